Context: an optimization exercise on an open-source flow, tuned for small area, a short achievable clock period and few clock cycles. The choices shown serve that exercise and are no tape-out recipe. RTL that was checked went through simulation tests only; none was proved equivalent to the original. The runs stand in the order in which they began. Some may have run side by side, so a run need not build on the results above it, and the first need not be the original design. The series may have gaps, and a smaller design here may also do less where the tests do not look. Only the layout flow was run in runs 4, 6, 12, 13 and 15 to 17; the RTL was not checked for function there.

[design/flow/config.mk]
export PLATFORM = sky130hd
export DESIGN_NAME = fp32_mac_core
export DESIGN_NICKNAME = fp32_mac_core
export VERILOG_FILES = /design/flow/design.v
export SDC_FILE = /design/flow/constraint.sdc
export NUM_CORES = 4
export LEC_CHECK = 0
export CAP_MARGIN = 20
export CORE_MARGIN = 2
export CORE_UTILIZATION = 40
export SLEW_MARGIN = 20
[design/flow/constraint.sdc]
create_clock -name core_clock -period 10.0 [get_ports {CLK_I}]
set_input_delay 2.0000 -clock core_clock [delete_from_list [all_inputs] [get_ports {CLK_I}]]
set_output_delay 2.0000 -clock core_clock [all_outputs]
set_load 0.01 [all_outputs]
[design/flow/design.v]
module fp32_mac_core #(
   parameter logic [31:0] CANON_NAN = 32'h7FC00000
) (
   input  logic        CLK_I,
   input  logic        RSTL_I,
   input  logic        IN_VALID_I,
   input  logic [95:0] IN_DATA_I,
   output logic        IN_READY_O,
   output logic        OUT_VALID_O,
   input  logic        OUT_READY_I,
   output logic [31:0] OUT_DATA_O,
   output logic        OVERRUN_O
);
   typedef enum logic [2:0] {
      IDLE, MUL, PRND, ALIGN, ADD, NORM, RND, HOLD
   } state_t;
   state_t state, state_next;
   logic valid_prev;
   logic rise;
   logic [31:0] a_q, b_q, c_q;
   logic        spec_q;
   logic [31:0] spec_val_q;
   logic        prod_sign_q;
   logic signed [10:0] pexp_q;
   logic [47:0] pman_q;
   logic signed [10:0] re_q;
   logic [23:0] rm_q;
   logic [26:0] al_lg_q, al_sm_q;
   logic signed [10:0] al_exp_q;
   logic        al_sign_q, al_sub_q;
   logic [27:0] sum_q;
   logic        sum_zero_q;
   logic [26:0] norm_q;
   logic signed [10:0] norm_exp_q;
   logic [31:0] res_q;
   assign rise       = IN_VALID_I & ~valid_prev;
   assign IN_READY_O = (state == IDLE);
   always_ff @(posedge CLK_I or negedge RSTL_I) begin
      if (!RSTL_I) state <= IDLE;
      else         state <= state_next;
   end
   always_comb begin
      state_next = state;
      case (state)
         IDLE:    if (rise) state_next = MUL;
         MUL:     state_next = PRND;
         PRND:    state_next = ALIGN;
         ALIGN:   state_next = ADD;
         ADD:     state_next = NORM;
         NORM:    state_next = RND;
         RND:     state_next = HOLD;
         HOLD:    if (OUT_VALID_O && OUT_READY_I) state_next = IDLE;
         default: state_next = IDLE;
      endcase
   end
   logic        a_zero, b_zero, c_zero, a_inf, b_inf, c_inf, a_nan, b_nan, c_nan;
   logic        mul_sign, mul_spec;
   logic [31:0] mul_spec_val;
   logic [47:0] mul_man;
   logic signed [10:0] mul_exp;
   assign a_zero   = (a_q[30:23] == 8'h00);
   assign b_zero   = (b_q[30:23] == 8'h00);
   assign c_zero   = (c_q[30:23] == 8'h00);
   assign a_inf    = (a_q[30:23] == 8'hFF) && (a_q[22:0] == 23'd0);
   assign b_inf    = (b_q[30:23] == 8'hFF) && (b_q[22:0] == 23'd0);
   assign c_inf    = (c_q[30:23] == 8'hFF) && (c_q[22:0] == 23'd0);
   assign a_nan    = (a_q[30:23] == 8'hFF) && (a_q[22:0] != 23'd0);
   assign b_nan    = (b_q[30:23] == 8'hFF) && (b_q[22:0] != 23'd0);
   assign c_nan    = (c_q[30:23] == 8'hFF) && (c_q[22:0] != 23'd0);
   assign mul_sign = a_q[31] ^ b_q[31];
   assign mul_man  = {1'b1, a_q[22:0]} * {1'b1, b_q[22:0]};
   assign mul_exp  = $signed({3'b000, a_q[30:23]}) + $signed({3'b000, b_q[30:23]}) - 11'sd127;
   always_comb begin
      mul_spec     = 1'b1;
      mul_spec_val = CANON_NAN;
      if (a_nan || b_nan || c_nan || (a_inf && b_zero) || (b_inf && a_zero) ||
          ((a_inf || b_inf) && c_inf && (mul_sign != c_q[31])))
         mul_spec_val = CANON_NAN;
      else if (a_inf || b_inf)
         mul_spec_val = {mul_sign, 8'hFF, 23'd0};
      else if (c_inf)
         mul_spec_val = {c_q[31], 8'hFF, 23'd0};
      else if (a_zero || b_zero)
         mul_spec_val = c_zero ? {c_q[31], 31'd0} : c_q;
      else begin
         mul_spec     = 1'b0;
         mul_spec_val = 32'd0;
      end
   end
   logic [23:0] pr_m;
   logic        pr_g, pr_st, pr_inc;
   logic [24:0] pr_m25;
   logic signed [10:0] pr_e;
   logic [23:0] prnd_m;
   logic signed [10:0] prnd_e;
   always_comb begin
      if (pman_q[47]) begin
         pr_m  = pman_q[47:24];
         pr_g  = pman_q[23];
         pr_st = |pman_q[22:0];
         pr_e  = pexp_q + 11'sd1;
      end else begin
         pr_m  = pman_q[46:23];
         pr_g  = pman_q[22];
         pr_st = |pman_q[21:0];
         pr_e  = pexp_q;
      end
      pr_inc = pr_g & (pr_st | pr_m[0]);
      pr_m25 = {1'b0, pr_m} + {24'd0, pr_inc};
      if (pr_m25[24]) begin
         prnd_m = pr_m25[24:1];
         prnd_e = pr_e + 11'sd1;
      end else begin
         prnd_m = pr_m25[23:0];
         prnd_e = pr_e;
      end
   end
   logic signed [10:0] c_exp, lg_e, sm_e, al_diff;
   logic [23:0] c_man, lg_m, sm_m;
   logic        lg_s, sm_s, c_bigger;
   logic [53:0] al_wide;
   logic [26:0] al_small;
   assign c_exp    = $signed({3'b000, c_q[30:23]});
   assign c_man    = c_zero ? 24'd0 : {1'b1, c_q[22:0]};
   assign c_bigger = (c_man != 24'd0) && ((c_exp > re_q) || ((c_exp == re_q) && (c_man > rm_q)));
   always_comb begin
      if (c_bigger) begin
         lg_m = c_man;  lg_e = c_exp; lg_s = c_q[31];
         sm_m = rm_q;   sm_e = re_q;  sm_s = prod_sign_q;
      end else begin
         lg_m = rm_q;   lg_e = re_q;  lg_s = prod_sign_q;
         sm_m = c_man;  sm_e = c_exp; sm_s = c_q[31];
      end
      al_diff = lg_e - sm_e;
      al_wide = 54'd0;
      if (al_diff >= 11'sd27) begin
         al_small = {26'd0, |sm_m};
      end else begin
         al_wide  = {sm_m, 3'b000, 27'd0} >> al_diff[4:0];
         al_small = {al_wide[53:28], al_wide[27] | (|al_wide[26:0])};
      end
   end
   logic [27:0] add_sum;
   assign add_sum = al_sub_q ? ({1'b0, al_lg_q} - {1'b0, al_sm_q})
                             : ({1'b0, al_lg_q} + {1'b0, al_sm_q});
   logic [4:0]  norm_lz;
   logic [26:0] norm_n;
   logic signed [10:0] norm_e;
   always_comb begin
      norm_lz = 5'd27;
      for (int i = 0; i < 27; i++)
         if (sum_q[i]) norm_lz = 5'(26 - i);
      if (sum_q[27]) begin
         norm_n = {sum_q[27:2], sum_q[1] | sum_q[0]};
         norm_e = al_exp_q + 11'sd1;
      end else begin
         norm_n = sum_q[26:0] << norm_lz;
         norm_e = al_exp_q - $signed({6'd0, norm_lz});
      end
   end
   logic [23:0] rn_m, rnd_m;
   logic        rn_inc;
   logic [24:0] rn_m25;
   logic signed [10:0] rnd_e;
   logic [31:0] rnd_res;
   always_comb begin
      rn_m   = norm_q[26:3];
      rn_inc = norm_q[2] & (norm_q[1] | norm_q[0] | rn_m[0]);
      rn_m25 = {1'b0, rn_m} + {24'd0, rn_inc};
      if (rn_m25[24]) begin
         rnd_m = rn_m25[24:1];
         rnd_e = norm_exp_q + 11'sd1;
      end else begin
         rnd_m = rn_m25[23:0];
         rnd_e = norm_exp_q;
      end
      if (spec_q)
         rnd_res = spec_val_q;
      else if (sum_zero_q)
         rnd_res = 32'd0;
      else if (rnd_e >= 11'sd255)
         rnd_res = {al_sign_q, 8'hFF, 23'd0};
      else if (rnd_e <= 11'sd0)
         rnd_res = {al_sign_q, 31'd0};
      else
         rnd_res = {al_sign_q, rnd_e[7:0], rnd_m[22:0]};
   end
   always_ff @(posedge CLK_I or negedge RSTL_I) begin
      if (!RSTL_I) begin
         a_q         <= '0;
         b_q         <= '0;
         c_q         <= '0;
         spec_q      <= 1'b0;
         spec_val_q  <= '0;
         prod_sign_q <= 1'b0;
         pexp_q      <= '0;
         pman_q      <= '0;
         re_q        <= '0;
         rm_q        <= '0;
         al_lg_q     <= '0;
         al_sm_q     <= '0;
         al_exp_q    <= '0;
         al_sign_q   <= 1'b0;
         al_sub_q    <= 1'b0;
         sum_q       <= '0;
         sum_zero_q  <= 1'b0;
         norm_q      <= '0;
         norm_exp_q  <= '0;
         res_q       <= '0;
      end else begin
         case (state)
            IDLE: if (rise) begin
               a_q <= IN_DATA_I[31:0];
               b_q <= IN_DATA_I[63:32];
               c_q <= IN_DATA_I[95:64];
            end
            MUL: begin
               spec_q      <= mul_spec;
               spec_val_q  <= mul_spec_val;
               prod_sign_q <= mul_sign;
               pexp_q      <= mul_exp;
               pman_q      <= mul_man;
            end
            PRND: begin
               re_q <= prnd_e;
               rm_q <= prnd_m;
            end
            ALIGN: begin
               al_lg_q   <= {lg_m, 3'b000};
               al_sm_q   <= al_small;
               al_exp_q  <= lg_e;
               al_sign_q <= lg_s;
               al_sub_q  <= (lg_s != sm_s);
            end
            ADD: begin
               sum_q      <= add_sum;
               sum_zero_q <= (add_sum == 28'd0);
            end
            NORM: begin
               norm_q     <= norm_n;
               norm_exp_q <= norm_e;
            end
            RND: res_q <= rnd_res;
            default: ;
         endcase
      end
   end
   always_ff @(posedge CLK_I or negedge RSTL_I) begin
      if (!RSTL_I) begin
         valid_prev  <= 1'b1;
         OVERRUN_O   <= 1'b0;
         OUT_VALID_O <= 1'b0;
         OUT_DATA_O  <= '0;
      end else begin
         valid_prev <= IN_VALID_I;
         if (rise && (state != IDLE))
            OVERRUN_O <= 1'b1;
         if (state == HOLD) begin
            if (!OUT_VALID_O) begin
               OUT_VALID_O <= 1'b1;
               OUT_DATA_O  <= res_q;
            end else if (OUT_READY_I) begin
               OUT_VALID_O <= 1'b0;
            end
         end
      end
   end
endmodule
[design/flow/run.sh]
#!/bin/bash
# synth_recipe.tcl (not shown) runs the flow's synth.tcl, then flattens the netlist and writes it again
# the make line also repeats each setting of config.mk as NAME=value (left out here)
make -C /OpenROAD-flow-scripts/flow DESIGN_CONFIG=/design/flow/config.mk WORK_HOME=/design/flow/orfs CLKGATE_MAP_FILE= SYNTH_SCRIPT=/design/flow/synth_recipe.tcl finish
==> flow_metrics.tcl, run 1 <==
set metrics [dict create \
    antenna_left 0 \
    gr-total-overflow 0 \
    status "no timing/DRC/antenna violations" \
    drt-wirelength-per-cell_um 20.95 \
    min_path_type "flip-flop to flip-flop" \
    cts_sinks 424 \
    cp_slowest_cell "dfrtp_1" \
    worstMarginPinSlew_ps 1074 \
    syn_to_final_growth_pct 10.60 \
    setup_tns_ps 0 \
    place.gp.congestion 0.9465 \
    rows 123 \
    slew_viol_final 0 \
    fmax_ghz 0.1149 \
    met2_usage_pct 37.90 \
    netlist.area_leader.share_pct 23.29 \
    maxCapViolations 0 \
    insertedDiodeCount 0 \
    cts_tree "done" \
    finalSetupViolCount 0 \
    crit_arrival_ps 9180 \
    core-area_um2 112700 \
    die_w_um 341.1 \
    grt_max_degree 146 \
    rsz0062_at_grt "no" \
    syn_nets 5932 \
    critPathLaunchType "flip-flop" \
    end_kind "flip-flop" \
    path_buf_inv 6 \
    vias 36120 \
    fp.dieH_um 341.1 \
    synthTopCellsByArea "dfrtp_1 23%, fa_1 21%, ha_1 7.9%" \
    crit_family "adder cells" \
    track_usage_pct 23.74 \
    relSlewSlack_pct 27.76 \
    synth_warnings 1 \
    use_met3_pct 4.050 \
    ys_seq_area_share_pct 23.35 \
    instances_no_fill 6578 \
    synth-edff-count 0 \
    worstSetupPathType "flip-flop to flip-flop" \
    dp.cells 6485 \
    cpMostUsedCell "fa_1" \
    clockBufferDepth 3 \
    synth.avg_cell_area_um2 8.983 \
    antenna_found_initial 3 \
    skew_ps 30.06 \
    ys_seq_elements 424 \
    clk_pin_slew_ps 70 \
    syn_area_um2 45450 \
    hold_violations 0 \
    io_pins 135 \
    drt_iter0_markers 2947 \
    drc_errors 0 \
    cts_setup_buffers 0 \
    dieArea_um2 116300 \
    cts_hold_buffers 0 \
    cts_made_buffers 50 \
    period_share_pct 87.04 \
    detail_route.vias_per_cell 5.491 \
    ctsHtreeMaxLevel 2 \
    synthFlopType "dfrtp_1" \
    cts_resized 0 \
    finalNetCount 5910 \
    drtPass1Iterations 6 \
    min_period_ps 8704 \
    grt_pass1_wl_um 216000 \
    slowest_delay_ps 780 \
    wirelength_um 137800 \
    top_usage_layer "met2" \
    hpwlAfterDp_um 106600 \
    final_common_cell "nand2_1" \
    drive_gt1_share_pct 8.232 \
    cp_max_fo 17 \
    first_global_vias 36420 \
    clk_latency_ps 640 \
    grtUsageMet1_pct 32.85 \
    portBuffers 134 \
    yosysTopAreaCell "dfrtp_1" \
    initial_utilization_pct 40.35 \
    nFillCells 11020 \
    final_cell_mix "709 x nand2_1, 649 x inv_1, 485 x fa_1, 419 x dfrtp_1, 287 x ha_1" \
    crit_required_ps 10480 \
    synthArstFlopShare_pct 100.0 \
    clock-root-buffer "clkbuf_16" \
    synth_cells 5060 \
    synth.distinct_cells 101 \
]
[metrics by stage]
step	util (%)	cell area, µm²	setup WS [ps]	hold slack [ps]
2_1_floorplan	-	45450	2452	439.6
3_3_place_gp	42.86	48280	1262	448.9
3_5_place_dp	42.86	48280	1144	458.3
4_1_cts	44.60	50250	1098	472.0
5_1_grt	44.62	50270	766.7	498.1
6_report	44.62	50270	1296	466.5
[cells in the mapped netlist (20+ instances only)]
cell type	count
buf_1	32
dfrtp_1	423
o211ai_1	23
o31ai_1	31
inv_1	649
o21ai_0	279
nor2_1	214
a221oi_1	21
nand3_1	73
nand2_1	710
nor3_1	63
mux2_2	153
and3_1	29
and2_1	254
a21o_1	46
ha_1	287
a21oi_1	220
clkbuf_1	255
xor2_1	67
a211oi_1	35
fa_1	485
nor2b_1	28
mux2i_1	92
nand2b_1	26
o22ai_1	20
nand4_1	32
o21bai_1	23
nor4_1	41
a22oi_1	22
xnor2_1	103
a22o_1	33
a31oi_1	37
[cells by family (layout without fill, tap and decap cells)]
| group | Yosys count | after routing | synth area share [%] |
|---|---|---|---|
| muxes | 261 | 261 | 6.609 |
| AOI/OAI and AO/OA | 934 | 934 | 13.41 |
| DFF | 424 | 424 | 23.35 |
| and+or+nand+nor | 1536 | 1536 | 16.00 |
| xor gates and xnor gates | 171 | 171 | 3.312 |
| buffers and inverters | 962 | 980 | 8.063 |
| adders and majority gates | 772 | 772 | 29.26 |
[area by class of cell]
cell class / count / area (µm²) / area share (%)
clock buffers: 64 / 1395 / 2.775
multi-input cells: 3674 / 31230 / 62.13
well taps: 1500 / 1877 / 3.733
repair buffers: 235 / 2128 / 4.234
clock inverters: 28 / 571.8 / 1.137
inverters: 653 / 2451 / 4.876
flip-flops and latches: 424 / 10620 / 21.12
[worst reg2reg max path, delay by kind of cell, from the launching register on]
kind,cells,cell delay (ps)
and+or+nand+nor,1,100
DFF,1,780
buffers and inverters,6,600
xor gates and xnor gates,1,170
AOI/OAI and AO/OA,13,3160
adders and majority gates,8,3790
[final timing paths]
path	depth (start not counted)	slack [ps]	from	endpoint
setup / recovery	29	1300	b_q[4]	pman_q[46]
hold / removal	2	470	pman_q[0]	pman_q[0]
setup reg to reg	29	1300	b_q[4]	pman_q[46]
hold reg to reg	2	470	pman_q[0]	pman_q[0]
max in group asynchronous	3	6660	RSTL_I	pman_q[47]
min in group asynchronous	1	1420	RSTL_I	OUT_DATA_O[5]
[metal layers]
layer  vias to the layer above  part of all wire (%)
met1                     17970                    44
met4                         2                   3.3
met3                       235                   7.1
met5                         -                0.0094
met2                      1270                    45
li1                      16640                     -
[sequential cells by signal, indices dropped and copies added, names as in the netlist, 10 cells and up]
register and cells:
OUT_DATA_O 32, rm_q 24, c_q 32, norm_q 27, norm_exp_q 11, res_q 32
pexp_q 10, spec_val_q 32, al_exp_q 11, al_lg_q 24, al_sm_q 27, b_q 32
pman_q 48, re_q 11, a_q 32, sum_q 28
Testbench counts, summed over its fixed seeds: cycles 21,600.
Power of run 1 is not shown: the default activity estimate is doubtful for this run.
==> inputs of run 2 (changes only) <==
==> design/flow/design.v (replaced) <==
module fp32_mac_core #(
   parameter logic [31:0] CANON_NAN = 32'h7FC00000
) (
   input  logic        CLK_I,
   input  logic        RSTL_I,
   input  logic        IN_VALID_I,
   input  logic [95:0] IN_DATA_I,
   output logic        IN_READY_O,
   output logic        OUT_VALID_O,
   input  logic        OUT_READY_I,
   output logic [31:0] OUT_DATA_O,
   output logic        OVERRUN_O
);
   localparam logic [1:0] K_NUM = 2'd0, K_NAN = 2'd1, K_INF = 2'd2, K_ZERO = 2'd3;
   logic       valid_prev;
   logic       rise, acc;
   logic [2:0] cnt_q;         
   logic       v0_q, v1_q;    
   logic       v2_q, v3_q, v4_q;
   logic       en_o, en4, en3, en2;
   logic       take;
   assign rise       = IN_VALID_I & ~valid_prev;
   assign IN_READY_O = ~cnt_q[2];
   assign acc        = rise & ~cnt_q[2];
   assign take       = OUT_VALID_O & OUT_READY_I;
   assign en_o = ~OUT_VALID_O | OUT_READY_I;
   assign en4  = ~v4_q | en_o;
   assign en3  = ~v3_q | en4;
   assign en2  = ~v2_q | en3;
   always_ff @(posedge CLK_I or negedge RSTL_I) begin
      if (!RSTL_I) begin
         valid_prev  <= 1'b1;
         OVERRUN_O   <= 1'b0;
         OUT_VALID_O <= 1'b0;
         cnt_q       <= 3'd0;
         v0_q        <= 1'b0;
         v1_q        <= 1'b0;
         v2_q        <= 1'b0;
         v3_q        <= 1'b0;
         v4_q        <= 1'b0;
      end else begin
         valid_prev <= IN_VALID_I;
         if (rise & cnt_q[2]) OVERRUN_O <= 1'b1;
         cnt_q <= cnt_q + {2'd0, acc} - {2'd0, take};
         v0_q  <= acc;
         v1_q  <= v0_q;
         if (en2) v2_q <= v1_q;
         if (en3) v3_q <= v2_q;
         if (en4) v4_q <= v3_q;
         if (en_o) OUT_VALID_O <= v4_q;
      end
   end
   logic [95:0] fr_q;
   always_ff @(posedge CLK_I) begin
      if (!v0_q) fr_q <= IN_DATA_I;
   end
   logic [31:0] a, b, c;
   assign a = fr_q[31:0];
   assign b = fr_q[63:32];
   assign c = fr_q[95:64];
   logic [23:0] am, bm;
   logic [11:0] mop;
   logic [23:0] madd;
   logic [35:0] mres;
   logic [23:0] p0_q;
   logic        p0st_q;
   assign am   = {1'b1, a[22:0]};
   assign bm   = {1'b1, b[22:0]};
   assign mop  = v1_q ? bm[23:12] : bm[11:0];
   assign madd = v1_q ? p0_q : 24'd0;
   assign mres = am * mop + {12'd0, madd};
   always_ff @(posedge CLK_I) begin
      p0_q   <= mres[35:12];
      p0st_q <= |mres[11:0];
   end
   logic a_zero, b_zero, c_zero, a_inf, b_inf, c_inf, a_nan, b_nan, c_nan;
   logic mul_sign;
   logic [1:0] kind_m;
   logic       ksign_m, kill_m;
   logic signed [10:0] ep_m;
   assign a_zero   = (a[30:23] == 8'h00);
   assign b_zero   = (b[30:23] == 8'h00);
   assign c_zero   = (c[30:23] == 8'h00);
   assign a_inf    = (a[30:23] == 8'hFF) && (a[22:0] == 23'd0);
   assign b_inf    = (b[30:23] == 8'hFF) && (b[22:0] == 23'd0);
   assign c_inf    = (c[30:23] == 8'hFF) && (c[22:0] == 23'd0);
   assign a_nan    = (a[30:23] == 8'hFF) && (a[22:0] != 23'd0);
   assign b_nan    = (b[30:23] == 8'hFF) && (b[22:0] != 23'd0);
   assign c_nan    = (c[30:23] == 8'hFF) && (c[22:0] != 23'd0);
   assign mul_sign = a[31] ^ b[31];
   assign ep_m     = $signed({3'b000, a[30:23]}) + $signed({3'b000, b[30:23]}) - 11'sd127;
   always_comb begin
      kind_m  = K_NUM;
      ksign_m = 1'b0;
      kill_m  = 1'b0;
      if (a_nan || b_nan || c_nan || (a_inf && b_zero) || (b_inf && a_zero) ||
          ((a_inf || b_inf) && c_inf && (mul_sign != c[31])))
         kind_m = K_NAN;
      else if (a_inf || b_inf) begin
         kind_m = K_INF; ksign_m = mul_sign;
      end else if (c_inf) begin
         kind_m = K_INF; ksign_m = c[31];
      end else if (a_zero || b_zero) begin
         if (c_zero) begin
            kind_m = K_ZERO; ksign_m = c[31];
         end else
            kill_m = 1'b1;
      end
   end
   logic [25:0] pm_q;         
   logic        pst_q;        
   logic signed [10:0] ep_q;
   logic        ps_q;
   logic [31:0] c2_q;
   logic [1:0]  kind2_q;
   logic        ks2_q, kill2_q;
   always_ff @(posedge CLK_I) begin
      if (en2) begin
         pm_q    <= mres[35:10];
         pst_q   <= p0st_q | (|mres[9:0]);
         ep_q    <= ep_m;
         ps_q    <= mul_sign;
         c2_q    <= c;
         kind2_q <= kind_m;
         ks2_q   <= ksign_m;
         kill2_q <= kill_m;
      end
   end
   logic [23:0] pr_m, rm;
   logic        pr_g, pr_st, pr_inc;
   logic [24:0] pr_m25;
   logic signed [10:0] pr_e, re;
   always_comb begin
      if (pm_q[25]) begin
         pr_m  = pm_q[25:2];
         pr_g  = pm_q[1];
         pr_st = pm_q[0] | pst_q;
         pr_e  = ep_q + 11'sd1;
      end else begin
         pr_m  = pm_q[24:1];
         pr_g  = pm_q[0];
         pr_st = pst_q;
         pr_e  = ep_q;
      end
      pr_inc = pr_g & (pr_st | pr_m[0]);
      pr_m25 = {1'b0, pr_m} + {24'd0, pr_inc};
      if (pr_m25[24]) begin
         rm = pr_m25[24:1];
         re = pr_e + 11'sd1;
      end else begin
         rm = pr_m25[23:0];
         re = pr_e;
      end
   end
   logic signed [10:0] c_exp, lg_e, sm_e, al_diff;
   logic [23:0] c_man, lg_m, sm_m;
   logic        lg_s, sm_s, c_bigger;
   logic [53:0] al_wide;
   logic [26:0] al_small;
   assign c_exp    = $signed({3'b000, c2_q[30:23]});
   assign c_man    = (c2_q[30:23] == 8'h00) ? 24'd0 : {1'b1, c2_q[22:0]};
   assign c_bigger = kill2_q ||
                     ((c_man != 24'd0) && ((c_exp > re) || ((c_exp == re) && (c_man > rm))));
   always_comb begin
      if (c_bigger) begin
         lg_m = c_man;  lg_e = c_exp; lg_s = c2_q[31];
         sm_m = kill2_q ? 24'd0 : rm;
         sm_e = re;     sm_s = ps_q;
      end else begin
         lg_m = rm;     lg_e = re;    lg_s = ps_q;
         sm_m = c_man;  sm_e = c_exp; sm_s = c2_q[31];
      end
      al_diff = lg_e - sm_e;
      al_wide = 54'd0;
      if (al_diff >= 11'sd27) begin
         al_small = {26'd0, |sm_m};
      end else begin
         al_wide  = {sm_m, 3'b000, 27'd0} >> al_diff[4:0];
         al_small = {al_wide[53:28], al_wide[27] | (|al_wide[26:0])};
      end
   end
   logic [23:0] lg3_q;
   logic [26:0] sm3_q;
   logic signed [10:0] e3_q;
   logic        s3_q, sub3_q;
   logic [1:0]  kind3_q;
   logic        ks3_q;
   always_ff @(posedge CLK_I) begin
      if (en3) begin
         lg3_q   <= lg_m;
         sm3_q   <= al_small;
         e3_q    <= lg_e;
         s3_q    <= lg_s;
         sub3_q  <= (lg_s != sm_s);
         kind3_q <= kind2_q;
         ks3_q   <= ks2_q;
      end
   end
   logic [27:0] add_sum;
   logic [4:0]  norm_lz;
   logic [26:0] norm_n;
   logic signed [10:0] norm_e;
   assign add_sum = sub3_q ? ({1'b0, lg3_q, 3'b000} - {1'b0, sm3_q})
                           : ({1'b0, lg3_q, 3'b000} + {1'b0, sm3_q});
   always_comb begin
      norm_lz = 5'd27;
      for (int i = 0; i < 27; i++)
         if (add_sum[i]) norm_lz = 5'(26 - i);
      if (add_sum[27]) begin
         norm_n = {add_sum[27:2], add_sum[1] | add_sum[0]};
         norm_e = e3_q + 11'sd1;
      end else begin
         norm_n = add_sum[26:0] << norm_lz;
         norm_e = e3_q - $signed({6'd0, norm_lz});
      end
   end
   logic [26:0] n4_q;
   logic signed [10:0] e4_q;
   logic        s4_q, z4_q;
   logic [1:0]  kind4_q;
   logic        ks4_q;
   always_ff @(posedge CLK_I) begin
      if (en4) begin
         n4_q    <= norm_n;
         e4_q    <= norm_e;
         s4_q    <= s3_q;
         z4_q    <= (add_sum == 28'd0);
         kind4_q <= kind3_q;
         ks4_q   <= ks3_q;
      end
   end
   logic [23:0] rn_m, rnd_m;
   logic        rn_inc;
   logic [24:0] rn_m25;
   logic signed [10:0] rnd_e;
   logic [31:0] rnd_res;
   always_comb begin
      rn_m   = n4_q[26:3];
      rn_inc = n4_q[2] & (n4_q[1] | n4_q[0] | rn_m[0]);
      rn_m25 = {1'b0, rn_m} + {24'd0, rn_inc};
      if (rn_m25[24]) begin
         rnd_m = rn_m25[24:1];
         rnd_e = e4_q + 11'sd1;
      end else begin
         rnd_m = rn_m25[23:0];
         rnd_e = e4_q;
      end
      case (kind4_q)
         K_NAN:  rnd_res = CANON_NAN;
         K_INF:  rnd_res = {ks4_q, 8'hFF, 23'd0};
         K_ZERO: rnd_res = {ks4_q, 31'd0};
         default:
            if (z4_q)
               rnd_res = 32'd0;
            else if (rnd_e >= 11'sd255)
               rnd_res = {s4_q, 8'hFF, 23'd0};
            else if (rnd_e <= 11'sd0)
               rnd_res = {s4_q, 31'd0};
            else
               rnd_res = {s4_q, rnd_e[7:0], rnd_m[22:0]};
      endcase
   end
   always_ff @(posedge CLK_I) begin
      if (en_o & v4_q) OUT_DATA_O <= rnd_res;
   end
endmodule
==> flow_metrics.tcl, run 2 <==
set metrics [dict create \
    dieArea_um2 82020 \
    min_period_ps 9264 \
    slew_viol_final 0 \
    die_w_um 286.4 \
    synth.avg_cell_area_um2 9.722 \
    cts_hold_buffers 0 \
    clk_latency_ps 590 \
    setup_tns_ps 0 \
    rows 103 \
    track_usage_pct 20.26 \
    hold_violations 0 \
    crit_arrival_ps 9570 \
    yosysTopAreaCell "edfxtp_1" \
    end_kind "flip-flop" \
    grt_max_degree 76 \
    ctsHtreeMaxLevel 2 \
    worstSetupPathType "flip-flop to flip-flop" \
    vias 24110 \
    fp.dieH_um 286.4 \
    nFillCells 7532 \
    min_path_type "flip-flop to flip-flop" \
    wirelength_um 82740 \
    synth_common_cells "389 x nand2_1, 353 x inv_1, 312 x edfxtp_1" \
    worstMarginPinSlew_ps 1025 \
    syn_nets 3828 \
    drt-wirelength-per-cell_um 18.69 \
    io_pins 135 \
    synth_warnings 1 \
    maxCapViolations 0 \
    yosysMostFrequentCell "nand2_1" \
    syn_to_final_growth_pct 11.81 \
    antenna_left 0 \
    initial_utilization_pct 40.38 \
    drive_gt1_share_pct 6.100 \
    cts_resized 0 \
    clk_pin_slew_ps 60 \
    finalNetCount 3893 \
    cp_slowest_cell "or3b_2" \
    gr-total-overflow 0 \
    slowest_delay_ps 540 \
    ys_seq_elements 348 \
    core-area_um2 79000 \
    cts_tree "done" \
    antenna_found_initial 0 \
    fmax_ghz 0.1079 \
    insertedDiodeCount 0 \
    cts_setup_buffers 0 \
    status "no timing/DRC/antenna violations" \
    grt_pass1_wl_um 133100 \
    cp_max_fo 52 \
    hpwlAfterDp_um 65730 \
    finalSetupViolCount 0 \
    regMostFlops "fr_q" \
    ys_seq_area_share_pct 31.81 \
    final_common_cell "nand2_1" \
    syn_area_um2 31900 \
    netlist.area_leader.share_pct 29.37 \
    synth.distinct_cells 96 \
    cpMostUsedCell "nand2_1" \
    top_regs "fr_q x96, OUT_DATA_O x32, c2_q x32" \
    final_cell_mix "388 x nand2_1, 352 x inv_1, 312 x edfxtp_1, 247 x fa_1, 224 x nor2_1" \
    largest_register_ffs 96 \
    crit_required_ps 10310 \
    period_share_pct 92.64 \
    critPathLaunchType "flip-flop" \
    detail_route.vias_per_cell 5.446 \
    drtPass1Iterations 6 \
    synthArstFlopShare_pct 3.161 \
    synth_cells 3281 \
    drc_errors 0 \
    cts_made_buffers 43 \
    skew_ps 25.11 \
    relSlewSlack_pct 31.42 \
    synth-edff-count 312 \
    synthFlopType "edfxtp_1" \
    clock-root-buffer "clkbuf_16" \
    synthTopCellsByArea "edfxtp_1 29%, fa_1 16%, ha_1 7.8%" \
    place.gp.congestion 0.9265 \
    first_global_vias 24200 \
    cts_sinks 348 \
    rsz0062_at_grt "no" \
    portBuffers 134 \
    clockBufferDepth 3 \
    drt_iter0_markers 1903 \
]
run 2: area by class of cell:
cell class / instances / area (µm²) / share of cell area [%]
multi-input combinational: 2430 / 19870 / 55.71
sequential: 348 / 10150 / 28.45
clock buffer: 54 / 1147 / 3.217
tap: 1050 / 1314 / 3.684
inverter: 354 / 1331 / 3.733
timing repair buffer: 169 / 1604 / 4.498
clock inverter: 22 / 252.7 / 0.7087
run 2: kinds of logic after synthesis:
group | count (synthesis) | synth area share [%]
and+or+nand+nor | 1115 | 17.03
buffers and inverters | 503 | 6.084
adders and majority gates | 447 | 23.35
xor gates and xnor gates | 144 | 3.954
muxes | 169 | 6.323
AOI/OAI and AO/OA | 555 | 11.45
DFF | 348 | 31.81
run 2: path summary, 6_finish.rpt:
path                                 start  slack, ps  cells after the start    endpoint
worst max-delay path              pm_q[25]        740                     32    sm3_q[0]
worst max register to register    pm_q[25]        740                     32    sm3_q[0]
worst min register to register  kind2_q[1]        410                      0  kind3_q[1]
max in group asynchronous           RSTL_I       7860                      1  valid_prev
worst min-delay path            kind2_q[1]        410                      0  kind3_q[1]
min in group asynchronous           RSTL_I       1770                      1    cnt_q[1]
run 2: worst max-delay path: cells and delay by family (launching register included):
kind / cells / cell delay [ps]
buf+inv: 2 / 790
flops: 1 / 410
fa+ha+maj: 3 / 810
compound gates: 10 / 2720
simple gates: 15 / 3930
mux: 1 / 120
xor+xnor: 1 / 200
run 2: per-layer routing:
metal | routed length, µm | vias up | global-route usage [%]
li1 | - | 11520 | -
met1 | 36100 | 11850 | 26.61
met2 | 40250 | 605 | 34.74
met3 | 3729 | 136 | 2.520
met4 | 2653 | 0 | 6.558
met5 | 0 | - | 0
run 2: stage by stage:
stage | utilization, % | instance area (µm²) | cells | hold slack, ps | worst slack, ps
finish | 45.14 | 35660 | 4427 | 414.1 | 735.7
global route | 45.14 | 35660 | 4427 | 420.4 | 58.59
CTS | 45.14 | 35660 | 4427 | 411.5 | 823.9
detailed placement | 43.37 | 34260 | 4351 | 404.5 | 851.6
global placement | 43.37 | 34260 | 4351 | 405.6 | 987.8
floorplan | - | 31900 | 3281 | 353.7 | 256.9
Testbench counts for the RTL of run 2, summed over its fixed seeds: cycles 4,840.
Power of run 2 is not shown: default switching activity piles up to over one toggle a cycle in this logic, so the estimate is an artifact.
==> inputs of run 3 (changes only) <==
==> design/flow/design.v (replaced) <==
module fp32_mac_core #(
   parameter logic [31:0] CANON_NAN = 32'h7FC00000
) (
   input  logic        CLK_I,
   input  logic        RSTL_I,
   input  logic        IN_VALID_I,
   input  logic [95:0] IN_DATA_I,
   output logic        IN_READY_O,
   output logic        OUT_VALID_O,
   input  logic        OUT_READY_I,
   output logic [31:0] OUT_DATA_O,
   output logic        OVERRUN_O
);
   localparam logic [1:0] K_NUM = 2'd0, K_NAN = 2'd1, K_INF = 2'd2, K_ZERO = 2'd3;
   logic       valid_prev;
   logic       rise, acc, take;
   logic [2:0] cnt_q, cnt_n;    
   logic       v0_q, v1_q, v2_q, v3_q, v4_q, v5_q;
   logic       en_o, en5, en4, en3;
   assign rise  = IN_VALID_I & ~valid_prev;
   assign acc   = rise & IN_READY_O;
   assign take  = OUT_VALID_O & OUT_READY_I;
   assign cnt_n = cnt_q + {2'd0, acc} - {2'd0, take};
   assign en_o = ~OUT_VALID_O;
   assign en5  = ~v5_q | en_o;
   assign en4  = ~v4_q | en5;
   assign en3  = ~v3_q | en4;
   always_ff @(posedge CLK_I or negedge RSTL_I) begin
      if (!RSTL_I) begin
         valid_prev  <= 1'b1;
         IN_READY_O  <= 1'b1;
         OVERRUN_O   <= 1'b0;
         OUT_VALID_O <= 1'b0;
         cnt_q       <= 3'd0;
         v0_q        <= 1'b0;
         v1_q        <= 1'b0;
         v2_q        <= 1'b0;
         v3_q        <= 1'b0;
         v4_q        <= 1'b0;
         v5_q        <= 1'b0;
      end else begin
         valid_prev <= IN_VALID_I;
         if (rise & ~IN_READY_O) OVERRUN_O <= 1'b1;
         cnt_q      <= cnt_n;
         IN_READY_O <= ~cnt_n[2];
         v0_q       <= acc;
         v1_q       <= v0_q;
         v2_q       <= v1_q;
         if (en3) v3_q <= v2_q;
         if (en4) v4_q <= v3_q;
         else if (en5) v4_q <= 1'b0;
         if (en5) v5_q <= v4_q;
         else if (en_o) v5_q <= 1'b0;
         if (en_o) OUT_VALID_O <= v5_q;
         else if (OUT_READY_I) OUT_VALID_O <= 1'b0;
      end
   end
   logic [31:0] a, c;
   logic [31:13] b;
   logic [12:0] mop;
   always_ff @(posedge CLK_I) begin
      if (!v0_q) begin
         a <= IN_DATA_I[31:0];
         b <= IN_DATA_I[63:45];
         c <= IN_DATA_I[95:64];
      end
      mop <= v0_q ? {3'b001, b[22:13]} : IN_DATA_I[44:32];
   end
   logic [23:0] am;
   logic        v1;
   logic [36:0] p0s, p0c;       
   logic [36:0] ts, tc;
   logic [334:0] tx;
   assign am = {1'b1, a[22:0]};
   assign v1 = v1_q;
   assign tx[0] = am[0] & mop[0];
   assign tx[1] = am[1] & mop[0];
   assign tx[2] = am[2] & mop[0];
   assign tx[3] = am[3] & mop[0];
   assign tx[4] = am[4] & mop[0];
   assign tx[5] = am[5] & mop[0];
   assign tx[6] = am[6] & mop[0];
   assign tx[7] = am[7] & mop[0];
   assign tx[8] = am[8] & mop[0];
   assign tx[9] = am[9] & mop[0];
   assign tx[10] = am[10] & mop[0];
   assign tx[11] = am[11] & mop[0];
   assign tx[12] = am[12] & mop[0];
   assign tx[13] = am[13] & mop[0];
   assign tx[14] = am[14] & mop[0];
   assign tx[15] = am[15] & mop[0];
   assign tx[16] = am[16] & mop[0];
   assign tx[17] = am[17] & mop[0];
   assign tx[18] = am[18] & mop[0];
   assign tx[19] = am[19] & mop[0];
   assign tx[20] = am[20] & mop[0];
   assign tx[21] = am[21] & mop[0];
   assign tx[22] = am[22] & mop[0];
   assign tx[23] = am[23] & mop[0];
   assign tx[24] = am[0] & mop[1];
   assign tx[25] = am[1] & mop[1];
   assign tx[26] = am[2] & mop[1];
   assign tx[27] = am[3] & mop[1];
   assign tx[28] = am[4] & mop[1];
   assign tx[29] = am[5] & mop[1];
   assign tx[30] = am[6] & mop[1];
   assign tx[31] = am[7] & mop[1];
   assign tx[32] = am[8] & mop[1];
   assign tx[33] = am[9] & mop[1];
   assign tx[34] = am[10] & mop[1];
   assign tx[35] = am[11] & mop[1];
   assign tx[36] = am[12] & mop[1];
   assign tx[37] = am[13] & mop[1];
   assign tx[38] = am[14] & mop[1];
   assign tx[39] = am[15] & mop[1];
   assign tx[40] = am[16] & mop[1];
   assign tx[41] = am[17] & mop[1];
   assign tx[42] = am[18] & mop[1];
   assign tx[43] = am[19] & mop[1];
   assign tx[44] = am[20] & mop[1];
   assign tx[45] = am[21] & mop[1];
   assign tx[46] = am[22] & mop[1];
   assign tx[47] = am[23] & mop[1];
   assign tx[48] = am[0] & mop[2];
   assign tx[49] = am[1] & mop[2];
   assign tx[50] = am[2] & mop[2];
   assign tx[51] = am[3] & mop[2];
   assign tx[52] = am[4] & mop[2];
   assign tx[53] = am[5] & mop[2];
   assign tx[54] = am[6] & mop[2];
   assign tx[55] = am[7] & mop[2];
   assign tx[56] = am[8] & mop[2];
   assign tx[57] = am[9] & mop[2];
   assign tx[58] = am[10] & mop[2];
   assign tx[59] = am[11] & mop[2];
   assign tx[60] = am[12] & mop[2];
   assign tx[61] = am[13] & mop[2];
   assign tx[62] = am[14] & mop[2];
   assign tx[63] = am[15] & mop[2];
   assign tx[64] = am[16] & mop[2];
   assign tx[65] = am[17] & mop[2];
   assign tx[66] = am[18] & mop[2];
   assign tx[67] = am[19] & mop[2];
   assign tx[68] = am[20] & mop[2];
   assign tx[69] = am[21] & mop[2];
   assign tx[70] = am[22] & mop[2];
   assign tx[71] = am[23] & mop[2];
   assign tx[72] = am[0] & mop[3];
   assign tx[73] = am[1] & mop[3];
   assign tx[74] = am[2] & mop[3];
   assign tx[75] = am[3] & mop[3];
   assign tx[76] = am[4] & mop[3];
   assign tx[77] = am[5] & mop[3];
   assign tx[78] = am[6] & mop[3];
   assign tx[79] = am[7] & mop[3];
   assign tx[80] = am[8] & mop[3];
   assign tx[81] = am[9] & mop[3];
   assign tx[82] = am[10] & mop[3];
   assign tx[83] = am[11] & mop[3];
   assign tx[84] = am[12] & mop[3];
   assign tx[85] = am[13] & mop[3];
   assign tx[86] = am[14] & mop[3];
   assign tx[87] = am[15] & mop[3];
   assign tx[88] = am[16] & mop[3];
   assign tx[89] = am[17] & mop[3];
   assign tx[90] = am[18] & mop[3];
   assign tx[91] = am[19] & mop[3];
   assign tx[92] = am[20] & mop[3];
   assign tx[93] = am[21] & mop[3];
   assign tx[94] = am[22] & mop[3];
   assign tx[95] = am[23] & mop[3];
   assign tx[96] = am[0] & mop[4];
   assign tx[97] = am[1] & mop[4];
   assign tx[98] = am[2] & mop[4];
   assign tx[99] = am[3] & mop[4];
   assign tx[100] = am[4] & mop[4];
   assign tx[101] = am[5] & mop[4];
   assign tx[102] = am[6] & mop[4];
   assign tx[103] = am[7] & mop[4];
   assign tx[104] = am[8] & mop[4];
   assign tx[105] = am[9] & mop[4];
   assign tx[106] = am[10] & mop[4];
   assign tx[107] = am[11] & mop[4];
   assign tx[108] = am[12] & mop[4];
   assign tx[109] = am[13] & mop[4];
   assign tx[110] = am[14] & mop[4];
   assign tx[111] = am[15] & mop[4];
   assign tx[112] = am[16] & mop[4];
   assign tx[113] = am[17] & mop[4];
   assign tx[114] = am[18] & mop[4];
   assign tx[115] = am[19] & mop[4];
   assign tx[116] = am[20] & mop[4];
   assign tx[117] = am[21] & mop[4];
   assign tx[118] = am[22] & mop[4];
   assign tx[119] = am[23] & mop[4];
   assign tx[120] = am[0] & mop[5];
   assign tx[121] = am[1] & mop[5];
   assign tx[122] = am[2] & mop[5];
   assign tx[123] = am[3] & mop[5];
   assign tx[124] = am[4] & mop[5];
   assign tx[125] = am[5] & mop[5];
   assign tx[126] = am[6] & mop[5];
   assign tx[127] = am[7] & mop[5];
   assign tx[128] = am[8] & mop[5];
   assign tx[129] = am[9] & mop[5];
   assign tx[130] = am[10] & mop[5];
   assign tx[131] = am[11] & mop[5];
   assign tx[132] = am[12] & mop[5];
   assign tx[133] = am[13] & mop[5];
   assign tx[134] = am[14] & mop[5];
   assign tx[135] = am[15] & mop[5];
   assign tx[136] = am[16] & mop[5];
   assign tx[137] = am[17] & mop[5];
   assign tx[138] = am[18] & mop[5];
   assign tx[139] = am[19] & mop[5];
   assign tx[140] = am[20] & mop[5];
   assign tx[141] = am[21] & mop[5];
   assign tx[142] = am[22] & mop[5];
   assign tx[143] = am[23] & mop[5];
   assign tx[144] = am[0] & mop[6];
   assign tx[145] = am[1] & mop[6];
   assign tx[146] = am[2] & mop[6];
   assign tx[147] = am[3] & mop[6];
   assign tx[148] = am[4] & mop[6];
   assign tx[149] = am[5] & mop[6];
   assign tx[150] = am[6] & mop[6];
   assign tx[151] = am[7] & mop[6];
   assign tx[152] = am[8] & mop[6];
   assign tx[153] = am[9] & mop[6];
   assign tx[154] = am[10] & mop[6];
   assign tx[155] = am[11] & mop[6];
   assign tx[156] = am[12] & mop[6];
   assign tx[157] = am[13] & mop[6];
   assign tx[158] = am[14] & mop[6];
   assign tx[159] = am[15] & mop[6];
   assign tx[160] = am[16] & mop[6];
   assign tx[161] = am[17] & mop[6];
   assign tx[162] = am[18] & mop[6];
   assign tx[163] = am[19] & mop[6];
   assign tx[164] = am[20] & mop[6];
   assign tx[165] = am[21] & mop[6];
   assign tx[166] = am[22] & mop[6];
   assign tx[167] = am[23] & mop[6];
   assign tx[168] = am[0] & mop[7];
   assign tx[169] = am[1] & mop[7];
   assign tx[170] = am[2] & mop[7];
   assign tx[171] = am[3] & mop[7];
   assign tx[172] = am[4] & mop[7];
   assign tx[173] = am[5] & mop[7];
   assign tx[174] = am[6] & mop[7];
   assign tx[175] = am[7] & mop[7];
   assign tx[176] = am[8] & mop[7];
   assign tx[177] = am[9] & mop[7];
   assign tx[178] = am[10] & mop[7];
   assign tx[179] = am[11] & mop[7];
   assign tx[180] = am[12] & mop[7];
   assign tx[181] = am[13] & mop[7];
   assign tx[182] = am[14] & mop[7];
   assign tx[183] = am[15] & mop[7];
   assign tx[184] = am[16] & mop[7];
   assign tx[185] = am[17] & mop[7];
   assign tx[186] = am[18] & mop[7];
   assign tx[187] = am[19] & mop[7];
   assign tx[188] = am[20] & mop[7];
   assign tx[189] = am[21] & mop[7];
   assign tx[190] = am[22] & mop[7];
   assign tx[191] = am[23] & mop[7];
   assign tx[192] = am[0] & mop[8];
   assign tx[193] = am[1] & mop[8];
   assign tx[194] = am[2] & mop[8];
   assign tx[195] = am[3] & mop[8];
   assign tx[196] = am[4] & mop[8];
   assign tx[197] = am[5] & mop[8];
   assign tx[198] = am[6] & mop[8];
   assign tx[199] = am[7] & mop[8];
   assign tx[200] = am[8] & mop[8];
   assign tx[201] = am[9] & mop[8];
   assign tx[202] = am[10] & mop[8];
   assign tx[203] = am[11] & mop[8];
   assign tx[204] = am[12] & mop[8];
   assign tx[205] = am[13] & mop[8];
   assign tx[206] = am[14] & mop[8];
   assign tx[207] = am[15] & mop[8];
   assign tx[208] = am[16] & mop[8];
   assign tx[209] = am[17] & mop[8];
   assign tx[210] = am[18] & mop[8];
   assign tx[211] = am[19] & mop[8];
   assign tx[212] = am[20] & mop[8];
   assign tx[213] = am[21] & mop[8];
   assign tx[214] = am[22] & mop[8];
   assign tx[215] = am[23] & mop[8];
   assign tx[216] = am[0] & mop[9];
   assign tx[217] = am[1] & mop[9];
   assign tx[218] = am[2] & mop[9];
   assign tx[219] = am[3] & mop[9];
   assign tx[220] = am[4] & mop[9];
   assign tx[221] = am[5] & mop[9];
   assign tx[222] = am[6] & mop[9];
   assign tx[223] = am[7] & mop[9];
   assign tx[224] = am[8] & mop[9];
   assign tx[225] = am[9] & mop[9];
   assign tx[226] = am[10] & mop[9];
   assign tx[227] = am[11] & mop[9];
   assign tx[228] = am[12] & mop[9];
   assign tx[229] = am[13] & mop[9];
   assign tx[230] = am[14] & mop[9];
   assign tx[231] = am[15] & mop[9];
   assign tx[232] = am[16] & mop[9];
   assign tx[233] = am[17] & mop[9];
   assign tx[234] = am[18] & mop[9];
   assign tx[235] = am[19] & mop[9];
   assign tx[236] = am[20] & mop[9];
   assign tx[237] = am[21] & mop[9];
   assign tx[238] = am[22] & mop[9];
   assign tx[239] = am[23] & mop[9];
   assign tx[240] = am[0] & mop[10];
   assign tx[241] = am[1] & mop[10];
   assign tx[242] = am[2] & mop[10];
   assign tx[243] = am[3] & mop[10];
   assign tx[244] = am[4] & mop[10];
   assign tx[245] = am[5] & mop[10];
   assign tx[246] = am[6] & mop[10];
   assign tx[247] = am[7] & mop[10];
   assign tx[248] = am[8] & mop[10];
   assign tx[249] = am[9] & mop[10];
   assign tx[250] = am[10] & mop[10];
   assign tx[251] = am[11] & mop[10];
   assign tx[252] = am[12] & mop[10];
   assign tx[253] = am[13] & mop[10];
   assign tx[254] = am[14] & mop[10];
   assign tx[255] = am[15] & mop[10];
   assign tx[256] = am[16] & mop[10];
   assign tx[257] = am[17] & mop[10];
   assign tx[258] = am[18] & mop[10];
   assign tx[259] = am[19] & mop[10];
   assign tx[260] = am[20] & mop[10];
   assign tx[261] = am[21] & mop[10];
   assign tx[262] = am[22] & mop[10];
   assign tx[263] = am[23] & mop[10];
   assign tx[264] = (p0s[13] & v1);
   assign tx[265] = (p0s[14] & v1);
   assign tx[266] = (p0s[15] & v1);
   assign tx[267] = (p0s[16] & v1);
   assign tx[268] = (p0s[17] & v1);
   assign tx[269] = (p0s[18] & v1);
   assign tx[270] = (p0s[19] & v1);
   assign tx[271] = (p0s[20] & v1);
   assign tx[272] = (p0s[21] & v1);
   assign tx[273] = (p0s[22] & v1);
   assign tx[274] = (p0s[23] & v1);
   assign tx[275] = (am[0] & mop[11]) | (p0s[24] & v1);
   assign tx[276] = (am[1] & mop[11]) | (p0s[25] & v1);
   assign tx[277] = (am[2] & mop[11]) | (p0s[26] & v1);
   assign tx[278] = (am[3] & mop[11]) | (p0s[27] & v1);
   assign tx[279] = (am[4] & mop[11]) | (p0s[28] & v1);
   assign tx[280] = (am[5] & mop[11]) | (p0s[29] & v1);
   assign tx[281] = (am[6] & mop[11]) | (p0s[30] & v1);
   assign tx[282] = (am[7] & mop[11]) | (p0s[31] & v1);
   assign tx[283] = (am[8] & mop[11]) | (p0s[32] & v1);
   assign tx[284] = (am[9] & mop[11]) | (p0s[33] & v1);
   assign tx[285] = (am[10] & mop[11]) | (p0s[34] & v1);
   assign tx[286] = (am[11] & mop[11]) | (p0s[35] & v1);
   assign tx[287] = (am[12] & mop[11]) | (p0s[36] & v1);
   assign tx[288] = (am[13] & mop[11]);
   assign tx[289] = (am[14] & mop[11]);
   assign tx[290] = (am[15] & mop[11]);
   assign tx[291] = (am[16] & mop[11]);
   assign tx[292] = (am[17] & mop[11]);
   assign tx[293] = (am[18] & mop[11]);
   assign tx[294] = (am[19] & mop[11]);
   assign tx[295] = (am[20] & mop[11]);
   assign tx[296] = (am[21] & mop[11]);
   assign tx[297] = (am[22] & mop[11]);
   assign tx[298] = (am[23] & mop[11]);
   assign tx[299] = (p0c[13] & v1);
   assign tx[300] = (p0c[14] & v1);
   assign tx[301] = (p0c[15] & v1);
   assign tx[302] = (p0c[16] & v1);
   assign tx[303] = (p0c[17] & v1);
   assign tx[304] = (p0c[18] & v1);
   assign tx[305] = (p0c[19] & v1);
   assign tx[306] = (p0c[20] & v1);
   assign tx[307] = (p0c[21] & v1);
   assign tx[308] = (p0c[22] & v1);
   assign tx[309] = (p0c[23] & v1);
   assign tx[310] = (p0c[24] & v1);
   assign tx[311] = (am[0] & mop[12]) | (p0c[25] & v1);
   assign tx[312] = (am[1] & mop[12]) | (p0c[26] & v1);
   assign tx[313] = (am[2] & mop[12]) | (p0c[27] & v1);
   assign tx[314] = (am[3] & mop[12]) | (p0c[28] & v1);
   assign tx[315] = (am[4] & mop[12]) | (p0c[29] & v1);
   assign tx[316] = (am[5] & mop[12]) | (p0c[30] & v1);
   assign tx[317] = (am[6] & mop[12]) | (p0c[31] & v1);
   assign tx[318] = (am[7] & mop[12]) | (p0c[32] & v1);
   assign tx[319] = (am[8] & mop[12]) | (p0c[33] & v1);
   assign tx[320] = (am[9] & mop[12]) | (p0c[34] & v1);
   assign tx[321] = (am[10] & mop[12]) | (p0c[35] & v1);
   assign tx[322] = (am[11] & mop[12]) | (p0c[36] & v1);
   assign tx[323] = (am[12] & mop[12]);
   assign tx[324] = (am[13] & mop[12]);
   assign tx[325] = (am[14] & mop[12]);
   assign tx[326] = (am[15] & mop[12]);
   assign tx[327] = (am[16] & mop[12]);
   assign tx[328] = (am[17] & mop[12]);
   assign tx[329] = (am[18] & mop[12]);
   assign tx[330] = (am[19] & mop[12]);
   assign tx[331] = (am[20] & mop[12]);
   assign tx[332] = (am[21] & mop[12]);
   assign tx[333] = (am[22] & mop[12]);
   assign tx[334] = (am[23] & mop[12]);
   mul_tree u_tree (.x(tx), .s(ts), .c(tc));
   always_ff @(posedge CLK_I) begin
      p0s <= ts;
      p0c <= tc;
   end
   logic [12:0] lo13;
   logic        lo13_c;
   ks_add #(13, 4) u_lo13 (.a(p0s[12:0]), .b(p0c[12:0]), .ci(1'b0), .s(lo13), .co(lo13_c));
   logic blo_zero;
   always_ff @(posedge CLK_I) begin
      blo_zero <= (mop == 13'd0);
   end
   logic a_zero, b_zero, c_zero, a_inf, b_inf, c_inf, a_nan, b_nan, c_nan;
   logic mul_sign;
   logic [1:0] kind_m;
   logic       ksign_m, kill_m;
   logic [9:0] ep_m;
   logic [10:0] t_m;
   assign a_zero   = (a[30:23] == 8'h00);
   assign b_zero   = (b[30:23] == 8'h00);
   assign c_zero   = (c[30:23] == 8'h00);
   assign a_inf    = (a[30:23] == 8'hFF) && (a[22:0] == 23'd0);
   assign b_inf    = (b[30:23] == 8'hFF) && (b[22:13] == 10'd0) && blo_zero;
   assign c_inf    = (c[30:23] == 8'hFF) && (c[22:0] == 23'd0);
   assign a_nan    = (a[30:23] == 8'hFF) && (a[22:0] != 23'd0);
   assign b_nan    = (b[30:23] == 8'hFF) && !b_inf;
   assign c_nan    = (c[30:23] == 8'hFF) && (c[22:0] != 23'd0);
   assign mul_sign = a[31] ^ b[31];
   assign ep_m     = {2'b00, a[30:23]} + {2'b00, b[30:23]} - 10'd127;
   assign t_m      = {3'b000, c[30:23]} + 11'd127 - {3'b000, a[30:23]} - {3'b000, b[30:23]};
   always_comb begin
      kind_m  = K_NUM;
      ksign_m = 1'b0;
      kill_m  = 1'b0;
      if (a_nan || b_nan || c_nan || (a_inf && b_zero) || (b_inf && a_zero) ||
          ((a_inf || b_inf) && c_inf && (mul_sign != c[31])))
         kind_m = K_NAN;
      else if (a_inf || b_inf) begin
         kind_m = K_INF; ksign_m = mul_sign;
      end else if (c_inf) begin
         kind_m = K_INF; ksign_m = c[31];
      end else if (a_zero || b_zero) begin
         if (c_zero) begin
            kind_m = K_ZERO; ksign_m = c[31];
         end else
            kill_m = 1'b1;
      end
   end
   logic [34:0] s2, c2;
   logic        cy2, st2;
   logic [9:0]  ep2;
   logic [10:0] t2;
   logic        ps2;
   logic [31:0] cc2;
   logic [1:0]  kind2;
   logic        ks2, kill2;
   always_ff @(posedge CLK_I) begin
      s2    <= ts[34:0];
      c2    <= tc[34:0];
      cy2   <= lo13_c;
      st2   <= |lo13;
      ep2   <= ep_m;
      t2    <= t_m;
      ps2   <= mul_sign;
      cc2   <= c;
      kind2 <= kind_m;
      ks2   <= ksign_m;
      kill2 <= kill_m;
   end
   logic [34:0] q;             
   logic        q_co;
   logic [23:0] pr_m;
   logic        pr_g, pr_st, pr_inc, pr_ovf;
   logic [22:0] pr_r;
   logic [23:0] rm;
   logic [9:0]  re;
   logic [1:0]  rk;
   logic [10:0] dk0, dk1, dk2, dsel, dneg;
   logic        dpos, dzero;
   logic [4:0]  shamt;
   ks_add #(35, 6) u_qadd (.a(s2), .b(c2), .ci(cy2), .s(q), .co(q_co));
   always_comb begin
      if (q[34]) begin
         pr_m  = q[34:11];
         pr_g  = q[10];
         pr_st = (|q[9:0]) | st2;
      end else begin
         pr_m  = q[33:10];
         pr_g  = q[9];
         pr_st = (|q[8:0]) | st2;
      end
   end
   assign pr_inc = pr_g & (pr_st | pr_m[0]);
   assign pr_ovf = pr_inc & (&pr_m);
   inc_pfx #(23, 5) u_pinc (.a(pr_m[22:0]), .ci(pr_inc), .s(pr_r));
   assign rm = {1'b1, pr_r};
   assign rk  = {1'b0, q[34]} + {1'b0, pr_ovf};
   assign dk0 = t2;
   assign dk1 = t2 - 11'd1;
   assign dk2 = t2 - 11'd2;
   logic [9:0] ek0, ek1, ek2;
   assign ek0 = ep2;
   assign ek1 = ep2 + 10'd1;
   assign ek2 = ep2 + 10'd2;
   always_comb begin
      case (rk)
         2'd0:    begin dsel = dk0; re = ek0; end
         2'd1:    begin dsel = dk1; re = ek1; end
         default: begin dsel = dk2; re = ek2; end
      endcase
   end
   function automatic logic [4:0] sat_abs(input logic [10:0] d);
      logic [10:0] m;
      m = d[10] ? (11'd0 - d) : d;
      if (m > 11'd31) sat_abs = 5'd31;
      else            sat_abs = m[4:0];
   endfunction
   logic [4:0] sk0, sk1, sk2;
   assign sk0 = sat_abs(dk0);
   assign sk1 = sat_abs(dk1);
   assign sk2 = sat_abs(dk2);
   always_comb begin
      case (rk)
         2'd0:    shamt = sk0;
         2'd1:    shamt = sk1;
         default: shamt = sk2;
      endcase
   end
   assign dpos  = ~dsel[10] & (dsel != 11'd0);
   assign dzero = (dsel == 11'd0);
   logic [23:0] rm3;
   logic [9:0]  re3;
   logic        ps3;
   logic [31:0] cc3;
   logic [1:0]  kind3;
   logic        ks3, kill3;
   logic        dpos3, dzero3;
   logic [4:0]  sh3;
   always_ff @(posedge CLK_I) begin
      if (en3) begin
         rm3    <= rm;
         re3    <= re;
         ps3    <= ps2;
         cc3    <= cc2;
         kind3  <= kind2;
         ks3    <= ks2;
         kill3  <= kill2;
         dpos3  <= dpos;
         dzero3 <= dzero;
         sh3    <= shamt;
      end
   end
   logic [23:0] c_man, sm_in, lg_m;
   logic        c_nz, c_gt, c_bigger, sm_ok;
   logic [26:0] al_x, al_sh, al_mask, al_small;
   logic        al_st;
   logic [24:0] cmp_d;
   logic        cmp_co;
   assign c_nz  = (cc3[30:23] != 8'h00);
   assign c_man = {c_nz, cc3[22:0]};
   ks_add #(24, 5) u_cmp (.a(rm3), .b(~c_man), .ci(1'b1), .s(cmp_d[23:0]), .co(cmp_co));
   assign c_gt     = ~cmp_co;
   assign c_bigger = kill3 | (c_nz & (dpos3 | (dzero3 & c_gt)));
   assign sm_ok    = c_nz & ~kill3;
   assign sm_in   = (dpos3 ? rm3 : c_man) & {24{sm_ok}};
   assign al_x    = {sm_in, 3'b000};
   assign al_sh   = al_x >> sh3;
   assign al_mask = ~(27'h7FFFFFF << sh3);
   assign al_st   = |(al_x & al_mask);
   always_comb begin
      if (dzero3 & c_gt & sm_ok)
         al_small = {rm3, 3'b000};
      else
         al_small = {al_sh[26:1], al_sh[0] | al_st};
   end
   assign lg_m = c_bigger ? c_man : rm3;
   logic [23:0] lg4;
   logic [26:0] sm4;
   logic [9:0]  e4;
   logic        s4, sub4;
   logic [1:0]  kind4;
   logic        ks4;
   always_ff @(posedge CLK_I) begin
      if (en4) begin
         lg4   <= lg_m;
         sm4   <= al_small;
         e4    <= c_bigger ? {2'b00, cc3[30:23]} : re3;
         s4    <= c_bigger ? cc3[31] : ps3;
         sub4  <= cc3[31] ^ ps3;
         kind4 <= kind3;
         ks4   <= ks3;
      end
   end
   logic [26:0] add_s;
   logic        add_co;
   logic [27:0] add_sum;
   logic [26:0] pre;
   logic [4:0]  lz;
   ks_add #(27, 5) u_add (.a({lg4, 3'b000}), .b(sm4 ^ {27{sub4}}), .ci(sub4), .s(add_s), .co(add_co));
   assign add_sum = {add_co & ~sub4, add_s};
   always_comb begin
      lz = 5'd27;
      for (int i = 0; i < 27; i++)
         if (add_sum[i]) lz = 5'(26 - i);
   end
   assign pre = add_sum[27] ? {add_sum[27:2], add_sum[1] | add_sum[0]} : add_sum[26:0];
   logic [26:0] pre5;
   logic [4:0]  lz5;
   logic        up5;
   logic [9:0]  e5;
   logic        s5;
   logic [1:0]  kind5;
   logic        ks5;
   always_ff @(posedge CLK_I) begin
      if (en5) begin
         pre5  <= pre;
         lz5   <= add_sum[27] ? 5'd0 : lz;
         up5   <= add_sum[27];
         e5    <= e4;
         s5    <= s4;
         kind5 <= kind4;
         ks5   <= ks4;
      end
   end
   logic [26:0] norm;
   logic [9:0]  ne, ne1;
   logic [22:0] rn_r;
   logic        rn_inc, rn_ovf, zero5;
   logic        big0, big1, small0, small1, ovr, unr;
   logic [9:0]  rnd_e;
   logic [31:0] res;
   assign norm   = pre5 << lz5;
   assign rn_inc = norm[2] & (norm[1] | norm[0] | norm[3]);
   assign rn_ovf = rn_inc & (&norm[26:3]);
   inc_pfx #(23, 5) u_rinc (.a(norm[25:3]), .ci(rn_inc), .s(rn_r));
   assign zero5  = ~up5 & (lz5 == 5'd27);
   assign ne     = e5 + {9'd0, up5} - {5'd0, lz5};
   assign ne1    = ne + 10'd1;
   assign big0   = ~ne[9]  & (ne  >= 10'd255);
   assign big1   = ~ne1[9] & (ne1 >= 10'd255);
   assign small0 = ne[9]  | (ne  == 10'd0);
   assign small1 = ne1[9] | (ne1 == 10'd0);
   assign ovr    = rn_ovf ? big1 : big0;
   assign unr    = rn_ovf ? small1 : small0;
   assign rnd_e  = rn_ovf ? ne1 : ne;
   always_comb begin
      case (kind5)
         K_NAN:  res = CANON_NAN;
         K_INF:  res = {ks5, 8'hFF, 23'd0};
         K_ZERO: res = {ks5, 31'd0};
         default:
            if (zero5)
               res = 32'd0;
            else if (ovr)
               res = {s5, 8'hFF, 23'd0};
            else if (unr)
               res = {s5, 31'd0};
            else
               res = {s5, rnd_e[7:0], rn_r};
      endcase
   end
   always_ff @(posedge CLK_I) begin
      if (en_o) OUT_DATA_O <= res;
   end
endmodule
module ks_add #(
   parameter int W = 8,
   parameter int L = 4       
) (
   input  logic [W-1:0] a,
   input  logic [W-1:0] b,
   input  logic         ci,
   output logic [W-1:0] s,
   output logic         co
);
   logic [W:0] g [0:L];
   logic [W:0] p [0:L];
   logic [W-1:0] hp;
   assign hp = a ^ b;
   always_comb begin
      g[0] = {a & b, ci};
      p[0] = {hp, 1'b0};
      for (int l = 0; l < L; l++) begin
         for (int i = 0; i <= W; i++) begin
            if (i >= (1 << l)) begin
               g[l+1][i] = g[l][i] | (p[l][i] & g[l][i - (1 << l)]);
               p[l+1][i] = p[l][i] & p[l][i - (1 << l)];
            end else begin
               g[l+1][i] = g[l][i];
               p[l+1][i] = p[l][i];
            end
         end
      end
   end
   assign s  = hp ^ g[L][W-1:0];
   assign co = g[L][W];
endmodule
module inc_pfx #(
   parameter int W = 8,
   parameter int L = 3       
) (
   input  logic [W-1:0] a,
   input  logic         ci,
   output logic [W-1:0] s
);
   logic [W-1:0] t [0:L];
   always_comb begin
      t[0] = a;
      for (int l = 0; l < L; l++)
         for (int i = 0; i < W; i++)
            t[l+1][i] = (i >= (1 << l)) ? (t[l][i] & t[l][i - (1 << l)]) : t[l][i];
   end
   assign s = a ^ ({t[L][W-2:0], 1'b1} & {W{ci}});
endmodule
module mul_tree (
   input  logic [334:0] x,
   output logic [36:0] s,
   output logic [36:0] c
);
   wire hs1, hc2;
   assign hs1 = x[7] ^ x[30];
   assign hc2 = x[7] & x[30];
   wire fs3, fc4;
   assign fs3 = x[8] ^ x[31] ^ x[54];
   assign fc4 = (x[8] & x[31]) | (x[8] & x[54]) | (x[31] & x[54]);
   wire hs5, hc6;
   assign hs5 = x[77] ^ x[100];
   assign hc6 = x[77] & x[100];
   wire fs7, fc8;
   assign fs7 = x[9] ^ x[32] ^ x[55];
   assign fc8 = (x[9] & x[32]) | (x[9] & x[55]) | (x[32] & x[55]);
   wire fs9, fc10;
   assign fs9 = x[78] ^ x[101] ^ x[124];
   assign fc10 = (x[78] & x[101]) | (x[78] & x[124]) | (x[101] & x[124]);
   wire hs11, hc12;
   assign hs11 = x[147] ^ x[170];
   assign hc12 = x[147] & x[170];
   wire fs13, fc14;
   assign fs13 = x[10] ^ x[33] ^ x[56];
   assign fc14 = (x[10] & x[33]) | (x[10] & x[56]) | (x[33] & x[56]);
   wire fs15, fc16;
   assign fs15 = x[79] ^ x[102] ^ x[125];
   assign fc16 = (x[79] & x[102]) | (x[79] & x[125]) | (x[102] & x[125]);
   wire fs17, fc18;
   assign fs17 = x[148] ^ x[171] ^ x[194];
   assign fc18 = (x[148] & x[171]) | (x[148] & x[194]) | (x[171] & x[194]);
   wire hs19, hc20;
   assign hs19 = x[217] ^ x[240];
   assign hc20 = x[217] & x[240];
   wire fs21, fc22;
   assign fs21 = x[11] ^ x[34] ^ x[57];
   assign fc22 = (x[11] & x[34]) | (x[11] & x[57]) | (x[34] & x[57]);
   wire fs23, fc24;
   assign fs23 = x[80] ^ x[103] ^ x[126];
   assign fc24 = (x[80] & x[103]) | (x[80] & x[126]) | (x[103] & x[126]);
   wire fs25, fc26;
   assign fs25 = x[149] ^ x[172] ^ x[195];
   assign fc26 = (x[149] & x[172]) | (x[149] & x[195]) | (x[172] & x[195]);
   wire fs27, fc28;
   assign fs27 = x[218] ^ x[241] ^ x[275];
   assign fc28 = (x[218] & x[241]) | (x[218] & x[275]) | (x[241] & x[275]);
   wire fs29, fc30;
   assign fs29 = x[12] ^ x[35] ^ x[58];
   assign fc30 = (x[12] & x[35]) | (x[12] & x[58]) | (x[35] & x[58]);
   wire fs31, fc32;
   assign fs31 = x[81] ^ x[104] ^ x[127];
   assign fc32 = (x[81] & x[104]) | (x[81] & x[127]) | (x[104] & x[127]);
   wire fs33, fc34;
   assign fs33 = x[150] ^ x[173] ^ x[196];
   assign fc34 = (x[150] & x[173]) | (x[150] & x[196]) | (x[173] & x[196]);
   wire fs35, fc36;
   assign fs35 = x[219] ^ x[242] ^ x[276];
   assign fc36 = (x[219] & x[242]) | (x[219] & x[276]) | (x[242] & x[276]);
   wire fs37, fc38;
   assign fs37 = x[13] ^ x[36] ^ x[59];
   assign fc38 = (x[13] & x[36]) | (x[13] & x[59]) | (x[36] & x[59]);
   wire fs39, fc40;
   assign fs39 = x[82] ^ x[105] ^ x[128];
   assign fc40 = (x[82] & x[105]) | (x[82] & x[128]) | (x[105] & x[128]);
   wire fs41, fc42;
   assign fs41 = x[151] ^ x[174] ^ x[197];
   assign fc42 = (x[151] & x[174]) | (x[151] & x[197]) | (x[174] & x[197]);
   wire fs43, fc44;
   assign fs43 = x[220] ^ x[243] ^ x[277];
   assign fc44 = (x[220] & x[243]) | (x[220] & x[277]) | (x[243] & x[277]);
   wire fs45, fc46;
   assign fs45 = x[14] ^ x[37] ^ x[60];
   assign fc46 = (x[14] & x[37]) | (x[14] & x[60]) | (x[37] & x[60]);
   wire fs47, fc48;
   assign fs47 = x[83] ^ x[106] ^ x[129];
   assign fc48 = (x[83] & x[106]) | (x[83] & x[129]) | (x[106] & x[129]);
   wire fs49, fc50;
   assign fs49 = x[152] ^ x[175] ^ x[198];
   assign fc50 = (x[152] & x[175]) | (x[152] & x[198]) | (x[175] & x[198]);
   wire fs51, fc52;
   assign fs51 = x[221] ^ x[244] ^ x[278];
   assign fc52 = (x[221] & x[244]) | (x[221] & x[278]) | (x[244] & x[278]);
   wire fs53, fc54;
   assign fs53 = x[15] ^ x[38] ^ x[61];
   assign fc54 = (x[15] & x[38]) | (x[15] & x[61]) | (x[38] & x[61]);
   wire fs55, fc56;
   assign fs55 = x[84] ^ x[107] ^ x[130];
   assign fc56 = (x[84] & x[107]) | (x[84] & x[130]) | (x[107] & x[130]);
   wire fs57, fc58;
   assign fs57 = x[153] ^ x[176] ^ x[199];
   assign fc58 = (x[153] & x[176]) | (x[153] & x[199]) | (x[176] & x[199]);
   wire fs59, fc60;
   assign fs59 = x[222] ^ x[245] ^ x[279];
   assign fc60 = (x[222] & x[245]) | (x[222] & x[279]) | (x[245] & x[279]);
   wire fs61, fc62;
   assign fs61 = x[16] ^ x[39] ^ x[62];
   assign fc62 = (x[16] & x[39]) | (x[16] & x[62]) | (x[39] & x[62]);
   wire fs63, fc64;
   assign fs63 = x[85] ^ x[108] ^ x[131];
   assign fc64 = (x[85] & x[108]) | (x[85] & x[131]) | (x[108] & x[131]);
   wire fs65, fc66;
   assign fs65 = x[154] ^ x[177] ^ x[200];
   assign fc66 = (x[154] & x[177]) | (x[154] & x[200]) | (x[177] & x[200]);
   wire fs67, fc68;
   assign fs67 = x[223] ^ x[246] ^ x[280];
   assign fc68 = (x[223] & x[246]) | (x[223] & x[280]) | (x[246] & x[280]);
   wire fs69, fc70;
   assign fs69 = x[17] ^ x[40] ^ x[63];
   assign fc70 = (x[17] & x[40]) | (x[17] & x[63]) | (x[40] & x[63]);
   wire fs71, fc72;
   assign fs71 = x[86] ^ x[109] ^ x[132];
   assign fc72 = (x[86] & x[109]) | (x[86] & x[132]) | (x[109] & x[132]);
   wire fs73, fc74;
   assign fs73 = x[155] ^ x[178] ^ x[201];
   assign fc74 = (x[155] & x[178]) | (x[155] & x[201]) | (x[178] & x[201]);
   wire fs75, fc76;
   assign fs75 = x[224] ^ x[247] ^ x[281];
   assign fc76 = (x[224] & x[247]) | (x[224] & x[281]) | (x[247] & x[281]);
   wire fs77, fc78;
   assign fs77 = x[18] ^ x[41] ^ x[64];
   assign fc78 = (x[18] & x[41]) | (x[18] & x[64]) | (x[41] & x[64]);
   wire fs79, fc80;
   assign fs79 = x[87] ^ x[110] ^ x[133];
   assign fc80 = (x[87] & x[110]) | (x[87] & x[133]) | (x[110] & x[133]);
   wire fs81, fc82;
   assign fs81 = x[156] ^ x[179] ^ x[202];
   assign fc82 = (x[156] & x[179]) | (x[156] & x[202]) | (x[179] & x[202]);
   wire fs83, fc84;
   assign fs83 = x[225] ^ x[248] ^ x[282];
   assign fc84 = (x[225] & x[248]) | (x[225] & x[282]) | (x[248] & x[282]);
   wire fs85, fc86;
   assign fs85 = x[19] ^ x[42] ^ x[65];
   assign fc86 = (x[19] & x[42]) | (x[19] & x[65]) | (x[42] & x[65]);
   wire fs87, fc88;
   assign fs87 = x[88] ^ x[111] ^ x[134];
   assign fc88 = (x[88] & x[111]) | (x[88] & x[134]) | (x[111] & x[134]);
   wire fs89, fc90;
   assign fs89 = x[157] ^ x[180] ^ x[203];
   assign fc90 = (x[157] & x[180]) | (x[157] & x[203]) | (x[180] & x[203]);
   wire fs91, fc92;
   assign fs91 = x[226] ^ x[249] ^ x[283];
   assign fc92 = (x[226] & x[249]) | (x[226] & x[283]) | (x[249] & x[283]);
   wire fs93, fc94;
   assign fs93 = x[20] ^ x[43] ^ x[66];
   assign fc94 = (x[20] & x[43]) | (x[20] & x[66]) | (x[43] & x[66]);
   wire fs95, fc96;
   assign fs95 = x[89] ^ x[112] ^ x[135];
   assign fc96 = (x[89] & x[112]) | (x[89] & x[135]) | (x[112] & x[135]);
   wire fs97, fc98;
   assign fs97 = x[158] ^ x[181] ^ x[204];
   assign fc98 = (x[158] & x[181]) | (x[158] & x[204]) | (x[181] & x[204]);
   wire fs99, fc100;
   assign fs99 = x[227] ^ x[250] ^ x[284];
   assign fc100 = (x[227] & x[250]) | (x[227] & x[284]) | (x[250] & x[284]);
   wire fs101, fc102;
   assign fs101 = x[21] ^ x[44] ^ x[67];
   assign fc102 = (x[21] & x[44]) | (x[21] & x[67]) | (x[44] & x[67]);
   wire fs103, fc104;
   assign fs103 = x[90] ^ x[113] ^ x[136];
   assign fc104 = (x[90] & x[113]) | (x[90] & x[136]) | (x[113] & x[136]);
   wire fs105, fc106;
   assign fs105 = x[159] ^ x[182] ^ x[205];
   assign fc106 = (x[159] & x[182]) | (x[159] & x[205]) | (x[182] & x[205]);
   wire fs107, fc108;
   assign fs107 = x[228] ^ x[251] ^ x[285];
   assign fc108 = (x[228] & x[251]) | (x[228] & x[285]) | (x[251] & x[285]);
   wire fs109, fc110;
   assign fs109 = x[22] ^ x[45] ^ x[68];
   assign fc110 = (x[22] & x[45]) | (x[22] & x[68]) | (x[45] & x[68]);
   wire fs111, fc112;
   assign fs111 = x[91] ^ x[114] ^ x[137];
   assign fc112 = (x[91] & x[114]) | (x[91] & x[137]) | (x[114] & x[137]);
   wire fs113, fc114;
   assign fs113 = x[160] ^ x[183] ^ x[206];
   assign fc114 = (x[160] & x[183]) | (x[160] & x[206]) | (x[183] & x[206]);
   wire fs115, fc116;
   assign fs115 = x[229] ^ x[252] ^ x[286];
   assign fc116 = (x[229] & x[252]) | (x[229] & x[286]) | (x[252] & x[286]);
   wire fs117, fc118;
   assign fs117 = x[23] ^ x[46] ^ x[69];
   assign fc118 = (x[23] & x[46]) | (x[23] & x[69]) | (x[46] & x[69]);
   wire fs119, fc120;
   assign fs119 = x[92] ^ x[115] ^ x[138];
   assign fc120 = (x[92] & x[115]) | (x[92] & x[138]) | (x[115] & x[138]);
   wire fs121, fc122;
   assign fs121 = x[161] ^ x[184] ^ x[207];
   assign fc122 = (x[161] & x[184]) | (x[161] & x[207]) | (x[184] & x[207]);
   wire fs123, fc124;
   assign fs123 = x[230] ^ x[253] ^ x[287];
   assign fc124 = (x[230] & x[253]) | (x[230] & x[287]) | (x[253] & x[287]);
   wire fs125, fc126;
   assign fs125 = x[47] ^ x[70] ^ x[93];
   assign fc126 = (x[47] & x[70]) | (x[47] & x[93]) | (x[70] & x[93]);
   wire fs127, fc128;
   assign fs127 = x[116] ^ x[139] ^ x[162];
   assign fc128 = (x[116] & x[139]) | (x[116] & x[162]) | (x[139] & x[162]);
   wire fs129, fc130;
   assign fs129 = x[185] ^ x[208] ^ x[231];
   assign fc130 = (x[185] & x[208]) | (x[185] & x[231]) | (x[208] & x[231]);
   wire hs131, hc132;
   assign hs131 = x[254] ^ x[288];
   assign hc132 = x[254] & x[288];
   wire fs133, fc134;
   assign fs133 = x[71] ^ x[94] ^ x[117];
   assign fc134 = (x[71] & x[94]) | (x[71] & x[117]) | (x[94] & x[117]);
   wire fs135, fc136;
   assign fs135 = x[140] ^ x[163] ^ x[186];
   assign fc136 = (x[140] & x[163]) | (x[140] & x[186]) | (x[163] & x[186]);
   wire fs137, fc138;
   assign fs137 = x[209] ^ x[232] ^ x[255];
   assign fc138 = (x[209] & x[232]) | (x[209] & x[255]) | (x[232] & x[255]);
   wire fs139, fc140;
   assign fs139 = x[95] ^ x[118] ^ x[141];
   assign fc140 = (x[95] & x[118]) | (x[95] & x[141]) | (x[118] & x[141]);
   wire fs141, fc142;
   assign fs141 = x[164] ^ x[187] ^ x[210];
   assign fc142 = (x[164] & x[187]) | (x[164] & x[210]) | (x[187] & x[210]);
   wire fs143, fc144;
   assign fs143 = x[119] ^ x[142] ^ x[165];
   assign fc144 = (x[119] & x[142]) | (x[119] & x[165]) | (x[142] & x[165]);
   wire hs145, hc146;
   assign hs145 = x[4] ^ x[27];
   assign hc146 = x[4] & x[27];
   wire fs147, fc148;
   assign fs147 = x[5] ^ x[28] ^ x[51];
   assign fc148 = (x[5] & x[28]) | (x[5] & x[51]) | (x[28] & x[51]);
   wire hs149, hc150;
   assign hs149 = x[74] ^ x[97];
   assign hc150 = x[74] & x[97];
   wire fs151, fc152;
   assign fs151 = x[6] ^ x[29] ^ x[52];
   assign fc152 = (x[6] & x[29]) | (x[6] & x[52]) | (x[29] & x[52]);
   wire fs153, fc154;
   assign fs153 = x[75] ^ x[98] ^ x[121];
   assign fc154 = (x[75] & x[98]) | (x[75] & x[121]) | (x[98] & x[121]);
   wire hs155, hc156;
   assign hs155 = x[144] ^ x[270];
   assign hc156 = x[144] & x[270];
   wire fs157, fc158;
   assign fs157 = hs1 ^ x[53] ^ x[76];
   assign fc158 = (hs1 & x[53]) | (hs1 & x[76]) | (x[53] & x[76]);
   wire fs159, fc160;
   assign fs159 = x[99] ^ x[122] ^ x[145];
   assign fc160 = (x[99] & x[122]) | (x[99] & x[145]) | (x[122] & x[145]);
   wire fs161, fc162;
   assign fs161 = x[168] ^ x[271] ^ x[306];
   assign fc162 = (x[168] & x[271]) | (x[168] & x[306]) | (x[271] & x[306]);
   wire fs163, fc164;
   assign fs163 = hc2 ^ fs3 ^ hs5;
   assign fc164 = (hc2 & fs3) | (hc2 & hs5) | (fs3 & hs5);
   wire fs165, fc166;
   assign fs165 = x[123] ^ x[146] ^ x[169];
   assign fc166 = (x[123] & x[146]) | (x[123] & x[169]) | (x[146] & x[169]);
   wire fs167, fc168;
   assign fs167 = x[192] ^ x[272] ^ x[307];
   assign fc168 = (x[192] & x[272]) | (x[192] & x[307]) | (x[272] & x[307]);
   wire fs169, fc170;
   assign fs169 = fc4 ^ hc6 ^ fs7;
   assign fc170 = (fc4 & hc6) | (fc4 & fs7) | (hc6 & fs7);
   wire fs171, fc172;
   assign fs171 = fs9 ^ hs11 ^ x[193];
   assign fc172 = (fs9 & hs11) | (fs9 & x[193]) | (hs11 & x[193]);
   wire fs173, fc174;
   assign fs173 = x[216] ^ x[273] ^ x[308];
   assign fc174 = (x[216] & x[273]) | (x[216] & x[308]) | (x[273] & x[308]);
   wire fs175, fc176;
   assign fs175 = fc8 ^ fc10 ^ hc12;
   assign fc176 = (fc8 & fc10) | (fc8 & hc12) | (fc10 & hc12);
   wire fs177, fc178;
   assign fs177 = fs13 ^ fs15 ^ fs17;
   assign fc178 = (fs13 & fs15) | (fs13 & fs17) | (fs15 & fs17);
   wire fs179, fc180;
   assign fs179 = hs19 ^ x[274] ^ x[309];
   assign fc180 = (hs19 & x[274]) | (hs19 & x[309]) | (x[274] & x[309]);
   wire fs181, fc182;
   assign fs181 = fc14 ^ fc16 ^ fc18;
   assign fc182 = (fc14 & fc16) | (fc14 & fc18) | (fc16 & fc18);
   wire fs183, fc184;
   assign fs183 = hc20 ^ fs21 ^ fs23;
   assign fc184 = (hc20 & fs21) | (hc20 & fs23) | (fs21 & fs23);
   wire fs185, fc186;
   assign fs185 = fs25 ^ fs27 ^ x[310];
   assign fc186 = (fs25 & fs27) | (fs25 & x[310]) | (fs27 & x[310]);
   wire fs187, fc188;
   assign fs187 = fc22 ^ fc24 ^ fc26;
   assign fc188 = (fc22 & fc24) | (fc22 & fc26) | (fc24 & fc26);
   wire fs189, fc190;
   assign fs189 = fc28 ^ fs29 ^ fs31;
   assign fc190 = (fc28 & fs29) | (fc28 & fs31) | (fs29 & fs31);
   wire fs191, fc192;
   assign fs191 = fs33 ^ fs35 ^ x[311];
   assign fc192 = (fs33 & fs35) | (fs33 & x[311]) | (fs35 & x[311]);
   wire fs193, fc194;
   assign fs193 = fc30 ^ fc32 ^ fc34;
   assign fc194 = (fc30 & fc32) | (fc30 & fc34) | (fc32 & fc34);
   wire fs195, fc196;
   assign fs195 = fc36 ^ fs37 ^ fs39;
   assign fc196 = (fc36 & fs37) | (fc36 & fs39) | (fs37 & fs39);
   wire fs197, fc198;
   assign fs197 = fs41 ^ fs43 ^ x[312];
   assign fc198 = (fs41 & fs43) | (fs41 & x[312]) | (fs43 & x[312]);
   wire fs199, fc200;
   assign fs199 = fc38 ^ fc40 ^ fc42;
   assign fc200 = (fc38 & fc40) | (fc38 & fc42) | (fc40 & fc42);
   wire fs201, fc202;
   assign fs201 = fc44 ^ fs45 ^ fs47;
   assign fc202 = (fc44 & fs45) | (fc44 & fs47) | (fs45 & fs47);
   wire fs203, fc204;
   assign fs203 = fs49 ^ fs51 ^ x[313];
   assign fc204 = (fs49 & fs51) | (fs49 & x[313]) | (fs51 & x[313]);
   wire fs205, fc206;
   assign fs205 = fc46 ^ fc48 ^ fc50;
   assign fc206 = (fc46 & fc48) | (fc46 & fc50) | (fc48 & fc50);
   wire fs207, fc208;
   assign fs207 = fc52 ^ fs53 ^ fs55;
   assign fc208 = (fc52 & fs53) | (fc52 & fs55) | (fs53 & fs55);
   wire fs209, fc210;
   assign fs209 = fs57 ^ fs59 ^ x[314];
   assign fc210 = (fs57 & fs59) | (fs57 & x[314]) | (fs59 & x[314]);
   wire fs211, fc212;
   assign fs211 = fc54 ^ fc56 ^ fc58;
   assign fc212 = (fc54 & fc56) | (fc54 & fc58) | (fc56 & fc58);
   wire fs213, fc214;
   assign fs213 = fc60 ^ fs61 ^ fs63;
   assign fc214 = (fc60 & fs61) | (fc60 & fs63) | (fs61 & fs63);
   wire fs215, fc216;
   assign fs215 = fs65 ^ fs67 ^ x[315];
   assign fc216 = (fs65 & fs67) | (fs65 & x[315]) | (fs67 & x[315]);
   wire fs217, fc218;
   assign fs217 = fc62 ^ fc64 ^ fc66;
   assign fc218 = (fc62 & fc64) | (fc62 & fc66) | (fc64 & fc66);
   wire fs219, fc220;
   assign fs219 = fc68 ^ fs69 ^ fs71;
   assign fc220 = (fc68 & fs69) | (fc68 & fs71) | (fs69 & fs71);
   wire fs221, fc222;
   assign fs221 = fs73 ^ fs75 ^ x[316];
   assign fc222 = (fs73 & fs75) | (fs73 & x[316]) | (fs75 & x[316]);
   wire fs223, fc224;
   assign fs223 = fc70 ^ fc72 ^ fc74;
   assign fc224 = (fc70 & fc72) | (fc70 & fc74) | (fc72 & fc74);
   wire fs225, fc226;
   assign fs225 = fc76 ^ fs77 ^ fs79;
   assign fc226 = (fc76 & fs77) | (fc76 & fs79) | (fs77 & fs79);
   wire fs227, fc228;
   assign fs227 = fs81 ^ fs83 ^ x[317];
   assign fc228 = (fs81 & fs83) | (fs81 & x[317]) | (fs83 & x[317]);
   wire fs229, fc230;
   assign fs229 = fc78 ^ fc80 ^ fc82;
   assign fc230 = (fc78 & fc80) | (fc78 & fc82) | (fc80 & fc82);
   wire fs231, fc232;
   assign fs231 = fc84 ^ fs85 ^ fs87;
   assign fc232 = (fc84 & fs85) | (fc84 & fs87) | (fs85 & fs87);
   wire fs233, fc234;
   assign fs233 = fs89 ^ fs91 ^ x[318];
   assign fc234 = (fs89 & fs91) | (fs89 & x[318]) | (fs91 & x[318]);
   wire fs235, fc236;
   assign fs235 = fc86 ^ fc88 ^ fc90;
   assign fc236 = (fc86 & fc88) | (fc86 & fc90) | (fc88 & fc90);
   wire fs237, fc238;
   assign fs237 = fc92 ^ fs93 ^ fs95;
   assign fc238 = (fc92 & fs93) | (fc92 & fs95) | (fs93 & fs95);
   wire fs239, fc240;
   assign fs239 = fs97 ^ fs99 ^ x[319];
   assign fc240 = (fs97 & fs99) | (fs97 & x[319]) | (fs99 & x[319]);
   wire fs241, fc242;
   assign fs241 = fc94 ^ fc96 ^ fc98;
   assign fc242 = (fc94 & fc96) | (fc94 & fc98) | (fc96 & fc98);
   wire fs243, fc244;
   assign fs243 = fc100 ^ fs101 ^ fs103;
   assign fc244 = (fc100 & fs101) | (fc100 & fs103) | (fs101 & fs103);
   wire fs245, fc246;
   assign fs245 = fs105 ^ fs107 ^ x[320];
   assign fc246 = (fs105 & fs107) | (fs105 & x[320]) | (fs107 & x[320]);
   wire fs247, fc248;
   assign fs247 = fc102 ^ fc104 ^ fc106;
   assign fc248 = (fc102 & fc104) | (fc102 & fc106) | (fc104 & fc106);
   wire fs249, fc250;
   assign fs249 = fc108 ^ fs109 ^ fs111;
   assign fc250 = (fc108 & fs109) | (fc108 & fs111) | (fs109 & fs111);
   wire fs251, fc252;
   assign fs251 = fs113 ^ fs115 ^ x[321];
   assign fc252 = (fs113 & fs115) | (fs113 & x[321]) | (fs115 & x[321]);
   wire fs253, fc254;
   assign fs253 = fc110 ^ fc112 ^ fc114;
   assign fc254 = (fc110 & fc112) | (fc110 & fc114) | (fc112 & fc114);
   wire fs255, fc256;
   assign fs255 = fc116 ^ fs117 ^ fs119;
   assign fc256 = (fc116 & fs117) | (fc116 & fs119) | (fs117 & fs119);
   wire fs257, fc258;
   assign fs257 = fs121 ^ fs123 ^ x[322];
   assign fc258 = (fs121 & fs123) | (fs121 & x[322]) | (fs123 & x[322]);
   wire fs259, fc260;
   assign fs259 = fc118 ^ fc120 ^ fc122;
   assign fc260 = (fc118 & fc120) | (fc118 & fc122) | (fc120 & fc122);
   wire fs261, fc262;
   assign fs261 = fc124 ^ fs125 ^ fs127;
   assign fc262 = (fc124 & fs125) | (fc124 & fs127) | (fs125 & fs127);
   wire fs263, fc264;
   assign fs263 = fs129 ^ hs131 ^ x[323];
   assign fc264 = (fs129 & hs131) | (fs129 & x[323]) | (hs131 & x[323]);
   wire fs265, fc266;
   assign fs265 = fc126 ^ fc128 ^ fc130;
   assign fc266 = (fc126 & fc128) | (fc126 & fc130) | (fc128 & fc130);
   wire fs267, fc268;
   assign fs267 = hc132 ^ fs133 ^ fs135;
   assign fc268 = (hc132 & fs133) | (hc132 & fs135) | (fs133 & fs135);
   wire fs269, fc270;
   assign fs269 = fs137 ^ x[289] ^ x[324];
   assign fc270 = (fs137 & x[289]) | (fs137 & x[324]) | (x[289] & x[324]);
   wire fs271, fc272;
   assign fs271 = fc134 ^ fc136 ^ fc138;
   assign fc272 = (fc134 & fc136) | (fc134 & fc138) | (fc136 & fc138);
   wire fs273, fc274;
   assign fs273 = fs139 ^ fs141 ^ x[233];
   assign fc274 = (fs139 & fs141) | (fs139 & x[233]) | (fs141 & x[233]);
   wire fs275, fc276;
   assign fs275 = x[256] ^ x[290] ^ x[325];
   assign fc276 = (x[256] & x[290]) | (x[256] & x[325]) | (x[290] & x[325]);
   wire fs277, fc278;
   assign fs277 = fc140 ^ fc142 ^ fs143;
   assign fc278 = (fc140 & fc142) | (fc140 & fs143) | (fc142 & fs143);
   wire fs279, fc280;
   assign fs279 = x[188] ^ x[211] ^ x[234];
   assign fc280 = (x[188] & x[211]) | (x[188] & x[234]) | (x[211] & x[234]);
   wire fs281, fc282;
   assign fs281 = x[257] ^ x[291] ^ x[326];
   assign fc282 = (x[257] & x[291]) | (x[257] & x[326]) | (x[291] & x[326]);
   wire fs283, fc284;
   assign fs283 = fc144 ^ x[143] ^ x[166];
   assign fc284 = (fc144 & x[143]) | (fc144 & x[166]) | (x[143] & x[166]);
   wire fs285, fc286;
   assign fs285 = x[189] ^ x[212] ^ x[235];
   assign fc286 = (x[189] & x[212]) | (x[189] & x[235]) | (x[212] & x[235]);
   wire fs287, fc288;
   assign fs287 = x[258] ^ x[292] ^ x[327];
   assign fc288 = (x[258] & x[292]) | (x[258] & x[327]) | (x[292] & x[327]);
   wire fs289, fc290;
   assign fs289 = x[167] ^ x[190] ^ x[213];
   assign fc290 = (x[167] & x[190]) | (x[167] & x[213]) | (x[190] & x[213]);
   wire fs291, fc292;
   assign fs291 = x[236] ^ x[259] ^ x[293];
   assign fc292 = (x[236] & x[259]) | (x[236] & x[293]) | (x[259] & x[293]);
   wire fs293, fc294;
   assign fs293 = x[191] ^ x[214] ^ x[237];
   assign fc294 = (x[191] & x[214]) | (x[191] & x[237]) | (x[214] & x[237]);
   wire hs295, hc296;
   assign hs295 = x[2] ^ x[25];
   assign hc296 = x[2] & x[25];
   wire fs297, fc298;
   assign fs297 = x[3] ^ x[26] ^ x[49];
   assign fc298 = (x[3] & x[26]) | (x[3] & x[49]) | (x[26] & x[49]);
   wire hs299, hc300;
   assign hs299 = x[72] ^ x[267];
   assign hc300 = x[72] & x[267];
   wire fs301, fc302;
   assign fs301 = hs145 ^ x[50] ^ x[73];
   assign fc302 = (hs145 & x[50]) | (hs145 & x[73]) | (x[50] & x[73]);
   wire fs303, fc304;
   assign fs303 = x[96] ^ x[268] ^ x[303];
   assign fc304 = (x[96] & x[268]) | (x[96] & x[303]) | (x[268] & x[303]);
   wire fs305, fc306;
   assign fs305 = hc146 ^ fs147 ^ hs149;
   assign fc306 = (hc146 & fs147) | (hc146 & hs149) | (fs147 & hs149);
   wire fs307, fc308;
   assign fs307 = x[120] ^ x[269] ^ x[304];
   assign fc308 = (x[120] & x[269]) | (x[120] & x[304]) | (x[269] & x[304]);
   wire fs309, fc310;
   assign fs309 = fc148 ^ hc150 ^ fs151;
   assign fc310 = (fc148 & hc150) | (fc148 & fs151) | (hc150 & fs151);
   wire fs311, fc312;
   assign fs311 = fs153 ^ hs155 ^ x[305];
   assign fc312 = (fs153 & hs155) | (fs153 & x[305]) | (hs155 & x[305]);
   wire fs313, fc314;
   assign fs313 = fc152 ^ fc154 ^ hc156;
   assign fc314 = (fc152 & fc154) | (fc152 & hc156) | (fc154 & hc156);
   wire fs315, fc316;
   assign fs315 = fs157 ^ fs159 ^ fs161;
   assign fc316 = (fs157 & fs159) | (fs157 & fs161) | (fs159 & fs161);
   wire fs317, fc318;
   assign fs317 = fc158 ^ fc160 ^ fc162;
   assign fc318 = (fc158 & fc160) | (fc158 & fc162) | (fc160 & fc162);
   wire fs319, fc320;
   assign fs319 = fs163 ^ fs165 ^ fs167;
   assign fc320 = (fs163 & fs165) | (fs163 & fs167) | (fs165 & fs167);
   wire fs321, fc322;
   assign fs321 = fc164 ^ fc166 ^ fc168;
   assign fc322 = (fc164 & fc166) | (fc164 & fc168) | (fc166 & fc168);
   wire fs323, fc324;
   assign fs323 = fs169 ^ fs171 ^ fs173;
   assign fc324 = (fs169 & fs171) | (fs169 & fs173) | (fs171 & fs173);
   wire fs325, fc326;
   assign fs325 = fc170 ^ fc172 ^ fc174;
   assign fc326 = (fc170 & fc172) | (fc170 & fc174) | (fc172 & fc174);
   wire fs327, fc328;
   assign fs327 = fs175 ^ fs177 ^ fs179;
   assign fc328 = (fs175 & fs177) | (fs175 & fs179) | (fs177 & fs179);
   wire fs329, fc330;
   assign fs329 = fc176 ^ fc178 ^ fc180;
   assign fc330 = (fc176 & fc178) | (fc176 & fc180) | (fc178 & fc180);
   wire fs331, fc332;
   assign fs331 = fs181 ^ fs183 ^ fs185;
   assign fc332 = (fs181 & fs183) | (fs181 & fs185) | (fs183 & fs185);
   wire fs333, fc334;
   assign fs333 = fc182 ^ fc184 ^ fc186;
   assign fc334 = (fc182 & fc184) | (fc182 & fc186) | (fc184 & fc186);
   wire fs335, fc336;
   assign fs335 = fs187 ^ fs189 ^ fs191;
   assign fc336 = (fs187 & fs189) | (fs187 & fs191) | (fs189 & fs191);
   wire fs337, fc338;
   assign fs337 = fc188 ^ fc190 ^ fc192;
   assign fc338 = (fc188 & fc190) | (fc188 & fc192) | (fc190 & fc192);
   wire fs339, fc340;
   assign fs339 = fs193 ^ fs195 ^ fs197;
   assign fc340 = (fs193 & fs195) | (fs193 & fs197) | (fs195 & fs197);
   wire fs341, fc342;
   assign fs341 = fc194 ^ fc196 ^ fc198;
   assign fc342 = (fc194 & fc196) | (fc194 & fc198) | (fc196 & fc198);
   wire fs343, fc344;
   assign fs343 = fs199 ^ fs201 ^ fs203;
   assign fc344 = (fs199 & fs201) | (fs199 & fs203) | (fs201 & fs203);
   wire fs345, fc346;
   assign fs345 = fc200 ^ fc202 ^ fc204;
   assign fc346 = (fc200 & fc202) | (fc200 & fc204) | (fc202 & fc204);
   wire fs347, fc348;
   assign fs347 = fs205 ^ fs207 ^ fs209;
   assign fc348 = (fs205 & fs207) | (fs205 & fs209) | (fs207 & fs209);
   wire fs349, fc350;
   assign fs349 = fc206 ^ fc208 ^ fc210;
   assign fc350 = (fc206 & fc208) | (fc206 & fc210) | (fc208 & fc210);
   wire fs351, fc352;
   assign fs351 = fs211 ^ fs213 ^ fs215;
   assign fc352 = (fs211 & fs213) | (fs211 & fs215) | (fs213 & fs215);
   wire fs353, fc354;
   assign fs353 = fc212 ^ fc214 ^ fc216;
   assign fc354 = (fc212 & fc214) | (fc212 & fc216) | (fc214 & fc216);
   wire fs355, fc356;
   assign fs355 = fs217 ^ fs219 ^ fs221;
   assign fc356 = (fs217 & fs219) | (fs217 & fs221) | (fs219 & fs221);
   wire fs357, fc358;
   assign fs357 = fc218 ^ fc220 ^ fc222;
   assign fc358 = (fc218 & fc220) | (fc218 & fc222) | (fc220 & fc222);
   wire fs359, fc360;
   assign fs359 = fs223 ^ fs225 ^ fs227;
   assign fc360 = (fs223 & fs225) | (fs223 & fs227) | (fs225 & fs227);
   wire fs361, fc362;
   assign fs361 = fc224 ^ fc226 ^ fc228;
   assign fc362 = (fc224 & fc226) | (fc224 & fc228) | (fc226 & fc228);
   wire fs363, fc364;
   assign fs363 = fs229 ^ fs231 ^ fs233;
   assign fc364 = (fs229 & fs231) | (fs229 & fs233) | (fs231 & fs233);
   wire fs365, fc366;
   assign fs365 = fc230 ^ fc232 ^ fc234;
   assign fc366 = (fc230 & fc232) | (fc230 & fc234) | (fc232 & fc234);
   wire fs367, fc368;
   assign fs367 = fs235 ^ fs237 ^ fs239;
   assign fc368 = (fs235 & fs237) | (fs235 & fs239) | (fs237 & fs239);
   wire fs369, fc370;
   assign fs369 = fc236 ^ fc238 ^ fc240;
   assign fc370 = (fc236 & fc238) | (fc236 & fc240) | (fc238 & fc240);
   wire fs371, fc372;
   assign fs371 = fs241 ^ fs243 ^ fs245;
   assign fc372 = (fs241 & fs243) | (fs241 & fs245) | (fs243 & fs245);
   wire fs373, fc374;
   assign fs373 = fc242 ^ fc244 ^ fc246;
   assign fc374 = (fc242 & fc244) | (fc242 & fc246) | (fc244 & fc246);
   wire fs375, fc376;
   assign fs375 = fs247 ^ fs249 ^ fs251;
   assign fc376 = (fs247 & fs249) | (fs247 & fs251) | (fs249 & fs251);
   wire fs377, fc378;
   assign fs377 = fc248 ^ fc250 ^ fc252;
   assign fc378 = (fc248 & fc250) | (fc248 & fc252) | (fc250 & fc252);
   wire fs379, fc380;
   assign fs379 = fs253 ^ fs255 ^ fs257;
   assign fc380 = (fs253 & fs255) | (fs253 & fs257) | (fs255 & fs257);
   wire fs381, fc382;
   assign fs381 = fc254 ^ fc256 ^ fc258;
   assign fc382 = (fc254 & fc256) | (fc254 & fc258) | (fc256 & fc258);
   wire fs383, fc384;
   assign fs383 = fs259 ^ fs261 ^ fs263;
   assign fc384 = (fs259 & fs261) | (fs259 & fs263) | (fs261 & fs263);
   wire fs385, fc386;
   assign fs385 = fc260 ^ fc262 ^ fc264;
   assign fc386 = (fc260 & fc262) | (fc260 & fc264) | (fc262 & fc264);
   wire fs387, fc388;
   assign fs387 = fs265 ^ fs267 ^ fs269;
   assign fc388 = (fs265 & fs267) | (fs265 & fs269) | (fs267 & fs269);
   wire fs389, fc390;
   assign fs389 = fc266 ^ fc268 ^ fc270;
   assign fc390 = (fc266 & fc268) | (fc266 & fc270) | (fc268 & fc270);
   wire fs391, fc392;
   assign fs391 = fs271 ^ fs273 ^ fs275;
   assign fc392 = (fs271 & fs273) | (fs271 & fs275) | (fs273 & fs275);
   wire fs393, fc394;
   assign fs393 = fc272 ^ fc274 ^ fc276;
   assign fc394 = (fc272 & fc274) | (fc272 & fc276) | (fc274 & fc276);
   wire fs395, fc396;
   assign fs395 = fs277 ^ fs279 ^ fs281;
   assign fc396 = (fs277 & fs279) | (fs277 & fs281) | (fs279 & fs281);
   wire fs397, fc398;
   assign fs397 = fc278 ^ fc280 ^ fc282;
   assign fc398 = (fc278 & fc280) | (fc278 & fc282) | (fc280 & fc282);
   wire fs399, fc400;
   assign fs399 = fs283 ^ fs285 ^ fs287;
   assign fc400 = (fs283 & fs285) | (fs283 & fs287) | (fs285 & fs287);
   wire fs401, fc402;
   assign fs401 = fc284 ^ fc286 ^ fc288;
   assign fc402 = (fc284 & fc286) | (fc284 & fc288) | (fc286 & fc288);
   wire fs403, fc404;
   assign fs403 = fs289 ^ fs291 ^ x[328];
   assign fc404 = (fs289 & fs291) | (fs289 & x[328]) | (fs291 & x[328]);
   wire fs405, fc406;
   assign fs405 = fc290 ^ fc292 ^ fs293;
   assign fc406 = (fc290 & fc292) | (fc290 & fs293) | (fc292 & fs293);
   wire fs407, fc408;
   assign fs407 = x[260] ^ x[294] ^ x[329];
   assign fc408 = (x[260] & x[294]) | (x[260] & x[329]) | (x[294] & x[329]);
   wire fs409, fc410;
   assign fs409 = fc294 ^ x[215] ^ x[238];
   assign fc410 = (fc294 & x[215]) | (fc294 & x[238]) | (x[215] & x[238]);
   wire fs411, fc412;
   assign fs411 = x[261] ^ x[295] ^ x[330];
   assign fc412 = (x[261] & x[295]) | (x[261] & x[330]) | (x[295] & x[330]);
   wire fs413, fc414;
   assign fs413 = x[239] ^ x[262] ^ x[296];
   assign fc414 = (x[239] & x[262]) | (x[239] & x[296]) | (x[262] & x[296]);
   wire hs415, hc416;
   assign hs415 = x[1] ^ x[24];
   assign hc416 = x[1] & x[24];
   wire fs417, fc418;
   assign fs417 = hs295 ^ x[48] ^ x[266];
   assign fc418 = (hs295 & x[48]) | (hs295 & x[266]) | (x[48] & x[266]);
   wire fs419, fc420;
   assign fs419 = hc296 ^ fs297 ^ hs299;
   assign fc420 = (hc296 & fs297) | (hc296 & hs299) | (fs297 & hs299);
   wire fs421, fc422;
   assign fs421 = fc298 ^ hc300 ^ fs301;
   assign fc422 = (fc298 & hc300) | (fc298 & fs301) | (hc300 & fs301);
   wire fs423, fc424;
   assign fs423 = fc302 ^ fc304 ^ fs305;
   assign fc424 = (fc302 & fc304) | (fc302 & fs305) | (fc304 & fs305);
   wire fs425, fc426;
   assign fs425 = fc306 ^ fc308 ^ fs309;
   assign fc426 = (fc306 & fc308) | (fc306 & fs309) | (fc308 & fs309);
   wire fs427, fc428;
   assign fs427 = fc310 ^ fc312 ^ fs313;
   assign fc428 = (fc310 & fc312) | (fc310 & fs313) | (fc312 & fs313);
   wire fs429, fc430;
   assign fs429 = fc314 ^ fc316 ^ fs317;
   assign fc430 = (fc314 & fc316) | (fc314 & fs317) | (fc316 & fs317);
   wire fs431, fc432;
   assign fs431 = fc318 ^ fc320 ^ fs321;
   assign fc432 = (fc318 & fc320) | (fc318 & fs321) | (fc320 & fs321);
   wire fs433, fc434;
   assign fs433 = fc322 ^ fc324 ^ fs325;
   assign fc434 = (fc322 & fc324) | (fc322 & fs325) | (fc324 & fs325);
   wire fs435, fc436;
   assign fs435 = fc326 ^ fc328 ^ fs329;
   assign fc436 = (fc326 & fc328) | (fc326 & fs329) | (fc328 & fs329);
   wire fs437, fc438;
   assign fs437 = fc330 ^ fc332 ^ fs333;
   assign fc438 = (fc330 & fc332) | (fc330 & fs333) | (fc332 & fs333);
   wire fs439, fc440;
   assign fs439 = fc334 ^ fc336 ^ fs337;
   assign fc440 = (fc334 & fc336) | (fc334 & fs337) | (fc336 & fs337);
   wire fs441, fc442;
   assign fs441 = fc338 ^ fc340 ^ fs341;
   assign fc442 = (fc338 & fc340) | (fc338 & fs341) | (fc340 & fs341);
   wire fs443, fc444;
   assign fs443 = fc342 ^ fc344 ^ fs345;
   assign fc444 = (fc342 & fc344) | (fc342 & fs345) | (fc344 & fs345);
   wire fs445, fc446;
   assign fs445 = fc346 ^ fc348 ^ fs349;
   assign fc446 = (fc346 & fc348) | (fc346 & fs349) | (fc348 & fs349);
   wire fs447, fc448;
   assign fs447 = fc350 ^ fc352 ^ fs353;
   assign fc448 = (fc350 & fc352) | (fc350 & fs353) | (fc352 & fs353);
   wire fs449, fc450;
   assign fs449 = fc354 ^ fc356 ^ fs357;
   assign fc450 = (fc354 & fc356) | (fc354 & fs357) | (fc356 & fs357);
   wire fs451, fc452;
   assign fs451 = fc358 ^ fc360 ^ fs361;
   assign fc452 = (fc358 & fc360) | (fc358 & fs361) | (fc360 & fs361);
   wire fs453, fc454;
   assign fs453 = fc362 ^ fc364 ^ fs365;
   assign fc454 = (fc362 & fc364) | (fc362 & fs365) | (fc364 & fs365);
   wire fs455, fc456;
   assign fs455 = fc366 ^ fc368 ^ fs369;
   assign fc456 = (fc366 & fc368) | (fc366 & fs369) | (fc368 & fs369);
   wire fs457, fc458;
   assign fs457 = fc370 ^ fc372 ^ fs373;
   assign fc458 = (fc370 & fc372) | (fc370 & fs373) | (fc372 & fs373);
   wire fs459, fc460;
   assign fs459 = fc374 ^ fc376 ^ fs377;
   assign fc460 = (fc374 & fc376) | (fc374 & fs377) | (fc376 & fs377);
   wire fs461, fc462;
   assign fs461 = fc378 ^ fc380 ^ fs381;
   assign fc462 = (fc378 & fc380) | (fc378 & fs381) | (fc380 & fs381);
   wire fs463, fc464;
   assign fs463 = fc382 ^ fc384 ^ fs385;
   assign fc464 = (fc382 & fc384) | (fc382 & fs385) | (fc384 & fs385);
   wire fs465, fc466;
   assign fs465 = fc386 ^ fc388 ^ fs389;
   assign fc466 = (fc386 & fc388) | (fc386 & fs389) | (fc388 & fs389);
   wire fs467, fc468;
   assign fs467 = fc390 ^ fc392 ^ fs393;
   assign fc468 = (fc390 & fc392) | (fc390 & fs393) | (fc392 & fs393);
   wire fs469, fc470;
   assign fs469 = fc394 ^ fc396 ^ fs397;
   assign fc470 = (fc394 & fc396) | (fc394 & fs397) | (fc396 & fs397);
   wire fs471, fc472;
   assign fs471 = fc398 ^ fc400 ^ fs401;
   assign fc472 = (fc398 & fc400) | (fc398 & fs401) | (fc400 & fs401);
   wire fs473, fc474;
   assign fs473 = fc402 ^ fc404 ^ fs405;
   assign fc474 = (fc402 & fc404) | (fc402 & fs405) | (fc404 & fs405);
   wire fs475, fc476;
   assign fs475 = fc406 ^ fc408 ^ fs409;
   assign fc476 = (fc406 & fc408) | (fc406 & fs409) | (fc408 & fs409);
   wire fs477, fc478;
   assign fs477 = fc410 ^ fc412 ^ fs413;
   assign fc478 = (fc410 & fc412) | (fc410 & fs413) | (fc412 & fs413);
   wire fs479, fc480;
   assign fs479 = fc414 ^ x[263] ^ x[297];
   assign fc480 = (fc414 & x[263]) | (fc414 & x[297]) | (x[263] & x[297]);
   wire hs481, hc482;
   assign hs481 = x[0] ^ x[264];
   assign hc482 = x[0] & x[264];
   wire fs483, fc484;
   assign fs483 = hs415 ^ x[265] ^ x[300];
   assign fc484 = (hs415 & x[265]) | (hs415 & x[300]) | (x[265] & x[300]);
   wire fs485, fc486;
   assign fs485 = hc416 ^ fs417 ^ x[301];
   assign fc486 = (hc416 & fs417) | (hc416 & x[301]) | (fs417 & x[301]);
   wire fs487, fc488;
   assign fs487 = fc418 ^ fs419 ^ x[302];
   assign fc488 = (fc418 & fs419) | (fc418 & x[302]) | (fs419 & x[302]);
   wire fs489, fc490;
   assign fs489 = fc420 ^ fs421 ^ fs303;
   assign fc490 = (fc420 & fs421) | (fc420 & fs303) | (fs421 & fs303);
   wire fs491, fc492;
   assign fs491 = fc422 ^ fs423 ^ fs307;
   assign fc492 = (fc422 & fs423) | (fc422 & fs307) | (fs423 & fs307);
   wire fs493, fc494;
   assign fs493 = fc424 ^ fs425 ^ fs311;
   assign fc494 = (fc424 & fs425) | (fc424 & fs311) | (fs425 & fs311);
   wire fs495, fc496;
   assign fs495 = fc426 ^ fs427 ^ fs315;
   assign fc496 = (fc426 & fs427) | (fc426 & fs315) | (fs427 & fs315);
   wire fs497, fc498;
   assign fs497 = fc428 ^ fs429 ^ fs319;
   assign fc498 = (fc428 & fs429) | (fc428 & fs319) | (fs429 & fs319);
   wire fs499, fc500;
   assign fs499 = fc430 ^ fs431 ^ fs323;
   assign fc500 = (fc430 & fs431) | (fc430 & fs323) | (fs431 & fs323);
   wire fs501, fc502;
   assign fs501 = fc432 ^ fs433 ^ fs327;
   assign fc502 = (fc432 & fs433) | (fc432 & fs327) | (fs433 & fs327);
   wire fs503, fc504;
   assign fs503 = fc434 ^ fs435 ^ fs331;
   assign fc504 = (fc434 & fs435) | (fc434 & fs331) | (fs435 & fs331);
   wire fs505, fc506;
   assign fs505 = fc436 ^ fs437 ^ fs335;
   assign fc506 = (fc436 & fs437) | (fc436 & fs335) | (fs437 & fs335);
   wire fs507, fc508;
   assign fs507 = fc438 ^ fs439 ^ fs339;
   assign fc508 = (fc438 & fs439) | (fc438 & fs339) | (fs439 & fs339);
   wire fs509, fc510;
   assign fs509 = fc440 ^ fs441 ^ fs343;
   assign fc510 = (fc440 & fs441) | (fc440 & fs343) | (fs441 & fs343);
   wire fs511, fc512;
   assign fs511 = fc442 ^ fs443 ^ fs347;
   assign fc512 = (fc442 & fs443) | (fc442 & fs347) | (fs443 & fs347);
   wire fs513, fc514;
   assign fs513 = fc444 ^ fs445 ^ fs351;
   assign fc514 = (fc444 & fs445) | (fc444 & fs351) | (fs445 & fs351);
   wire fs515, fc516;
   assign fs515 = fc446 ^ fs447 ^ fs355;
   assign fc516 = (fc446 & fs447) | (fc446 & fs355) | (fs447 & fs355);
   wire fs517, fc518;
   assign fs517 = fc448 ^ fs449 ^ fs359;
   assign fc518 = (fc448 & fs449) | (fc448 & fs359) | (fs449 & fs359);
   wire fs519, fc520;
   assign fs519 = fc450 ^ fs451 ^ fs363;
   assign fc520 = (fc450 & fs451) | (fc450 & fs363) | (fs451 & fs363);
   wire fs521, fc522;
   assign fs521 = fc452 ^ fs453 ^ fs367;
   assign fc522 = (fc452 & fs453) | (fc452 & fs367) | (fs453 & fs367);
   wire fs523, fc524;
   assign fs523 = fc454 ^ fs455 ^ fs371;
   assign fc524 = (fc454 & fs455) | (fc454 & fs371) | (fs455 & fs371);
   wire fs525, fc526;
   assign fs525 = fc456 ^ fs457 ^ fs375;
   assign fc526 = (fc456 & fs457) | (fc456 & fs375) | (fs457 & fs375);
   wire fs527, fc528;
   assign fs527 = fc458 ^ fs459 ^ fs379;
   assign fc528 = (fc458 & fs459) | (fc458 & fs379) | (fs459 & fs379);
   wire fs529, fc530;
   assign fs529 = fc460 ^ fs461 ^ fs383;
   assign fc530 = (fc460 & fs461) | (fc460 & fs383) | (fs461 & fs383);
   wire fs531, fc532;
   assign fs531 = fc462 ^ fs463 ^ fs387;
   assign fc532 = (fc462 & fs463) | (fc462 & fs387) | (fs463 & fs387);
   wire fs533, fc534;
   assign fs533 = fc464 ^ fs465 ^ fs391;
   assign fc534 = (fc464 & fs465) | (fc464 & fs391) | (fs465 & fs391);
   wire fs535, fc536;
   assign fs535 = fc466 ^ fs467 ^ fs395;
   assign fc536 = (fc466 & fs467) | (fc466 & fs395) | (fs467 & fs395);
   wire fs537, fc538;
   assign fs537 = fc468 ^ fs469 ^ fs399;
   assign fc538 = (fc468 & fs469) | (fc468 & fs399) | (fs469 & fs399);
   wire fs539, fc540;
   assign fs539 = fc470 ^ fs471 ^ fs403;
   assign fc540 = (fc470 & fs471) | (fc470 & fs403) | (fs471 & fs403);
   wire fs541, fc542;
   assign fs541 = fc472 ^ fs473 ^ fs407;
   assign fc542 = (fc472 & fs473) | (fc472 & fs407) | (fs473 & fs407);
   wire fs543, fc544;
   assign fs543 = fc474 ^ fs475 ^ fs411;
   assign fc544 = (fc474 & fs475) | (fc474 & fs411) | (fs475 & fs411);
   wire fs545, fc546;
   assign fs545 = fc476 ^ fs477 ^ x[331];
   assign fc546 = (fc476 & fs477) | (fc476 & x[331]) | (fs477 & x[331]);
   wire fs547, fc548;
   assign fs547 = fc478 ^ fs479 ^ x[332];
   assign fc548 = (fc478 & fs479) | (fc478 & x[332]) | (fs479 & x[332]);
   wire fs549, fc550;
   assign fs549 = fc480 ^ x[298] ^ x[333];
   assign fc550 = (fc480 & x[298]) | (fc480 & x[333]) | (x[298] & x[333]);
   assign s[0] = hs481;
   assign c[0] = x[299];
   assign s[1] = hc482;
   assign c[1] = fs483;
   assign s[2] = fc484;
   assign c[2] = fs485;
   assign s[3] = fc486;
   assign c[3] = fs487;
   assign s[4] = fc488;
   assign c[4] = fs489;
   assign s[5] = fc490;
   assign c[5] = fs491;
   assign s[6] = fc492;
   assign c[6] = fs493;
   assign s[7] = fc494;
   assign c[7] = fs495;
   assign s[8] = fc496;
   assign c[8] = fs497;
   assign s[9] = fc498;
   assign c[9] = fs499;
   assign s[10] = fc500;
   assign c[10] = fs501;
   assign s[11] = fc502;
   assign c[11] = fs503;
   assign s[12] = fc504;
   assign c[12] = fs505;
   assign s[13] = fc506;
   assign c[13] = fs507;
   assign s[14] = fc508;
   assign c[14] = fs509;
   assign s[15] = fc510;
   assign c[15] = fs511;
   assign s[16] = fc512;
   assign c[16] = fs513;
   assign s[17] = fc514;
   assign c[17] = fs515;
   assign s[18] = fc516;
   assign c[18] = fs517;
   assign s[19] = fc518;
   assign c[19] = fs519;
   assign s[20] = fc520;
   assign c[20] = fs521;
   assign s[21] = fc522;
   assign c[21] = fs523;
   assign s[22] = fc524;
   assign c[22] = fs525;
   assign s[23] = fc526;
   assign c[23] = fs527;
   assign s[24] = fc528;
   assign c[24] = fs529;
   assign s[25] = fc530;
   assign c[25] = fs531;
   assign s[26] = fc532;
   assign c[26] = fs533;
   assign s[27] = fc534;
   assign c[27] = fs535;
   assign s[28] = fc536;
   assign c[28] = fs537;
   assign s[29] = fc538;
   assign c[29] = fs539;
   assign s[30] = fc540;
   assign c[30] = fs541;
   assign s[31] = fc542;
   assign c[31] = fs543;
   assign s[32] = fc544;
   assign c[32] = fs545;
   assign s[33] = fc546;
   assign c[33] = fs547;
   assign s[34] = fc548;
   assign c[34] = fs549;
   assign s[35] = fc550;
   assign c[35] = x[334];
   assign s[36] = 1'b0;
   assign c[36] = 1'b0;
endmodule
==> flow_metrics.tcl, run 3 <==
set metrics [dict create \
    status "no timing/DRC/antenna violations" \
    syn_area_um2 36190 \
    yosysMostFrequentCell "inv_1" \
    fp.dieH_um 304.8 \
    dieArea_um2 92910 \
    maxCapViolations 0 \
    synth_cells 3655 \
    clk_latency_ps 620 \
    finalSetupViolCount 0 \
    top_regs "c2 x34, s2 x34" \
    worstMarginPinSlew_ps 1156 \
    synthTopCellsByArea "edfxtp_1 25%, fa_1 15%, dfxtp_1 8.1%" \
    place.gp.congestion 0.9269 \
    critPathLaunchType "flip-flop" \
    worstPathCellList "ha_1 > inv_1 > fa_1 > nand2b_1 > a21oi_1 > o21ai_0 > nand2_1 > a31oi_1 > a311o_2 > inv_2 > nand2_1 > a2111oi_0 > and4_1 > and3_1 > nand2_1 > nor2_1 > ha_1 > o22ai_1 > a21oi_1 > a21oi_1 > a2111oi_0" \
    die_w_um 304.8 \
    synth_warnings 15 \
    synth.distinct_cells 112 \
    crit_start "s2[0]" \
    ys_seq_elements 464 \
    syn_nets 4194 \
    min_path_type "flip-flop to flip-flop" \
    track_usage_pct 19.47 \
    cts_made_buffers 53 \
    core-area_um2 89870 \
    relSlewSlack_pct 22.86 \
    wirelength_um 90420 \
    drt-wirelength-per-cell_um 18.45 \
    crit_end "dpos3" \
    nFillCells 8642 \
    hpwlAfterDp_um 69670 \
    grt_max_degree 68 \
    cts_setup_buffers 0 \
    min_period_ps 6472 \
    io_pins 135 \
    yosysTopAreaCell "edfxtp_1" \
    ys_seq_area_share_pct 34.29 \
    skew_ps 29.55 \
    drc_errors 0 \
    drt_iter0_markers 1660 \
    finalNetCount 4221 \
    vias 25960 \
    synthArstFlopShare_pct 2.802 \
    synth.avg_cell_area_um2 9.902 \
    initial_utilization_pct 40.27 \
    worstSetupPathType "flip-flop to flip-flop" \
    synth-edff-count 305 \
    clock-root-buffer "clkbuf_16" \
    period_share_pct 64.72 \
    clockBufferDepth 3 \
    synthFlopType "edfxtp_1" \
    drive_gt1_share_pct 6.897 \
    crit_arrival_ps 6870 \
    hold_violations 0 \
    cp_slowest_cell "ha_1" \
    antenna_left 0 \
    clk_pin_slew_ps 60 \
    end_kind "flip-flop" \
    gr-total-overflow 0 \
    cts_hold_buffers 0 \
    grt_pass1_wl_um 144900 \
    detail_route.vias_per_cell 5.296 \
    rsz0062_at_grt "no" \
    cts_tree "done" \
    rows 110 \
    crit_required_ps 10400 \
    fmax_ghz 0.1545 \
    final_common_cell "inv_1" \
    slew_viol_final 0 \
    portBuffers 134 \
    drtPass1Iterations 5 \
    cts_sinks 464 \
    reg2reg_to "dpos3" \
    r2r-start "s2[0]" \
    cts_resized 0 \
    min-delay-start "c[10]" \
    ctsHtreeMaxLevel 2 \
    syn_to_final_growth_pct 10.81 \
    slowest_delay_ps 790 \
    netlist.area_leader.share_pct 25.31 \
    synth_common_cells "418 x inv_1, 358 x nand2_1, 305 x edfxtp_1" \
    insertedDiodeCount 0 \
    antenna_found_initial 2 \
    r2r_slack_ps 3530 \
    cp_max_fo 30 \
    reg2reg_depth 21 \
    first_global_vias 26360 \
    setup_tns_ps 0 \
    final_cell_mix "417 x inv_1, 357 x nand2_1, 305 x edfxtp_1, 270 x fa_1, 250 x and2_1" \
]
==> run 3: cell types whose count changed after synthesis, sizes merged, moves of 18 or more <==
| cell | change |
|---|---|
| dfxtp | +121 |
| ha | -31 |
| inv | +69 |
| o21ai | +35 |
| a22o | +18 |
| and2 | +109 |
| mux2i | -58 |
| nor2 | -37 |
| fa | +23 |
| xor2 | +47 |
| buf | +37 |
| and3 | -27 |
| nand2 | -29 |
| o21a | +23 |
==> run 3: metal layers <==
layer / up-vias / routed length [µm] / track usage, %
met1: 12590 / 39550 / 25.12
li1: 12580 / - / -
met5: - / 0 / 0
met4: 0 / 2489 / 6.056
met3: 158 / 3943 / 2.580
met2: 635 / 44440 / 33.89
==> run 3: worst min-delay path by stage <==
stage | end | cells after the start
after floorplan | cc2[10] | 0
after global placement | cc2[19] | 0
after detailed placement | cc2[4] | 0
after CTS | cc2[10] | 0
after global routing | cc2[10] | 0
final | cc2[10] | 0
==> run 3: area by class of cell <==
type | count | area, µm² | area share, %
inverters | 424 | 1594 | 3.975
multi-input cells | 2584 | 21400 | 53.36
clock inverters | 32 | 320.3 | 0.7987
repair buffers | 155 | 1499 | 3.737
clock buffers | 67 | 1409 | 3.513
well taps | 1176 | 1471 | 3.669
flip-flops and latches | 464 | 12410 | 30.95
==> run 3: cell families (layout without fill, tap and decap cells) <==
kind of cell	Yosys count	count (layout)	synth area share (%)
and+or+nand+nor	1131	1131	15.96
AOI/OAI and AO/OA	677	677	12.47
DFF	464	464	34.29
muxes	133	133	4.930
buffers and inverters	607	678	6.641
xor gates and xnor gates	204	204	4.937
adders and majority gates	439	439	20.78
==> run 3: worst max-delay path: cells and delay by family (launching register included) <==
| kind | cells | cell delay (ps) |
|---|---|---|
| buf+inv | 2 | 550 |
| compound gates | 9 | 2550 |
| fa+ha+maj | 3 | 1430 |
| simple gates | 7 | 1330 |
| flops | 1 | 340 |
==> run 3: metrics by stage <==
step / utilization (%) / cell area [µm²] / std cells / worst slack (ps) / hold WS, ps
4_1_cts: 44.62 / 40100 / 4902 / 3565 / 375.5
6_report: 44.62 / 40110 / 4902 / 3528 / 373.0
2_1_floorplan: - / 36190 / 3655 / 5390 / 348.4
5_1_grt: 44.62 / 40110 / 4902 / 2863 / 384.2
3_5_place_dp: 42.69 / 38370 / 4803 / 3585 / 362.5
3_3_place_gp: 42.69 / 38370 / 4803 / 3665 / 357.4
Testbench counts for the RTL of run 3, summed over its fixed seeds: cycles 4,848.
Power of run 3 is not shown: the default activity estimate is doubtful for this run.
==> inputs of run 4 (changes only) <==
--- a/design/flow/design.v
+++ b/design/flow/design.v
@@ -439,3 +439,7 @@
    assign ep_m     = {2'b00, a[30:23]} + {2'b00, b[30:23]} - 10'd127;
-   assign t_m      = {3'b000, c[30:23]} + 11'd127 - {3'b000, a[30:23]} - {3'b000, b[30:23]};
+   logic [10:0] t1;
+   always_ff @(posedge CLK_I) begin
+      t1 <= {3'b000, c[30:23]} + 11'd127 - {3'b000, a[30:23]} - {3'b000, b[30:23]};
+   end
+   assign t_m      = t1;
    always_comb begin
@@ -458,2 +462,14 @@
    end
+   logic [14:0] sk_m;        
+   logic [2:0] dp_m, dz_m;
+   always_comb begin
+      for (int k = 0; k < 3; k++) begin
+         logic [10:0] d, m;
+         d = t_m - 11'(k);
+         m = d[10] ? (11'd0 - d) : d;
+         sk_m[5*k +: 5] = (m > 11'd31) ? 5'd31 : m[4:0];
+         dp_m[k] = ~d[10] & (d != 11'd0);
+         dz_m[k] = (d == 11'd0);
+      end
+   end
    logic [34:0] s2, c2;
@@ -461,3 +477,4 @@
    logic [9:0]  ep2;
-   logic [10:0] t2;
+   logic [14:0] sk2;
+   logic [2:0]  dp2, dz2;
    logic        ps2;
@@ -472,3 +489,5 @@
       ep2   <= ep_m;
-      t2    <= t_m;
+      sk2   <= sk_m;
+      dp2   <= dp_m;
+      dz2   <= dz_m;
       ps2   <= mul_sign;
@@ -487,3 +506,2 @@
    logic [1:0]  rk;
-   logic [10:0] dk0, dk1, dk2, dsel, dneg;
    logic        dpos, dzero;
@@ -506,8 +524,4 @@
    assign rm = {1'b1, pr_r};
-   assign rk  = {1'b0, q[34]} + {1'b0, pr_ovf};
-   assign dk0 = t2;
-   assign dk1 = t2 - 11'd1;
-   assign dk2 = t2 - 11'd2;
-   logic [9:0] ek0, ek1, ek2;
-   assign ek0 = ep2;
+   assign rk = {1'b0, q[34]} + {1'b0, pr_ovf};
+   logic [9:0] ek1, ek2;
    assign ek1 = ep2 + 10'd1;
@@ -516,26 +530,7 @@
       case (rk)
-         2'd0:    begin dsel = dk0; re = ek0; end
-         2'd1:    begin dsel = dk1; re = ek1; end
-         default: begin dsel = dk2; re = ek2; end
-      endcase
-   end
-   function automatic logic [4:0] sat_abs(input logic [10:0] d);
-      logic [10:0] m;
-      m = d[10] ? (11'd0 - d) : d;
-      if (m > 11'd31) sat_abs = 5'd31;
-      else            sat_abs = m[4:0];
-   endfunction
-   logic [4:0] sk0, sk1, sk2;
-   assign sk0 = sat_abs(dk0);
-   assign sk1 = sat_abs(dk1);
-   assign sk2 = sat_abs(dk2);
-   always_comb begin
-      case (rk)
-         2'd0:    shamt = sk0;
-         2'd1:    shamt = sk1;
-         default: shamt = sk2;
+         2'd0:    begin re = ep2; shamt = sk2[4:0];   dpos = dp2[0]; dzero = dz2[0]; end
+         2'd1:    begin re = ek1; shamt = sk2[9:5];   dpos = dp2[1]; dzero = dz2[1]; end
+         default: begin re = ek2; shamt = sk2[14:10]; dpos = dp2[2]; dzero = dz2[2]; end
       endcase
    end
-   assign dpos  = ~dsel[10] & (dsel != 11'd0);
-   assign dzero = (dsel == 11'd0);
    logic [23:0] rm3;
==> design/flow/flow/run.sh (new file) <==
#!/bin/bash
# The standard layout (standard.sh: the standard synthesis and ORFS flow, unchanged),
# with a tighter setup target for the timing repair steps: repair_timing works until the
# setup slack at the fixed 10 ns clock is at least SETUP_SLACK_MARGIN.
set -euo pipefail
MARGIN=$(cat flow/margin.txt)
bash standard.sh SETUP_SLACK_MARGIN=$MARGIN finish > standard_flow.log 2>&1
==> design/flow/flow/margin.txt (new file) <==
6.5
==> design/flow/standard.sh (new file) <==
#!/bin/bash
# synth_recipe.tcl (not shown) runs the flow's synth.tcl, then flattens the netlist and writes it again
# the make line also repeats each setting of config.mk as NAME=value (left out here)
make -C /OpenROAD-flow-scripts/flow DESIGN_CONFIG=/design/flow/config.mk WORK_HOME=/design/flow/orfs CLKGATE_MAP_FILE= SYNTH_SCRIPT=/design/flow/synth_recipe.tcl "${@:-finish}"
removed: design/flow/run.sh
==> flow_metrics.tcl, run 4 <==
set metrics [dict create \
    insertedDiodeCount 0 \
    drt_iter0_markers 1761 \
    hold_violations 0 \
    critPathLaunchType "flip-flop" \
    cts_made_buffers 57 \
    final_common_cell "inv_1" \
    synthTopCellsByArea "edfxtp_1 25%, fa_1 15%, dfxtp_1 9.2%" \
    worstSetupPathType "flip-flop to flip-flop" \
    yosysTopAreaCell "edfxtp_1" \
    slew_viol_final 0 \
    place.gp.congestion 0.9015 \
    nFillCells 8048 \
    gr-total-overflow 0 \
    maxCapViolations 0 \
    min_period_ps 4616 \
    synth-edff-count 305 \
    fmax_ghz 0.2166 \
    setup_tns_ps 0 \
    grt_max_degree 72 \
    synth_cells 3631 \
    cts_sinks 485 \
    drc_errors 0 \
    initial_utilization_pct 40.37 \
    drt-wirelength-per-cell_um 19.56 \
    vias 27680 \
    clock-root-buffer "clkbuf_16" \
    dieArea_um2 93270 \
    end_kind "flip-flop" \
    synthArstFlopShare_pct 2.680 \
    synth_common_cells "427 x inv_1, 321 x nand2_1, 305 x edfxtp_1" \
    portBuffers 134 \
    drive_gt1_share_pct 23.54 \
    clk_latency_ps 680 \
    worstMarginPinSlew_ps 1006 \
    relSlewSlack_pct 32.92 \
    synth_mux_area_share_pct 5.468 \
    crit_required_ps 10400 \
    period_share_pct 46.16 \
    detail_route.vias_per_cell 5.332 \
    yosysMostFrequentCell "inv_1" \
    skew_ps 54.23 \
    syn_nets 4170 \
    drtPass1Iterations 5 \
    antenna_left 0 \
    min_path_cells 0 \
    wirelength_um 101500 \
    ctsHtreeMaxLevel 2 \
    finalNetCount 4505 \
    grt_pass1_wl_um 156700 \
    netlist.area_leader.share_pct 25.20 \
    cts_tree "done" \
    io_pins 135 \
    synthFlopType "edfxtp_1" \
    rows 110 \
    synth_comb_area_leader "adder cells" \
    synth.distinct_cells 98 \
    first_global_vias 27970 \
    finalSetupViolCount 0 \
    crit_arrival_ps 5010 \
    cp_max_fo 8 \
    synth_fa_ha_area_share_pct 20.69 \
    yosys.area_share.simple_pct 15.87 \
    fp.dieH_um 305.4 \
    synth_compound_area_share_pct 11.35 \
    hpwlAfterDp_um 69270 \
    antenna_found_initial 1 \
    track_usage_pct 21.14 \
    reg2reg_depth 22 \
    ys_seq_elements 485 \
    syn_to_final_growth_pct 26.39 \
    core-area_um2 90010 \
    synth-xor-area-share_pct 4.793 \
    rsz0062_at_grt "yes" \
    top_regs "c2 x34, s2 x34" \
    ys_seq_area_share_pct 35.31 \
    clockBufferDepth 3 \
    clk_pin_slew_ps 60 \
    min_path_type "flip-flop to flip-flop" \
    status "no timing/DRC/antenna violations" \
    die_w_um 305.4 \
    syn_area_um2 36340 \
    synth_warnings 15 \
    final_cell_mix "375 x inv_1, 305 x edfxtp_1, 301 x nand2_1, 241 x and2_1, 195 x fa_1" \
    synth.avg_cell_area_um2 10.01 \
]
-- run 4: area by class of cell --
class                   instances  area, µm²  share of cell area (%)
clock inverters                44      529.3                   1.152
well taps                    1176       1471                   3.204
repair buffers                436       4516                   9.832
clock buffers                  64       1505                   3.277
repair inverters                3      21.27                 0.04631
multi-input cells            2552      23370                   50.89
inverters                     431       1653                   3.599
flip-flops and latches        485      12860                   28.00
-- run 4: path summary, 6_finish.rpt --
path,startpoint,slack [ps],endpoint
hold / removal,c[16],370,cc2[16]
setup reg to reg,s2[0],5380,re3[6]
max in group asynchronous,RSTL_I,7740,v1_q
hold reg to reg,c[16],370,cc2[16]
min in group asynchronous,RSTL_I,1780,OVERRUN_O
setup / recovery,s2[0],5380,re3[6]
-- run 4: critical path, cell delays in order (launching register included) --
cell and delay [ps]:
dfxtp_2 350, ha_4 140, inv_2 40, fa_2 350, nand2b_4 150, a21oi_4 190, o21ai_4 90, and4b_2 280
or3_4 380, nand3_4 150, nand3_4 110, a2111oi_4 460, nand4_4 140, or3_1 330, or4_4 450, ha_4 180
buf_8 130, inv_4 60, a31oi_1 60, a21oi_1 130, nor2_1 50, o22ai_1 100, a21oi_1 60
-- run 4: metal layers --
metal	vias to the layer above	GRT usage [%]	routed length (µm)
met5	-	0	0
met4	0	7.504	3662
met3	205	3.044	5354
met2	768	35.19	48310
met1	13600	28.13	44220
li1	13110	-	-
-- run 4: through the flow --
| step | setup slack (ps) | cell area (µm²) | hold WS, ps | instances | utilization, % |
|---|---|---|---|---|---|
| after floorplan | 5463 | 36930 | 348.4 | 3631 | - |
| after global placement | 4197 | 39120 | 358.3 | 4806 | 43.46 |
| after detailed placement | 4119 | 39120 | 365.1 | 4806 | 43.46 |
| after CTS | 5361 | 44020 | 377.4 | 5097 | 48.90 |
| after global routing | 5163 | 45930 | 387.1 | 5191 | 51.02 |
| final | 5384 | 45930 | 371.3 | 5191 | 51.02 |
-- run 4: logic make-up (layout without fill, tap and decap cells) --
kind of cell,Yosys count,count (layout)
AOI/OAI and AO/OA,638,638
buffers and inverters,599,978
xor gates and xnor gates,198,198
adders and majority gates,439,439
and+or+nand+nor,1119,1124
muxes,153,153
DFF,485,485
-- run 4: timing repair --
item / in CTS / in global routing
hold buffers: 0 / 0
pin swaps: 109 / 163
endpoints found under the setup margin: 234 / 171
resized for setup: 310 / 303
setup buffers: 166 / 87
gates cloned: 17 / 7
Power of run 4 is not shown: the default activity estimate is doubtful for this run.
==> inputs of run 5 (changes only) <==
--- a/design/flow/design.v
+++ b/design/flow/design.v
@@ -504,6 +504,2 @@
    logic [23:0] rm;
-   logic [9:0]  re;
-   logic [1:0]  rk;
-   logic        dpos, dzero;
-   logic [4:0]  shamt;
    ks_add #(35, 6) u_qadd (.a(s2), .b(c2), .ci(cy2), .s(q), .co(q_co));
@@ -524,15 +520,16 @@
    assign rm = {1'b1, pr_r};
-   assign rk = {1'b0, q[34]} + {1'b0, pr_ovf};
-   logic [9:0] ek1, ek2;
-   assign ek1 = ep2 + 10'd1;
-   assign ek2 = ep2 + 10'd2;
-   always_comb begin
-      case (rk)
-         2'd0:    begin re = ep2; shamt = sk2[4:0];   dpos = dp2[0]; dzero = dz2[0]; end
-         2'd1:    begin re = ek1; shamt = sk2[9:5];   dpos = dp2[1]; dzero = dz2[1]; end
-         default: begin re = ek2; shamt = sk2[14:10]; dpos = dp2[2]; dzero = dz2[2]; end
-      endcase
+   logic [4:0] sha, shb;
+   logic       dpa, dpb, dza, dzb;
+   always_comb begin
+      if (q[34]) begin
+         sha = sk2[9:5];   dpa = dp2[1]; dza = dz2[1];
+         shb = sk2[14:10]; dpb = dp2[2]; dzb = dz2[2];
+      end else begin
+         sha = sk2[4:0];   dpa = dp2[0]; dza = dz2[0];
+         shb = sk2[9:5];   dpb = dp2[1]; dzb = dz2[1];
+      end
    end
    logic [23:0] rm3;
-   logic [9:0]  re3;
+   logic [9:0]  ep3;
+   logic        n3, ovf3;
    logic        ps3;
@@ -541,4 +538,4 @@
    logic        ks3, kill3;
-   logic        dpos3, dzero3;
-   logic [4:0]  sh3;
+   logic        dpa3, dpb3, dza3, dzb3;
+   logic [4:0]  sha3, shb3;
    always_ff @(posedge CLK_I) begin
@@ -546,3 +543,5 @@
          rm3    <= rm;
-         re3    <= re;
+         ep3    <= ep2;
+         n3     <= q[34];
+         ovf3   <= pr_ovf;
          ps3    <= ps2;
@@ -552,5 +551,8 @@
          kill3  <= kill2;
-         dpos3  <= dpos;
-         dzero3 <= dzero;
-         sh3    <= shamt;
+         dpa3   <= dpa;
+         dpb3   <= dpb;
+         dza3   <= dza;
+         dzb3   <= dzb;
+         sha3   <= sha;
+         shb3   <= shb;
       end
@@ -563,2 +565,9 @@
    logic        cmp_co;
+   logic       dpos3, dzero3;
+   logic [4:0] sh3;
+   logic [9:0] re3;
+   assign dpos3  = ovf3 ? dpb3 : dpa3;
+   assign dzero3 = ovf3 ? dzb3 : dza3;
+   assign sh3    = ovf3 ? shb3 : sha3;
+   assign re3    = ep3 + {9'd0, n3} + {9'd0, ovf3};
    assign c_nz  = (cc3[30:23] != 8'h00);
@@ -605,7 +614,5 @@
    assign add_sum = {add_co & ~sub4, add_s};
-   always_comb begin
-      lz = 5'd27;
-      for (int i = 0; i < 27; i++)
-         if (add_sum[i]) lz = 5'(26 - i);
-   end
+   lzc32 u_lzc (.x({add_sum[26:0], 5'b10000}), .n(lz));
+   logic [9:0] e4p1;
+   assign e4p1 = e4 + 10'd1;
    assign pre = add_sum[27] ? {add_sum[27:2], add_sum[1] | add_sum[0]} : add_sum[26:0];
@@ -613,3 +620,2 @@
    logic [4:0]  lz5;
-   logic        up5;
    logic [9:0]  e5;
@@ -622,4 +628,3 @@
          lz5   <= add_sum[27] ? 5'd0 : lz;
-         up5   <= add_sum[27];
-         e5    <= e4;
+         e5    <= add_sum[27] ? e4p1 : e4;
          s5    <= s4;
@@ -630,7 +635,9 @@
    logic [26:0] norm;
-   logic [9:0]  ne, ne1;
+   logic [9:0]  ne;
+   logic        ne_co;
+   logic [7:0]  ne_p1;
    logic [22:0] rn_r;
    logic        rn_inc, rn_ovf, zero5;
-   logic        big0, big1, small0, small1, ovr, unr;
-   logic [9:0]  rnd_e;
+   logic        ge254, ge255, le0, ovr, unr;
+   logic [7:0]  rnd_e;
    logic [31:0] res;
@@ -640,12 +647,11 @@
    inc_pfx #(23, 5) u_rinc (.a(norm[25:3]), .ci(rn_inc), .s(rn_r));
-   assign zero5  = ~up5 & (lz5 == 5'd27);
-   assign ne     = e5 + {9'd0, up5} - {5'd0, lz5};
-   assign ne1    = ne + 10'd1;
-   assign big0   = ~ne[9]  & (ne  >= 10'd255);
-   assign big1   = ~ne1[9] & (ne1 >= 10'd255);
-   assign small0 = ne[9]  | (ne  == 10'd0);
-   assign small1 = ne1[9] | (ne1 == 10'd0);
-   assign ovr    = rn_ovf ? big1 : big0;
-   assign unr    = rn_ovf ? small1 : small0;
-   assign rnd_e  = rn_ovf ? ne1 : ne;
+   assign zero5 = (lz5 == 5'd27);
+   ks_add #(10, 4) u_ne (.a(e5), .b(~{5'd0, lz5}), .ci(1'b1), .s(ne), .co(ne_co));
+   assign ne_p1 = ne[7:0] + 8'd1;
+   assign ge255 = ~ne[9] & (ne[8] | (&ne[7:0]));
+   assign ge254 = ~ne[9] & (ne[8] | (&ne[7:1]));
+   assign le0   = ne[9] | (ne == 10'd0);
+   assign ovr   = rn_ovf ? ge254 : ge255;
+   assign unr   = rn_ovf ? ne[9] : le0;
+   assign rnd_e = rn_ovf ? ne_p1 : ne[7:0];
    always_comb begin
@@ -663,3 +669,3 @@
             else
-               res = {s5, rnd_e[7:0], rn_r};
+               res = {s5, rnd_e, rn_r};
       endcase
@@ -719,2 +725,30 @@
 endmodule
+module lzc32 (
+   input  logic [31:0] x,
+   output logic [4:0]  n
+);
+   logic [15:0] v1;  logic [15:0] c1;          
+   logic [7:0]  v2;  logic [15:0] c2;          
+   logic [3:0]  v3;  logic [11:0] c3;          
+   logic [1:0]  v4;  logic [7:0]  c4;          
+   always_comb begin
+      for (int g = 0; g < 16; g++) begin
+         v1[g] = x[2*g+1] | x[2*g];
+         c1[g] = ~x[2*g+1];
+      end
+      for (int g = 0; g < 8; g++) begin
+         v2[g] = v1[2*g+1] | v1[2*g];
+         c2[2*g +: 2] = v1[2*g+1] ? {1'b0, c1[2*g+1]} : {1'b1, c1[2*g]};
+      end
+      for (int g = 0; g < 4; g++) begin
+         v3[g] = v2[2*g+1] | v2[2*g];
+         c3[3*g +: 3] = v2[2*g+1] ? {1'b0, c2[2*(2*g+1) +: 2]} : {1'b1, c2[2*(2*g) +: 2]};
+      end
+      for (int g = 0; g < 2; g++) begin
+         v4[g] = v3[2*g+1] | v3[2*g];
+         c4[4*g +: 4] = v3[2*g+1] ? {1'b0, c3[3*(2*g+1) +: 3]} : {1'b1, c3[3*(2*g) +: 3]};
+      end
+      n = v4[1] ? {1'b0, c4[7:4]} : {1'b1, c4[3:0]};
+   end
+endmodule
 module mul_tree (
==> design/flow/flow/margin.txt (replaced) <==
6.0
--- a/design/flow/config.mk
+++ b/design/flow/config.mk
@@ -10,2 +10,3 @@
 export CORE_UTILIZATION = 40
+export CTS_BUF_LIST = sky130_fd_sc_hd__clkbuf_8
 export SLEW_MARGIN = 20
==> flow_metrics.tcl, run 5 <==
set metrics [dict create \
    status "no timing/DRC/antenna violations" \
    vias 27730 \
    die_w_um 307.5 \
    wirelength_um 98340 \
    final_common_cell "nand2_1" \
    netlist.area_leader.share_pct 25.50 \
    drive_gt1_share_pct 11.17 \
    drtPass1Iterations 6 \
    syn_to_final_growth_pct 15.66 \
    fp.dieH_um 307.5 \
    critPathLaunchType "flip-flop" \
    hold_violations 0 \
    relSlewSlack_pct 36.64 \
    final_cell_mix "456 x nand2_1, 436 x inv_1, 313 x edfxtp_1, 268 x fa_1, 251 x and2_1" \
    syn_area_um2 36860 \
    drt-wirelength-per-cell_um 18.98 \
    place.gp.congestion 0.9070 \
    grt_max_degree 73 \
    cts_sinks 493 \
    min_path_type "flip-flop to flip-flop" \
    synth.distinct_cells 103 \
    rsz0062_at_grt "yes" \
    antenna_left 0 \
    clockBufferDepth 3 \
    synthArstFlopShare_pct 2.637 \
    detail_route.vias_per_cell 5.351 \
    cp_max_fo 5 \
    met2_usage_pct 33.86 \
    worstMarginPinSlew_ps 950.3 \
    io_pins 135 \
    drt_iter0_markers 1910 \
    initial_utilization_pct 40.27 \
    synth.avg_cell_area_um2 9.717 \
    setup_tns_ps 0 \
    grtUsageMet1_pct 28.02 \
    crit_arrival_ps 4610 \
    clock-root-buffer "clkbuf_8" \
    antenna_found_initial 3 \
    skew_ps 65.78 \
    portBuffers 134 \
    cts_tree "done" \
    ctsHtreeMaxLevel 3 \
    top_regs "c2 x34, s2 x34" \
    finalNetCount 4446 \
    clk_pin_slew_ps 60 \
    synth_warnings 19 \
    drc_errors 0 \
    cts_hold_buffers 0 \
    synth-edff-count 313 \
    core-area_um2 91520 \
    fmax_ghz 0.2409 \
    rows 111 \
    worstSetupPathType "flip-flop to flip-flop" \
    yosysTopAreaCell "edfxtp_1" \
    slew_viol_final 0 \
    crit_required_ps 10460 \
    synth_common_cells "459 x nand2_1, 415 x inv_1, 313 x edfxtp_1" \
    gr-total-overflow 0 \
    synthFlopType "edfxtp_1" \
    cts_made_buffers 88 \
    use_met3_pct 3.193 \
    finalSetupViolCount 0 \
    track_usage_pct 20.65 \
    top_usage_layer "met2" \
    ys_seq_elements 493 \
    synth_cells 3793 \
    dieArea_um2 94580 \
    syn_nets 4319 \
    hpwlAfterDp_um 71910 \
    yosysMostFrequentCell "nand2_1" \
    ys_seq_area_share_pct 35.46 \
    period_share_pct 41.51 \
    clk_latency_ps 730 \
    maxCapViolations 0 \
    min_period_ps 4151 \
    first_global_vias 27530 \
    synthTopCellsByArea "edfxtp_1 26%, fa_1 15%, dfxtp_1 9.1%" \
    end_kind "flip-flop" \
    grt_pass1_wl_um 154700 \
]
## run 5: cell types whose count changed after synthesis, moves of 16 or more
cell,delta
nand2_1,+138
nor3_1,+21
nand4_1,+16
o31ai_1,-21
a31oi_1,+17
mux2_2,-30
a211oi_1,+16
## run 5: layout make-up
class / count / area [µm²]
Clock buffer: 103 / 1418
Inverter: 417 / 1585
Timing Repair Buffer: 216 / 2056
Antenna cell: 2 / 5.005
Timing Repair inverter: 2 / 10.01
Clock inverter: 61 / 494.2
Tap cell: 1186 / 1484
Sequential cell: 493 / 13080
Fill cell: 8526 / 48900
Multi-Input combinational cell: 2702 / 22500
## run 5: repair_timing
| item | in CTS | in global routing |
|---|---|---|
| setup buffers | 18 | 34 |
| cloned | 2 | 3 |
| endpoints found under the setup margin | 98 | 89 |
| resized for setup | 95 | 99 |
| pin swaps | 16 | 41 |
## run 5: final timing paths
kind | startpoint | to | slack [ps] | cells past startpoint
worst max-delay path | s2[0] | rm3[22] | 5850 | 13
max in group asynchronous | RSTL_I | cnt_q[1] | 7850 | 1
worst min register to register | c[15] | cc2[15] | 360 | 0
worst max register to register | s2[0] | rm3[22] | 5850 | 13
min in group asynchronous | RSTL_I | OVERRUN_O | 1710 | 1
worst min-delay path | c[15] | cc2[15] | 360 | 0
## run 5: stage by stage
step / util (%) / instance area, µm² / instances / setup WS [ps] / hold slack [ps]
after CTS: 45.59 / 41730 / 5143 / 5776 / 368.9
after floorplan: - / 36910 / 3793 / 5935 / 348.4
final: 46.58 / 42630 / 5182 / 5849 / 362.9
after global placement: 42.86 / 39230 / 4959 / 5028 / 354.9
after global routing: 46.58 / 42630 / 5182 / 5735 / 371.0
after detailed placement: 42.86 / 39230 / 4959 / 4982 / 360.1
## run 5: logic make-up after synthesis
| group | Yosys count | share of synthesized area (%) |
|---|---|---|
| AND/OR/NAND/NOR | 1275 | 17.29 |
| AO/OA/AOI/OAI | 669 | 11.71 |
| buffers and inverters | 600 | 6.369 |
| flip-flops | 493 | 35.46 |
| adder cells (fa/ha/maj) | 427 | 19.99 |
| XOR/XNOR | 204 | 4.848 |
| multiplexers | 125 | 4.328 |
## run 5: critical path, stage by stage (launching register included)
cell and delay [ps]:
dfxtp_2 330, ha_4 160, fa_2 360, a21oi_4 170, o221ai_4 160, a21oi_4 280
nor4b_4 70, or3_4 340, a211o_1 340, a211o_1 310, or4_4 540, or4_4 440
nor3b_4 160, a311o_1 270
## run 5: metal layers
metal	wire, µm	share of wire [%]	up-vias
met5	13	0.013	-
met4	2741	2.8	2
met2	45970	47	817
met3	5588	5.7	184
li1	-	-	13260
met1	44030	45	13470
Testbench counts for the RTL of run 5, summed over its fixed seeds: cycles 4,848.
Power of run 5 is not shown: the default activity estimate is doubtful for this run.
==> inputs of run 6 (changes only) <==
==> design/flow/design.v (replaced) <==
module fp32_mac_core #(
   parameter logic [31:0] CANON_NAN = 32'h7FC00000
) (
   input  logic        CLK_I,
   input  logic        RSTL_I,
   input  logic        IN_VALID_I,
   input  logic [95:0] IN_DATA_I,
   output logic        IN_READY_O,
   output logic        OUT_VALID_O,
   input  logic        OUT_READY_I,
   output logic [31:0] OUT_DATA_O,
   output logic        OVERRUN_O
);
   localparam logic [1:0] K_NUM = 2'd0, K_NAN = 2'd1, K_INF = 2'd2, K_ZERO = 2'd3;
   logic       valid_prev;
   logic       rise, acc, take;
   logic [2:0] cnt_q, cnt_n;    
   logic       v0_q, v1_q, v2_q, v3_q, v4_q, v5_q;
   logic       en_o, en5, en4, en3;
   assign rise  = IN_VALID_I & ~valid_prev;
   assign acc   = rise & IN_READY_O;
   assign take  = OUT_VALID_O & OUT_READY_I;
   assign cnt_n = cnt_q + {2'd0, acc} - {2'd0, take};
   assign en_o = ~OUT_VALID_O;
   assign en5  = ~v5_q | en_o;
   assign en4  = ~v4_q | en5;
   assign en3  = ~v3_q | en4;
   always_ff @(posedge CLK_I or negedge RSTL_I) begin
      if (!RSTL_I) begin
         valid_prev  <= 1'b1;
         IN_READY_O  <= 1'b1;
         OVERRUN_O   <= 1'b0;
         OUT_VALID_O <= 1'b0;
         cnt_q       <= 3'd0;
         v0_q        <= 1'b0;
         v1_q        <= 1'b0;
         v2_q        <= 1'b0;
         v3_q        <= 1'b0;
         v4_q        <= 1'b0;
         v5_q        <= 1'b0;
      end else begin
         valid_prev <= IN_VALID_I;
         if (rise & ~IN_READY_O) OVERRUN_O <= 1'b1;
         cnt_q      <= cnt_n;
         IN_READY_O <= ~cnt_n[2];
         v0_q       <= acc;
         v1_q       <= v0_q;
         v2_q       <= v1_q;
         if (en3) v3_q <= v2_q;
         if (en4) v4_q <= v3_q;
         else if (en5) v4_q <= 1'b0;
         if (en5) v5_q <= v4_q;
         else if (en_o) v5_q <= 1'b0;
         if (en_o) OUT_VALID_O <= v5_q;
         else if (OUT_READY_I) OUT_VALID_O <= 1'b0;
      end
   end
   logic [31:0] a, c;
   logic [31:13] b;
   logic [19:0] bd;
   function automatic logic [2:0] booth(input logic [2:0] x);
      booth[0] = x[1] ^ x[0];
      booth[1] = (x[2] & ~x[1] & ~x[0]) | (~x[2] & x[1] & x[0]);
      booth[2] = x[2];
   endfunction
   logic [19:0] bd_lo, bd_hi;
   logic [13:0] blx;      
   logic [12:0] bhx;      
   assign blx = {1'b0, IN_DATA_I[44:32], 1'b0};
   assign bhx = {2'b01, b[22:13], 1'b0};
   always_comb begin
      for (int i = 0; i < 6; i++) begin
         bd_lo[3*i +: 3] = booth(blx[2*i +: 3]);
         bd_hi[3*i +: 3] = booth(bhx[2*i +: 3]);
      end
      bd_lo[19:18] = booth({1'b0, blx[13:12]}) & 2'b11;
      bd_hi[19:18] = 2'b00;
   end
   always_ff @(posedge CLK_I) begin
      if (!v0_q) begin
         a <= IN_DATA_I[31:0];
         b <= IN_DATA_I[63:45];
         c <= IN_DATA_I[95:64];
      end
      bd <= v0_q ? bd_hi : bd_lo;
   end
   logic [23:0] am;
   logic        v1;
   logic [47:0] p0s, p0c;       
   logic [47:0] ts, tc;
   logic [251:0] tx;
   assign am = {1'b1, a[22:0]};
   assign v1 = v1_q;
   assign tx[0] = (((bd[0] & am[0])) ^ bd[2]);
   assign tx[1] = (((bd[0] & am[1]) | (bd[1] & am[0])) ^ bd[2]);
   assign tx[2] = (((bd[0] & am[2]) | (bd[1] & am[1])) ^ bd[2]);
   assign tx[3] = (((bd[0] & am[3]) | (bd[1] & am[2])) ^ bd[2]);
   assign tx[4] = (((bd[0] & am[4]) | (bd[1] & am[3])) ^ bd[2]);
   assign tx[5] = (((bd[0] & am[5]) | (bd[1] & am[4])) ^ bd[2]);
   assign tx[6] = (((bd[0] & am[6]) | (bd[1] & am[5])) ^ bd[2]);
   assign tx[7] = (((bd[0] & am[7]) | (bd[1] & am[6])) ^ bd[2]);
   assign tx[8] = (((bd[0] & am[8]) | (bd[1] & am[7])) ^ bd[2]);
   assign tx[9] = (((bd[0] & am[9]) | (bd[1] & am[8])) ^ bd[2]);
   assign tx[10] = (((bd[0] & am[10]) | (bd[1] & am[9])) ^ bd[2]);
   assign tx[11] = (((bd[0] & am[11]) | (bd[1] & am[10])) ^ bd[2]);
   assign tx[12] = (((bd[0] & am[12]) | (bd[1] & am[11])) ^ bd[2]);
   assign tx[13] = (((bd[0] & am[13]) | (bd[1] & am[12])) ^ bd[2]);
   assign tx[14] = (((bd[0] & am[14]) | (bd[1] & am[13])) ^ bd[2]);
   assign tx[15] = (((bd[0] & am[15]) | (bd[1] & am[14])) ^ bd[2]);
   assign tx[16] = (((bd[0] & am[16]) | (bd[1] & am[15])) ^ bd[2]);
   assign tx[17] = (((bd[0] & am[17]) | (bd[1] & am[16])) ^ bd[2]);
   assign tx[18] = (((bd[0] & am[18]) | (bd[1] & am[17])) ^ bd[2]);
   assign tx[19] = (((bd[0] & am[19]) | (bd[1] & am[18])) ^ bd[2]);
   assign tx[20] = (((bd[0] & am[20]) | (bd[1] & am[19])) ^ bd[2]);
   assign tx[21] = (((bd[0] & am[21]) | (bd[1] & am[20])) ^ bd[2]);
   assign tx[22] = (((bd[0] & am[22]) | (bd[1] & am[21])) ^ bd[2]);
   assign tx[23] = (((bd[0] & am[23]) | (bd[1] & am[22])) ^ bd[2]);
   assign tx[24] = (((bd[1] & am[23])) ^ bd[2]);
   assign tx[25] = bd[2];
   assign tx[26] = ~bd[2];
   assign tx[27] = (((bd[3] & am[0])) ^ bd[5]);
   assign tx[28] = (((bd[3] & am[1]) | (bd[4] & am[0])) ^ bd[5]);
   assign tx[29] = (((bd[3] & am[2]) | (bd[4] & am[1])) ^ bd[5]);
   assign tx[30] = (((bd[3] & am[3]) | (bd[4] & am[2])) ^ bd[5]);
   assign tx[31] = (((bd[3] & am[4]) | (bd[4] & am[3])) ^ bd[5]);
   assign tx[32] = (((bd[3] & am[5]) | (bd[4] & am[4])) ^ bd[5]);
   assign tx[33] = (((bd[3] & am[6]) | (bd[4] & am[5])) ^ bd[5]);
   assign tx[34] = (((bd[3] & am[7]) | (bd[4] & am[6])) ^ bd[5]);
   assign tx[35] = (((bd[3] & am[8]) | (bd[4] & am[7])) ^ bd[5]);
   assign tx[36] = (((bd[3] & am[9]) | (bd[4] & am[8])) ^ bd[5]);
   assign tx[37] = (((bd[3] & am[10]) | (bd[4] & am[9])) ^ bd[5]);
   assign tx[38] = (((bd[3] & am[11]) | (bd[4] & am[10])) ^ bd[5]);
   assign tx[39] = (((bd[3] & am[12]) | (bd[4] & am[11])) ^ bd[5]);
   assign tx[40] = (((bd[3] & am[13]) | (bd[4] & am[12])) ^ bd[5]);
   assign tx[41] = (((bd[3] & am[14]) | (bd[4] & am[13])) ^ bd[5]);
   assign tx[42] = (((bd[3] & am[15]) | (bd[4] & am[14])) ^ bd[5]);
   assign tx[43] = (((bd[3] & am[16]) | (bd[4] & am[15])) ^ bd[5]);
   assign tx[44] = (((bd[3] & am[17]) | (bd[4] & am[16])) ^ bd[5]);
   assign tx[45] = (((bd[3] & am[18]) | (bd[4] & am[17])) ^ bd[5]);
   assign tx[46] = (((bd[3] & am[19]) | (bd[4] & am[18])) ^ bd[5]);
   assign tx[47] = (((bd[3] & am[20]) | (bd[4] & am[19])) ^ bd[5]);
   assign tx[48] = (((bd[3] & am[21]) | (bd[4] & am[20])) ^ bd[5]);
   assign tx[49] = (((bd[3] & am[22]) | (bd[4] & am[21])) ^ bd[5]);
   assign tx[50] = (((bd[3] & am[23]) | (bd[4] & am[22])) ^ bd[5]);
   assign tx[51] = (((bd[4] & am[23])) ^ bd[5]);
   assign tx[52] = bd[5];
   assign tx[53] = ~bd[5];
   assign tx[54] = (((bd[6] & am[0])) ^ bd[8]);
   assign tx[55] = (((bd[6] & am[1]) | (bd[7] & am[0])) ^ bd[8]);
   assign tx[56] = (((bd[6] & am[2]) | (bd[7] & am[1])) ^ bd[8]);
   assign tx[57] = (((bd[6] & am[3]) | (bd[7] & am[2])) ^ bd[8]);
   assign tx[58] = (((bd[6] & am[4]) | (bd[7] & am[3])) ^ bd[8]);
   assign tx[59] = (((bd[6] & am[5]) | (bd[7] & am[4])) ^ bd[8]);
   assign tx[60] = (((bd[6] & am[6]) | (bd[7] & am[5])) ^ bd[8]);
   assign tx[61] = (((bd[6] & am[7]) | (bd[7] & am[6])) ^ bd[8]);
   assign tx[62] = (((bd[6] & am[8]) | (bd[7] & am[7])) ^ bd[8]);
   assign tx[63] = (((bd[6] & am[9]) | (bd[7] & am[8])) ^ bd[8]);
   assign tx[64] = (((bd[6] & am[10]) | (bd[7] & am[9])) ^ bd[8]);
   assign tx[65] = (((bd[6] & am[11]) | (bd[7] & am[10])) ^ bd[8]);
   assign tx[66] = (((bd[6] & am[12]) | (bd[7] & am[11])) ^ bd[8]);
   assign tx[67] = (((bd[6] & am[13]) | (bd[7] & am[12])) ^ bd[8]);
   assign tx[68] = (((bd[6] & am[14]) | (bd[7] & am[13])) ^ bd[8]);
   assign tx[69] = (((bd[6] & am[15]) | (bd[7] & am[14])) ^ bd[8]);
   assign tx[70] = (((bd[6] & am[16]) | (bd[7] & am[15])) ^ bd[8]);
   assign tx[71] = (((bd[6] & am[17]) | (bd[7] & am[16])) ^ bd[8]);
   assign tx[72] = (((bd[6] & am[18]) | (bd[7] & am[17])) ^ bd[8]);
   assign tx[73] = (((bd[6] & am[19]) | (bd[7] & am[18])) ^ bd[8]);
   assign tx[74] = (((bd[6] & am[20]) | (bd[7] & am[19])) ^ bd[8]);
   assign tx[75] = (((bd[6] & am[21]) | (bd[7] & am[20])) ^ bd[8]);
   assign tx[76] = (((bd[6] & am[22]) | (bd[7] & am[21])) ^ bd[8]);
   assign tx[77] = (((bd[6] & am[23]) | (bd[7] & am[22])) ^ bd[8]);
   assign tx[78] = (((bd[7] & am[23])) ^ bd[8]);
   assign tx[79] = bd[8];
   assign tx[80] = ~bd[8];
   assign tx[81] = (((bd[9] & am[0])) ^ bd[11]);
   assign tx[82] = (((bd[9] & am[1]) | (bd[10] & am[0])) ^ bd[11]);
   assign tx[83] = (((bd[9] & am[2]) | (bd[10] & am[1])) ^ bd[11]);
   assign tx[84] = (((bd[9] & am[3]) | (bd[10] & am[2])) ^ bd[11]);
   assign tx[85] = (((bd[9] & am[4]) | (bd[10] & am[3])) ^ bd[11]);
   assign tx[86] = (((bd[9] & am[5]) | (bd[10] & am[4])) ^ bd[11]);
   assign tx[87] = (((bd[9] & am[6]) | (bd[10] & am[5])) ^ bd[11]);
   assign tx[88] = (((bd[9] & am[7]) | (bd[10] & am[6])) ^ bd[11]);
   assign tx[89] = (((bd[9] & am[8]) | (bd[10] & am[7])) ^ bd[11]);
   assign tx[90] = (((bd[9] & am[9]) | (bd[10] & am[8])) ^ bd[11]);
   assign tx[91] = (((bd[9] & am[10]) | (bd[10] & am[9])) ^ bd[11]);
   assign tx[92] = (((bd[9] & am[11]) | (bd[10] & am[10])) ^ bd[11]);
   assign tx[93] = (((bd[9] & am[12]) | (bd[10] & am[11])) ^ bd[11]);
   assign tx[94] = (((bd[9] & am[13]) | (bd[10] & am[12])) ^ bd[11]);
   assign tx[95] = (((bd[9] & am[14]) | (bd[10] & am[13])) ^ bd[11]);
   assign tx[96] = (((bd[9] & am[15]) | (bd[10] & am[14])) ^ bd[11]);
   assign tx[97] = (((bd[9] & am[16]) | (bd[10] & am[15])) ^ bd[11]);
   assign tx[98] = (((bd[9] & am[17]) | (bd[10] & am[16])) ^ bd[11]);
   assign tx[99] = (((bd[9] & am[18]) | (bd[10] & am[17])) ^ bd[11]);
   assign tx[100] = (((bd[9] & am[19]) | (bd[10] & am[18])) ^ bd[11]);
   assign tx[101] = (((bd[9] & am[20]) | (bd[10] & am[19])) ^ bd[11]);
   assign tx[102] = (((bd[9] & am[21]) | (bd[10] & am[20])) ^ bd[11]);
   assign tx[103] = (((bd[9] & am[22]) | (bd[10] & am[21])) ^ bd[11]);
   assign tx[104] = (((bd[9] & am[23]) | (bd[10] & am[22])) ^ bd[11]);
   assign tx[105] = (((bd[10] & am[23])) ^ bd[11]);
   assign tx[106] = bd[11];
   assign tx[107] = ~bd[11];
   assign tx[108] = (((bd[12] & am[0])) ^ bd[14]);
   assign tx[109] = (((bd[12] & am[1]) | (bd[13] & am[0])) ^ bd[14]);
   assign tx[110] = (((bd[12] & am[2]) | (bd[13] & am[1])) ^ bd[14]);
   assign tx[111] = (((bd[12] & am[3]) | (bd[13] & am[2])) ^ bd[14]);
   assign tx[112] = (((bd[12] & am[4]) | (bd[13] & am[3])) ^ bd[14]);
   assign tx[113] = (((bd[12] & am[5]) | (bd[13] & am[4])) ^ bd[14]);
   assign tx[114] = (((bd[12] & am[6]) | (bd[13] & am[5])) ^ bd[14]);
   assign tx[115] = (((bd[12] & am[7]) | (bd[13] & am[6])) ^ bd[14]);
   assign tx[116] = (((bd[12] & am[8]) | (bd[13] & am[7])) ^ bd[14]);
   assign tx[117] = (((bd[12] & am[9]) | (bd[13] & am[8])) ^ bd[14]);
   assign tx[118] = (((bd[12] & am[10]) | (bd[13] & am[9])) ^ bd[14]);
   assign tx[119] = (((bd[12] & am[11]) | (bd[13] & am[10])) ^ bd[14]);
   assign tx[120] = (((bd[12] & am[12]) | (bd[13] & am[11])) ^ bd[14]);
   assign tx[121] = (((bd[12] & am[13]) | (bd[13] & am[12])) ^ bd[14]);
   assign tx[122] = (((bd[12] & am[14]) | (bd[13] & am[13])) ^ bd[14]);
   assign tx[123] = (((bd[12] & am[15]) | (bd[13] & am[14])) ^ bd[14]);
   assign tx[124] = (((bd[12] & am[16]) | (bd[13] & am[15])) ^ bd[14]);
   assign tx[125] = (((bd[12] & am[17]) | (bd[13] & am[16])) ^ bd[14]);
   assign tx[126] = (((bd[12] & am[18]) | (bd[13] & am[17])) ^ bd[14]);
   assign tx[127] = (((bd[12] & am[19]) | (bd[13] & am[18])) ^ bd[14]);
   assign tx[128] = (((bd[12] & am[20]) | (bd[13] & am[19])) ^ bd[14]);
   assign tx[129] = (((bd[12] & am[21]) | (bd[13] & am[20])) ^ bd[14]);
   assign tx[130] = (((bd[12] & am[22]) | (bd[13] & am[21])) ^ bd[14]);
   assign tx[131] = (((bd[12] & am[23]) | (bd[13] & am[22])) ^ bd[14]);
   assign tx[132] = (((bd[13] & am[23])) ^ bd[14]);
   assign tx[133] = bd[14];
   assign tx[134] = ~bd[14];
   assign tx[135] = (((bd[15] & am[0])) ^ bd[17]);
   assign tx[136] = (((bd[15] & am[1]) | (bd[16] & am[0])) ^ bd[17]);
   assign tx[137] = (((bd[15] & am[2]) | (bd[16] & am[1])) ^ bd[17]);
   assign tx[138] = (((bd[15] & am[3]) | (bd[16] & am[2])) ^ bd[17]);
   assign tx[139] = (((bd[15] & am[4]) | (bd[16] & am[3])) ^ bd[17]);
   assign tx[140] = (((bd[15] & am[5]) | (bd[16] & am[4])) ^ bd[17]);
   assign tx[141] = (((bd[15] & am[6]) | (bd[16] & am[5])) ^ bd[17]);
   assign tx[142] = (((bd[15] & am[7]) | (bd[16] & am[6])) ^ bd[17]);
   assign tx[143] = (((bd[15] & am[8]) | (bd[16] & am[7])) ^ bd[17]);
   assign tx[144] = (((bd[15] & am[9]) | (bd[16] & am[8])) ^ bd[17]);
   assign tx[145] = (((bd[15] & am[10]) | (bd[16] & am[9])) ^ bd[17]);
   assign tx[146] = (((bd[15] & am[11]) | (bd[16] & am[10])) ^ bd[17]);
   assign tx[147] = (((bd[15] & am[12]) | (bd[16] & am[11])) ^ bd[17]);
   assign tx[148] = (((bd[15] & am[13]) | (bd[16] & am[12])) ^ bd[17]);
   assign tx[149] = (((bd[15] & am[14]) | (bd[16] & am[13])) ^ bd[17]);
   assign tx[150] = (((bd[15] & am[15]) | (bd[16] & am[14])) ^ bd[17]);
   assign tx[151] = (((bd[15] & am[16]) | (bd[16] & am[15])) ^ bd[17]);
   assign tx[152] = (((bd[15] & am[17]) | (bd[16] & am[16])) ^ bd[17]);
   assign tx[153] = (((bd[15] & am[18]) | (bd[16] & am[17])) ^ bd[17]);
   assign tx[154] = (((bd[15] & am[19]) | (bd[16] & am[18])) ^ bd[17]);
   assign tx[155] = (((bd[15] & am[20]) | (bd[16] & am[19])) ^ bd[17]);
   assign tx[156] = (((bd[15] & am[21]) | (bd[16] & am[20])) ^ bd[17]);
   assign tx[157] = (((bd[15] & am[22]) | (bd[16] & am[21])) ^ bd[17]);
   assign tx[158] = (((bd[15] & am[23]) | (bd[16] & am[22])) ^ bd[17]);
   assign tx[159] = (((bd[16] & am[23])) ^ bd[17]);
   assign tx[160] = bd[17];
   assign tx[161] = ~bd[17];
   assign tx[162] = (p0s[13] & v1);
   assign tx[163] = (p0s[14] & v1);
   assign tx[164] = (p0s[15] & v1);
   assign tx[165] = (p0s[16] & v1);
   assign tx[166] = (p0s[17] & v1);
   assign tx[167] = (p0s[18] & v1);
   assign tx[168] = (p0s[19] & v1);
   assign tx[169] = (p0s[20] & v1);
   assign tx[170] = (p0s[21] & v1);
   assign tx[171] = (p0s[22] & v1);
   assign tx[172] = (p0s[23] & v1);
   assign tx[173] = (p0s[24] & v1);
   assign tx[174] = ((bd[18] & am[0])) | (p0s[25] & v1);
   assign tx[175] = ((bd[18] & am[1]) | (bd[19] & am[0])) | (p0s[26] & v1);
   assign tx[176] = ((bd[18] & am[2]) | (bd[19] & am[1])) | (p0s[27] & v1);
   assign tx[177] = ((bd[18] & am[3]) | (bd[19] & am[2])) | (p0s[28] & v1);
   assign tx[178] = ((bd[18] & am[4]) | (bd[19] & am[3])) | (p0s[29] & v1);
   assign tx[179] = ((bd[18] & am[5]) | (bd[19] & am[4])) | (p0s[30] & v1);
   assign tx[180] = ((bd[18] & am[6]) | (bd[19] & am[5])) | (p0s[31] & v1);
   assign tx[181] = ((bd[18] & am[7]) | (bd[19] & am[6])) | (p0s[32] & v1);
   assign tx[182] = ((bd[18] & am[8]) | (bd[19] & am[7])) | (p0s[33] & v1);
   assign tx[183] = ((bd[18] & am[9]) | (bd[19] & am[8])) | (p0s[34] & v1);
   assign tx[184] = ((bd[18] & am[10]) | (bd[19] & am[9])) | (p0s[35] & v1);
   assign tx[185] = ((bd[18] & am[11]) | (bd[19] & am[10])) | (p0s[36] & v1);
   assign tx[186] = ((bd[18] & am[12]) | (bd[19] & am[11])) | (p0s[37] & v1);
   assign tx[187] = ((bd[18] & am[13]) | (bd[19] & am[12])) | (p0s[38] & v1);
   assign tx[188] = ((bd[18] & am[14]) | (bd[19] & am[13])) | (p0s[39] & v1);
   assign tx[189] = ((bd[18] & am[15]) | (bd[19] & am[14])) | (p0s[40] & v1);
   assign tx[190] = ((bd[18] & am[16]) | (bd[19] & am[15])) | (p0s[41] & v1);
   assign tx[191] = ((bd[18] & am[17]) | (bd[19] & am[16])) | (p0s[42] & v1);
   assign tx[192] = ((bd[18] & am[18]) | (bd[19] & am[17])) | (p0s[43] & v1);
   assign tx[193] = ((bd[18] & am[19]) | (bd[19] & am[18])) | (p0s[44] & v1);
   assign tx[194] = ((bd[18] & am[20]) | (bd[19] & am[19])) | (p0s[45] & v1);
   assign tx[195] = ((bd[18] & am[21]) | (bd[19] & am[20])) | (p0s[46] & v1);
   assign tx[196] = ((bd[18] & am[22]) | (bd[19] & am[21])) | (p0s[47] & v1);
   assign tx[197] = ((bd[18] & am[23]) | (bd[19] & am[22]));
   assign tx[198] = ((bd[19] & am[23]));
   assign tx[199] = (p0c[13] & v1);
   assign tx[200] = (p0c[14] & v1);
   assign tx[201] = (p0c[15] & v1);
   assign tx[202] = (p0c[16] & v1);
   assign tx[203] = (p0c[17] & v1);
   assign tx[204] = (p0c[18] & v1);
   assign tx[205] = (p0c[19] & v1);
   assign tx[206] = (p0c[20] & v1);
   assign tx[207] = (p0c[21] & v1);
   assign tx[208] = (p0c[22] & v1);
   assign tx[209] = (p0c[23] & v1);
   assign tx[210] = (p0c[24] & v1);
   assign tx[211] = (p0c[25] & v1);
   assign tx[212] = (p0c[26] & v1);
   assign tx[213] = (p0c[27] & v1);
   assign tx[214] = (p0c[28] & v1);
   assign tx[215] = (p0c[29] & v1);
   assign tx[216] = (p0c[30] & v1);
   assign tx[217] = (p0c[31] & v1);
   assign tx[218] = (p0c[32] & v1);
   assign tx[219] = (p0c[33] & v1);
   assign tx[220] = (p0c[34] & v1);
   assign tx[221] = (p0c[35] & v1);
   assign tx[222] = (p0c[36] & v1);
   assign tx[223] = (p0c[37] & v1);
   assign tx[224] = (p0c[38] & v1);
   assign tx[225] = (p0c[39] & v1);
   assign tx[226] = (p0c[40] & v1);
   assign tx[227] = (p0c[41] & v1);
   assign tx[228] = (p0c[42] & v1);
   assign tx[229] = (p0c[43] & v1);
   assign tx[230] = (p0c[44] & v1);
   assign tx[231] = (p0c[45] & v1);
   assign tx[232] = (p0c[46] & v1);
   assign tx[233] = (p0c[47] & v1);
   assign tx[234] = 1'b1;
   assign tx[235] = 1'b1;
   assign tx[236] = 1'b1;
   assign tx[237] = 1'b1;
   assign tx[238] = 1'b1;
   assign tx[239] = 1'b1;
   assign tx[240] = 1'b1;
   assign tx[241] = 1'b1;
   assign tx[242] = 1'b1;
   assign tx[243] = 1'b1;
   assign tx[244] = 1'b1;
   assign tx[245] = 1'b1;
   assign tx[246] = 1'b1;
   assign tx[247] = 1'b1;
   assign tx[248] = 1'b1;
   assign tx[249] = 1'b1;
   assign tx[250] = 1'b1;
   assign tx[251] = 1'b1;
   mul_tree u_tree (.x(tx), .s(ts), .c(tc));
   always_ff @(posedge CLK_I) begin
      p0s <= ts;
      p0c <= tc;
   end
   logic [12:0] lo13;
   logic        lo13_c;
   ks_add #(13, 4) u_lo13 (.a(p0s[12:0]), .b(p0c[12:0]), .ci(1'b0), .s(lo13), .co(lo13_c));
   logic blo_zero;
   always_ff @(posedge CLK_I) begin
      blo_zero <= (bd == 20'd0);
   end
   logic a_zero, b_zero, c_zero, a_inf, b_inf, c_inf, a_nan, b_nan, c_nan;
   logic mul_sign;
   logic [1:0] kind_m;
   logic       ksign_m, kill_m;
   logic [9:0] ep_m;
   logic [10:0] t_m;
   assign a_zero   = (a[30:23] == 8'h00);
   assign b_zero   = (b[30:23] == 8'h00);
   assign c_zero   = (c[30:23] == 8'h00);
   assign a_inf    = (a[30:23] == 8'hFF) && (a[22:0] == 23'd0);
   assign b_inf    = (b[30:23] == 8'hFF) && (b[22:13] == 10'd0) && blo_zero;
   assign c_inf    = (c[30:23] == 8'hFF) && (c[22:0] == 23'd0);
   assign a_nan    = (a[30:23] == 8'hFF) && (a[22:0] != 23'd0);
   assign b_nan    = (b[30:23] == 8'hFF) && !b_inf;
   assign c_nan    = (c[30:23] == 8'hFF) && (c[22:0] != 23'd0);
   assign mul_sign = a[31] ^ b[31];
   assign ep_m     = {2'b00, a[30:23]} + {2'b00, b[30:23]} - 10'd127;
   logic [10:0] t1;
   always_ff @(posedge CLK_I) begin
      t1 <= {3'b000, c[30:23]} + 11'd127 - {3'b000, a[30:23]} - {3'b000, b[30:23]};
   end
   assign t_m      = t1;
   always_comb begin
      kind_m  = K_NUM;
      ksign_m = 1'b0;
      kill_m  = 1'b0;
      if (a_nan || b_nan || c_nan || (a_inf && b_zero) || (b_inf && a_zero) ||
          ((a_inf || b_inf) && c_inf && (mul_sign != c[31])))
         kind_m = K_NAN;
      else if (a_inf || b_inf) begin
         kind_m = K_INF; ksign_m = mul_sign;
      end else if (c_inf) begin
         kind_m = K_INF; ksign_m = c[31];
      end else if (a_zero || b_zero) begin
         if (c_zero) begin
            kind_m = K_ZERO; ksign_m = c[31];
         end else
            kill_m = 1'b1;
      end
   end
   logic [14:0] sk_m;        
   logic [2:0] dp_m, dz_m;
   always_comb begin
      for (int k = 0; k < 3; k++) begin
         logic [10:0] d, m;
         d = t_m - 11'(k);
         m = d[10] ? (11'd0 - d) : d;
         sk_m[5*k +: 5] = (m > 11'd31) ? 5'd31 : m[4:0];
         dp_m[k] = ~d[10] & (d != 11'd0);
         dz_m[k] = (d == 11'd0);
      end
   end
   logic [34:0] s2, c2;
   logic        cy2, st2;
   logic [9:0]  ep2;
   logic [14:0] sk2;
   logic [2:0]  dp2, dz2;
   logic        ps2;
   logic [31:0] cc2;
   logic [1:0]  kind2;
   logic        ks2, kill2;
   always_ff @(posedge CLK_I) begin
      s2    <= ts[34:0];
      c2    <= tc[34:0];
      cy2   <= lo13_c;
      st2   <= |lo13;
      ep2   <= ep_m;
      sk2   <= sk_m;
      dp2   <= dp_m;
      dz2   <= dz_m;
      ps2   <= mul_sign;
      cc2   <= c;
      kind2 <= kind_m;
      ks2   <= ksign_m;
      kill2 <= kill_m;
   end
   logic [34:0] q;             
   logic        q_co;
   logic [23:0] pr_m;
   logic        pr_g, pr_st, pr_inc, pr_ovf;
   logic [22:0] pr_r;
   logic [23:0] rm;
   ks_add #(35, 6) u_qadd (.a(s2), .b(c2), .ci(cy2), .s(q), .co(q_co));
   always_comb begin
      if (q[34]) begin
         pr_m  = q[34:11];
         pr_g  = q[10];
         pr_st = (|q[9:0]) | st2;
      end else begin
         pr_m  = q[33:10];
         pr_g  = q[9];
         pr_st = (|q[8:0]) | st2;
      end
   end
   assign pr_inc = pr_g & (pr_st | pr_m[0]);
   assign pr_ovf = pr_inc & (&pr_m);
   inc_pfx #(23, 5) u_pinc (.a(pr_m[22:0]), .ci(pr_inc), .s(pr_r));
   assign rm = {1'b1, pr_r};
   logic [4:0] sha, shb;
   logic       dpa, dpb, dza, dzb;
   always_comb begin
      if (q[34]) begin
         sha = sk2[9:5];   dpa = dp2[1]; dza = dz2[1];
         shb = sk2[14:10]; dpb = dp2[2]; dzb = dz2[2];
      end else begin
         sha = sk2[4:0];   dpa = dp2[0]; dza = dz2[0];
         shb = sk2[9:5];   dpb = dp2[1]; dzb = dz2[1];
      end
   end
   logic [23:0] rm3;
   logic [9:0]  ep3;
   logic        n3, ovf3;
   logic        ps3;
   logic [31:0] cc3;
   logic [1:0]  kind3;
   logic        ks3, kill3;
   logic        dpa3, dpb3, dza3, dzb3;
   logic [4:0]  sha3, shb3;
   always_ff @(posedge CLK_I) begin
      if (en3) begin
         rm3    <= rm;
         ep3    <= ep2;
         n3     <= q[34];
         ovf3   <= pr_ovf;
         ps3    <= ps2;
         cc3    <= cc2;
         kind3  <= kind2;
         ks3    <= ks2;
         kill3  <= kill2;
         dpa3   <= dpa;
         dpb3   <= dpb;
         dza3   <= dza;
         dzb3   <= dzb;
         sha3   <= sha;
         shb3   <= shb;
      end
   end
   logic [23:0] c_man, sm_in, lg_m;
   logic        c_nz, c_gt, c_bigger, sm_ok;
   logic [26:0] al_x, al_sh, al_mask, al_small;
   logic        al_st;
   logic [24:0] cmp_d;
   logic        cmp_co;
   logic       dpos3, dzero3;
   logic [4:0] sh3;
   logic [9:0] re3;
   assign dpos3  = ovf3 ? dpb3 : dpa3;
   assign dzero3 = ovf3 ? dzb3 : dza3;
   assign sh3    = ovf3 ? shb3 : sha3;
   assign re3    = ep3 + {9'd0, n3} + {9'd0, ovf3};
   assign c_nz  = (cc3[30:23] != 8'h00);
   assign c_man = {c_nz, cc3[22:0]};
   ks_add #(24, 5) u_cmp (.a(rm3), .b(~c_man), .ci(1'b1), .s(cmp_d[23:0]), .co(cmp_co));
   assign c_gt     = ~cmp_co;
   assign c_bigger = kill3 | (c_nz & (dpos3 | (dzero3 & c_gt)));
   assign sm_ok    = c_nz & ~kill3;
   assign sm_in   = (dpos3 ? rm3 : c_man) & {24{sm_ok}};
   assign al_x    = {sm_in, 3'b000};
   assign al_sh   = al_x >> sh3;
   assign al_mask = ~(27'h7FFFFFF << sh3);
   assign al_st   = |(al_x & al_mask);
   always_comb begin
      if (dzero3 & c_gt & sm_ok)
         al_small = {rm3, 3'b000};
      else
         al_small = {al_sh[26:1], al_sh[0] | al_st};
   end
   assign lg_m = c_bigger ? c_man : rm3;
   logic [23:0] lg4;
   logic [26:0] sm4;
   logic [9:0]  e4;
   logic        s4, sub4;
   logic [1:0]  kind4;
   logic        ks4;
   always_ff @(posedge CLK_I) begin
      if (en4) begin
         lg4   <= lg_m;
         sm4   <= al_small;
         e4    <= c_bigger ? {2'b00, cc3[30:23]} : re3;
         s4    <= c_bigger ? cc3[31] : ps3;
         sub4  <= cc3[31] ^ ps3;
         kind4 <= kind3;
         ks4   <= ks3;
      end
   end
   logic [26:0] add_s;
   logic        add_co;
   logic [27:0] add_sum;
   logic [26:0] pre;
   logic [4:0]  lz;
   ks_add #(27, 5) u_add (.a({lg4, 3'b000}), .b(sm4 ^ {27{sub4}}), .ci(sub4), .s(add_s), .co(add_co));
   assign add_sum = {add_co & ~sub4, add_s};
   lzc32 u_lzc (.x({add_sum[26:0], 5'b10000}), .n(lz));
   logic [9:0] e4p1;
   assign e4p1 = e4 + 10'd1;
   assign pre = add_sum[27] ? {add_sum[27:2], add_sum[1] | add_sum[0]} : add_sum[26:0];
   logic [26:0] pre5;
   logic [4:0]  lz5;
   logic [9:0]  e5;
   logic        s5;
   logic [1:0]  kind5;
   logic        ks5;
   always_ff @(posedge CLK_I) begin
      if (en5) begin
         pre5  <= pre;
         lz5   <= add_sum[27] ? 5'd0 : lz;
         e5    <= add_sum[27] ? e4p1 : e4;
         s5    <= s4;
         kind5 <= kind4;
         ks5   <= ks4;
      end
   end
   logic [26:0] norm;
   logic [9:0]  ne;
   logic        ne_co;
   logic [7:0]  ne_p1;
   logic [22:0] rn_r;
   logic        rn_inc, rn_ovf, zero5;
   logic        ge254, ge255, le0, ovr, unr;
   logic [7:0]  rnd_e;
   logic [31:0] res;
   assign norm   = pre5 << lz5;
   assign rn_inc = norm[2] & (norm[1] | norm[0] | norm[3]);
   assign rn_ovf = rn_inc & (&norm[26:3]);
   inc_pfx #(23, 5) u_rinc (.a(norm[25:3]), .ci(rn_inc), .s(rn_r));
   assign zero5 = (lz5 == 5'd27);
   ks_add #(10, 4) u_ne (.a(e5), .b(~{5'd0, lz5}), .ci(1'b1), .s(ne), .co(ne_co));
   assign ne_p1 = ne[7:0] + 8'd1;
   assign ge255 = ~ne[9] & (ne[8] | (&ne[7:0]));
   assign ge254 = ~ne[9] & (ne[8] | (&ne[7:1]));
   assign le0   = ne[9] | (ne == 10'd0);
   assign ovr   = rn_ovf ? ge254 : ge255;
   assign unr   = rn_ovf ? ne[9] : le0;
   assign rnd_e = rn_ovf ? ne_p1 : ne[7:0];
   always_comb begin
      case (kind5)
         K_NAN:  res = CANON_NAN;
         K_INF:  res = {ks5, 8'hFF, 23'd0};
         K_ZERO: res = {ks5, 31'd0};
         default:
            if (zero5)
               res = 32'd0;
            else if (ovr)
               res = {s5, 8'hFF, 23'd0};
            else if (unr)
               res = {s5, 31'd0};
            else
               res = {s5, rnd_e, rn_r};
      endcase
   end
   always_ff @(posedge CLK_I) begin
      if (en_o) OUT_DATA_O <= res;
   end
endmodule
module ks_add #(
   parameter int W = 8,
   parameter int L = 4       
) (
   input  logic [W-1:0] a,
   input  logic [W-1:0] b,
   input  logic         ci,
   output logic [W-1:0] s,
   output logic         co
);
   logic [W:0] g [0:L];
   logic [W:0] p [0:L];
   logic [W-1:0] hp;
   assign hp = a ^ b;
   always_comb begin
      g[0] = {a & b, ci};
      p[0] = {hp, 1'b0};
      for (int l = 0; l < L; l++) begin
         for (int i = 0; i <= W; i++) begin
            if (i >= (1 << l)) begin
               g[l+1][i] = g[l][i] | (p[l][i] & g[l][i - (1 << l)]);
               p[l+1][i] = p[l][i] & p[l][i - (1 << l)];
            end else begin
               g[l+1][i] = g[l][i];
               p[l+1][i] = p[l][i];
            end
         end
      end
   end
   assign s  = hp ^ g[L][W-1:0];
   assign co = g[L][W];
endmodule
module inc_pfx #(
   parameter int W = 8,
   parameter int L = 3       
) (
   input  logic [W-1:0] a,
   input  logic         ci,
   output logic [W-1:0] s
);
   logic [W-1:0] t [0:L];
   always_comb begin
      t[0] = a;
      for (int l = 0; l < L; l++)
         for (int i = 0; i < W; i++)
            t[l+1][i] = (i >= (1 << l)) ? (t[l][i] & t[l][i - (1 << l)]) : t[l][i];
   end
   assign s = a ^ ({t[L][W-2:0], 1'b1} & {W{ci}});
endmodule
module lzc32 (
   input  logic [31:0] x,
   output logic [4:0]  n
);
   logic [15:0] v1;  logic [15:0] c1;          
   logic [7:0]  v2;  logic [15:0] c2;          
   logic [3:0]  v3;  logic [11:0] c3;          
   logic [1:0]  v4;  logic [7:0]  c4;          
   always_comb begin
      for (int g = 0; g < 16; g++) begin
         v1[g] = x[2*g+1] | x[2*g];
         c1[g] = ~x[2*g+1];
      end
      for (int g = 0; g < 8; g++) begin
         v2[g] = v1[2*g+1] | v1[2*g];
         c2[2*g +: 2] = v1[2*g+1] ? {1'b0, c1[2*g+1]} : {1'b1, c1[2*g]};
      end
      for (int g = 0; g < 4; g++) begin
         v3[g] = v2[2*g+1] | v2[2*g];
         c3[3*g +: 3] = v2[2*g+1] ? {1'b0, c2[2*(2*g+1) +: 2]} : {1'b1, c2[2*(2*g) +: 2]};
      end
      for (int g = 0; g < 2; g++) begin
         v4[g] = v3[2*g+1] | v3[2*g];
         c4[4*g +: 4] = v3[2*g+1] ? {1'b0, c3[3*(2*g+1) +: 3]} : {1'b1, c3[3*(2*g) +: 3]};
      end
      n = v4[1] ? {1'b0, c4[7:4]} : {1'b1, c4[3:0]};
   end
endmodule
module mul_tree (
   input  logic [251:0] x,
   output logic [47:0] s,
   output logic [47:0] c
);
   wire hs1, hc2;
   assign hs1 = x[6] ^ x[31];
   assign hc2 = x[6] & x[31];
   wire hs3, hc4;
   assign hs3 = x[7] ^ x[32];
   assign hc4 = x[7] & x[32];
   wire fs5, fc6;
   assign fs5 = x[8] ^ x[33] ^ x[58];
   assign fc6 = (x[8] & x[33]) | (x[8] & x[58]) | (x[33] & x[58]);
   wire hs7, hc8;
   assign hs7 = x[83] ^ x[108];
   assign hc8 = x[83] & x[108];
   wire fs9, fc10;
   assign fs9 = x[9] ^ x[34] ^ x[59];
   assign fc10 = (x[9] & x[34]) | (x[9] & x[59]) | (x[34] & x[59]);
   wire hs11, hc12;
   assign hs11 = x[84] ^ x[109];
   assign hc12 = x[84] & x[109];
   wire fs13, fc14;
   assign fs13 = x[10] ^ x[35] ^ x[60];
   assign fc14 = (x[10] & x[35]) | (x[10] & x[60]) | (x[35] & x[60]);
   wire fs15, fc16;
   assign fs15 = x[85] ^ x[110] ^ x[135];
   assign fc16 = (x[85] & x[110]) | (x[85] & x[135]) | (x[110] & x[135]);
   wire hs17, hc18;
   assign hs17 = x[160] ^ x[172];
   assign hc18 = x[160] & x[172];
   wire fs19, fc20;
   assign fs19 = x[11] ^ x[36] ^ x[61];
   assign fc20 = (x[11] & x[36]) | (x[11] & x[61]) | (x[36] & x[61]);
   wire fs21, fc22;
   assign fs21 = x[86] ^ x[111] ^ x[136];
   assign fc22 = (x[86] & x[111]) | (x[86] & x[136]) | (x[111] & x[136]);
   wire hs23, hc24;
   assign hs23 = x[173] ^ x[210];
   assign hc24 = x[173] & x[210];
   wire fs25, fc26;
   assign fs25 = x[12] ^ x[37] ^ x[62];
   assign fc26 = (x[12] & x[37]) | (x[12] & x[62]) | (x[37] & x[62]);
   wire fs27, fc28;
   assign fs27 = x[87] ^ x[112] ^ x[137];
   assign fc28 = (x[87] & x[112]) | (x[87] & x[137]) | (x[112] & x[137]);
   wire hs29, hc30;
   assign hs29 = x[174] ^ x[211];
   assign hc30 = x[174] & x[211];
   wire fs31, fc32;
   assign fs31 = x[13] ^ x[38] ^ x[63];
   assign fc32 = (x[13] & x[38]) | (x[13] & x[63]) | (x[38] & x[63]);
   wire fs33, fc34;
   assign fs33 = x[88] ^ x[113] ^ x[138];
   assign fc34 = (x[88] & x[113]) | (x[88] & x[138]) | (x[113] & x[138]);
   wire hs35, hc36;
   assign hs35 = x[175] ^ x[212];
   assign hc36 = x[175] & x[212];
   wire fs37, fc38;
   assign fs37 = x[14] ^ x[39] ^ x[64];
   assign fc38 = (x[14] & x[39]) | (x[14] & x[64]) | (x[39] & x[64]);
   wire fs39, fc40;
   assign fs39 = x[89] ^ x[114] ^ x[139];
   assign fc40 = (x[89] & x[114]) | (x[89] & x[139]) | (x[114] & x[139]);
   wire hs41, hc42;
   assign hs41 = x[176] ^ x[213];
   assign hc42 = x[176] & x[213];
   wire fs43, fc44;
   assign fs43 = x[15] ^ x[40] ^ x[65];
   assign fc44 = (x[15] & x[40]) | (x[15] & x[65]) | (x[40] & x[65]);
   wire fs45, fc46;
   assign fs45 = x[90] ^ x[115] ^ x[140];
   assign fc46 = (x[90] & x[115]) | (x[90] & x[140]) | (x[115] & x[140]);
   wire hs47, hc48;
   assign hs47 = x[177] ^ x[214];
   assign hc48 = x[177] & x[214];
   wire fs49, fc50;
   assign fs49 = x[16] ^ x[41] ^ x[66];
   assign fc50 = (x[16] & x[41]) | (x[16] & x[66]) | (x[41] & x[66]);
   wire fs51, fc52;
   assign fs51 = x[91] ^ x[116] ^ x[141];
   assign fc52 = (x[91] & x[116]) | (x[91] & x[141]) | (x[116] & x[141]);
   wire hs53, hc54;
   assign hs53 = x[178] ^ x[215];
   assign hc54 = x[178] & x[215];
   wire fs55, fc56;
   assign fs55 = x[17] ^ x[42] ^ x[67];
   assign fc56 = (x[17] & x[42]) | (x[17] & x[67]) | (x[42] & x[67]);
   wire fs57, fc58;
   assign fs57 = x[92] ^ x[117] ^ x[142];
   assign fc58 = (x[92] & x[117]) | (x[92] & x[142]) | (x[117] & x[142]);
   wire hs59, hc60;
   assign hs59 = x[179] ^ x[216];
   assign hc60 = x[179] & x[216];
   wire fs61, fc62;
   assign fs61 = x[18] ^ x[43] ^ x[68];
   assign fc62 = (x[18] & x[43]) | (x[18] & x[68]) | (x[43] & x[68]);
   wire fs63, fc64;
   assign fs63 = x[93] ^ x[118] ^ x[143];
   assign fc64 = (x[93] & x[118]) | (x[93] & x[143]) | (x[118] & x[143]);
   wire hs65, hc66;
   assign hs65 = x[180] ^ x[217];
   assign hc66 = x[180] & x[217];
   wire fs67, fc68;
   assign fs67 = x[19] ^ x[44] ^ x[69];
   assign fc68 = (x[19] & x[44]) | (x[19] & x[69]) | (x[44] & x[69]);
   wire fs69, fc70;
   assign fs69 = x[94] ^ x[119] ^ x[144];
   assign fc70 = (x[94] & x[119]) | (x[94] & x[144]) | (x[119] & x[144]);
   wire hs71, hc72;
   assign hs71 = x[181] ^ x[218];
   assign hc72 = x[181] & x[218];
   wire fs73, fc74;
   assign fs73 = x[20] ^ x[45] ^ x[70];
   assign fc74 = (x[20] & x[45]) | (x[20] & x[70]) | (x[45] & x[70]);
   wire fs75, fc76;
   assign fs75 = x[95] ^ x[120] ^ x[145];
   assign fc76 = (x[95] & x[120]) | (x[95] & x[145]) | (x[120] & x[145]);
   wire hs77, hc78;
   assign hs77 = x[182] ^ x[219];
   assign hc78 = x[182] & x[219];
   wire fs79, fc80;
   assign fs79 = x[21] ^ x[46] ^ x[71];
   assign fc80 = (x[21] & x[46]) | (x[21] & x[71]) | (x[46] & x[71]);
   wire fs81, fc82;
   assign fs81 = x[96] ^ x[121] ^ x[146];
   assign fc82 = (x[96] & x[121]) | (x[96] & x[146]) | (x[121] & x[146]);
   wire hs83, hc84;
   assign hs83 = x[183] ^ x[220];
   assign hc84 = x[183] & x[220];
   wire fs85, fc86;
   assign fs85 = x[22] ^ x[47] ^ x[72];
   assign fc86 = (x[22] & x[47]) | (x[22] & x[72]) | (x[47] & x[72]);
   wire fs87, fc88;
   assign fs87 = x[97] ^ x[122] ^ x[147];
   assign fc88 = (x[97] & x[122]) | (x[97] & x[147]) | (x[122] & x[147]);
   wire hs89, hc90;
   assign hs89 = x[184] ^ x[221];
   assign hc90 = x[184] & x[221];
   wire fs91, fc92;
   assign fs91 = x[23] ^ x[48] ^ x[73];
   assign fc92 = (x[23] & x[48]) | (x[23] & x[73]) | (x[48] & x[73]);
   wire fs93, fc94;
   assign fs93 = x[98] ^ x[123] ^ x[148];
   assign fc94 = (x[98] & x[123]) | (x[98] & x[148]) | (x[123] & x[148]);
   wire hs95, hc96;
   assign hs95 = x[185] ^ x[222];
   assign hc96 = x[185] & x[222];
   wire fs97, fc98;
   assign fs97 = x[24] ^ x[49] ^ x[74];
   assign fc98 = (x[24] & x[49]) | (x[24] & x[74]) | (x[49] & x[74]);
   wire fs99, fc100;
   assign fs99 = x[99] ^ x[124] ^ x[149];
   assign fc100 = (x[99] & x[124]) | (x[99] & x[149]) | (x[124] & x[149]);
   wire hs101, hc102;
   assign hs101 = x[186] ^ x[223];
   assign hc102 = x[186] & x[223];
   wire fs103, fc104;
   assign fs103 = x[26] ^ x[50] ^ x[75];
   assign fc104 = (x[26] & x[50]) | (x[26] & x[75]) | (x[50] & x[75]);
   wire fs105, fc106;
   assign fs105 = x[100] ^ x[125] ^ x[150];
   assign fc106 = (x[100] & x[125]) | (x[100] & x[150]) | (x[125] & x[150]);
   wire fs107, fc108;
   assign fs107 = x[187] ^ x[224] ^ x[234];
   assign fc108 = (x[187] & x[224]) | (x[187] & x[234]) | (x[224] & x[234]);
   wire fs109, fc110;
   assign fs109 = x[51] ^ x[76] ^ x[101];
   assign fc110 = (x[51] & x[76]) | (x[51] & x[101]) | (x[76] & x[101]);
   wire fs111, fc112;
   assign fs111 = x[126] ^ x[151] ^ x[188];
   assign fc112 = (x[126] & x[151]) | (x[126] & x[188]) | (x[151] & x[188]);
   wire hs113, hc114;
   assign hs113 = x[225] ^ x[235];
   assign hc114 = x[225] & x[235];
   wire fs115, fc116;
   assign fs115 = x[53] ^ x[77] ^ x[102];
   assign fc116 = (x[53] & x[77]) | (x[53] & x[102]) | (x[77] & x[102]);
   wire fs117, fc118;
   assign fs117 = x[127] ^ x[152] ^ x[189];
   assign fc118 = (x[127] & x[152]) | (x[127] & x[189]) | (x[152] & x[189]);
   wire fs119, fc120;
   assign fs119 = x[78] ^ x[103] ^ x[128];
   assign fc120 = (x[78] & x[103]) | (x[78] & x[128]) | (x[103] & x[128]);
   wire hs121, hc122;
   assign hs121 = x[153] ^ x[190];
   assign hc122 = x[153] & x[190];
   wire fs123, fc124;
   assign fs123 = x[80] ^ x[104] ^ x[129];
   assign fc124 = (x[80] & x[104]) | (x[80] & x[129]) | (x[104] & x[129]);
   wire hs125, hc126;
   assign hs125 = x[105] ^ x[130];
   assign hc126 = x[105] & x[130];
   wire hs127, hc128;
   assign hs127 = x[2] ^ x[27];
   assign hc128 = x[2] & x[27];
   wire hs129, hc130;
   assign hs129 = x[3] ^ x[28];
   assign hc130 = x[3] & x[28];
   wire fs131, fc132;
   assign fs131 = x[4] ^ x[29] ^ x[54];
   assign fc132 = (x[4] & x[29]) | (x[4] & x[54]) | (x[29] & x[54]);
   wire hs133, hc134;
   assign hs133 = x[79] ^ x[166];
   assign hc134 = x[79] & x[166];
   wire fs135, fc136;
   assign fs135 = x[5] ^ x[30] ^ x[55];
   assign fc136 = (x[5] & x[30]) | (x[5] & x[55]) | (x[30] & x[55]);
   wire hs137, hc138;
   assign hs137 = x[167] ^ x[204];
   assign hc138 = x[167] & x[204];
   wire fs139, fc140;
   assign fs139 = hs1 ^ x[56] ^ x[81];
   assign fc140 = (hs1 & x[56]) | (hs1 & x[81]) | (x[56] & x[81]);
   wire fs141, fc142;
   assign fs141 = x[106] ^ x[168] ^ x[205];
   assign fc142 = (x[106] & x[168]) | (x[106] & x[205]) | (x[168] & x[205]);
   wire fs143, fc144;
   assign fs143 = hc2 ^ hs3 ^ x[57];
   assign fc144 = (hc2 & hs3) | (hc2 & x[57]) | (hs3 & x[57]);
   wire fs145, fc146;
   assign fs145 = x[82] ^ x[169] ^ x[206];
   assign fc146 = (x[82] & x[169]) | (x[82] & x[206]) | (x[169] & x[206]);
   wire fs147, fc148;
   assign fs147 = hc4 ^ fs5 ^ hs7;
   assign fc148 = (hc4 & fs5) | (hc4 & hs7) | (fs5 & hs7);
   wire fs149, fc150;
   assign fs149 = x[133] ^ x[170] ^ x[207];
   assign fc150 = (x[133] & x[170]) | (x[133] & x[207]) | (x[170] & x[207]);
   wire fs151, fc152;
   assign fs151 = fc6 ^ hc8 ^ fs9;
   assign fc152 = (fc6 & hc8) | (fc6 & fs9) | (hc8 & fs9);
   wire fs153, fc154;
   assign fs153 = hs11 ^ x[171] ^ x[208];
   assign fc154 = (hs11 & x[171]) | (hs11 & x[208]) | (x[171] & x[208]);
   wire fs155, fc156;
   assign fs155 = fc10 ^ hc12 ^ fs13;
   assign fc156 = (fc10 & hc12) | (fc10 & fs13) | (hc12 & fs13);
   wire fs157, fc158;
   assign fs157 = fs15 ^ hs17 ^ x[209];
   assign fc158 = (fs15 & hs17) | (fs15 & x[209]) | (hs17 & x[209]);
   wire fs159, fc160;
   assign fs159 = fc14 ^ fc16 ^ hc18;
   assign fc160 = (fc14 & fc16) | (fc14 & hc18) | (fc16 & hc18);
   wire fs161, fc162;
   assign fs161 = fs19 ^ fs21 ^ hs23;
   assign fc162 = (fs19 & fs21) | (fs19 & hs23) | (fs21 & hs23);
   wire fs163, fc164;
   assign fs163 = fc20 ^ fc22 ^ hc24;
   assign fc164 = (fc20 & fc22) | (fc20 & hc24) | (fc22 & hc24);
   wire fs165, fc166;
   assign fs165 = fs25 ^ fs27 ^ hs29;
   assign fc166 = (fs25 & fs27) | (fs25 & hs29) | (fs27 & hs29);
   wire fs167, fc168;
   assign fs167 = fc26 ^ fc28 ^ hc30;
   assign fc168 = (fc26 & fc28) | (fc26 & hc30) | (fc28 & hc30);
   wire fs169, fc170;
   assign fs169 = fs31 ^ fs33 ^ hs35;
   assign fc170 = (fs31 & fs33) | (fs31 & hs35) | (fs33 & hs35);
   wire fs171, fc172;
   assign fs171 = fc32 ^ fc34 ^ hc36;
   assign fc172 = (fc32 & fc34) | (fc32 & hc36) | (fc34 & hc36);
   wire fs173, fc174;
   assign fs173 = fs37 ^ fs39 ^ hs41;
   assign fc174 = (fs37 & fs39) | (fs37 & hs41) | (fs39 & hs41);
   wire fs175, fc176;
   assign fs175 = fc38 ^ fc40 ^ hc42;
   assign fc176 = (fc38 & fc40) | (fc38 & hc42) | (fc40 & hc42);
   wire fs177, fc178;
   assign fs177 = fs43 ^ fs45 ^ hs47;
   assign fc178 = (fs43 & fs45) | (fs43 & hs47) | (fs45 & hs47);
   wire fs179, fc180;
   assign fs179 = fc44 ^ fc46 ^ hc48;
   assign fc180 = (fc44 & fc46) | (fc44 & hc48) | (fc46 & hc48);
   wire fs181, fc182;
   assign fs181 = fs49 ^ fs51 ^ hs53;
   assign fc182 = (fs49 & fs51) | (fs49 & hs53) | (fs51 & hs53);
   wire fs183, fc184;
   assign fs183 = fc50 ^ fc52 ^ hc54;
   assign fc184 = (fc50 & fc52) | (fc50 & hc54) | (fc52 & hc54);
   wire fs185, fc186;
   assign fs185 = fs55 ^ fs57 ^ hs59;
   assign fc186 = (fs55 & fs57) | (fs55 & hs59) | (fs57 & hs59);
   wire fs187, fc188;
   assign fs187 = fc56 ^ fc58 ^ hc60;
   assign fc188 = (fc56 & fc58) | (fc56 & hc60) | (fc58 & hc60);
   wire fs189, fc190;
   assign fs189 = fs61 ^ fs63 ^ hs65;
   assign fc190 = (fs61 & fs63) | (fs61 & hs65) | (fs63 & hs65);
   wire fs191, fc192;
   assign fs191 = fc62 ^ fc64 ^ hc66;
   assign fc192 = (fc62 & fc64) | (fc62 & hc66) | (fc64 & hc66);
   wire fs193, fc194;
   assign fs193 = fs67 ^ fs69 ^ hs71;
   assign fc194 = (fs67 & fs69) | (fs67 & hs71) | (fs69 & hs71);
   wire fs195, fc196;
   assign fs195 = fc68 ^ fc70 ^ hc72;
   assign fc196 = (fc68 & fc70) | (fc68 & hc72) | (fc70 & hc72);
   wire fs197, fc198;
   assign fs197 = fs73 ^ fs75 ^ hs77;
   assign fc198 = (fs73 & fs75) | (fs73 & hs77) | (fs75 & hs77);
   wire fs199, fc200;
   assign fs199 = fc74 ^ fc76 ^ hc78;
   assign fc200 = (fc74 & fc76) | (fc74 & hc78) | (fc76 & hc78);
   wire fs201, fc202;
   assign fs201 = fs79 ^ fs81 ^ hs83;
   assign fc202 = (fs79 & fs81) | (fs79 & hs83) | (fs81 & hs83);
   wire fs203, fc204;
   assign fs203 = fc80 ^ fc82 ^ hc84;
   assign fc204 = (fc80 & fc82) | (fc80 & hc84) | (fc82 & hc84);
   wire fs205, fc206;
   assign fs205 = fs85 ^ fs87 ^ hs89;
   assign fc206 = (fs85 & fs87) | (fs85 & hs89) | (fs87 & hs89);
   wire fs207, fc208;
   assign fs207 = fc86 ^ fc88 ^ hc90;
   assign fc208 = (fc86 & fc88) | (fc86 & hc90) | (fc88 & hc90);
   wire fs209, fc210;
   assign fs209 = fs91 ^ fs93 ^ hs95;
   assign fc210 = (fs91 & fs93) | (fs91 & hs95) | (fs93 & hs95);
   wire fs211, fc212;
   assign fs211 = fc92 ^ fc94 ^ hc96;
   assign fc212 = (fc92 & fc94) | (fc92 & hc96) | (fc94 & hc96);
   wire fs213, fc214;
   assign fs213 = fs97 ^ fs99 ^ hs101;
   assign fc214 = (fs97 & fs99) | (fs97 & hs101) | (fs99 & hs101);
   wire fs215, fc216;
   assign fs215 = fc98 ^ fc100 ^ hc102;
   assign fc216 = (fc98 & fc100) | (fc98 & hc102) | (fc100 & hc102);
   wire fs217, fc218;
   assign fs217 = fs103 ^ fs105 ^ fs107;
   assign fc218 = (fs103 & fs105) | (fs103 & fs107) | (fs105 & fs107);
   wire fs219, fc220;
   assign fs219 = fc104 ^ fc106 ^ fc108;
   assign fc220 = (fc104 & fc106) | (fc104 & fc108) | (fc106 & fc108);
   wire fs221, fc222;
   assign fs221 = fs109 ^ fs111 ^ hs113;
   assign fc222 = (fs109 & fs111) | (fs109 & hs113) | (fs111 & hs113);
   wire fs223, fc224;
   assign fs223 = fc110 ^ fc112 ^ hc114;
   assign fc224 = (fc110 & fc112) | (fc110 & hc114) | (fc112 & hc114);
   wire fs225, fc226;
   assign fs225 = fs115 ^ fs117 ^ x[226];
   assign fc226 = (fs115 & fs117) | (fs115 & x[226]) | (fs117 & x[226]);
   wire fs227, fc228;
   assign fs227 = fc116 ^ fc118 ^ fs119;
   assign fc228 = (fc116 & fc118) | (fc116 & fs119) | (fc118 & fs119);
   wire fs229, fc230;
   assign fs229 = hs121 ^ x[227] ^ x[236];
   assign fc230 = (hs121 & x[227]) | (hs121 & x[236]) | (x[227] & x[236]);
   wire fs231, fc232;
   assign fs231 = fc120 ^ hc122 ^ fs123;
   assign fc232 = (fc120 & hc122) | (fc120 & fs123) | (hc122 & fs123);
   wire fs233, fc234;
   assign fs233 = x[154] ^ x[191] ^ x[228];
   assign fc234 = (x[154] & x[191]) | (x[154] & x[228]) | (x[191] & x[228]);
   wire fs235, fc236;
   assign fs235 = fc124 ^ hs125 ^ x[155];
   assign fc236 = (fc124 & hs125) | (fc124 & x[155]) | (hs125 & x[155]);
   wire fs237, fc238;
   assign fs237 = x[192] ^ x[229] ^ x[237];
   assign fc238 = (x[192] & x[229]) | (x[192] & x[237]) | (x[229] & x[237]);
   wire fs239, fc240;
   assign fs239 = hc126 ^ x[107] ^ x[131];
   assign fc240 = (hc126 & x[107]) | (hc126 & x[131]) | (x[107] & x[131]);
   wire fs241, fc242;
   assign fs241 = x[156] ^ x[193] ^ x[230];
   assign fc242 = (x[156] & x[193]) | (x[156] & x[230]) | (x[193] & x[230]);
   wire fs243, fc244;
   assign fs243 = x[132] ^ x[157] ^ x[194];
   assign fc244 = (x[132] & x[157]) | (x[132] & x[194]) | (x[157] & x[194]);
   wire hs245, hc246;
   assign hs245 = x[231] ^ x[238];
   assign hc246 = x[231] & x[238];
   wire fs247, fc248;
   assign fs247 = x[134] ^ x[158] ^ x[195];
   assign fc248 = (x[134] & x[158]) | (x[134] & x[195]) | (x[158] & x[195]);
   wire hs249, hc250;
   assign hs249 = x[159] ^ x[196];
   assign hc250 = x[159] & x[196];
   wire hs251, hc252;
   assign hs251 = x[0] ^ x[25];
   assign hc252 = x[0] & x[25];
   wire hs253, hc254;
   assign hs253 = x[1] ^ x[163];
   assign hc254 = x[1] & x[163];
   wire fs255, fc256;
   assign fs255 = hs127 ^ x[52] ^ x[164];
   assign fc256 = (hs127 & x[52]) | (hs127 & x[164]) | (x[52] & x[164]);
   wire fs257, fc258;
   assign fs257 = hc128 ^ hs129 ^ x[165];
   assign fc258 = (hc128 & hs129) | (hc128 & x[165]) | (hs129 & x[165]);
   wire fs259, fc260;
   assign fs259 = hc130 ^ fs131 ^ hs133;
   assign fc260 = (hc130 & fs131) | (hc130 & hs133) | (fs131 & hs133);
   wire fs261, fc262;
   assign fs261 = fc132 ^ hc134 ^ fs135;
   assign fc262 = (fc132 & hc134) | (fc132 & fs135) | (hc134 & fs135);
   wire fs263, fc264;
   assign fs263 = fc136 ^ hc138 ^ fs139;
   assign fc264 = (fc136 & hc138) | (fc136 & fs139) | (hc138 & fs139);
   wire fs265, fc266;
   assign fs265 = fc140 ^ fc142 ^ fs143;
   assign fc266 = (fc140 & fc142) | (fc140 & fs143) | (fc142 & fs143);
   wire fs267, fc268;
   assign fs267 = fc144 ^ fc146 ^ fs147;
   assign fc268 = (fc144 & fc146) | (fc144 & fs147) | (fc146 & fs147);
   wire fs269, fc270;
   assign fs269 = fc148 ^ fc150 ^ fs151;
   assign fc270 = (fc148 & fc150) | (fc148 & fs151) | (fc150 & fs151);
   wire fs271, fc272;
   assign fs271 = fc152 ^ fc154 ^ fs155;
   assign fc272 = (fc152 & fc154) | (fc152 & fs155) | (fc154 & fs155);
   wire fs273, fc274;
   assign fs273 = fc156 ^ fc158 ^ fs159;
   assign fc274 = (fc156 & fc158) | (fc156 & fs159) | (fc158 & fs159);
   wire fs275, fc276;
   assign fs275 = fc160 ^ fc162 ^ fs163;
   assign fc276 = (fc160 & fc162) | (fc160 & fs163) | (fc162 & fs163);
   wire fs277, fc278;
   assign fs277 = fc164 ^ fc166 ^ fs167;
   assign fc278 = (fc164 & fc166) | (fc164 & fs167) | (fc166 & fs167);
   wire fs279, fc280;
   assign fs279 = fc168 ^ fc170 ^ fs171;
   assign fc280 = (fc168 & fc170) | (fc168 & fs171) | (fc170 & fs171);
   wire fs281, fc282;
   assign fs281 = fc172 ^ fc174 ^ fs175;
   assign fc282 = (fc172 & fc174) | (fc172 & fs175) | (fc174 & fs175);
   wire fs283, fc284;
   assign fs283 = fc176 ^ fc178 ^ fs179;
   assign fc284 = (fc176 & fc178) | (fc176 & fs179) | (fc178 & fs179);
   wire fs285, fc286;
   assign fs285 = fc180 ^ fc182 ^ fs183;
   assign fc286 = (fc180 & fc182) | (fc180 & fs183) | (fc182 & fs183);
   wire fs287, fc288;
   assign fs287 = fc184 ^ fc186 ^ fs187;
   assign fc288 = (fc184 & fc186) | (fc184 & fs187) | (fc186 & fs187);
   wire fs289, fc290;
   assign fs289 = fc188 ^ fc190 ^ fs191;
   assign fc290 = (fc188 & fc190) | (fc188 & fs191) | (fc190 & fs191);
   wire fs291, fc292;
   assign fs291 = fc192 ^ fc194 ^ fs195;
   assign fc292 = (fc192 & fc194) | (fc192 & fs195) | (fc194 & fs195);
   wire fs293, fc294;
   assign fs293 = fc196 ^ fc198 ^ fs199;
   assign fc294 = (fc196 & fc198) | (fc196 & fs199) | (fc198 & fs199);
   wire fs295, fc296;
   assign fs295 = fc200 ^ fc202 ^ fs203;
   assign fc296 = (fc200 & fc202) | (fc200 & fs203) | (fc202 & fs203);
   wire fs297, fc298;
   assign fs297 = fc204 ^ fc206 ^ fs207;
   assign fc298 = (fc204 & fc206) | (fc204 & fs207) | (fc206 & fs207);
   wire fs299, fc300;
   assign fs299 = fc208 ^ fc210 ^ fs211;
   assign fc300 = (fc208 & fc210) | (fc208 & fs211) | (fc210 & fs211);
   wire fs301, fc302;
   assign fs301 = fc212 ^ fc214 ^ fs215;
   assign fc302 = (fc212 & fc214) | (fc212 & fs215) | (fc214 & fs215);
   wire fs303, fc304;
   assign fs303 = fc216 ^ fc218 ^ fs219;
   assign fc304 = (fc216 & fc218) | (fc216 & fs219) | (fc218 & fs219);
   wire fs305, fc306;
   assign fs305 = fc220 ^ fc222 ^ fs223;
   assign fc306 = (fc220 & fc222) | (fc220 & fs223) | (fc222 & fs223);
   wire fs307, fc308;
   assign fs307 = fc224 ^ fc226 ^ fs227;
   assign fc308 = (fc224 & fc226) | (fc224 & fs227) | (fc226 & fs227);
   wire fs309, fc310;
   assign fs309 = fc228 ^ fc230 ^ fs231;
   assign fc310 = (fc228 & fc230) | (fc228 & fs231) | (fc230 & fs231);
   wire fs311, fc312;
   assign fs311 = fc232 ^ fc234 ^ fs235;
   assign fc312 = (fc232 & fc234) | (fc232 & fs235) | (fc234 & fs235);
   wire fs313, fc314;
   assign fs313 = fc236 ^ fc238 ^ fs239;
   assign fc314 = (fc236 & fc238) | (fc236 & fs239) | (fc238 & fs239);
   wire fs315, fc316;
   assign fs315 = fc240 ^ fc242 ^ fs243;
   assign fc316 = (fc240 & fc242) | (fc240 & fs243) | (fc242 & fs243);
   wire fs317, fc318;
   assign fs317 = fc244 ^ hc246 ^ fs247;
   assign fc318 = (fc244 & hc246) | (fc244 & fs247) | (hc246 & fs247);
   wire fs319, fc320;
   assign fs319 = fc248 ^ hs249 ^ x[233];
   assign fc320 = (fc248 & hs249) | (fc248 & x[233]) | (hs249 & x[233]);
   wire hs321, hc322;
   assign hs321 = hc250 ^ x[161];
   assign hc322 = hc250 & x[161];
   wire hs323, hc324;
   assign hs323 = hs251 ^ x[162];
   assign hc324 = hs251 & x[162];
   wire fs325, fc326;
   assign fs325 = hc252 ^ hs253 ^ x[200];
   assign fc326 = (hc252 & hs253) | (hc252 & x[200]) | (hs253 & x[200]);
   wire fs327, fc328;
   assign fs327 = hc254 ^ fs255 ^ x[201];
   assign fc328 = (hc254 & fs255) | (hc254 & x[201]) | (fs255 & x[201]);
   wire fs329, fc330;
   assign fs329 = fc256 ^ fs257 ^ x[202];
   assign fc330 = (fc256 & fs257) | (fc256 & x[202]) | (fs257 & x[202]);
   wire fs331, fc332;
   assign fs331 = fc258 ^ fs259 ^ x[203];
   assign fc332 = (fc258 & fs259) | (fc258 & x[203]) | (fs259 & x[203]);
   wire fs333, fc334;
   assign fs333 = fc260 ^ fs261 ^ hs137;
   assign fc334 = (fc260 & fs261) | (fc260 & hs137) | (fs261 & hs137);
   wire fs335, fc336;
   assign fs335 = fc262 ^ fs263 ^ fs141;
   assign fc336 = (fc262 & fs263) | (fc262 & fs141) | (fs263 & fs141);
   wire fs337, fc338;
   assign fs337 = fc264 ^ fs265 ^ fs145;
   assign fc338 = (fc264 & fs265) | (fc264 & fs145) | (fs265 & fs145);
   wire fs339, fc340;
   assign fs339 = fc266 ^ fs267 ^ fs149;
   assign fc340 = (fc266 & fs267) | (fc266 & fs149) | (fs267 & fs149);
   wire fs341, fc342;
   assign fs341 = fc268 ^ fs269 ^ fs153;
   assign fc342 = (fc268 & fs269) | (fc268 & fs153) | (fs269 & fs153);
   wire fs343, fc344;
   assign fs343 = fc270 ^ fs271 ^ fs157;
   assign fc344 = (fc270 & fs271) | (fc270 & fs157) | (fs271 & fs157);
   wire fs345, fc346;
   assign fs345 = fc272 ^ fs273 ^ fs161;
   assign fc346 = (fc272 & fs273) | (fc272 & fs161) | (fs273 & fs161);
   wire fs347, fc348;
   assign fs347 = fc274 ^ fs275 ^ fs165;
   assign fc348 = (fc274 & fs275) | (fc274 & fs165) | (fs275 & fs165);
   wire fs349, fc350;
   assign fs349 = fc276 ^ fs277 ^ fs169;
   assign fc350 = (fc276 & fs277) | (fc276 & fs169) | (fs277 & fs169);
   wire fs351, fc352;
   assign fs351 = fc278 ^ fs279 ^ fs173;
   assign fc352 = (fc278 & fs279) | (fc278 & fs173) | (fs279 & fs173);
   wire fs353, fc354;
   assign fs353 = fc280 ^ fs281 ^ fs177;
   assign fc354 = (fc280 & fs281) | (fc280 & fs177) | (fs281 & fs177);
   wire fs355, fc356;
   assign fs355 = fc282 ^ fs283 ^ fs181;
   assign fc356 = (fc282 & fs283) | (fc282 & fs181) | (fs283 & fs181);
   wire fs357, fc358;
   assign fs357 = fc284 ^ fs285 ^ fs185;
   assign fc358 = (fc284 & fs285) | (fc284 & fs185) | (fs285 & fs185);
   wire fs359, fc360;
   assign fs359 = fc286 ^ fs287 ^ fs189;
   assign fc360 = (fc286 & fs287) | (fc286 & fs189) | (fs287 & fs189);
   wire fs361, fc362;
   assign fs361 = fc288 ^ fs289 ^ fs193;
   assign fc362 = (fc288 & fs289) | (fc288 & fs193) | (fs289 & fs193);
   wire fs363, fc364;
   assign fs363 = fc290 ^ fs291 ^ fs197;
   assign fc364 = (fc290 & fs291) | (fc290 & fs197) | (fs291 & fs197);
   wire fs365, fc366;
   assign fs365 = fc292 ^ fs293 ^ fs201;
   assign fc366 = (fc292 & fs293) | (fc292 & fs201) | (fs293 & fs201);
   wire fs367, fc368;
   assign fs367 = fc294 ^ fs295 ^ fs205;
   assign fc368 = (fc294 & fs295) | (fc294 & fs205) | (fs295 & fs205);
   wire fs369, fc370;
   assign fs369 = fc296 ^ fs297 ^ fs209;
   assign fc370 = (fc296 & fs297) | (fc296 & fs209) | (fs297 & fs209);
   wire fs371, fc372;
   assign fs371 = fc298 ^ fs299 ^ fs213;
   assign fc372 = (fc298 & fs299) | (fc298 & fs213) | (fs299 & fs213);
   wire fs373, fc374;
   assign fs373 = fc300 ^ fs301 ^ fs217;
   assign fc374 = (fc300 & fs301) | (fc300 & fs217) | (fs301 & fs217);
   wire fs375, fc376;
   assign fs375 = fc302 ^ fs303 ^ fs221;
   assign fc376 = (fc302 & fs303) | (fc302 & fs221) | (fs303 & fs221);
   wire fs377, fc378;
   assign fs377 = fc304 ^ fs305 ^ fs225;
   assign fc378 = (fc304 & fs305) | (fc304 & fs225) | (fs305 & fs225);
   wire fs379, fc380;
   assign fs379 = fc306 ^ fs307 ^ fs229;
   assign fc380 = (fc306 & fs307) | (fc306 & fs229) | (fs307 & fs229);
   wire fs381, fc382;
   assign fs381 = fc308 ^ fs309 ^ fs233;
   assign fc382 = (fc308 & fs309) | (fc308 & fs233) | (fs309 & fs233);
   wire fs383, fc384;
   assign fs383 = fc310 ^ fs311 ^ fs237;
   assign fc384 = (fc310 & fs311) | (fc310 & fs237) | (fs311 & fs237);
   wire fs385, fc386;
   assign fs385 = fc312 ^ fs313 ^ fs241;
   assign fc386 = (fc312 & fs313) | (fc312 & fs241) | (fs313 & fs241);
   wire fs387, fc388;
   assign fs387 = fc314 ^ fs315 ^ hs245;
   assign fc388 = (fc314 & fs315) | (fc314 & hs245) | (fs315 & hs245);
   wire fs389, fc390;
   assign fs389 = fc316 ^ fs317 ^ x[232];
   assign fc390 = (fc316 & fs317) | (fc316 & x[232]) | (fs317 & x[232]);
   wire fs391, fc392;
   assign fs391 = fc318 ^ fs319 ^ x[239];
   assign fc392 = (fc318 & fs319) | (fc318 & x[239]) | (fs319 & x[239]);
   wire fs393, fc394;
   assign fs393 = fc320 ^ hs321 ^ x[197];
   assign fc394 = (fc320 & hs321) | (fc320 & x[197]) | (hs321 & x[197]);
   wire fs395, fc396;
   assign fs395 = hc322 ^ x[198] ^ x[240];
   assign fc396 = (hc322 & x[198]) | (hc322 & x[240]) | (x[198] & x[240]);
   assign s[0] = hs323;
   assign c[0] = x[199];
   assign s[1] = hc324;
   assign c[1] = fs325;
   assign s[2] = fc326;
   assign c[2] = fs327;
   assign s[3] = fc328;
   assign c[3] = fs329;
   assign s[4] = fc330;
   assign c[4] = fs331;
   assign s[5] = fc332;
   assign c[5] = fs333;
   assign s[6] = fc334;
   assign c[6] = fs335;
   assign s[7] = fc336;
   assign c[7] = fs337;
   assign s[8] = fc338;
   assign c[8] = fs339;
   assign s[9] = fc340;
   assign c[9] = fs341;
   assign s[10] = fc342;
   assign c[10] = fs343;
   assign s[11] = fc344;
   assign c[11] = fs345;
   assign s[12] = fc346;
   assign c[12] = fs347;
   assign s[13] = fc348;
   assign c[13] = fs349;
   assign s[14] = fc350;
   assign c[14] = fs351;
   assign s[15] = fc352;
   assign c[15] = fs353;
   assign s[16] = fc354;
   assign c[16] = fs355;
   assign s[17] = fc356;
   assign c[17] = fs357;
   assign s[18] = fc358;
   assign c[18] = fs359;
   assign s[19] = fc360;
   assign c[19] = fs361;
   assign s[20] = fc362;
   assign c[20] = fs363;
   assign s[21] = fc364;
   assign c[21] = fs365;
   assign s[22] = fc366;
   assign c[22] = fs367;
   assign s[23] = fc368;
   assign c[23] = fs369;
   assign s[24] = fc370;
   assign c[24] = fs371;
   assign s[25] = fc372;
   assign c[25] = fs373;
   assign s[26] = fc374;
   assign c[26] = fs375;
   assign s[27] = fc376;
   assign c[27] = fs377;
   assign s[28] = fc378;
   assign c[28] = fs379;
   assign s[29] = fc380;
   assign c[29] = fs381;
   assign s[30] = fc382;
   assign c[30] = fs383;
   assign s[31] = fc384;
   assign c[31] = fs385;
   assign s[32] = fc386;
   assign c[32] = fs387;
   assign s[33] = fc388;
   assign c[33] = fs389;
   assign s[34] = fc390;
   assign c[34] = fs391;
   assign s[35] = fc392;
   assign c[35] = fs393;
   assign s[36] = fc394;
   assign c[36] = fs395;
   assign s[37] = fc396;
   assign c[37] = x[241];
   assign s[38] = x[242];
   assign c[38] = 1'b0;
   assign s[39] = x[243];
   assign c[39] = 1'b0;
   assign s[40] = x[244];
   assign c[40] = 1'b0;
   assign s[41] = x[245];
   assign c[41] = 1'b0;
   assign s[42] = x[246];
   assign c[42] = 1'b0;
   assign s[43] = x[247];
   assign c[43] = 1'b0;
   assign s[44] = x[248];
   assign c[44] = 1'b0;
   assign s[45] = x[249];
   assign c[45] = 1'b0;
   assign s[46] = x[250];
   assign c[46] = 1'b0;
   assign s[47] = x[251];
   assign c[47] = 1'b0;
endmodule
--- a/design/flow/config.mk
+++ b/design/flow/config.mk
@@ -10,3 +10,2 @@
 export CORE_UTILIZATION = 40
-export CTS_BUF_LIST = sky130_fd_sc_hd__clkbuf_8
 export SLEW_MARGIN = 20
==> flow_metrics.tcl, run 6 <==
set metrics [dict create \
    synth-edff-count 313 \
    crit_family "compound AO/OA/AOI/OAI gates" \
    synth_cells 3609 \
    grt_max_degree 73 \
    path_buf_inv 1 \
    crit_required_ps 10400 \
    ctsHtreeMaxLevel 2 \
    finalNetCount 4164 \
    core-area_um2 89740 \
    rsz0062_at_grt "yes" \
    wirelength_um 96130 \
    place.gp.congestion 0.9231 \
    netlist.area_leader.share_pct 26.05 \
    first_global_vias 26440 \
    track_usage_pct 20.26 \
    end_kind "flip-flop" \
    cp_max_fo 4 \
    slowest_delay_ps 430 \
    syn_nets 4055 \
    slew_viol_final 0 \
    fp.dieH_um 304.4 \
    io_pins 135 \
    synth_common_cells "329 x inv_1, 319 x nand2_1, 313 x edfxtp_1" \
    skew_ps 36.65 \
    cts_hold_buffers 0 \
    drt-wirelength-per-cell_um 19.45 \
    final_common_cell "inv_1" \
    cp_slowest_cell "a221o_2" \
    final_cell_mix "326 x inv_1, 315 x nand2_1, 313 x edfxtp_1, 244 x xnor2_1, 180 x ha_1" \
    portBuffers 134 \
    finalSetupViolCount 0 \
    drive_gt1_share_pct 11.92 \
    synthArstFlopShare_pct 2.584 \
    hpwlAfterDp_um 68660 \
    yosysMostFrequentCell "inv_1" \
    yosysTopAreaCell "edfxtp_1" \
    worstPathCellList "ha_4 > fa_2 > a21o_1 > a221o_2 > a221oi_4 > buf_4 > o211ai_1 > nand3_1 > a22oi_2 > a211o_1 > nor4_4 > nand2_2 > or4_1 > and3_4" \
    min-delay-start "c[12]" \
    gr-total-overflow 0 \
    dieArea_um2 92630 \
    worstMarginPinSlew_ps 1103 \
    synthTopCellsByArea "edfxtp_1 26%, dfxtp_1 9.8%, fa_1 8.8%" \
    fmax_ghz 0.2509 \
    r2r-start "s2[0]" \
    ys_seq_area_share_pct 36.77 \
    drtPass1Iterations 6 \
    syn_to_final_growth_pct 15.69 \
    die_w_um 304.4 \
    initial_utilization_pct 40.21 \
    cts_sinks 503 \
    status "no timing/DRC/antenna violations" \
    crit_start "s2[0]" \
    worstSetupPathType "flip-flop to flip-flop" \
    synthFlopType "edfxtp_1" \
    clockBufferDepth 3 \
    clock-root-buffer "clkbuf_16" \
    cts_made_buffers 57 \
    rows 110 \
    hold_violations 0 \
    relSlewSlack_pct 26.39 \
    antenna_found_initial 0 \
    maxCapViolations 0 \
    insertedDiodeCount 0 \
    critPathLaunchType "flip-flop" \
    detail_route.vias_per_cell 5.502 \
    min_period_ps 3985 \
    period_share_pct 39.85 \
    synth.avg_cell_area_um2 9.999 \
    ys_seq_elements 503 \
    clk_latency_ps 670 \
    drc_errors 0 \
    min_path_type "flip-flop to flip-flop" \
    synth.distinct_cells 106 \
    setup_tns_ps 0 \
    clk_pin_slew_ps 60 \
    syn_area_um2 36090 \
    grt_pass1_wl_um 150000 \
    vias 27200 \
    antenna_left 0 \
    top_regs "c2 x34, s2 x34" \
    crit_arrival_ps 4390 \
    cts_tree "done" \
    synth_warnings 19 \
    drt_iter0_markers 2279 \
]
==> run 6: cell types whose count changed in the layout (fill, tap and decap cells not counted), moves of 110 or more <==
cell and change:
nand2_1 -141, a22oi_1 +131, xnor2_1 +153, fa_1 -111, and2_1 -196, inv_1 -110
==> run 6: through the flow <==
step | setup WS (ps) | hold slack, ps | util [%] | instance area (µm²) | cells
2_1_floorplan | 5972 | 348.4 | - | 36150 | 3609
5_1_grt | 5879 | 373.6 | 46.52 | 41750 | 4943
4_1_cts | 5938 | 368.8 | 45.74 | 41050 | 4909
3_5_place_dp | 4559 | 357.9 | 42.84 | 38440 | 4761
6_report | 6015 | 366.2 | 46.52 | 41750 | 4943
3_3_place_gp | 4680 | 355.9 | 42.84 | 38440 | 4761
==> run 6: metal layers <==
metal	wire length [µm]	up-vias	GRT usage, %
li1	-	13050	-
met1	42900	13000	27.79
met2	43440	968	32.43
met3	6744	184	3.412
met4	3048	0	6.919
met5	0	-	0
==> run 6: path summary, 6_finish.rpt <==
path | endpoint | slack, ps | cells past startpoint
max | rm3[19] | 6010 | 14
min | cc2[12] | 370 | 0
max reg2reg | rm3[19] | 6010 | 14
min reg2reg | cc2[12] | 370 | 0
max in group asynchronous | OUT_VALID_O | 7780 | 1
min in group asynchronous | OVERRUN_O | 1760 | 1
==> run 6: kinds of logic (layout without fill, tap and decap cells) <==
family          count (synthesis)  in the layout  share of synthesized area, %
fa+ha+maj                     346            346                         15.28
simple gates                  921            921                         12.68
mux                           159            159                         5.971
buf+inv                       531            688                         5.853
compound gates                793            794                         14.80
xor+xnor                      356            356                         8.641
flops                         503            503                         36.77
==> run 6: cell type report <==
cell class | count | area [µm²]
Fill cell | 8425 | 47990
Multi-Input combinational cell | 2576 | 21340
Sequential cell | 503 | 13280
Timing Repair Buffer | 245 | 2382
Clock buffer | 72 | 1578
Tap cell | 1176 | 1471
Inverter | 334 | 1270
Clock inverter | 36 | 419.2
Timing Repair inverter | 1 | 5.005
==> run 6: timing repair <==
action                                  CTS  global route
endpoints found under the setup margin   96            80
pin swaps                                24            41
gates resized for setup                  52            85
setup buffers                            36            31
gates cloned                              4             3
Power of run 6 is not shown: the default activity estimate is doubtful for this run.
==> inputs of run 7 (changes only) <==
==> design/flow/design.v: back to that of run 5 <==
==> flow_metrics.tcl, run 7 <==
set metrics [dict create \
    status "no timing/DRC/antenna violations" \
    die_w_um 307.5 \
    min_period_ps 4257 \
    ctsHtreeMaxLevel 2 \
    synthFlopType "edfxtp_1" \
    cts_hold_buffers 0 \
    final_common_cell "nand2_1" \
    fp.dieH_um 307.5 \
    crit_arrival_ps 4640 \
    rsz0062_at_grt "yes" \
    yosysMostFrequentCell "nand2_1" \
    drtPass1Iterations 5 \
    finalNetCount 4412 \
    synthArstFlopShare_pct 2.637 \
    synthTopCellsByArea "edfxtp_1 26%, fa_1 15%, dfxtp_1 9.1%" \
    antenna_left 0 \
    syn_area_um2 36860 \
    cts_sinks 493 \
    end_kind "flip-flop" \
    critPathLaunchType "flip-flop" \
    hpwlAfterDp_um 71910 \
    grt_pass1_wl_um 154400 \
    ys_seq_elements 493 \
    r2r_slack_ps 5740 \
    initial_utilization_pct 40.27 \
    slew_viol_final 0 \
    gr-total-overflow 0 \
    wirelength_um 97990 \
    clockBufferDepth 3 \
    synth_warnings 19 \
    fin_area_um2 42480 \
    vias 27580 \
    hold_ws_ps 372.8 \
    synth.avg_cell_area_um2 9.717 \
    cts_made_buffers 57 \
    crit_required_ps 10380 \
    track_usage_pct 20.54 \
    core-area_um2 91520 \
    placed_area_um2 39230 \
    finalSetupViolCount 0 \
    worstMarginPinSlew_ps 956.7 \
    clk_latency_ps 650 \
    cts_tree "done" \
    dieArea_um2 94580 \
    syn_to_final_growth_pct 15.25 \
    fmax_ghz 0.2349 \
    synth.distinct_cells 103 \
    clk_pin_slew_ps 60 \
    maxCapViolations 0 \
    detail_route.vias_per_cell 5.385 \
    worstSetupPathType "flip-flop to flip-flop" \
    portBuffers 134 \
    drt_iter0_markers 1974 \
    synth_common_cells "459 x nand2_1, 415 x inv_1, 313 x edfxtp_1" \
    skew_ps 38.13 \
    rows 111 \
    ys_seq_area_share_pct 35.46 \
    clock-root-buffer "clkbuf_16" \
    period_share_pct 42.57 \
    antenna_found_initial 2 \
    first_global_vias 27280 \
    io_pins 135 \
    drc_errors 0 \
    final_cell_mix "456 x nand2_1, 411 x inv_1, 313 x edfxtp_1, 268 x fa_1, 251 x and2_1" \
    hold_violations 0 \
    cp_max_fo 5 \
    syn_nets 4319 \
    yosysTopAreaCell "edfxtp_1" \
    drive_gt1_share_pct 9.936 \
    synth_cells 3793 \
    top_regs "c2 x34, s2 x34" \
    insertedDiodeCount 0 \
    min_path_type "flip-flop to flip-flop" \
    relSlewSlack_pct 36.22 \
    drt-wirelength-per-cell_um 19.14 \
    synth-edff-count 313 \
    setup_tns_ps 0 \
    place.gp.congestion 0.9070 \
    grt_max_degree 73 \
    netlist.area_leader.share_pct 25.50 \
]
-- run 7: cell count changes after synthesis, sizes merged, moves of 13 or more --
| cell | before | now |
|---|---|---|
| and2 | 56 | 253 |
| nand2 | 320 | 459 |
| ha | 188 | 156 |
| a31oi | 28 | 47 |
| a22oi | 146 | 15 |
| fa | 158 | 270 |
| mux2 | 50 | 25 |
| nand3 | 51 | 72 |
| inv | 330 | 415 |
| xnor2 | 253 | 98 |
| a222oi | 13 | 0 |
-- run 7: per-stage QoR --
step,setup WS [ps],utilization (%),std cells
after CTS,5747,45.52,5079
after global routing,5645,46.41,5121
after global placement,5028,42.86,4959
after detailed placement,4982,42.86,4959
after floorplan,5935,-,3793
final,5743,46.41,5121
-- run 7: kinds of logic after synthesis --
group,share of synthesized area (%)
and+or+nand+nor,17.29
AOI/OAI and AO/OA,11.71
buffers and inverters,6.369
DFF,35.46
adders and majority gates,19.99
xor gates and xnor gates,4.848
muxes,4.328
-- run 7: worst max-delay path: stages, from the launching register on --
cell and delay (ps):
dfxtp_2 340, ha_4 160, fa_2 390, a21oi_4 190
o221ai_4 160, a21oi_4 270, nor4b_4 70, or3_4 340
a211o_1 340, a211o_1 350, or4_4 540, or4_4 440
nor3b_4 160, a311o_1 270
-- run 7: area by class of cell --
| cell class | instances | area [µm²] |
|---|---|---|
| Tap cell | 1186 | 1484 |
| Fill cell | 8504 | 49050 |
| Sequential cell | 493 | 13080 |
| Multi-Input combinational cell | 2702 | 22310 |
| Clock inverter | 39 | 417.9 |
| Inverter | 417 | 1585 |
| Clock buffer | 69 | 1554 |
| Timing Repair Buffer | 213 | 2037 |
| Timing Repair inverter | 2 | 10.01 |
-- run 7: worst paths after layout --
| kind | depth (start not counted) | start | end |
|---|---|---|---|
| max in group asynchronous | 1 | RSTL_I | OUT_VALID_O |
| worst min register to register | 0 | c[20] | cc2[20] |
| min in group asynchronous | 1 | RSTL_I | OVERRUN_O |
| worst max-delay path | 13 | s2[0] | rm3[22] |
| worst min-delay path | 0 | c[20] | cc2[20] |
| worst max register to register | 13 | s2[0] | rm3[22] |
-- run 7: per-layer routing --
metal | wire (µm) | part of all wire (%) | track usage [%]
met4 | 2488 | 2.5 | 5.615
met1 | 44320 | 45 | 28.26
met2 | 46080 | 47 | 34.02
met5 | 13 | 0.013 | 0
met3 | 5085 | 5.2 | 2.698
-- run 7: timing repair --
| action | 4_1_cts | 5_1_grt |
|---|---|---|
| setup buffers | 10 | 39 |
| gates cloned | 2 | 3 |
| pin swaps | 12 | 34 |
| endpoints found under the setup margin | 91 | 87 |
| resized for setup | 84 | 81 |
Testbench counts for the RTL of run 7, summed over its fixed seeds: cycles 4,848.
Power of run 7 is not shown: the default activity estimate is doubtful for this run.
==> inputs of run 8 (changes only) <==
==> design/flow/design.v (replaced) <==
module fp32_mac_core #(
   parameter logic [31:0] CANON_NAN = 32'h7FC00000
) (
   input  logic        CLK_I,
   input  logic        RSTL_I,
   input  logic        IN_VALID_I,
   input  logic [95:0] IN_DATA_I,
   output logic        IN_READY_O,
   output logic        OUT_VALID_O,
   input  logic        OUT_READY_I,
   output logic [31:0] OUT_DATA_O,
   output logic        OVERRUN_O
);
   localparam logic [1:0] K_NUM = 2'd0, K_NAN = 2'd1, K_INF = 2'd2, K_ZERO = 2'd3;
   logic       valid_prev;
   logic       rise, acc, take;
   logic [2:0] cnt_q, cnt_n;    
   logic       v0_q, v1_q, v2_q, v3_q, v4_q, v5_q;
   logic       en_o, en5, en4, en3;
   assign rise  = IN_VALID_I & ~valid_prev;
   assign acc   = rise & IN_READY_O;
   assign take  = OUT_VALID_O & OUT_READY_I;
   assign cnt_n = cnt_q + {2'd0, acc} - {2'd0, take};
   assign en_o = ~OUT_VALID_O;
   assign en5  = ~v5_q | en_o;
   assign en4  = ~v4_q | en5;
   assign en3  = ~v3_q | en4;
   always_ff @(posedge CLK_I or negedge RSTL_I) begin
      if (!RSTL_I) begin
         valid_prev  <= 1'b1;
         IN_READY_O  <= 1'b1;
         OVERRUN_O   <= 1'b0;
         OUT_VALID_O <= 1'b0;
         cnt_q       <= 3'd0;
         v0_q        <= 1'b0;
         v1_q        <= 1'b0;
         v2_q        <= 1'b0;
         v3_q        <= 1'b0;
         v4_q        <= 1'b0;
         v5_q        <= 1'b0;
      end else begin
         valid_prev <= IN_VALID_I;
         if (rise & ~IN_READY_O) OVERRUN_O <= 1'b1;
         cnt_q      <= cnt_n;
         IN_READY_O <= ~cnt_n[2];
         v0_q       <= acc;
         v1_q       <= v0_q;
         v2_q       <= v1_q;
         if (en3) v3_q <= v2_q;
         if (en4) v4_q <= v3_q;
         else if (en5) v4_q <= 1'b0;
         if (en5) v5_q <= v4_q;
         else if (en_o) v5_q <= 1'b0;
         if (en_o) OUT_VALID_O <= v5_q;
         else if (OUT_READY_I) OUT_VALID_O <= 1'b0;
      end
   end
   logic [31:0] a, c;
   logic [31:13] b;
   logic [19:0] bd;
   function automatic logic [2:0] booth(input logic [2:0] x);
      booth[0] = x[1] ^ x[0];
      booth[1] = (x[2] & ~x[1] & ~x[0]) | (~x[2] & x[1] & x[0]);
      booth[2] = x[2];
   endfunction
   logic [19:0] bd_lo, bd_hi;
   logic [13:0] blx;      
   logic [12:0] bhx;      
   assign blx = {1'b0, IN_DATA_I[44:32], 1'b0};
   assign bhx = {2'b01, b[22:13], 1'b0};
   always_comb begin
      for (int i = 0; i < 6; i++) begin
         bd_lo[3*i +: 3] = booth(blx[2*i +: 3]);
         bd_hi[3*i +: 3] = booth(bhx[2*i +: 3]);
      end
      bd_lo[19:18] = booth({1'b0, blx[13:12]}) & 2'b11;
      bd_hi[19:18] = 2'b00;
   end
   always_ff @(posedge CLK_I) begin
      if (!v0_q) begin
         a <= IN_DATA_I[31:0];
         b <= IN_DATA_I[63:45];
         c <= IN_DATA_I[95:64];
      end
      bd <= v0_q ? bd_hi : bd_lo;
   end
   logic [23:0] am;
   logic        v1;
   logic [47:0] p0s, p0c;       
   logic [47:0] ts, tc;
   logic [251:0] tx;
   assign am = {1'b1, a[22:0]};
   assign v1 = v1_q;
   assign tx[0] = (((bd[0] & am[0])) ^ bd[2]);
   assign tx[1] = (((bd[0] & am[1]) | (bd[1] & am[0])) ^ bd[2]);
   assign tx[2] = (((bd[0] & am[2]) | (bd[1] & am[1])) ^ bd[2]);
   assign tx[3] = (((bd[0] & am[3]) | (bd[1] & am[2])) ^ bd[2]);
   assign tx[4] = (((bd[0] & am[4]) | (bd[1] & am[3])) ^ bd[2]);
   assign tx[5] = (((bd[0] & am[5]) | (bd[1] & am[4])) ^ bd[2]);
   assign tx[6] = (((bd[0] & am[6]) | (bd[1] & am[5])) ^ bd[2]);
   assign tx[7] = (((bd[0] & am[7]) | (bd[1] & am[6])) ^ bd[2]);
   assign tx[8] = (((bd[0] & am[8]) | (bd[1] & am[7])) ^ bd[2]);
   assign tx[9] = (((bd[0] & am[9]) | (bd[1] & am[8])) ^ bd[2]);
   assign tx[10] = (((bd[0] & am[10]) | (bd[1] & am[9])) ^ bd[2]);
   assign tx[11] = (((bd[0] & am[11]) | (bd[1] & am[10])) ^ bd[2]);
   assign tx[12] = (((bd[0] & am[12]) | (bd[1] & am[11])) ^ bd[2]);
   assign tx[13] = (((bd[0] & am[13]) | (bd[1] & am[12])) ^ bd[2]);
   assign tx[14] = (((bd[0] & am[14]) | (bd[1] & am[13])) ^ bd[2]);
   assign tx[15] = (((bd[0] & am[15]) | (bd[1] & am[14])) ^ bd[2]);
   assign tx[16] = (((bd[0] & am[16]) | (bd[1] & am[15])) ^ bd[2]);
   assign tx[17] = (((bd[0] & am[17]) | (bd[1] & am[16])) ^ bd[2]);
   assign tx[18] = (((bd[0] & am[18]) | (bd[1] & am[17])) ^ bd[2]);
   assign tx[19] = (((bd[0] & am[19]) | (bd[1] & am[18])) ^ bd[2]);
   assign tx[20] = (((bd[0] & am[20]) | (bd[1] & am[19])) ^ bd[2]);
   assign tx[21] = (((bd[0] & am[21]) | (bd[1] & am[20])) ^ bd[2]);
   assign tx[22] = (((bd[0] & am[22]) | (bd[1] & am[21])) ^ bd[2]);
   assign tx[23] = (((bd[0] & am[23]) | (bd[1] & am[22])) ^ bd[2]);
   assign tx[24] = (((bd[1] & am[23])) ^ bd[2]);
   assign tx[25] = bd[2];
   assign tx[26] = ~bd[2];
   assign tx[27] = (((bd[3] & am[0])) ^ bd[5]);
   assign tx[28] = (((bd[3] & am[1]) | (bd[4] & am[0])) ^ bd[5]);
   assign tx[29] = (((bd[3] & am[2]) | (bd[4] & am[1])) ^ bd[5]);
   assign tx[30] = (((bd[3] & am[3]) | (bd[4] & am[2])) ^ bd[5]);
   assign tx[31] = (((bd[3] & am[4]) | (bd[4] & am[3])) ^ bd[5]);
   assign tx[32] = (((bd[3] & am[5]) | (bd[4] & am[4])) ^ bd[5]);
   assign tx[33] = (((bd[3] & am[6]) | (bd[4] & am[5])) ^ bd[5]);
   assign tx[34] = (((bd[3] & am[7]) | (bd[4] & am[6])) ^ bd[5]);
   assign tx[35] = (((bd[3] & am[8]) | (bd[4] & am[7])) ^ bd[5]);
   assign tx[36] = (((bd[3] & am[9]) | (bd[4] & am[8])) ^ bd[5]);
   assign tx[37] = (((bd[3] & am[10]) | (bd[4] & am[9])) ^ bd[5]);
   assign tx[38] = (((bd[3] & am[11]) | (bd[4] & am[10])) ^ bd[5]);
   assign tx[39] = (((bd[3] & am[12]) | (bd[4] & am[11])) ^ bd[5]);
   assign tx[40] = (((bd[3] & am[13]) | (bd[4] & am[12])) ^ bd[5]);
   assign tx[41] = (((bd[3] & am[14]) | (bd[4] & am[13])) ^ bd[5]);
   assign tx[42] = (((bd[3] & am[15]) | (bd[4] & am[14])) ^ bd[5]);
   assign tx[43] = (((bd[3] & am[16]) | (bd[4] & am[15])) ^ bd[5]);
   assign tx[44] = (((bd[3] & am[17]) | (bd[4] & am[16])) ^ bd[5]);
   assign tx[45] = (((bd[3] & am[18]) | (bd[4] & am[17])) ^ bd[5]);
   assign tx[46] = (((bd[3] & am[19]) | (bd[4] & am[18])) ^ bd[5]);
   assign tx[47] = (((bd[3] & am[20]) | (bd[4] & am[19])) ^ bd[5]);
   assign tx[48] = (((bd[3] & am[21]) | (bd[4] & am[20])) ^ bd[5]);
   assign tx[49] = (((bd[3] & am[22]) | (bd[4] & am[21])) ^ bd[5]);
   assign tx[50] = (((bd[3] & am[23]) | (bd[4] & am[22])) ^ bd[5]);
   assign tx[51] = (((bd[4] & am[23])) ^ bd[5]);
   assign tx[52] = bd[5];
   assign tx[53] = ~bd[5];
   assign tx[54] = (((bd[6] & am[0])) ^ bd[8]);
   assign tx[55] = (((bd[6] & am[1]) | (bd[7] & am[0])) ^ bd[8]);
   assign tx[56] = (((bd[6] & am[2]) | (bd[7] & am[1])) ^ bd[8]);
   assign tx[57] = (((bd[6] & am[3]) | (bd[7] & am[2])) ^ bd[8]);
   assign tx[58] = (((bd[6] & am[4]) | (bd[7] & am[3])) ^ bd[8]);
   assign tx[59] = (((bd[6] & am[5]) | (bd[7] & am[4])) ^ bd[8]);
   assign tx[60] = (((bd[6] & am[6]) | (bd[7] & am[5])) ^ bd[8]);
   assign tx[61] = (((bd[6] & am[7]) | (bd[7] & am[6])) ^ bd[8]);
   assign tx[62] = (((bd[6] & am[8]) | (bd[7] & am[7])) ^ bd[8]);
   assign tx[63] = (((bd[6] & am[9]) | (bd[7] & am[8])) ^ bd[8]);
   assign tx[64] = (((bd[6] & am[10]) | (bd[7] & am[9])) ^ bd[8]);
   assign tx[65] = (((bd[6] & am[11]) | (bd[7] & am[10])) ^ bd[8]);
   assign tx[66] = (((bd[6] & am[12]) | (bd[7] & am[11])) ^ bd[8]);
   assign tx[67] = (((bd[6] & am[13]) | (bd[7] & am[12])) ^ bd[8]);
   assign tx[68] = (((bd[6] & am[14]) | (bd[7] & am[13])) ^ bd[8]);
   assign tx[69] = (((bd[6] & am[15]) | (bd[7] & am[14])) ^ bd[8]);
   assign tx[70] = (((bd[6] & am[16]) | (bd[7] & am[15])) ^ bd[8]);
   assign tx[71] = (((bd[6] & am[17]) | (bd[7] & am[16])) ^ bd[8]);
   assign tx[72] = (((bd[6] & am[18]) | (bd[7] & am[17])) ^ bd[8]);
   assign tx[73] = (((bd[6] & am[19]) | (bd[7] & am[18])) ^ bd[8]);
   assign tx[74] = (((bd[6] & am[20]) | (bd[7] & am[19])) ^ bd[8]);
   assign tx[75] = (((bd[6] & am[21]) | (bd[7] & am[20])) ^ bd[8]);
   assign tx[76] = (((bd[6] & am[22]) | (bd[7] & am[21])) ^ bd[8]);
   assign tx[77] = (((bd[6] & am[23]) | (bd[7] & am[22])) ^ bd[8]);
   assign tx[78] = (((bd[7] & am[23])) ^ bd[8]);
   assign tx[79] = bd[8];
   assign tx[80] = ~bd[8];
   assign tx[81] = (((bd[9] & am[0])) ^ bd[11]);
   assign tx[82] = (((bd[9] & am[1]) | (bd[10] & am[0])) ^ bd[11]);
   assign tx[83] = (((bd[9] & am[2]) | (bd[10] & am[1])) ^ bd[11]);
   assign tx[84] = (((bd[9] & am[3]) | (bd[10] & am[2])) ^ bd[11]);
   assign tx[85] = (((bd[9] & am[4]) | (bd[10] & am[3])) ^ bd[11]);
   assign tx[86] = (((bd[9] & am[5]) | (bd[10] & am[4])) ^ bd[11]);
   assign tx[87] = (((bd[9] & am[6]) | (bd[10] & am[5])) ^ bd[11]);
   assign tx[88] = (((bd[9] & am[7]) | (bd[10] & am[6])) ^ bd[11]);
   assign tx[89] = (((bd[9] & am[8]) | (bd[10] & am[7])) ^ bd[11]);
   assign tx[90] = (((bd[9] & am[9]) | (bd[10] & am[8])) ^ bd[11]);
   assign tx[91] = (((bd[9] & am[10]) | (bd[10] & am[9])) ^ bd[11]);
   assign tx[92] = (((bd[9] & am[11]) | (bd[10] & am[10])) ^ bd[11]);
   assign tx[93] = (((bd[9] & am[12]) | (bd[10] & am[11])) ^ bd[11]);
   assign tx[94] = (((bd[9] & am[13]) | (bd[10] & am[12])) ^ bd[11]);
   assign tx[95] = (((bd[9] & am[14]) | (bd[10] & am[13])) ^ bd[11]);
   assign tx[96] = (((bd[9] & am[15]) | (bd[10] & am[14])) ^ bd[11]);
   assign tx[97] = (((bd[9] & am[16]) | (bd[10] & am[15])) ^ bd[11]);
   assign tx[98] = (((bd[9] & am[17]) | (bd[10] & am[16])) ^ bd[11]);
   assign tx[99] = (((bd[9] & am[18]) | (bd[10] & am[17])) ^ bd[11]);
   assign tx[100] = (((bd[9] & am[19]) | (bd[10] & am[18])) ^ bd[11]);
   assign tx[101] = (((bd[9] & am[20]) | (bd[10] & am[19])) ^ bd[11]);
   assign tx[102] = (((bd[9] & am[21]) | (bd[10] & am[20])) ^ bd[11]);
   assign tx[103] = (((bd[9] & am[22]) | (bd[10] & am[21])) ^ bd[11]);
   assign tx[104] = (((bd[9] & am[23]) | (bd[10] & am[22])) ^ bd[11]);
   assign tx[105] = (((bd[10] & am[23])) ^ bd[11]);
   assign tx[106] = bd[11];
   assign tx[107] = ~bd[11];
   assign tx[108] = (((bd[12] & am[0])) ^ bd[14]);
   assign tx[109] = (((bd[12] & am[1]) | (bd[13] & am[0])) ^ bd[14]);
   assign tx[110] = (((bd[12] & am[2]) | (bd[13] & am[1])) ^ bd[14]);
   assign tx[111] = (((bd[12] & am[3]) | (bd[13] & am[2])) ^ bd[14]);
   assign tx[112] = (((bd[12] & am[4]) | (bd[13] & am[3])) ^ bd[14]);
   assign tx[113] = (((bd[12] & am[5]) | (bd[13] & am[4])) ^ bd[14]);
   assign tx[114] = (((bd[12] & am[6]) | (bd[13] & am[5])) ^ bd[14]);
   assign tx[115] = (((bd[12] & am[7]) | (bd[13] & am[6])) ^ bd[14]);
   assign tx[116] = (((bd[12] & am[8]) | (bd[13] & am[7])) ^ bd[14]);
   assign tx[117] = (((bd[12] & am[9]) | (bd[13] & am[8])) ^ bd[14]);
   assign tx[118] = (((bd[12] & am[10]) | (bd[13] & am[9])) ^ bd[14]);
   assign tx[119] = (((bd[12] & am[11]) | (bd[13] & am[10])) ^ bd[14]);
   assign tx[120] = (((bd[12] & am[12]) | (bd[13] & am[11])) ^ bd[14]);
   assign tx[121] = (((bd[12] & am[13]) | (bd[13] & am[12])) ^ bd[14]);
   assign tx[122] = (((bd[12] & am[14]) | (bd[13] & am[13])) ^ bd[14]);
   assign tx[123] = (((bd[12] & am[15]) | (bd[13] & am[14])) ^ bd[14]);
   assign tx[124] = (((bd[12] & am[16]) | (bd[13] & am[15])) ^ bd[14]);
   assign tx[125] = (((bd[12] & am[17]) | (bd[13] & am[16])) ^ bd[14]);
   assign tx[126] = (((bd[12] & am[18]) | (bd[13] & am[17])) ^ bd[14]);
   assign tx[127] = (((bd[12] & am[19]) | (bd[13] & am[18])) ^ bd[14]);
   assign tx[128] = (((bd[12] & am[20]) | (bd[13] & am[19])) ^ bd[14]);
   assign tx[129] = (((bd[12] & am[21]) | (bd[13] & am[20])) ^ bd[14]);
   assign tx[130] = (((bd[12] & am[22]) | (bd[13] & am[21])) ^ bd[14]);
   assign tx[131] = (((bd[12] & am[23]) | (bd[13] & am[22])) ^ bd[14]);
   assign tx[132] = (((bd[13] & am[23])) ^ bd[14]);
   assign tx[133] = bd[14];
   assign tx[134] = ~bd[14];
   assign tx[135] = (((bd[15] & am[0])) ^ bd[17]);
   assign tx[136] = (((bd[15] & am[1]) | (bd[16] & am[0])) ^ bd[17]);
   assign tx[137] = (((bd[15] & am[2]) | (bd[16] & am[1])) ^ bd[17]);
   assign tx[138] = (((bd[15] & am[3]) | (bd[16] & am[2])) ^ bd[17]);
   assign tx[139] = (((bd[15] & am[4]) | (bd[16] & am[3])) ^ bd[17]);
   assign tx[140] = (((bd[15] & am[5]) | (bd[16] & am[4])) ^ bd[17]);
   assign tx[141] = (((bd[15] & am[6]) | (bd[16] & am[5])) ^ bd[17]);
   assign tx[142] = (((bd[15] & am[7]) | (bd[16] & am[6])) ^ bd[17]);
   assign tx[143] = (((bd[15] & am[8]) | (bd[16] & am[7])) ^ bd[17]);
   assign tx[144] = (((bd[15] & am[9]) | (bd[16] & am[8])) ^ bd[17]);
   assign tx[145] = (((bd[15] & am[10]) | (bd[16] & am[9])) ^ bd[17]);
   assign tx[146] = (((bd[15] & am[11]) | (bd[16] & am[10])) ^ bd[17]);
   assign tx[147] = (((bd[15] & am[12]) | (bd[16] & am[11])) ^ bd[17]);
   assign tx[148] = (((bd[15] & am[13]) | (bd[16] & am[12])) ^ bd[17]);
   assign tx[149] = (((bd[15] & am[14]) | (bd[16] & am[13])) ^ bd[17]);
   assign tx[150] = (((bd[15] & am[15]) | (bd[16] & am[14])) ^ bd[17]);
   assign tx[151] = (((bd[15] & am[16]) | (bd[16] & am[15])) ^ bd[17]);
   assign tx[152] = (((bd[15] & am[17]) | (bd[16] & am[16])) ^ bd[17]);
   assign tx[153] = (((bd[15] & am[18]) | (bd[16] & am[17])) ^ bd[17]);
   assign tx[154] = (((bd[15] & am[19]) | (bd[16] & am[18])) ^ bd[17]);
   assign tx[155] = (((bd[15] & am[20]) | (bd[16] & am[19])) ^ bd[17]);
   assign tx[156] = (((bd[15] & am[21]) | (bd[16] & am[20])) ^ bd[17]);
   assign tx[157] = (((bd[15] & am[22]) | (bd[16] & am[21])) ^ bd[17]);
   assign tx[158] = (((bd[15] & am[23]) | (bd[16] & am[22])) ^ bd[17]);
   assign tx[159] = (((bd[16] & am[23])) ^ bd[17]);
   assign tx[160] = bd[17];
   assign tx[161] = ~bd[17];
   assign tx[162] = (p0s[13] & v1);
   assign tx[163] = (p0s[14] & v1);
   assign tx[164] = (p0s[15] & v1);
   assign tx[165] = (p0s[16] & v1);
   assign tx[166] = (p0s[17] & v1);
   assign tx[167] = (p0s[18] & v1);
   assign tx[168] = (p0s[19] & v1);
   assign tx[169] = (p0s[20] & v1);
   assign tx[170] = (p0s[21] & v1);
   assign tx[171] = (p0s[22] & v1);
   assign tx[172] = (p0s[23] & v1);
   assign tx[173] = (p0s[24] & v1);
   assign tx[174] = ((bd[18] & am[0])) | (p0s[25] & v1);
   assign tx[175] = ((bd[18] & am[1]) | (bd[19] & am[0])) | (p0s[26] & v1);
   assign tx[176] = ((bd[18] & am[2]) | (bd[19] & am[1])) | (p0s[27] & v1);
   assign tx[177] = ((bd[18] & am[3]) | (bd[19] & am[2])) | (p0s[28] & v1);
   assign tx[178] = ((bd[18] & am[4]) | (bd[19] & am[3])) | (p0s[29] & v1);
   assign tx[179] = ((bd[18] & am[5]) | (bd[19] & am[4])) | (p0s[30] & v1);
   assign tx[180] = ((bd[18] & am[6]) | (bd[19] & am[5])) | (p0s[31] & v1);
   assign tx[181] = ((bd[18] & am[7]) | (bd[19] & am[6])) | (p0s[32] & v1);
   assign tx[182] = ((bd[18] & am[8]) | (bd[19] & am[7])) | (p0s[33] & v1);
   assign tx[183] = ((bd[18] & am[9]) | (bd[19] & am[8])) | (p0s[34] & v1);
   assign tx[184] = ((bd[18] & am[10]) | (bd[19] & am[9])) | (p0s[35] & v1);
   assign tx[185] = ((bd[18] & am[11]) | (bd[19] & am[10])) | (p0s[36] & v1);
   assign tx[186] = ((bd[18] & am[12]) | (bd[19] & am[11])) | (p0s[37] & v1);
   assign tx[187] = ((bd[18] & am[13]) | (bd[19] & am[12])) | (p0s[38] & v1);
   assign tx[188] = ((bd[18] & am[14]) | (bd[19] & am[13])) | (p0s[39] & v1);
   assign tx[189] = ((bd[18] & am[15]) | (bd[19] & am[14])) | (p0s[40] & v1);
   assign tx[190] = ((bd[18] & am[16]) | (bd[19] & am[15])) | (p0s[41] & v1);
   assign tx[191] = ((bd[18] & am[17]) | (bd[19] & am[16])) | (p0s[42] & v1);
   assign tx[192] = ((bd[18] & am[18]) | (bd[19] & am[17])) | (p0s[43] & v1);
   assign tx[193] = ((bd[18] & am[19]) | (bd[19] & am[18])) | (p0s[44] & v1);
   assign tx[194] = ((bd[18] & am[20]) | (bd[19] & am[19])) | (p0s[45] & v1);
   assign tx[195] = ((bd[18] & am[21]) | (bd[19] & am[20])) | (p0s[46] & v1);
   assign tx[196] = ((bd[18] & am[22]) | (bd[19] & am[21])) | (p0s[47] & v1);
   assign tx[197] = ((bd[18] & am[23]) | (bd[19] & am[22]));
   assign tx[198] = ((bd[19] & am[23]));
   assign tx[199] = (p0c[13] & v1);
   assign tx[200] = (p0c[14] & v1);
   assign tx[201] = (p0c[15] & v1);
   assign tx[202] = (p0c[16] & v1);
   assign tx[203] = (p0c[17] & v1);
   assign tx[204] = (p0c[18] & v1);
   assign tx[205] = (p0c[19] & v1);
   assign tx[206] = (p0c[20] & v1);
   assign tx[207] = (p0c[21] & v1);
   assign tx[208] = (p0c[22] & v1);
   assign tx[209] = (p0c[23] & v1);
   assign tx[210] = (p0c[24] & v1);
   assign tx[211] = (p0c[25] & v1);
   assign tx[212] = (p0c[26] & v1);
   assign tx[213] = (p0c[27] & v1);
   assign tx[214] = (p0c[28] & v1);
   assign tx[215] = (p0c[29] & v1);
   assign tx[216] = (p0c[30] & v1);
   assign tx[217] = (p0c[31] & v1);
   assign tx[218] = (p0c[32] & v1);
   assign tx[219] = (p0c[33] & v1);
   assign tx[220] = (p0c[34] & v1);
   assign tx[221] = (p0c[35] & v1);
   assign tx[222] = (p0c[36] & v1);
   assign tx[223] = (p0c[37] & v1);
   assign tx[224] = (p0c[38] & v1);
   assign tx[225] = (p0c[39] & v1);
   assign tx[226] = (p0c[40] & v1);
   assign tx[227] = (p0c[41] & v1);
   assign tx[228] = (p0c[42] & v1);
   assign tx[229] = (p0c[43] & v1);
   assign tx[230] = (p0c[44] & v1);
   assign tx[231] = (p0c[45] & v1);
   assign tx[232] = (p0c[46] & v1);
   assign tx[233] = (p0c[47] & v1);
   assign tx[234] = 1'b1;
   assign tx[235] = 1'b1;
   assign tx[236] = 1'b1;
   assign tx[237] = 1'b1;
   assign tx[238] = 1'b1;
   assign tx[239] = 1'b1;
   assign tx[240] = 1'b1;
   assign tx[241] = 1'b1;
   assign tx[242] = 1'b1;
   assign tx[243] = 1'b1;
   assign tx[244] = 1'b1;
   assign tx[245] = 1'b1;
   assign tx[246] = 1'b1;
   assign tx[247] = 1'b1;
   assign tx[248] = 1'b1;
   assign tx[249] = 1'b1;
   assign tx[250] = 1'b1;
   assign tx[251] = 1'b1;
   mul_tree u_tree (.x(tx), .s(ts), .c(tc));
   always_ff @(posedge CLK_I) begin
      p0s <= ts;
      p0c <= tc;
   end
   logic [12:0] lo13;
   logic        lo13_c;
   ks_add #(13, 4) u_lo13 (.a(p0s[12:0]), .b(p0c[12:0]), .ci(1'b0), .s(lo13), .co(lo13_c));
   logic blo_zero;
   always_ff @(posedge CLK_I) begin
      blo_zero <= (bd == 20'd0);
   end
   logic a_zero, b_zero, c_zero, a_inf, b_inf, c_inf, a_nan, b_nan, c_nan;
   logic mul_sign;
   logic [1:0] kind_m;
   logic       ksign_m, kill_m;
   logic [9:0] ep_m;
   logic [10:0] t_m;
   assign a_zero   = (a[30:23] == 8'h00);
   assign b_zero   = (b[30:23] == 8'h00);
   assign c_zero   = (c[30:23] == 8'h00);
   assign a_inf    = (a[30:23] == 8'hFF) && (a[22:0] == 23'd0);
   assign b_inf    = (b[30:23] == 8'hFF) && (b[22:13] == 10'd0) && blo_zero;
   assign c_inf    = (c[30:23] == 8'hFF) && (c[22:0] == 23'd0);
   assign a_nan    = (a[30:23] == 8'hFF) && (a[22:0] != 23'd0);
   assign b_nan    = (b[30:23] == 8'hFF) && !b_inf;
   assign c_nan    = (c[30:23] == 8'hFF) && (c[22:0] != 23'd0);
   assign mul_sign = a[31] ^ b[31];
   assign ep_m     = {2'b00, a[30:23]} + {2'b00, b[30:23]} - 10'd127;
   logic [10:0] t1;
   always_ff @(posedge CLK_I) begin
      t1 <= {3'b000, c[30:23]} + 11'd127 - {3'b000, a[30:23]} - {3'b000, b[30:23]};
   end
   assign t_m      = t1;
   always_comb begin
      kind_m  = K_NUM;
      ksign_m = 1'b0;
      kill_m  = 1'b0;
      if (a_nan || b_nan || c_nan || (a_inf && b_zero) || (b_inf && a_zero) ||
          ((a_inf || b_inf) && c_inf && (mul_sign != c[31])))
         kind_m = K_NAN;
      else if (a_inf || b_inf) begin
         kind_m = K_INF; ksign_m = mul_sign;
      end else if (c_inf) begin
         kind_m = K_INF; ksign_m = c[31];
      end else if (a_zero || b_zero) begin
         if (c_zero) begin
            kind_m = K_ZERO; ksign_m = c[31];
         end else
            kill_m = 1'b1;
      end
   end
   logic [14:0] sk_m;        
   logic [2:0] dp_m, dz_m;
   always_comb begin
      for (int k = 0; k < 3; k++) begin
         logic [10:0] d, m;
         d = t_m - 11'(k);
         m = d[10] ? (11'd0 - d) : d;
         sk_m[5*k +: 5] = (m > 11'd31) ? 5'd31 : m[4:0];
         dp_m[k] = ~d[10] & (d != 11'd0);
         dz_m[k] = (d == 11'd0);
      end
   end
   logic [34:0] s2, c2;
   logic        cy2, st2;
   logic [9:0]  ep2;
   logic [14:0] sk2;
   logic [2:0]  dp2, dz2;
   logic        ps2;
   logic [31:0] cc2;
   logic [1:0]  kind2;
   logic        ks2, kill2;
   always_ff @(posedge CLK_I) begin
      s2    <= ts[34:0];
      c2    <= tc[34:0];
      cy2   <= lo13_c;
      st2   <= |lo13;
      ep2   <= ep_m;
      sk2   <= sk_m;
      dp2   <= dp_m;
      dz2   <= dz_m;
      ps2   <= mul_sign;
      cc2   <= c;
      kind2 <= kind_m;
      ks2   <= ksign_m;
      kill2 <= kill_m;
   end
   logic [34:0] q;             
   logic        q_co;
   logic        pr_ovf;
   logic [22:0] pr_r;
   logic [23:0] rm;
   ks_add #(35, 6) u_qadd (.a(s2), .b(c2), .ci(cy2), .s(q), .co(q_co));
   logic [23:0] m1, m0;
   logic        inc1, inc0;
   logic [22:0] r1, r0;
   assign m1   = q[34:11];
   assign m0   = q[33:10];
   assign inc1 = q[10] & ((|q[9:0]) | st2 | m1[0]);
   assign inc0 = q[9]  & ((|q[8:0]) | st2 | m0[0]);
   inc_pfx #(23, 5) u_pinc1 (.a(m1[22:0]), .ci(inc1), .s(r1));
   inc_pfx #(23, 5) u_pinc0 (.a(m0[22:0]), .ci(inc0), .s(r0));
   assign pr_r   = q[34] ? r1 : r0;
   assign pr_ovf = q[34] ? (inc1 & (&m1)) : (inc0 & (&m0));
   assign rm = {1'b1, pr_r};
   logic [4:0] sha, shb;
   logic       dpa, dpb, dza, dzb;
   always_comb begin
      if (q[34]) begin
         sha = sk2[9:5];   dpa = dp2[1]; dza = dz2[1];
         shb = sk2[14:10]; dpb = dp2[2]; dzb = dz2[2];
      end else begin
         sha = sk2[4:0];   dpa = dp2[0]; dza = dz2[0];
         shb = sk2[9:5];   dpb = dp2[1]; dzb = dz2[1];
      end
   end
   logic [23:0] rm3;
   logic [9:0]  ep3;
   logic        n3, ovf3;
   logic        ps3;
   logic [31:0] cc3;
   logic [1:0]  kind3;
   logic        ks3, kill3;
   logic        dpa3, dpb3, dza3, dzb3;
   logic [4:0]  sha3, shb3;
   always_ff @(posedge CLK_I) begin
      if (en3) begin
         rm3    <= rm;
         ep3    <= ep2;
         n3     <= q[34];
         ovf3   <= pr_ovf;
         ps3    <= ps2;
         cc3    <= cc2;
         kind3  <= kind2;
         ks3    <= ks2;
         kill3  <= kill2;
         dpa3   <= dpa;
         dpb3   <= dpb;
         dza3   <= dza;
         dzb3   <= dzb;
         sha3   <= sha;
         shb3   <= shb;
      end
   end
   logic [23:0] c_man, sm_in, lg_m;
   logic        c_nz, c_gt, c_bigger, sm_ok;
   logic [26:0] al_x, al_sh, al_mask, al_small;
   logic        al_st;
   logic [24:0] cmp_d;
   logic        cmp_co;
   logic       dpos3, dzero3;
   logic [4:0] sh3;
   logic [9:0] re3;
   assign dpos3  = ovf3 ? dpb3 : dpa3;
   assign dzero3 = ovf3 ? dzb3 : dza3;
   assign sh3    = ovf3 ? shb3 : sha3;
   assign re3    = ep3 + {9'd0, n3} + {9'd0, ovf3};
   assign c_nz  = (cc3[30:23] != 8'h00);
   assign c_man = {c_nz, cc3[22:0]};
   ks_add #(24, 5) u_cmp (.a(rm3), .b(~c_man), .ci(1'b1), .s(cmp_d[23:0]), .co(cmp_co));
   assign c_gt     = ~cmp_co;
   assign c_bigger = kill3 | (c_nz & (dpos3 | (dzero3 & c_gt)));
   assign sm_ok    = c_nz & ~kill3;
   assign sm_in   = (dpos3 ? rm3 : c_man) & {24{sm_ok}};
   assign al_x    = {sm_in, 3'b000};
   assign al_sh   = al_x >> sh3;
   assign al_mask = ~(27'h7FFFFFF << sh3);
   assign al_st   = |(al_x & al_mask);
   always_comb begin
      if (dzero3 & c_gt & sm_ok)
         al_small = {rm3, 3'b000};
      else
         al_small = {al_sh[26:1], al_sh[0] | al_st};
   end
   assign lg_m = c_bigger ? c_man : rm3;
   logic [23:0] lg4;
   logic [26:0] sm4;
   logic [9:0]  e4;
   logic        s4, sub4;
   logic [1:0]  kind4;
   logic        ks4;
   always_ff @(posedge CLK_I) begin
      if (en4) begin
         lg4   <= lg_m;
         sm4   <= al_small ^ {27{cc3[31] ^ ps3}};
         e4    <= c_bigger ? {2'b00, cc3[30:23]} : re3;
         s4    <= c_bigger ? cc3[31] : ps3;
         sub4  <= cc3[31] ^ ps3;
         kind4 <= kind3;
         ks4   <= ks3;
      end
   end
   logic [26:0] add_s;
   logic        add_co;
   logic [27:0] add_sum;
   logic [26:0] pre;
   logic [4:0]  lz;
   ks_add #(27, 5) u_add (.a({lg4, 3'b000}), .b(sm4), .ci(sub4), .s(add_s), .co(add_co));
   assign add_sum = {add_co & ~sub4, add_s};
   lzc32 u_lzc (.x({add_sum[26:0], 5'b10000}), .n(lz));
   logic [4:0]  lzu;
   logic [26:0] pre_a, pre_b;
   assign lzu   = add_sum[27] ? 5'd0 : lz;
   assign pre_a = add_sum[27] ? {add_sum[27:2], add_sum[1] | add_sum[0]} : add_sum[26:0];
   assign pre_b = lzu[4] ? {pre_a[10:0], 16'd0} : pre_a;
   assign pre   = lzu[3] ? {pre_b[18:0], 8'd0} : pre_b;
   logic [26:0] pre5;
   logic [4:0]  lz5;
   logic        up5;
   logic [9:0]  e5;
   logic        s5;
   logic [1:0]  kind5;
   logic        ks5;
   always_ff @(posedge CLK_I) begin
      if (en5) begin
         pre5  <= pre;
         lz5   <= lzu;
         up5   <= add_sum[27];
         e5    <= e4;
         s5    <= s4;
         kind5 <= kind4;
         ks5   <= ks4;
      end
   end
   logic [26:0] norm;
   logic [9:0]  ne;
   logic        ne_co;
   logic [7:0]  ne_p1;
   logic [22:0] rn_r;
   logic        rn_inc, rn_ovf, zero5;
   logic        ge254, ge255, le0, ovr, unr;
   logic [7:0]  rnd_e;
   logic [31:0] res;
   assign norm   = pre5 << lz5[2:0];
   assign rn_inc = norm[2] & (norm[1] | norm[0] | norm[3]);
   assign rn_ovf = rn_inc & (&norm[26:3]);
   inc_pfx #(23, 5) u_rinc (.a(norm[25:3]), .ci(rn_inc), .s(rn_r));
   assign zero5 = (lz5 == 5'd27);
   ks_add #(10, 4) u_ne (.a(e5), .b(up5 ? 10'd0 : ~{5'd0, lz5}), .ci(1'b1), .s(ne), .co(ne_co));
   assign ne_p1 = ne[7:0] + 8'd1;
   assign ge255 = ~ne[9] & (ne[8] | (&ne[7:0]));
   assign ge254 = ~ne[9] & (ne[8] | (&ne[7:1]));
   assign le0   = ne[9] | (ne == 10'd0);
   assign ovr   = rn_ovf ? ge254 : ge255;
   assign unr   = rn_ovf ? ne[9] : le0;
   assign rnd_e = rn_ovf ? ne_p1 : ne[7:0];
   always_comb begin
      case (kind5)
         K_NAN:  res = CANON_NAN;
         K_INF:  res = {ks5, 8'hFF, 23'd0};
         K_ZERO: res = {ks5, 31'd0};
         default:
            if (zero5)
               res = 32'd0;
            else if (ovr)
               res = {s5, 8'hFF, 23'd0};
            else if (unr)
               res = {s5, 31'd0};
            else
               res = {s5, rnd_e, rn_r};
      endcase
   end
   always_ff @(posedge CLK_I) begin
      if (en_o) OUT_DATA_O <= res;
   end
endmodule
module ks_add #(
   parameter int W = 8,
   parameter int L = 4       
) (
   input  logic [W-1:0] a,
   input  logic [W-1:0] b,
   input  logic         ci,
   output logic [W-1:0] s,
   output logic         co
);
   logic [W:0] g [0:L];
   logic [W:0] p [0:L];
   logic [W-1:0] hp;
   assign hp = a ^ b;
   always_comb begin
      g[0] = {a & b, ci};
      p[0] = {hp, 1'b0};
      for (int l = 0; l < L; l++) begin
         for (int i = 0; i <= W; i++) begin
            if (i >= (1 << l)) begin
               g[l+1][i] = g[l][i] | (p[l][i] & g[l][i - (1 << l)]);
               p[l+1][i] = p[l][i] & p[l][i - (1 << l)];
            end else begin
               g[l+1][i] = g[l][i];
               p[l+1][i] = p[l][i];
            end
         end
      end
   end
   assign s  = hp ^ g[L][W-1:0];
   assign co = g[L][W];
endmodule
module inc_pfx #(
   parameter int W = 8,
   parameter int L = 3       
) (
   input  logic [W-1:0] a,
   input  logic         ci,
   output logic [W-1:0] s
);
   logic [W-1:0] t [0:L];
   always_comb begin
      t[0] = a;
      for (int l = 0; l < L; l++)
         for (int i = 0; i < W; i++)
            t[l+1][i] = (i >= (1 << l)) ? (t[l][i] & t[l][i - (1 << l)]) : t[l][i];
   end
   assign s = a ^ ({t[L][W-2:0], 1'b1} & {W{ci}});
endmodule
module lzc32 (
   input  logic [31:0] x,
   output logic [4:0]  n
);
   logic [15:0] v1;  logic [15:0] c1;          
   logic [7:0]  v2;  logic [15:0] c2;          
   logic [3:0]  v3;  logic [11:0] c3;          
   logic [1:0]  v4;  logic [7:0]  c4;          
   always_comb begin
      for (int g = 0; g < 16; g++) begin
         v1[g] = x[2*g+1] | x[2*g];
         c1[g] = ~x[2*g+1];
      end
      for (int g = 0; g < 8; g++) begin
         v2[g] = v1[2*g+1] | v1[2*g];
         c2[2*g +: 2] = v1[2*g+1] ? {1'b0, c1[2*g+1]} : {1'b1, c1[2*g]};
      end
      for (int g = 0; g < 4; g++) begin
         v3[g] = v2[2*g+1] | v2[2*g];
         c3[3*g +: 3] = v2[2*g+1] ? {1'b0, c2[2*(2*g+1) +: 2]} : {1'b1, c2[2*(2*g) +: 2]};
      end
      for (int g = 0; g < 2; g++) begin
         v4[g] = v3[2*g+1] | v3[2*g];
         c4[4*g +: 4] = v3[2*g+1] ? {1'b0, c3[3*(2*g+1) +: 3]} : {1'b1, c3[3*(2*g) +: 3]};
      end
      n = v4[1] ? {1'b0, c4[7:4]} : {1'b1, c4[3:0]};
   end
endmodule
module mul_tree (
   input  logic [251:0] x,
   output logic [47:0] s,
   output logic [47:0] c
);
   wire hs1, hc2;
   assign hs1 = x[6] ^ x[31];
   assign hc2 = x[6] & x[31];
   wire hs3, hc4;
   assign hs3 = x[7] ^ x[32];
   assign hc4 = x[7] & x[32];
   wire fs5, fc6;
   assign fs5 = x[8] ^ x[33] ^ x[58];
   assign fc6 = (x[8] & x[33]) | (x[8] & x[58]) | (x[33] & x[58]);
   wire hs7, hc8;
   assign hs7 = x[83] ^ x[108];
   assign hc8 = x[83] & x[108];
   wire fs9, fc10;
   assign fs9 = x[9] ^ x[34] ^ x[59];
   assign fc10 = (x[9] & x[34]) | (x[9] & x[59]) | (x[34] & x[59]);
   wire hs11, hc12;
   assign hs11 = x[84] ^ x[109];
   assign hc12 = x[84] & x[109];
   wire fs13, fc14;
   assign fs13 = x[10] ^ x[35] ^ x[60];
   assign fc14 = (x[10] & x[35]) | (x[10] & x[60]) | (x[35] & x[60]);
   wire fs15, fc16;
   assign fs15 = x[85] ^ x[110] ^ x[135];
   assign fc16 = (x[85] & x[110]) | (x[85] & x[135]) | (x[110] & x[135]);
   wire hs17, hc18;
   assign hs17 = x[160] ^ x[172];
   assign hc18 = x[160] & x[172];
   wire fs19, fc20;
   assign fs19 = x[11] ^ x[36] ^ x[61];
   assign fc20 = (x[11] & x[36]) | (x[11] & x[61]) | (x[36] & x[61]);
   wire fs21, fc22;
   assign fs21 = x[86] ^ x[111] ^ x[136];
   assign fc22 = (x[86] & x[111]) | (x[86] & x[136]) | (x[111] & x[136]);
   wire hs23, hc24;
   assign hs23 = x[173] ^ x[210];
   assign hc24 = x[173] & x[210];
   wire fs25, fc26;
   assign fs25 = x[12] ^ x[37] ^ x[62];
   assign fc26 = (x[12] & x[37]) | (x[12] & x[62]) | (x[37] & x[62]);
   wire fs27, fc28;
   assign fs27 = x[87] ^ x[112] ^ x[137];
   assign fc28 = (x[87] & x[112]) | (x[87] & x[137]) | (x[112] & x[137]);
   wire hs29, hc30;
   assign hs29 = x[174] ^ x[211];
   assign hc30 = x[174] & x[211];
   wire fs31, fc32;
   assign fs31 = x[13] ^ x[38] ^ x[63];
   assign fc32 = (x[13] & x[38]) | (x[13] & x[63]) | (x[38] & x[63]);
   wire fs33, fc34;
   assign fs33 = x[88] ^ x[113] ^ x[138];
   assign fc34 = (x[88] & x[113]) | (x[88] & x[138]) | (x[113] & x[138]);
   wire hs35, hc36;
   assign hs35 = x[175] ^ x[212];
   assign hc36 = x[175] & x[212];
   wire fs37, fc38;
   assign fs37 = x[14] ^ x[39] ^ x[64];
   assign fc38 = (x[14] & x[39]) | (x[14] & x[64]) | (x[39] & x[64]);
   wire fs39, fc40;
   assign fs39 = x[89] ^ x[114] ^ x[139];
   assign fc40 = (x[89] & x[114]) | (x[89] & x[139]) | (x[114] & x[139]);
   wire hs41, hc42;
   assign hs41 = x[176] ^ x[213];
   assign hc42 = x[176] & x[213];
   wire fs43, fc44;
   assign fs43 = x[15] ^ x[40] ^ x[65];
   assign fc44 = (x[15] & x[40]) | (x[15] & x[65]) | (x[40] & x[65]);
   wire fs45, fc46;
   assign fs45 = x[90] ^ x[115] ^ x[140];
   assign fc46 = (x[90] & x[115]) | (x[90] & x[140]) | (x[115] & x[140]);
   wire hs47, hc48;
   assign hs47 = x[177] ^ x[214];
   assign hc48 = x[177] & x[214];
   wire fs49, fc50;
   assign fs49 = x[16] ^ x[41] ^ x[66];
   assign fc50 = (x[16] & x[41]) | (x[16] & x[66]) | (x[41] & x[66]);
   wire fs51, fc52;
   assign fs51 = x[91] ^ x[116] ^ x[141];
   assign fc52 = (x[91] & x[116]) | (x[91] & x[141]) | (x[116] & x[141]);
   wire hs53, hc54;
   assign hs53 = x[178] ^ x[215];
   assign hc54 = x[178] & x[215];
   wire fs55, fc56;
   assign fs55 = x[17] ^ x[42] ^ x[67];
   assign fc56 = (x[17] & x[42]) | (x[17] & x[67]) | (x[42] & x[67]);
   wire fs57, fc58;
   assign fs57 = x[92] ^ x[117] ^ x[142];
   assign fc58 = (x[92] & x[117]) | (x[92] & x[142]) | (x[117] & x[142]);
   wire hs59, hc60;
   assign hs59 = x[179] ^ x[216];
   assign hc60 = x[179] & x[216];
   wire fs61, fc62;
   assign fs61 = x[18] ^ x[43] ^ x[68];
   assign fc62 = (x[18] & x[43]) | (x[18] & x[68]) | (x[43] & x[68]);
   wire fs63, fc64;
   assign fs63 = x[93] ^ x[118] ^ x[143];
   assign fc64 = (x[93] & x[118]) | (x[93] & x[143]) | (x[118] & x[143]);
   wire hs65, hc66;
   assign hs65 = x[180] ^ x[217];
   assign hc66 = x[180] & x[217];
   wire fs67, fc68;
   assign fs67 = x[19] ^ x[44] ^ x[69];
   assign fc68 = (x[19] & x[44]) | (x[19] & x[69]) | (x[44] & x[69]);
   wire fs69, fc70;
   assign fs69 = x[94] ^ x[119] ^ x[144];
   assign fc70 = (x[94] & x[119]) | (x[94] & x[144]) | (x[119] & x[144]);
   wire hs71, hc72;
   assign hs71 = x[181] ^ x[218];
   assign hc72 = x[181] & x[218];
   wire fs73, fc74;
   assign fs73 = x[20] ^ x[45] ^ x[70];
   assign fc74 = (x[20] & x[45]) | (x[20] & x[70]) | (x[45] & x[70]);
   wire fs75, fc76;
   assign fs75 = x[95] ^ x[120] ^ x[145];
   assign fc76 = (x[95] & x[120]) | (x[95] & x[145]) | (x[120] & x[145]);
   wire hs77, hc78;
   assign hs77 = x[182] ^ x[219];
   assign hc78 = x[182] & x[219];
   wire fs79, fc80;
   assign fs79 = x[21] ^ x[46] ^ x[71];
   assign fc80 = (x[21] & x[46]) | (x[21] & x[71]) | (x[46] & x[71]);
   wire fs81, fc82;
   assign fs81 = x[96] ^ x[121] ^ x[146];
   assign fc82 = (x[96] & x[121]) | (x[96] & x[146]) | (x[121] & x[146]);
   wire hs83, hc84;
   assign hs83 = x[183] ^ x[220];
   assign hc84 = x[183] & x[220];
   wire fs85, fc86;
   assign fs85 = x[22] ^ x[47] ^ x[72];
   assign fc86 = (x[22] & x[47]) | (x[22] & x[72]) | (x[47] & x[72]);
   wire fs87, fc88;
   assign fs87 = x[97] ^ x[122] ^ x[147];
   assign fc88 = (x[97] & x[122]) | (x[97] & x[147]) | (x[122] & x[147]);
   wire hs89, hc90;
   assign hs89 = x[184] ^ x[221];
   assign hc90 = x[184] & x[221];
   wire fs91, fc92;
   assign fs91 = x[23] ^ x[48] ^ x[73];
   assign fc92 = (x[23] & x[48]) | (x[23] & x[73]) | (x[48] & x[73]);
   wire fs93, fc94;
   assign fs93 = x[98] ^ x[123] ^ x[148];
   assign fc94 = (x[98] & x[123]) | (x[98] & x[148]) | (x[123] & x[148]);
   wire hs95, hc96;
   assign hs95 = x[185] ^ x[222];
   assign hc96 = x[185] & x[222];
   wire fs97, fc98;
   assign fs97 = x[24] ^ x[49] ^ x[74];
   assign fc98 = (x[24] & x[49]) | (x[24] & x[74]) | (x[49] & x[74]);
   wire fs99, fc100;
   assign fs99 = x[99] ^ x[124] ^ x[149];
   assign fc100 = (x[99] & x[124]) | (x[99] & x[149]) | (x[124] & x[149]);
   wire hs101, hc102;
   assign hs101 = x[186] ^ x[223];
   assign hc102 = x[186] & x[223];
   wire fs103, fc104;
   assign fs103 = x[26] ^ x[50] ^ x[75];
   assign fc104 = (x[26] & x[50]) | (x[26] & x[75]) | (x[50] & x[75]);
   wire fs105, fc106;
   assign fs105 = x[100] ^ x[125] ^ x[150];
   assign fc106 = (x[100] & x[125]) | (x[100] & x[150]) | (x[125] & x[150]);
   wire fs107, fc108;
   assign fs107 = x[187] ^ x[224] ^ x[234];
   assign fc108 = (x[187] & x[224]) | (x[187] & x[234]) | (x[224] & x[234]);
   wire fs109, fc110;
   assign fs109 = x[51] ^ x[76] ^ x[101];
   assign fc110 = (x[51] & x[76]) | (x[51] & x[101]) | (x[76] & x[101]);
   wire fs111, fc112;
   assign fs111 = x[126] ^ x[151] ^ x[188];
   assign fc112 = (x[126] & x[151]) | (x[126] & x[188]) | (x[151] & x[188]);
   wire hs113, hc114;
   assign hs113 = x[225] ^ x[235];
   assign hc114 = x[225] & x[235];
   wire fs115, fc116;
   assign fs115 = x[53] ^ x[77] ^ x[102];
   assign fc116 = (x[53] & x[77]) | (x[53] & x[102]) | (x[77] & x[102]);
   wire fs117, fc118;
   assign fs117 = x[127] ^ x[152] ^ x[189];
   assign fc118 = (x[127] & x[152]) | (x[127] & x[189]) | (x[152] & x[189]);
   wire fs119, fc120;
   assign fs119 = x[78] ^ x[103] ^ x[128];
   assign fc120 = (x[78] & x[103]) | (x[78] & x[128]) | (x[103] & x[128]);
   wire hs121, hc122;
   assign hs121 = x[153] ^ x[190];
   assign hc122 = x[153] & x[190];
   wire fs123, fc124;
   assign fs123 = x[80] ^ x[104] ^ x[129];
   assign fc124 = (x[80] & x[104]) | (x[80] & x[129]) | (x[104] & x[129]);
   wire hs125, hc126;
   assign hs125 = x[105] ^ x[130];
   assign hc126 = x[105] & x[130];
   wire hs127, hc128;
   assign hs127 = x[2] ^ x[27];
   assign hc128 = x[2] & x[27];
   wire hs129, hc130;
   assign hs129 = x[3] ^ x[28];
   assign hc130 = x[3] & x[28];
   wire fs131, fc132;
   assign fs131 = x[4] ^ x[29] ^ x[54];
   assign fc132 = (x[4] & x[29]) | (x[4] & x[54]) | (x[29] & x[54]);
   wire hs133, hc134;
   assign hs133 = x[79] ^ x[166];
   assign hc134 = x[79] & x[166];
   wire fs135, fc136;
   assign fs135 = x[5] ^ x[30] ^ x[55];
   assign fc136 = (x[5] & x[30]) | (x[5] & x[55]) | (x[30] & x[55]);
   wire hs137, hc138;
   assign hs137 = x[167] ^ x[204];
   assign hc138 = x[167] & x[204];
   wire fs139, fc140;
   assign fs139 = hs1 ^ x[56] ^ x[81];
   assign fc140 = (hs1 & x[56]) | (hs1 & x[81]) | (x[56] & x[81]);
   wire fs141, fc142;
   assign fs141 = x[106] ^ x[168] ^ x[205];
   assign fc142 = (x[106] & x[168]) | (x[106] & x[205]) | (x[168] & x[205]);
   wire fs143, fc144;
   assign fs143 = hc2 ^ hs3 ^ x[57];
   assign fc144 = (hc2 & hs3) | (hc2 & x[57]) | (hs3 & x[57]);
   wire fs145, fc146;
   assign fs145 = x[82] ^ x[169] ^ x[206];
   assign fc146 = (x[82] & x[169]) | (x[82] & x[206]) | (x[169] & x[206]);
   wire fs147, fc148;
   assign fs147 = hc4 ^ fs5 ^ hs7;
   assign fc148 = (hc4 & fs5) | (hc4 & hs7) | (fs5 & hs7);
   wire fs149, fc150;
   assign fs149 = x[133] ^ x[170] ^ x[207];
   assign fc150 = (x[133] & x[170]) | (x[133] & x[207]) | (x[170] & x[207]);
   wire fs151, fc152;
   assign fs151 = fc6 ^ hc8 ^ fs9;
   assign fc152 = (fc6 & hc8) | (fc6 & fs9) | (hc8 & fs9);
   wire fs153, fc154;
   assign fs153 = hs11 ^ x[171] ^ x[208];
   assign fc154 = (hs11 & x[171]) | (hs11 & x[208]) | (x[171] & x[208]);
   wire fs155, fc156;
   assign fs155 = fc10 ^ hc12 ^ fs13;
   assign fc156 = (fc10 & hc12) | (fc10 & fs13) | (hc12 & fs13);
   wire fs157, fc158;
   assign fs157 = fs15 ^ hs17 ^ x[209];
   assign fc158 = (fs15 & hs17) | (fs15 & x[209]) | (hs17 & x[209]);
   wire fs159, fc160;
   assign fs159 = fc14 ^ fc16 ^ hc18;
   assign fc160 = (fc14 & fc16) | (fc14 & hc18) | (fc16 & hc18);
   wire fs161, fc162;
   assign fs161 = fs19 ^ fs21 ^ hs23;
   assign fc162 = (fs19 & fs21) | (fs19 & hs23) | (fs21 & hs23);
   wire fs163, fc164;
   assign fs163 = fc20 ^ fc22 ^ hc24;
   assign fc164 = (fc20 & fc22) | (fc20 & hc24) | (fc22 & hc24);
   wire fs165, fc166;
   assign fs165 = fs25 ^ fs27 ^ hs29;
   assign fc166 = (fs25 & fs27) | (fs25 & hs29) | (fs27 & hs29);
   wire fs167, fc168;
   assign fs167 = fc26 ^ fc28 ^ hc30;
   assign fc168 = (fc26 & fc28) | (fc26 & hc30) | (fc28 & hc30);
   wire fs169, fc170;
   assign fs169 = fs31 ^ fs33 ^ hs35;
   assign fc170 = (fs31 & fs33) | (fs31 & hs35) | (fs33 & hs35);
   wire fs171, fc172;
   assign fs171 = fc32 ^ fc34 ^ hc36;
   assign fc172 = (fc32 & fc34) | (fc32 & hc36) | (fc34 & hc36);
   wire fs173, fc174;
   assign fs173 = fs37 ^ fs39 ^ hs41;
   assign fc174 = (fs37 & fs39) | (fs37 & hs41) | (fs39 & hs41);
   wire fs175, fc176;
   assign fs175 = fc38 ^ fc40 ^ hc42;
   assign fc176 = (fc38 & fc40) | (fc38 & hc42) | (fc40 & hc42);
   wire fs177, fc178;
   assign fs177 = fs43 ^ fs45 ^ hs47;
   assign fc178 = (fs43 & fs45) | (fs43 & hs47) | (fs45 & hs47);
   wire fs179, fc180;
   assign fs179 = fc44 ^ fc46 ^ hc48;
   assign fc180 = (fc44 & fc46) | (fc44 & hc48) | (fc46 & hc48);
   wire fs181, fc182;
   assign fs181 = fs49 ^ fs51 ^ hs53;
   assign fc182 = (fs49 & fs51) | (fs49 & hs53) | (fs51 & hs53);
   wire fs183, fc184;
   assign fs183 = fc50 ^ fc52 ^ hc54;
   assign fc184 = (fc50 & fc52) | (fc50 & hc54) | (fc52 & hc54);
   wire fs185, fc186;
   assign fs185 = fs55 ^ fs57 ^ hs59;
   assign fc186 = (fs55 & fs57) | (fs55 & hs59) | (fs57 & hs59);
   wire fs187, fc188;
   assign fs187 = fc56 ^ fc58 ^ hc60;
   assign fc188 = (fc56 & fc58) | (fc56 & hc60) | (fc58 & hc60);
   wire fs189, fc190;
   assign fs189 = fs61 ^ fs63 ^ hs65;
   assign fc190 = (fs61 & fs63) | (fs61 & hs65) | (fs63 & hs65);
   wire fs191, fc192;
   assign fs191 = fc62 ^ fc64 ^ hc66;
   assign fc192 = (fc62 & fc64) | (fc62 & hc66) | (fc64 & hc66);
   wire fs193, fc194;
   assign fs193 = fs67 ^ fs69 ^ hs71;
   assign fc194 = (fs67 & fs69) | (fs67 & hs71) | (fs69 & hs71);
   wire fs195, fc196;
   assign fs195 = fc68 ^ fc70 ^ hc72;
   assign fc196 = (fc68 & fc70) | (fc68 & hc72) | (fc70 & hc72);
   wire fs197, fc198;
   assign fs197 = fs73 ^ fs75 ^ hs77;
   assign fc198 = (fs73 & fs75) | (fs73 & hs77) | (fs75 & hs77);
   wire fs199, fc200;
   assign fs199 = fc74 ^ fc76 ^ hc78;
   assign fc200 = (fc74 & fc76) | (fc74 & hc78) | (fc76 & hc78);
   wire fs201, fc202;
   assign fs201 = fs79 ^ fs81 ^ hs83;
   assign fc202 = (fs79 & fs81) | (fs79 & hs83) | (fs81 & hs83);
   wire fs203, fc204;
   assign fs203 = fc80 ^ fc82 ^ hc84;
   assign fc204 = (fc80 & fc82) | (fc80 & hc84) | (fc82 & hc84);
   wire fs205, fc206;
   assign fs205 = fs85 ^ fs87 ^ hs89;
   assign fc206 = (fs85 & fs87) | (fs85 & hs89) | (fs87 & hs89);
   wire fs207, fc208;
   assign fs207 = fc86 ^ fc88 ^ hc90;
   assign fc208 = (fc86 & fc88) | (fc86 & hc90) | (fc88 & hc90);
   wire fs209, fc210;
   assign fs209 = fs91 ^ fs93 ^ hs95;
   assign fc210 = (fs91 & fs93) | (fs91 & hs95) | (fs93 & hs95);
   wire fs211, fc212;
   assign fs211 = fc92 ^ fc94 ^ hc96;
   assign fc212 = (fc92 & fc94) | (fc92 & hc96) | (fc94 & hc96);
   wire fs213, fc214;
   assign fs213 = fs97 ^ fs99 ^ hs101;
   assign fc214 = (fs97 & fs99) | (fs97 & hs101) | (fs99 & hs101);
   wire fs215, fc216;
   assign fs215 = fc98 ^ fc100 ^ hc102;
   assign fc216 = (fc98 & fc100) | (fc98 & hc102) | (fc100 & hc102);
   wire fs217, fc218;
   assign fs217 = fs103 ^ fs105 ^ fs107;
   assign fc218 = (fs103 & fs105) | (fs103 & fs107) | (fs105 & fs107);
   wire fs219, fc220;
   assign fs219 = fc104 ^ fc106 ^ fc108;
   assign fc220 = (fc104 & fc106) | (fc104 & fc108) | (fc106 & fc108);
   wire fs221, fc222;
   assign fs221 = fs109 ^ fs111 ^ hs113;
   assign fc222 = (fs109 & fs111) | (fs109 & hs113) | (fs111 & hs113);
   wire fs223, fc224;
   assign fs223 = fc110 ^ fc112 ^ hc114;
   assign fc224 = (fc110 & fc112) | (fc110 & hc114) | (fc112 & hc114);
   wire fs225, fc226;
   assign fs225 = fs115 ^ fs117 ^ x[226];
   assign fc226 = (fs115 & fs117) | (fs115 & x[226]) | (fs117 & x[226]);
   wire fs227, fc228;
   assign fs227 = fc116 ^ fc118 ^ fs119;
   assign fc228 = (fc116 & fc118) | (fc116 & fs119) | (fc118 & fs119);
   wire fs229, fc230;
   assign fs229 = hs121 ^ x[227] ^ x[236];
   assign fc230 = (hs121 & x[227]) | (hs121 & x[236]) | (x[227] & x[236]);
   wire fs231, fc232;
   assign fs231 = fc120 ^ hc122 ^ fs123;
   assign fc232 = (fc120 & hc122) | (fc120 & fs123) | (hc122 & fs123);
   wire fs233, fc234;
   assign fs233 = x[154] ^ x[191] ^ x[228];
   assign fc234 = (x[154] & x[191]) | (x[154] & x[228]) | (x[191] & x[228]);
   wire fs235, fc236;
   assign fs235 = fc124 ^ hs125 ^ x[155];
   assign fc236 = (fc124 & hs125) | (fc124 & x[155]) | (hs125 & x[155]);
   wire fs237, fc238;
   assign fs237 = x[192] ^ x[229] ^ x[237];
   assign fc238 = (x[192] & x[229]) | (x[192] & x[237]) | (x[229] & x[237]);
   wire fs239, fc240;
   assign fs239 = hc126 ^ x[107] ^ x[131];
   assign fc240 = (hc126 & x[107]) | (hc126 & x[131]) | (x[107] & x[131]);
   wire fs241, fc242;
   assign fs241 = x[156] ^ x[193] ^ x[230];
   assign fc242 = (x[156] & x[193]) | (x[156] & x[230]) | (x[193] & x[230]);
   wire fs243, fc244;
   assign fs243 = x[132] ^ x[157] ^ x[194];
   assign fc244 = (x[132] & x[157]) | (x[132] & x[194]) | (x[157] & x[194]);
   wire hs245, hc246;
   assign hs245 = x[231] ^ x[238];
   assign hc246 = x[231] & x[238];
   wire fs247, fc248;
   assign fs247 = x[134] ^ x[158] ^ x[195];
   assign fc248 = (x[134] & x[158]) | (x[134] & x[195]) | (x[158] & x[195]);
   wire hs249, hc250;
   assign hs249 = x[159] ^ x[196];
   assign hc250 = x[159] & x[196];
   wire hs251, hc252;
   assign hs251 = x[0] ^ x[25];
   assign hc252 = x[0] & x[25];
   wire hs253, hc254;
   assign hs253 = x[1] ^ x[163];
   assign hc254 = x[1] & x[163];
   wire fs255, fc256;
   assign fs255 = hs127 ^ x[52] ^ x[164];
   assign fc256 = (hs127 & x[52]) | (hs127 & x[164]) | (x[52] & x[164]);
   wire fs257, fc258;
   assign fs257 = hc128 ^ hs129 ^ x[165];
   assign fc258 = (hc128 & hs129) | (hc128 & x[165]) | (hs129 & x[165]);
   wire fs259, fc260;
   assign fs259 = hc130 ^ fs131 ^ hs133;
   assign fc260 = (hc130 & fs131) | (hc130 & hs133) | (fs131 & hs133);
   wire fs261, fc262;
   assign fs261 = fc132 ^ hc134 ^ fs135;
   assign fc262 = (fc132 & hc134) | (fc132 & fs135) | (hc134 & fs135);
   wire fs263, fc264;
   assign fs263 = fc136 ^ hc138 ^ fs139;
   assign fc264 = (fc136 & hc138) | (fc136 & fs139) | (hc138 & fs139);
   wire fs265, fc266;
   assign fs265 = fc140 ^ fc142 ^ fs143;
   assign fc266 = (fc140 & fc142) | (fc140 & fs143) | (fc142 & fs143);
   wire fs267, fc268;
   assign fs267 = fc144 ^ fc146 ^ fs147;
   assign fc268 = (fc144 & fc146) | (fc144 & fs147) | (fc146 & fs147);
   wire fs269, fc270;
   assign fs269 = fc148 ^ fc150 ^ fs151;
   assign fc270 = (fc148 & fc150) | (fc148 & fs151) | (fc150 & fs151);
   wire fs271, fc272;
   assign fs271 = fc152 ^ fc154 ^ fs155;
   assign fc272 = (fc152 & fc154) | (fc152 & fs155) | (fc154 & fs155);
   wire fs273, fc274;
   assign fs273 = fc156 ^ fc158 ^ fs159;
   assign fc274 = (fc156 & fc158) | (fc156 & fs159) | (fc158 & fs159);
   wire fs275, fc276;
   assign fs275 = fc160 ^ fc162 ^ fs163;
   assign fc276 = (fc160 & fc162) | (fc160 & fs163) | (fc162 & fs163);
   wire fs277, fc278;
   assign fs277 = fc164 ^ fc166 ^ fs167;
   assign fc278 = (fc164 & fc166) | (fc164 & fs167) | (fc166 & fs167);
   wire fs279, fc280;
   assign fs279 = fc168 ^ fc170 ^ fs171;
   assign fc280 = (fc168 & fc170) | (fc168 & fs171) | (fc170 & fs171);
   wire fs281, fc282;
   assign fs281 = fc172 ^ fc174 ^ fs175;
   assign fc282 = (fc172 & fc174) | (fc172 & fs175) | (fc174 & fs175);
   wire fs283, fc284;
   assign fs283 = fc176 ^ fc178 ^ fs179;
   assign fc284 = (fc176 & fc178) | (fc176 & fs179) | (fc178 & fs179);
   wire fs285, fc286;
   assign fs285 = fc180 ^ fc182 ^ fs183;
   assign fc286 = (fc180 & fc182) | (fc180 & fs183) | (fc182 & fs183);
   wire fs287, fc288;
   assign fs287 = fc184 ^ fc186 ^ fs187;
   assign fc288 = (fc184 & fc186) | (fc184 & fs187) | (fc186 & fs187);
   wire fs289, fc290;
   assign fs289 = fc188 ^ fc190 ^ fs191;
   assign fc290 = (fc188 & fc190) | (fc188 & fs191) | (fc190 & fs191);
   wire fs291, fc292;
   assign fs291 = fc192 ^ fc194 ^ fs195;
   assign fc292 = (fc192 & fc194) | (fc192 & fs195) | (fc194 & fs195);
   wire fs293, fc294;
   assign fs293 = fc196 ^ fc198 ^ fs199;
   assign fc294 = (fc196 & fc198) | (fc196 & fs199) | (fc198 & fs199);
   wire fs295, fc296;
   assign fs295 = fc200 ^ fc202 ^ fs203;
   assign fc296 = (fc200 & fc202) | (fc200 & fs203) | (fc202 & fs203);
   wire fs297, fc298;
   assign fs297 = fc204 ^ fc206 ^ fs207;
   assign fc298 = (fc204 & fc206) | (fc204 & fs207) | (fc206 & fs207);
   wire fs299, fc300;
   assign fs299 = fc208 ^ fc210 ^ fs211;
   assign fc300 = (fc208 & fc210) | (fc208 & fs211) | (fc210 & fs211);
   wire fs301, fc302;
   assign fs301 = fc212 ^ fc214 ^ fs215;
   assign fc302 = (fc212 & fc214) | (fc212 & fs215) | (fc214 & fs215);
   wire fs303, fc304;
   assign fs303 = fc216 ^ fc218 ^ fs219;
   assign fc304 = (fc216 & fc218) | (fc216 & fs219) | (fc218 & fs219);
   wire fs305, fc306;
   assign fs305 = fc220 ^ fc222 ^ fs223;
   assign fc306 = (fc220 & fc222) | (fc220 & fs223) | (fc222 & fs223);
   wire fs307, fc308;
   assign fs307 = fc224 ^ fc226 ^ fs227;
   assign fc308 = (fc224 & fc226) | (fc224 & fs227) | (fc226 & fs227);
   wire fs309, fc310;
   assign fs309 = fc228 ^ fc230 ^ fs231;
   assign fc310 = (fc228 & fc230) | (fc228 & fs231) | (fc230 & fs231);
   wire fs311, fc312;
   assign fs311 = fc232 ^ fc234 ^ fs235;
   assign fc312 = (fc232 & fc234) | (fc232 & fs235) | (fc234 & fs235);
   wire fs313, fc314;
   assign fs313 = fc236 ^ fc238 ^ fs239;
   assign fc314 = (fc236 & fc238) | (fc236 & fs239) | (fc238 & fs239);
   wire fs315, fc316;
   assign fs315 = fc240 ^ fc242 ^ fs243;
   assign fc316 = (fc240 & fc242) | (fc240 & fs243) | (fc242 & fs243);
   wire fs317, fc318;
   assign fs317 = fc244 ^ hc246 ^ fs247;
   assign fc318 = (fc244 & hc246) | (fc244 & fs247) | (hc246 & fs247);
   wire fs319, fc320;
   assign fs319 = fc248 ^ hs249 ^ x[233];
   assign fc320 = (fc248 & hs249) | (fc248 & x[233]) | (hs249 & x[233]);
   wire hs321, hc322;
   assign hs321 = hc250 ^ x[161];
   assign hc322 = hc250 & x[161];
   wire hs323, hc324;
   assign hs323 = hs251 ^ x[162];
   assign hc324 = hs251 & x[162];
   wire fs325, fc326;
   assign fs325 = hc252 ^ hs253 ^ x[200];
   assign fc326 = (hc252 & hs253) | (hc252 & x[200]) | (hs253 & x[200]);
   wire fs327, fc328;
   assign fs327 = hc254 ^ fs255 ^ x[201];
   assign fc328 = (hc254 & fs255) | (hc254 & x[201]) | (fs255 & x[201]);
   wire fs329, fc330;
   assign fs329 = fc256 ^ fs257 ^ x[202];
   assign fc330 = (fc256 & fs257) | (fc256 & x[202]) | (fs257 & x[202]);
   wire fs331, fc332;
   assign fs331 = fc258 ^ fs259 ^ x[203];
   assign fc332 = (fc258 & fs259) | (fc258 & x[203]) | (fs259 & x[203]);
   wire fs333, fc334;
   assign fs333 = fc260 ^ fs261 ^ hs137;
   assign fc334 = (fc260 & fs261) | (fc260 & hs137) | (fs261 & hs137);
   wire fs335, fc336;
   assign fs335 = fc262 ^ fs263 ^ fs141;
   assign fc336 = (fc262 & fs263) | (fc262 & fs141) | (fs263 & fs141);
   wire fs337, fc338;
   assign fs337 = fc264 ^ fs265 ^ fs145;
   assign fc338 = (fc264 & fs265) | (fc264 & fs145) | (fs265 & fs145);
   wire fs339, fc340;
   assign fs339 = fc266 ^ fs267 ^ fs149;
   assign fc340 = (fc266 & fs267) | (fc266 & fs149) | (fs267 & fs149);
   wire fs341, fc342;
   assign fs341 = fc268 ^ fs269 ^ fs153;
   assign fc342 = (fc268 & fs269) | (fc268 & fs153) | (fs269 & fs153);
   wire fs343, fc344;
   assign fs343 = fc270 ^ fs271 ^ fs157;
   assign fc344 = (fc270 & fs271) | (fc270 & fs157) | (fs271 & fs157);
   wire fs345, fc346;
   assign fs345 = fc272 ^ fs273 ^ fs161;
   assign fc346 = (fc272 & fs273) | (fc272 & fs161) | (fs273 & fs161);
   wire fs347, fc348;
   assign fs347 = fc274 ^ fs275 ^ fs165;
   assign fc348 = (fc274 & fs275) | (fc274 & fs165) | (fs275 & fs165);
   wire fs349, fc350;
   assign fs349 = fc276 ^ fs277 ^ fs169;
   assign fc350 = (fc276 & fs277) | (fc276 & fs169) | (fs277 & fs169);
   wire fs351, fc352;
   assign fs351 = fc278 ^ fs279 ^ fs173;
   assign fc352 = (fc278 & fs279) | (fc278 & fs173) | (fs279 & fs173);
   wire fs353, fc354;
   assign fs353 = fc280 ^ fs281 ^ fs177;
   assign fc354 = (fc280 & fs281) | (fc280 & fs177) | (fs281 & fs177);
   wire fs355, fc356;
   assign fs355 = fc282 ^ fs283 ^ fs181;
   assign fc356 = (fc282 & fs283) | (fc282 & fs181) | (fs283 & fs181);
   wire fs357, fc358;
   assign fs357 = fc284 ^ fs285 ^ fs185;
   assign fc358 = (fc284 & fs285) | (fc284 & fs185) | (fs285 & fs185);
   wire fs359, fc360;
   assign fs359 = fc286 ^ fs287 ^ fs189;
   assign fc360 = (fc286 & fs287) | (fc286 & fs189) | (fs287 & fs189);
   wire fs361, fc362;
   assign fs361 = fc288 ^ fs289 ^ fs193;
   assign fc362 = (fc288 & fs289) | (fc288 & fs193) | (fs289 & fs193);
   wire fs363, fc364;
   assign fs363 = fc290 ^ fs291 ^ fs197;
   assign fc364 = (fc290 & fs291) | (fc290 & fs197) | (fs291 & fs197);
   wire fs365, fc366;
   assign fs365 = fc292 ^ fs293 ^ fs201;
   assign fc366 = (fc292 & fs293) | (fc292 & fs201) | (fs293 & fs201);
   wire fs367, fc368;
   assign fs367 = fc294 ^ fs295 ^ fs205;
   assign fc368 = (fc294 & fs295) | (fc294 & fs205) | (fs295 & fs205);
   wire fs369, fc370;
   assign fs369 = fc296 ^ fs297 ^ fs209;
   assign fc370 = (fc296 & fs297) | (fc296 & fs209) | (fs297 & fs209);
   wire fs371, fc372;
   assign fs371 = fc298 ^ fs299 ^ fs213;
   assign fc372 = (fc298 & fs299) | (fc298 & fs213) | (fs299 & fs213);
   wire fs373, fc374;
   assign fs373 = fc300 ^ fs301 ^ fs217;
   assign fc374 = (fc300 & fs301) | (fc300 & fs217) | (fs301 & fs217);
   wire fs375, fc376;
   assign fs375 = fc302 ^ fs303 ^ fs221;
   assign fc376 = (fc302 & fs303) | (fc302 & fs221) | (fs303 & fs221);
   wire fs377, fc378;
   assign fs377 = fc304 ^ fs305 ^ fs225;
   assign fc378 = (fc304 & fs305) | (fc304 & fs225) | (fs305 & fs225);
   wire fs379, fc380;
   assign fs379 = fc306 ^ fs307 ^ fs229;
   assign fc380 = (fc306 & fs307) | (fc306 & fs229) | (fs307 & fs229);
   wire fs381, fc382;
   assign fs381 = fc308 ^ fs309 ^ fs233;
   assign fc382 = (fc308 & fs309) | (fc308 & fs233) | (fs309 & fs233);
   wire fs383, fc384;
   assign fs383 = fc310 ^ fs311 ^ fs237;
   assign fc384 = (fc310 & fs311) | (fc310 & fs237) | (fs311 & fs237);
   wire fs385, fc386;
   assign fs385 = fc312 ^ fs313 ^ fs241;
   assign fc386 = (fc312 & fs313) | (fc312 & fs241) | (fs313 & fs241);
   wire fs387, fc388;
   assign fs387 = fc314 ^ fs315 ^ hs245;
   assign fc388 = (fc314 & fs315) | (fc314 & hs245) | (fs315 & hs245);
   wire fs389, fc390;
   assign fs389 = fc316 ^ fs317 ^ x[232];
   assign fc390 = (fc316 & fs317) | (fc316 & x[232]) | (fs317 & x[232]);
   wire fs391, fc392;
   assign fs391 = fc318 ^ fs319 ^ x[239];
   assign fc392 = (fc318 & fs319) | (fc318 & x[239]) | (fs319 & x[239]);
   wire fs393, fc394;
   assign fs393 = fc320 ^ hs321 ^ x[197];
   assign fc394 = (fc320 & hs321) | (fc320 & x[197]) | (hs321 & x[197]);
   wire fs395, fc396;
   assign fs395 = hc322 ^ x[198] ^ x[240];
   assign fc396 = (hc322 & x[198]) | (hc322 & x[240]) | (x[198] & x[240]);
   assign s[0] = hs323;
   assign c[0] = x[199];
   assign s[1] = hc324;
   assign c[1] = fs325;
   assign s[2] = fc326;
   assign c[2] = fs327;
   assign s[3] = fc328;
   assign c[3] = fs329;
   assign s[4] = fc330;
   assign c[4] = fs331;
   assign s[5] = fc332;
   assign c[5] = fs333;
   assign s[6] = fc334;
   assign c[6] = fs335;
   assign s[7] = fc336;
   assign c[7] = fs337;
   assign s[8] = fc338;
   assign c[8] = fs339;
   assign s[9] = fc340;
   assign c[9] = fs341;
   assign s[10] = fc342;
   assign c[10] = fs343;
   assign s[11] = fc344;
   assign c[11] = fs345;
   assign s[12] = fc346;
   assign c[12] = fs347;
   assign s[13] = fc348;
   assign c[13] = fs349;
   assign s[14] = fc350;
   assign c[14] = fs351;
   assign s[15] = fc352;
   assign c[15] = fs353;
   assign s[16] = fc354;
   assign c[16] = fs355;
   assign s[17] = fc356;
   assign c[17] = fs357;
   assign s[18] = fc358;
   assign c[18] = fs359;
   assign s[19] = fc360;
   assign c[19] = fs361;
   assign s[20] = fc362;
   assign c[20] = fs363;
   assign s[21] = fc364;
   assign c[21] = fs365;
   assign s[22] = fc366;
   assign c[22] = fs367;
   assign s[23] = fc368;
   assign c[23] = fs369;
   assign s[24] = fc370;
   assign c[24] = fs371;
   assign s[25] = fc372;
   assign c[25] = fs373;
   assign s[26] = fc374;
   assign c[26] = fs375;
   assign s[27] = fc376;
   assign c[27] = fs377;
   assign s[28] = fc378;
   assign c[28] = fs379;
   assign s[29] = fc380;
   assign c[29] = fs381;
   assign s[30] = fc382;
   assign c[30] = fs383;
   assign s[31] = fc384;
   assign c[31] = fs385;
   assign s[32] = fc386;
   assign c[32] = fs387;
   assign s[33] = fc388;
   assign c[33] = fs389;
   assign s[34] = fc390;
   assign c[34] = fs391;
   assign s[35] = fc392;
   assign c[35] = fs393;
   assign s[36] = fc394;
   assign c[36] = fs395;
   assign s[37] = fc396;
   assign c[37] = x[241];
   assign s[38] = x[242];
   assign c[38] = 1'b0;
   assign s[39] = x[243];
   assign c[39] = 1'b0;
   assign s[40] = x[244];
   assign c[40] = 1'b0;
   assign s[41] = x[245];
   assign c[41] = 1'b0;
   assign s[42] = x[246];
   assign c[42] = 1'b0;
   assign s[43] = x[247];
   assign c[43] = 1'b0;
   assign s[44] = x[248];
   assign c[44] = 1'b0;
   assign s[45] = x[249];
   assign c[45] = 1'b0;
   assign s[46] = x[250];
   assign c[46] = 1'b0;
   assign s[47] = x[251];
   assign c[47] = 1'b0;
endmodule
==> design/flow/flow/run.sh (replaced) <==
#!/bin/bash
# The standard layout (standard.sh: the standard synthesis and ORFS flow, unchanged), with
#  - a tighter setup target for the timing repair steps: repair_timing works until the setup
#    slack at the fixed 10 ns clock is at least SETUP_SLACK_MARGIN (flow/margin.txt);
#  - the smallest buffer cell for the port buffers (every port still gets its buffer; repair
#    may resize them).
set -euo pipefail
MARGIN=$(cat flow/margin.txt)
bash standard.sh SETUP_SLACK_MARGIN=$MARGIN "BUFFER_PORTS_ARGS=-buffer_cell sky130_fd_sc_hd__buf_1" finish > standard_flow.log 2>&1
==> design/flow/flow/margin.txt (replaced) <==
6.6
--- a/design/flow/config.mk
+++ b/design/flow/config.mk
@@ -10,2 +10,5 @@
 export CORE_UTILIZATION = 40
+export CTS_BUF_LIST = sky130_fd_sc_hd__clkbuf_8
+export CTS_CLUSTER_DIAMETER = 80
+export CTS_CLUSTER_SIZE = 14
 export SLEW_MARGIN = 20
==> flow_metrics.tcl, run 8 <==
set metrics [dict create \
    status "no timing/DRC/antenna violations" \
    syn_to_final_growth_pct 18.21 \
    setup_ws_ps 6385 \
    skew_ps 71.12 \
    instances_no_fill 5144 \
    cpMostUsedCell "mux2_4" \
    synth_warnings 19 \
    synth.distinct_cells 119 \
    crit_family "simple AND/OR/NAND/NOR gates" \
    top_regs "c2 x34, s2 x34" \
    synthTopCellsByArea "edfxtp_1 26%, dfxtp_1 9.8%, fa_1 8.7%" \
    vias 28960 \
    wirelength_um 102300 \
    antenna_left 0 \
    portBuffers 134 \
    gr-total-overflow 0 \
    fmax_ghz 0.2766 \
    cts_made_buffers 47 \
    reg2reg_depth 12 \
    min_path_cells 0 \
    ys_seq_elements 504 \
    die_w_um 305.3 \
    min_period_ps 3615 \
    grt_pass1_wl_um 157500 \
    path_buf_inv 3 \
    dieArea_um2 93210 \
    synthArstFlopShare_pct 2.579 \
    syn_nets 4136 \
    dp.cells 4829 \
    synth-edff-count 314 \
    relSlewSlack_pct 34.93 \
    synth_common_cells "347 x nand2_1, 317 x inv_1, 314 x edfxtp_1" \
    placed_area_um2 37910 \
    yosysMostFrequentCell "nand2_1" \
    worstPathCellList "buf_6 > buf_12 > buf_16 > mux2_4 > mux2i_4 > nor4b_4 > nand4_4 > nor4_4 > mux2_4 > a41o_4 > or3b_4 > and3b_1" \
    place.gp.congestion 0.9180 \
    cp_max_fo 6 \
    worst-path-stages 12 \
    netlist.area_leader.share_pct 25.97 \
    drtPass1Iterations 14 \
    fin_area_um2 42930 \
    synthFlopType "edfxtp_1" \
    final_common_cell "nand2_1" \
    detail_route.vias_per_cell 5.629 \
    drive_gt1_share_pct 18.10 \
    ctsHtreeMaxLevel 2 \
    hold_violations 0 \
    period_share_pct 36.15 \
    synth.avg_cell_area_um2 9.849 \
    min_path_type "flip-flop to flip-flop" \
    setup_tns_ps 0 \
    crit_required_ps 10600 \
    ys_seq_area_share_pct 36.63 \
    slew_viol_final 0 \
    core-area_um2 90010 \
    clk_latency_ps 760 \
    drt-wirelength-per-cell_um 19.89 \
    crit_arrival_ps 4220 \
    grt_max_degree 72 \
    worstSetupPathType "flip-flop to flip-flop" \
    rsz0062_at_grt "yes" \
    finalNetCount 4379 \
    syn_area_um2 36310 \
    drc_errors 0 \
    final_cell_mix "337 x nand2_1, 335 x inv_1, 314 x edfxtp_1, 248 x xnor2_1, 211 x buf_4" \
    io_pins 135 \
    rows 110 \
    clk_pin_slew_ps 90 \
    clockBufferDepth 3 \
    cts_sinks 504 \
    maxCapViolations 0 \
    hpwlAfterDp_um 70300 \
    slowest_delay_ps 480 \
    antenna_found_initial 4 \
    drt_iter0_markers 2724 \
    synth_cells 3687 \
    critPathLaunchType "flip-flop" \
    yosysTopAreaCell "edfxtp_1" \
    finalSetupViolCount 0 \
    fp.dieH_um 305.3 \
    clock-root-buffer "clkbuf_8" \
    place_ws_ps 5632 \
    cp_slowest_cell "or3b_4" \
    first_global_vias 27950 \
    worstMarginPinSlew_ps 976.0 \
    initial_utilization_pct 40.34 \
    track_usage_pct 21.19 \
    end_kind "flip-flop" \
    cts_tree "done" \
]
## run 8: changes by cell type in the layout (fill, tap and decap cells not counted), moves of 113 or more
cell             before  now
and2_1              251   56
buf_4                69  211
xnor2_1              92  248
fa_1                268  155
buf_1                 0  133
clkdlybuf4s50_1     134    0
nand2_1             456  337
a22oi_1              15  134
## run 8: worst reg2reg max path, delay by kind of cell, from the launching register on
kind,cells,cell delay (ps)
simple gates,5,1710
buf+inv,3,410
mux,3,630
flops,1,430
compound gates,1,300
## run 8: repair_timing
| item | 4_1_cts | 5_1_grt |
|---|---|---|
| gates cloned | 15 | 1 |
| gates resized for setup | 241 | 191 |
| pin swaps | 77 | 79 |
| setup endpoints to repair | 214 | 134 |
| hold buffers | 0 | 0 |
| setup buffers | 158 | 53 |
## run 8: logic make-up (layout without fill, tap and decap cells)
group / Yosys count / in the layout / synth area share, %
simple gates: 969 / 972 / 13.29
compound gates: 834 / 834 / 15.52
buf+inv: 534 / 811 / 5.858
flops: 504 / 504 / 36.63
fa+ha+maj: 350 / 350 / 15.32
xor+xnor: 348 / 348 / 8.435
mux: 148 / 148 / 4.948
other cells: 0 / 1 / 0
## run 8: path summary, 6_finish.rpt
kind                            slack, ps              to  startpoint
worst min register to register        380         cc2[12]       c[12]
min in group asynchronous            1330            v5_q      RSTL_I
worst max register to register       6380  OUT_DATA_O[15]      lz5[1]
max in group asynchronous            8150     OUT_VALID_O      RSTL_I
worst min-delay path                  380         cc2[12]       c[12]
worst max-delay path                 6380  OUT_DATA_O[15]      lz5[1]
## run 8: per-stage QoR
step | util (%) | hold WS, ps
2_1_floorplan | - | 348.4
3_3_place_gp | 42.12 | 354.2
3_5_place_dp | 42.12 | 360.3
4_1_cts | 46.17 | 380.3
5_1_grt | 47.69 | 394.4
6_report | 47.69 | 375.2
## run 8: area by class of cell
type	count	area, µm²
Sequential cell	504	13320
Fill cell	8391	47090
Timing Repair Buffer	403	3103
Antenna cell	1	2.502
Inverter	322	1232
Tap cell	1176	1471
Clock buffer	48	660.6
Clock inverter	38	285.3
Multi-Input combinational cell	2652	22850
## run 8: layer usage
metal,global-route usage (%),part of all wire [%],vias to the layer above
li1,-,-,13610
met1,28.53,43,14000
met2,34.67,47,1102
met3,3.369,7.0,241
met4,7.298,3.2,6
met5,0,0.040,-
Testbench counts for the RTL of run 8, summed over its fixed seeds: cycles 4,848.
Power of run 8 is not shown: default switching activity piles up to over one toggle a cycle in this logic, so the estimate is an artifact.
==> inputs of run 9 (changes only) <==
==> design/flow/flow/margin.txt (replaced) <==
6.3
==> flow_metrics.tcl, run 9 <==
set metrics [dict create \
    status "no timing/DRC/antenna violations" \
    synth.distinct_cells 119 \
    path_buf_inv 2 \
    gr-total-overflow 0 \
    wirelength_um 98900 \
    synthTopCellsByArea "edfxtp_1 26%, dfxtp_1 9.8%, fa_1 8.7%" \
    cts_tree "done" \
    fmax_ghz 0.2757 \
    fp.dieH_um 305.3 \
    final_common_cell "nand2_1" \
    vias 27980 \
    hpwlAfterDp_um 70190 \
    clock-root-buffer "clkbuf_8" \
    drt_iter0_markers 2556 \
    synth_cells 3687 \
    syn_nets 4136 \
    syn_area_um2 36310 \
    rows 110 \
    synth-edff-count 314 \
    top_regs "c2 x34, s2 x34" \
    worstPathCellList "a22oi_1 > xnor2_1 > fa_1 > inv_1 > fa_1 > fa_1 > inv_1 > fa_1" \
    antenna_left 0 \
    cts_made_buffers 47 \
    grt_pass1_wl_um 152600 \
    synthFlopType "edfxtp_1" \
    cts_hold_buffers 0 \
    drive_gt1_share_pct 11.21 \
    cts_sinks 504 \
    rsz0062_at_grt "yes" \
    slowest_delay_ps 840 \
    clk_pin_slew_ps 90 \
    clk_latency_ps 740 \
    yosysTopAreaCell "edfxtp_1" \
    setup_tns_ps 0 \
    grt_max_degree 86 \
    synthArstFlopShare_pct 2.579 \
    relSlewSlack_pct 30.70 \
    crit_arrival_ps 4180 \
    cpMostUsedCell "fa_1" \
    end_kind "flip-flop" \
    place.gp.congestion 0.9019 \
    finalSetupViolCount 0 \
    ctsHtreeMaxLevel 2 \
    cp_slowest_cell "edfxtp_1" \
    drc_errors 0 \
    syn_to_final_growth_pct 11.15 \
    worstMarginPinSlew_ps 1026 \
    drtPass1Iterations 8 \
    track_usage_pct 20.53 \
    yosysMostFrequentCell "nand2_1" \
    synth.avg_cell_area_um2 9.849 \
    die_w_um 305.3 \
    netlist.area_leader.share_pct 25.97 \
    worstSetupPathType "flip-flop to flip-flop" \
    finalNetCount 4225 \
    synth_common_cells "347 x nand2_1, 317 x inv_1, 314 x edfxtp_1" \
    ys_seq_elements 504 \
    hold_violations 0 \
    ys_seq_area_share_pct 36.63 \
    maxCapViolations 0 \
    final_cell_mix "345 x nand2_1, 332 x inv_1, 314 x edfxtp_1, 255 x xnor2_1, 195 x a21oi_1" \
    crit_family "adder cells" \
    min_path_type "flip-flop to flip-flop" \
    first_global_vias 26900 \
    slew_viol_final 0 \
    crit_required_ps 10560 \
    io_pins 135 \
    min_period_ps 3627 \
    dieArea_um2 93210 \
    core-area_um2 90010 \
    antenna_found_initial 2 \
    skew_ps 63.85 \
    initial_utilization_pct 40.34 \
    portBuffers 134 \
    detail_route.vias_per_cell 5.612 \
    drt-wirelength-per-cell_um 19.83 \
    critPathLaunchType "flip-flop" \
    period_share_pct 36.27 \
    clockBufferDepth 3 \
    cp_max_fo 15 \
    synth_warnings 19 \
]
-- run 9: cell counts after synthesis --
Identical to the previous run, type by type.
-- run 9: worst reg2reg max path, delay by kind of cell, from the launching register on --
| family | cells | cell delay [ps] |
|---|---|---|
| buffers and inverters | 2 | 120 |
| AOI/OAI and AO/OA | 1 | 250 |
| xor gates and xnor gates | 1 | 200 |
| DFF | 1 | 840 |
| adders and majority gates | 4 | 2050 |
-- run 9: cell type report --
| cell class | count | area [µm²] |
|---|---|---|
| fillers | 8675 | 49650 |
| flip-flops and latches | 504 | 13310 |
| clock inverters | 33 | 272.8 |
| well taps | 1176 | 1471 |
| inverters | 322 | 1229 |
| multi-input cells | 2651 | 21790 |
| diodes | 2 | 5.005 |
| clock buffers | 48 | 660.6 |
| repair buffers | 250 | 1619 |
-- run 9: layer usage --
layer | global-route usage (%) | wire length, µm | vias to the layer above
met5 | 0 | 0 | -
met4 | 6.702 | 3220 | 0
met3 | 3.328 | 6613 | 197
met2 | 32.79 | 44790 | 1038
met1 | 28.41 | 44270 | 13470
li1 | - | - | 13270
-- run 9: repair_timing --
item                       CTS  global route
hold endpoints to repair     0             0
setup buffers               18            45
gates cloned                 4             6
setup endpoints to repair  108           111
gates resized for setup     68           127
pin swaps                   15            46
-- run 9: logic make-up after synthesis --
group                    synth area share [%]
multiplexers                            4.948
buffers and inverters                   5.858
flip-flops                              36.63
AO/OA/AOI/OAI                           15.52
XOR/XNOR                                8.435
adder cells (fa/ha/maj)                 15.32
AND/OR/NAND/NOR                         13.29
-- run 9: path summary, 6_finish.rpt --
check	depth (start not counted)	startpoint	slack (ps)	endpoint
worst max-delay path	8	a[13]	6370	c2[16]
worst min-delay path	0	c[5]	380	cc2[5]
worst max register to register	8	a[13]	6370	c2[16]
worst min register to register	0	c[5]	380	cc2[5]
max in group asynchronous	1	RSTL_I	8180	v1_q
min in group asynchronous	1	RSTL_I	1330	v5_q
-- run 9: per-stage QoR --
step	instance area, µm²	instances	hold WS, ps	util [%]	setup slack, ps
finish	40360	4986	377.5	44.84	6373
global route	40360	4986	395.6	44.84	6192
CTS	39290	4933	376.6	43.65	6308
detailed placement	37830	4830	355.6	42.03	5601
global placement	37830	4830	354.7	42.03	5653
floorplan	36340	3687	348.4	-	5935
Power of run 9 is left out for the same reason.
==> inputs of run 10 (changes only) <==
--- a/design/flow/config.mk
+++ b/design/flow/config.mk
@@ -9,3 +9,3 @@
 export CORE_MARGIN = 2
-export CORE_UTILIZATION = 40
+export CORE_UTILIZATION = 60
 export CTS_BUF_LIST = sky130_fd_sc_hd__clkbuf_8
==> flow_metrics.tcl, run 10 <==
set metrics [dict create \
    end_kind "flip-flop" \
    rows 90 \
    fp.dieH_um 250.0 \
    fmax_ghz 0.2739 \
    setup_tns_ps 0 \
    instances_no_fill 4568 \
    drt_iter0_markers 3019 \
    slew_viol_final 0 \
    fin_util_pct 66.11 \
    crit_start "lg4[8]" \
    final_cell_mix "344 x nand2_1, 333 x inv_1, 314 x edfxtp_1, 252 x xnor2_1, 194 x nor2_1" \
    syn_to_final_growth_pct 9.475 \
    cts_hold_buffers 0 \
    r2r_slack_ps 6350 \
    clock-root-buffer "clkbuf_8" \
    yosysTopAreaCell "edfxtp_1" \
    hold_violations 0 \
    finalSetupViolCount 0 \
    reg2reg_depth 12 \
    antenna_left 0 \
    synth_common_cells "347 x nand2_1, 317 x inv_1, 314 x edfxtp_1" \
    cts_sinks 504 \
    top_regs "c2 x34, s2 x34" \
    drc_errors 0 \
    place.gp.congestion 0.9593 \
    io_pins 135 \
    drt-wirelength-per-cell_um 21.76 \
    ys_seq_area_share_pct 36.63 \
    worstMarginPinSlew_ps 1092 \
    clk_latency_ps 670 \
    vias 28710 \
    antenna_found_initial 1 \
    skew_ps 33.69 \
    crit_end "pre5[16]" \
    critPathLaunchType "flip-flop" \
    netlist.area_leader.share_pct 25.97 \
    syn_nets 4136 \
    detail_route.vias_per_cell 6.285 \
    finalNetCount 4206 \
    relSlewSlack_pct 27.22 \
    die_w_um 250.0 \
    cts_made_buffers 45 \
    cp_max_fo 9 \
    clockBufferDepth 3 \
    drtPass1Iterations 6 \
    min_period_ps 3651 \
    synth.distinct_cells 119 \
    synth_warnings 19 \
    synth_cells 3687 \
    dp.cells 4429 \
    wirelength_um 99380 \
    ys_seq_elements 504 \
    initial_utilization_pct 60.39 \
    grt_max_degree 86 \
    syn_area_um2 36310 \
    synthFlopType "edfxtp_1" \
    gr-total-overflow 0 \
    r2r-start "lg4[8]" \
    synthTopCellsByArea "edfxtp_1 26%, dfxtp_1 9.8%, fa_1 8.7%" \
    worstSetupPathType "flip-flop to flip-flop" \
    final_common_cell "nand2_1" \
    hpwlAfterDp_um 71730 \
    status "no timing/DRC/antenna violations" \
    ctsHtreeMaxLevel 2 \
    cts_tree "done" \
    period_share_pct 36.51 \
    synth.avg_cell_area_um2 9.849 \
    rsz0062_at_grt "yes" \
    drive_gt1_share_pct 11.10 \
    yosysMostFrequentCell "nand2_1" \
    synth-edff-count 314 \
    dieArea_um2 62510 \
    clk_pin_slew_ps 100 \
    synthArstFlopShare_pct 2.579 \
    first_global_vias 28060 \
    crit_required_ps 10460 \
    min_path_type "flip-flop to flip-flop" \
    maxCapViolations 0 \
    core-area_um2 60130 \
    crit_arrival_ps 4110 \
    track_usage_pct 31.08 \
    grt_pass1_wl_um 154300 \
    portBuffers 134 \
    reg2reg_to "pre5[16]" \
]
[run 10: cell counts after synthesis]
No cell type changed its count.
[run 10: final cells by class]
type / count / area (µm²)
well taps: 782 / 978.4
fillers: 4833 / 20380
clock buffers: 46 / 633.1
multi-input cells: 2652 / 21890
diodes: 1 / 2.502
inverters: 322 / 1226
clock inverters: 29 / 207.7
flip-flops and latches: 504 / 13320
repair buffers: 232 / 1500
[run 10: metrics by stage]
stage          hold slack (ps)  cell area [µm²]  setup WS [ps]
2_1_floorplan            348.4            36340           5935
3_3_place_gp             354.5            37280           5625
3_5_place_dp             356.8            37300           5622
5_1_grt                  388.6            39750           6231
6_report                 373.8            39750           6349
4_1_cts                  375.4            38760           6276
[run 10: repair_timing]
item,4_1_cts,5_1_grt
cloned,2,7
setup buffers,20,34
resized for setup,97,124
setup endpoints to repair,136,97
pin swaps,16,38
[run 10: worst min path at each step]
| stage | depth (start not counted) | endpoint | slack (ps) | start |
|---|---|---|---|---|
| final | 0 | cc2[11] | 370 | c[11] |
| after global routing | 0 | cc2[8] | 390 | c[8] |
| after CTS | 0 | cc2[11] | 380 | c[11] |
| after detailed placement | 0 | cc2[11] | 360 | c[11] |
| after global placement | 0 | cc2[18] | 350 | c[18] |
| after floorplan | 0 | cc2[10] | 350 | c[10] |
[run 10: critical path: stages, from the launching register on]
cell	delay [ps]
edfxtp_1	430
ha_4	320
nand2_2	80
or3_1	400
a211o_4	320
o221ai_4	280
a41o_4	330
a221oi_4	90
xor2_2	240
and4_4	330
buf_12	160
a311oi_4	110
o32ai_1	330
[run 10: cell families (layout without fill, tap and decap cells)]
family / Yosys count / in the layout / synth area share, %
and+or+nand+nor: 969 / 972 / 13.29
AOI/OAI and AO/OA: 834 / 834 / 15.52
buffers and inverters: 534 / 629 / 5.858
DFF: 504 / 504 / 36.63
adders and majority gates: 350 / 350 / 15.32
xor gates and xnor gates: 348 / 348 / 8.435
muxes: 148 / 148 / 4.948
other: 0 / 1 / 0
[run 10: per-layer routing]
metal,global-route usage (%),wire length (µm)
met1,44.95,43550
met5,0,0
met2,47.23,43450
met4,7.853,2332
met3,7.343,10050
Power of run 10 is left out for the same reason.
==> inputs of run 11 (changes only) <==
--- a/design/flow/config.mk
+++ b/design/flow/config.mk
@@ -7,5 +7,6 @@
 export LEC_CHECK = 0
+export ABC_AREA = 1
 export CAP_MARGIN = 20
 export CORE_MARGIN = 2
-export CORE_UTILIZATION = 60
+export CORE_UTILIZATION = 40
 export CTS_BUF_LIST = sky130_fd_sc_hd__clkbuf_8
==> flow_metrics.tcl, run 11 <==
set metrics [dict create \
    syn_to_final_growth_pct 8.155 \
    synth_warnings 19 \
    relSlewSlack_pct 23.67 \
    nFillCells 9280 \
    cpMostUsedCell "fa_1" \
    top_regs "c2 x34, s2 x34" \
    syn_area_um2 37110 \
    antenna_left 0 \
    clk_pin_slew_ps 110 \
    worstPathCellList "clkinvlp_4 > o22ai_1 > xor2_1 > fa_1 > inv_1 > fa_1 > fa_1 > inv_1 > fa_1" \
    antenna_found_initial 3 \
    first_global_vias 30220 \
    slowest_delay_ps 660 \
    final_common_cell "nand2_1" \
    min_period_ps 3667 \
    synthFlopType "edfxtp_1" \
    crit_required_ps 10670 \
    rsz0062_at_grt "yes" \
    final_cell_mix "1146 x nand2_1, 739 x inv_1, 314 x edfxtp_1, 287 x nor2_1, 275 x nand3_1" \
    clock-root-buffer "clkbuf_8" \
    clockBufferDepth 3 \
    rows 111 \
    initial_utilization_pct 40.43 \
    maxCapViolations 0 \
    wirelength_um 108000 \
    drtPass1Iterations 6 \
    detail_route.vias_per_cell 5.207 \
    synth.distinct_cells 62 \
    drive_gt1_share_pct 5.616 \
    netlist.area_leader.share_pct 25.41 \
    dieArea_um2 95230 \
    cts_sinks 504 \
    grt_max_degree 88 \
    fin_util_pct 43.72 \
    crit_arrival_ps 4340 \
    worstSetupPathType "flip-flop to flip-flop" \
    drc_errors 0 \
    fmax_ghz 0.2727 \
    finalNetCount 5219 \
    grt_pass1_wl_um 167400 \
    synth-edff-count 314 \
    drt-wirelength-per-cell_um 17.85 \
    status "no timing/DRC/antenna violations" \
    finalSetupViolCount 0 \
    ctsHtreeMaxLevel 2 \
    place_ws_ps 6097 \
    yosysTopAreaCell "edfxtp_1" \
    synth_cells 4683 \
    synth_common_cells "1151 x nand2_1, 734 x inv_1, 314 x edfxtp_1" \
    ys_seq_elements 504 \
    die_w_um 308.6 \
    portBuffers 134 \
    synth.avg_cell_area_um2 7.925 \
    setup_tns_ps 0 \
    skew_ps 94.13 \
    syn_nets 5132 \
    clk_latency_ps 780 \
    ys_seq_area_share_pct 35.84 \
    gr-total-overflow 0 \
    track_usage_pct 22.34 \
    hpwlAfterDp_um 81420 \
    r2r_slack_ps 6330 \
    period_share_pct 36.67 \
    io_pins 135 \
    cts_tree "done" \
    end_kind "flip-flop" \
    vias 31520 \
    critPathLaunchType "flip-flop" \
    drt_iter0_markers 2912 \
    cp_max_fo 11 \
    cp_slowest_cell "dfxtp_1" \
    min_path_type "flip-flop to flip-flop" \
    setup_ws_ps 6333 \
    slew_viol_final 0 \
    worstMarginPinSlew_ps 1135 \
    yosysMostFrequentCell "nand2_1" \
    fp.dieH_um 308.6 \
    synthTopCellsByArea "edfxtp_1 25%, nand2_1 12%, dfxtp_1 9.5%" \
    cts_made_buffers 49 \
    core-area_um2 91800 \
    synthArstFlopShare_pct 2.579 \
    place.gp.congestion 0.9636 \
    hold_violations 0 \
]
-- run 11: cell types whose count changed in the layout (fill, tap and decap cells not counted), sizes merged, moves of 131 or more --
cell,before,now
nand2,350,1159
inv,344,763
xnor2,263,31
nand3,67,284
xor2,85,242
o21ai,164,297
a22oi,135,4
-- run 11: critical path, delay by kind of cell, from the launching register on --
kind            cells  cell delay [ps]
fa+ha+maj           4             1930
flops               1              660
buf+inv             3              620
compound gates      1              290
xor+xnor            1              120
-- run 11: path summary, 6_finish.rpt --
path / to / cells past startpoint / startpoint
worst min-delay path: cc3[13] / 0 / cc2[13]
worst max-delay path: c2[24] / 9 / bd[4]
worst min register to register: cc3[13] / 0 / cc2[13]
worst max register to register: c2[24] / 9 / bd[4]
min in group asynchronous: cnt_q[2] / 1 / RSTL_I
max in group asynchronous: IN_READY_O / 2 / RSTL_I
-- run 11: routing by layer --
metal / vias to the layer above / track usage, % / routed length (µm)
li1: 15450 / - / -
met1: 14580 / 30.61 / 47830
met2: 1207 / 35.69 / 47750
met3: 276 / 3.158 / 7941
met4: 2 / 8.724 / 4511
met5: - / 0 / 13
-- run 11: cell type report --
type	count	area, µm²	area share (%)
multi-input combinational	3271	20430	50.89
sequential	504	13310	33.15
inverter	754	2894	7.210
tap	1243	1555	3.875
timing repair buffer	179	902.1	2.247
clock buffer	51	701.9	1.749
clock inverter	38	270.3	0.6733
timing repair inverter	11	77.57	0.1933
antenna	2	5.005	0.01247
-- run 11: through the flow --
stage / hold slack, ps / cells / instance area [µm²]
2_1_floorplan: 348.4 / 4683 / 37120
3_3_place_gp: 355.4 / 5931 / 38730
3_5_place_dp: 356.9 / 5931 / 38730
4_1_cts: 370.6 / 6022 / 39740
5_1_grt: 382.8 / 6052 / 40140
6_report: 369.7 / 6053 / 40140
-- run 11: what timing repair did --
action                                  in CTS  in global routing
resized for setup                            5                 48
hold buffers                                 0                  0
setup buffers                                2                 15
cloned                                       0                 13
endpoints found under the setup margin      80                140
-- run 11: logic make-up after synthesis --
group	count (synthesis)	share of synthesized area [%]
AO/OA/AOI/OAI	684	10.67
XOR/XNOR	273	6.443
adder cells (fa/ha/maj)	349	14.96
buffers and inverters	909	9.436
flip-flops	504	35.84
multiplexers	10	0.3135
AND/OR/NAND/NOR	1954	22.34
Power of run 11 is not shown: the default activity estimate is doubtful for this run.
==> inputs of run 12 (changes only) <==
--- a/design/flow/design.v
+++ b/design/flow/design.v
@@ -398,3 +398,4 @@
    logic [14:0] sk_m;        
-   logic [2:0] dp_m, dz_m;
+   logic [2:0]  dp_m, dz_m;
+   logic [9:0]  base_m;      
    always_comb begin
@@ -408,2 +409,4 @@
       end
+      for (int k = 0; k < 2; k++)
+         base_m[5*k +: 5] = dp_m[k] ? sk_m[5*(k+1) +: 5] : sk_m[5*k +: 5];
    end
@@ -412,3 +415,3 @@
    logic [9:0]  ep2;
-   logic [14:0] sk2;
+   logic [9:0]  base2;
    logic [2:0]  dp2, dz2;
@@ -424,3 +427,3 @@
       ep2   <= ep_m;
-      sk2   <= sk_m;
+      base2 <= base_m;
       dp2   <= dp_m;
@@ -451,3 +454,3 @@
    assign rm = {1'b1, pr_r};
-   logic [4:0] sha, shb;
+   logic [4:0] base;
    logic       dpa, dpb, dza, dzb;
@@ -455,7 +458,7 @@
       if (q[34]) begin
-         sha = sk2[9:5];   dpa = dp2[1]; dza = dz2[1];
-         shb = sk2[14:10]; dpb = dp2[2]; dzb = dz2[2];
+         base = base2[9:5]; dpa = dp2[1]; dza = dz2[1];
+         dpb = dp2[2]; dzb = dz2[2];
       end else begin
-         sha = sk2[4:0];   dpa = dp2[0]; dza = dz2[0];
-         shb = sk2[9:5];   dpb = dp2[1]; dzb = dz2[1];
+         base = base2[4:0]; dpa = dp2[0]; dza = dz2[0];
+         dpb = dp2[1]; dzb = dz2[1];
       end
@@ -470,3 +473,3 @@
    logic        dpa3, dpb3, dza3, dzb3;
-   logic [4:0]  sha3, shb3;
+   logic [4:0]  base3;
    always_ff @(posedge CLK_I) begin
@@ -486,4 +489,3 @@
          dzb3   <= dzb;
-         sha3   <= sha;
-         shb3   <= shb;
+         base3  <= base;
       end
@@ -497,3 +499,3 @@
    logic       dpos3, dzero3;
-   logic [4:0] sh3;
+   logic       extra;
    logic [9:0] re3;
@@ -501,3 +503,3 @@
    assign dzero3 = ovf3 ? dzb3 : dza3;
-   assign sh3    = ovf3 ? shb3 : sha3;
+   assign extra  = dpa3 ^ ovf3;
    assign re3    = ep3 + {9'd0, n3} + {9'd0, ovf3};
@@ -509,10 +511,12 @@
    assign sm_ok    = c_nz & ~kill3;
-   assign sm_in   = (dpos3 ? rm3 : c_man) & {24{sm_ok}};
+   assign sm_in   = (dpa3 ? rm3 : c_man) & {24{sm_ok}};
    assign al_x    = {sm_in, 3'b000};
-   assign al_sh   = al_x >> sh3;
-   assign al_mask = ~(27'h7FFFFFF << sh3);
+   assign al_sh   = al_x >> base3;
+   assign al_mask = ~(27'h7FFFFFF << base3);
    assign al_st   = |(al_x & al_mask);
    always_comb begin
-      if (dzero3 & c_gt & sm_ok)
-         al_small = {rm3, 3'b000};
+      if (dzero3)
+         al_small = (c_gt & sm_ok) ? {rm3, 3'b000} : {c_man & {24{sm_ok}}, 3'b000};
+      else if (extra)
+         al_small = {1'b0, al_sh[26:2], al_sh[1] | al_sh[0] | al_st};
       else
--- a/design/flow/config.mk
+++ b/design/flow/config.mk
@@ -7,3 +7,2 @@
 export LEC_CHECK = 0
-export ABC_AREA = 1
 export CAP_MARGIN = 20
==> flow_metrics.tcl, run 12 <==
set metrics [dict create \
    finalSetupViolCount 0 \
    grt_pass1_wl_um 158300 \
    yosysMostFrequentCell "nand2_1" \
    nFillCells 8687 \
    top_usage_layer "met2" \
    status "no timing/DRC/antenna violations" \
    synthTopCellsByArea "edfxtp_1 26%, dfxtp_1 9.5%, fa_1 8.7%" \
    critPathLaunchType "flip-flop" \
    netlist.area_leader.share_pct 25.55 \
    synthArstFlopShare_pct 2.632 \
    rsz0062_at_grt "yes" \
    drt_iter0_markers 2547 \
    first_global_vias 27990 \
    crit_required_ps 10420 \
    min_path_type "flip-flop to flip-flop" \
    skew_ps 74.31 \
    ctsHtreeMaxLevel 2 \
    drt-wirelength-per-cell_um 20.17 \
    maxCapViolations 0 \
    synth-xor-area-share_pct 8.580 \
    drtPass1Iterations 9 \
    antenna_left 0 \
    multiInputGateArea_um2 22320 \
    use_met3_pct 2.912 \
    detail_route.vias_per_cell 5.647 \
    top_regs "c2 x34, s2 x34" \
    setup_tns_ps 0 \
    grt_max_degree 68 \
    core-area_um2 90010 \
    yosys.area_share.simple_pct 13.29 \
    clockBufferDepth 3 \
    place.gp.congestion 0.9171 \
    worstMarginPinSlew_ps 1127 \
    synth_mux_area_share_pct 5.227 \
    initial_utilization_pct 40.34 \
    io_pins 135 \
    worstSetupPathType "flip-flop to flip-flop" \
    relSlewSlack_pct 24.61 \
    ys_seq_elements 494 \
    slew_viol_final 0 \
    synth.distinct_cells 103 \
    hpwlAfterDp_um 72800 \
    fmax_ghz 0.2677 \
    final_cell_mix "334 x inv_1, 316 x nand2_1, 309 x edfxtp_1, 272 x xnor2_1, 204 x nor2_1" \
    die_w_um 305.3 \
    clock-root-buffer "clkbuf_8" \
    vias 28420 \
    synth_common_cells "323 x nand2_1, 316 x inv_1, 309 x edfxtp_1" \
    fp.dieH_um 305.3 \
    synthFlopType "edfxtp_1" \
    yosysTopAreaCell "edfxtp_1" \
    synth_cells 3705 \
    portBuffers 134 \
    drc_errors 0 \
    synth-edff-count 309 \
    synth.avg_cell_area_um2 9.801 \
    end_kind "flip-flop" \
    synth_fa_ha_area_share_pct 15.26 \
    dieArea_um2 93210 \
    clk_latency_ps 710 \
    wirelength_um 101500 \
    finalNetCount 4265 \
    period_share_pct 37.36 \
    met2_usage_pct 35.18 \
    gr-total-overflow 0 \
    track_usage_pct 21.20 \
    cts_sinks 494 \
    cts_tree "done" \
    cp_max_fo 5 \
    final_common_cell "inv_1" \
    syn_area_um2 36310 \
    cts_made_buffers 47 \
    syn_nets 4153 \
    antenna_found_initial 2 \
    seqCellArea_um2 13060 \
    hold_violations 0 \
    grtUsageMet1_pct 28.28 \
    synth_comb_area_leader "compound AO/OA/AOI/OAI gates" \
    drive_gt1_share_pct 13.44 \
    rows 110 \
    synth_compound_area_share_pct 15.84 \
    clk_pin_slew_ps 90 \
    ys_seq_area_share_pct 35.94 \
    min_period_ps 3736 \
    syn_to_final_growth_pct 12.13 \
    crit_arrival_ps 4150 \
    synth_warnings 19 \
]
## run 12: cell families (layout without fill, tap and decap cells)
| kind of cell | Yosys count | count (layout) |
|---|---|---|
| xor gates and xnor gates | 354 | 354 |
| DFF | 494 | 494 |
| and+or+nand+nor | 981 | 983 |
| other | 0 | 1 |
| buffers and inverters | 541 | 689 |
| adders and majority gates | 348 | 348 |
| muxes | 133 | 133 |
| AOI/OAI and AO/OA | 854 | 854 |
## run 12: worst max-delay path, cell delays in order, from the launching register on
cell	delay (ps)
dfxtp_4	370
ha_4	140
inv_2	40
fa_2	350
nand2b_4	170
a211oi_4	330
o31a_1	280
nor4_2	70
a311oi_2	260
buf_4	190
nand2_4	70
or3_4	440
nor4_4	330
buf_4	190
nand2_2	50
xnor2_1	150
o21ai_1	80
## run 12: layer usage
metal	vias up	part of all wire (%)
li1	13450	-
met1	13780	43
met2	973	47
met3	218	6.0
met4	0	3.6
met5	-	0
## run 12: path summary, 6_finish.rpt
check / startpoint / endpoint / slack [ps] / depth (start not counted)
max in group asynchronous: RSTL_I / v1_q / 8030 / 1
max: c2[0] / rm3[18] / 6260 / 16
max reg2reg: c2[0] / rm3[18] / 6260 / 16
min in group asynchronous: RSTL_I / cnt_q[2] / 1410 / 1
min: cc2[2] / cc3[2] / 350 / 0
min reg2reg: cc2[2] / cc3[2] / 350 / 0
## run 12: final cells by class
class	count	area share (%)
clock buffers	48	1.623
well taps	1176	3.614
clock inverters	39	0.6146
multi-input cells	2672	54.82
diodes	1	0.006146
inverters	324	3.048
repair buffers	277	4.182
flip-flops and latches	494	32.08
repair inverters	1	0.01844
## run 12: timing repair
| item | 4_1_cts | 5_1_grt |
|---|---|---|
| resized for setup | 154 | 111 |
| pin swaps | 43 | 50 |
| endpoints found under the setup margin | 161 | 150 |
| hold buffers | 0 | 0 |
| gates cloned | 4 | 3 |
| setup buffers | 43 | 50 |
## run 12: through the flow
stage / utilization, % / hold slack, ps / std cells / cell area [µm²] / worst slack, ps
floorplan: - / 348.4 / 3705 / 36350 / 6124
global placement: 41.99 / 354.7 / 4844 / 37790 / 5163
detailed placement: 41.99 / 357.0 / 4844 / 37790 / 5097
CTS: 44.20 / 362.6 / 4978 / 39780 / 6257
global route: 45.23 / 368.1 / 5032 / 40720 / 6151
finish: 45.23 / 354.6 / 5032 / 40720 / 6264
Power of run 12 is left out: the tool's default activity adds up to more than one toggle a clock period on the data nets, which glitch-free logic cannot reach.
==> inputs of run 13 (changes only) <==
==> design/flow/flow/margin.txt (replaced) <==
6.4
==> flow_metrics.tcl, run 13 <==
set metrics [dict create \
    nFillCells 8496 \
    crit_start "s2[0]" \
    portBuffers 134 \
    cp_max_fo 5 \
    maxCapViolations 0 \
    netlist.area_leader.share_pct 25.55 \
    detail_route.vias_per_cell 5.675 \
    period_share_pct 38.50 \
    worstSetupPathType "flip-flop to flip-flop" \
    clk_latency_ps 740 \
    clk_pin_slew_ps 100 \
    final_common_cell "inv_1" \
    yosysMostFrequentCell "nand2_1" \
    finalNetCount 4319 \
    synth_common_cells "323 x nand2_1, 316 x inv_1, 309 x edfxtp_1" \
    ctsHtreeMaxLevel 2 \
    crit_arrival_ps 4350 \
    skew_ps 46.95 \
    finalSetupViolCount 0 \
    worstMarginPinSlew_ps 1074 \
    antenna_found_initial 3 \
    fin_util_pct 46.51 \
    end_kind "flip-flop" \
    cp_slowest_cell "nor4_1" \
    cts_tree "done" \
    track_usage_pct 21.18 \
    drtPass1Iterations 6 \
    gr-total-overflow 0 \
    synth-edff-count 309 \
    slowest_delay_ps 810 \
    crit_required_ps 10500 \
    vias 28870 \
    hold_violations 0 \
    dieArea_um2 93210 \
    drt_iter0_markers 2217 \
    wirelength_um 103200 \
    core-area_um2 90010 \
    synthArstFlopShare_pct 2.632 \
    worstPathCellList "ha_4 > inv_2 > fa_2 > nand2b_4 > a211oi_4 > o31a_1 > nor4_1 > a311oi_2 > nand2_2 > buf_4 > nor4_1 > nand4_1 > xnor2_1 > mux2i_1" \
    rsz0062_at_grt "yes" \
    io_pins 135 \
    synth.distinct_cells 103 \
    place.gp.congestion 0.9204 \
    synth_cells 3705 \
    antenna_left 0 \
    top_regs "c2 x34, s2 x34" \
    grt_max_degree 74 \
    syn_nets 4153 \
    setup_tns_ps 0 \
    critPathLaunchType "flip-flop" \
    min-delay-start "c[3]" \
    cpMostUsedCell "nor4_1" \
    grt_pass1_wl_um 158100 \
    clock-root-buffer "clkbuf_8" \
    fmax_ghz 0.2598 \
    syn_area_um2 36310 \
    multiInputGateArea_um2 22870 \
    drive_gt1_share_pct 15.99 \
    synth.avg_cell_area_um2 9.801 \
    status "no timing/DRC/antenna violations" \
    cts_sinks 494 \
    r2r-start "s2[0]" \
    slew_viol_final 0 \
    ys_seq_area_share_pct 35.94 \
    drt-wirelength-per-cell_um 20.28 \
    synth_warnings 19 \
    initial_utilization_pct 40.34 \
    hpwlAfterDp_um 73090 \
    final_cell_mix "332 x inv_1, 313 x nand2_1, 309 x edfxtp_1, 269 x xnor2_1, 204 x nor2_1" \
    seqCellArea_um2 13070 \
    synthTopCellsByArea "edfxtp_1 26%, dfxtp_1 9.5%, fa_1 8.7%" \
    ys_seq_elements 494 \
    rows 110 \
    yosysTopAreaCell "edfxtp_1" \
    synthFlopType "edfxtp_1" \
    cts_made_buffers 46 \
    first_global_vias 28290 \
    drc_errors 0 \
    fp.dieH_um 305.3 \
    relSlewSlack_pct 28.33 \
    min_path_type "flip-flop to flip-flop" \
    clockBufferDepth 3 \
    syn_to_final_growth_pct 15.30 \
    die_w_um 305.3 \
    min_period_ps 3850 \
]
-- run 13: logic make-up (layout without fill, tap and decap cells) --
kind of cell               count (synthesis)  after routing  synth area share, %
and+or+nand+nor                          981            985                13.29
AOI/OAI and AO/OA                        854            854                15.84
buffers and inverters                    541            741                5.861
DFF                                      494            494                35.94
xor gates and xnor gates                 354            354                8.580
adders and majority gates                348            348                15.26
muxes                                    133            133                5.227
other                                      0              3                    0
-- run 13: worst max-delay path: cells and delay by family, from the launching register on --
family	cells	cell delay [ps]
compound gates	3	860
buf+inv	2	190
flops	1	370
simple gates	5	1430
fa+ha+maj	2	480
mux	1	90
xor+xnor	1	190
-- run 13: path summary, 6_finish.rpt --
kind / cells after the start / to / slack (ps)
worst max-delay path: 14 / rm3[21] / 6150
worst min register to register: 0 / cc2[3] / 370
worst min-delay path: 0 / cc2[3] / 370
max in group asynchronous: 1 / v1_q / 8190
worst max register to register: 14 / rm3[21] / 6150
min in group asynchronous: 1 / OVERRUN_O / 1290
-- run 13: per-stage QoR --
| stage | instance area (µm²) | worst slack [ps] | std cells | hold slack (ps) |
|---|---|---|---|---|
| floorplan | 36430 | 6124 | 3705 | 348.4 |
| global placement | 37820 | 5714 | 4838 | 355.8 |
| detailed placement | 37820 | 5630 | 4838 | 356.6 |
| CTS | 40210 | 6354 | 4996 | 369.7 |
| global route | 41870 | 6168 | 5088 | 380.9 |
| finish | 41870 | 6150 | 5088 | 369.1 |
-- run 13: final cells by class --
cell class	instances	share of cell area [%]
diodes	3	0.01793
clock buffers	50	1.644
clock inverters	36	0.6455
inverters	324	2.929
multi-input cells	2674	54.63
flip-flops and latches	494	31.21
well taps	1176	3.514
repair buffers	330	5.385
repair inverters	1	0.01793
-- run 13: routing by layer --
layer / global-route usage (%) / share of wire, % / vias up
li1: - / - / 13570
met1: 26.99 / 42 / 13980
met2: 35.87 / 48 / 1051
met3: 3.078 / 5.8 / 272
met4: 9.016 / 4.3 / 2
met5: 0 / 0.015 / -
-- run 13: timing repair --
action / 4_1_cts / 5_1_grt
gates resized for setup: 174 / 178
setup endpoints to repair: 203 / 146
pin swaps: 49 / 77
cloned: 7 / 6
hold buffers: 0 / 0
setup buffers: 65 / 83
Power of run 13 is left out for the same reason.
==> inputs of run 14 (changes only) <==
==> design/flow/design.v: back to that of run 8 <==
--- a/design/flow/flow/run.sh
+++ b/design/flow/flow/run.sh
@@ -5,5 +5,8 @@
 #  - the smallest buffer cell for the port buffers (every port still gets its buffer; repair
-#    may resize them).
+#    may resize them);
+#  - clock tree synthesis with clkbuf_8 buffers, clusters of up to 14 sinks within 80 um,
+#    and no dummy loads.
 set -euo pipefail
 MARGIN=$(cat flow/margin.txt)
-bash standard.sh SETUP_SLACK_MARGIN=$MARGIN "BUFFER_PORTS_ARGS=-buffer_cell sky130_fd_sc_hd__buf_1" finish > standard_flow.log 2>&1
+CTS="-sink_clustering_enable -repair_clock_nets -dont_use_dummy_load -sink_clustering_size 14 -sink_clustering_max_diameter 80 -buf_list sky130_fd_sc_hd__clkbuf_8"
+bash standard.sh SETUP_SLACK_MARGIN=$MARGIN "BUFFER_PORTS_ARGS=-buffer_cell sky130_fd_sc_hd__buf_1" "CTS_ARGS=$CTS" finish > standard_flow.log 2>&1
==> design/flow/flow/margin.txt (replaced) <==
6.3
--- a/design/flow/config.mk
+++ b/design/flow/config.mk
@@ -10,5 +10,2 @@
 export CORE_UTILIZATION = 40
-export CTS_BUF_LIST = sky130_fd_sc_hd__clkbuf_8
-export CTS_CLUSTER_DIAMETER = 80
-export CTS_CLUSTER_SIZE = 14
 export SLEW_MARGIN = 20
==> flow_metrics.tcl, run 14 <==
set metrics [dict create \
    min_period_ps 3698 \
    clk_pin_slew_ps 90 \
    grt_max_degree 86 \
    syn_to_final_growth_pct 11.34 \
    synth.distinct_cells 119 \
    netlist.area_leader.share_pct 25.97 \
    yosysMostFrequentCell "nand2_1" \
    drtPass1Iterations 8 \
    synthTopCellsByArea "edfxtp_1 26%, dfxtp_1 9.8%, fa_1 8.7%" \
    synthArstFlopShare_pct 2.579 \
    antenna_found_initial 2 \
    end_kind "flip-flop" \
    synth_common_cells "347 x nand2_1, 317 x inv_1, 314 x edfxtp_1" \
    cts_made_buffers 47 \
    maxCapViolations 0 \
    cp_slowest_cell "a311oi_1" \
    grt_pass1_wl_um 152600 \
    detail_route.vias_per_cell 5.630 \
    track_usage_pct 20.54 \
    top_regs "c2 x34, s2 x34" \
    fmax_ghz 0.2704 \
    fp.dieH_um 305.3 \
    portBuffers 134 \
    setup_tns_ps 0 \
    yosysTopAreaCell "edfxtp_1" \
    finalNetCount 4255 \
    io_pins 135 \
    syn_area_um2 36310 \
    slew_viol_final 0 \
    period_share_pct 36.98 \
    core-area_um2 90010 \
    dp.cells 4830 \
    synth_cells 3687 \
    final_common_cell "nand2_1" \
    place.gp.congestion 0.9019 \
    initial_utilization_pct 40.34 \
    synthFlopType "edfxtp_1" \
    first_global_vias 26830 \
    hpwlAfterDp_um 70190 \
    vias 28050 \
    drt-wirelength-per-cell_um 19.97 \
    rows 110 \
    final_cell_mix "342 x nand2_1, 314 x edfxtp_1, 312 x inv_1, 255 x xnor2_1, 193 x nor2_1" \
    clock-root-buffer "clkbuf_8" \
    ys_seq_elements 504 \
    synth_warnings 19 \
    drive_gt1_share_pct 11.88 \
    cts_tree "done" \
    syn_nets 4136 \
    nFillCells 8656 \
    dieArea_um2 93210 \
    drc_errors 0 \
    instances_no_fill 4982 \
    critPathLaunchType "flip-flop" \
    seqCellArea_um2 13310 \
    drt_iter0_markers 2493 \
    multiInputGateArea_um2 21850 \
    crit_arrival_ps 4080 \
    worstSetupPathType "flip-flop to flip-flop" \
    relSlewSlack_pct 25.51 \
    clockBufferDepth 3 \
    synth-edff-count 314 \
    finalSetupViolCount 0 \
    worstMarginPinSlew_ps 1109 \
    ctsHtreeMaxLevel 2 \
    min_path_type "flip-flop to flip-flop" \
    clk_latency_ps 730 \
    die_w_um 305.3 \
    antenna_left 0 \
    skew_ps 124.0 \
    status "no timing/DRC/antenna violations" \
    synth.avg_cell_area_um2 9.849 \
    wirelength_um 99500 \
    hold_violations 0 \
    crit_required_ps 10380 \
    ys_seq_area_share_pct 36.63 \
    gr-total-overflow 0 \
    cts_sinks 504 \
    cp_max_fo 45 \
    worstPathCellList "buf_4 > mux2i_4 > clkbuf_8 > mux2i_1 > nor2_1 > nor3_2 > a22oi_1 > o22a_1 > a311oi_1 > a21oi_1 > xnor2_1" \
    slowest_delay_ps 570 \
    rsz0062_at_grt "yes" \
]
## run 14: final cells by class
type                    count  area share, %
inverters                 322          3.039
flip-flops and latches    504          32.92
well taps                1176          3.639
multi-input cells        2651          54.04
repair buffers            280          4.744
clock buffers              47          1.600
diodes                      2        0.01238
## run 14: final timing paths
kind,from,endpoint,slack [ps],cells past startpoint
worst min-delay path,c[5],cc2[5],370,0
max in group asynchronous,RSTL_I,v1_q,8130,1
worst min register to register,c[5],cc2[5],370,0
worst max register to register,ovf3,sm4[7],6300,11
min in group asynchronous,RSTL_I,v5_q,1380,1
worst max-delay path,ovf3,sm4[7],6300,11
## run 14: timing repair
item	CTS	global route
pin swaps	16	47
setup endpoints to repair	113	120
cloned	4	9
hold buffers	0	0
setup buffers	20	70
resized for setup	75	134
## run 14: worst max-delay path: cells and delay by family (launching register included)
family | cells | cell delay [ps]
compound gates | 4 | 1080
buf+inv | 2 | 680
mux | 2 | 640
simple gates | 2 | 430
flops | 1 | 330
xor+xnor | 1 | 180
## run 14: cell families (layout without fill, tap and decap cells)
logic type | count (synthesis) | in the layout | share of synthesized area (%)
muxes | 148 | 148 | 4.948
adders and majority gates | 350 | 350 | 15.32
and+or+nand+nor | 969 | 971 | 13.29
DFF | 504 | 504 | 36.63
AOI/OAI and AO/OA | 834 | 834 | 15.52
buffers and inverters | 534 | 649 | 5.858
xor gates and xnor gates | 348 | 348 | 8.435
other | 0 | 2 | 0
## run 14: per-layer routing
metal / vias to the layer above / track usage, % / part of all wire (%)
li1: 13310 / - / -
met2: 1066 / 32.90 / 45
met1: 13480 / 28.53 / 45
met4: 0 / 6.427 / 3.1
met3: 194 / 3.189 / 6.9
met5: - / 0 / 0
## run 14: metrics by stage
stage | cell area (µm²) | utilization [%] | worst slack [ps] | hold slack (ps)
after floorplan | 36340 | - | 5935 | 348.4
after global placement | 37830 | 42.03 | 5653 | 354.7
after detailed placement | 37830 | 42.03 | 5601 | 355.6
after CTS | 39080 | 43.42 | 6291 | 375.5
after global routing | 40430 | 44.92 | 6223 | 392.5
final | 40430 | 44.92 | 6302 | 374.0
Testbench counts for the RTL of run 14, summed over its fixed seeds: cycles 4,848.
Power of run 14 is left out for the same reason.
==> inputs of run 15 (changes only) <==
--- a/design/flow/design.v
+++ b/design/flow/design.v
@@ -444,4 +444,13 @@
    assign m0   = q[33:10];
-   assign inc1 = q[10] & ((|q[9:0]) | st2 | m1[0]);
-   assign inc0 = q[9]  & ((|q[8:0]) | st2 | m0[0]);
+   logic [9:0] zd;
+   logic       nz10, nz9;
+   always_comb begin
+      zd[0] = (s2[0] ^ c2[0]) ~^ cy2;
+      for (int i = 1; i < 10; i++)
+         zd[i] = (s2[i] ^ c2[i]) ~^ (s2[i-1] | c2[i-1]);
+   end
+   assign nz10 = ~(&zd[9:0]);    
+   assign nz9  = ~(&zd[8:0]);    
+   assign inc1 = q[10] & (nz10 | st2 | m1[0]);
+   assign inc0 = q[9]  & (nz9  | st2 | m0[0]);
    inc_pfx #(23, 5) u_pinc1 (.a(m1[22:0]), .ci(inc1), .s(r1));
==> design/flow/flow/run.sh (replaced) <==
#!/bin/bash
# The standard layout (standard.sh: the standard synthesis and ORFS flow, unchanged), with
#  - a tighter setup target for the timing repair steps: repair_timing works until the setup
#    slack at the fixed 10 ns clock is at least SETUP_SLACK_MARGIN (flow/margin.txt);
#  - the smallest buffer cell for the port buffers (every port still gets its buffer; repair
#    may resize them).
set -euo pipefail
MARGIN=$(cat flow/margin.txt)
bash standard.sh SETUP_SLACK_MARGIN=$MARGIN "BUFFER_PORTS_ARGS=-buffer_cell sky130_fd_sc_hd__buf_1" finish > standard_flow.log 2>&1
--- a/design/flow/config.mk
+++ b/design/flow/config.mk
@@ -10,2 +10,5 @@
 export CORE_UTILIZATION = 40
+export CTS_BUF_LIST = sky130_fd_sc_hd__clkbuf_8
+export CTS_CLUSTER_DIAMETER = 80
+export CTS_CLUSTER_SIZE = 14
 export SLEW_MARGIN = 20
==> flow_metrics.tcl, run 15 <==
set metrics [dict create \
    ctsHtreeMaxLevel 2 \
    synthTopCellsByArea "edfxtp_1 26%, dfxtp_1 9.7%, fa_1 8.6%" \
    cts_made_buffers 48 \
    netlist.area_leader.share_pct 25.75 \
    ys_seq_elements 504 \
    synth_warnings 19 \
    vias 28550 \
    yosysMostFrequentCell "inv_1" \
    die_w_um 306.6 \
    cts_hold_buffers 0 \
    worstSetupPathType "flip-flop to flip-flop" \
    drtPass1Iterations 8 \
    top_layer_used "met5" \
    crit_arrival_ps 4370 \
    syn_to_final_growth_pct 14.34 \
    dieArea_um2 93980 \
    nFillCells 8527 \
    drive_gt1_share_pct 14.77 \
    wirelength_um 102700 \
    fmax_ghz 0.2533 \
    met3_wirelength_um 5659 \
    first_global_vias 28300 \
    cts_sinks 504 \
    clk_pin_slew_ps 90 \
    relSlewSlack_pct 18.18 \
    top_regs "c2 x34, s2 x34" \
    rows 110 \
    min_period_ps 3948 \
    finalNetCount 4297 \
    met1_length_um 41860 \
    detail_route.vias_per_cell 5.647 \
    status "no timing/DRC/antenna violations" \
    track_usage_pct 21.08 \
    synth.avg_cell_area_um2 9.934 \
    finalSetupViolCount 0 \
    initial_utilization_pct 40.50 \
    setup_tns_ps 0 \
    period_share_pct 39.48 \
    slew_viol_final 0 \
    syn_area_um2 36620 \
    antenna_left 0 \
    final_cell_mix "368 x inv_1, 314 x edfxtp_1, 296 x nand2_1, 266 x xnor2_1, 183 x nor2_1" \
    skew_ps 85.37 \
    final_common_cell "inv_1" \
    synth_cells 3686 \
    drt_iter0_markers 2095 \
    gr-total-overflow 0 \
    cts_tree "done" \
    portBuffers 134 \
    rsz0062_at_grt "yes" \
    synth-edff-count 314 \
    dr_wl_met2_um 51380 \
    crit_required_ps 10420 \
    clk_latency_ps 760 \
    place.gp.congestion 0.9145 \
    synth.distinct_cells 107 \
    clock-root-buffer "clkbuf_8" \
    worstMarginPinSlew_ps 1223 \
    ys_seq_area_share_pct 36.32 \
    end_kind "flip-flop" \
    io_pins 135 \
    hold_violations 0 \
    core-area_um2 90420 \
    maxCapViolations 0 \
    drt-wirelength-per-cell_um 20.31 \
    synth_common_cells "349 x inv_1, 314 x edfxtp_1, 300 x nand2_1" \
    grt_pass1_wl_um 157700 \
    critPathLaunchType "flip-flop" \
    fp.dieH_um 306.6 \
    grt_max_degree 68 \
    min_path_type "flip-flop to flip-flop" \
    synthFlopType "edfxtp_1" \
    drc_errors 0 \
    synthArstFlopShare_pct 2.579 \
    hpwlAfterDp_um 72760 \
    antenna_found_initial 2 \
    yosysTopAreaCell "edfxtp_1" \
    syn_nets 4144 \
    clockBufferDepth 3 \
    cp_max_fo 3 \
]
run 15: cell types whose count changed in the layout (fill, tap and decap cells not counted), sizes merged, moves of 11 or more:
cell / delta
inv: +63
nand2: -50
o21ai: -50
buf: +35
a21oi: -31
mux2: +31
mux2i: +24
xnor2: +20
xor2: -14
a31oi: +13
nor2: -11
run 15: repair_timing:
action | in CTS | in global routing
pin swaps | 36 | 66
gates resized for setup | 130 | 174
setup endpoints to repair | 189 | 141
cloned | 1 | 8
setup buffers | 48 | 83
run 15: per-layer routing:
| layer | GRT usage (%) | vias up |
|---|---|---|
| met5 | 0 | - |
| met4 | 7.855 | 2 |
| met3 | 3.101 | 218 |
| met2 | 37.29 | 910 |
| met1 | 25.96 | 14010 |
| li1 | - | 13420 |
run 15: critical path, stage by stage (launching register included):
cell      delay (ps)
dfxtp_4          360
ha_4             160
fa_2             410
a211oi_4         350
nor3_4            80
o211ai_1         200
o211ai_2         140
or4b_4           570
nor4_4           170
buf_4            170
nand4b_4         140
buf_4            180
buf_6            110
buf_6            120
nor4_4           140
xnor2_1          170
mux2i_1          130
run 15: per-stage QoR:
stage	area [µm²]	instances	setup slack [ps]	hold WS, ps	utilization (%)
6_report	41870	5056	6052	371.0	46.30
5_1_grt	41870	5056	5906	373.3	46.30
4_1_cts	40170	4964	6020	368.6	44.42
3_5_place_dp	38220	4825	5470	355.8	42.27
3_3_place_gp	38220	4825	5533	356.8	42.27
2_1_floorplan	36730	3686	5935	348.4	-
run 15: cell type report:
type | count | area (µm²) | area share [%]
Antenna cell | 1 | 2.502 | 0.005977
Clock buffer | 48 | 660.6 | 1.578
Clock inverter | 42 | 300.3 | 0.7172
Inverter | 354 | 1351 | 3.227
Multi-Input combinational cell | 2618 | 22650 | 54.10
Sequential cell | 504 | 13320 | 31.82
Tap cell | 1176 | 1471 | 3.514
Timing Repair Buffer | 312 | 2106 | 5.029
Timing Repair inverter | 1 | 5.005 | 0.01195
run 15: final timing paths:
path | startpoint | end | slack (ps) | cells past startpoint
setup / recovery | c2[0] | rm3[18] | 6050 | 16
hold / removal | c[16] | cc2[16] | 370 | 0
setup reg to reg | c2[0] | rm3[18] | 6050 | 16
hold reg to reg | c[16] | cc2[16] | 370 | 0
max in group asynchronous | RSTL_I | v3_q | 8180 | 1
min in group asynchronous | RSTL_I | cnt_q[0] | 1300 | 1
run 15: logic make-up (layout without fill, tap and decap cells):
| family | after synthesis | count (layout) | share of synthesized area, % |
|---|---|---|---|
| buf+inv | 566 | 757 | 6.055 |
| fa+ha+maj | 359 | 359 | 15.50 |
| other cells | 0 | 1 | 0 |
| mux | 199 | 199 | 6.226 |
| simple gates | 916 | 918 | 12.70 |
| xor+xnor | 354 | 354 | 8.467 |
| compound gates | 788 | 788 | 14.73 |
| flops | 504 | 504 | 36.32 |
Power of run 15 is left out for the same reason.
==> inputs of run 16 (changes only) <==
--- a/design/flow/design.v
+++ b/design/flow/design.v
@@ -455,6 +455,33 @@
    assign inc0 = q[9]  & (nz9  | st2 | m0[0]);
-   inc_pfx #(23, 5) u_pinc1 (.a(m1[22:0]), .ci(inc1), .s(r1));
-   inc_pfx #(23, 5) u_pinc0 (.a(m0[22:0]), .ci(inc0), .s(r0));
+   logic [34:0] hp, hg;
+   logic [34:11] hh;           
+   logic [9:0]  lo10;
+   logic [22:0] pa1, pa0;      
+   logic        c10, c11;
+   logic        a11, a10;      
+   logic [23:0] ta1, ta0;      
+   assign hp = s2 ^ c2;
+   assign hg = s2 & c2;
+   always_comb
+      for (int k = 11; k < 35; k++) hh[k] = hp[k] ^ hg[k-1];
+   ks_add #(10, 4) u_c10 (.a(s2[9:0]), .b(c2[9:0]), .ci(cy2), .s(lo10), .co(c10));
+   and_pfx #(23, 5) u_pa1 (.a(hh[34:12]), .p(pa1));
+   and_pfx #(23, 5) u_pa0 (.a(hh[33:11]), .p(pa0));
+   assign c11 = hg[10] | (hp[10] & c10);
+   assign a11 = hp[11] ^ c11;
+   assign a10 = hp[10] ^ c10;
+   always_comb begin
+      ta1[0] = 1'b1;
+      ta0[0] = 1'b1;
+      ta1[1] = a11;
+      ta0[1] = a10;
+      for (int i = 2; i < 24; i++) begin
+         ta1[i] = a11 & pa1[i-2];
+         ta0[i] = a10 & pa0[i-2];
+      end
+   end
+   assign r1     = q[33:11] ^ (ta1[22:0] & {23{inc1}});
+   assign r0     = q[32:10] ^ (ta0[22:0] & {23{inc0}});
    assign pr_r   = q[34] ? r1 : r0;
-   assign pr_ovf = q[34] ? (inc1 & (&m1)) : (inc0 & (&m0));
+   assign pr_ovf = q[34] ? (inc1 & ta1[23] & hh[34]) : (inc0 & ta0[23] & hh[33]);
    assign rm = {1'b1, pr_r};
@@ -653,2 +680,18 @@
 endmodule
+module and_pfx #(
+   parameter int W = 8,
+   parameter int L = 3       
+) (
+   input  logic [W-1:0] a,
+   output logic [W-1:0] p
+);
+   logic [W-1:0] t [0:L];
+   always_comb begin
+      t[0] = a;
+      for (int l = 0; l < L; l++)
+         for (int i = 0; i < W; i++)
+            t[l+1][i] = (i >= (1 << l)) ? (t[l][i] & t[l][i - (1 << l)]) : t[l][i];
+   end
+   assign p = t[L];
+endmodule
 module inc_pfx #(
==> flow_metrics.tcl, run 16 <==
set metrics [dict create \
    drc_errors 0 \
    fp.dieH_um 304.1 \
    critPathLaunchType "flip-flop" \
    period_share_pct 37.11 \
    cp_max_fo 7 \
    nFillCells 8486 \
    hold_ws_ps 343.4 \
    worstSetupPathType "flip-flop to flip-flop" \
    antenna_found_initial 2 \
    syn_nets 4021 \
    syn_to_final_growth_pct 11.10 \
    synth.distinct_cells 101 \
    drt-wirelength-per-cell_um 19.38 \
    die_w_um 304.1 \
    drtPass1Iterations 8 \
    wirelength_um 94150 \
    clock-root-buffer "clkbuf_8" \
    grt_pass1_wl_um 147500 \
    vias 26390 \
    core-area_um2 89600 \
    skew_ps 86.11 \
    clk_pin_slew_ps 100 \
    portBuffers 134 \
    rsz0062_at_grt "yes" \
    finalSetupViolCount 0 \
    synthFlopType "edfxtp_1" \
    min_period_ps 3711 \
    ctsHtreeMaxLevel 2 \
    ys_seq_elements 504 \
    setup_tns_ps 0 \
    fmax_ghz 0.2695 \
    cts_made_buffers 47 \
    first_global_vias 26530 \
    top_regs "c2 x34, s2 x34" \
    final_common_cell "inv_1" \
    final_cell_mix "354 x inv_1, 314 x edfxtp_1, 288 x xnor2_1, 248 x nand2_1, 180 x fa_1" \
    relSlewSlack_pct 25.86 \
    synthTopCellsByArea "edfxtp_1 26%, fa_1 10%, dfxtp_1 9.8%" \
    rows 110 \
    worstMarginPinSlew_ps 1111 \
    hold_violations 0 \
    slew_viol_final 0 \
    crit_arrival_ps 4210 \
    dieArea_um2 92460 \
    synth_warnings 21 \
    finalNetCount 4121 \
    grt_max_degree 68 \
    end_kind "flip-flop" \
    ys_seq_area_share_pct 36.93 \
    yosysMostFrequentCell "inv_1" \
    cts_hold_buffers 0 \
    synth_cells 3540 \
    place.gp.congestion 0.9207 \
    crit_required_ps 10500 \
    track_usage_pct 19.82 \
    yosysTopAreaCell "edfxtp_1" \
    netlist.area_leader.share_pct 26.18 \
    initial_utilization_pct 40.20 \
    cts_tree "done" \
    drt_iter0_markers 1918 \
    syn_area_um2 36020 \
    synthArstFlopShare_pct 2.579 \
    clockBufferDepth 3 \
    clk_latency_ps 740 \
    maxCapViolations 0 \
    min_path_type "flip-flop to flip-flop" \
    cts_sinks 504 \
    synth.avg_cell_area_um2 10.17 \
    status "no timing/DRC/antenna violations" \
    detail_route.vias_per_cell 5.433 \
    drive_gt1_share_pct 10.98 \
    gr-total-overflow 0 \
    synth_common_cells "333 x inv_1, 314 x edfxtp_1, 293 x xnor2_1" \
    synth-edff-count 314 \
    antenna_left 0 \
    hpwlAfterDp_um 68230 \
    io_pins 135 \
]
[run 16: changes by cell type after synthesis, sizes merged, moves of 11 or more]
| cell | delta |
|---|---|
| inv | -13 |
| fa | +24 |
| xor2 | +18 |
| clkbuf | -11 |
| nand2 | -46 |
| a211oi | -20 |
| a21oi | -15 |
| a21o | -19 |
[run 16: metrics by stage]
stage	utilization [%]	setup slack, ps	instance area (µm²)	cells
after floorplan	-	5972	36060	3540
after global placement	41.91	5721	37550	4686
after detailed placement	41.91	5650	37550	4686
after CTS	43.63	6145	39090	4807
after global routing	44.66	6191	40020	4857
final	44.66	6289	40020	4857
[run 16: what timing repair did]
item,4_1_cts,5_1_grt
cloned,7,4
setup buffers,26,44
pin swaps,24,51
resized for setup,79,102
setup endpoints to repair,174,152
[run 16: layout make-up]
type	instances	area, µm²	area share [%]
diodes	2	5.005	0.01251
repair buffers	242	1489	3.721
clock buffers	49	674.4	1.685
clock inverters	39	272.8	0.6816
well taps	1176	1471	3.677
multi-input cells	2506	21500	53.73
inverters	339	1291	3.227
flip-flops and latches	504	13310	33.27
[run 16: path summary, 6_finish.rpt]
check                            start  endpoint  slack, ps  cells past startpoint
worst max register to register  lg4[8]  pre5[14]       6290                     12
worst min-delay path             c[18]   cc2[18]        340                      0
min in group asynchronous       RSTL_I      v5_q       1390                      1
worst min register to register   c[18]   cc2[18]        340                      0
max in group asynchronous       RSTL_I      v1_q       7900                      1
worst max-delay path            lg4[8]  pre5[14]       6290                     12
[run 16: routing by layer]
| layer | global-route usage, % | vias to the layer above | wire, µm |
|---|---|---|---|
| met5 | 0 | - | 0 |
| met4 | 7.162 | 0 | 3424 |
| met3 | 2.375 | 196 | 4313 |
| met2 | 35.36 | 699 | 47240 |
| met1 | 24.60 | 12780 | 39170 |
| li1 | - | 12710 | - |
[run 16: critical path, stage by stage, from the launching register on]
cell	delay, ps
edfxtp_1	390
ha_2	420
a21oi_1	150
o21ai_0	590
nor4b_4	140
or4_1	560
a31o_1	230
nor4b_4	260
buf_6	180
o21ai_4	100
buf_6	140
buf_4	120
a211o_1	240
[run 16: logic make-up after synthesis]
| logic type | after synthesis | synth area share [%] |
|---|---|---|
| compound gates | 705 | 13.13 |
| xor+xnor | 382 | 9.289 |
| fa+ha+maj | 382 | 17.06 |
| buf+inv | 536 | 5.805 |
| flops | 504 | 36.93 |
| mux | 198 | 6.260 |
| simple gates | 833 | 11.53 |
Power of run 16 is not shown: the default activity estimate is doubtful for this run.
==> inputs of run 17 (changes only) <==
--- a/design/flow/design.v
+++ b/design/flow/design.v
@@ -398,3 +398,4 @@
    logic [14:0] sk_m;        
-   logic [2:0] dp_m, dz_m;
+   logic [2:0]  dp_m, dz_m;
+   logic [9:0]  base_m;      
    always_comb begin
@@ -408,2 +409,4 @@
       end
+      for (int k = 0; k < 2; k++)
+         base_m[5*k +: 5] = dp_m[k] ? sk_m[5*(k+1) +: 5] : sk_m[5*k +: 5];
    end
@@ -412,3 +415,3 @@
    logic [9:0]  ep2;
-   logic [14:0] sk2;
+   logic [9:0]  base2;
    logic [2:0]  dp2, dz2;
@@ -424,3 +427,3 @@
       ep2   <= ep_m;
-      sk2   <= sk_m;
+      base2 <= base_m;
       dp2   <= dp_m;
@@ -487,3 +490,3 @@
    assign rm = {1'b1, pr_r};
-   logic [4:0] sha, shb;
+   logic [4:0] base;
    logic       dpa, dpb, dza, dzb;
@@ -491,7 +494,7 @@
       if (q[34]) begin
-         sha = sk2[9:5];   dpa = dp2[1]; dza = dz2[1];
-         shb = sk2[14:10]; dpb = dp2[2]; dzb = dz2[2];
+         base = base2[9:5]; dpa = dp2[1]; dza = dz2[1];
+         dpb = dp2[2]; dzb = dz2[2];
       end else begin
-         sha = sk2[4:0];   dpa = dp2[0]; dza = dz2[0];
-         shb = sk2[9:5];   dpb = dp2[1]; dzb = dz2[1];
+         base = base2[4:0]; dpa = dp2[0]; dza = dz2[0];
+         dpb = dp2[1]; dzb = dz2[1];
       end
@@ -506,3 +509,3 @@
    logic        dpa3, dpb3, dza3, dzb3;
-   logic [4:0]  sha3, shb3;
+   logic [4:0]  base3;
    always_ff @(posedge CLK_I) begin
@@ -522,4 +525,3 @@
          dzb3   <= dzb;
-         sha3   <= sha;
-         shb3   <= shb;
+         base3  <= base;
       end
@@ -533,3 +535,3 @@
    logic       dpos3, dzero3;
-   logic [4:0] sh3;
+   logic       extra;
    logic [9:0] re3;
@@ -537,3 +539,3 @@
    assign dzero3 = ovf3 ? dzb3 : dza3;
-   assign sh3    = ovf3 ? shb3 : sha3;
+   assign extra  = dpa3 ^ ovf3;
    assign re3    = ep3 + {9'd0, n3} + {9'd0, ovf3};
@@ -545,10 +547,12 @@
    assign sm_ok    = c_nz & ~kill3;
-   assign sm_in   = (dpos3 ? rm3 : c_man) & {24{sm_ok}};
+   assign sm_in   = (dpa3 ? rm3 : c_man) & {24{sm_ok}};
    assign al_x    = {sm_in, 3'b000};
-   assign al_sh   = al_x >> sh3;
-   assign al_mask = ~(27'h7FFFFFF << sh3);
+   assign al_sh   = al_x >> base3;
+   assign al_mask = ~(27'h7FFFFFF << base3);
    assign al_st   = |(al_x & al_mask);
    always_comb begin
-      if (dzero3 & c_gt & sm_ok)
-         al_small = {rm3, 3'b000};
+      if (dzero3)
+         al_small = (c_gt & sm_ok) ? {rm3, 3'b000} : {c_man & {24{sm_ok}}, 3'b000};
+      else if (extra)
+         al_small = {1'b0, al_sh[26:2], al_sh[1] | al_sh[0] | al_st};
       else
@@ -583,7 +587,4 @@
    logic [4:0]  lzu;
-   logic [26:0] pre_a, pre_b;
-   assign lzu   = add_sum[27] ? 5'd0 : lz;
-   assign pre_a = add_sum[27] ? {add_sum[27:2], add_sum[1] | add_sum[0]} : add_sum[26:0];
-   assign pre_b = lzu[4] ? {pre_a[10:0], 16'd0} : pre_a;
-   assign pre   = lzu[3] ? {pre_b[18:0], 8'd0} : pre_b;
+   assign lzu = add_sum[27] ? 5'd0 : lz;
+   assign pre = add_sum[27] ? {add_sum[27:2], add_sum[1] | add_sum[0]} : add_sum[26:0];
    logic [26:0] pre5;
@@ -615,6 +616,20 @@
    logic [31:0] res;
-   assign norm   = pre5 << lz5[2:0];
-   assign rn_inc = norm[2] & (norm[1] | norm[0] | norm[3]);
-   assign rn_ovf = rn_inc & (&norm[26:3]);
-   inc_pfx #(23, 5) u_rinc (.a(norm[25:3]), .ci(rn_inc), .s(rn_r));
+   logic [26:0] win;
+   logic        long_sh;
+   logic [22:0] sh_m;
+   always_comb begin
+      case (lz5[1:0])
+         2'd0:    win = pre5;
+         2'd1:    win = {pre5[25:0], 1'b0};
+         default: win = {pre5[24:0], 2'b00};
+      endcase
+   end
+   assign long_sh = (lz5 > 5'd2);
+   assign norm    = pre5 << lz5;
+   assign sh_m    = norm[25:3];
+   assign rn_inc  = ~long_sh & win[2] & (win[1] | win[0] | win[3]);
+   assign rn_ovf  = rn_inc & (&win[26:3]);
+   logic [22:0] rw_r;
+   inc_pfx #(23, 5) u_rinc (.a(win[25:3]), .ci(rn_inc), .s(rw_r));
+   assign rn_r    = long_sh ? sh_m : rw_r;
    assign zero5 = (lz5 == 5'd27);
==> flow_metrics.tcl, run 17 <==
set metrics [dict create \
    grt_max_degree 79 \
    die_w_um 308.9 \
    drc_errors 0 \
    synthTopCellsByArea "edfxtp_1 25%, fa_1 9.8%, dfxtp_1 9.3%" \
    synth-edff-count 309 \
    track_usage_pct 20.80 \
    fmax_ghz 0.2745 \
    vias 28320 \
    worstMarginPinSlew_ps 1204 \
    grt_pass1_wl_um 156900 \
    fin_area_um2 41070 \
    hpwlAfterDp_um 73290 \
    min_path_type "flip-flop to flip-flop" \
    portBuffers 134 \
    synth.avg_cell_area_um2 9.955 \
    relSlewSlack_pct 18.98 \
    hold_ws_ps 372.7 \
    crit_start "lz5[0]" \
    skew_ps 43.76 \
    drtPass1Iterations 6 \
    min_period_ps 3643 \
    worstSetupPathType "flip-flop to flip-flop" \
    crit_arrival_ps 4140 \
    synthArstFlopShare_pct 2.632 \
    rsz0062_at_grt "yes" \
    synth_mux_area_share_pct 6.802 \
    clockBufferDepth 3 \
    wirelength_um 102300 \
    ctsHtreeMaxLevel 2 \
    finalSetupViolCount 0 \
    antenna_left 0 \
    min-delay-start "c[2]" \
    status "no timing/DRC/antenna violations" \
    synth_cells 3734 \
    gr-total-overflow 0 \
    synth_compound_area_share_pct 15.09 \
    cts_sinks 494 \
    dieArea_um2 95390 \
    maxCapViolations 0 \
    first_global_vias 27810 \
    clock-root-buffer "clkbuf_8" \
    drive_gt1_share_pct 10.70 \
    syn_area_um2 37170 \
    synth_comb_area_leader "adder cells" \
    period_share_pct 36.43 \
    syn_to_final_growth_pct 10.48 \
    synth_common_cells "356 x inv_1, 309 x edfxtp_1, 251 x xnor2_1" \
    synth_fa_ha_area_share_pct 16.53 \
    finalNetCount 4286 \
    synth_warnings 21 \
    synthFlopType "edfxtp_1" \
    setup_ws_ps 6357 \
    r2r-start "lz5[0]" \
    core-area_um2 91940 \
    drt-wirelength-per-cell_um 20.11 \
    syn_nets 4216 \
    yosysMostFrequentCell "inv_1" \
    antenna_found_initial 5 \
    yosysTopAreaCell "edfxtp_1" \
    fp.dieH_um 308.9 \
    place_ws_ps 5348 \
    drt_iter0_markers 2277 \
    hold_violations 0 \
    io_pins 135 \
    detail_route.vias_per_cell 5.567 \
    ys_seq_elements 494 \
    crit_required_ps 10500 \
    placed_area_um2 38980 \
    cp_max_fo 7 \
    final_common_cell "inv_1" \
    final_cell_mix "371 x inv_1, 309 x edfxtp_1, 249 x xnor2_1, 228 x nand2_1, 199 x nor2_1" \
    cts_made_buffers 47 \
    critPathLaunchType "flip-flop" \
    rows 111 \
    slew_viol_final 0 \
    clk_latency_ps 720 \
    top_regs "c2 x34, s2 x34" \
    synth.distinct_cells 89 \
    synth-xor-area-share_pct 9.054 \
    clk_pin_slew_ps 90 \
    setup_tns_ps 0 \
    end_kind "flip-flop" \
    cts_tree "done" \
    initial_utilization_pct 40.43 \
    netlist.area_leader.share_pct 24.96 \
    yosys.area_share.simple_pct 11.48 \
    place.gp.congestion 0.9282 \
    ys_seq_area_share_pct 35.11 \
]
-- run 17: final timing paths --
path	cells after the start	slack, ps	end
setup / recovery	12	6360	OUT_DATA_O[10]
hold / removal	0	370	cc2[2]
setup reg to reg	12	6360	OUT_DATA_O[10]
hold reg to reg	0	370	cc2[2]
max in group asynchronous	1	8090	v1_q
min in group asynchronous	1	1350	OVERRUN_O
-- run 17: stage by stage --
step,instances,util [%]
finish,5087,44.67
global route,5085,44.67
global placement,4936,42.40
CTS,5048,43.92
floorplan,3734,-
detailed placement,4936,42.40
-- run 17: layer usage --
layer	routed length [µm]	track usage [%]	vias up	share of wire, %
met5	13	0	-	0.013
met2	49350	35.39	1022	48
met4	3502	7.891	2	3.4
met1	43420	26.95	13660	42
met3	6040	2.775	212	5.9
li1	-	-	13430	-
-- run 17: final cells by class --
class,count,area [µm²]
clock inverter,36,310.3
antenna,3,7.507
timing repair inverter,2,10.01
inverter,361,1369
fill,8891,50870
timing repair buffer,234,1439
clock buffer,50,688.2
sequential,494,13060
multi-input combinational,2664,22630
tap,1243,1555
-- run 17: kinds of logic after synthesis --
| logic type | after synthesis |
|---|---|
| AOI/OAI and AO/OA | 827 |
| xor gates and xnor gates | 381 |
| adders and majority gates | 382 |
| buffers and inverters | 581 |
| DFF | 494 |
| muxes | 208 |
| and+or+nand+nor | 861 |
-- run 17: timing repair --
item / CTS / global route
setup endpoints to repair: 113 / 133
pin swaps: 12 / 29
cloned: 6 / 5
hold buffers: 0 / 0
setup buffers: 20 / 30
endpoints found under the hold margin: 0 / 0
resized for setup: 38 / 80
-- run 17: worst max-delay path, stage by stage, from the launching register on --
cell	delay, ps
edfxtp_1	520
buf_12	200
buf_8	130
mux2_2	220
mux2i_2	90
or3_4	360
or3_4	400
nor4_4	350
buf_4	210
a21oi_4	50
or4b_4	540
buf_12	180
a2111oi_4	180
Power of run 17 is not shown: the default activity estimate is doubtful for this run.
==> inputs of run 18 (changes only) <==
--- a/design/flow/design.v
+++ b/design/flow/design.v
@@ -398,4 +398,3 @@
    logic [14:0] sk_m;        
-   logic [2:0]  dp_m, dz_m;
-   logic [9:0]  base_m;      
+   logic [2:0] dp_m, dz_m;
    always_comb begin
@@ -409,4 +408,2 @@
       end
-      for (int k = 0; k < 2; k++)
-         base_m[5*k +: 5] = dp_m[k] ? sk_m[5*(k+1) +: 5] : sk_m[5*k +: 5];
    end
@@ -415,3 +412,3 @@
    logic [9:0]  ep2;
-   logic [9:0]  base2;
+   logic [14:0] sk2;
    logic [2:0]  dp2, dz2;
@@ -427,3 +424,3 @@
       ep2   <= ep_m;
-      base2 <= base_m;
+      sk2   <= sk_m;
       dp2   <= dp_m;
@@ -490,3 +487,3 @@
    assign rm = {1'b1, pr_r};
-   logic [4:0] base;
+   logic [4:0] sha, shb;
    logic       dpa, dpb, dza, dzb;
@@ -494,7 +491,7 @@
       if (q[34]) begin
-         base = base2[9:5]; dpa = dp2[1]; dza = dz2[1];
-         dpb = dp2[2]; dzb = dz2[2];
+         sha = sk2[9:5];   dpa = dp2[1]; dza = dz2[1];
+         shb = sk2[14:10]; dpb = dp2[2]; dzb = dz2[2];
       end else begin
-         base = base2[4:0]; dpa = dp2[0]; dza = dz2[0];
-         dpb = dp2[1]; dzb = dz2[1];
+         sha = sk2[4:0];   dpa = dp2[0]; dza = dz2[0];
+         shb = sk2[9:5];   dpb = dp2[1]; dzb = dz2[1];
       end
@@ -509,3 +506,3 @@
    logic        dpa3, dpb3, dza3, dzb3;
-   logic [4:0]  base3;
+   logic [4:0]  sha3, shb3;
    always_ff @(posedge CLK_I) begin
@@ -525,3 +522,4 @@
          dzb3   <= dzb;
-         base3  <= base;
+         sha3   <= sha;
+         shb3   <= shb;
       end
@@ -535,3 +533,3 @@
    logic       dpos3, dzero3;
-   logic       extra;
+   logic [4:0] sh3;
    logic [9:0] re3;
@@ -539,3 +537,3 @@
    assign dzero3 = ovf3 ? dzb3 : dza3;
-   assign extra  = dpa3 ^ ovf3;
+   assign sh3    = ovf3 ? shb3 : sha3;
    assign re3    = ep3 + {9'd0, n3} + {9'd0, ovf3};
@@ -547,12 +545,10 @@
    assign sm_ok    = c_nz & ~kill3;
-   assign sm_in   = (dpa3 ? rm3 : c_man) & {24{sm_ok}};
+   assign sm_in   = (dpos3 ? rm3 : c_man) & {24{sm_ok}};
    assign al_x    = {sm_in, 3'b000};
-   assign al_sh   = al_x >> base3;
-   assign al_mask = ~(27'h7FFFFFF << base3);
+   assign al_sh   = al_x >> sh3;
+   assign al_mask = ~(27'h7FFFFFF << sh3);
    assign al_st   = |(al_x & al_mask);
    always_comb begin
-      if (dzero3)
-         al_small = (c_gt & sm_ok) ? {rm3, 3'b000} : {c_man & {24{sm_ok}}, 3'b000};
-      else if (extra)
-         al_small = {1'b0, al_sh[26:2], al_sh[1] | al_sh[0] | al_st};
+      if (dzero3 & c_gt & sm_ok)
+         al_small = {rm3, 3'b000};
       else
==> design/flow/flow/margin.txt (replaced) <==
6.5
==> flow_metrics.tcl, run 18 <==
set metrics [dict create \
    placed_area_um2 38410 \
    final_common_cell "inv_1" \
    drc_errors 0 \
    final_cell_mix "375 x inv_1, 314 x edfxtp_1, 268 x xnor2_1, 260 x nand2_1, 182 x ha_1" \
    cts_made_buffers 50 \
    portBuffers 134 \
    nFillCells 8700 \
    place.gp.congestion 0.9245 \
    core-area_um2 91390 \
    clk_pin_slew_ps 90 \
    finalNetCount 4322 \
    yosysMostFrequentCell "inv_1" \
    crit_start "sm4[9]" \
    worstSetupPathType "flip-flop to flip-flop" \
    end_kind "flip-flop" \
    syn_area_um2 36830 \
    syn_to_final_growth_pct 12.37 \
    period_share_pct 35.08 \
    synth_cells 3712 \
    met2_usage_pct 36.77 \
    clockBufferDepth 3 \
    worstMarginPinSlew_ps 989.8 \
    synth.avg_cell_area_um2 9.921 \
    fmax_ghz 0.2850 \
    relSlewSlack_pct 33.77 \
    use_met3_pct 2.340 \
    wirelength_um 101000 \
    detail_route.vias_per_cell 5.541 \
    track_usage_pct 20.76 \
    syn_nets 4194 \
    skew_ps 44.65 \
    drtPass1Iterations 8 \
    grt_pass1_wl_um 155800 \
    ctsHtreeMaxLevel 2 \
    grt_max_degree 68 \
    dieArea_um2 94510 \
    setup_ws_ps 6492 \
    status "no timing/DRC/antenna violations" \
    synthTopCellsByArea "edfxtp_1 26%, fa_1 9.9%, dfxtp_1 9.6%" \
    min_period_ps 3508 \
    setup_tns_ps 0 \
    vias 28100 \
    fp.dieH_um 307.4 \
    crit_arrival_ps 4050 \
    gr-total-overflow 0 \
    finalSetupViolCount 0 \
    yosysTopAreaCell "edfxtp_1" \
    rows 111 \
    critPathLaunchType "flip-flop" \
    synthFlopType "edfxtp_1" \
    antenna_found_initial 2 \
    die_w_um 307.4 \
    synth_warnings 21 \
    reg2reg_depth 10 \
    maxCapViolations 0 \
    grtUsageMet1_pct 26.02 \
    drt-wirelength-per-cell_um 19.92 \
    first_global_vias 27880 \
    cts_tree "done" \
    crit_end "lz5[1]" \
    clock-root-buffer "clkbuf_8" \
    synth-edff-count 314 \
    r2r-start "sm4[9]" \
    hold_violations 0 \
    crit_required_ps 10540 \
    place_ws_ps 5439 \
    hpwlAfterDp_um 73370 \
    synth.distinct_cells 99 \
    ys_seq_area_share_pct 36.11 \
    netlist.area_leader.share_pct 25.60 \
    top_usage_layer "met2" \
    cts_sinks 504 \
    r2r_slack_ps 6490 \
    reg2reg_to "lz5[1]" \
    fin_area_um2 41380 \
    rsz0062_at_grt "yes" \
    drt_iter0_markers 2334 \
    slew_viol_final 0 \
    cp_max_fo 6 \
    antenna_left 0 \
    initial_utilization_pct 40.30 \
    clk_latency_ps 720 \
    drive_gt1_share_pct 11.51 \
    min_path_type "flip-flop to flip-flop" \
    synth_common_cells "358 x inv_1, 314 x edfxtp_1, 270 x xnor2_1" \
    synthArstFlopShare_pct 2.579 \
    ys_seq_elements 504 \
    top_regs "c2 x34, s2 x34" \
    io_pins 135 \
]
## run 18: cell types whose count changed in the layout (fill, tap and decap cells not counted), moves of 32 or more
cell     change
buf_4       +36
mux2_2      -40
mux2i_1     +42
nand2_1     +32
nor2_1      -33
o22ai_1     -39
## run 18: critical path: stages, from the launching register on
cell and delay, ps:
edfxtp_1 430, ha_4 290, and2_4 160, a2111oi_4 400, nor3_2 110, or4_4 530
a222oi_1 430, and4_4 340, nand4_4 120, or3_4 420, a21oi_2 120
## run 18: cell families after synthesis
group	count (synthesis)	synth area share (%)
muxes	192	5.446
AOI/OAI and AO/OA	788	14.58
xor gates and xnor gates	375	8.959
adders and majority gates	385	16.77
DFF	504	36.11
buffers and inverters	568	5.942
and+or+nand+nor	900	12.19
## run 18: final cells by class
type / count / area [µm²] / share of cell area (%)
repair buffers: 278 / 1878 / 4.538
clock inverters: 44 / 326.6 / 0.7891
inverters: 361 / 1373 / 3.317
clock buffers: 50 / 688.2 / 1.663
diodes: 3 / 7.507 / 0.01814
flip-flops and latches: 504 / 13330 / 32.21
well taps: 1186 / 1484 / 3.586
repair inverters: 1 / 5.005 / 0.01209
multi-input cells: 2644 / 22290 / 53.87
## run 18: what timing repair did
| action | 4_1_cts | 5_1_grt |
|---|---|---|
| hold buffers | 0 | 0 |
| pin swaps | 22 | 34 |
| setup buffers | 23 | 78 |
| gates cloned | 4 | 7 |
| resized for setup | 93 | 94 |
| setup endpoints to repair | 207 | 128 |
## run 18: how the worst min path moves through the flow
stage	start	end	slack (ps)	cells after the start
floorplan	c[10]	cc2[10]	350	0
global placement	c[8]	cc2[8]	350	0
detailed placement	c[1]	cc2[1]	360	0
CTS	c[7]	cc2[7]	380	0
global route	c[11]	cc2[11]	390	0
finish	c[7]	cc2[7]	380	0
## run 18: per-layer routing
layer	wire (µm)	vias up
li1	-	13390
met1	42010	13660
met2	50530	838
met3	4928	214
met4	3553	0
met5	0	-
## run 18: metrics by stage
step	util [%]	cells	hold WS [ps]
6_report	45.29	5071	377.3
4_1_cts	43.86	4982	379.6
2_1_floorplan	-	3712	348.4
3_3_place_gp	42.03	4861	353.6
3_5_place_dp	42.03	4861	357.4
5_1_grt	45.28	5069	386.3
Testbench counts for the RTL of run 18, summed over its fixed seeds: cycles 4,848.
Power of run 18 is not shown: the default activity estimate is doubtful for this run.
==> inputs of run 19 (changes only) <==
==> design/flow/flow/margin.txt (replaced) <==
6.3
==> flow_metrics.tcl, run 19 <==
set metrics [dict create \
    status "no timing/DRC/antenna violations" \
    antenna_found_initial 2 \
    cts_sinks 504 \
    drt_iter0_markers 2068 \
    crit_start "cc3[22]" \
    r2r_slack_ps 6380 \
    track_usage_pct 20.52 \
    synth_comb_area_leader "adder cells" \
    reg2reg_depth 11 \
    dieArea_um2 94510 \
    seqCellArea_um2 13310 \
    synth-xor-area-share_pct 8.959 \
    min_path_type "flip-flop to flip-flop" \
    finalSetupViolCount 0 \
    synth_cells 3712 \
    relSlewSlack_pct 23.11 \
    hpwlAfterDp_um 72660 \
    rsz0062_at_grt "yes" \
    period_share_pct 36.20 \
    multiInputGateArea_um2 21970 \
    final_cell_mix "378 x inv_1, 314 x edfxtp_1, 269 x xnor2_1, 263 x nand2_1, 186 x ha_1" \
    die_w_um 307.4 \
    r2r-start "cc3[22]" \
    ys_seq_elements 504 \
    cts_tree "done" \
    ctsHtreeMaxLevel 2 \
    top_regs "c2 x34, s2 x34" \
    synthArstFlopShare_pct 2.579 \
    vias 27470 \
    netlist.area_leader.share_pct 25.60 \
    io_pins 135 \
    wirelength_um 98080 \
    clockBufferDepth 3 \
    synth_compound_area_share_pct 14.58 \
    synthTopCellsByArea "edfxtp_1 26%, fa_1 9.9%, dfxtp_1 9.6%" \
    skew_ps 39.51 \
    nFillCells 8799 \
    detail_route.vias_per_cell 5.504 \
    synth_mux_area_share_pct 5.446 \
    yosysMostFrequentCell "inv_1" \
    clk_pin_slew_ps 90 \
    min_path_cells 0 \
    cts_hold_buffers 0 \
    grt_pass1_wl_um 154000 \
    slew_viol_final 0 \
    gr-total-overflow 0 \
    critPathLaunchType "flip-flop" \
    final_common_cell "inv_1" \
    syn_to_final_growth_pct 9.200 \
    worstSetupPathType "flip-flop to flip-flop" \
    yosysTopAreaCell "edfxtp_1" \
    rows 111 \
    yosys.area_share.simple_pct 12.19 \
    maxCapViolations 0 \
    fp.dieH_um 307.4 \
    synth.distinct_cells 99 \
    crit_end "sm4[8]" \
    first_global_vias 27570 \
    worstMarginPinSlew_ps 1152 \
    setup_tns_ps 0 \
    syn_area_um2 36830 \
    place.gp.congestion 0.9236 \
    clock-root-buffer "clkbuf_8" \
    antenna_left 0 \
    drc_errors 0 \
    drive_gt1_share_pct 8.491 \
    end_kind "flip-flop" \
    fmax_ghz 0.2762 \
    reg2reg_to "sm4[8]" \
    crit_arrival_ps 4070 \
    cp_max_fo 33 \
    syn_nets 4194 \
    synth_fa_ha_area_share_pct 16.77 \
    drt-wirelength-per-cell_um 19.65 \
    drtPass1Iterations 5 \
    crit_required_ps 10450 \
    synth.avg_cell_area_um2 9.921 \
    grt_max_degree 68 \
    core-area_um2 91390 \
    cts_made_buffers 49 \
    portBuffers 134 \
    ys_seq_area_share_pct 36.11 \
    min_period_ps 3620 \
    synth-edff-count 314 \
    synth_warnings 21 \
    synthFlopType "edfxtp_1" \
    finalNetCount 4245 \
    hold_violations 0 \
    initial_utilization_pct 40.30 \
    synth_common_cells "358 x inv_1, 314 x edfxtp_1, 270 x xnor2_1" \
    clk_latency_ps 720 \
]
run 19: cell counts after synthesis:
No cell type changed its count.
run 19: kinds of logic (layout without fill, tap and decap cells):
family          after synthesis  count (layout)
flops                       504             504
fa+ha+maj                   385             385
other cells                   0               1
mux                         192             192
buf+inv                     568             655
compound gates              788             793
xor+xnor                    375             375
simple gates                900             900
run 19: worst min-delay path by stage:
stage,end,slack (ps),startpoint
CTS,cc2[21],350,c[21]
finish,cc2[21],370,c[21]
floorplan,cc2[10],350,c[10]
global route,cc2[21],360,c[21]
global placement,cc2[16],360,c[16]
detailed placement,cc2[17],360,c[17]
run 19: final cells by class:
cell class,count,area share (%)
Timing Repair inverter,1,0.01244
Sequential cell,504,33.10
Clock inverter,43,0.7125
Multi-Input combinational cell,2645,54.64
Antenna cell,1,0.006222
Inverter,361,3.397
Clock buffer,49,1.677
Tap cell,1186,3.690
Timing Repair Buffer,201,2.763
run 19: critical path, stage by stage, from the launching register on:
cell	delay [ps]
edfxtp_1	530
inv_1	110
ha_1	300
nand3_1	140
nor2_1	220
nand2_1	150
a311oi_2	560
nor3b_2	100
buf_4	260
nor2_1	530
a221oi_1	240
xnor2_1	200
run 19: timing repair:
item / CTS / global route
gates resized for setup: 37 / 69
setup endpoints to repair: 159 / 121
pin swaps: 8 / 18
setup buffers: 15 / 19
gates cloned: 3 / 3
run 19: metrics by stage:
step | std cells | worst slack (ps) | utilization (%) | area (µm²) | hold slack, ps
after floorplan | 3712 | 5935 | - | 36840 | 348.4
after global placement | 4856 | 5494 | 41.97 | 38350 | 356.4
after detailed placement | 4857 | 5444 | 41.98 | 38360 | 358.9
after CTS | 4967 | 6230 | 43.38 | 39640 | 349.8
after global routing | 4991 | 6286 | 44.01 | 40220 | 356.1
final | 4991 | 6380 | 44.01 | 40220 | 365.4
run 19: per-layer routing:
metal | track usage [%] | vias up | part of all wire [%]
li1 | - | 13230 | -
met1 | 25.45 | 13310 | 42
met2 | 36.43 | 757 | 50
met3 | 2.711 | 175 | 5.1
met4 | 7.340 | 0 | 3.2
met5 | 0 | - | 0
Power of run 19 is not shown: the default activity estimate is doubtful for this run.
==> inputs of run 20 (changes only) <==
==> design/flow/flow/margin.txt (replaced) <==
6.4
==> flow_metrics.tcl, run 20 <==
set metrics [dict create \
    crit_family "adder cells" \
    first_global_vias 27710 \
    relSlewSlack_pct 21.66 \
    synthTopCellsByArea "edfxtp_1 26%, fa_1 9.9%, dfxtp_1 9.6%" \
    ys_seq_area_share_pct 36.11 \
    min_period_ps 3488 \
    cts_made_buffers 48 \
    clockBufferDepth 3 \
    netlist.area_leader.share_pct 25.60 \
    drc_errors 0 \
    synth_common_cells "358 x inv_1, 314 x edfxtp_1, 270 x xnor2_1" \
    clock-root-buffer "clkbuf_8" \
    fp.dieH_um 307.4 \
    grt_pass1_wl_um 155200 \
    end_kind "flip-flop" \
    synthArstFlopShare_pct 2.579 \
    core-area_um2 91390 \
    fmax_ghz 0.2867 \
    final_cell_mix "378 x inv_1, 314 x edfxtp_1, 268 x xnor2_1, 263 x nand2_1, 184 x ha_1" \
    track_usage_pct 20.57 \
    drtPass1Iterations 6 \
    place.gp.congestion 0.9187 \
    placed_area_um2 38400 \
    initial_utilization_pct 40.30 \
    top_regs "c2 x34, s2 x34" \
    cp_slowest_cell "dfxtp_1" \
    slowest_delay_ps 1100 \
    min_path_type "flip-flop to flip-flop" \
    maxCapViolations 0 \
    rows 111 \
    syn_area_um2 36830 \
    syn_nets 4194 \
    drt_iter0_markers 2087 \
    syn_to_final_growth_pct 9.853 \
    grt_max_degree 68 \
    gr-total-overflow 0 \
    worstMarginPinSlew_ps 1173 \
    wirelength_um 98730 \
    yosysTopAreaCell "edfxtp_1" \
    yosysMostFrequentCell "inv_1" \
    synth_warnings 21 \
    io_pins 135 \
    finalSetupViolCount 0 \
    status "no timing/DRC/antenna violations" \
    antenna_found_initial 3 \
    hold_violations 0 \
    dieArea_um2 94510 \
    ys_seq_elements 504 \
    synth-edff-count 314 \
    place_ws_ps 5453 \
    cpMostUsedCell "fa_1" \
    worstSetupPathType "flip-flop to flip-flop" \
    clk_latency_ps 710 \
    clk_pin_slew_ps 100 \
    ctsHtreeMaxLevel 2 \
    vias 27610 \
    path_buf_inv 1 \
    synth_cells 3712 \
    drive_gt1_share_pct 9.022 \
    period_share_pct 34.88 \
    crit_arrival_ps 4060 \
    portBuffers 134 \
    setup_tns_ps 0 \
    cts_sinks 504 \
    setup_ws_ps 6512 \
    critPathLaunchType "flip-flop" \
    skew_ps 41.91 \
    crit_required_ps 10570 \
    r2r-start "bd[19]" \
    worstPathCellList "a221oi_1 > fa_1 > fa_1 > fa_1 > inv_1 > fa_1" \
    cp_max_fo 25 \
    synthFlopType "edfxtp_1" \
    die_w_um 307.4 \
    drt-wirelength-per-cell_um 19.74 \
    fin_area_um2 40460 \
    synth.avg_cell_area_um2 9.921 \
    detail_route.vias_per_cell 5.521 \
    finalNetCount 4255 \
    final_common_cell "inv_1" \
    slew_viol_final 0 \
    hpwlAfterDp_um 73100 \
    rsz0062_at_grt "yes" \
    cts_tree "done" \
    min-delay-start "c[18]" \
    antenna_left 0 \
    crit_start "bd[19]" \
    synth.distinct_cells 99 \
]
==> run 20: final timing paths <==
check                         endpoint  slack, ps  depth (start not counted)
setup / recovery                c2[29]       6510                          6
hold / removal                 cc2[18]        370                          0
setup reg to reg                c2[29]       6510                          6
hold reg to reg                cc2[18]        370                          0
max in group asynchronous  OUT_VALID_O       8350                          1
min in group asynchronous         v2_q       1260                          1
==> run 20: kinds of logic (layout without fill, tap and decap cells) <==
family          Yosys count  in the layout  synth area share [%]
simple gates            900            900                 12.19
compound gates          788            791                 14.58
xor+xnor                375            375                 8.959
flops                   504            504                 36.11
fa+ha+maj               385            385                 16.77
other cells               0              2                     0
buf+inv                 568            666                 5.942
mux                     192            192                 5.446
==> run 20: cell type report <==
type | instances | area (µm²)
diodes | 2 | 5.005
clock buffers | 48 | 660.6
clock inverters | 42 | 274.0
fillers | 8912 | 50930
inverters | 361 | 1365
multi-input cells | 2643 | 22060
flip-flops and latches | 504 | 13310
well taps | 1186 | 1484
repair buffers | 214 | 1287
repair inverters | 1 | 5.005
==> run 20: per-stage QoR <==
stage / util [%] / hold slack, ps / std cells
final: 44.27 / 373.3 / 5001
after floorplan: - / 348.4 / 3712
after global routing: 44.27 / 380.6 / 5001
after global placement: 42.02 / 354.4 / 4861
after detailed placement: 42.02 / 362.3 / 4861
after CTS: 43.57 / 363.6 / 4971
==> run 20: metal layers <==
| metal | GRT usage [%] | wire length (µm) |
|---|---|---|
| met1 | 25.75 | 41440 |
| met2 | 36.65 | 49700 |
| met3 | 2.374 | 4600 |
| met4 | 7.067 | 2986 |
| met5 | 0 | 0 |
==> run 20: repair_timing <==
item / 4_1_cts / 5_1_grt
resized for setup: 63 / 73
setup endpoints to repair: 186 / 104
pin swaps: 15 / 24
gates cloned: 4 / 3
setup buffers: 16 / 24
hold buffers: 0 / 0
endpoints found under the hold margin: 0 / 0
Power of run 20 is not shown: the default activity estimate is doubtful for this run.

[what the ideal ports hide]
Ports are ideal in the flow. The routed layouts listed here were re-timed in OpenROAD. Step 1, drivers: a clkbuf_16 drives CLK_I and a buf_2 each remaining input, both assumed. Step 2 times the ports against the registers' clock, not the clock port: input delays grow and output delays shrink by t, the midpoint of the rising clock arrivals with the driver on. Slacks: ideal / step 1 / step 2; pairs: ideal / step 1.
run	t (ns)	setup WS [ns]	clock arrival spread, ns	slew at the worst register clock pin (ns)	pins driven straight from the clock port
run 1	0.688	1.296 / 1.296 / 1.296	0.031 / 0.031	0.07 / 0.07	1
run 2	0.640	0.736 / 0.736 / 0.736	0.030 / 0.030	0.06 / 0.06	1
run 3	0.664	3.528 / 3.528 / 3.528	0.031 / 0.030	0.06 / 0.06	1
run 4	0.713	5.384 / 5.384 / 5.384	0.055 / 0.055	0.07 / 0.07	1
run 5	0.763	5.849 / 5.849 / 5.849	0.067 / 0.068	0.07 / 0.07	1
run 6	0.714	6.015 / 6.015 / 5.989	0.038 / 0.038	0.07 / 0.07	1
run 7	0.695	5.743 / 5.743 / 5.743	0.039 / 0.039	0.07 / 0.07	1
run 8	0.790	6.385 / 6.385 / 6.385	0.073 / 0.072	0.10 / 0.10	1
run 9	0.774	6.373 / 6.373 / 6.371	0.066 / 0.066	0.10 / 0.10	1
run 10	0.708	6.349 / 6.349 / 6.349	0.038 / 0.037	0.10 / 0.10	1
run 11	0.803	6.333 / 6.333 / 6.299	0.095 / 0.096	0.11 / 0.11	1
run 12	0.740	6.264 / 6.264 / 6.264	0.075 / 0.074	0.11 / 0.11	1
run 13	0.792	6.150 / 6.150 / 6.150	0.048 / 0.048	0.10 / 0.10	1
run 14	0.734	6.302 / 6.302 / 6.302	0.124 / 0.124	0.10 / 0.10	1
run 15	0.782	6.052 / 6.052 / 6.052	0.086 / 0.085	0.10 / 0.10	1
run 16	0.762	6.289 / 6.289 / 6.063	0.086 / 0.087	0.11 / 0.11	1
run 17	0.756	6.357 / 6.355 / 6.145	0.052 / 0.052	0.10 / 0.10	1
run 18	0.764	6.492 / 6.492 / 6.277	0.045 / 0.045	0.10 / 0.10	1
run 19	0.761	6.380 / 6.380 / 6.380	0.042 / 0.042	0.11 / 0.11	1
run 20	0.752	6.512 / 6.460 / 6.394	0.043 / 0.043	0.10 / 0.10	1
After both steps setup and hold are still met in every run listed. For run 16, which loses most, drivers alone change the setup slack by 0.000 ns; drivers and shift together by -0.226 ns.
